Context: an optimization exercise on an open-source flow, tuned for small area, a short achievable clock period and few clock cycles per item. The choices shown serve that exercise and are no tape-out recipe. At most, simulation tests tie the RTL to the original design; equivalence was not proved. The runs stand in the order in which they began. Some may have run side by side, so a run need not build on the results above it, and the first need not be the original design. The series may have gaps, and a smaller design here may also do less where the tests do not look. For runs 5, 8 to 12, 14, 26, 28 and 29, only the layout was checked, not whether the RTL still works.

[design/flow/run.sh]
#!/bin/bash
# synth_recipe.tcl (not shown) runs the flow's synth.tcl, then flattens the netlist and writes it again
# the make line also repeats each setting of config.mk as NAME=value (left out here)
make -C /OpenROAD-flow-scripts/flow DESIGN_CONFIG=/design/flow/config.mk WORK_HOME=/design/flow/orfs CLKGATE_MAP_FILE= SYNTH_SCRIPT=/design/flow/synth_recipe.tcl finish
[design/flow/constraint.sdc]
create_clock -name core_clock -period 8.0 [get_ports {clk}]
set_input_delay 1.6000 -clock core_clock [delete_from_list [all_inputs] [get_ports {clk}]]
set_output_delay 1.6000 -clock core_clock [all_outputs]
set_load 0.01 [all_outputs]
[design/flow/config.mk]
export PLATFORM = sky130hd
export DESIGN_NAME = indent_style_detector_core
export DESIGN_NICKNAME = indent_style_detector_core
export VERILOG_FILES = /design/flow/design.v
export SDC_FILE = /design/flow/constraint.sdc
export NUM_CORES = 4
export LEC_CHECK = 0
export CAP_MARGIN = 20
export CORE_MARGIN = 2
export CORE_UTILIZATION = 40
export PLACE_DENSITY = 0.6
export SLEW_MARGIN = 20
[design/flow/design.v]
package isd_pkg;
	localparam logic [7:0] CH_TAB   = 8'h09;
	localparam logic [7:0] CH_LF    = 8'h0A;
	localparam logic [7:0] CH_CR    = 8'h0D;
	localparam logic [7:0] CH_SPACE = 8'h20;
	localparam logic [7:0] CH_STAR  = 8'h2A;
	localparam logic [1:0] REG_MIN_INDENT = 2'd0;
	localparam logic [1:0] REG_MAX_INDENT = 2'd1;
	localparam logic [1:0] REG_MAX_LINES  = 2'd2;
	localparam logic [7:0]  MIN_INDENT_RST = 8'd2;
	localparam logic [7:0]  MAX_INDENT_RST = 8'd8;
	localparam logic [15:0] MAX_LINES_RST  = 16'd500;
	localparam logic [1:0] STYLE_UNKNOWN = 2'd0;
	localparam logic [1:0] STYLE_TABS    = 2'd1;
	localparam logic [1:0] STYLE_SPACES  = 2'd2;
	typedef enum logic [3:0] {
		ST_IDLE  = 4'b0001,
		ST_BUMP  = 4'b0010,
		ST_SWEEP = 4'b0100,
		ST_OUT   = 4'b1000
	} isd_state_t;
	typedef struct packed {
		logic        saw_tab;
		logic        skip;
		logic        has_content;
		logic [15:0] lead_spaces;
	} isd_line_t;
endpackage
module isd_hist #(
	parameter int BINS = 8,
	parameter int CW   = 32,
	parameter int AW   = 3
) (
	input  logic          clk,
	input  logic          arst_n,
	input  logic          rd_en,
	input  logic [AW-1:0] rd_addr,
	output logic [CW-1:0] rd_data,
	input  logic          wr_en,
	input  logic [AW-1:0] wr_addr,
	input  logic [CW-1:0] wr_data
);
	logic [CW-1:0]   hist_mem_q [BINS];
	logic [CW-1:0]   rd_data_q;
	logic [BINS-1:0] valid_q;
	logic            rd_valid_q;
	always_ff @(posedge clk) begin
		if (wr_en) begin
			hist_mem_q[wr_addr] <= wr_data;
		end
		if (rd_en) begin
			rd_data_q <= hist_mem_q[rd_addr];
		end
	end
	always_ff @(posedge clk or negedge arst_n) begin
		if (!arst_n) begin
			valid_q    <= '0;
			rd_valid_q <= 1'b0;
		end else begin
			if (wr_en) begin
				valid_q[wr_addr] <= 1'b1;
			end
			if (rd_en) begin
				rd_valid_q <= valid_q[rd_addr];
			end
		end
	end
	assign rd_data = rd_valid_q ? rd_data_q : '0;
endmodule
module isd_scan (
	input  logic       clk,
	input  logic       arst_n,
	input  logic       take,
	input  logic [7:0] text_byte,
	input  logic       has_byte,
	input  logic       end_of_line,
	output isd_pkg::isd_line_t line
);
	logic        in_run_q;
	logic        saw_tab_q;
	logic        skip_q;
	logic        content_q;
	logic [15:0] spaces_q;
	logic        in_run_d;
	logic        saw_tab_d;
	logic        skip_d;
	logic        content_d;
	logic [15:0] spaces_d;
	always_comb begin
		in_run_d  = in_run_q;
		saw_tab_d = saw_tab_q;
		skip_d    = skip_q;
		content_d = content_q;
		spaces_d  = spaces_q;
		if (has_byte) begin
			if (text_byte != isd_pkg::CH_CR && text_byte != isd_pkg::CH_LF) begin
				content_d = 1'b1;
			end
			if (in_run_q) begin
				case (text_byte)
					isd_pkg::CH_TAB: begin
						saw_tab_d = 1'b1;
						if (spaces_q != 16'd0) begin
							skip_d   = 1'b1;
							in_run_d = 1'b0;
						end
					end
					isd_pkg::CH_SPACE: begin
						if (spaces_q != 16'hFFFF) begin
							spaces_d = spaces_q + 16'd1;
						end
						if (saw_tab_q) begin
							skip_d   = 1'b1;
							in_run_d = 1'b0;
						end
					end
					isd_pkg::CH_STAR: begin
						skip_d   = 1'b1;
						in_run_d = 1'b0;
					end
					default: begin
						in_run_d = 1'b0;
					end
				endcase
			end
		end
	end
	assign line.saw_tab     = saw_tab_d;
	assign line.skip        = skip_d;
	assign line.has_content = content_d;
	assign line.lead_spaces = spaces_d;
	always_ff @(posedge clk or negedge arst_n) begin
		if (!arst_n) begin
			in_run_q  <= 1'b1;
			saw_tab_q <= 1'b0;
			skip_q    <= 1'b0;
			content_q <= 1'b0;
			spaces_q  <= 16'd0;
		end else if (take) begin
			if (end_of_line) begin
				in_run_q  <= 1'b1;
				saw_tab_q <= 1'b0;
				skip_q    <= 1'b0;
				content_q <= 1'b0;
				spaces_q  <= 16'd0;
			end else begin
				in_run_q  <= in_run_d;
				saw_tab_q <= saw_tab_d;
				skip_q    <= skip_d;
				content_q <= content_d;
				spaces_q  <= spaces_d;
			end
		end
	end
endmodule
module indent_style_detector_core #(
	parameter int HIST_BINS   = 8,
	parameter int COUNT_WIDTH = 16
) (
	input  logic        clk,
	input  logic        arst_n,
	input  logic        in_valid,
	output logic        in_ready,
	input  logic [7:0]  text_byte,
	input  logic        has_byte,
	input  logic        end_of_line,
	output logic        out_valid,
	input  logic        out_ready,
	output logic        keep_going,
	output logic [1:0]  tab_style,
	output logic [7:0]  indent_size,
	output logic [31:0] lines_seen,
	input  logic        cfg_we,
	input  logic [1:0]  cfg_index,
	input  logic [15:0] cfg_data
);
	localparam int CW = COUNT_WIDTH;
	localparam int AW = (HIST_BINS > 1) ? $clog2(HIST_BINS) : 1;
	localparam int SW = $clog2(HIST_BINS + 1);
	function automatic logic [CW-1:0] sat_inc(input logic [CW-1:0] v);
		sat_inc = (&v) ? v : v + 1'b1;
	endfunction
	isd_pkg::isd_state_t state_q;
	logic [7:0]    min_indent_q;
	logic [7:0]    max_indent_q;
	logic [15:0]   max_lines_q;
	logic [CW-1:0] line_total_q;
	logic [CW-1:0] thresh_total_q;
	logic [CW-1:0] tab_total_q;
	logic [CW-1:0] space_total_q;
	logic [15:0]   prev_indent_q;
	logic [AW-1:0] bin_q;
	logic          hit_q;
	logic [SW-1:0] sweep_q;
	logic          rd_vld_s1;
	logic [AW-1:0] rd_idx_s1;
	logic [CW-1:0] best_val_q;
	logic [7:0]    best_pos_q;
	logic          out_valid_q;
	logic          keep_going_q;
	logic [1:0]    tab_style_q;
	logic [7:0]    indent_size_q;
	logic [31:0]   lines_seen_q;
	logic          in_fire;
	logic          out_free;
	isd_pkg::isd_line_t     line;
	logic [15:0]   delta;
	logic [15:0]   delta_off;
	logic          hist_hit;
	logic          hist_rd_en;
	logic [AW-1:0] hist_rd_addr;
	logic [CW-1:0] hist_rd_data;
	logic          hist_we;
	logic          sweep_issue;
	logic [8:0]    sweep_pos;
	logic          sweep_in_range;
	logic [CW+3:0] bin_x10;
	logic          sweep_take;
	logic [1:0]    style_now;
	assign in_ready  = (state_q == isd_pkg::ST_IDLE);
	assign in_fire   = in_valid && in_ready;
	assign out_free  = !out_valid_q || out_ready;
	isd_scan u_scan (
		.clk         (clk),
		.arst_n      (arst_n),
		.take        (in_fire),
		.text_byte   (text_byte),
		.has_byte    (has_byte),
		.end_of_line (end_of_line),
		.line        (line)
	);
	isd_hist #(
		.BINS (HIST_BINS),
		.CW   (CW),
		.AW   (AW)
	) u_hist (
		.clk     (clk),
		.arst_n  (arst_n),
		.rd_en   (hist_rd_en),
		.rd_addr (hist_rd_addr),
		.rd_data (hist_rd_data),
		.wr_en   (hist_we),
		.wr_addr (bin_q),
		.wr_data (sat_inc(hist_rd_data))
	);
	always_comb begin
		delta     = (line.lead_spaces >= prev_indent_q) ? line.lead_spaces - prev_indent_q
			: prev_indent_q - line.lead_spaces;
		delta_off = delta - {8'd0, min_indent_q};
		hist_hit  = !line.skip && !line.saw_tab && line.has_content
			&& (delta >= {8'd0, min_indent_q}) && (delta <= {8'd0, max_indent_q})
			&& (delta_off < 16'(HIST_BINS));
	end
	assign sweep_issue  = (state_q == isd_pkg::ST_SWEEP) && (sweep_q < SW'(HIST_BINS));
	assign hist_rd_en   = (in_fire && end_of_line) || sweep_issue;
	assign hist_rd_addr = sweep_issue ? sweep_q[AW-1:0] : delta_off[AW-1:0];
	assign hist_we      = (state_q == isd_pkg::ST_BUMP) && hit_q;
	always_comb begin
		sweep_pos      = {1'b0, min_indent_q} + 9'(rd_idx_s1);
		sweep_in_range = sweep_pos <= {1'b0, max_indent_q};
		bin_x10        = ((CW+4)'(hist_rd_data) << 3) + ((CW+4)'(hist_rd_data) << 1);
		sweep_take     = rd_vld_s1 && sweep_in_range && (hist_rd_data > best_val_q)
			&& (bin_x10 > (CW+4)'(thresh_total_q));
	end
	always_comb begin
		if (tab_total_q > space_total_q) begin
			style_now = isd_pkg::STYLE_TABS;
		end else if (space_total_q > tab_total_q) begin
			style_now = isd_pkg::STYLE_SPACES;
		end else begin
			style_now = isd_pkg::STYLE_UNKNOWN;
		end
	end
	always_ff @(posedge clk or negedge arst_n) begin
		if (!arst_n) begin
			min_indent_q <= isd_pkg::MIN_INDENT_RST;
			max_indent_q <= isd_pkg::MAX_INDENT_RST;
			max_lines_q  <= isd_pkg::MAX_LINES_RST;
		end else if (cfg_we) begin
			case (cfg_index)
				isd_pkg::REG_MIN_INDENT: min_indent_q <= cfg_data[7:0];
				isd_pkg::REG_MAX_INDENT: max_indent_q <= cfg_data[7:0];
				isd_pkg::REG_MAX_LINES:  max_lines_q  <= cfg_data;
				default: ;
			endcase
		end
	end
	always_ff @(posedge clk or negedge arst_n) begin
		if (!arst_n) begin
			line_total_q   <= '0;
			thresh_total_q <= '0;
			tab_total_q    <= '0;
			space_total_q  <= '0;
			prev_indent_q  <= 16'd0;
			bin_q          <= '0;
			hit_q          <= 1'b0;
		end else if (in_fire && end_of_line) begin
			line_total_q <= sat_inc(line_total_q);
			bin_q        <= delta_off[AW-1:0];
			hit_q        <= hist_hit;
			if (!line.skip) begin
				if (line.saw_tab) begin
					tab_total_q    <= sat_inc(tab_total_q);
					thresh_total_q <= sat_inc(thresh_total_q);
				end else begin
					if (line.lead_spaces != 16'd0) begin
						space_total_q <= sat_inc(space_total_q);
					end
					if (line.has_content) begin
						prev_indent_q <= line.lead_spaces;
					end
					if (hist_hit) begin
						thresh_total_q <= sat_inc(thresh_total_q);
					end
				end
			end
		end
	end
	always_ff @(posedge clk or negedge arst_n) begin
		if (!arst_n) begin
			state_q    <= isd_pkg::ST_IDLE;
			sweep_q    <= '0;
			rd_vld_s1  <= 1'b0;
			rd_idx_s1  <= '0;
			best_val_q <= '0;
			best_pos_q <= 8'd0;
		end else begin
			case (state_q)
				isd_pkg::ST_IDLE: begin
					if (in_fire && end_of_line) begin
						state_q <= isd_pkg::ST_BUMP;
					end
				end
				isd_pkg::ST_BUMP: begin
					sweep_q    <= '0;
					rd_vld_s1  <= 1'b0;
					best_val_q <= '0;
					best_pos_q <= 8'd0;
					state_q    <= isd_pkg::ST_SWEEP;
				end
				isd_pkg::ST_SWEEP: begin
					rd_vld_s1 <= sweep_issue;
					rd_idx_s1 <= sweep_q[AW-1:0];
					if (sweep_issue) begin
						sweep_q <= sweep_q + 1'b1;
					end
					if (sweep_take) begin
						best_val_q <= hist_rd_data;
						best_pos_q <= sweep_pos[7:0];
					end
					if (rd_vld_s1 && rd_idx_s1 == AW'(HIST_BINS - 1)) begin
						state_q <= isd_pkg::ST_OUT;
					end
				end
				isd_pkg::ST_OUT: begin
					if (out_free) begin
						state_q <= isd_pkg::ST_IDLE;
					end
				end
				default: begin
					state_q <= isd_pkg::ST_IDLE;
				end
			endcase
		end
	end
	always_ff @(posedge clk or negedge arst_n) begin
		if (!arst_n) begin
			out_valid_q <= 1'b0;
		end else if (state_q == isd_pkg::ST_OUT && out_free) begin
			out_valid_q <= 1'b1;
		end else if (out_ready) begin
			out_valid_q <= 1'b0;
		end
	end
	always_ff @(posedge clk) begin
		if (state_q == isd_pkg::ST_OUT && out_free) begin
			keep_going_q  <= line_total_q < CW'(max_lines_q);
			tab_style_q   <= style_now;
			indent_size_q <= best_pos_q;
			lines_seen_q  <= ((line_total_q >> 32) != '0) ? 32'hFFFF_FFFF
				: 32'(line_total_q);
		end
	end
	assign out_valid   = out_valid_q;
	assign keep_going  = keep_going_q;
	assign tab_style   = tab_style_q;
	assign indent_size = indent_size_q;
	assign lines_seen  = lines_seen_q;
endmodule
==> results list, run 1 <==
- Timing analysis after detailed placement gives a worst setup slack of -0.296 ns.
- Cell family with most CP delay: simple AND/OR/NAND/NOR gates
* Number of nets with antenna violations after routing: 0
- Setup violations remaining at the end of the flow were counted as 0.
- The net count of the finished layout is 2089.
* Avg WL per Cell: 17.8 microns
- Cell area after technology mapping: 0.0198 sq mm
* Met2 Usage GRT: 30.5%
- In this run, distinct cell masters in the synthesized netlist total 89.
- Busiest grt layer: met2
- Antenna violations before repair: 0
- The initial utilization of the core area, before any placement, comes to 40.5%.
- The first global-routing pass estimated 75.0 mm of wire.
* Clock Sink Count: 353
- The die is 227 microns wide.
- Post-CTS clock slew at the launch and capture registers of the worst setup and hold paths: 0.05 ns
- The floorplan step set the die height to 227 microns.
- Syn avg cell area: 11.3 sq um
- CP bufs+invs: 3
* Type of the most critical hold path: reg -> reg
- Counting flops with a built-in enable in the synthesized netlist gives 171.
- Worst-case setup margin in the final layout: 0.464 ns
* Worst Path Required: 8.45 ns
- Skew-Pair Late Insertion Delay: 0.56 ns
- Number of DRC violations after detailed-routing iteration 0: 831
* Clock tree buffer depth: 3
* Vias per cell: 5.23
- After routing the design area is 0.0232 sq mm.
* Category of the critical setup timing path: in -> reg
* DR pass1 iterations: 5
* Half-perimeter wire length after placement: 33.3 mm
- The largest total area in the synthesized netlist belongs to edfxtp_1.
- STA classifies the critical path startpoint as a primary input.
- The placed instances occupy a cell area of 0.0218 sq mm.
- Number of synthesis warnings: 3
* Final cell count without fillers: 2601
- TritonCTS built the clock tree.
* Min Clock Period, post-route: 7.54 ns
* Number of buffers added by the clock tree synthesis step: 40
- Max-capacitance violation count: 0
* Delay of the slowest cell on the worst path: 0.67 ns
- Placeable core area: 0.0490 sq mm
* Standard-cell rows: 81
* Post-Place Cells: 2527
- Layout filler cell count: 4427
* Outcome: no timing/DRC/antenna violations
* PortBufs: 61
* Overflow left after global routing: 0
- For met3 alone, demand over resource in global routing was 2.31%.
* Area share of the largest cell type after synthesis: 25.9%
- Entering global routing, the biggest net connects 107 pins.
- The startpoint identified for the worst register-to-register timing path is u_scan.spaces_q[14]$_DFFE_PN0P_.
- CTS Root Cell: clkbuf_16
* Sequential area share after synthesis: 48.9%
- Yosys instantiated no cell more often than dfrtp_1.
- Derived from the worst setup path, the maximum achievable clock frequency is 133 MHz.
- Master of the slowest instance on the critical path: or4b_2
* Post-detailed-routing wire length: 46.4 mm
* Number of max-slew violations in the final report: 0
- At the pin with the least slew margin, the transition time is 1.07 ns.
* Largest clock skew in the final design: 0.0344 ns
* Part of the cycle the worst path needs: 94.2%
* Routability congestion estimate from global placement: 0.900
- Gate Count Post-Synth: 1763
- The hold violation total from the final report came to 0.
- Most common library cells after synthesis: 172 x dfrtp_1, 171 x edfxtp_1, 169 x nand2_1, 149 x inv_1, 145 x ha_1
- The most used flip-flop cell after synthesis is dfrtp_1.
* H-Tree Depth: 2
- STA classifies the critical path endpoint as a register.
* Post-CTS Hold Buffers: 0
- In this run the worst path has a maximum fanout of 8.
- Ranking of synthesized cells by area: edfxtp_1 26%, dfrtp_1 22%, ha_1 9.1%
- Data arrival, critical path: 7.99 ns
* I/O pin cnt: 78
- In this run the tightest slew margin relative to its limit is 28.7%.
* Number of synthesized register bits: 353
* Count of antenna diodes in the layout: 0
- Counting flops with an async set or reset pin after synthesis yields a share of 51.6%.
* Launch point of the worst path: text_byte[6]
* Growth of design area from synthesis to finish: 16.9%
* Worst hold start: best_pos_q[6]$_DFFE_PN0P_
* Die ar.: 0.0514 sq mm
- The number of global-route vias before repair was 13869.
- Of the cells placed in the final design, the portion with a size suffix greater than 1 is 16.3%.
- GR met1 Demand/Resource: 25.4%
- Vias: 13615
- For this run, design rule violations remaining after detail routing come to 0.
- Global-route usage over all layers: 18.5%
## per-stage QoR
| stage | hold WS (ns) | utilization [%] | TNS, ns |
|---|---|---|---|
| 4_1_cts | 0.440 | 47.2 | 0 |
| 5_1_grt | 0.455 | 47.4 | -0.0946 |
| 6_report | 0.440 | 47.4 | 0 |
| 3_3_place_gp | 0.428 | 44.5 | -0.652 |
| 3_5_place_dp | 0.428 | 44.5 | -2.74 |
| 2_1_floorplan | 0.417 | - | 0 |
## worst paths after layout
kind                                                   endpoint  slack [ns]  depth (start not counted)
worst max-delay path             thresh_total_q[15]$_DFFE_PN0P_        0.46                         27
worst min-delay path                 indent_size_q[6]$_DFFE_PP_        0.44                          0
worst max register to register   thresh_total_q[15]$_DFFE_PN0P_        0.93                         25
worst min register to register       indent_size_q[6]$_DFFE_PP_        0.44                          0
max in group asynchronous         thresh_total_q[8]$_DFFE_PN0P_        5.55                          2
min in group asynchronous       u_scan.spaces_q[15]$_DFFE_PN0P_        1.12                          1
## timing repair
item / CTS / global route
setup buffers: 0 / 0
setup endpoints to repair: 0 / 16
gates resized for setup: 0 / 17
## sequential cells by signal (all words and copies together), names as in the netlist, 8 cells and up
| name | count |
|---|---|
| max_indent_q | 8 |
| space_total_q | 16 |
| prev_indent_q | 16 |
| u_hist.hist_mem_q | 128 |
| u_hist.valid_q | 8 |
| max_lines_q | 16 |
| best_pos_q | 8 |
| thresh_total_q | 16 |
| indent_size_q | 8 |
| best_val_q | 16 |
| lines_seen_q | 16 |
| u_scan.spaces_q | 16 |
| tab_total_q | 16 |
| line_total_q | 16 |
| min_indent_q | 8 |
| u_hist.rd_data_q | 16 |
## metal layers
| metal | wire [microns] | vias to the layer above |
|---|---|---|
| li1 | - | 6619 |
| met1 | 21800 | 6720 |
| met2 | 21900 | 215 |
| met3 | 1630 | 61 |
| met4 | 1050 | 0 |
| met5 | 0 | - |
## cells in the final DEF, fill, tap and decap left out, types with 7 or more instances in the layout
cell type and count:
xor2_1 26, o21ai_0 69, a21oi_1 79, clkinv_1 7, nor2_1 85, conb_1 16, clkbuf_16 41, inv_1 149
clkdlybuf4s50_1 60, ha_1 145, buf_4 87, nor2b_1 24, dfrtp_1 172, nand4_1 42, nand2_1 168, xnor2_1 90
nor4_1 7, nand3b_1 9, a211oi_1 18, nand2b_1 11, nor3_1 30, mux2i_1 27, o21a_1 16, mux4_2 34
edfxtp_1 171, or3_1 13, a31o_2 10, a21o_1 42, and3_1 17, nor3b_1 7, and2_1 9, dfstp_2 10
mux2_2 57, nand3_1 40
## kinds of logic after synthesis
kind of cell | synth area share [%]
AO/OA/AOI/OAI | 10.7
adder cells (fa/ha/maj) | 9.65
multiplexers | 8.55
AND/OR/NAND/NOR | 12.4
flip-flops | 48.9
XOR/XNOR | 5.20
buffers and inverters | 4.61
other | 0.0189
## cell type report
class | instances | area [sq um] | share of cell area, %
clock buffers | 50 | 1090 | 4.70
clock inverters | 23 | 255 | 1.10
inverters | 152 | 571 | 2.46
multi-input cells | 1208 | 9450 | 40.7
flip-flops and latches | 353 | 9700 | 41.8
well taps | 664 | 831 | 3.58
repair buffers | 151 | 1310 | 5.64
Testbench counts, summed over its fixed seeds: cycles 277,406, lines 9,600.
Power of run 1 is not shown: the default activity estimate is doubtful for this run.
==> inputs of run 2 (changes only) <==
==> design/flow/design.v (replaced) <==
package isd_pkg;
	localparam logic [7:0] CH_TAB   = 8'h09;
	localparam logic [7:0] CH_LF    = 8'h0A;
	localparam logic [7:0] CH_CR    = 8'h0D;
	localparam logic [7:0] CH_SPACE = 8'h20;
	localparam logic [7:0] CH_STAR  = 8'h2A;
	localparam logic [1:0] REG_MIN_INDENT = 2'd0;
	localparam logic [1:0] REG_MAX_INDENT = 2'd1;
	localparam logic [1:0] REG_MAX_LINES  = 2'd2;
	localparam logic [7:0]  MIN_INDENT_RST = 8'd2;
	localparam logic [7:0]  MAX_INDENT_RST = 8'd8;
	localparam logic [15:0] MAX_LINES_RST  = 16'd500;
	localparam logic [1:0] STYLE_UNKNOWN = 2'd0;
	localparam logic [1:0] STYLE_TABS    = 2'd1;
	localparam logic [1:0] STYLE_SPACES  = 2'd2;
	typedef struct packed {
		logic eol;
		logic content;    
		logic sp;         
		logic tab;        
		logic star;       
		logic other;      
	} isd_word_t;
endpackage
module indent_style_detector_core (
	input  logic        clk,
	input  logic        arst_n,
	input  logic        in_valid,
	output logic        in_ready,
	input  logic [7:0]  text_byte,
	input  logic        has_byte,
	input  logic        end_of_line,
	output logic        out_valid,
	input  logic        out_ready,
	output logic        keep_going,
	output logic [1:0]  tab_style,
	output logic [7:0]  indent_size,
	output logic [31:0] lines_seen,
	input  logic        cfg_we,
	input  logic [1:0]  cfg_index,
	input  logic [15:0] cfg_data
);
	function automatic logic [15:0] sat_inc(input logic [15:0] v);
		sat_inc = (&v) ? v : v + 16'd1;
	endfunction
	logic [7:0]  min_indent_q;
	logic [7:0]  max_indent_q;
	logic [15:0] max_lines_q;
	logic [7:0]  in_range;    
	always_ff @(posedge clk or negedge arst_n) begin
		if (!arst_n) begin
			min_indent_q <= isd_pkg::MIN_INDENT_RST;
			max_indent_q <= isd_pkg::MAX_INDENT_RST;
			max_lines_q  <= isd_pkg::MAX_LINES_RST;
		end else if (cfg_we) begin
			case (cfg_index)
				isd_pkg::REG_MIN_INDENT: min_indent_q <= cfg_data[7:0];
				isd_pkg::REG_MAX_INDENT: max_indent_q <= cfg_data[7:0];
				isd_pkg::REG_MAX_LINES:  max_lines_q  <= cfg_data;
				default: ;
			endcase
		end
	end
	always_comb begin
		for (int i = 0; i < 8; i++) begin
			in_range[i] = ({1'b0, min_indent_q} + 9'(i)) <= {1'b0, max_indent_q};
		end
	end
	logic       rc_busy_q;
	logic [2:0] rc_idx_q;
	logic       rc_start;
	assign rc_start = cfg_we && (cfg_index == isd_pkg::REG_MIN_INDENT
		|| cfg_index == isd_pkg::REG_MAX_INDENT);
	logic out_valid_q;
	logic adv;
	assign adv = (!out_valid_q || out_ready) && !rc_busy_q;
	isd_pkg::isd_word_t in_word;
	isd_pkg::isd_word_t w0_q, w1_q;
	logic w0_v_q, w1_v_q;
	logic in_ready_q;
	logic acc, cons;
	logic w0_v_d, w1_v_d;
	always_comb begin
		in_word.eol     = end_of_line;
		in_word.content = has_byte && text_byte != isd_pkg::CH_CR && text_byte != isd_pkg::CH_LF;
		in_word.sp      = has_byte && text_byte == isd_pkg::CH_SPACE;
		in_word.tab     = has_byte && text_byte == isd_pkg::CH_TAB;
		in_word.star    = has_byte && text_byte == isd_pkg::CH_STAR;
		in_word.other   = has_byte && text_byte != isd_pkg::CH_SPACE
			&& text_byte != isd_pkg::CH_TAB && text_byte != isd_pkg::CH_STAR;
	end
	assign acc  = in_valid && in_ready_q;
	assign cons = adv && w0_v_q;
	always_comb begin
		if (cons) begin
			w0_v_d = w1_v_q || acc;
			w1_v_d = w1_v_q && acc;
		end else begin
			w0_v_d = w0_v_q || acc;
			w1_v_d = w1_v_q || (w0_v_q && acc);
		end
	end
	always_ff @(posedge clk or negedge arst_n) begin
		if (!arst_n) begin
			w0_v_q     <= 1'b0;
			w1_v_q     <= 1'b0;
			in_ready_q <= 1'b1;
		end else begin
			w0_v_q     <= w0_v_d;
			w1_v_q     <= w1_v_d;
			in_ready_q <= !(w0_v_d && w1_v_d);
		end
	end
	always_ff @(posedge clk) begin
		if (cons ? (w1_v_q || acc) : (!w0_v_q && acc)) begin
			w0_q <= (cons && w1_v_q) ? w1_q : in_word;
		end
		if (acc && (cons ? w1_v_q : w0_v_q)) begin
			w1_q <= in_word;
		end
	end
	assign in_ready = in_ready_q;
	logic        run_q, tab_q, skip_q, cont_q, spnz_q;
	logic [15:0] sp_q;
	logic        run_d, tab_d, skip_d, cont_d, spnz_d;
	logic [15:0] sp_d;
	always_comb begin
		run_d  = run_q;
		tab_d  = tab_q;
		skip_d = skip_q;
		cont_d = cont_q || w0_q.content;
		spnz_d = spnz_q;
		sp_d   = sp_q;
		if (run_q) begin
			if (w0_q.tab) begin
				tab_d = 1'b1;
				if (spnz_q) begin
					skip_d = 1'b1;
					run_d  = 1'b0;
				end
			end
			if (w0_q.sp) begin
				sp_d   = sat_inc(sp_q);
				spnz_d = 1'b1;
				if (tab_q) begin
					skip_d = 1'b1;
					run_d  = 1'b0;
				end
			end
			if (w0_q.star) begin
				skip_d = 1'b1;
				run_d  = 1'b0;
			end
			if (w0_q.other) begin
				run_d = 1'b0;
			end
		end
	end
	logic        s2_v_q;
	logic        s2_tab_q, s2_skip_q, s2_cont_q, s2_spnz_q;
	logic [15:0] s2_sp_q;
	always_ff @(posedge clk or negedge arst_n) begin
		if (!arst_n) begin
			run_q  <= 1'b1;
			tab_q  <= 1'b0;
			skip_q <= 1'b0;
			cont_q <= 1'b0;
			spnz_q <= 1'b0;
			sp_q   <= 16'd0;
			s2_v_q <= 1'b0;
		end else if (adv) begin
			s2_v_q <= cons && w0_q.eol;
			if (cons) begin
				if (w0_q.eol) begin
					run_q  <= 1'b1;
					tab_q  <= 1'b0;
					skip_q <= 1'b0;
					cont_q <= 1'b0;
					spnz_q <= 1'b0;
					sp_q   <= 16'd0;
				end else begin
					run_q  <= run_d;
					tab_q  <= tab_d;
					skip_q <= skip_d;
					cont_q <= cont_d;
					spnz_q <= spnz_d;
					sp_q   <= sp_d;
				end
			end
		end
	end
	always_ff @(posedge clk) begin
		if (cons && w0_q.eol) begin
			s2_tab_q  <= tab_d;
			s2_skip_q <= skip_d;
			s2_cont_q <= cont_d;
			s2_spnz_q <= spnz_d;
			s2_sp_q   <= sp_d;
		end
	end
	logic [15:0] prev_q;
	logic [15:0] delta;
	logic [16:0] delta_off;
	logic        hit;
	logic        s3_v_q, s3_tabl_q, s3_spl_q, s3_hit_q;
	logic [2:0]  s3_bin_q;
	always_comb begin
		delta     = (s2_sp_q >= prev_q) ? s2_sp_q - prev_q : prev_q - s2_sp_q;
		delta_off = {1'b0, delta} - {9'd0, min_indent_q};
		hit       = !s2_skip_q && !s2_tab_q && s2_cont_q
			&& !delta_off[16] && (delta_off[15:3] == 13'd0)
			&& in_range[delta_off[2:0]];
	end
	always_ff @(posedge clk or negedge arst_n) begin
		if (!arst_n) begin
			prev_q <= 16'd0;
			s3_v_q <= 1'b0;
		end else if (adv) begin
			s3_v_q <= s2_v_q;
			if (s2_v_q && !s2_skip_q && !s2_tab_q && s2_cont_q) begin
				prev_q <= s2_sp_q;
			end
		end
	end
	always_ff @(posedge clk) begin
		if (adv && s2_v_q) begin
			s3_tabl_q <= !s2_skip_q && s2_tab_q;
			s3_spl_q  <= !s2_skip_q && !s2_tab_q && s2_spnz_q;
			s3_hit_q  <= hit;
			s3_bin_q  <= delta_off[2:0];
		end
	end
	logic [15:0] line_total_q, tab_total_q, space_total_q;
	logic [12:0] th_floor_q;    
	logic [3:0]  th_rem_q;      
	logic [15:0] hist_q [8];
	logic [7:0]  hist_v_q;
	logic [15:0] max_q;
	logic [2:0]  max_idx_q;
	logic        s3_fire;
	logic [2:0]  rd_idx;
	logic [15:0] rd_val;
	logic [15:0] bump_val;
	logic [15:0] cand;
	logic        cand_take;
	logic        th_inc;
	assign s3_fire  = adv && s3_v_q;
	assign rd_idx   = rc_busy_q ? rc_idx_q : s3_bin_q;
	assign rd_val   = hist_v_q[rd_idx] ? hist_q[rd_idx] : 16'd0;
	assign bump_val = sat_inc(rd_val);
	assign th_inc   = s3_tabl_q || s3_hit_q;
	always_comb begin
		if (rc_busy_q) begin
			cand      = rd_val;
			cand_take = in_range[rc_idx_q] && (rd_val > max_q);
		end else begin
			cand      = bump_val;
			cand_take = s3_fire && s3_hit_q && ((bump_val > max_q)
				|| (bump_val == max_q && s3_bin_q < max_idx_q));
		end
	end
	always_ff @(posedge clk or negedge arst_n) begin
		if (!arst_n) begin
			line_total_q  <= 16'd0;
			tab_total_q   <= 16'd0;
			space_total_q <= 16'd0;
			th_floor_q    <= 13'd0;
			th_rem_q      <= 4'd0;
			hist_v_q      <= 8'd0;
			max_q         <= 16'd0;
			max_idx_q     <= 3'd0;
			rc_busy_q     <= 1'b0;
			rc_idx_q      <= 3'd0;
		end else begin
			if (s3_fire) begin
				line_total_q <= sat_inc(line_total_q);
				if (s3_tabl_q) begin
					tab_total_q <= sat_inc(tab_total_q);
				end
				if (s3_spl_q) begin
					space_total_q <= sat_inc(space_total_q);
				end
				if (th_inc && !(th_floor_q == 13'd6553 && th_rem_q == 4'd5)) begin
					if (th_rem_q == 4'd9) begin
						th_rem_q   <= 4'd0;
						th_floor_q <= th_floor_q + 13'd1;
					end else begin
						th_rem_q <= th_rem_q + 4'd1;
					end
				end
				if (s3_hit_q) begin
					hist_v_q[s3_bin_q] <= 1'b1;
				end
			end
			if (rc_start) begin
				rc_busy_q <= 1'b1;
				rc_idx_q  <= 3'd0;
				max_q     <= 16'd0;
				max_idx_q <= 3'd0;
			end else begin
				if (cand_take) begin
					max_q     <= cand;
					max_idx_q <= rd_idx;
				end
				if (rc_busy_q) begin
					rc_idx_q <= rc_idx_q + 3'd1;
					if (rc_idx_q == 3'd7) begin
						rc_busy_q <= 1'b0;
					end
				end
			end
		end
	end
	always_ff @(posedge clk) begin
		if (s3_fire && s3_hit_q) begin
			hist_q[s3_bin_q] <= bump_val;
		end
	end
	logic       snap_v_q;
	logic       keep_going_q;
	logic [1:0] tab_style_q;
	logic [7:0] indent_size_q;
	logic [15:0] lines_seen_q;
	always_ff @(posedge clk or negedge arst_n) begin
		if (!arst_n) begin
			snap_v_q    <= 1'b0;
			out_valid_q <= 1'b0;
		end else if (adv) begin
			snap_v_q    <= s3_v_q;
			out_valid_q <= snap_v_q;
		end
	end
	always_ff @(posedge clk) begin
		if (adv) begin
			keep_going_q <= line_total_q < max_lines_q;
			if (tab_total_q > space_total_q) begin
				tab_style_q <= isd_pkg::STYLE_TABS;
			end else if (space_total_q > tab_total_q) begin
				tab_style_q <= isd_pkg::STYLE_SPACES;
			end else begin
				tab_style_q <= isd_pkg::STYLE_UNKNOWN;
			end
			indent_size_q <= (max_q > {3'd0, th_floor_q}) ? min_indent_q + {5'd0, max_idx_q} : 8'd0;
			lines_seen_q  <= line_total_q;
		end
	end
	assign out_valid   = out_valid_q;
	assign keep_going  = keep_going_q;
	assign tab_style   = tab_style_q;
	assign indent_size = indent_size_q;
	assign lines_seen  = {16'd0, lines_seen_q};
endmodule
==> results list, run 2 <==
- The slack of the worst reg-to-reg path came to 0.62 ns (was 0.93 ns).
- Post-CTS clock slew at the launch and capture registers of the worst setup and hold paths: 0.06 ns (was 0.05 ns)
- Growth of design area from synthesis to finish: 12.6% (was 16.9%)
- Most common library cells after synthesis: 208 x nand2_1, 196 x ha_1, 193 x edfxtp_1, 162 x dfrtp_1, 151 x inv_1 (was 172 x dfrtp_1, 171 x edfxtp_1, 169 x nand2_1, 149 x inv_1, 145 x ha_1)
* Area share of the largest cell type after synthesis: 25.9% (about the same)
* Unrepaired setup endpoints after global routing: no
- Antenna violations before repair: 0 (unchanged)
- CP bufs+invs: 3 (unchanged)
- The maximum level of the CTS H-tree was 2 (unchanged).
- CTS Root Cell: clkbuf_16 (unchanged)
- Relative slew slack: 24.7% (was 28.7%)
- I/O pin cnt: 78 (unchanged)
* Accumulated negative setup slack: 0 ns (unchanged)
- Pin slew with the least headroom to its limit: 1.12 ns (was 1.07 ns)
* Number of endpoints with negative hold slack in the final report: 0 (unchanged)
- Fraction of layout cells with a size suffix above 1: 8.98% (was 16.3%)
* Number of nets with antenna violations after routing: 0 (unchanged)
* Die height: 241 microns (was 227 microns)
* Crit path capture type: register (unchanged)
* Highest clock rate: 136 MHz (was 133 MHz)
* Number of buffers added by the clock tree synthesis step: 43 (was 40)
- Half-perimeter wire length after placement: 44.5 mm (was 33.3 mm)
* PortBufs: 61 (unchanged)
- Type of the most critical hold path: reg -> reg (unchanged)
* Multiplexer share of the synthesized area: 4.44% (was 8.55%)
* Syn avg cell area: 10.3 sq um (was 11.3 sq um)
- The largest family of logic cells by synthesized area is compound AO/OA/AOI/OAI gates (was simple AND/OR/NAND/NOR gates).
- Parity-gate share of the synthesized area counting xor and xnor cells: 6.06% (was 5.20%)
* Initial cell density of the core: 40.6% (was 40.5%)
* Worst Path Required: 8.51 ns (was 8.45 ns)
- Outcome: no timing/DRC/antenna violations (unchanged).
- Commonest non-fill, non-tap cell in the layout: nand2_1 (was dfrtp_1)
- The cell accounting for the most synthesized area is edfxtp_1 (unchanged).
- The count of hold buffers inserted by post-cts repair was 0 (unchanged).
- Critical Path Most Common Cell: a21oi_1
* Worst Setup Start Kind: register (was primary input)
- EDFF count, synth: 193 (was 171)
* Adder-cell share of the synthesized area: 11.3% (was 9.65%)
- The number of sinks driven by the clock tree is 365 (was 353).
- Worst-path fanout max: 32 (was 8)
- The register area share after synthesis came to 45.2% (was 48.9%).
- The TritonCTS clock tree is done (unchanged).
- The overall overflow remaining after global route was 0 (unchanged).
* Maximum number of pins on one net before global-route repair: 111 (was 107)
- Min Clock Period, post-route: 7.38 ns (was 7.54 ns)
- Traced cell by cell, the critical path runs through mux2_4 > and2_0 > o22ai_1 > and4_4 > nor2_1 > ha_1 > inv_1 > a2111oi_2 > nand4_2 > buf_4 > or2_2 > nand2_1 > xnor2_1 > ha_1 > and3_1 > nand3_1 > nor4_1 > o21ai_0 > nand3_1 > a21oi_1 > a311oi_4 > buf_4 > a21oi_1 > a21oi_1.
* Number of synthesis warnings: 1 (was 3)
* Basic-gate share of the synthesized area counting and, or, nand and nor cells: 13.8% (was 12.4%)
- The number of DRC violations after detailed routing is 0 (unchanged).
- The max-capacitance violation count was 0 (unchanged).
* Delay of the slowest cell on the worst path: 0.93 ns (was 0.67 ns)
- Cell family with most CP delay: simple AND/OR/NAND/NOR gates (unchanged)
- The number of setup buffers added after CTS was 0 (unchanged).
- The post-route clock skew is 0.0392 ns (was 0.0344 ns).
- Clock tree buffer depth: 3 (unchanged)
- The number of filler instances in the final layout was 5112 (was 4427).
- The core box area came to 0.0552 sq mm (was 0.0490 sq mm).
- The total inserted antenna cells is 0 (unchanged).
* DR pass1 iterations: 5 (unchanged)
- The global router's overall resource usage is 21.1% (was 18.5%).
- Category of the critical setup timing path: reg -> reg (was in -> reg)
* Part of the cycle the worst path needs: 92.2% (was 94.2%)
- Async S/R FF share, synth: 47.1% (was 51.6%)
- The worst-skew pair later-pin latency came to 0.58 ns (was 0.56 ns).
- Cell area after technology mapping: 0.0224 sq mm (was 0.0198 sq mm)
- Die ar.: 0.0579 sq mm (was 0.0514 sq mm)
* Standard-cell rows: 86 (was 81)
- Most frequently used cell type in the post-synthesis netlist: nand2_1 (was dfrtp_1)
- Routability congestion estimate from global placement: 0.911 (was 0.900)
- Number of max-slew violations in the final report: 0 (unchanged)
- The routed via count came to 16694 (was 13615).
- Gate Count Post-Synth: 2173 (was 1763)
- The largest register by flop count is hist_q (was u_hist.hist_mem_q).
* Master of the slowest instance on the critical path: edfxtp_1 (was or4b_2)
* Compound-cell area share of the yosys netlist: 14.4% (was 10.7%)
- The post-layout net count is 2460 (was 2089).
* Dominant synthesized flop cell: edfxtp_1 (was dfrtp_1)
- Data arrival, critical path: 7.88 ns (was 7.99 ns)
* Post-detailed-routing wire length: 60.6 mm (was 46.4 mm)
- Most frequent cells in the layout: 208 x nand2_1, 196 x ha_1, 193 x edfxtp_1 (was 172 x dfrtp_1, 171 x edfxtp_1, 168 x nand2_1)
- Ranking of synthesized cells by area: edfxtp_1 26%, dfrtp_1 18%, ha_1 11% (was edfxtp_1 26%, dfrtp_1 22%, ha_1 9.1%).
- The count of cells resized by post-cts repair came to 0 (unchanged).
* Number of global-route vias before repair: 16589 (was 13869)
- The number of endpoints failing setup at the final stage came to 0 (unchanged).
- The synthesized flop and latch total came to 365 (was 353).
- Number of distinct standard cells referenced by the synthesized netlist: 89 (unchanged)
- Max FFs per register: 128 (unchanged)
- First-pass GRT wire length: 95.1 mm (was 75.0 mm)
- The initial detailed-routing violation count came to 1097 (was 831).
- The floorplan die width came to 241 microns (was 227 microns).
* Vias per cell: 5.55 (was 5.23)
- The average wire per standard cell was 20.2 microns (was 17.8 microns).
## run 2: cell count changes after synthesis, sizes merged, moves of 22 or more
cell and delta:
nand3 +27, nor2 +43, mux4 -26, nand2 +39, o21ai +43, edfxtp +22
ha +51
## run 2: cells by family (layout without fill, tap and decap cells)
kind of cell,after synthesis,after routing
buf+inv,251,323
compound gates,491,491
fa+ha+maj,200,200
flops,365,365
other cells,1,16
mux,80,80
xor+xnor,155,155
simple gates,630,630
## run 2: worst min-delay path, cell delays in order, from the launching register on
cell and delay (ns):
dfrtp_1 0.34, nand2_1 0.05, nand2_1 0.05
## run 2: through the flow
stage                     area, sq um  setup slack [ns]  util, %  std cells  hold WS [ns]
after floorplan                 22400              2.26        -       2188         0.420
after global placement          23800             0.722     43.0       2930         0.452
after detailed placement        23800             0.614     43.1       2930         0.462
after CTS                       25200             0.608     45.6       3008         0.476
after global routing            25200            0.0118     45.7       3008         0.510
final                           25200             0.625     45.7       3008         0.469
## run 2: layout make-up
| class | instances | area, sq um | area share (%) |
|---|---|---|---|
| Clock inverter | 23 | 198 | 0.784 |
| Tap cell | 748 | 936 | 3.71 |
| Timing Repair Buffer | 89 | 825 | 3.27 |
| Sequential cell | 365 | 10100 | 40.1 |
| Clock buffer | 55 | 1220 | 4.85 |
| Multi-Input combinational cell | 1572 | 11300 | 44.9 |
| Inverter | 156 | 586 | 2.32 |
## run 2: final timing paths
path                                       start                           to  cells after the start
max                        s3_bin_q[0]$_DFFE_PP_     max_idx_q[2]$_DFFE_PN0P_                     24
min                         snap_v_q$_DFFE_PN0P_      out_valid_q$_DFFE_PN0P_                      2
max reg2reg                s3_bin_q[0]$_DFFE_PP_     max_idx_q[2]$_DFFE_PN0P_                     24
min reg2reg                 snap_v_q$_DFFE_PN0P_      out_valid_q$_DFFE_PN0P_                      2
max in group asynchronous                 arst_n          rc_busy_q$_DFF_PN0_                      2
min in group asynchronous                 arst_n  max_lines_q[12]$_DFFE_PN0P_                      1
## run 2: layer usage
layer | up-vias | wire length (microns) | global-route usage (%)
li1 | 7924 | - | -
met1 | 8232 | 27900 | 28.8
met2 | 436 | 28100 | 34.7
met3 | 102 | 2890 | 3.10
met4 | 0 | 1700 | 6.66
met5 | - | 0 | 0
Testbench counts for the RTL of run 2, summed over its fixed seeds: cycles 171,886, lines 9,600.
Power of run 2 is not shown: the default activity estimate is doubtful for this run.
==> inputs of run 3 (changes only) <==
==> design/flow/design.v (replaced) <==
package isd_pkg;
	localparam logic [7:0] CH_TAB   = 8'h09;
	localparam logic [7:0] CH_LF    = 8'h0A;
	localparam logic [7:0] CH_CR    = 8'h0D;
	localparam logic [7:0] CH_SPACE = 8'h20;
	localparam logic [7:0] CH_STAR  = 8'h2A;
	localparam logic [1:0] REG_MIN_INDENT = 2'd0;
	localparam logic [1:0] REG_MAX_INDENT = 2'd1;
	localparam logic [1:0] REG_MAX_LINES  = 2'd2;
	localparam logic [7:0]  MIN_INDENT_RST = 8'd2;
	localparam logic [7:0]  MAX_INDENT_RST = 8'd8;
	localparam logic [15:0] MAX_LINES_RST  = 16'd500;
	localparam logic [1:0] STYLE_UNKNOWN = 2'd0;
	localparam logic [1:0] STYLE_TABS    = 2'd1;
	localparam logic [1:0] STYLE_SPACES  = 2'd2;
	typedef struct packed {
		logic eol;
		logic content;    
		logic sp;         
		logic tab;        
		logic star;       
		logic other;      
	} isd_word_t;
endpackage
module indent_style_detector_core (
	input  logic        clk,
	input  logic        arst_n,
	input  logic        in_valid,
	output logic        in_ready,
	input  logic [7:0]  text_byte,
	input  logic        has_byte,
	input  logic        end_of_line,
	output logic        out_valid,
	input  logic        out_ready,
	output logic        keep_going,
	output logic [1:0]  tab_style,
	output logic [7:0]  indent_size,
	output logic [31:0] lines_seen,
	input  logic        cfg_we,
	input  logic [1:0]  cfg_index,
	input  logic [15:0] cfg_data
);
	function automatic logic [15:0] sat_inc(input logic [15:0] v);
		sat_inc = (&v) ? v : v + 16'd1;
	endfunction
	logic [7:0]  min_indent_q;
	logic [7:0]  max_indent_q;
	logic [15:0] max_lines_q;
	logic [7:0]  in_range;    
	always_ff @(posedge clk or negedge arst_n) begin
		if (!arst_n) begin
			min_indent_q <= isd_pkg::MIN_INDENT_RST;
			max_indent_q <= isd_pkg::MAX_INDENT_RST;
			max_lines_q  <= isd_pkg::MAX_LINES_RST;
		end else if (cfg_we) begin
			case (cfg_index)
				isd_pkg::REG_MIN_INDENT: min_indent_q <= cfg_data[7:0];
				isd_pkg::REG_MAX_INDENT: max_indent_q <= cfg_data[7:0];
				isd_pkg::REG_MAX_LINES:  max_lines_q  <= cfg_data;
				default: ;
			endcase
		end
	end
	always_comb begin
		for (int i = 0; i < 8; i++) begin
			in_range[i] = ({1'b0, min_indent_q} + 9'(i)) <= {1'b0, max_indent_q};
		end
	end
	logic       rc_busy_q;
	logic [3:0] rc_idx_q;
	logic       rc_fin;
	assign rc_fin = rc_busy_q && rc_idx_q[3];
	logic out_valid_q;
	logic adv;
	assign adv = (!out_valid_q || out_ready) && !rc_busy_q;
	isd_pkg::isd_word_t in_word;
	isd_pkg::isd_word_t w0_q, w1_q;
	logic w0_v_q, w1_v_q;
	logic in_ready_q;
	logic acc, cons;
	logic w0_v_d, w1_v_d;
	always_comb begin
		in_word.eol     = end_of_line;
		in_word.content = has_byte && text_byte != isd_pkg::CH_CR && text_byte != isd_pkg::CH_LF;
		in_word.sp      = has_byte && text_byte == isd_pkg::CH_SPACE;
		in_word.tab     = has_byte && text_byte == isd_pkg::CH_TAB;
		in_word.star    = has_byte && text_byte == isd_pkg::CH_STAR;
		in_word.other   = has_byte && text_byte != isd_pkg::CH_SPACE
			&& text_byte != isd_pkg::CH_TAB && text_byte != isd_pkg::CH_STAR;
	end
	logic        pend_q;    
	logic        clr_q;     
	logic        run_q, tab_q, skip_q, cont_q, spnz_q;
	logic [15:0] sp_q;
	logic        run_b, tab_b, skip_b, cont_b, spnz_b;
	logic [15:0] sp_b;
	logic        run_d, tab_d, skip_d, cont_d, spnz_d;
	logic [15:0] sp_d;
	assign acc  = in_valid && in_ready_q;
	assign cons = w0_v_q && (!pend_q || adv);
	always_comb begin
		if (cons) begin
			w0_v_d = w1_v_q || acc;
			w1_v_d = w1_v_q && acc;
		end else begin
			w0_v_d = w0_v_q || acc;
			w1_v_d = w1_v_q || (w0_v_q && acc);
		end
	end
	always_ff @(posedge clk or negedge arst_n) begin
		if (!arst_n) begin
			w0_v_q     <= 1'b0;
			w1_v_q     <= 1'b0;
			in_ready_q <= 1'b1;
		end else begin
			w0_v_q     <= w0_v_d;
			w1_v_q     <= w1_v_d;
			in_ready_q <= !(w0_v_d && w1_v_d);
		end
	end
	always_ff @(posedge clk) begin
		if (cons ? (w1_v_q || acc) : (!w0_v_q && acc)) begin
			w0_q <= (cons && w1_v_q) ? w1_q : in_word;
		end
		if (acc && (cons ? w1_v_q : w0_v_q)) begin
			w1_q <= in_word;
		end
	end
	assign in_ready = in_ready_q;
	always_comb begin
		run_b  = clr_q || run_q;
		tab_b  = !clr_q && tab_q;
		skip_b = !clr_q && skip_q;
		cont_b = !clr_q && cont_q;
		spnz_b = !clr_q && spnz_q;
		sp_b   = clr_q ? 16'd0 : sp_q;
		run_d  = run_b;
		tab_d  = tab_b;
		skip_d = skip_b;
		cont_d = cont_b || w0_q.content;
		spnz_d = spnz_b;
		sp_d   = sp_b;
		if (run_b) begin
			if (w0_q.tab) begin
				tab_d = 1'b1;
				if (spnz_b) begin
					skip_d = 1'b1;
					run_d  = 1'b0;
				end
			end
			if (w0_q.sp) begin
				sp_d   = sat_inc(sp_b);
				spnz_d = 1'b1;
				if (tab_b) begin
					skip_d = 1'b1;
					run_d  = 1'b0;
				end
			end
			if (w0_q.star) begin
				skip_d = 1'b1;
				run_d  = 1'b0;
			end
			if (w0_q.other) begin
				run_d = 1'b0;
			end
		end
	end
	always_ff @(posedge clk or negedge arst_n) begin
		if (!arst_n) begin
			pend_q <= 1'b0;
			clr_q  <= 1'b1;
		end else begin
			if (cons) begin
				pend_q <= w0_q.eol;
				clr_q  <= w0_q.eol;
			end else if (adv) begin
				pend_q <= 1'b0;
			end
		end
	end
	always_ff @(posedge clk) begin
		if (cons) begin
			run_q  <= run_d;
			tab_q  <= tab_d;
			skip_q <= skip_d;
			cont_q <= cont_d;
			spnz_q <= spnz_d;
			sp_q   <= sp_d;
		end
	end
	logic [15:0] prev_q;
	logic [15:0] delta;
	logic [2:0]  bin;
	logic        hit;
	logic        s2_fire;
	logic        s3_v_q, s3_tabl_q, s3_spl_q, s3_hit_q;
	logic [2:0]  s3_bin_q;
	assign s2_fire = adv && pend_q;
	always_comb begin
		delta = (sp_q >= prev_q) ? sp_q - prev_q : prev_q - sp_q;
		bin   = delta[2:0] - min_indent_q[2:0];
		hit   = !skip_q && !tab_q && cont_q && (delta[15:8] == 8'd0)
			&& (delta[7:0] >= min_indent_q)
			&& ({1'b0, delta[7:0]} < {1'b0, min_indent_q} + 9'd8)
			&& in_range[bin];
	end
	always_ff @(posedge clk or negedge arst_n) begin
		if (!arst_n) begin
			prev_q <= 16'd0;
			s3_v_q <= 1'b0;
		end else if (adv) begin
			s3_v_q <= pend_q;
			if (pend_q && !skip_q && !tab_q && cont_q) begin
				prev_q <= sp_q;
			end
		end
	end
	always_ff @(posedge clk) begin
		if (s2_fire) begin
			s3_tabl_q <= !skip_q && tab_q;
			s3_spl_q  <= !skip_q && !tab_q && spnz_q;
			s3_hit_q  <= hit;
			s3_bin_q  <= bin;
		end
	end
	logic [15:0] line_total_q, tab_total_q, space_total_q;
	logic [12:0] th_floor_q;    
	logic [3:0]  th_rem_q;      
	logic [15:0] hist_q [8];
	logic [7:0]  hist_v_q;
	logic [15:0] max_q;         
	logic [2:0]  max_idx_q;     
	logic        qual_q;        
	logic        s3_fire;
	logic [2:0]  rd_idx;
	logic [15:0] rd_val;
	logic [15:0] bump_val;
	logic        th_inc, th_sat, fl_inc;
	logic [12:0] floor_inc;
	logic        max_inc, idx_take;
	logic [15:0] line_nx, tab_nx, space_nx;
	logic        qual_nx;
	logic [2:0]  idx_nx;
	logic        rc_take;
	logic        keep_going_q;
	logic [1:0]  tab_style_q;
	logic [7:0]  indent_size_q;
	assign s3_fire   = adv && s3_v_q;
	assign rd_idx    = rc_busy_q ? rc_idx_q[2:0] : s3_bin_q;
	assign rd_val    = hist_v_q[rd_idx] ? hist_q[rd_idx] : 16'd0;
	assign bump_val  = sat_inc(rd_val);
	assign th_inc    = s3_tabl_q || s3_hit_q;
	assign th_sat    = (th_floor_q == 13'd6553) && (th_rem_q == 4'd5);
	assign fl_inc    = th_inc && !th_sat && (th_rem_q == 4'd9);
	assign floor_inc = th_floor_q + 13'd1;
	assign max_inc   = s3_hit_q && (rd_val == max_q) && !(&max_q);
	assign idx_take  = max_inc || (s3_hit_q && (bump_val == max_q) && (s3_bin_q < max_idx_q));
	assign idx_nx    = idx_take ? s3_bin_q : max_idx_q;
	assign line_nx   = sat_inc(line_total_q);
	assign tab_nx    = s3_tabl_q ? sat_inc(tab_total_q) : tab_total_q;
	assign space_nx  = s3_spl_q ? sat_inc(space_total_q) : space_total_q;
	always_comb begin
		qual_nx = qual_q;
		if (max_inc && !fl_inc) begin
			qual_nx = qual_q || (max_q == {3'd0, th_floor_q});
		end else if (!max_inc && fl_inc) begin
			qual_nx = qual_q && (max_q != {3'd0, floor_inc});
		end
	end
	assign rc_take = !rc_idx_q[3] && in_range[rc_idx_q[2:0]] && (rd_val > max_q);
	always_ff @(posedge clk or negedge arst_n) begin
		if (!arst_n) begin
			line_total_q  <= 16'd0;
			tab_total_q   <= 16'd0;
			space_total_q <= 16'd0;
			th_floor_q    <= 13'd0;
			th_rem_q      <= 4'd0;
			hist_v_q      <= 8'd0;
			max_q         <= 16'd0;
			max_idx_q     <= 3'd0;
			qual_q        <= 1'b0;
			keep_going_q  <= 1'b1;
			tab_style_q   <= isd_pkg::STYLE_UNKNOWN;
			indent_size_q <= 8'd0;
			rc_busy_q     <= 1'b0;
			rc_idx_q      <= 4'd0;
		end else if (cfg_we) begin
			rc_busy_q <= 1'b1;
			rc_idx_q  <= 4'd0;
			max_q     <= 16'd0;
			max_idx_q <= 3'd0;
		end else if (rc_busy_q) begin
			rc_idx_q <= rc_idx_q + 4'd1;
			if (rc_take) begin
				max_q     <= rd_val;
				max_idx_q <= rc_idx_q[2:0];
			end
			if (rc_fin) begin
				rc_busy_q     <= 1'b0;
				qual_q        <= max_q > {3'd0, th_floor_q};
				keep_going_q  <= line_total_q < max_lines_q;
				indent_size_q <= (max_q > {3'd0, th_floor_q}) ? min_indent_q + {5'd0, max_idx_q} : 8'd0;
			end
		end else if (s3_fire) begin
			line_total_q  <= line_nx;
			tab_total_q   <= tab_nx;
			space_total_q <= space_nx;
			if (th_inc && !th_sat) begin
				if (th_rem_q == 4'd9) begin
					th_rem_q   <= 4'd0;
					th_floor_q <= floor_inc;
				end else begin
					th_rem_q <= th_rem_q + 4'd1;
				end
			end
			if (s3_hit_q) begin
				hist_v_q[s3_bin_q] <= 1'b1;
			end
			if (max_inc) begin
				max_q <= max_q + 16'd1;
			end
			max_idx_q     <= idx_nx;
			qual_q        <= qual_nx;
			keep_going_q  <= keep_going_q && (line_nx != max_lines_q);
			if (tab_nx > space_nx) begin
				tab_style_q <= isd_pkg::STYLE_TABS;
			end else if (space_nx > tab_nx) begin
				tab_style_q <= isd_pkg::STYLE_SPACES;
			end else begin
				tab_style_q <= isd_pkg::STYLE_UNKNOWN;
			end
			indent_size_q <= qual_nx ? min_indent_q + {5'd0, idx_nx} : 8'd0;
		end
	end
	always_ff @(posedge clk) begin
		if (s3_fire && s3_hit_q) begin
			hist_q[s3_bin_q] <= bump_val;
		end
	end
	always_ff @(posedge clk or negedge arst_n) begin
		if (!arst_n) begin
			out_valid_q <= 1'b0;
		end else if (adv) begin
			out_valid_q <= s3_v_q;
		end
	end
	assign out_valid   = out_valid_q;
	assign keep_going  = keep_going_q;
	assign tab_style   = tab_style_q;
	assign indent_size = indent_size_q;
	assign lines_seen  = {16'd0, line_total_q};
endmodule
==> results list, run 3 <==
- The die extent in y came to 244 microns (was 241 microns).
- The post-layout net count was 2645 (was 2460).
- Relative slew slack: 30.3% (was 24.7%)
* Cell family with most CP delay: simple AND/OR/NAND/NOR gates (unchanged)
* Worst Path Required: 8.48 ns (was 8.51 ns)
- The placement-stage cell area was 0.0243 sq mm (was 0.0238 sq mm).
* Data arrival, critical path: 7.60 ns (was 7.88 ns)
- Largest clock skew in the final design: 0.0258 ns (was 0.0392 ns)
- CTS Root Cell: clkbuf_16 (unchanged)
* Number of synthesis warnings: 1 (unchanged)
- The share of the cycle needed by the critical path after routing came to 89.1% (was 92.2%).
* Post-CTS Resized: 0 (unchanged)
- Worst-path fanout max: 27 (was 32)
* Initial cell density of the core: 40.6% (about the same)
* Number of design rule violations left after detail routing: 0 (unchanged)
- The final instance area came to 0.0258 sq mm (was 0.0252 sq mm).
* Reg-to-Reg End: indent_size_q[6]$_DFFE_PN0P_ (was max_idx_q[2]$_DFFE_PN0P_)
* Ranking of synthesized cells by area: edfxtp_1 22%, dfrtp_1 17%, ha_1 10% (was edfxtp_1 26%, dfrtp_1 18%, ha_1 11%)
- Cell count of the worst reg-to-reg path: 25 (was 24)
- Die ar.: 0.0596 sq mm (was 0.0579 sq mm)
- Async S/R FF share, synth: 49.5% (was 47.1%)
- Delay of the slowest cell on the worst path: 0.75 ns (was 0.93 ns)
- The global-route wire length before repair was 98.6 mm (was 95.1 mm).
- Die X-Extent: 244 microns (was 241 microns)
- Global-route usage over all layers: 20.6% (was 21.1%)
- The most common library cell in the layout ignoring fill and taps was nand2_1 (unchanged).
- Number of endpoints with negative hold slack in the final report: 0 (unchanged)
* Max FFs per register: 128 (unchanged)
* Skew-Pair Late Insertion Delay: 0.58 ns (about the same)
- Post-detailed-routing wire length: 61.6 mm (was 60.6 mm)
- Number of max-slew violations in the final report: 0 (unchanged)
- The slack of the worst reg-to-reg path is 0.87 ns (was 0.62 ns).
- The kind of end point of the critical path was a register (unchanged).
* Standard-cell rows: 87 (was 86)
- The I/O pin count was 78 (unchanged).
- Number of buffers added by the clock tree synthesis step: 42 (was 43)
* Syn avg cell area: 9.69 sq um (was 10.3 sq um)
* Clock Sink Count: 331 (was 365)
- The TritonCTS clock tree is done (unchanged).
- The maximum level of the CTS H-tree was 2 (unchanged).
* Number of distinct standard cells referenced by the synthesized netlist: 109 (was 89)
* Pin slew with the least headroom to its limit: 1.04 ns (was 1.12 ns)
- Min Clock Period, post-route: 7.13 ns (was 7.38 ns)
* Post-CTS Hold Buffers: 0 (unchanged)
- The cell accounting for the most synthesized area is edfxtp_1 (unchanged).
* Antenna violations before repair: 0 (unchanged)
- Sequential area share after synthesis: 39.6% (was 45.2%)
* Cell area after technology mapping: 0.0231 sq mm (was 0.0224 sq mm)
- Outcome: no timing/DRC/antenna violations (unchanged).
- Worst Setup Start Kind: register (unchanged)
- Dominant synthesized flop cell: edfxtp_1 (unchanged)
- Avg WL per Cell: 19.2 microns (was 20.2 microns)
* Min-Delay Endpoint: th_rem_q[2]$_DFFE_PN0P_ (was out_valid_q$_DFFE_PN0P_)
- Fraction of layout cells with a size suffix above 1: 8.81% (was 8.98%)
* Final setup fails: 0 (unchanged)
* Post-CTS clock slew at the launch and capture registers of the worst setup and hold paths: 0.06 ns (about the same)
- Vias: 17992 (was 16694)
* Most frequent cells in the layout: 239 x nand2_1, 188 x ha_1, 167 x edfxtp_1 (was 208 x nand2_1, 196 x ha_1, 193 x edfxtp_1)
- The number of instances on the worst hold path came to 1 (was 2).
- The core box area is 0.0567 sq mm (was 0.0552 sq mm).
- The final antenna-violating net count is 0 (unchanged).
- Worst hold start: th_rem_q[2]$_DFFE_PN0P_ (was snap_v_q$_DFFE_PN0P_)
- Category of the critical setup timing path: reg -> reg (unchanged)
- The number of setup buffers added after CTS was 0 (unchanged).
* Reg-to-reg critical path startpoint: rc_busy_q$_DFF_PN0_ (was s3_bin_q[0]$_DFFE_PP_)
- Highest clock rate: 140 MHz (was 136 MHz)
- Clock tree buffer depth: 3 (unchanged)
* Number of global-route vias before repair: 18022 (was 16589)
* Half-perimeter wire length after placement: 44.8 mm (was 44.5 mm)
- Count of antenna diodes in the layout: 0 (unchanged)
- The detailed-route vias per instance came to 5.61 (was 5.55).
- Max-capacitance violation count: 0 (unchanged)
- Routability congestion estimate from global placement: 0.911 (about the same)
- The number of buffers and inverters on the critical path was 2 (was 3).
* Most frequently used cell type in the post-synthesis netlist: nand2_1 (unchanged)
- Type of the most critical hold path: reg -> reg (unchanged)
* Most flops, register: hist_q (unchanged)
* Area share of the largest cell type after synthesis: 21.8% (was 25.9%)
* Unrepaired setup endpoints after global routing: no (unchanged)
- Gate Count Post-Synth: 2378 (was 2173)
- The number of synthesized flops with an enable pin was 167 (was 193).
* Number of DRC violations after detailed-routing iteration 0: 1320 (was 1097)
- The overall overflow remaining after global route is 0 (unchanged).
- Final Hold Slack: 0.482 ns (was 0.469 ns)
* Number of synthesized register bits: 331 (was 365)
* PortBufs: 61 (unchanged)
- The length of the first detailed-routing pass in iterations was 5 (unchanged).
- Master of the slowest instance on the critical path: dfrtp_2 (was edfxtp_1)
* Maximum number of pins on one net before global-route repair: 99 (was 111)
- Accumulated negative setup slack: 0 ns (unchanged)
- The relative area change from synthesis to final layout is 11.8% (was 12.6%).
- Most common library cells after synthesis: 239 x nand2_1, 188 x ha_1, 167 x edfxtp_1, 165 x nor2_1, 153 x dfrtp_1 (was 208 x nand2_1, 196 x ha_1, 193 x edfxtp_1, 162 x dfrtp_1, 151 x inv_1)
run 3: cell count changes in the layout (fill, tap and decap cells not counted), moves of 19 or more:
cell and delta:
nor2_1 +40, xnor2_1 +35, nor2b_1 +26, nor3_1 +23
o21ai_0 +23, edfxtp_1 -26, nand2b_1 +19, nand2_1 +31
run 3: cells by family after synthesis:
family	share of synthesized area, %
AOI/OAI and AO/OA	15.9
xor gates and xnor gates	7.91
adders and majority gates	10.6
buffers and inverters	4.82
DFF	39.6
muxes	4.77
other	0.0163
and+or+nand+nor	16.3
run 3: worst register-to-register path, delay by kind of cell, from the launching register on:
| kind | cells | cell delay [ns] |
|---|---|---|
| fa+ha+maj | 3 | 0.90 |
| flops | 1 | 0.75 |
| simple gates | 13 | 3.16 |
| buf+inv | 2 | 0.39 |
| mux | 2 | 0.81 |
| compound gates | 5 | 1.00 |
run 3: area by class of cell:
cell class | instances | area (sq um)
Clock buffer | 57 | 1190
Clock inverter | 21 | 251
Fill cell | 5347 | 30900
Inverter | 143 | 537
Multi-Input combinational cell | 1811 | 12900
Sequential cell | 331 | 9130
Tap cell | 756 | 946
Timing Repair Buffer | 90 | 830
run 3: how the worst max path moves through the flow:
stage | slack, ns | from | end | cells after the start
final | 0.87 | rc_busy_q$_DFF_PN0_ | indent_size_q[6]$_DFFE_PN0P_ | 25
after global routing | 0.31 | rc_busy_q$_DFF_PN0_ | indent_size_q[6]$_DFFE_PN0P_ | 24
after CTS | 0.91 | rc_busy_q$_DFF_PN0_ | indent_size_q[6]$_DFFE_PN0P_ | 24
after detailed placement | 0.96 | rc_busy_q$_DFF_PN0_ | indent_size_q[6]$_DFFE_PN0P_ | 24
after global placement | 1.13 | rc_busy_q$_DFF_PN0_ | indent_size_q[6]$_DFFE_PN0P_ | 24
after floorplan | 2.13 | sp_q[0]$_DFFE_PP_ | s3_hit_q$_DFFE_PP_ | 28
run 3: stage by stage:
stage	setup WS (ns)	instances	utilization [%]
after floorplan	2.13	2393	-
after global placement	1.13	3130	42.9
after detailed placement	0.964	3130	42.9
after CTS	0.915	3208	45.4
after global routing	0.307	3209	45.4
final	0.872	3209	45.4
run 3: per-layer routing:
metal / up-vias / routed length (microns) / track usage (%)
met5: - / 0 / 0
met4: 0 / 1960 / 7.23
met3: 129 / 3400 / 2.86
met2: 524 / 28400 / 33.7
met1: 8736 / 27900 / 28.1
li1: 8603 / - / -
Testbench counts for the RTL of run 3, summed over its fixed seeds: cycles 171,833, lines 9,600.
Power of run 3 is not shown: the default activity estimate is doubtful for this run.
==> inputs of run 4 (changes only) <==
--- a/design/flow/config.mk
+++ b/design/flow/config.mk
@@ -5,8 +5,10 @@
 export SDC_FILE = /design/flow/constraint.sdc
 export NUM_CORES = 4
 export LEC_CHECK = 0
+export ABC_CLOCK_PERIOD_IN_PS = 3000
 export CAP_MARGIN = 20
 export CORE_MARGIN = 2
 export CORE_UTILIZATION = 40
 export PLACE_DENSITY = 0.6
+export SETUP_SLACK_MARGIN = 4.5
 export SLEW_MARGIN = 20
==> results list, run 4 <==
* Clock Sink Count: 331 (unchanged)
- The detailed-route vias per instance was 5.69 (was 5.61).
- Outcome: no timing/DRC/antenna violations (unchanged).
* Part of the cycle the worst path needs: 70.7% (was 89.1%)
- Max FFs per register: 128 (unchanged)
* Number of buffers added by the clock tree synthesis step: 39 (was 42)
* Avg WL per Cell: 20.5 microns (was 19.2 microns)
- Max-capacitance violation count: 0 (unchanged)
- Most frequent cells in the layout: 233 x nand2_1, 181 x ha_1, 167 x edfxtp_1 (was 239 x nand2_1, 188 x ha_1, 167 x edfxtp_1)
- Cell type with the highest aggregate area in the netlist: edfxtp_1 (unchanged)
- Async S/R FF share, synth: 49.5% (unchanged)
- The critical path required time was 8.49 ns (was 8.48 ns).
- The maximum level of the CTS H-tree came to 2 (unchanged).
- Cell count of the worst reg-to-reg path: 27 (was 25)
- The worst-skew pair later-pin latency was 0.58 ns (about the same).
* Number of synthesis warnings: 1 (unchanged)
* Number of max-slew violations in the final report: 0 (unchanged)
- Worst hold start: th_rem_q[2]$_DFFE_PN0P_ (unchanged)
* Met1 Wirelength: 30.4 mm (was 27.9 mm)
- Dominant synthesized flop cell: edfxtp_1 (unchanged)
- Ranking of synthesized cells by area: edfxtp_1 22%, dfrtp_1 17%, ha_1 10% (unchanged).
- Post-detailed-routing wire length: 69.1 mm (was 61.6 mm)
* DR pass1 iterations: 5 (unchanged)
- Category of the critical setup timing path: reg -> reg (unchanged)
* Number of nets with antenna violations after routing: 0 (unchanged)
- Initial cell density of the core: 40.6% (unchanged)
- The shortest period the worst path allows is 5.66 ns (was 7.13 ns).
* NumNets Final: 2814 (was 2645)
* Highest clock rate: 177 MHz (was 140 MHz)
- The total inserted antenna cells is 0 (unchanged).
- Number of synthesized register bits: 331 (unchanged)
- The slack of the worst reg-to-reg path is 2.34 ns (was 0.87 ns).
* Relative slew slack: 25.0% (was 30.3%)
- Final cell count without fillers: 3372 (was 3209)
- The clock root buffer is clkbuf_16 (unchanged).
- The largest net degree at the start of global routing was 66 (was 99).
* Number of global-route vias before repair: 19194 (was 18022)
- The routed via count came to 19196 (was 17992).
* Gate Count Post-Synth: 2378 (unchanged)
- The global-route wire length before repair is 108 mm (was 98.6 mm).
- The start of the worst register-to-register path is rc_busy_q$_DFF_PN0_ (unchanged).
* Die X-Extent: 244 microns (unchanged)
- The number of antenna violations at the first check in global routing is 0 (unchanged).
* Number of DRC violations after detailed-routing iteration 0: 1664 (was 1320)
* Worst-case setup margin in the final layout: 2.34 ns (was 0.872 ns)
* Growth of design area from synthesis to finish: 23.9% (was 11.8%)
- The die extent in y is 244 microns (unchanged).
- Syn avg cell area: 9.69 sq um (unchanged)
- Commonest non-fill, non-tap cell in the layout: nand2_1 (unchanged)
- The type of the tightest min-delay check is reg -> reg (unchanged).
- Half-perimeter wire length after placement: 45.9 mm (was 44.8 mm)
- The final weighted congestion in routability-driven placement came to 0.898 (was 0.911).
- The sequential standard cell area came to 0.00915 sq mm (was 0.00913 sq mm).
* Util after Layout: 50.4% (was 45.4%)
- The post-route clock skew was 0.0264 ns (was 0.0258 ns).
* Highest metal layer with signal wires: met4 (unchanged)
- Global-route usage over all layers: 22.8% (was 20.6%)
- The worst-case clock buffer depth is 3 (unchanged).
- Crit path capture type: register (unchanged)
* PortBufs: 61 (unchanged)
- Pin slew with the least headroom to its limit: 1.12 ns (was 1.04 ns)
- Area share of the largest cell type after synthesis: 21.8% (unchanged)
* Placeable core area: 0.0567 sq mm (unchanged)
* Die ar.: 0.0596 sq mm (unchanged)
* Standard-cell rows: 87 (unchanged)
- The met2 wire length came to 32.0 mm (was 28.4 mm).
- Reg-to-Reg End: indent_size_q[4]$_DFFE_PN0P_ (was indent_size_q[6]$_DFFE_PN0P_)
- Post-Place Cells: 3126 (was 3130)
- Unrepaired setup endpoints after global routing: yes (was no).
- The number of endpoints failing setup at the final stage came to 0 (unchanged).
- The number of distinct standard cells referenced by the synthesized netlist came to 109 (unchanged).
* Overflow left after global routing: 0 (unchanged)
- The I/O pin count is 78 (unchanged).
* EDFF count, synth: 167 (unchanged)
* Most common library cells after synthesis: 239 x nand2_1, 188 x ha_1, 167 x edfxtp_1, 165 x nor2_1, 153 x dfrtp_1 (unchanged)
- The launching element type of the critical path is a register (unchanged).
- The hold violation total from the final report was 0 (unchanged).
* Most frequently used cell type in the post-synthesis netlist: nand2_1 (unchanged)
* Minimum setup slack after placement: 1.15 ns (was 0.964 ns)
- Number of design rule violations left after detail routing: 0 (unchanged)
- Post-CTS Hold Buffers: 0 (unchanged)
- Most flops, register: hist_q (unchanged)
- The TritonCTS clock tree was done (unchanged).
- The endpoint arrival time on the critical path is 6.15 ns (was 7.60 ns).
- The register area share after synthesis is 39.6% (unchanged).
* Layout filler cell count: 5100 (was 5347)
* Area of combinational cells with multiple inputs: 0.0143 sq mm (was 0.0129 sq mm)
* Fraction of layout cells with a size suffix above 1: 21.0% (was 8.81%)
- Met3 routed WL: 4.32 mm (was 3.40 mm)
* Post-CTS clock slew at the launch and capture registers of the worst setup and hold paths: 0.06 ns (about the same)
* Hold Path Depth: 1 (unchanged)
- Accumulated negative setup slack: 0 ns (unchanged)
* Worst-path fanout max: 8 (was 27)
- Min-Delay Endpoint: th_rem_q[2]$_DFFE_PN0P_ (unchanged)
* Cell area after technology mapping: 0.0231 sq mm (unchanged)
run 4: cell types whose count changed in the layout (fill, tap and decap cells not counted), sizes merged:
| cell | previous run | this run |
|---|---|---|
| buf | 29 | 193 |
| bufbuf | 0 | 1 |
| bufinv | 4 | 3 |
| clkbuf | 58 | 49 |
| clkdlybuf4s15 | 0 | 1 |
| clkdlybuf4s50 | 60 | 59 |
| clkinv | 16 | 14 |
| clkinvlp | 2 | 4 |
| inv | 142 | 144 |
| mux2 | 45 | 47 |
| mux2i | 39 | 40 |
| nand2 | 240 | 241 |
| o211a | 4 | 5 |
| or2 | 9 | 10 |
run 4: cell type report:
type                       count  area share (%)
timing repair inverter         1          0.0307
multi-input combinational   1817            49.9
inverter                     143            1.98
tap                          756            3.31
clock buffer                  48            3.71
clock inverter                21           0.775
sequential                   331            32.0
timing repair buffer         255            8.23
run 4: how the worst max path moves through the flow:
stage	to	slack [ns]	from	depth (start not counted)
2_1_floorplan	indent_size_q[4]$_DFFE_PN0P_	2.67	s3_bin_q[1]$_DFFE_PP_	26
3_3_place_gp	indent_size_q[6]$_DFFE_PN0P_	1.34	s3_bin_q[1]$_DFFE_PP_	25
3_5_place_dp	indent_size_q[6]$_DFFE_PN0P_	1.15	s3_bin_q[1]$_DFFE_PP_	25
4_1_cts	indent_size_q[4]$_DFFE_PN0P_	2.48	rc_busy_q$_DFF_PN0_	27
5_1_grt	indent_size_q[4]$_DFFE_PN0P_	2.11	rc_busy_q$_DFF_PN0_	29
6_report	indent_size_q[4]$_DFFE_PN0P_	2.34	rc_busy_q$_DFF_PN0_	27
run 4: critical path, stage by stage (launching register included):
cell and delay [ns]:
dfrtp_4 0.57, mux2i_4 0.22, buf_12 0.15, buf_8 0.12, nand2b_4 0.06, a21oi_2 0.06, o32a_4 0.41, nor2_4 0.13
ha_4 0.16, nand2b_4 0.07, nor3_4 0.25, nand3_4 0.15, or2_4 0.32, mux2i_1 0.13, or4_4 0.54, a2111oi_4 0.26
nand4_1 0.23, and2_4 0.22, o21ai_4 0.13, ha_4 0.15, inv_2 0.04, fa_2 0.35, nor2b_2 0.13, nor2_1 0.05
nor2_1 0.08, a21oi_1 0.06, or3_1 0.34, a31oi_1 0.18
run 4: repair_timing:
action / CTS / global route
pin swaps: 63 / 51
cloned: 9 / 3
gates resized for setup: 224 / 73
setup endpoints to repair: 406 / 150
setup buffers: 130 / 35
run 4: logic make-up (layout without fill, tap and decap cells):
group                      count (synthesis)  count (layout)  synth area share [%]
AOI/OAI and AO/OA                        544             545                  15.9
xor gates and xnor gates                 205             205                  7.91
adders and majority gates                193             193                  10.6
buffers and inverters                    251             468                  4.82
DFF                                      331             331                  39.6
muxes                                     91              94                  4.77
other                                      1              16                0.0163
and+or+nand+nor                          762             764                  16.3
run 4: through the flow:
| step | hold WS [ns] | instance area (sq um) |
|---|---|---|
| final | 0.492 | 28600 |
| after global routing | 0.498 | 28600 |
| after CTS | 0.489 | 28000 |
| after detailed placement | 0.472 | 24500 |
| after global placement | 0.466 | 24500 |
| after floorplan | 0.428 | 23400 |
run 4: routing by layer:
metal / up-vias / track usage (%)
met5: - / 0
met4: 0 / 8.45
met3: 165 / 3.01
met2: 650 / 36.9
met1: 9402 / 31.2
li1: 8979 / -
Power of run 4 is not shown: the default activity estimate is doubtful for this run.
==> inputs of run 5 (changes only) <==
--- a/design/flow/design.v
+++ b/design/flow/design.v
@@ -189,20 +189,24 @@
 		end
 	end
 	logic [15:0] prev_q;
-	logic [15:0] delta;
 	logic [2:0]  bin;
 	logic        hit;
 	logic        s2_fire;
 	logic        s3_v_q, s3_tabl_q, s3_spl_q, s3_hit_q;
 	logic [2:0]  s3_bin_q;
 	assign s2_fire = adv && pend_q;
+	logic [16:0] d_up, d_dn;
+	logic [8:0]  e_up, e_dn;
+	logic        win_up, win_dn;
 	always_comb begin
-		delta = (sp_q >= prev_q) ? sp_q - prev_q : prev_q - sp_q;
-		bin   = delta[2:0] - min_indent_q[2:0];
-		hit   = !skip_q && !tab_q && cont_q && (delta[15:8] == 8'd0)
-			&& (delta[7:0] >= min_indent_q)
-			&& ({1'b0, delta[7:0]} < {1'b0, min_indent_q} + 9'd8)
-			&& in_range[bin];
+		d_up   = {1'b0, sp_q} - {1'b0, prev_q};
+		d_dn   = {1'b0, prev_q} - {1'b0, sp_q};
+		e_up   = {1'b0, d_up[7:0]} - {1'b0, min_indent_q};
+		e_dn   = {1'b0, d_dn[7:0]} - {1'b0, min_indent_q};
+		win_up = (d_up[15:8] == 8'd0) && !e_up[8] && (e_up[7:3] == 5'd0) && in_range[e_up[2:0]];
+		win_dn = (d_dn[15:8] == 8'd0) && !e_dn[8] && (e_dn[7:3] == 5'd0) && in_range[e_dn[2:0]];
+		bin    = d_up[16] ? e_dn[2:0] : e_up[2:0];
+		hit    = !skip_q && !tab_q && cont_q && (d_up[16] ? win_dn : win_up);
 	end
 	always_ff @(posedge clk or negedge arst_n) begin
 		if (!arst_n) begin
@@ -238,7 +242,10 @@
 	logic        th_inc, th_sat, fl_inc;
 	logic [12:0] floor_inc;
 	logic        max_inc, idx_take;
-	logic [15:0] line_nx, tab_nx, space_nx;
+	logic [15:0] line_nx, tab_inc, space_inc;
+	logic [15:0] max_m1;
+	logic [7:0]  ind_bin, ind_cur;
+	logic [1:0]  style_nx;
 	logic        qual_nx;
 	logic [2:0]  idx_nx;
 	logic        rc_take;
@@ -253,12 +260,15 @@
 	assign th_sat    = (th_floor_q == 13'd6553) && (th_rem_q == 4'd5);
 	assign fl_inc    = th_inc && !th_sat && (th_rem_q == 4'd9);
 	assign floor_inc = th_floor_q + 13'd1;
+	assign max_m1    = max_q - 16'd1;
 	assign max_inc   = s3_hit_q && (rd_val == max_q) && !(&max_q);
-	assign idx_take  = max_inc || (s3_hit_q && (bump_val == max_q) && (s3_bin_q < max_idx_q));
+	assign idx_take  = max_inc || (s3_hit_q && (rd_val == max_m1) && (s3_bin_q < max_idx_q));
 	assign idx_nx    = idx_take ? s3_bin_q : max_idx_q;
+	assign ind_bin   = min_indent_q + {5'd0, s3_bin_q};
+	assign ind_cur   = min_indent_q + {5'd0, max_idx_q};
 	assign line_nx   = sat_inc(line_total_q);
-	assign tab_nx    = s3_tabl_q ? sat_inc(tab_total_q) : tab_total_q;
-	assign space_nx  = s3_spl_q ? sat_inc(space_total_q) : space_total_q;
+	assign tab_inc   = sat_inc(tab_total_q);
+	assign space_inc = sat_inc(space_total_q);
 	always_comb begin
 		qual_nx = qual_q;
 		if (max_inc && !fl_inc) begin
@@ -267,6 +277,22 @@
 			qual_nx = qual_q && (max_q != {3'd0, floor_inc});
 		end
 	end
+	always_comb begin
+		style_nx = tab_style_q;
+		if (s3_tabl_q && !(&tab_total_q)) begin
+			if (tab_style_q == isd_pkg::STYLE_SPACES) begin
+				style_nx = (tab_inc == space_total_q) ? isd_pkg::STYLE_UNKNOWN : isd_pkg::STYLE_SPACES;
+			end else begin
+				style_nx = isd_pkg::STYLE_TABS;
+			end
+		end else if (s3_spl_q && !(&space_total_q)) begin
+			if (tab_style_q == isd_pkg::STYLE_TABS) begin
+				style_nx = (space_inc == tab_total_q) ? isd_pkg::STYLE_UNKNOWN : isd_pkg::STYLE_TABS;
+			end else begin
+				style_nx = isd_pkg::STYLE_SPACES;
+			end
+		end
+	end
 	assign rc_take = !rc_idx_q[3] && in_range[rc_idx_q[2:0]] && (rd_val > max_q);
 	always_ff @(posedge clk or negedge arst_n) begin
 		if (!arst_n) begin
@@ -299,12 +325,16 @@
 				rc_busy_q     <= 1'b0;
 				qual_q        <= max_q > {3'd0, th_floor_q};
 				keep_going_q  <= line_total_q < max_lines_q;
-				indent_size_q <= (max_q > {3'd0, th_floor_q}) ? min_indent_q + {5'd0, max_idx_q} : 8'd0;
+				indent_size_q <= (max_q > {3'd0, th_floor_q}) ? ind_cur : 8'd0;
 			end
 		end else if (s3_fire) begin
 			line_total_q  <= line_nx;
-			tab_total_q   <= tab_nx;
-			space_total_q <= space_nx;
+			if (s3_tabl_q) begin
+				tab_total_q <= tab_inc;
+			end
+			if (s3_spl_q) begin
+				space_total_q <= space_inc;
+			end
 			if (th_inc && !th_sat) begin
 				if (th_rem_q == 4'd9) begin
 					th_rem_q   <= 4'd0;
@@ -322,14 +352,8 @@
 			max_idx_q     <= idx_nx;
 			qual_q        <= qual_nx;
 			keep_going_q  <= keep_going_q && (line_nx != max_lines_q);
-			if (tab_nx > space_nx) begin
-				tab_style_q <= isd_pkg::STYLE_TABS;
-			end else if (space_nx > tab_nx) begin
-				tab_style_q <= isd_pkg::STYLE_SPACES;
-			end else begin
-				tab_style_q <= isd_pkg::STYLE_UNKNOWN;
-			end
-			indent_size_q <= qual_nx ? min_indent_q + {5'd0, idx_nx} : 8'd0;
+			tab_style_q   <= style_nx;
+			indent_size_q <= !qual_nx ? 8'd0 : idx_take ? ind_bin : ind_cur;
 		end
 	end
 	always_ff @(posedge clk) begin
==> results list, run 5 <==
- CP bufs+invs: 6 (was 3)
- The total CTS buffers is 42 (was 39).
* Post-detailed-routing wire length: 75.7 mm (was 69.1 mm)
* Layout filler cell count: 5286 (was 5100)
- Accumulated negative setup slack: 0 ns (unchanged)
* Number of global-route vias before repair: 20402 (was 19194)
- The fraction of layout instances using a drive strength above 1 is 21.1% (was 21.0%).
- The TritonCTS clock tree was done (unchanged).
- The cell with the largest stage delay on the worst path is dfrtp_4 (unchanged).
- The average wire per standard cell was 21.3 microns (was 20.5 microns).
- Number of nets with antenna violations after routing: 0 (unchanged)
- Type of the most critical hold path: reg -> reg (unchanged)
- The most instantiated flip-flop cell in the synthesis netlist is edfxtp_1 (unchanged).
- The slack of the worst reg-to-reg path was 3.47 ns (was 2.34 ns).
- CTS Root Cell: clkbuf_16 (unchanged)
- Commonest non-fill, non-tap cell in the layout: nor2_1 (was nand2_1)
- The largest net degree at the start of global routing came to 77 (was 66).
- The launching element type of the critical path is a register (unchanged).
- Die X-Extent: 248 microns (was 244 microns)
* Largest clock skew in the final design: 0.0260 ns (was 0.0264 ns)
- Worst Path Required: 8.48 ns (was 8.49 ns)
- Crit path capture type: register (unchanged)
- Clock Sink Count: 331 (unchanged)
- Count of antenna diodes in the layout: 0 (unchanged)
- The maximum frequency from static timing analysis was 221 MHz (was 177 MHz).
- I/O pin cnt: 78 (unchanged)
- The number of endpoints failing setup at the final stage came to 0 (unchanged).
* Max-capacitance violation count: 0 (unchanged)
- Ranking of synthesized cells by area: edfxtp_1 21%, dfrtp_1 16%, ha_1 9.1% (was edfxtp_1 22%, dfrtp_1 17%, ha_1 10%)
- The shortest period the worst path allows is 4.53 ns (was 5.66 ns).
- Die height: 248 microns (was 244 microns)
* H-Tree Depth: 2 (unchanged)
- The post-layout net count was 2954 (was 2814).
- Vias per cell: 5.88 (was 5.69)
* Hold Path Depth: 1 (unchanged)
- Skew-Pair Late Insertion Delay: 0.58 ns (about the same)
* Part of the cycle the worst path needs: 56.6% (was 70.7%)
- Cell area after technology mapping: 0.0238 sq mm (was 0.0231 sq mm)
- The number of distinct standard cells referenced by the synthesized netlist is 101 (was 109).
- DR pass1 iterations: 6 (was 5)
- The endpoint of the lowest-slack register-to-register path is max_q[0]$_DFFE_PN0P_ (was indent_size_q[4]$_DFFE_PN0P_).
* Most common library cells after synthesis: 250 x nor2_1, 210 x nand2_1, 174 x ha_1, 167 x edfxtp_1, 163 x xnor2_1 (was 239 x nand2_1, 188 x ha_1, 167 x edfxtp_1, 165 x nor2_1, 153 x dfrtp_1)
- Worst hold start: th_rem_q[0]$_DFFE_PN0P_ (was th_rem_q[2]$_DFFE_PN0P_)
- Sequence of cells on the critical path: buf_6 > buf_8 > a211oi_4 > a21oi_4 > o221a_4 > buf_4 > o22a_4 > and2_4 > ha_4 > nand4_1 > buf_4 > nor3_4 > and4_4 > a211o_1 > a31o_2 > nor2_1 > a2111o_1 > o21ai_4 > buf_4 > buf_6 > a31oi_1 > o22ai_2
- Data arrival, critical path: 5.01 ns (was 6.15 ns)
* Number of max-slew violations in the final report: 0 (unchanged)
- Worst-path fanout max: 8 (unchanged)
* Placeable core area: 0.0590 sq mm (was 0.0567 sq mm)
- Cell type with the highest aggregate area in the netlist: edfxtp_1 (unchanged)
* Most frequently used cell type in the post-synthesis netlist: nor2_1 (was nand2_1)
- The global-route wire length before repair came to 116 mm (was 108 mm).
* Min-Delay Endpoint: th_rem_q[0]$_DFFE_PN0P_ (was th_rem_q[2]$_DFFE_PN0P_)
* Outcome: no timing/DRC/antenna violations (unchanged)
- The number of antenna violations at the first check in global routing is 0 (unchanged).
* EDFF count, synth: 167 (unchanged)
- Unrepaired setup endpoints after global routing: yes (unchanged).
- Cell family with most CP delay: compound AO/OA/AOI/OAI gates (was simple AND/OR/NAND/NOR gates)
- Number of design rule violations left after detail routing: 0 (unchanged)
* Growth of design area from synthesis to finish: 25.5% (was 23.9%)
- Cell count of the worst reg-to-reg path: 22 (was 27)
* Half-perimeter wire length after placement: 50.1 mm (was 45.9 mm)
* Vias: 20852 (was 19196)
- The cell that appears most often on the critical path is buf_4.
* Most frequent cells in the layout: 221 x nor2_1, 199 x nand2_1, 167 x edfxtp_1 (was 233 x nand2_1, 181 x ha_1, 167 x edfxtp_1)
- Number of DRC violations after detailed-routing iteration 0: 1866 (was 1664)
- The area fraction of the dominant cell type after synthesis came to 21.0% (was 21.8%).
* Overflow left after global routing: 0 (unchanged)
* Post-CTS clock slew at the launch and capture registers of the worst setup and hold paths: 0.06 ns (about the same)
- Pin slew with the least headroom to its limit: 1.11 ns (was 1.12 ns)
- The synthesized flop and latch total came to 331 (unchanged).
- Clock tree buffer depth: 3 (unchanged)
* Area of combinational cells with multiple inputs: 0.0153 sq mm (was 0.0143 sq mm)
- The largest register by flop count is hist_q (unchanged).
* Relative slew slack: 25.1% (was 25.0%)
- Max FFs per register: 128 (unchanged)
* Global-route usage over all layers: 24.0% (was 22.8%)
- The starting density of the core is 40.4% (was 40.6%).
- Gate Count Post-Synth: 2563 (was 2378)
- Number of endpoints with negative hold slack in the final report: 0 (unchanged)
- Standard-cell rows: 89 (was 87)
- The final weighted congestion in routability-driven placement is 0.945 (was 0.898).
- The start of the worst register-to-register path was rc_busy_q$_DFF_PN0_ (unchanged).
* Seq. cell area: 0.00915 sq mm (about the same)
* Category of the critical setup timing path: reg -> reg (unchanged)
- PortBufs: 61 (unchanged)
- The count of hold buffers inserted by post-cts repair was 0 (unchanged).
- Delay of the slowest cell on the worst path: 0.57 ns (about the same)
- The die area came to 0.0616 sq mm (was 0.0596 sq mm).
* Number of synthesis warnings: 1 (unchanged)
* Async S/R FF share, synth: 49.5% (unchanged)
- Syn avg cell area: 9.30 sq um (was 9.69 sq um)
- Sequential area share after synthesis: 38.3% (was 39.6%)
-- run 5: changes by cell type after synthesis, moves of 19 or more --
cell     delta
a21oi_1    +19
nor2_1     +85
nand2_1    -29
nand4_1    +21
nand3_1    +25
-- run 5: timing repair --
| action | in CTS | in global routing |
|---|---|---|
| pin swaps | 50 | 83 |
| setup buffers | 104 | 48 |
| setup endpoints to repair | 349 | 290 |
| gates resized for setup | 209 | 121 |
| endpoints found under the hold margin | 0 | 0 |
| gates cloned | 12 | 1 |
-- run 5: routing by layer --
metal,vias to the layer above,part of all wire (%),track usage [%]
li1,9629,-,-
met1,10178,42,31.8
met2,837,48,39.7
met3,208,6.4,3.16
met4,0,4.0,9.52
met5,-,0,0
-- run 5: worst max path at each step --
stage,start,end,slack (ns),depth (start not counted)
6_report,rc_busy_q$_DFF_PN0_,max_q[0]$_DFFE_PN0P_,3.47,22
5_1_grt,rc_busy_q$_DFF_PN0_,max_q[4]$_DFFE_PN0P_,3.36,22
4_1_cts,rc_busy_q$_DFF_PN0_,max_q[14]$_DFFE_PN0P_,3.63,22
3_5_place_dp,rc_busy_q$_DFF_PN0_,max_q[15]$_DFFE_PN0P_,2.18,16
3_3_place_gp,rc_busy_q$_DFF_PN0_,max_q[13]$_DFFE_PN0P_,2.26,16
2_1_floorplan,rc_busy_q$_DFF_PN0_,indent_size_q[4]$_DFFE_PN0P_,3.99,18
-- run 5: kinds of logic (layout without fill, tap and decap cells) --
kind of cell	after synthesis	after routing	share of synthesized area, %
buf+inv	283	473	5.02
other cells	1	16	0.0157
xor+xnor	224	224	8.29
fa+ha+maj	180	180	9.63
flops	331	331	38.3
simple gates	882	885	18.1
mux	91	94	4.67
compound gates	571	571	16.0
-- run 5: through the flow --
step           setup slack (ns)  util [%]  cell area, sq um  instances  hold WS, ns
6_report                   3.47      50.7             29900       3547        0.473
2_1_floorplan              3.99         -             24300       2578        0.428
5_1_grt                    3.36      50.7             29900       3547        0.494
4_1_cts                    3.63      49.1             29000       3498        0.475
3_5_place_dp               2.18      43.0             25400       3305        0.463
3_3_place_gp               2.26      43.0             25400       3305        0.468
-- run 5: final cells by class --
| cell class | instances | area share (%) |
|---|---|---|
| Timing Repair Buffer | 240 | 8.13 |
| Multi-Input combinational cell | 1970 | 51.0 |
| Clock inverter | 27 | 1.25 |
| Clock buffer | 50 | 3.78 |
| Sequential cell | 331 | 30.6 |
| Inverter | 156 | 2.02 |
| Tap cell | 773 | 3.23 |
Power of run 5 is not shown: the default activity estimate is doubtful for this run.
==> inputs of run 6 (changes only) <==
--- a/design/flow/design.v
+++ b/design/flow/design.v
@@ -13,13 +13,15 @@
 	localparam logic [1:0] STYLE_UNKNOWN = 2'd0;
 	localparam logic [1:0] STYLE_TABS    = 2'd1;
 	localparam logic [1:0] STYLE_SPACES  = 2'd2;
+	localparam logic [2:0] K_NONE  = 3'd0;   
+	localparam logic [2:0] K_SPACE = 3'd1;
+	localparam logic [2:0] K_TAB   = 3'd2;
+	localparam logic [2:0] K_STAR  = 3'd3;
+	localparam logic [2:0] K_TEXT  = 3'd4;   
+	localparam logic [2:0] K_CRLF  = 3'd5;   
 	typedef struct packed {
-		logic eol;
-		logic content;    
-		logic sp;         
-		logic tab;        
-		logic star;       
-		logic other;      
+		logic       eol;
+		logic [2:0] kind;
 	} isd_word_t;
 endpackage
 module indent_style_detector_core (
@@ -61,15 +63,17 @@
 			endcase
 		end
 	end
+	logic [8:0] win_span;    
+	assign win_span = {1'b0, max_indent_q} - {1'b0, min_indent_q};
 	always_comb begin
 		for (int i = 0; i < 8; i++) begin
-			in_range[i] = ({1'b0, min_indent_q} + 9'(i)) <= {1'b0, max_indent_q};
+			in_range[i] = !win_span[8] && ((win_span[7:3] != 5'd0) || (win_span[2:0] >= 3'(i)));
 		end
 	end
 	logic       rc_busy_q;
 	logic [3:0] rc_idx_q;
 	logic       rc_fin;
-	assign rc_fin = rc_busy_q && rc_idx_q[3];
+	assign rc_fin = rc_busy_q && rc_idx_q == 4'd9;
 	logic out_valid_q;
 	logic adv;
 	assign adv = (!out_valid_q || out_ready) && !rc_busy_q;
@@ -80,13 +84,19 @@
 	logic acc, cons;
 	logic w0_v_d, w1_v_d;
 	always_comb begin
-		in_word.eol     = end_of_line;
-		in_word.content = has_byte && text_byte != isd_pkg::CH_CR && text_byte != isd_pkg::CH_LF;
-		in_word.sp      = has_byte && text_byte == isd_pkg::CH_SPACE;
-		in_word.tab     = has_byte && text_byte == isd_pkg::CH_TAB;
-		in_word.star    = has_byte && text_byte == isd_pkg::CH_STAR;
-		in_word.other   = has_byte && text_byte != isd_pkg::CH_SPACE
-			&& text_byte != isd_pkg::CH_TAB && text_byte != isd_pkg::CH_STAR;
+		in_word.eol = end_of_line;
+		if (!has_byte) begin
+			in_word.kind = isd_pkg::K_NONE;
+		end else begin
+			case (text_byte)
+				isd_pkg::CH_SPACE: in_word.kind = isd_pkg::K_SPACE;
+				isd_pkg::CH_TAB:   in_word.kind = isd_pkg::K_TAB;
+				isd_pkg::CH_STAR:  in_word.kind = isd_pkg::K_STAR;
+				isd_pkg::CH_CR,
+				isd_pkg::CH_LF:    in_word.kind = isd_pkg::K_CRLF;
+				default:           in_word.kind = isd_pkg::K_TEXT;
+			endcase
+		end
 	end
 	logic        pend_q;    
 	logic        clr_q;     
@@ -137,18 +147,18 @@
 		run_d  = run_b;
 		tab_d  = tab_b;
 		skip_d = skip_b;
-		cont_d = cont_b || w0_q.content;
+		cont_d = cont_b || (w0_q.kind != isd_pkg::K_NONE && w0_q.kind != isd_pkg::K_CRLF);
 		spnz_d = spnz_b;
 		sp_d   = sp_b;
 		if (run_b) begin
-			if (w0_q.tab) begin
+			if (w0_q.kind == isd_pkg::K_TAB) begin
 				tab_d = 1'b1;
 				if (spnz_b) begin
 					skip_d = 1'b1;
 					run_d  = 1'b0;
 				end
 			end
-			if (w0_q.sp) begin
+			if (w0_q.kind == isd_pkg::K_SPACE) begin
 				sp_d   = sat_inc(sp_b);
 				spnz_d = 1'b1;
 				if (tab_b) begin
@@ -156,11 +166,11 @@
 					run_d  = 1'b0;
 				end
 			end
-			if (w0_q.star) begin
+			if (w0_q.kind == isd_pkg::K_STAR) begin
 				skip_d = 1'b1;
 				run_d  = 1'b0;
 			end
-			if (w0_q.other) begin
+			if (w0_q.kind == isd_pkg::K_TEXT || w0_q.kind == isd_pkg::K_CRLF) begin
 				run_d = 1'b0;
 			end
 		end
@@ -195,16 +205,16 @@
 	logic        s3_v_q, s3_tabl_q, s3_spl_q, s3_hit_q;
 	logic [2:0]  s3_bin_q;
 	assign s2_fire = adv && pend_q;
-	logic [16:0] d_up, d_dn;
-	logic [8:0]  e_up, e_dn;
+	logic [16:0] d_up;
+	logic [8:0]  e_up;
+	logic [9:0]  e_dn;
 	logic        win_up, win_dn;
 	always_comb begin
 		d_up   = {1'b0, sp_q} - {1'b0, prev_q};
-		d_dn   = {1'b0, prev_q} - {1'b0, sp_q};
 		e_up   = {1'b0, d_up[7:0]} - {1'b0, min_indent_q};
-		e_dn   = {1'b0, d_dn[7:0]} - {1'b0, min_indent_q};
+		e_dn   = {2'b0, ~d_up[7:0]} + 10'd1 - {2'b0, min_indent_q};
 		win_up = (d_up[15:8] == 8'd0) && !e_up[8] && (e_up[7:3] == 5'd0) && in_range[e_up[2:0]];
-		win_dn = (d_dn[15:8] == 8'd0) && !e_dn[8] && (e_dn[7:3] == 5'd0) && in_range[e_dn[2:0]];
+		win_dn = (d_up[15:8] == 8'hFF) && (e_dn[9:3] == 7'd0) && in_range[e_dn[2:0]];
 		bin    = d_up[16] ? e_dn[2:0] : e_up[2:0];
 		hit    = !skip_q && !tab_q && cont_q && (d_up[16] ? win_dn : win_up);
 	end
@@ -227,18 +237,57 @@
 			s3_bin_q  <= bin;
 		end
 	end
+	logic [15:0] hist_q [8];
+	logic [7:0]  hist_v_q;
+	logic [2:0]  rd_idx;
+	logic [15:0] rd_val;
+	logic [15:0] bump_val;
+	logic [15:0] rd_q;
+	logic        s4_v_q, s4_tabl_q, s4_spl_q, s4_hit_q;
+	logic [2:0]  s4_bin_q;
+	logic        rcb_v_q;        
+	logic [2:0]  rcb_idx_q;
+	logic        s3_fire, s4_fire;
+	assign s3_fire  = adv && s3_v_q;
+	assign s4_fire  = adv && s4_v_q;
+	assign rd_idx   = rc_busy_q ? rc_idx_q[2:0] : s3_bin_q;
+	assign bump_val = sat_inc(rd_q);
+	assign rd_val   = (s4_fire && s4_hit_q && s4_bin_q == rd_idx) ? bump_val
+		: hist_v_q[rd_idx] ? hist_q[rd_idx] : 16'd0;
+	always_ff @(posedge clk or negedge arst_n) begin
+		if (!arst_n) begin
+			s4_v_q  <= 1'b0;
+			rcb_v_q <= 1'b0;
+		end else begin
+			if (adv) begin
+				s4_v_q <= s3_v_q;
+			end
+			rcb_v_q <= !cfg_we && rc_busy_q && !rc_idx_q[3];
+		end
+	end
+	always_ff @(posedge clk) begin
+		if (s3_fire || rc_busy_q) begin
+			rd_q <= rd_val;
+		end
+		if (s3_fire) begin
+			s4_tabl_q <= s3_tabl_q;
+			s4_spl_q  <= s3_spl_q;
+			s4_hit_q  <= s3_hit_q;
+			s4_bin_q  <= s3_bin_q;
+		end
+		rcb_idx_q <= rc_idx_q[2:0];
+	end
+	always_ff @(posedge clk) begin
+		if (s4_fire && s4_hit_q) begin
+			hist_q[s4_bin_q] <= bump_val;
+		end
+	end
 	logic [15:0] line_total_q, tab_total_q, space_total_q;
 	logic [12:0] th_floor_q;    
 	logic [3:0]  th_rem_q;      
-	logic [15:0] hist_q [8];
-	logic [7:0]  hist_v_q;
 	logic [15:0] max_q;         
 	logic [2:0]  max_idx_q;     
 	logic        qual_q;        
-	logic        s3_fire;
-	logic [2:0]  rd_idx;
-	logic [15:0] rd_val;
-	logic [15:0] bump_val;
 	logic        th_inc, th_sat, fl_inc;
 	logic [12:0] floor_inc;
 	logic        max_inc, idx_take;
@@ -252,19 +301,15 @@
 	logic        keep_going_q;
 	logic [1:0]  tab_style_q;
 	logic [7:0]  indent_size_q;
-	assign s3_fire   = adv && s3_v_q;
-	assign rd_idx    = rc_busy_q ? rc_idx_q[2:0] : s3_bin_q;
-	assign rd_val    = hist_v_q[rd_idx] ? hist_q[rd_idx] : 16'd0;
-	assign bump_val  = sat_inc(rd_val);
-	assign th_inc    = s3_tabl_q || s3_hit_q;
+	assign th_inc    = s4_tabl_q || s4_hit_q;
 	assign th_sat    = (th_floor_q == 13'd6553) && (th_rem_q == 4'd5);
 	assign fl_inc    = th_inc && !th_sat && (th_rem_q == 4'd9);
 	assign floor_inc = th_floor_q + 13'd1;
 	assign max_m1    = max_q - 16'd1;
-	assign max_inc   = s3_hit_q && (rd_val == max_q) && !(&max_q);
-	assign idx_take  = max_inc || (s3_hit_q && (rd_val == max_m1) && (s3_bin_q < max_idx_q));
-	assign idx_nx    = idx_take ? s3_bin_q : max_idx_q;
-	assign ind_bin   = min_indent_q + {5'd0, s3_bin_q};
+	assign max_inc   = s4_hit_q && (rd_q == max_q) && !(&max_q);
+	assign idx_take  = max_inc || (s4_hit_q && (rd_q == max_m1) && (s4_bin_q < max_idx_q));
+	assign idx_nx    = idx_take ? s4_bin_q : max_idx_q;
+	assign ind_bin   = min_indent_q + {5'd0, s4_bin_q};
 	assign ind_cur   = min_indent_q + {5'd0, max_idx_q};
 	assign line_nx   = sat_inc(line_total_q);
 	assign tab_inc   = sat_inc(tab_total_q);
@@ -279,13 +324,13 @@
 	end
 	always_comb begin
 		style_nx = tab_style_q;
-		if (s3_tabl_q && !(&tab_total_q)) begin
+		if (s4_tabl_q && !(&tab_total_q)) begin
 			if (tab_style_q == isd_pkg::STYLE_SPACES) begin
 				style_nx = (tab_inc == space_total_q) ? isd_pkg::STYLE_UNKNOWN : isd_pkg::STYLE_SPACES;
 			end else begin
 				style_nx = isd_pkg::STYLE_TABS;
 			end
-		end else if (s3_spl_q && !(&space_total_q)) begin
+		end else if (s4_spl_q && !(&space_total_q)) begin
 			if (tab_style_q == isd_pkg::STYLE_TABS) begin
 				style_nx = (space_inc == tab_total_q) ? isd_pkg::STYLE_UNKNOWN : isd_pkg::STYLE_TABS;
 			end else begin
@@ -293,7 +338,7 @@
 			end
 		end
 	end
-	assign rc_take = !rc_idx_q[3] && in_range[rc_idx_q[2:0]] && (rd_val > max_q);
+	assign rc_take = rcb_v_q && in_range[rcb_idx_q] && (rd_q > max_q);
 	always_ff @(posedge clk or negedge arst_n) begin
 		if (!arst_n) begin
 			line_total_q  <= 16'd0;
@@ -303,36 +348,31 @@
 			th_rem_q      <= 4'd0;
 			hist_v_q      <= 8'd0;
 			max_q         <= 16'd0;
-			max_idx_q     <= 3'd0;
 			qual_q        <= 1'b0;
 			keep_going_q  <= 1'b1;
 			tab_style_q   <= isd_pkg::STYLE_UNKNOWN;
-			indent_size_q <= 8'd0;
 			rc_busy_q     <= 1'b0;
 			rc_idx_q      <= 4'd0;
 		end else if (cfg_we) begin
 			rc_busy_q <= 1'b1;
 			rc_idx_q  <= 4'd0;
 			max_q     <= 16'd0;
-			max_idx_q <= 3'd0;
 		end else if (rc_busy_q) begin
 			rc_idx_q <= rc_idx_q + 4'd1;
 			if (rc_take) begin
-				max_q     <= rd_val;
-				max_idx_q <= rc_idx_q[2:0];
+				max_q <= rd_q;
 			end
 			if (rc_fin) begin
 				rc_busy_q     <= 1'b0;
 				qual_q        <= max_q > {3'd0, th_floor_q};
 				keep_going_q  <= line_total_q < max_lines_q;
-				indent_size_q <= (max_q > {3'd0, th_floor_q}) ? ind_cur : 8'd0;
 			end
-		end else if (s3_fire) begin
+		end else if (s4_fire) begin
 			line_total_q  <= line_nx;
-			if (s3_tabl_q) begin
+			if (s4_tabl_q) begin
 				tab_total_q <= tab_inc;
 			end
-			if (s3_spl_q) begin
+			if (s4_spl_q) begin
 				space_total_q <= space_inc;
 			end
 			if (th_inc && !th_sat) begin
@@ -343,29 +383,35 @@
 					th_rem_q <= th_rem_q + 4'd1;
 				end
 			end
-			if (s3_hit_q) begin
-				hist_v_q[s3_bin_q] <= 1'b1;
+			if (s4_hit_q) begin
+				hist_v_q[s4_bin_q] <= 1'b1;
 			end
 			if (max_inc) begin
 				max_q <= max_q + 16'd1;
 			end
-			max_idx_q     <= idx_nx;
 			qual_q        <= qual_nx;
 			keep_going_q  <= keep_going_q && (line_nx != max_lines_q);
 			tab_style_q   <= style_nx;
-			indent_size_q <= !qual_nx ? 8'd0 : idx_take ? ind_bin : ind_cur;
 		end
 	end
 	always_ff @(posedge clk) begin
-		if (s3_fire && s3_hit_q) begin
-			hist_q[s3_bin_q] <= bump_val;
+		if (!cfg_we && rc_busy_q) begin
+			if (rc_take) begin
+				max_idx_q <= rcb_idx_q;
+			end
+			if (rc_fin) begin
+				indent_size_q <= (max_q > {3'd0, th_floor_q}) ? ind_cur : 8'd0;
+			end
+		end else if (!cfg_we && s4_fire) begin
+			max_idx_q     <= idx_nx;
+			indent_size_q <= !qual_nx ? 8'd0 : idx_take ? ind_bin : ind_cur;
 		end
 	end
 	always_ff @(posedge clk or negedge arst_n) begin
 		if (!arst_n) begin
 			out_valid_q <= 1'b0;
 		end else if (adv) begin
-			out_valid_q <= s3_v_q;
+			out_valid_q <= s4_v_q;
 		end
 	end
 	assign out_valid   = out_valid_q;
--- a/design/flow/config.mk
+++ b/design/flow/config.mk
@@ -5,10 +5,10 @@
 export SDC_FILE = /design/flow/constraint.sdc
 export NUM_CORES = 4
 export LEC_CHECK = 0
-export ABC_CLOCK_PERIOD_IN_PS = 3000
+export ABC_CLOCK_PERIOD_IN_PS = 2500
 export CAP_MARGIN = 20
 export CORE_MARGIN = 2
 export CORE_UTILIZATION = 40
 export PLACE_DENSITY = 0.6
-export SETUP_SLACK_MARGIN = 4.5
+export SETUP_SLACK_MARGIN = 5.0
 export SLEW_MARGIN = 20
==> results list, run 6 <==
- Outcome: no timing/DRC/antenna violations (unchanged).
- The die area came to 0.0556 sq mm (was 0.0616 sq mm).
- Cell area after technology mapping: 0.0215 sq mm (was 0.0238 sq mm)
- The number of distinct standard cells referenced by the synthesized netlist came to 94 (was 101).
* EDFF count, synth: 196 (was 167)
- Unrepaired setup endpoints after global routing: yes (unchanged).
- The hold violation total from the final report is 0 (unchanged).
* Fraction of layout cells with a size suffix above 1: 26.5% (was 21.1%)
- Most flops, register: hist_q (unchanged)
- The starting density of the core was 40.7% (was 40.4%).
- The endpoint arrival time on the critical path is 4.32 ns (was 5.01 ns).
- Relative slew slack: 37.9% (was 25.1%)
- I/O pin cnt: 78 (unchanged)
- The final antenna-violating net count is 0 (unchanged).
- Clock tree buffer depth: 3 (unchanged)
- The final wirelength is 55.3 mm (was 75.7 mm).
- The floorplan die width is 236 microns (was 248 microns).
- Syn avg cell area: 10.7 sq um (was 9.30 sq um)
- Delay of the slowest cell on the worst path: 0.58 ns (was 0.57 ns)
* Commonest non-fill, non-tap cell in the layout: edfxtp_1 (was nor2_1)
* Half-perimeter wire length after placement: 37.5 mm (was 50.1 mm)
- Clock Sink Count: 354 (was 331)
- Vias per cell: 5.56 (was 5.88)
- The most used standard cell by instance count after synthesis is edfxtp_1 (was nor2_1).
- PortBufs: 61 (unchanged)
* Routability congestion estimate from global placement: 0.877 (was 0.945)
* Count of antenna diodes in the layout: 0 (unchanged)
- Max-capacitance violation count: 0 (unchanged)
- Category of the critical setup timing path: reg -> reg (unchanged)
- Post-CTS clock slew at the launch and capture registers of the worst setup and hold paths: 0.06 ns (about the same)
- Number of buffers added by the clock tree synthesis step: 42 (unchanged)
- Gate Count Post-Synth: 2017 (was 2563)
- The cell with the largest stage delay on the worst path is fa_2 (was dfrtp_4).
- Most common library cells after synthesis: 196 x edfxtp_1, 194 x nand2_1, 144 x dfrtp_1, 131 x nor2_1, 128 x xnor2_1 (was 250 x nor2_1, 210 x nand2_1, 174 x ha_1, 167 x edfxtp_1, 163 x xnor2_1).
- Pin slew with the least headroom to its limit: 0.932 ns (was 1.11 ns)
- The number of core rows came to 84 (was 89).
- Part of the cycle the worst path needs: 48.6% (was 56.6%)
* Layout filler cell count: 4604 (was 5286)
* Cell family with most CP delay: adder cells (was compound AO/OA/AOI/OAI gates)
- Final setup fails: 0 (unchanged)
- Avg WL per Cell: 19.0 microns (was 21.3 microns)
* Die height: 236 microns (was 248 microns)
- DR pass1 iterations: 5 (was 6)
- Maximum number of pins on one net before global-route repair: 93 (was 77)
- Type of the most critical hold path: reg -> reg (unchanged)
- The worst-skew pair later-pin latency came to 0.59 ns (was 0.58 ns).
- Sequence of cells on the critical path: inv_2 > ha_4 > fa_2 > inv_2 > ha_4 > ha_4 > inv_2 > fa_2 > nor2b_4 > o21ai_4 > a21oi_4 > a21oi_2 > or3_4 > a2111oi_4 > o2111ai_2 > nor4_2 > a32o_2 (was buf_6 > buf_8 > a211oi_4 > a21oi_4 > o221a_4 > buf_4 > o22a_4 > and2_4 > ha_4 > nand4_1 > buf_4 > nor3_4 > and4_4 > a211o_1 > a31o_2 > nor2_1 > a2111o_1 > o21ai_4 > buf_4 > buf_6 > a31oi_1 > o22ai_2)
- Most frequent cells in the layout: 196 x edfxtp_1, 187 x nand2_1, 123 x xnor2_1 (was 221 x nor2_1, 199 x nand2_1, 167 x edfxtp_1)
* Global-route usage over all layers: 19.7% (was 24.0%)
- CTS tree: done (unchanged)
- Ranking of synthesized cells by area: edfxtp_1 27%, dfrtp_1 17%, ha_1 6.6% (was edfxtp_1 21%, dfrtp_1 16%, ha_1 9.1%)
- Number of design rule violations left after detail routing: 0 (unchanged)
- The number of flip-flops under the largest register name came to 128 (unchanged).
* Growth of design area from synthesis to finish: 24.3% (was 25.5%)
- Async S/R FF share, synth: 43.8% (was 49.5%)
- The post-layout net count is 2346 (was 2954).
- The register area share after synthesis is 45.8% (was 38.3%).
- The cell accounting for the most synthesized area is edfxtp_1 (unchanged).
* CTS Root Cell: clkbuf_16 (unchanged)
- H-Tree Depth: 2 (unchanged)
- Worst Setup Start Kind: register (unchanged)
- The overall overflow remaining after global route came to 0 (unchanged).
- Number of synthesized register bits: 354 (was 331)
- Min Clock Period, post-route: 3.89 ns (was 4.53 ns)
* Highest clock rate: 257 MHz (was 221 MHz)
- Number of synthesis warnings: 1 (unchanged)
- CP bufs+invs: 3 (was 6)
- The number of antenna violations at the first check in global routing came to 1 (was 0).
- Number of max-slew violations in the final report: 0 (unchanged)
* Worst Path Required: 8.43 ns (was 8.48 ns)
- The area fraction of the dominant cell type after synthesis came to 27.4% (was 21.0%).
- The number of global-route vias before repair came to 16290 (was 20402).
- Crit path capture type: register (unchanged)
- The global-route wire length before repair came to 88.7 mm (was 116 mm).
* Vias: 16194 (was 20852)
* Placeable core area: 0.0529 sq mm (was 0.0590 sq mm)
- The biggest fanout along the worst timing path came to 3 (was 8).
* Final Hold Slack: 0.422 ns (was 0.473 ns)
* Accumulated negative setup slack: 0 ns (unchanged)
- The post-route clock skew is 0.0512 ns (was 0.0260 ns).
* Post-CTS Hold Buffers: 0 (unchanged)
- Dominant synthesized flop cell: edfxtp_1 (unchanged)
- The initial detailed-routing violation count was 1296 (was 1866).
[run 6: stage by stage]
step                      worst slack [ns]  cells  cell area (sq um)  utilization [%]
final                                 4.11   2914              26700             50.5
after global routing                  3.92   2914              26700             50.5
after CTS                             4.04   2881              26000             49.1
after detailed placement              3.39   2701              23200             43.8
after global placement                3.48   2701              23200             43.8
after floorplan                       4.36   2032              22200                -
[run 6: worst reg2reg max path, stage by stage (launching register included)]
cell	delay, ns
edfxtp_1	0.37
inv_2	0.07
ha_4	0.16
fa_2	0.58
inv_2	0.07
ha_4	0.27
ha_4	0.13
inv_2	0.04
fa_2	0.39
nor2b_4	0.16
o21ai_4	0.09
a21oi_4	0.17
a21oi_2	0.07
or3_4	0.40
a2111oi_4	0.31
o2111ai_2	0.16
nor4_2	0.16
a32o_2	0.17
[run 6: cells by family (layout without fill, tap and decap cells)]
family / after synthesis / after routing / synth area share [%]
AO/OA/AOI/OAI: 353 / 353 / 10.9
XOR/XNOR: 194 / 194 / 7.98
adder cells (fa/ha/maj): 125 / 125 / 7.48
buffers and inverters: 210 / 403 / 4.17
flip-flops: 354 / 354 / 45.8
multiplexers: 123 / 123 / 8.13
other: 1 / 16 / 0.0174
AND/OR/NAND/NOR: 657 / 658 / 15.5
[run 6: worst paths after layout]
path | endpoint | slack (ns) | cells after the start | startpoint
hold / removal | s4_spl_q$_DFFE_PP_ | 0.42 | 0 | s3_spl_q$_DFFE_PP_
max in group asynchronous | line_total_q[6]$_DFFE_PN0P_ | 5.43 | 2 | arst_n
min in group asynchronous | max_q[4]$_DFFE_PN0P_ | 1.14 | 1 | arst_n
setup / recovery | s3_hit_q$_DFFE_PP_ | 4.11 | 17 | sp_q[0]$_DFFE_PP_
setup reg to reg | s3_hit_q$_DFFE_PP_ | 4.11 | 17 | sp_q[0]$_DFFE_PP_
hold reg to reg | s4_spl_q$_DFFE_PP_ | 0.42 | 0 | s3_spl_q$_DFFE_PP_
[run 6: timing repair]
action / 4_1_cts / 5_1_grt
endpoints found under the setup margin: 382 / 102
pin swaps: 46 / 67
cloned: 3 / 0
setup buffers: 99 / 33
resized for setup: 179 / 98
[run 6: area by class of cell]
type | instances | area [sq um] | area share (%)
Tap cell | 688 | 861 | 3.22
Clock buffer | 51 | 1130 | 4.25
Clock inverter | 27 | 327 | 1.22
Timing Repair Buffer | 206 | 1840 | 6.88
Sequential cell | 354 | 9880 | 37.0
Multi-Input combinational cell | 1469 | 12200 | 45.7
Inverter | 119 | 463 | 1.73
[run 6: per-layer routing]
metal	global-route usage, %	part of all wire (%)	vias up
met5	0	0	-
met4	7.14	3.3	0
met3	2.49	4.9	120
met2	32.2	47	439
met1	26.9	44	7959
li1	-	-	7676
Testbench counts for the RTL of run 6, summed over its fixed seeds: cycles 171,843, lines 9,600.
Power of run 6 is not shown: the default activity estimate is doubtful for this run.
==> inputs of run 7 (changes only) <==
--- a/design/flow/config.mk
+++ b/design/flow/config.mk
@@ -5,10 +5,10 @@
 export SDC_FILE = /design/flow/constraint.sdc
 export NUM_CORES = 4
 export LEC_CHECK = 0
-export ABC_CLOCK_PERIOD_IN_PS = 2500
+export ABC_CLOCK_PERIOD_IN_PS = 3000
 export CAP_MARGIN = 20
 export CORE_MARGIN = 2
 export CORE_UTILIZATION = 40
 export PLACE_DENSITY = 0.6
-export SETUP_SLACK_MARGIN = 5.0
+export SETUP_SLACK_MARGIN = 4.5
 export SLEW_MARGIN = 20
==> results list, run 7 <==
* Outcome: no timing/DRC/antenna violations (unchanged)
* Highest clock rate: 259 MHz (was 257 MHz)
- The post-route clock skew was 0.0223 ns (was 0.0512 ns).
* EDFF count, synth: 196 (unchanged)
- Area of combinational cells with multiple inputs: 0.0113 sq mm (was 0.0122 sq mm)
- The sequential standard cell area was 0.00986 sq mm (was 0.00988 sq mm).
- Most frequent cells in the layout: 196 x edfxtp_1, 194 x nand2_1, 127 x dfrtp_1 (was 196 x edfxtp_1, 187 x nand2_1, 123 x xnor2_1).
* Worst-path fanout max: 2 (was 3)
- Worst Path Required: 8.45 ns (was 8.43 ns)
- Type of the most critical hold path: reg -> reg (unchanged)
- Post-CTS clock slew at the launch and capture registers of the worst setup and hold paths: 0.06 ns (about the same)
- The register area share after synthesis was 45.8% (unchanged).
- The family with the most delay on the worst path is adder cells (unchanged).
- Clock Sink Count: 354 (unchanged)
* Clock tree buffer depth: 3 (unchanged)
- Async S/R FF share, synth: 43.8% (unchanged)
* Layout filler cell count: 4674 (was 4604)
- The maximum level of the CTS H-tree is 2 (unchanged).
- Count of antenna diodes in the layout: 0 (unchanged)
* Gate Count Post-Synth: 2017 (unchanged)
- The final weighted congestion in routability-driven placement was 0.865 (was 0.877).
* Growth of design area from synthesis to finish: 18.2% (was 24.3%)
- The most common library cell in the layout ignoring fill and taps is edfxtp_1 (unchanged).
* NumNets Final: 2307 (was 2346)
- Most common library cells after synthesis: 196 x edfxtp_1, 194 x nand2_1, 144 x dfrtp_1, 131 x nor2_1, 128 x xnor2_1 (unchanged).
* Category of the critical setup timing path: reg -> reg (unchanged)
- The shortest period the worst path allows was 3.86 ns (was 3.89 ns).
* Number of buffers added by the clock tree synthesis step: 42 (unchanged)
* Area share of the largest cell type after synthesis: 27.4% (unchanged)
* CP bufs+invs: 3 (unchanged)
- Number of endpoints with negative hold slack in the final report: 0 (unchanged)
* Cell area after technology mapping: 0.0215 sq mm (unchanged)
- Skew-Pair Late Insertion Delay: 0.59 ns (about the same)
- The number of DRC violations after detailed routing was 0 (unchanged).
* CTS tree: done (unchanged)
* Placeable core area: 0.0529 sq mm (unchanged)
* Fraction of layout cells with a size suffix above 1: 19.2% (was 26.5%)
* Global-route usage over all layers: 19.0% (was 19.7%)
- The average cell area after synthesis was 10.7 sq um (unchanged).
- The length of the first detailed-routing pass in iterations was 6 (was 5).
- The launching element type of the critical path was a register (unchanged).
- The number of global-route vias before repair came to 15614 (was 16290).
* Met2 Usage GRT: 30.4% (was 32.2%)
- Die height: 236 microns (unchanged)
- Initial cell density of the core: 40.7% (unchanged)
- The floorplan die width came to 236 microns (unchanged).
- The cell with the largest stage delay on the worst path was fa_2 (unchanged).
- First-pass GRT wire length: 85.1 mm (was 88.7 mm)
* Relative slew slack: 33.5% (was 37.9%)
* Unrepaired setup endpoints after global routing: yes (unchanged)
- Standard-cell rows: 84 (unchanged)
- Avg WL per Cell: 18.5 microns (was 19.0 microns)
* Number of synthesis warnings: 1 (unchanged)
- Overflow left after global routing: 0 (unchanged)
- GR met1 Demand/Resource: 25.9% (was 26.9%)
- Maximum number of pins on one net before global-route repair: 58 (was 93)
- Dominant synthesized flop cell: edfxtp_1 (unchanged)
* Delay of the slowest cell on the worst path: 0.59 ns (was 0.58 ns)
- The kind of end point of the critical path is a register (unchanged).
- Antenna violations before repair: 0 (was 1)
- The placed wire-length estimate was 37.3 mm (was 37.5 mm).
* Most frequently used cell type in the post-synthesis netlist: edfxtp_1 (unchanged)
- Part of the cycle the worst path needs: 48.3% (was 48.6%)
- The clock root buffer was clkbuf_16 (unchanged).
- Met3 Track Usage GR: 2.80% (was 2.49%)
* Number of distinct standard cells referenced by the synthesized netlist: 94 (unchanged)
- The synthesized flop and latch total came to 354 (unchanged).
* Post-detailed-routing wire length: 53.2 mm (was 55.3 mm)
- Max-capacitance violation count: 0 (unchanged)
- The initial detailed-routing violation count was 1233 (was 1296).
* Die ar.: 0.0556 sq mm (unchanged)
- The largest register by flop count is hist_q (unchanged).
* Number of max-slew violations in the final report: 0 (unchanged)
- Busiest grt layer: met2 (unchanged)
* Register-to-register setup slack: 4.14 ns (was 4.11 ns)
- The number of I/O port buffers is 61 (unchanged).
- I/O pin cnt: 78 (unchanged)
- The detailed-route vias per instance is 5.55 (was 5.56).
- The cell accounting for the most synthesized area was edfxtp_1 (unchanged).
- Number of nets with antenna violations after routing: 0 (unchanged)
- The number of endpoints failing setup at the final stage was 0 (unchanged).
* Sequence of cells on the critical path: inv_2 > ha_4 > fa_2 > inv_2 > ha_4 > ha_4 > inv_2 > fa_2 > nor2b_4 > o21ai_2 > a21oi_2 > a21oi_1 > or3_4 > a2111oi_4 > o2111ai_2 > nor4_2 > a32o_2 (was inv_2 > ha_4 > fa_2 > inv_2 > ha_4 > ha_4 > inv_2 > fa_2 > nor2b_4 > o21ai_4 > a21oi_4 > a21oi_2 > or3_4 > a2111oi_4 > o2111ai_2 > nor4_2 > a32o_2)
* Max FFs per register: 128 (unchanged)
- Data arrival, critical path: 4.31 ns (was 4.32 ns)
- The final sum of negative setup slack was 0 ns (unchanged).
- Ranking of synthesized cells by area: edfxtp_1 27%, dfrtp_1 17%, ha_1 6.6% (unchanged).
- The routed via count was 15965 (was 16194).
- The transition time at the pin with the least slew margin was 0.990 ns (was 0.932 ns).
## run 7: cell counts after synthesis
Identical to the previous run, type by type.
## run 7: area by class of cell
type                            instances  area share (%)
Clock inverter                         25            1.14
Multi-Input combinational cell       1468            44.6
Sequential cell                       354            38.8
Clock buffer                           53            4.46
Timing Repair Buffer                  168            5.79
Inverter                              119            1.76
Tap cell                              688            3.39
## run 7: layer usage
layer  wire length [microns]  share of wire [%]  vias to the layer above
li1                        -                  -                     7610
met1                   24100                 45                     7853
met2                   24900                 47                      398
met3                    2410                4.5                      104
met4                    1780                3.3                        0
met5                       0                  0                        -
## run 7: timing repair
action | in CTS | in global routing
setup buffers | 32 | 61
resized for setup | 57 | 56
hold endpoints to repair | 0 | 0
pin swaps | 27 | 35
hold buffers | 0 | 0
setup endpoints to repair | 219 | 138
cloned | 0 | 0
## run 7: logic make-up (layout without fill, tap and decap cells)
| family | count (synthesis) | in the layout | synth area share [%] |
|---|---|---|---|
| AO/OA/AOI/OAI | 353 | 353 | 10.9 |
| XOR/XNOR | 194 | 194 | 7.98 |
| adder cells (fa/ha/maj) | 125 | 125 | 7.48 |
| buffers and inverters | 210 | 365 | 4.17 |
| flip-flops | 354 | 354 | 45.8 |
| multiplexers | 123 | 123 | 8.13 |
| other | 1 | 16 | 0.0174 |
| AND/OR/NAND/NOR | 657 | 657 | 15.5 |
## run 7: worst paths after layout
kind / startpoint / cells after the start / to
worst min register to register: s3_spl_q$_DFFE_PP_ / 0 / s4_spl_q$_DFFE_PP_
min in group asynchronous: arst_n / 1 / tab_total_q[8]$_DFFE_PN0P_
worst max register to register: sp_q[0]$_DFFE_PP_ / 17 / s3_hit_q$_DFFE_PP_
worst max-delay path: sp_q[0]$_DFFE_PP_ / 17 / s3_hit_q$_DFFE_PP_
max in group asynchronous: arst_n / 2 / prev_q[1]$_DFFE_PN0P_
worst min-delay path: s3_spl_q$_DFFE_PP_ / 0 / s4_spl_q$_DFFE_PP_
## run 7: through the flow
stage | instance area [sq um] | utilization, % | setup WS (ns) | cells | hold slack [ns]
3_5_place_dp | 22800 | 43.1 | 3.24 | 2704 | 0.414
4_1_cts | 24700 | 46.6 | 3.97 | 2814 | 0.416
5_1_grt | 25400 | 48.1 | 3.94 | 2875 | 0.435
3_3_place_gp | 22800 | 43.1 | 3.20 | 2704 | 0.418
2_1_floorplan | 21600 | - | 4.36 | 2032 | 0.400
6_report | 25400 | 48.1 | 4.14 | 2875 | 0.414
Power of run 7 is not shown: the default activity estimate is doubtful for this run.
==> inputs of run 8 (changes only) <==
--- a/design/flow/design.v
+++ b/design/flow/design.v
@@ -206,33 +206,55 @@
 	logic [2:0]  s3_bin_q;
 	assign s2_fire = adv && pend_q;
 	logic [16:0] d_up;
+	logic        s2b_v_q, s2b_neg_q, s2b_hiz_q, s2b_hio_q, s2b_cls_q, s2b_tabl_q, s2b_spl_q;
+	logic [7:0]  s2b_dlo_q;
+	assign d_up = {1'b0, sp_q} - {1'b0, prev_q};
+	always_ff @(posedge clk or negedge arst_n) begin
+		if (!arst_n) begin
+			prev_q  <= 16'd0;
+			s2b_v_q <= 1'b0;
+		end else if (adv) begin
+			s2b_v_q <= pend_q;
+			if (pend_q && !skip_q && !tab_q && cont_q) begin
+				prev_q <= sp_q;
+			end
+		end
+	end
+	always_ff @(posedge clk) begin
+		if (s2_fire) begin
+			s2b_neg_q  <= d_up[16];
+			s2b_hiz_q  <= d_up[15:8] == 8'd0;
+			s2b_hio_q  <= d_up[15:8] == 8'hFF;
+			s2b_dlo_q  <= d_up[7:0];
+			s2b_cls_q  <= !skip_q && !tab_q && cont_q;
+			s2b_tabl_q <= !skip_q && tab_q;
+			s2b_spl_q  <= !skip_q && !tab_q && spnz_q;
+		end
+	end
 	logic [8:0]  e_up;
 	logic [9:0]  e_dn;
 	logic        win_up, win_dn;
+	logic        s2b_fire;
+	assign s2b_fire = adv && s2b_v_q;
 	always_comb begin
-		d_up   = {1'b0, sp_q} - {1'b0, prev_q};
-		e_up   = {1'b0, d_up[7:0]} - {1'b0, min_indent_q};
-		e_dn   = {2'b0, ~d_up[7:0]} + 10'd1 - {2'b0, min_indent_q};
-		win_up = (d_up[15:8] == 8'd0) && !e_up[8] && (e_up[7:3] == 5'd0) && in_range[e_up[2:0]];
-		win_dn = (d_up[15:8] == 8'hFF) && (e_dn[9:3] == 7'd0) && in_range[e_dn[2:0]];
-		bin    = d_up[16] ? e_dn[2:0] : e_up[2:0];
-		hit    = !skip_q && !tab_q && cont_q && (d_up[16] ? win_dn : win_up);
+		e_up   = {1'b0, s2b_dlo_q} - {1'b0, min_indent_q};
+		e_dn   = {2'b0, ~s2b_dlo_q} + 10'd1 - {2'b0, min_indent_q};
+		win_up = s2b_hiz_q && !e_up[8] && (e_up[7:3] == 5'd0) && in_range[e_up[2:0]];
+		win_dn = s2b_hio_q && (e_dn[9:3] == 7'd0) && in_range[e_dn[2:0]];
+		bin    = s2b_neg_q ? e_dn[2:0] : e_up[2:0];
+		hit    = s2b_cls_q && (s2b_neg_q ? win_dn : win_up);
 	end
 	always_ff @(posedge clk or negedge arst_n) begin
 		if (!arst_n) begin
-			prev_q <= 16'd0;
 			s3_v_q <= 1'b0;
 		end else if (adv) begin
-			s3_v_q <= pend_q;
-			if (pend_q && !skip_q && !tab_q && cont_q) begin
-				prev_q <= sp_q;
-			end
+			s3_v_q <= s2b_v_q;
 		end
 	end
 	always_ff @(posedge clk) begin
-		if (s2_fire) begin
-			s3_tabl_q <= !skip_q && tab_q;
-			s3_spl_q  <= !skip_q && !tab_q && spnz_q;
+		if (s2b_fire) begin
+			s3_tabl_q <= s2b_tabl_q;
+			s3_spl_q  <= s2b_spl_q;
 			s3_hit_q  <= hit;
 			s3_bin_q  <= bin;
 		end
==> results list, run 8 <==
- The most common library cell in the layout ignoring fill and taps is edfxtp_1 (unchanged).
* Skew-Pair Late Insertion Delay: 0.59 ns (about the same)
* H-Tree Depth: 2 (unchanged)
- Area share of the largest cell type after synthesis: 28.9% (was 27.4%)
- The worst slew slack as a fraction of its limit is 36.0% (was 33.5%).
- The critical path required time is 8.21 ns (was 8.45 ns).
- Clock Sink Count: 369 (was 354)
- The clock root buffer is clkbuf_16 (unchanged).
- The I/O pin count was 78 (unchanged).
* Data arrival, critical path: 3.72 ns (was 4.31 ns)
- Syn avg cell area: 10.8 sq um (was 10.7 sq um)
- The core box area came to 0.0539 sq mm (was 0.0529 sq mm).
* Final setup fails: 0 (unchanged)
- The hold violation total from the final report was 0 (unchanged).
- The synthesized flop and latch total is 369 (was 354).
* Category of the critical setup timing path: in -> reg (was reg -> reg)
- Standard-cell rows: 85 (was 84)
- The shortest period the worst path allows came to 3.50 ns (was 3.86 ns).
- Dominant synthesized flop cell: edfxtp_1 (unchanged)
- The post-layout net count is 2255 (was 2307).
- Outcome: no timing/DRC/antenna violations (unchanged).
- Die X-Extent: 238 microns (was 236 microns)
* Maximum number of pins on one net before global-route repair: 99 (was 58)
- The total CTS buffers was 42 (unchanged).
- The routed via count is 15862 (was 15965).
* Most frequently used cell type in the post-synthesis netlist: edfxtp_1 (unchanged)
- The number of synthesized flops with an enable pin is 210 (was 196).
- Crit path capture type: register (unchanged)
- The share of flip-flops with an asynchronous set or reset after synthesis is 42.3% (was 43.8%).
- The total standard cell area after synthesis is 0.0218 sq mm (was 0.0215 sq mm).
- Clock tree buffer depth: 3 (unchanged)
* Pin slew with the least headroom to its limit: 0.957 ns (was 0.990 ns)
- Die height: 238 microns (was 236 microns)
- The relative area change from synthesis to final layout came to 14.4% (was 18.2%).
- Gate Count Post-Synth: 2023 (was 2017)
- Antenna violations before repair: 1 (was 0)
- Highest clock rate: 285 MHz (was 259 MHz)
* Cell type with the highest aggregate area in the netlist: edfxtp_1 (unchanged)
* Post-CTS Hold Buffers: 0 (unchanged)
* Number of global-route vias before repair: 15855 (was 15614)
- Sequential area share after synthesis: 47.1% (was 45.8%)
- Half-perimeter wire length after placement: 36.5 mm (was 37.3 mm)
- Number of synthesis warnings: 1 (unchanged)
- The largest register by flop count is hist_q (unchanged).
* Vias per cell: 5.60 (was 5.55)
- The number of max-slew violations in the final report is 0 (unchanged).
* PortBufs: 61 (unchanged)
* Post-detailed-routing wire length: 51.6 mm (was 53.2 mm)
* Initial cell density of the core: 40.5% (was 40.7%)
* Fraction of layout cells with a size suffix above 1: 13.3% (was 19.2%)
- Max FFs per register: 128 (unchanged)
- The post-route clock skew was 0.0178 ns (was 0.0223 ns).
- Routability congestion estimate from global placement: 0.897 (was 0.865)
* Worst-path fanout max: 17 (was 2)
- Number of design rule violations left after detail routing: 0 (unchanged)
- The number of distinct standard cells referenced by the synthesized netlist is 88 (was 94).
* Accumulated negative setup slack: 0 ns (unchanged)
- Avg WL per Cell: 18.2 microns (was 18.5 microns)
- The TritonCTS clock tree was done (unchanged).
* Worst Setup Start Kind: primary input (was register)
- The global router's overall resource usage is 18.5% (was 19.0%).
* Overflow left after global routing: 0 (unchanged)
* Max-capacitance violation count: 0 (unchanged)
- The type of the tightest min-delay check is reg -> reg (unchanged).
* DR pass1 iterations: 5 (was 6)
- The final antenna-violating net count came to 0 (unchanged).
* Ranking of synthesized cells by area: edfxtp_1 29%, dfrtp_1 17%, ha_1 6.5% (was edfxtp_1 27%, dfrtp_1 17%, ha_1 6.6%)
- Post-CTS clock slew at the launch and capture registers of the worst setup and hold paths: 0.06 ns (about the same)
* Most frequent cells in the layout: 210 x edfxtp_1, 147 x nand2_1, 138 x dfrtp_1 (was 196 x edfxtp_1, 194 x nand2_1, 127 x dfrtp_1)
- Die ar.: 0.0565 sq mm (was 0.0556 sq mm)
- The initial detailed-routing violation count came to 1158 (was 1233).
* First-pass GRT wire length: 84.3 mm (was 85.1 mm)
- Most common library cells after synthesis: 210 x edfxtp_1, 149 x nand2_1, 145 x dfrtp_1, 132 x nor2_1, 120 x inv_1 (was 196 x edfxtp_1, 194 x nand2_1, 144 x dfrtp_1, 131 x nor2_1, 128 x xnor2_1).
- Unrepaired setup endpoints after global routing: yes (unchanged).
- The share of the cycle needed by the critical path after routing is 43.8% (was 48.3%).
[run 8: cell count changes in the layout (fill, tap and decap cells not counted), sizes merged, moves of 21 or more]
cell,delta
a21oi,-30
mux2i,+22
buf,-60
o21ai,+27
xnor2,-21
nand2,-45
[run 8: cells by family (layout without fill, tap and decap cells)]
logic type	after synthesis	in the layout	share of synthesized area, %
muxes	135	135	8.49
other	1	17	0.0172
AOI/OAI and AO/OA	369	369	11.2
DFF	369	369	47.1
xor gates and xnor gates	174	174	6.98
adders and majority gates	124	124	7.31
buffers and inverters	209	306	3.95
and+or+nand+nor	642	642	15.0
[run 8: layout make-up]
cell class                      count  area (sq um)
Tap cell                          696           871
Clock buffer                       56          1140
Sequential cell                   369         10300
Fill cell                        4873         28900
Multi-Input combinational cell   1460         11000
Inverter                          120           459
Antenna cell                        1          2.50
Clock inverter                     22           223
Timing Repair Buffer              108          1000
[run 8: per-layer routing]
metal | GRT usage (%) | share of wire, % | up-vias
li1 | - | - | 7575
met1 | 24.9 | 46 | 7847
met2 | 30.5 | 48 | 340
met3 | 2.74 | 4.0 | 100
met4 | 6.23 | 2.8 | 0
met5 | 0 | 0 | -
[run 8: path summary, 6_finish.rpt]
path / startpoint / end / slack (ns) / depth (start not counted)
max: cfg_we / indent_size_q[5]$_DFFE_PP_ / 4.50 / 5
min: s2b_spl_q$_DFFE_PP_ / s3_spl_q$_DFFE_PP_ / 0.42 / 0
max reg2reg: max_q[1]$_DFFE_PN0P_ / indent_size_q[6]$_DFFE_PP_ / 4.59 / 13
min reg2reg: s2b_spl_q$_DFFE_PP_ / s3_spl_q$_DFFE_PP_ / 0.42 / 0
max in group asynchronous: arst_n / w1_v_q$_DFF_PN0_ / 5.55 / 2
min in group asynchronous: arst_n / line_total_q[9]$_DFFE_PN0P_ / 1.10 / 1
[run 8: stage by stage]
step	cells	hold slack [ns]	setup WS (ns)	util, %	instance area, sq um
floorplan	2038	0.400	4.39	-	21900
global placement	2723	0.401	2.86	42.9	23200
detailed placement	2724	0.406	2.94	43.0	23200
CTS	2814	0.418	4.51	45.9	24700
global route	2832	0.427	4.42	46.3	25000
finish	2832	0.417	4.50	46.3	25000
[run 8: timing repair]
action | 4_1_cts | 5_1_grt
gates resized for setup | 24 | 29
pin swaps | 6 | 12
setup endpoints to repair | 287 | 31
setup buffers | 12 | 17
gates cloned | 0 | 0
[run 8: critical path, stage by stage]
cell	delay (ns)
clkdlybuf4s50_1	0.42
buf_4	0.23
nor2_4	0.23
nand3_1	0.55
o21ai_1	0.68
Power of run 8 is not shown: the default activity estimate is doubtful for this run.
==> inputs of run 9 (changes only) <==
--- a/design/flow/config.mk
+++ b/design/flow/config.mk
@@ -8,7 +8,7 @@
 export ABC_CLOCK_PERIOD_IN_PS = 3000
 export CAP_MARGIN = 20
 export CORE_MARGIN = 2
-export CORE_UTILIZATION = 40
-export PLACE_DENSITY = 0.6
-export SETUP_SLACK_MARGIN = 4.5
+export CORE_UTILIZATION = 55
+export PLACE_DENSITY = 0.7
+export SETUP_SLACK_MARGIN = 4.7
 export SLEW_MARGIN = 20
==> results list, run 9 <==
* Max FFs per register: 128 (unchanged)
- Master of the slowest instance on the critical path: dfrtp_2 (was o21ai_1)
- The transition time at the pin with the least slew margin came to 1.05 ns (was 0.957 ns).
- The placed wire-length estimate was 34.5 mm (was 36.5 mm).
- Number of DRC violations after detailed-routing iteration 0: 980 (was 1158)
* Die X-Extent: 203 microns (was 238 microns)
- The global router's overall resource usage is 24.4% (was 18.5%).
- Commonest non-fill, non-tap cell in the layout: edfxtp_1 (unchanged)
* Worst hold start: s2b_spl_q$_DFFE_PP_ (unchanged)
- The start of the worst register-to-register path was max_q[0]$_DFFE_PN0P_ (was max_q[1]$_DFFE_PN0P_).
* Cell type with the highest aggregate area in the netlist: edfxtp_1 (unchanged)
* Clock tree buffer depth: 3 (unchanged)
* Number of max-slew violations in the final report: 0 (unchanged)
- The global-route wire length before repair is 81.3 mm (was 84.3 mm).
- Number of design rule violations left after detail routing: 0 (unchanged)
* Most frequently used cell type in the post-synthesis netlist: edfxtp_1 (unchanged)
- Antenna violations before repair: 0 (was 1)
- The TritonCTS clock tree was done (unchanged).
- Part of the cycle the worst path needs: 42.0% (was 43.8%)
- Final cell count without fillers: 2666 (was 2832)
- The post-route clock skew came to 0.0175 ns (was 0.0178 ns).
- Area share of the largest cell type after synthesis: 28.9% (unchanged)
* Highest clock rate: 298 MHz (was 285 MHz)
* Post-detailed-routing wire length: 50.8 mm (was 51.6 mm)
* Worst-path fanout max: 4 (was 17)
* CTS Root Cell: clkbuf_16 (unchanged)
- Register-to-register setup slack: 4.64 ns (was 4.59 ns)
- Unrepaired setup endpoints after global routing: yes (unchanged)
- Reg-to-Reg End: indent_size_q[6]$_DFFE_PP_ (unchanged)
- Standard-cell rows: 72 (was 85)
- Accumulated negative setup slack: 0 ns (unchanged)
- Final setup fails: 0 (unchanged)
- Vias: 16087 (was 15862)
- NumNets Final: 2270 (was 2255)
- The clock transition time at the flip-flop clock pins of the worst setup and hold paths is 0.06 ns (about the same).
- Outcome: no timing/DRC/antenna violations (unchanged)
- The family with the most delay on the worst path was simple AND/OR/NAND/NOR gates (unchanged).
- Ranking of synthesized cells by area: edfxtp_1 29%, dfrtp_1 17%, ha_1 6.5% (unchanged)
* Sequence of cells on the critical path: inv_4 > ha_4 > nor4b_4 > and4_1 > a211oi_1 > or3b_1 > a221o_1 > o31ai_4 > buf_6 > mux2_4 > a222oi_1 > nand2_1 (was clkdlybuf4s50_1 > buf_4 > nor2_4 > nand3_1 > o21ai_1)
- Async S/R FF share, synth: 42.3% (unchanged)
- Most flops, register: hist_q (unchanged)
- The worst slew slack as a fraction of its limit came to 28.8% (was 36.0%).
* Routability congestion estimate from global placement: 0.910 (was 0.897)
- The fraction of layout instances using a drive strength above 1 was 16.7% (was 13.3%).
- Min-Delay Endpoint: s3_spl_q$_DFFE_PP_ (unchanged)
- The die area came to 0.0413 sq mm (was 0.0565 sq mm).
- The total standard cell area after synthesis was 0.0218 sq mm (unchanged).
* Overflow left after global routing: 0 (unchanged)
- Number of nets with antenna violations after routing: 0 (unchanged)
* Gate Count Post-Synth: 2023 (unchanged)
* Post-Place Cells: 2537 (was 2724)
- The number of buffers and inverters on the critical path was 2 (unchanged).
* Sequential area share after synthesis: 47.1% (unchanged)
- The largest net degree at the start of global routing was 80 (was 99).
- Worst Path Required: 8.29 ns (was 8.21 ns)
- DR pass1 iterations: 5 (unchanged)
- Crit path capture type: register (unchanged)
- Die height: 203 microns (was 238 microns)
* Delay of the slowest cell on the worst path: 0.43 ns (was 0.68 ns)
* Min Clock Period, post-route: 3.36 ns (was 3.50 ns)
* Clock Sink Count: 369 (unchanged)
- Data arrival, critical path: 3.65 ns (was 3.72 ns)
* Number of synthesized register bits: 369 (unchanged)
* PortBufs: 61 (unchanged)
- The worst-skew pair later-pin latency came to 0.57 ns (was 0.59 ns).
- Initial cell density of the core: 56.1% (was 40.5%)
* Type of the most critical hold path: reg -> reg (unchanged)
- The core box area came to 0.0389 sq mm (was 0.0539 sq mm).
- Number of global-route vias before repair: 15633 (was 15855)
* Hold Path Depth: 0 (unchanged)
- The number of distinct standard cells referenced by the synthesized netlist is 88 (unchanged).
- Dominant synthesized flop cell: edfxtp_1 (unchanged)
- Vias per cell: 6.03 (was 5.60)
- The I/O pin count came to 78 (unchanged).
* EDFF count, synth: 210 (unchanged)
- The hold violation total from the final report is 0 (unchanged).
* Final Hold Slack: 0.425 ns (was 0.417 ns)
- Max-capacitance violation count: 0 (unchanged)
* H-Tree Depth: 2 (unchanged)
- Number of buffers added by the clock tree synthesis step: 41 (was 42)
- Count of antenna diodes in the layout: 0 (was 1)
- Cell count of the worst reg-to-reg path: 12 (was 13)
- The count of hold buffers inserted by post-cts repair is 0 (unchanged).
* Most common library cells after synthesis: 210 x edfxtp_1, 149 x nand2_1, 145 x dfrtp_1, 132 x nor2_1, 120 x inv_1 (unchanged)
- The average wire per standard cell was 19.1 microns (was 18.2 microns).
- Category of the critical setup timing path: reg -> reg (was in -> reg)
- The average cell area after synthesis was 10.8 sq um (unchanged).
- Most frequent cells in the layout: 210 x edfxtp_1, 146 x nand2_1, 122 x nor2_1 (was 210 x edfxtp_1, 147 x nand2_1, 138 x dfrtp_1)
- The relative area change from synthesis to final layout is 15.9% (was 14.4%).
- Number of synthesis warnings: 1 (unchanged)
- The launching element type of the critical path is a register (was primary input).
==> run 9: cell counts after synthesis <==
Identical to the previous run, type by type.
==> run 9: per-stage QoR <==
stage	util [%]	setup WS, ns	instance area (sq um)
floorplan	-	4.65	22000
global placement	58.9	3.17	22900
detailed placement	58.9	3.05	22900
CTS	63.9	4.59	24900
global route	65.0	4.53	25300
finish	65.0	4.64	25300
==> run 9: cell families after synthesis <==
logic type | share of synthesized area (%)
buffers and inverters | 3.95
AND/OR/NAND/NOR | 15.0
XOR/XNOR | 6.98
AO/OA/AOI/OAI | 11.2
other | 0.0172
adder cells (fa/ha/maj) | 7.31
multiplexers | 8.49
flip-flops | 47.1
==> run 9: worst register-to-register path: cells and delay by family, from the launching register on <==
| family | cells | cell delay (ns) |
|---|---|---|
| AOI/OAI and AO/OA | 4 | 0.90 |
| and+or+nand+nor | 4 | 1.06 |
| muxes | 1 | 0.32 |
| buffers and inverters | 2 | 0.23 |
| adders and majority gates | 1 | 0.14 |
| DFF | 1 | 0.43 |
==> run 9: what timing repair did <==
item | 4_1_cts | 5_1_grt
gates cloned | 1 | 3
endpoints found under the setup margin | 290 | 117
setup buffers | 29 | 20
pin swaps | 23 | 16
gates resized for setup | 59 | 63
hold endpoints to repair | 0 | 0
==> run 9: per-layer routing <==
metal	track usage, %	vias up	share of wire [%]
met5	0	-	0
met4	7.30	0	2.4
met1	32.9	7907	43
met3	3.29	86	5.4
li1	-	7613	-
met2	41.3	481	49
==> run 9: layout make-up <==
class	instances	area, sq um
Clock inverter	26	254
Tap cell	518	648
Timing Repair Buffer	122	1300
Inverter	120	457
Clock buffer	49	1120
Multi-Input combinational cell	1462	11200
Sequential cell	369	10300
Fill cell	2964	13600
==> run 9: worst max-delay path by stage <==
stage / start / to / slack, ns / depth (start not counted)
2_1_floorplan: cfg_we / space_total_q[15]$_DFFE_PN0P_ / 4.65 / 8
3_3_place_gp: cfg_we / th_floor_q[5]$_DFFE_PN0P_ / 3.17 / 8
3_5_place_dp: cfg_we / th_floor_q[6]$_DFFE_PN0P_ / 3.05 / 8
4_1_cts: cfg_we / space_total_q[15]$_DFFE_PN0P_ / 4.59 / 7
5_1_grt: max_q[0]$_DFFE_PN0P_ / indent_size_q[6]$_DFFE_PP_ / 4.53 / 12
6_report: max_q[0]$_DFFE_PN0P_ / indent_size_q[6]$_DFFE_PP_ / 4.64 / 12
Power of run 9 is not shown: the default activity estimate is doubtful for this run.
==> inputs of run 10 (changes only) <==
--- a/design/flow/design.v
+++ b/design/flow/design.v
@@ -75,8 +75,12 @@
 	logic       rc_fin;
 	assign rc_fin = rc_busy_q && rc_idx_q == 4'd9;
 	logic out_valid_q;
-	logic adv;
-	assign adv = (!out_valid_q || out_ready) && !rc_busy_q;
+	logic out_free;    
+	logic s2_go;       
+	logic s2_fire;
+	assign out_free = !out_valid_q || out_ready;
+	assign s2_go    = pend_q && !rc_busy_q;
+	assign s2_fire  = s2_go && out_free;
 	isd_pkg::isd_word_t in_word;
 	isd_pkg::isd_word_t w0_q, w1_q;
 	logic w0_v_q, w1_v_q;
@@ -107,7 +111,7 @@
 	logic        run_d, tab_d, skip_d, cont_d, spnz_d;
 	logic [15:0] sp_d;
 	assign acc  = in_valid && in_ready_q;
-	assign cons = w0_v_q && (!pend_q || adv);
+	assign cons = w0_v_q && (!pend_q || s2_fire);
 	always_comb begin
 		if (cons) begin
 			w0_v_d = w1_v_q || acc;
@@ -183,7 +187,7 @@
 			if (cons) begin
 				pend_q <= w0_q.eol;
 				clr_q  <= w0_q.eol;
-			end else if (adv) begin
+			end else if (s2_fire) begin
 				pend_q <= 1'b0;
 			end
 		end
@@ -201,10 +205,8 @@
 	logic [15:0] prev_q;
 	logic [2:0]  bin;
 	logic        hit;
-	logic        s2_fire;
 	logic        s3_v_q, s3_tabl_q, s3_spl_q, s3_hit_q;
 	logic [2:0]  s3_bin_q;
-	assign s2_fire = adv && pend_q;
 	logic [16:0] d_up;
 	logic        s2b_v_q, s2b_neg_q, s2b_hiz_q, s2b_hio_q, s2b_cls_q, s2b_tabl_q, s2b_spl_q;
 	logic [7:0]  s2b_dlo_q;
@@ -213,9 +215,9 @@
 		if (!arst_n) begin
 			prev_q  <= 16'd0;
 			s2b_v_q <= 1'b0;
-		end else if (adv) begin
-			s2b_v_q <= pend_q;
-			if (pend_q && !skip_q && !tab_q && cont_q) begin
+		end else if (out_free) begin
+			s2b_v_q <= s2_go;
+			if (s2_go && !skip_q && !tab_q && cont_q) begin
 				prev_q <= sp_q;
 			end
 		end
@@ -235,7 +237,7 @@
 	logic [9:0]  e_dn;
 	logic        win_up, win_dn;
 	logic        s2b_fire;
-	assign s2b_fire = adv && s2b_v_q;
+	assign s2b_fire = out_free && s2b_v_q;
 	always_comb begin
 		e_up   = {1'b0, s2b_dlo_q} - {1'b0, min_indent_q};
 		e_dn   = {2'b0, ~s2b_dlo_q} + 10'd1 - {2'b0, min_indent_q};
@@ -247,7 +249,7 @@
 	always_ff @(posedge clk or negedge arst_n) begin
 		if (!arst_n) begin
 			s3_v_q <= 1'b0;
-		end else if (adv) begin
+		end else if (out_free) begin
 			s3_v_q <= s2b_v_q;
 		end
 	end
@@ -270,8 +272,8 @@
 	logic        rcb_v_q;        
 	logic [2:0]  rcb_idx_q;
 	logic        s3_fire, s4_fire;
-	assign s3_fire  = adv && s3_v_q;
-	assign s4_fire  = adv && s4_v_q;
+	assign s3_fire  = out_free && s3_v_q;
+	assign s4_fire  = out_free && s4_v_q;
 	assign rd_idx   = rc_busy_q ? rc_idx_q[2:0] : s3_bin_q;
 	assign bump_val = sat_inc(rd_q);
 	assign rd_val   = (s4_fire && s4_hit_q && s4_bin_q == rd_idx) ? bump_val
@@ -281,7 +283,7 @@
 			s4_v_q  <= 1'b0;
 			rcb_v_q <= 1'b0;
 		end else begin
-			if (adv) begin
+			if (out_free) begin
 				s4_v_q <= s3_v_q;
 			end
 			rcb_v_q <= !cfg_we && rc_busy_q && !rc_idx_q[3];
@@ -432,7 +434,7 @@
 	always_ff @(posedge clk or negedge arst_n) begin
 		if (!arst_n) begin
 			out_valid_q <= 1'b0;
-		end else if (adv) begin
+		end else if (out_free) begin
 			out_valid_q <= s4_v_q;
 		end
 	end
--- a/design/flow/config.mk
+++ b/design/flow/config.mk
@@ -8,7 +8,7 @@
 export ABC_CLOCK_PERIOD_IN_PS = 3000
 export CAP_MARGIN = 20
 export CORE_MARGIN = 2
-export CORE_UTILIZATION = 55
-export PLACE_DENSITY = 0.7
-export SETUP_SLACK_MARGIN = 4.7
+export CORE_UTILIZATION = 40
+export PLACE_DENSITY = 0.6
+export SETUP_SLACK_MARGIN = 4.5
 export SLEW_MARGIN = 20
==> results list, run 10 <==
- Outcome: no timing/DRC/antenna violations (unchanged)
- The final wirelength is 53.0 mm (was 50.8 mm).
* Ranking of synthesized cells by area: edfxtp_1 29%, dfrtp_1 17%, ha_1 6.5% (unchanged)
- The number of endpoints failing setup at the final stage is 0 (unchanged).
- Number of DRC violations after detailed-routing iteration 0: 1096 (was 980)
- The largest net degree at the start of global routing was 106 (was 80).
- Clock tree buffer depth: 3 (unchanged)
* Area share of the largest cell type after synthesis: 28.9% (about the same)
- Post-CTS clock slew at the launch and capture registers of the worst setup and hold paths: 0.06 ns (about the same)
* Antenna violations before repair: 0 (unchanged)
* Delay of the slowest cell on the worst path: 0.48 ns (was 0.43 ns)
- Sequence of cells on the critical path: ha_4 > nand3_2 > or4_4 > or3_4 > o211a_4 > o41a_1 > o21a_1 > buf_4 > a21bo_2 > a22o_2 (was inv_4 > ha_4 > nor4b_4 > and4_1 > a211oi_1 > or3b_1 > a221o_1 > o31ai_4 > buf_6 > mux2_4 > a222oi_1 > nand2_1).
* Count of antenna diodes in the layout: 0 (unchanged)
* Die ar.: 0.0565 sq mm (was 0.0413 sq mm)
* Max FFs per register: 128 (unchanged)
- The max-capacitance violation count came to 0 (unchanged).
- Most common library cells after synthesis: 210 x edfxtp_1, 154 x nand2_1, 145 x dfrtp_1, 131 x nor2_1, 119 x xnor2_1 (was 210 x edfxtp_1, 149 x nand2_1, 145 x dfrtp_1, 132 x nor2_1, 120 x inv_1)
* Dominant synthesized flop cell: edfxtp_1 (unchanged)
- The number of sinks driven by the clock tree came to 369 (unchanged).
- The length of the first detailed-routing pass in iterations came to 6 (was 5).
- Post-Place Cells: 2717 (was 2537)
- The most common library cell in the layout ignoring fill and taps is edfxtp_1 (unchanged).
* Highest clock rate: 291 MHz (was 298 MHz)
- Category of the critical setup timing path: reg -> reg (unchanged)
* Post-CTS Hold Buffers: 0 (unchanged)
- Number of nets with antenna violations after routing: 0 (unchanged)
- The post-layout worst setup margin came to 4.56 ns (was 4.64 ns).
- Avg WL per Cell: 18.7 microns (was 19.1 microns)
* Worst Path Required: 8.33 ns (was 8.29 ns)
* Pin slew with the least headroom to its limit: 0.943 ns (was 1.05 ns)
- The die extent in y was 238 microns (was 203 microns).
- The launching instance or port of the critical path is max_q[0]$_DFFE_PN0P_ (unchanged).
* Fraction of layout cells with a size suffix above 1: 15.0% (was 16.7%)
* Initial cell density of the core: 40.5% (was 56.1%)
* NumNets Final: 2260 (was 2270)
- The number of max-slew violations in the final report came to 0 (unchanged).
* Vias per cell: 5.57 (was 6.03)
- The number of synthesized flops with an enable pin was 210 (unchanged).
- The average cell area after synthesis was 10.8 sq um (about the same).
- Type of the most critical hold path: reg -> reg (unchanged)
* Minimum setup slack after placement: 2.89 ns (was 3.05 ns)
* Cell type with the highest aggregate area in the netlist: edfxtp_1 (unchanged)
- The slack of the worst reg-to-reg path is 4.56 ns (was 4.64 ns).
* Skew-Pair Late Insertion Delay: 0.59 ns (was 0.57 ns)
* CTS Root Cell: clkbuf_16 (unchanged)
- Most frequent cells in the layout: 210 x edfxtp_1, 148 x nand2_1, 131 x dfrtp_1 (was 210 x edfxtp_1, 146 x nand2_1, 122 x nor2_1).
- Gate Count Post-Synth: 2022 (was 2023)
* Cell count of the worst reg-to-reg path: 10 (was 12)
* H-Tree Depth: 2 (unchanged)
* PortBufs: 61 (unchanged)
- CTS tree: done (unchanged)
- Met1 Wirelength: 23.5 mm (was 22.1 mm)
* I/O pin cnt: 78 (unchanged)
- Relative slew slack: 36.6% (was 28.8%)
- The launching element type of the critical path was a register (unchanged).
* Reg-to-Reg End: indent_size_q[2]$_DFFE_PP_ (was indent_size_q[6]$_DFFE_PP_)
- Number of endpoints with negative hold slack in the final report: 0 (unchanged)
- Placeable core area: 0.0539 sq mm (was 0.0389 sq mm)
- Highest metal layer with signal wires: met4 (unchanged)
- Met3 routed WL: 2.79 mm (was 2.77 mm)
- Standard-cell rows: 85 (was 72)
- Crit path capture type: register (unchanged)
- Most flops, register: hist_q (unchanged)
- Cell area after technology mapping: 0.0218 sq mm (about the same)
- The global-route wire length before repair came to 85.2 mm (was 81.3 mm).
* Accumulated negative setup slack: 0 ns (unchanged)
- The shortest period the worst path allows was 3.44 ns (was 3.36 ns).
* Number of buffers added by the clock tree synthesis step: 42 (was 41)
- Unrepaired setup endpoints after global routing: yes (unchanged).
* Half-perimeter wire length after placement: 37.0 mm (was 34.5 mm)
* Met2 routed wirelength: 25.1 mm (was 24.8 mm)
* Dpl cell area: 0.0231 sq mm (was 0.0229 sq mm)
- The post-route clock skew came to 0.0374 ns (was 0.0175 ns).
* Global-route usage over all layers: 18.8% (was 24.4%)
* Sequential area share after synthesis: 47.1% (about the same)
- The number of distinct standard cells referenced by the synthesized netlist was 90 (was 88).
- Cell area after layout: 0.0252 sq mm (was 0.0253 sq mm)
- The cell with the largest stage delay on the worst path is o41a_1 (was dfrtp_2).
- Number of synthesis warnings: 1 (unchanged)
- Growth of design area from synthesis to finish: 15.4% (was 15.9%)
- The routed via count is 15794 (was 16087).
- Data arrival, critical path: 3.77 ns (was 3.65 ns)
* Number of global-route vias before repair: 15619 (was 15633)
- Final cell count without fillers: 2836 (was 2666)
- Reg-to-reg critical path startpoint: max_q[0]$_DFFE_PN0P_ (unchanged)
* Die X-Extent: 238 microns (was 203 microns)
* Part of the cycle the worst path needs: 43.0% (was 42.0%)
- The most used standard cell by instance count after synthesis is edfxtp_1 (unchanged).
- The end of the critical path is indent_size_q[2]$_DFFE_PP_ (was indent_size_q[6]$_DFFE_PP_).
- The final weighted congestion in routability-driven placement came to 0.888 (was 0.910).
- Worst-path fanout max: 5 (was 4)
* Number of design rule violations left after detail routing: 0 (unchanged)
- The share of flip-flops with an asynchronous set or reset after synthesis came to 42.3% (unchanged).
- Number of synthesized register bits: 369 (unchanged)
* Overflow left after global routing: 0 (unchanged)
[run 10: cell types whose count changed after synthesis, moves of 10 or more]
cell and change:
o21ai_0 -16, a21oi_1 +20, nor2b_1 -13, nand3_1 +10, xnor2_1 +12, o211ai_1 +10
[run 10: layout make-up]
cell class	count	area (sq um)
fillers	4864	28700
multi-input cells	1460	11100
flip-flops and latches	369	10300
clock buffers	58	1150
repair buffers	118	1070
well taps	696	871
inverters	115	445
clock inverters	20	293
[run 10: timing repair]
action,4_1_cts,5_1_grt
pin swaps,5,18
gates cloned,1,0
setup buffers,12,28
setup endpoints to repair,90,67
gates resized for setup,43,33
[run 10: worst min path at each step]
| stage | start | endpoint | slack (ns) | cells after the start |
|---|---|---|---|---|
| 6_report | s2b_spl_q$_DFFE_PP_ | s3_spl_q$_DFFE_PP_ | 0.42 | 0 |
| 5_1_grt | s3_hit_q$_DFFE_PP_ | s4_hit_q$_DFFE_PP_ | 0.43 | 0 |
| 4_1_cts | s2b_spl_q$_DFFE_PP_ | s3_spl_q$_DFFE_PP_ | 0.42 | 0 |
| 3_5_place_dp | s2b_spl_q$_DFFE_PP_ | s3_spl_q$_DFFE_PP_ | 0.41 | 0 |
| 3_3_place_gp | s2b_tabl_q$_DFFE_PP_ | s3_tabl_q$_DFFE_PP_ | 0.40 | 0 |
| 2_1_floorplan | s2b_spl_q$_DFFE_PP_ | s3_spl_q$_DFFE_PP_ | 0.40 | 0 |
[run 10: through the flow]
| stage | hold WS [ns] | utilization [%] |
|---|---|---|
| 2_1_floorplan | 0.400 | - |
| 3_3_place_gp | 0.404 | 42.8 |
| 5_1_grt | 0.426 | 46.7 |
| 3_5_place_dp | 0.407 | 42.8 |
| 6_report | 0.419 | 46.7 |
| 4_1_cts | 0.421 | 46.1 |
[run 10: cells by family (layout without fill, tap and decap cells)]
family / count (synthesis) / after routing / share of synthesized area, %
AOI/OAI and AO/OA: 360 / 361 / 10.9
adders and majority gates: 124 / 124 / 7.31
muxes: 128 / 128 / 8.14
buffers and inverters: 209 / 311 / 4.24
and+or+nand+nor: 646 / 646 / 14.9
DFF: 369 / 369 / 47.1
other: 1 / 16 / 0.0172
xor gates and xnor gates: 185 / 185 / 7.42
[run 10: layer usage]
layer / vias up / global-route usage (%)
met5: - / 0
met1: 7737 / 25.0
li1: 7548 / -
met4: 0 / 6.88
met2: 405 / 30.8
met3: 104 / 3.31
[run 10: worst max-delay path: cells and delay by family (launching register included)]
| family | cells | cell delay (ns) |
|---|---|---|
| AOI/OAI and AO/OA | 5 | 1.51 |
| adders and majority gates | 1 | 0.16 |
| buffers and inverters | 1 | 0.14 |
| DFF | 1 | 0.45 |
| and+or+nand+nor | 3 | 0.93 |
Power of run 10 is not shown: the default activity estimate is doubtful for this run.
==> inputs of run 11 (changes only) <==
--- a/design/flow/config.mk
+++ b/design/flow/config.mk
@@ -8,7 +8,7 @@
 export ABC_CLOCK_PERIOD_IN_PS = 3000
 export CAP_MARGIN = 20
 export CORE_MARGIN = 2
-export CORE_UTILIZATION = 40
-export PLACE_DENSITY = 0.6
-export SETUP_SLACK_MARGIN = 4.5
+export CORE_UTILIZATION = 55
+export PLACE_DENSITY = 0.7
+export SETUP_SLACK_MARGIN = 4.7
 export SLEW_MARGIN = 20
==> results list, run 11 <==
- The core box area was 0.0395 sq mm (was 0.0539 sq mm).
* Dominant synthesized flop cell: edfxtp_1 (unchanged)
- Most flops, register: hist_q (unchanged)
- Clock tree buffer depth: 3 (unchanged)
* Commonest non-fill, non-tap cell in the layout: edfxtp_1 (unchanged)
- The number of warnings reported in the yosys synthesis log came to 1 (unchanged).
- Outcome: no timing/DRC/antenna violations (unchanged).
* Category of the critical setup timing path: reg -> reg (unchanged)
* Relative slew slack: 34.4% (was 36.6%)
* Post-detailed-routing wire length: 52.0 mm (was 53.0 mm)
- The number of filler instances in the final layout was 3128 (was 4864).
* Most frequent cells in the layout: 210 x edfxtp_1, 146 x nand2_1, 125 x nor2_1 (was 210 x edfxtp_1, 148 x nand2_1, 131 x dfrtp_1)
- Unrepaired setup endpoints after global routing: yes (unchanged).
- The routed via count came to 15967 (was 15794).
- Number of distinct standard cells referenced by the synthesized netlist: 90 (unchanged)
- The critical path required time is 8.32 ns (was 8.33 ns).
* Master of the slowest instance on the critical path: or4_4 (was o41a_1)
- Die X-Extent: 203 microns (was 238 microns)
- The average wire per standard cell is 19.4 microns (was 18.7 microns).
- Sequence of cells on the critical path: inv_4 > or4_4 > or3_4 > o211a_4 > o41a_1 > o21a_1 > a21bo_4 > a221oi_2 > a21oi_1 (was ha_4 > nand3_2 > or4_4 > or3_4 > o211a_4 > o41a_1 > o21a_1 > buf_4 > a21bo_2 > a22o_2).
- Worst hold start: s2b_spl_q$_DFFE_PP_ (unchanged)
* CTS tree: done (unchanged)
- The post-layout net count is 2276 (was 2260).
* Overflow left after global routing: 0 (unchanged)
- H-Tree Depth: 2 (unchanged)
* Max FFs per register: 128 (unchanged)
- Delay of the slowest cell on the worst path: 0.55 ns (was 0.48 ns)
- The share of the cycle needed by the critical path after routing is 41.9% (was 43.0%).
- The synthesized flop and latch total is 369 (unchanged).
* CTS Root Cell: clkbuf_16 (unchanged)
- Number of endpoints with negative hold slack in the final report: 0 (unchanged)
- The die extent in y was 203 microns (was 238 microns).
- Skew-Pair Late Insertion Delay: 0.58 ns (was 0.59 ns)
- The launching element type of the critical path is a register (unchanged).
- Number of design rule violations left after detail routing: 0 (unchanged)
- The kind of end point of the critical path was a register (unchanged).
- The max-capacitance violation count was 0 (unchanged).
- The length of the first detailed-routing pass in iterations came to 7 (was 6).
* Half-perimeter wire length after placement: 35.3 mm (was 37.0 mm)
- First-pass GRT wire length: 82.7 mm (was 85.2 mm)
- Syn avg cell area: 10.8 sq um (unchanged)
- The cell accounting for the most synthesized area is edfxtp_1 (unchanged).
- The clock transition time at the flip-flop clock pins of the worst setup and hold paths is 0.06 ns (about the same).
- The final sum of negative setup slack was 0 ns (unchanged).
* Area of combinational cells with multiple inputs: 0.0113 sq mm (was 0.0111 sq mm)
- Number of max-slew violations in the final report: 0 (unchanged)
- The largest net degree at the start of global routing is 97 (was 106).
* Min Clock Period, post-route: 3.35 ns (was 3.44 ns)
- The sequential standard cell area came to 0.0103 sq mm (about the same).
- The detailed-route vias per instance is 5.96 (was 5.57).
- Initial cell density of the core: 55.4% (was 40.5%)
- Launch point of the worst path: max_q[5]$_DFFE_PN0P_ (was max_q[0]$_DFFE_PN0P_)
- The global router's overall resource usage came to 25.1% (was 18.8%).
* Async S/R FF share, synth: 42.3% (unchanged)
* I/O pin cnt: 78 (unchanged)
- Final setup fails: 0 (unchanged)
- Type of the most critical hold path: reg -> reg (unchanged)
- Standard-cell rows: 73 (was 85)
* Highest clock rate: 298 MHz (was 291 MHz)
- The total CTS buffers is 42 (unchanged).
* Growth of design area from synthesis to finish: 15.8% (was 15.4%)
- Count of antenna diodes in the layout: 0 (unchanged)
* Most common library cells after synthesis: 210 x edfxtp_1, 154 x nand2_1, 145 x dfrtp_1, 131 x nor2_1, 119 x xnor2_1 (unchanged)
* Area share of the largest cell type after synthesis: 28.9% (unchanged)
- The number of I/O port buffers came to 61 (unchanged).
- The biggest fanout along the worst timing path came to 8 (was 5).
- Gate Count Post-Synth: 2022 (unchanged)
- Ranking of synthesized cells by area: edfxtp_1 29%, dfrtp_1 17%, ha_1 6.5% (unchanged).
- Number of DRC violations after detailed-routing iteration 0: 1072 (was 1096)
- Cell area after technology mapping: 0.0218 sq mm (unchanged)
- The final antenna-violating net count was 0 (unchanged).
- The count of hold buffers inserted by post-cts repair was 0 (unchanged).
- The final weighted congestion in routability-driven placement is 0.873 (was 0.888).
- The endpoint arrival time on the critical path is 3.67 ns (was 3.77 ns).
- The transition time at the pin with the least slew margin came to 0.985 ns (was 0.943 ns).
- EDFF count, synth: 210 (unchanged)
- Clock Sink Count: 369 (unchanged)
- The start of the worst register-to-register path was max_q[5]$_DFFE_PN0P_ (was max_q[0]$_DFFE_PN0P_).
* Sequential area share after synthesis: 47.1% (unchanged)
- The number of global-route vias before repair was 15633 (was 15619).
* Die ar.: 0.0413 sq mm (was 0.0565 sq mm)
* Antenna violations before repair: 0 (unchanged)
- The post-route clock skew is 0.0145 ns (was 0.0374 ns).
- Fraction of layout cells with a size suffix above 1: 17.5% (was 15.0%)
- The most used standard cell by instance count after synthesis is edfxtp_1 (unchanged).
run 11: cell types whose count changed in the layout (fill, tap and decap cells not counted), sizes merged:
| cell | before | now |
|---|---|---|
| buf | 57 | 72 |
| clkbuf | 59 | 66 |
| clkinv | 11 | 7 |
| clkinvlp | 6 | 4 |
| bufinv | 5 | 4 |
| inv | 113 | 114 |
run 11: area by class of cell:
type	count	share of cell area, %
inverters	115	1.76
clock inverters	13	0.856
repair buffers	133	4.66
flip-flops and latches	369	40.8
repair inverters	1	0.0297
multi-input cells	1460	44.5
well taps	525	2.60
clock buffers	65	4.77
run 11: per-layer routing:
layer	vias up	wire length, microns	global-route usage [%]
li1	7604	-	-
met1	7828	23000	34.4
met2	437	24700	41.2
met3	98	2970	4.43
met4	0	1300	7.38
met5	-	0	0
run 11: worst max-delay path, delay by kind of cell (launching register included):
family	cells	cell delay [ns]
buffers and inverters	1	0.06
AOI/OAI and AO/OA	6	1.59
DFF	1	0.51
and+or+nand+nor	2	0.91
run 11: kinds of logic (layout without fill, tap and decap cells):
logic type      after synthesis  after routing  synth area share [%]
mux                         128            128                  8.14
flops                       369            369                  47.1
fa+ha+maj                   124            124                  7.31
compound gates              360            361                  10.9
other cells                   1             16                0.0172
simple gates                646            646                  14.9
buf+inv                     209            327                  4.24
xor+xnor                    185            185                  7.42
run 11: worst paths after layout:
path | end | slack, ns | cells past startpoint
max | indent_size_q[6]$_DFFE_PP_ | 4.65 | 9
min in group asynchronous | max_lines_q[11]$_DFFE_PN0P_ | 1.14 | 1
max reg2reg | indent_size_q[6]$_DFFE_PP_ | 4.65 | 9
max in group asynchronous | space_total_q[1]$_DFFE_PN0P_ | 5.47 | 2
min reg2reg | s3_spl_q$_DFFE_PP_ | 0.42 | 0
min | s3_spl_q$_DFFE_PP_ | 0.42 | 0
run 11: timing repair:
action | in CTS | in global routing
setup buffers | 20 | 34
endpoints found under the setup margin | 112 | 146
resized for setup | 65 | 65
gates cloned | 1 | 1
pin swaps | 12 | 25
run 11: metrics by stage:
stage	hold WS (ns)	setup slack [ns]	utilization, %	area, sq um	cells
after global routing	0.428	4.53	64.1	25300	2681
after floorplan	0.400	4.68	-	22000	2037
after CTS	0.421	4.62	62.7	24700	2646
final	0.418	4.65	64.1	25300	2681
after global placement	0.402	3.18	58.1	22900	2547
after detailed placement	0.408	3.10	58.1	22900	2547
Power of run 11 is not shown: the default activity estimate is doubtful for this run.
==> inputs of run 12 (changes only) <==
--- a/design/flow/config.mk
+++ b/design/flow/config.mk
@@ -5,7 +5,7 @@
 export SDC_FILE = /design/flow/constraint.sdc
 export NUM_CORES = 4
 export LEC_CHECK = 0
-export ABC_CLOCK_PERIOD_IN_PS = 3000
+export ABC_AREA = 1
 export CAP_MARGIN = 20
 export CORE_MARGIN = 2
 export CORE_UTILIZATION = 55
==> results list, run 12 <==
- The placed wire-length estimate is 39.4 mm (was 35.3 mm).
- Gate Count Post-Synth: 2724 (was 2022)
- The worst-skew pair later-pin latency is 0.58 ns (about the same).
- Master of the slowest instance on the critical path: clkdlybuf4s50_1 (was or4_4)
- The combined area of the multi-input logic cells is 0.0107 sq mm (was 0.0113 sq mm).
* Number of endpoints with negative hold slack in the final report: 0 (unchanged)
* Highest clock rate: 306 MHz (was 298 MHz)
- Cell type with the highest aggregate area in the netlist: edfxtp_1 (unchanged)
- CTS Root Cell: clkbuf_16 (unchanged)
* Post-detailed-routing wire length: 56.2 mm (was 52.0 mm)
* Pin slew with the least headroom to its limit: 1.12 ns (was 0.985 ns)
- The die area was 0.0425 sq mm (was 0.0413 sq mm).
* Number of buffers added by the clock tree synthesis step: 42 (unchanged)
* Die height: 206 microns (was 203 microns)
- The launching element type of the critical path is a register (unchanged).
* Outcome: no timing/DRC/antenna violations (unchanged)
- Clock tree buffer depth: 3 (unchanged)
- The number of core rows is 74 (was 73).
- Part of the cycle the worst path needs: 40.8% (was 41.9%)
- Minimum setup slack after placement: 2.30 ns (was 3.10 ns)
* Most flops, register: hist_q (unchanged)
* Post-CTS clock slew at the launch and capture registers of the worst setup and hold paths: 0.06 ns (about the same)
* Antenna violations before repair: 0 (unchanged)
* Delay of the slowest cell on the worst path: 0.60 ns (was 0.55 ns)
- Number of distinct standard cells referenced by the synthesized netlist: 64 (was 90)
* Relative slew slack: 24.4% (was 34.4%)
- Syn avg cell area: 8.24 sq um (was 10.8 sq um)
- Category of the critical setup timing path: reg -> out (was reg -> reg)
* Global-route usage over all layers: 26.7% (was 25.1%)
- The post-layout net count came to 2942 (was 2276).
- The most used standard cell by instance count after synthesis is nand2_1 (was edfxtp_1).
- The number of max-slew violations in the final report is 0 (unchanged).
- The total inserted antenna cells came to 0 (unchanged).
- Final setup fails: 0 (unchanged)
- The most instantiated flip-flop cell in the synthesis netlist is edfxtp_1 (unchanged).
- Sequential area share after synthesis: 45.8% (was 47.1%)
* CP bufs+invs: 1 (unchanged)
- The number of sinks driven by the clock tree is 369 (unchanged).
- The starting density of the core came to 55.4% (about the same).
- The average wire per standard cell is 16.8 microns (was 19.4 microns).
- The number of global-route vias before repair was 17902 (was 15633).
* Vias: 18684 (was 15967)
- Seq. cell area: 0.0103 sq mm (about the same)
- The max-capacitance violation count is 0 (unchanged).
* Crit path capture type: primary output (was register)
- The number of warnings reported in the yosys synthesis log came to 1 (unchanged).
- Placeable core area: 0.0406 sq mm (was 0.0395 sq mm)
- The final sum of negative setup slack was 0 ns (unchanged).
* Data arrival, critical path: 1.66 ns (was 3.67 ns)
* Growth of design area from synthesis to finish: 12.3% (was 15.8%)
* Type of the most critical hold path: reg -> reg (unchanged)
* Sequence of cells on the critical path: clkdlybuf4s50_1 (was inv_4 > or4_4 > or3_4 > o211a_4 > o41a_1 > o21a_1 > a21bo_4 > a221oi_2 > a21oi_1)
* Final Hold Slack: 0.427 ns (was 0.418 ns)
- Cell area after technology mapping: 0.0225 sq mm (was 0.0218 sq mm)
- The final antenna-violating net count was 0 (unchanged).
- The family with the most delay on the worst path is buffers and inverters (was compound AO/OA/AOI/OAI gates).
- Overflow left after global routing: 0 (unchanged)
- Worst-case setup margin in the final layout: 4.74 ns (was 4.65 ns)
- Min Clock Period, post-route: 3.26 ns (was 3.35 ns)
- The synthesized flop and latch total came to 369 (unchanged).
- The number of synthesized flops with an enable pin was 210 (unchanged).
* Largest clock skew in the final design: 0.0254 ns (was 0.0145 ns)
- H-Tree Depth: 2 (unchanged)
- The global-route wire length before repair came to 90.4 mm (was 82.7 mm).
- CTS tree: done (unchanged)
* Layout filler cell count: 3444 (was 3128)
- Routability congestion estimate from global placement: 0.938 (was 0.873)
- DR pass1 iterations: 6 (was 7)
- Commonest non-fill, non-tap cell in the layout: nand2_1 (was edfxtp_1)
- PortBufs: 61 (unchanged)
* Max FFs per register: 128 (unchanged)
- Fraction of layout cells with a size suffix above 1: 6.49% (was 17.5%)
- Most common library cells after synthesis: 661 x nand2_1, 314 x inv_1, 303 x nor2_1, 210 x edfxtp_1, 204 x o21ai_0 (was 210 x edfxtp_1, 154 x nand2_1, 145 x dfrtp_1, 131 x nor2_1, 119 x xnor2_1).
- Unrepaired setup endpoints after global routing: no (was yes).
* I/O pin cnt: 78 (unchanged)
- Most frequent cells in the layout: 657 x nand2_1, 311 x inv_1, 296 x nor2_1 (was 210 x edfxtp_1, 146 x nand2_1, 125 x nor2_1)
- Number of DRC violations after detailed-routing iteration 0: 1652 (was 1072)
- Async S/R FF share, synth: 42.3% (unchanged)
- Area share of the largest cell type after synthesis: 28.1% (was 28.9%)
- Worst Path Required: 6.40 ns (was 8.32 ns)
* Ranking of synthesized cells by area: edfxtp_1 28%, dfrtp_1 16%, nand2_1 11% (was edfxtp_1 29%, dfrtp_1 17%, ha_1 6.5%)
- Maximum number of pins on one net before global-route repair: 66 (was 97)
- The number of DRC violations after detailed routing was 0 (unchanged).
- Worst-path fanout max: 5 (was 8)
- The floorplan die width came to 206 microns (was 203 microns).
- Vias per cell: 5.57 (was 5.96)
[run 12: changes by cell type after synthesis, moves of 37 or more]
cell	previous run	this run
mux2i_1	37	0
nand2_1	154	661
nand3_1	86	168
inv_1	113	314
mux2_2	57	0
xor2_1	66	116
xnor2_1	119	20
o21ai_0	78	204
nor2_1	131	303
[run 12: through the flow]
step | instances | utilization, % | area (sq um)
after floorplan | 2739 | - | 22500
after global placement | 3256 | 57.8 | 23400
after detailed placement | 3256 | 57.8 | 23400
after CTS | 3344 | 61.9 | 25100
after global routing | 3352 | 62.2 | 25200
final | 3352 | 62.2 | 25200
[run 12: path summary, 6_finish.rpt]
kind / cells after the start / slack [ns] / from / to
min: 0 / 0.43 / s3_hit_q$_DFFE_PP_ / s4_hit_q$_DFFE_PP_
min in group asynchronous: 1 / 1.01 / arst_n / max_lines_q[9]$_DFFE_PN0P_
max: 1 / 4.74 / line_total_q[15]$_DFFE_PN0P_ / lines_seen[15]
max in group asynchronous: 3 / 5.26 / arst_n / tab_total_q[15]$_DFFE_PN0P_
max reg2reg: 14 / 4.90 / min_indent_q[1]$_DFFE_PN1P_ / s3_hit_q$_DFFE_PP_
min reg2reg: 0 / 0.43 / s3_hit_q$_DFFE_PP_ / s4_hit_q$_DFFE_PP_
[run 12: timing repair]
action	4_1_cts	5_1_grt
setup endpoints to repair	170	121
resized for setup	17	23
hold buffers	0	0
cloned	3	2
pin swaps	2	2
setup buffers	9	6
endpoints found under the hold margin	0	0
[run 12: layout make-up]
| class | instances | share of cell area [%] |
|---|---|---|
| multi-input combinational | 1956 | 42.2 |
| sequential | 369 | 40.8 |
| inverter | 324 | 4.86 |
| clock buffer | 53 | 4.53 |
| timing repair buffer | 93 | 3.47 |
| tap | 532 | 2.64 |
| clock inverter | 23 | 1.43 |
| timing repair inverter | 2 | 0.0496 |
[run 12: kinds of logic after synthesis]
family | after synthesis | synth area share, %
other | 1 | 0.0167
DFF | 369 | 45.8
adders and majority gates | 121 | 6.97
AOI/OAI and AO/OA | 427 | 11.0
xor gates and xnor gates | 136 | 5.30
buffers and inverters | 416 | 7.60
and+or+nand+nor | 1254 | 23.4
[run 12: routing by layer]
metal / global-route usage, % / part of all wire, % / vias to the layer above
met3: 3.64 / 5.3 / 104
met1: 36.8 / 46 / 8854
met4: 8.72 / 2.5 / 0
met5: 0 / 0 / -
met2: 43.6 / 46 / 542
li1: - / - / 9184
Power of run 12 is not shown: the default activity estimate is doubtful for this run.
==> inputs of run 13 (changes only) <==
--- a/design/flow/design.v
+++ b/design/flow/design.v
@@ -316,7 +316,6 @@
 	logic [12:0] floor_inc;
 	logic        max_inc, idx_take;
 	logic [15:0] line_nx, tab_inc, space_inc;
-	logic [15:0] max_m1;
 	logic [7:0]  ind_bin, ind_cur;
 	logic [1:0]  style_nx;
 	logic        qual_nx;
@@ -329,9 +328,8 @@
 	assign th_sat    = (th_floor_q == 13'd6553) && (th_rem_q == 4'd5);
 	assign fl_inc    = th_inc && !th_sat && (th_rem_q == 4'd9);
 	assign floor_inc = th_floor_q + 13'd1;
-	assign max_m1    = max_q - 16'd1;
 	assign max_inc   = s4_hit_q && (rd_q == max_q) && !(&max_q);
-	assign idx_take  = max_inc || (s4_hit_q && (rd_q == max_m1) && (s4_bin_q < max_idx_q));
+	assign idx_take  = max_inc || (s4_hit_q && (bump_val == max_q) && (s4_bin_q < max_idx_q));
 	assign idx_nx    = idx_take ? s4_bin_q : max_idx_q;
 	assign ind_bin   = min_indent_q + {5'd0, s4_bin_q};
 	assign ind_cur   = min_indent_q + {5'd0, max_idx_q};
==> results list, run 13 <==
* Cell family with most CP delay: buffers and inverters (unchanged)
* Layout filler cell count: 3591 (was 3444)
- Met2 routed wirelength: 27.1 mm (was 25.9 mm)
* Accumulated negative setup slack: 0 ns (unchanged)
* Number of synthesized register bits: 369 (unchanged)
* Routability congestion estimate from global placement: 0.942 (was 0.938)
* Most common library cells after synthesis: 664 x nand2_1, 328 x inv_1, 284 x nor2_1, 217 x o21ai_0, 210 x edfxtp_1 (was 661 x nand2_1, 314 x inv_1, 303 x nor2_1, 210 x edfxtp_1, 204 x o21ai_0)
- The overall overflow remaining after global route was 0 (unchanged).
- Fraction of layout cells with a size suffix above 1: 7.04% (was 6.49%)
- Placeable core area: 0.0406 sq mm (unchanged)
- NumNets Final: 2959 (was 2942)
- Vias: 19029 (was 18684)
- The total inserted antenna cells came to 0 (unchanged).
- Highest metal layer with signal wires: met4 (unchanged)
- The kind of critical path was reg -> out (unchanged).
* Data arrival, critical path: 1.64 ns (was 1.66 ns)
- Largest clock skew in the final design: 0.0167 ns (was 0.0254 ns)
- The number of I/O port buffers is 61 (unchanged).
* Growth of design area from synthesis to finish: 11.7% (was 12.3%)
- Commonest non-fill, non-tap cell in the layout: nand2_1 (unchanged)
- Die X-Extent: 206 microns (about the same)
- The hold violation total from the final report is 0 (unchanged).
* Post-detailed-routing wire length: 58.6 mm (was 56.2 mm)
- The total standard cell area after synthesis is 0.0225 sq mm (about the same).
- The worst-skew pair later-pin latency came to 0.57 ns (was 0.58 ns).
* Met1 Wirelength: 26.2 mm (was 25.9 mm)
* Number of max-slew violations in the final report: 0 (unchanged)
- Highest clock rate: 309 MHz (was 306 MHz)
* Sequential area share after synthesis: 45.8% (about the same)
* Met3 routed WL: 3.88 mm (was 3.00 mm)
- Number of distinct standard cells referenced by the synthesized netlist: 65 (was 64)
- The starting density of the core is 55.4% (about the same).
* Delay of the slowest cell on the worst path: 0.59 ns (was 0.60 ns)
- Relative slew slack: 29.3% (was 24.4%)
- The total CTS buffers is 41 (was 42).
- The detailed-route vias per instance came to 5.64 (was 5.57).
- The maximum level of the CTS H-tree was 2 (unchanged).
- Worst-path fanout max: 6 (was 5)
* Dominant synthesized flop cell: edfxtp_1 (unchanged)
- The length of the first detailed-routing pass in iterations is 6 (unchanged).
- Max-capacitance violation count: 0 (unchanged)
- The average wire per standard cell is 17.4 microns (was 16.8 microns).
* Ranking of synthesized cells by area: edfxtp_1 28%, dfrtp_1 16%, nand2_1 11% (unchanged)
- Unrepaired setup endpoints after global routing: yes (was no)
- The clock root buffer is clkbuf_16 (unchanged).
* Half-perimeter wire length after placement: 41.0 mm (was 39.4 mm)
- The launching element type of the critical path is a register (unchanged).
- Die height: 206 microns (about the same)
* Crit path capture type: primary output (unchanged)
* Number of design rule violations left after detail routing: 0 (unchanged)
- The worst-case clock buffer depth came to 3 (unchanged).
* Pin slew with the least headroom to its limit: 1.06 ns (was 1.12 ns)
- Most frequently used cell type in the post-synthesis netlist: nand2_1 (unchanged)
- The I/O pin count came to 78 (unchanged).
* Antenna violations before repair: 0 (unchanged)
- The number of endpoints failing setup at the final stage was 0 (unchanged).
* Worst Path Required: 6.40 ns (about the same)
- Number of synthesis warnings: 1 (unchanged)
- Global-route usage over all layers: 27.6% (was 26.7%)
* Cell type with the highest aggregate area in the netlist: edfxtp_1 (unchanged)
- Type of the most critical hold path: reg -> reg (unchanged)
- The number of synthesized flops with an enable pin came to 210 (unchanged).
- The average cell area after synthesis is 8.22 sq um (was 8.24 sq um).
* Die ar.: 0.0425 sq mm (about the same)
- The global-route wire length before repair came to 93.0 mm (was 90.4 mm).
- Standard-cell rows: 74 (unchanged)
* Part of the cycle the worst path needs: 40.5% (was 40.8%)
- The number of global-route vias before repair came to 17884 (was 17902).
- Max FFs per register: 128 (unchanged)
* Area share of the largest cell type after synthesis: 28.1% (about the same)
* Maximum number of pins on one net before global-route repair: 95 (was 66)
- The cell with the largest stage delay on the worst path is clkdlybuf4s50_1 (unchanged).
- Gate Count Post-Synth: 2735 (was 2724)
- Post-CTS clock slew at the launch and capture registers of the worst setup and hold paths: 0.06 ns (about the same)
- The number of buffers and inverters on the critical path is 1 (unchanged).
- The share of flip-flops with an asynchronous set or reset after synthesis is 42.3% (unchanged).
- The shortest period the worst path allows came to 3.24 ns (was 3.26 ns).
* Most flops, register: hist_q (unchanged)
* CTS tree: done (unchanged)
- The final antenna-violating net count was 0 (unchanged).
* Sequence of cells on the critical path: clkdlybuf4s50_1 (unchanged)
* Number of DRC violations after detailed-routing iteration 0: 1534 (was 1652)
- Most frequent cells in the layout: 658 x nand2_1, 324 x inv_1, 281 x nor2_1 (was 657 x nand2_1, 311 x inv_1, 296 x nor2_1).
* Outcome: no timing/DRC/antenna violations (unchanged)
- Clock Sink Count: 369 (unchanged)
[run 13: final timing paths]
path	start	to	slack [ns]	cells after the start
worst max-delay path	line_total_q[9]$_DFFE_PN0P_	lines_seen[9]	4.76	1
worst min-delay path	s2b_spl_q$_DFFE_PP_	s3_spl_q$_DFFE_PP_	0.42	0
worst max register to register	max_q[7]$_DFFE_PN0P_	max_q[4]$_DFFE_PN0P_	4.83	11
worst min register to register	s2b_spl_q$_DFFE_PP_	s3_spl_q$_DFFE_PP_	0.42	0
max in group asynchronous	arst_n	tab_total_q[10]$_DFFE_PN0P_	5.43	2
min in group asynchronous	arst_n	th_floor_q[10]$_DFFE_PN0P_	1.13	1
[run 13: timing repair]
item                       4_1_cts  5_1_grt
cloned                           3        3
gates resized for setup         21       23
setup endpoints to repair      132       89
setup buffers                    8        8
pin swaps                        5        3
hold buffers                     0        0
[run 13: through the flow]
| step | std cells | util, % | area, sq um | hold slack [ns] | setup slack, ns |
|---|---|---|---|---|---|
| 4_1_cts | 3360 | 61.5 | 24900 | 0.428 | 4.59 |
| 5_1_grt | 3371 | 61.9 | 25100 | 0.431 | 4.69 |
| 3_3_place_gp | 3273 | 57.9 | 23500 | 0.402 | 3.25 |
| 2_1_floorplan | 2750 | - | 22500 | 0.400 | 4.83 |
| 6_report | 3371 | 61.9 | 25100 | 0.424 | 4.76 |
| 3_5_place_dp | 3273 | 57.9 | 23500 | 0.411 | 3.18 |
[run 13: layout make-up]
cell class | instances | area (sq um) | share of cell area (%)
multi-input cells | 1965 | 10700 | 42.6
clock inverters | 28 | 230 | 0.917
repair inverters | 1 | 5.00 | 0.0199
repair buffers | 92 | 888 | 3.54
clock buffers | 48 | 1050 | 4.19
well taps | 532 | 666 | 2.65
flip-flops and latches | 369 | 10300 | 41.0
inverters | 336 | 1280 | 5.11
[run 13: per-layer routing]
metal / up-vias / global-route usage (%)
met5: - / 0
met4: 0 / 7.30
met3: 100 / 3.94
met2: 656 / 45.0
met1: 9001 / 38.9
li1: 9272 / -
[run 13: cells by family (layout without fill, tap and decap cells)]
kind of cell / count (synthesis) / after routing / synth area share (%)
compound gates: 425 / 425 / 10.9
xor+xnor: 107 / 107 / 4.17
fa+ha+maj: 120 / 120 / 6.92
buf+inv: 420 / 505 / 7.58
flops: 369 / 369 / 45.8
other cells: 1 / 16 / 0.0167
simple gates: 1293 / 1297 / 24.7
Testbench counts for the RTL of run 13, summed over its fixed seeds: cycles 171,851, lines 9,600.
Power of run 13 is not shown: the default activity estimate is doubtful for this run.
==> inputs of run 14 (changes only) <==
--- a/design/flow/design.v
+++ b/design/flow/design.v
@@ -316,6 +316,7 @@
 	logic [12:0] floor_inc;
 	logic        max_inc, idx_take;
 	logic [15:0] line_nx, tab_inc, space_inc;
+	logic [15:0] max_m1;
 	logic [7:0]  ind_bin, ind_cur;
 	logic [1:0]  style_nx;
 	logic        qual_nx;
@@ -328,8 +329,9 @@
 	assign th_sat    = (th_floor_q == 13'd6553) && (th_rem_q == 4'd5);
 	assign fl_inc    = th_inc && !th_sat && (th_rem_q == 4'd9);
 	assign floor_inc = th_floor_q + 13'd1;
+	assign max_m1    = max_q - 16'd1;
 	assign max_inc   = s4_hit_q && (rd_q == max_q) && !(&max_q);
-	assign idx_take  = max_inc || (s4_hit_q && (bump_val == max_q) && (s4_bin_q < max_idx_q));
+	assign idx_take  = max_inc || (s4_hit_q && (rd_q == max_m1) && (s4_bin_q < max_idx_q));
 	assign idx_nx    = idx_take ? s4_bin_q : max_idx_q;
 	assign ind_bin   = min_indent_q + {5'd0, s4_bin_q};
 	assign ind_cur   = min_indent_q + {5'd0, max_idx_q};
--- a/design/flow/config.mk
+++ b/design/flow/config.mk
@@ -10,5 +10,5 @@
 export CORE_MARGIN = 2
 export CORE_UTILIZATION = 55
 export PLACE_DENSITY = 0.7
-export SETUP_SLACK_MARGIN = 4.7
+export SETUP_SLACK_MARGIN = 5.0
 export SLEW_MARGIN = 20
==> results list, run 14 <==
- Placeable core area: 0.0406 sq mm (unchanged)
- The average cell area after synthesis is 8.24 sq um (was 8.22 sq um).
- Final cell count without fillers: 3370 (was 3371)
- Die X-Extent: 206 microns (about the same)
- Worst hold start: s3_spl_q$_DFFE_PP_ (was s2b_spl_q$_DFFE_PP_)
- The final wirelength is 56.1 mm (was 58.6 mm).
* Number of distinct standard cells referenced by the synthesized netlist: 64 (was 65)
- Cell type with the highest aggregate area in the netlist: edfxtp_1 (unchanged)
* Worst Path Required: 6.40 ns (about the same)
- The overall overflow remaining after global route was 0 (unchanged).
- The final instance area was 0.0257 sq mm (was 0.0251 sq mm).
- Count of antenna diodes in the layout: 0 (unchanged)
- The multiplexer share of the synthesized area came to 0% (unchanged).
- Clock tree buffer depth: 3 (unchanged)
- Clock Sink Count: 369 (unchanged)
- Parity-gate share of the synthesized area counting xor and xnor cells: 5.30% (was 4.17%)
* Compound-cell area share of the yosys netlist: 11.0% (was 10.9%)
- Area of combinational cells with multiple inputs: 0.0108 sq mm (was 0.0107 sq mm)
- The transition time at the pin with the least slew margin was 1.02 ns (was 1.06 ns).
* Category of the critical setup timing path: reg -> out (unchanged)
- I/O pin cnt: 78 (unchanged)
- Gate Count Post-Synth: 2724 (was 2735)
* Min Clock Period, post-route: 2.95 ns (was 3.24 ns)
- Highest clock rate: 339 MHz (was 309 MHz)
- The endpoint arrival time on the critical path is 1.35 ns (was 1.64 ns).
* Initial cell density of the core: 55.4% (about the same)
* Accumulated negative setup slack: 0 ns (unchanged)
* PortBufs: 61 (unchanged)
* Part of the cycle the worst path needs: 36.9% (was 40.5%)
* Worst-path fanout max: 2 (was 6)
- Number of global-route vias before repair: 17803 (was 17884)
- CP bufs+invs: 1 (unchanged)
- Minimum setup slack after placement: 2.72 ns (was 3.18 ns)
* Number of buffers added by the clock tree synthesis step: 41 (unchanged)
* Post-CTS Hold Buffers: 0 (unchanged)
- Worst-case setup margin in the final layout: 5.05 ns (was 4.76 ns)
* Number of nets with antenna violations after routing: 0 (unchanged)
* EDFF count, synth: 210 (unchanged)
- Most common library cells after synthesis: 661 x nand2_1, 314 x inv_1, 303 x nor2_1, 210 x edfxtp_1, 204 x o21ai_0 (was 664 x nand2_1, 328 x inv_1, 284 x nor2_1, 217 x o21ai_0, 210 x edfxtp_1).
- The relative area change from synthesis to final layout is 14.3% (was 11.7%).
* CTS tree: done (unchanged)
- The kind of end point of the critical path was a primary output (unchanged).
* Type of the most critical hold path: reg -> reg (unchanged)
* Number of endpoints with negative hold slack in the final report: 0 (unchanged)
- The cell count of the worst reg-to-reg path came to 14 (was 11).
* Avg WL per Cell: 16.7 microns (was 17.4 microns)
- Hold Path Depth: 0 (unchanged)
- Most frequently used cell type in the post-synthesis netlist: nand2_1 (unchanged)
- Max FFs per register: 128 (unchanged)
- The register area share after synthesis came to 45.8% (about the same).
- The synthesized flop and latch total came to 369 (unchanged).
* Master of the slowest instance on the critical path: dfstp_2 (was clkdlybuf4s50_1)
- The number of filler instances in the final layout came to 3445 (was 3591).
- Relative slew slack: 31.4% (was 29.3%)
* Number of synthesis warnings: 1 (unchanged)
* Number of DRC violations after detailed-routing iteration 0: 1857 (was 1534)
- The total standard cell area after synthesis was 0.0225 sq mm (about the same).
- Post-Place Cells: 3250 (was 3273)
- The clock root buffer is clkbuf_16 (unchanged).
- Adder-cell share of the synthesized area: 6.97% (was 6.92%)
* Number of max-slew violations in the final report: 0 (unchanged)
- The family with the most delay on the worst path was flip-flops (was buffers and inverters).
* Dominant synthesized flop cell: edfxtp_1 (unchanged)
* Largest clock skew in the final design: 0.0172 ns (was 0.0167 ns)
- Combinational family with the most area after synthesis: simple AND/OR/NAND/NOR gates (unchanged)
- Sequence of cells on the critical path: dlygate4sd2_1 (was clkdlybuf4s50_1)
* Delay of the slowest cell on the worst path: 0.52 ns (was 0.59 ns)
- The number of endpoints failing setup at the final stage came to 0 (unchanged).
* Reg-to-reg critical path startpoint: min_indent_q[1]$_DFFE_PN1P_ (was max_q[7]$_DFFE_PN0P_)
- Ranking of synthesized cells by area: edfxtp_1 28%, dfrtp_1 16%, nand2_1 11% (unchanged)
* Vias: 18824 (was 19029)
- Die ar.: 0.0425 sq mm (about the same)
- The detailed-route vias per instance came to 5.59 (was 5.64).
- The largest register by flop count was hist_q (unchanged).
- Fraction of layout cells with a size suffix above 1: 8.32% (was 7.04%)
- Commonest non-fill, non-tap cell in the layout: nand2_1 (unchanged)
* Area share of the largest cell type after synthesis: 28.1% (about the same)
- The length of the first detailed-routing pass in iterations came to 6 (unchanged).
* Min-Delay Endpoint: s4_spl_q$_DFFE_PP_ (was s3_spl_q$_DFFE_PP_)
- The final weighted congestion in routability-driven placement is 0.933 (was 0.942).
- Basic-gate share of the synthesized area counting and, or, nand and nor cells: 23.4% (was 24.7%)
- The number of core rows was 74 (unchanged).
- The number of DRC violations after detailed routing came to 0 (unchanged).
- Post-CTS clock slew at the launch and capture registers of the worst setup and hold paths: 0.06 ns (about the same)
* NumNets Final: 2959 (unchanged)
* Skew-Pair Late Insertion Delay: 0.56 ns (was 0.57 ns)
* Die height: 206 microns (about the same)
* Seq. cell area: 0.0103 sq mm (about the same)
- Worst Setup Start Kind: register (unchanged)
- The share of flip-flops with an asynchronous set or reset after synthesis was 42.3% (unchanged).
- The largest net degree at the start of global routing is 84 (was 95).
- The number of antenna violations at the first check in global routing is 0 (unchanged).
- The endpoint of the lowest-slack register-to-register path was s3_hit_q$_DFFE_PP_ (was max_q[4]$_DFFE_PN0P_).
* Half-perimeter wire length after placement: 38.3 mm (was 41.0 mm)
- Global-route usage over all layers: 26.6% (was 27.6%)
* Max-capacitance violation count: 0 (unchanged)
- Most frequent cells in the layout: 653 x nand2_1, 310 x inv_1, 289 x nor2_1 (was 658 x nand2_1, 324 x inv_1, 281 x nor2_1)
- Outcome: no timing/DRC/antenna violations (unchanged).
- The global-route wire length before repair was 90.4 mm (was 93.0 mm).
* Unrepaired setup endpoints after global routing: no (was yes)
- The slack of the worst reg-to-reg path was 5.10 ns (was 4.83 ns).
* H-Tree Depth: 2 (unchanged)
* Dpl cell area: 0.0234 sq mm (was 0.0235 sq mm)
## run 14: repair_timing
item	CTS	global route
gates resized for setup	85	57
setup buffers	28	7
pin swaps	8	6
hold endpoints to repair	0	0
gates cloned	7	1
endpoints found under the setup margin	289	167
## run 14: worst max path at each step
stage	startpoint	endpoint	cells after the start
final	keep_going_q$_DFFE_PN1P_	keep_going	1
after global routing	min_indent_q[0]$_DFFE_PN0P_	s3_hit_q$_DFFE_PP_	16
after CTS	rc_busy_q$_DFF_PN0_	rd_q[14]$_DFFE_PP_	10
after detailed placement	cfg_we	tab_total_q[12]$_DFFE_PN0P_	10
after global placement	cfg_we	tab_total_q[0]$_DFFE_PN0P_	10
after floorplan	out_ready	hist_q[2][0]$_DFFE_PP_	6
## run 14: through the flow
step	hold slack, ns	util, %
after CTS	0.421	62.6
after global placement	0.401	57.8
after floorplan	0.400	-
after detailed placement	0.407	57.8
after global routing	0.426	63.3
final	0.419	63.3
## run 14: cell families after synthesis
kind of cell | count (synthesis)
buf+inv | 416
flops | 369
other cells | 1
xor+xnor | 136
fa+ha+maj | 121
simple gates | 1254
compound gates | 427
## run 14: routing by layer
metal	track usage [%]	wire length, microns	vias to the layer above
met5	0	0	-
met4	8.90	1610	0
met3	4.16	3820	125
met2	42.4	25600	661
met1	37.2	25100	8818
li1	-	-	9220
## run 14: area by class of cell
class                           count  area share [%]
Clock inverter                     16           0.922
Multi-Input combinational cell   1956            42.3
Tap cell                          532            2.59
Clock buffer                       60            4.75
Timing Repair Buffer              109            4.34
Timing Repair inverter              4           0.112
Inverter                          324            4.85
Sequential cell                   369            40.2
Power of run 14 is not shown: the default activity estimate is doubtful for this run.
==> inputs of run 15 (changes only) <==
--- a/design/flow/design.v
+++ b/design/flow/design.v
@@ -316,7 +316,6 @@
 	logic [12:0] floor_inc;
 	logic        max_inc, idx_take;
 	logic [15:0] line_nx, tab_inc, space_inc;
-	logic [15:0] max_m1;
 	logic [7:0]  ind_bin, ind_cur;
 	logic [1:0]  style_nx;
 	logic        qual_nx;
@@ -329,9 +328,8 @@
 	assign th_sat    = (th_floor_q == 13'd6553) && (th_rem_q == 4'd5);
 	assign fl_inc    = th_inc && !th_sat && (th_rem_q == 4'd9);
 	assign floor_inc = th_floor_q + 13'd1;
-	assign max_m1    = max_q - 16'd1;
 	assign max_inc   = s4_hit_q && (rd_q == max_q) && !(&max_q);
-	assign idx_take  = max_inc || (s4_hit_q && (rd_q == max_m1) && (s4_bin_q < max_idx_q));
+	assign idx_take  = max_inc || (s4_hit_q && (bump_val == max_q) && (s4_bin_q < max_idx_q));
 	assign idx_nx    = idx_take ? s4_bin_q : max_idx_q;
 	assign ind_bin   = min_indent_q + {5'd0, s4_bin_q};
 	assign ind_cur   = min_indent_q + {5'd0, max_idx_q};
==> results list, run 15 <==
- The largest register by flop count is hist_q (unchanged).
- The number of I/O port buffers came to 61 (unchanged).
* Post-CTS clock slew at the launch and capture registers of the worst setup and hold paths: 0.06 ns (about the same)
- The family with the most delay on the worst path is flip-flops (unchanged).
- The core box area came to 0.0406 sq mm (unchanged).
- Growth of design area from synthesis to finish: 14.9% (was 14.3%)
- The largest net degree at the start of global routing came to 83 (was 84).
* Gate Count Post-Synth: 2735 (was 2724)
* Overflow left after global routing: 0 (unchanged)
- Worst setup path endpoint: keep_going (unchanged)
* Standard-cell rows: 74 (unchanged)
- The critical path required time is 6.40 ns (about the same).
- NumNets Final: 3005 (was 2959)
- CTS Root Cell: clkbuf_16 (unchanged)
* Syn avg cell area: 8.22 sq um (was 8.24 sq um)
- The number of non-filler instances in the completed layout was 3416 (was 3370).
- The critical hold path startpoint is s3_tabl_q$_DFFE_PP_ (was s3_spl_q$_DFFE_PP_).
* Seq. cell area: 0.0103 sq mm (about the same)
* Number of max-slew violations in the final report: 0 (unchanged)
- The endpoint of the lowest-slack register-to-register path was rd_q[15]$_DFFE_PP_ (was s3_hit_q$_DFFE_PP_).
- First-pass GRT wire length: 93.4 mm (was 90.4 mm)
- The launching instance or port of the critical path is keep_going_q$_DFFE_PN1P_ (unchanged).
* Number of nets with antenna violations after routing: 0 (unchanged)
- Type of the most critical hold path: reg -> reg (unchanged)
* Area share of the largest cell type after synthesis: 28.1% (about the same)
- The share of flip-flops with an asynchronous set or reset after synthesis was 42.3% (unchanged).
* Antenna violations before repair: 0 (unchanged)
- The final wirelength is 59.1 mm (was 56.1 mm).
- Skew-Pair Late Insertion Delay: 0.58 ns (was 0.56 ns)
- Sequential area share after synthesis: 45.8% (about the same)
- Most frequently used cell type in the post-synthesis netlist: nand2_1 (unchanged)
* DR pass1 iterations: 5 (was 6)
- Commonest non-fill, non-tap cell in the layout: nand2_1 (unchanged)
- The worst slew slack as a fraction of its limit is 40.6% (was 31.4%).
- The utilization after layout came to 63.7% (was 63.3%).
- The post-route clock skew came to 0.0216 ns (was 0.0172 ns).
- Number of buffers added by the clock tree synthesis step: 40 (was 41)
- Die X-Extent: 206 microns (about the same)
* Outcome: no timing/DRC/antenna violations (unchanged)
* Data arrival, critical path: 1.36 ns (was 1.35 ns)
- Half-perimeter wire length after placement: 40.9 mm (was 38.3 mm)
- The number of sinks driven by the clock tree came to 369 (unchanged).
- Final setup fails: 0 (unchanged)
- Number of distinct standard cells referenced by the synthesized netlist: 65 (was 64)
* Number of design rule violations left after detail routing: 0 (unchanged)
- I/O pin cnt: 78 (unchanged)
* Layout filler cell count: 3488 (was 3445)
* Cell count of the worst reg-to-reg path: 9 (was 14)
- Most common library cells after synthesis: 664 x nand2_1, 328 x inv_1, 284 x nor2_1, 217 x o21ai_0, 210 x edfxtp_1 (was 661 x nand2_1, 314 x inv_1, 303 x nor2_1, 210 x edfxtp_1, 204 x o21ai_0).
* Part of the cycle the worst path needs: 37.0% (was 36.9%)
- The synthesized flop and latch total came to 369 (unchanged).
- The total standard cell area after synthesis was 0.0225 sq mm (about the same).
- Dominant synthesized flop cell: edfxtp_1 (unchanged)
* Worst-path fanout max: 3 (was 2)
- The kind of critical path is reg -> out (unchanged).
* Min Clock Period, post-route: 2.96 ns (was 2.95 ns)
- The delay of the slowest cell on the worst path was 0.55 ns (was 0.52 ns).
- The die extent in y is 206 microns (about the same).
- Vias per cell: 5.65 (was 5.59)
- Final Hold Slack: 0.409 ns (was 0.419 ns)
- Vias: 19289 (was 18824)
- The number of synthesized flops with an enable pin was 210 (unchanged).
* Clock tree buffer depth: 3 (unchanged)
- The total inserted antenna cells came to 0 (unchanged).
* Unrepaired setup endpoints after global routing: yes (was no)
- Reg-to-reg critical path startpoint: rc_idx_q[1]$_DFFE_PN0N_ (was min_indent_q[1]$_DFFE_PN1P_)
- Post-CTS Hold Buffers: 0 (unchanged)
- The launching element type of the critical path is a register (unchanged).
- Number of endpoints with negative hold slack in the final report: 0 (unchanged)
- The max-capacitance violation count came to 0 (unchanged).
* Avg WL per Cell: 17.3 microns (was 16.7 microns)
- Die ar.: 0.0425 sq mm (about the same)
- Sequence of cells on the critical path: clkdlybuf4s15_2 (was dlygate4sd2_1).
* Number of synthesis warnings: 1 (unchanged)
* Number of DRC violations after detailed-routing iteration 0: 1773 (was 1857)
- The maximum level of the CTS H-tree is 2 (unchanged).
* Most frequent cells in the layout: 654 x nand2_1, 321 x inv_1, 277 x nor2_1 (was 653 x nand2_1, 310 x inv_1, 289 x nor2_1)
- The cell with the largest stage delay on the worst path is dfstp_2 (unchanged).
- The number of buffers and inverters on the critical path is 1 (unchanged).
- Register-to-register setup slack: 5.13 ns (was 5.10 ns)
- The transition time at the pin with the least slew margin came to 0.891 ns (was 1.02 ns).
* Max FFs per register: 128 (unchanged)
- Highest clock rate: 338 MHz (was 339 MHz)
- The fraction of layout instances using a drive strength above 1 was 9.64% (was 8.32%).
- Number of global-route vias before repair: 18165 (was 17803)
* CTS tree: done (unchanged)
* Post-Place Cells: 3275 (was 3250)
* Ranking of synthesized cells by area: edfxtp_1 28%, dfrtp_1 16%, nand2_1 11% (unchanged)
* Global-route usage over all layers: 27.7% (was 26.6%)
- The number of stages on the worst setup path is 1 (unchanged).
- The kind of end point of the critical path is a primary output (unchanged).
* Accumulated negative setup slack: 0 ns (unchanged)
- Area of combinational cells with multiple inputs: 0.0108 sq mm (about the same)
- The starting density of the core is 55.4% (about the same).
- Routability congestion estimate from global placement: 0.935 (was 0.933)
- The cell accounting for the most synthesized area is edfxtp_1 (unchanged).
-- run 15: cell types whose count changed in the layout (fill, tap and decap cells not counted), moves of 8 or more --
cell      before  now
nand4_1       38   50
o21ai_0      200  217
nand3_1      165  182
clkbuf_8       8    0
o221ai_1      19   32
nand2_2        4   18
nor3_1        36   51
inv_1        310  321
buf_4         31   65
o21ai_1       21    3
xor2_1       114   86
nor2_1       289  277
-- run 15: layout make-up --
type	instances	area share, %
Sequential cell	369	39.9
Clock buffer	48	4.08
Multi-Input combinational cell	1966	41.9
Timing Repair Buffer	137	5.02
Timing Repair inverter	2	0.0388
Tap cell	532	2.58
Clock inverter	26	1.43
Inverter	336	5.05
-- run 15: per-layer routing --
layer,GRT usage [%],vias to the layer above,routed length [microns]
met4,8.62,0,1540
li1,-,9381,-
met1,38.1,9158,26400
met3,3.69,102,3620
met2,45.7,648,27600
met5,0,-,0
-- run 15: worst min-delay path by stage --
stage	end	slack, ns	depth (start not counted)
finish	s4_tabl_q$_DFFE_PP_	0.41	0
global route	s4_tabl_q$_DFFE_PP_	0.42	0
CTS	s4_tabl_q$_DFFE_PP_	0.41	0
detailed placement	s3_tabl_q$_DFFE_PP_	0.41	0
global placement	s3_tabl_q$_DFFE_PP_	0.40	0
floorplan	s3_spl_q$_DFFE_PP_	0.40	0
-- run 15: what timing repair did --
item,in CTS,in global routing
pin swaps,6,9
cloned,7,2
resized for setup,85,32
endpoints found under the setup margin,226,97
setup buffers,27,31
-- run 15: through the flow --
step,setup slack (ns),cell area [sq um]
CTS,4.95,25400
floorplan,4.88,22600
global route,4.93,25800
detailed placement,3.39,23500
finish,5.04,25800
global placement,3.45,23500
-- run 15: cells by family (layout without fill, tap and decap cells) --
| group | after synthesis | after routing | share of synthesized area, % |
|---|---|---|---|
| adders and majority gates | 120 | 120 | 6.92 |
| other | 1 | 16 | 0.0167 |
| DFF | 369 | 369 | 45.8 |
| and+or+nand+nor | 1293 | 1298 | 24.7 |
| buffers and inverters | 420 | 549 | 7.58 |
| xor gates and xnor gates | 107 | 107 | 4.17 |
| AOI/OAI and AO/OA | 425 | 425 | 10.9 |
Testbench counts for the RTL of run 15, summed over its fixed seeds: cycles 171,851, lines 9,600.
Power of run 15 is not shown: the default activity estimate is doubtful for this run.
==> inputs of run 16 (changes only) <==
==> design/flow/flow/run.sh (new file) <==
#!/bin/bash
set -euo pipefail
sed 's/SETUP_SLACK_MARGIN=[0-9.]*/SETUP_SLACK_MARGIN=5.4/' standard.sh > standard_margin.sh
bash standard_margin.sh > standard.log 2>&1
==> design/flow/standard.sh (new file) <==
#!/bin/bash
# synth_recipe.tcl (not shown) runs the flow's synth.tcl, then flattens the netlist and writes it again
# the make line also repeats each setting of config.mk as NAME=value (left out here)
make -C /OpenROAD-flow-scripts/flow DESIGN_CONFIG=/design/flow/config.mk WORK_HOME=/design/flow/orfs CLKGATE_MAP_FILE= SYNTH_SCRIPT=/design/flow/synth_recipe.tcl "${@:-finish}"
removed: design/flow/run.sh
==> results list, run 16 <==
- Fraction of layout cells with a size suffix above 1: 21.0% (was 9.64%)
- Highest clock rate: 354 MHz (was 338 MHz)
- Min-Delay Endpoint: s4_hit_q$_DFFE_PP_ (was s4_tabl_q$_DFFE_PP_)
- Type of the most critical hold path: reg -> reg (unchanged)
- Ranking of synthesized cells by area: edfxtp_1 28%, dfrtp_1 16%, nand2_1 11% (unchanged).
- The largest family of logic cells by synthesized area is simple AND/OR/NAND/NOR gates (unchanged).
- Cell family with most CP delay: flip-flops (unchanged)
* Cell type with the highest aggregate area in the netlist: edfxtp_1 (unchanged)
- Adder-cell share of the synthesized area: 6.92% (unchanged)
* Maximum number of pins on one net before global-route repair: 65 (was 83)
- Clock tree buffer depth: 3 (unchanged)
- Unrepaired setup endpoints after global routing: yes (unchanged).
* Area share of the largest cell type after synthesis: 28.1% (unchanged)
- Part of the cycle the worst path needs: 35.3% (was 37.0%)
- Vias: 20279 (was 19289)
- Most frequent cells in the layout: 599 x nand2_1, 305 x inv_1, 248 x nor2_1 (was 654 x nand2_1, 321 x inv_1, 277 x nor2_1)
* EDFF count, synth: 210 (unchanged)
- The global router's overall resource usage came to 29.3% (was 27.7%).
* Final setup fails: 0 (unchanged)
- Worst Path Required: 6.40 ns (about the same)
- Syn avg cell area: 8.22 sq um (unchanged)
- Register-to-register setup slack: 5.24 ns (was 5.13 ns)
- Outcome: no timing/DRC/antenna violations (unchanged).
- The overall overflow remaining after global route came to 0 (unchanged).
- Commonest non-fill, non-tap cell in the layout: nand2_1 (unchanged)
- Worst hold start: s3_hit_q$_DFFE_PP_ (was s3_tabl_q$_DFFE_PP_)
* NumNets Final: 3127 (was 3005)
- Number of endpoints with negative hold slack in the final report: 0 (unchanged)
- The max-capacitance violation count is 0 (unchanged).
- The sequential standard cell area came to 0.0103 sq mm (about the same).
* Number of max-slew violations in the final report: 0 (unchanged)
- Placeable core area: 0.0406 sq mm (unchanged)
- Max FFs per register: 128 (unchanged)
* Number of distinct standard cells referenced by the synthesized netlist: 65 (unchanged)
- The number of I/O port buffers is 61 (unchanged).
- Most frequently used cell type in the post-synthesis netlist: nand2_1 (unchanged)
* Hold Path Depth: 0 (unchanged)
* CTS tree: done (unchanged)
- Reg-to-reg critical path startpoint: rd_q[1]$_DFFE_PP_ (was rc_idx_q[1]$_DFFE_PN0N_)
* Number of nets with antenna violations after routing: 0 (unchanged)
- CTS Root Cell: clkbuf_16 (unchanged)
* Min Clock Period, post-route: 2.82 ns (was 2.96 ns)
- Die height: 206 microns (unchanged)
- The number of warnings reported in the yosys synthesis log is 1 (unchanged).
* Cell count of the worst reg-to-reg path: 17 (was 9)
- The maximum level of the CTS H-tree came to 2 (unchanged).
* Relative slew slack: 52.4% (was 40.6%)
- Pin slew with the least headroom to its limit: 0.714 ns (was 0.891 ns)
- The cell with the largest stage delay on the worst path is dfstp_2 (unchanged).
- The average wire per standard cell came to 18.2 microns (was 17.3 microns).
* Most flops, register: hist_q (unchanged)
- Accumulated negative setup slack: 0 ns (unchanged)
* Growth of design area from synthesis to finish: 24.9% (was 14.9%)
- I/O pin cnt: 78 (unchanged)
- Die X-Extent: 206 microns (unchanged)
- Dominant synthesized flop cell: edfxtp_1 (unchanged)
- The kind of critical path was reg -> out (unchanged).
- DR pass1 iterations: 5 (unchanged)
- Standard-cell rows: 74 (unchanged)
- Largest clock skew in the final design: 0.0279 ns (was 0.0216 ns)
- Sequential area share after synthesis: 45.8% (unchanged)
- The number of sinks driven by the clock tree was 369 (unchanged).
- CP bufs+invs: 1 (unchanged)
- Delay of the slowest cell on the worst path: 0.55 ns (about the same)
* Half-perimeter wire length after placement: 40.7 mm (was 40.9 mm)
- The area share of xor/xnor cells in the synthesized design was 4.17% (unchanged).
- Initial cell density of the core: 55.4% (unchanged)
* Async S/R FF share, synth: 42.3% (unchanged)
- Post-CTS clock slew at the launch and capture registers of the worst setup and hold paths: 0.06 ns (about the same)
- Number of global-route vias before repair: 18821 (was 18165)
- Area of combinational cells with multiple inputs: 0.0119 sq mm (was 0.0108 sq mm)
- Number of buffers added by the clock tree synthesis step: 43 (was 40)
* Worst-path fanout max: 2 (was 3)
* Die ar.: 0.0425 sq mm (unchanged)
- Multiplexer share of the synthesized area: 0% (unchanged)
- Layout filler cell count: 3127 (was 3488)
- Number of synthesized register bits: 369 (unchanged)
- Number of DRC violations after detailed-routing iteration 0: 1924 (was 1773)
- Routability congestion estimate from global placement: 0.931 (was 0.935)
- The global-route wire length before repair is 98.2 mm (was 93.4 mm).
* Post-detailed-routing wire length: 64.6 mm (was 59.1 mm)
- The detailed-route vias per instance was 5.73 (was 5.65).
- Compound-cell area share of the yosys netlist: 10.9% (unchanged)
- Crit path capture type: primary output (unchanged)
- Most common library cells after synthesis: 664 x nand2_1, 328 x inv_1, 284 x nor2_1, 217 x o21ai_0, 210 x edfxtp_1 (unchanged).
- Gate Count Post-Synth: 2735 (unchanged)
- Skew-Pair Late Insertion Delay: 0.59 ns (was 0.58 ns)
- The number of DRC violations after detailed routing is 0 (unchanged).
- Data arrival, critical path: 1.22 ns (was 1.36 ns)
- The area share of and/or/nand/nor cells after synthesis was 24.7% (unchanged).
* Cell area after technology mapping: 0.0225 sq mm (unchanged)
- Sequence of cells on the critical path: buf_6 (was clkdlybuf4s15_2)
- Worst Setup Start Kind: register (unchanged)
- Count of antenna diodes in the layout: 0 (unchanged)
* Antenna violations before repair: 0 (unchanged)
- Reg-to-Reg End: indent_size_q[1]$_DFFE_PP_ (was rd_q[15]$_DFFE_PP_)
[run 16: cell counts after synthesis]
No cell type changed its count.
[run 16: layout make-up]
cell class / instances / share of cell area, %
Multi-Input combinational cell: 1970 / 42.6
Sequential cell: 369 / 36.8
Timing Repair Buffer: 252 / 8.53
Inverter: 336 / 4.72
Clock buffer: 51 / 4.16
Tap cell: 532 / 2.37
Clock inverter: 27 / 0.812
Timing Repair inverter: 2 / 0.0491
[run 16: cell families (layout without fill, tap and decap cells)]
| kind of cell | count (synthesis) | in the layout |
|---|---|---|
| XOR/XNOR | 107 | 107 |
| buffers and inverters | 420 | 668 |
| AO/OA/AOI/OAI | 425 | 425 |
| other | 1 | 16 |
| adder cells (fa/ha/maj) | 120 | 120 |
| flip-flops | 369 | 369 |
| AND/OR/NAND/NOR | 1293 | 1302 |
[run 16: metrics by stage]
step | worst slack [ns] | instances | hold WS, ns | cell area, sq um | utilization [%]
6_report | 5.18 | 3539 | 0.425 | 28100 | 69.2
5_1_grt | 5.11 | 3539 | 0.438 | 28100 | 69.2
4_1_cts | 5.08 | 3446 | 0.430 | 26500 | 65.3
3_5_place_dp | 3.24 | 3266 | 0.406 | 23700 | 58.5
3_3_place_gp | 3.30 | 3266 | 0.404 | 23700 | 58.5
2_1_floorplan | 4.94 | 2750 | 0.400 | 23000 | -
[run 16: layer usage]
layer	global-route usage (%)	routed length, microns	vias to the layer above
li1	-	-	9643
met1	40.0	26700	9586
met2	48.6	30700	835
met3	4.49	4760	215
met4	8.52	2360	0
met5	0	0	-
[run 16: timing repair]
item,CTS,global route
cloned,11,3
pin swaps,38,101
gates resized for setup,255,205
setup buffers,91,90
endpoints found under the setup margin,408,168
hold buffers,0,0
[run 16: how the worst max path moves through the flow]
| stage | startpoint | to | slack, ns | depth (start not counted) |
|---|---|---|---|---|
| finish | keep_going_q$_DFFE_PN1P_ | keep_going | 5.18 | 1 |
| detailed placement | cfg_we | tab_style_q[1]$_DFFE_PN0P_ | 3.24 | 12 |
| global route | rd_q[1]$_DFFE_PP_ | indent_size_q[1]$_DFFE_PP_ | 5.11 | 17 |
| CTS | tab_total_q[0]$_DFFE_PN0P_ | tab_style_q[1]$_DFFE_PN0P_ | 5.08 | 13 |
| floorplan | out_ready | cont_q$_DFFE_PP_ | 4.94 | 4 |
| global placement | cfg_we | tab_style_q[1]$_DFFE_PN0P_ | 3.30 | 12 |
Power of run 16 is not shown: the default activity estimate is doubtful for this run.
==> inputs of run 17 (changes only) <==
==> design/flow/flow/run.sh (replaced) <==
#!/bin/bash
# The standard layout (standard.sh, unchanged synthesis and steps) with three
# tool settings changed: port buffers use the plain buf cell family, CTS adds no
# dummy loads, and the setup repair aims further below the period.
# The clock period and I/O constraints are untouched.
set -euo pipefail
sed -e 's/SETUP_SLACK_MARGIN=[0-9.]*/SETUP_SLACK_MARGIN=5.4 "BUFFER_PORTS_ARGS=-buffer_cell sky130_fd_sc_hd__buf_2" "CTS_ARGS=-sink_clustering_enable -repair_clock_nets -dont_use_dummy_load"/' standard.sh > standard_tuned.sh
bash standard_tuned.sh > standard.log 2>&1
==> results list, run 17 <==
* Category of the critical setup timing path: reg -> out (unchanged)
* Syn avg cell area: 8.22 sq um (unchanged)
- The I/O pin count came to 78 (unchanged).
- Data arrival, critical path: 1.20 ns (was 1.22 ns)
- PortBufs: 61 (unchanged)
* Half-perimeter wire length after placement: 40.8 mm (was 40.7 mm)
- Unrepaired setup endpoints after global routing: yes (unchanged).
- The fraction of layout instances using a drive strength above 1 is 20.3% (was 21.0%).
- Placeable core area: 0.0406 sq mm (unchanged)
* Outcome: no timing/DRC/antenna violations (unchanged)
- DR pass1 iterations: 6 (was 5)
* Most frequently used cell type in the post-synthesis netlist: nand2_1 (unchanged)
* Worst Path Required: 6.40 ns (about the same)
* Maximum number of pins on one net before global-route repair: 96 (was 65)
- The detailed-route vias per instance came to 5.73 (about the same).
- The number of max-slew violations in the final report came to 0 (unchanged).
- Register-to-register setup slack: 5.24 ns (about the same)
- The register area share after synthesis came to 45.8% (unchanged).
- Growth of design area from synthesis to finish: 20.7% (was 24.9%)
* Adder-cell share of the synthesized area: 6.92% (unchanged)
- Avg WL per Cell: 18.0 microns (was 18.2 microns)
- Reg-to-Reg End: indent_size_q[7]$_DFFE_PP_ (was indent_size_q[1]$_DFFE_PP_)
- Minimum setup slack after placement: 3.78 ns (was 3.24 ns)
- Largest clock skew in the final design: 0.0289 ns (was 0.0279 ns)
- The family with the most delay on the worst path is flip-flops (unchanged).
* H-Tree Depth: 2 (unchanged)
* Basic-gate share of the synthesized area counting and, or, nand and nor cells: 24.7% (unchanged)
- Number of design rule violations left after detail routing: 0 (unchanged)
- Parity-gate share of the synthesized area counting xor and xnor cells: 4.17% (unchanged)
* Pin slew with the least headroom to its limit: 0.902 ns (was 0.714 ns)
- Number of endpoints with negative hold slack in the final report: 0 (unchanged)
- Worst-path fanout max: 2 (unchanged)
- Number of nets with antenna violations after routing: 0 (unchanged)
- Max-capacitance violation count: 0 (unchanged)
- The floorplan die width is 206 microns (unchanged).
- Number of synthesis warnings: 1 (unchanged)
* Compound-cell area share of the yosys netlist: 10.9% (unchanged)
- Post-Place Cells: 3263 (was 3266)
- The number of synthesized flops with an enable pin came to 210 (unchanged).
- Overflow left after global routing: 0 (unchanged)
- Type of the most critical hold path: reg -> reg (unchanged)
* Relative slew slack: 39.9% (was 52.4%)
* Multiplexer share of the synthesized area: 0% (unchanged)
- The end of the worst hold path is s4_tabl_q$_DFFE_PP_ (was s4_hit_q$_DFFE_PP_).
* Delay of the slowest cell on the worst path: 0.54 ns (was 0.55 ns)
* Cell type with the highest aggregate area in the netlist: edfxtp_1 (unchanged)
* NumNets Final: 3087 (was 3127)
* Reg-to-reg critical path startpoint: rd_q[1]$_DFFE_PP_ (unchanged)
- Number of buffers added by the clock tree synthesis step: 42 (was 43)
- Max FFs per register: 128 (unchanged)
- Post-detailed-routing wire length: 62.3 mm (was 64.6 mm)
- The worst-skew pair later-pin latency came to 0.57 ns (was 0.59 ns).
- Min Clock Period, post-route: 2.80 ns (was 2.82 ns)
* Worst hold start: s3_tabl_q$_DFFE_PP_ (was s3_hit_q$_DFFE_PP_)
- The post-layout worst setup margin was 5.20 ns (was 5.18 ns).
* Dominant synthesized flop cell: edfxtp_1 (unchanged)
- Master of the slowest instance on the critical path: dfstp_2 (unchanged)
- Final cell count without fillers: 3464 (was 3539)
* Vias: 19844 (was 20279)
* Sequence of cells on the critical path: buf_6 (unchanged)
- The die area came to 0.0425 sq mm (unchanged).
- The total standard cell area after synthesis is 0.0225 sq mm (unchanged).
- Worst Setup Start Kind: register (unchanged)
- Final setup fails: 0 (unchanged)
- The total inserted antenna cells was 0 (unchanged).
- The area fraction of the dominant cell type after synthesis is 28.1% (unchanged).
* Accumulated negative setup slack: 0 ns (unchanged)
- Util after Layout: 66.9% (was 69.2%)
- Standard-cell rows: 74 (unchanged)
- Cell count of the worst reg-to-reg path: 16 (was 17)
* Async S/R FF share, synth: 42.3% (unchanged)
- Die height: 206 microns (unchanged)
- The maximum frequency from static timing analysis came to 357 MHz (was 354 MHz).
- The clock root buffer is clkbuf_16 (unchanged).
* Gate Count Post-Synth: 2735 (unchanged)
- The number of antenna violations at the first check in global routing is 0 (unchanged).
- The number of distinct standard cells referenced by the synthesized netlist was 65 (unchanged).
* Combinational family with the most area after synthesis: simple AND/OR/NAND/NOR gates (unchanged)
- Routability congestion estimate from global placement: 0.936 (was 0.931)
- The share of the cycle needed by the critical path after routing came to 35.0% (was 35.3%).
- The largest register by flop count is hist_q (unchanged).
- The most common library cell in the layout ignoring fill and taps was nand2_1 (unchanged).
- Hold Path Depth: 0 (unchanged)
* Number of global-route vias before repair: 18303 (was 18821)
* Clock tree buffer depth: 3 (unchanged)
- Number of synthesized register bits: 369 (unchanged)
- Crit path capture type: primary output (unchanged)
- First-pass GRT wire length: 94.8 mm (was 98.2 mm)
- CTS tree: done (unchanged)
- Ranking of synthesized cells by area: edfxtp_1 28%, dfrtp_1 16%, nand2_1 11% (unchanged).
- The number of sinks driven by the clock tree came to 369 (unchanged).
* Most common library cells after synthesis: 664 x nand2_1, 328 x inv_1, 284 x nor2_1, 217 x o21ai_0, 210 x edfxtp_1 (unchanged)
- Number of DRC violations after detailed-routing iteration 0: 1440 (was 1924)
- Most frequent cells in the layout: 598 x nand2_1, 303 x inv_1, 243 x nor2_1 (was 599 x nand2_1, 305 x inv_1, 248 x nor2_1).
* Launch point of the worst path: in_ready_q$_DFF_PN1_ (was keep_going_q$_DFFE_PN1P_)
- CP bufs+invs: 1 (unchanged)
- Initial cell density of the core: 55.4% (unchanged)
- The clock transition time at the flip-flop clock pins of the worst setup and hold paths came to 0.06 ns (about the same).
- Global-route usage over all layers: 28.2% (was 29.3%)
## run 17: timing repair
item | in CTS | in global routing
resized for setup | 123 | 209
hold buffers | 0 | 0
setup buffers | 80 | 65
gates cloned | 8 | 6
setup endpoints to repair | 414 | 130
pin swaps | 27 | 80
## run 17: area by class of cell
cell class                      count  area [sq um]
Timing Repair Buffer              212          1850
Timing Repair inverter              3          18.8
Clock buffer                       42          1050
Inverter                          336          1320
Sequential cell                   369         10300
Fill cell                        3224         13400
Multi-Input combinational cell   1970         11900
Tap cell                          532           666
## run 17: metal layers
layer	routed length (microns)	global-route usage [%]	vias to the layer above
li1	-	-	9502
met2	30100	47.1	756
met5	0	0	-
met4	1850	8.90	0
met3	4230	3.83	134
met1	26100	38.2	9452
## run 17: kinds of logic (layout without fill, tap and decap cells)
kind of cell             after synthesis  count (layout)
AND/OR/NAND/NOR                     1293            1302
XOR/XNOR                             107             107
adder cells (fa/ha/maj)              120             120
other                                  1              16
flip-flops                           369             369
AO/OA/AOI/OAI                        425             425
buffers and inverters                420             593
## run 17: how the worst max path moves through the flow
| stage | slack (ns) | cells after the start | end |
|---|---|---|---|
| 6_report | 5.20 | 1 | in_ready |
| 5_1_grt | 5.09 | 14 | max_q[7]$_DFFE_PN0P_ |
| 4_1_cts | 5.17 | 1 | in_ready |
| 3_5_place_dp | 3.78 | 12 | tab_style_q[1]$_DFFE_PN0P_ |
| 3_3_place_gp | 3.85 | 12 | tab_style_q[1]$_DFFE_PN0P_ |
| 2_1_floorplan | 4.94 | 4 | cont_q$_DFFE_PP_ |
## run 17: per-stage QoR
| step | area [sq um] | hold WS, ns |
|---|---|---|
| 2_1_floorplan | 23000 | 0.400 |
| 5_1_grt | 27100 | 0.424 |
| 4_1_cts | 25700 | 0.423 |
| 3_5_place_dp | 23400 | 0.410 |
| 6_report | 27100 | 0.422 |
| 3_3_place_gp | 23400 | 0.403 |
Power of run 17 is not shown: the default activity estimate is doubtful for this run.
==> inputs of run 18 (changes only) <==
==> design/flow/flow/run.sh (replaced) <==
#!/bin/bash
# The standard layout (standard.sh, unchanged synthesis and steps) with three
# tool settings changed: port buffers use the plain buf cell family, CTS adds no
# dummy loads, and the setup margin stays at 5.0.
# The clock period and I/O constraints are untouched.
set -euo pipefail
sed -e 's/SETUP_SLACK_MARGIN=[0-9.]*/SETUP_SLACK_MARGIN=5.0 "BUFFER_PORTS_ARGS=-buffer_cell sky130_fd_sc_hd__buf_2" "CTS_ARGS=-sink_clustering_enable -repair_clock_nets -dont_use_dummy_load"/' standard.sh > standard_tuned.sh
bash standard_tuned.sh > standard.log 2>&1
==> results list, run 18 <==
- Outcome: no timing/DRC/antenna violations (unchanged)
* Seq. cell area: 0.0103 sq mm (about the same)
- Ranking of synthesized cells by area: edfxtp_1 28%, dfrtp_1 16%, nand2_1 11% (unchanged)
- Commonest non-fill, non-tap cell in the layout: nand2_1 (unchanged)
- The total inserted antenna cells came to 0 (unchanged).
* Growth of design area from synthesis to finish: 10.3% (was 20.7%)
- Post-detailed-routing wire length: 57.4 mm (was 62.3 mm)
- Number of distinct standard cells referenced by the synthesized netlist: 65 (unchanged)
- CP bufs+invs: 4 (was 1)
- Relative slew slack: 37.8% (was 39.9%)
- The area fraction of the dominant cell type after synthesis was 28.1% (unchanged).
* Die height: 206 microns (unchanged)
- The placement-stage cell area is 0.0232 sq mm (was 0.0234 sq mm).
* Worst Path Required: 8.32 ns (was 6.40 ns)
- The fraction of layout instances using a drive strength above 1 is 9.30% (was 20.3%).
- The most used standard cell by instance count after synthesis was nand2_1 (unchanged).
- CTS Root Cell: clkbuf_16 (unchanged)
* Master of the slowest instance on the critical path: inv_1 (was dfstp_2)
* NumNets Final: 2972 (was 3087)
- Most flops, register: hist_q (unchanged)
- The max-capacitance violation count is 0 (unchanged).
- Async S/R FF share, synth: 42.3% (unchanged)
- DR pass1 iterations: 6 (unchanged)
- The most instantiated flip-flop cell in the synthesis netlist is edfxtp_1 (unchanged).
- The number of sinks driven by the clock tree came to 369 (unchanged).
* Number of global-route vias before repair: 17907 (was 18303)
* Global-route usage over all layers: 27.4% (was 28.2%)
- Sequence of cells on the critical path: buf_2 > nor2_4 > nor2_1 > inv_1 > nor3_1 > nand2_1 > buf_4 > inv_1 > a31oi_1 > a31oi_1 (was buf_6)
- The global-route wire length before repair is 92.4 mm (was 94.8 mm).
- The die area was 0.0425 sq mm (unchanged).
- The utilization after layout came to 61.1% (was 66.9%).
* H-Tree Depth: 2 (unchanged)
* Data arrival, critical path: 3.21 ns (was 1.20 ns)
* Layout filler cell count: 3555 (was 3224)
* Clock tree buffer depth: 3 (unchanged)
- Cell count of the worst reg-to-reg path: 16 (unchanged)
- The delay of the slowest cell on the worst path came to 0.26 ns (was 0.54 ns).
- Initial cell density of the core: 55.4% (unchanged)
- The start of the worst register-to-register path is rd_q[0]$_DFFE_PP_ (was rd_q[1]$_DFFE_PP_).
* Syn avg cell area: 8.22 sq um (unchanged)
* Number of max-slew violations in the final report: 0 (unchanged)
- The register area share after synthesis was 45.8% (unchanged).
* Vias: 18947 (was 19844)
- The kind of critical path is in -> reg (was reg -> out).
* Post-CTS Hold Buffers: 0 (unchanged)
* Accumulated negative setup slack: 0 ns (unchanged)
* PortBufs: 61 (unchanged)
* Skew-Pair Late Insertion Delay: 0.58 ns (was 0.57 ns)
* Register-to-register setup slack: 5.15 ns (was 5.24 ns)
- CTS tree: done (unchanged)
- The total standard cell area after synthesis was 0.0225 sq mm (unchanged).
* Unrepaired setup endpoints after global routing: no (was yes)
- The number of non-filler instances in the completed layout came to 3349 (was 3464).
- The type of the tightest min-delay check is reg -> reg (unchanged).
- The launching element type of the critical path is a primary input (was register).
* Number of nets with antenna violations after routing: 0 (unchanged)
- Standard-cell rows: 74 (unchanged)
* Max FFs per register: 128 (unchanged)
- Crit path capture type: register (was primary output)
* Cell family with most CP delay: buffers and inverters (was flip-flops)
- Most common library cells after synthesis: 664 x nand2_1, 328 x inv_1, 284 x nor2_1, 217 x o21ai_0, 210 x edfxtp_1 (unchanged)
- The number of antenna violations at the first check in global routing came to 0 (unchanged).
- EDFF count, synth: 210 (unchanged)
- Number of design rule violations left after detail routing: 0 (unchanged)
* Area of combinational cells with multiple inputs: 0.0108 sq mm (was 0.0119 sq mm)
- The clock transition time at the flip-flop clock pins of the worst setup and hold paths is 0.06 ns (about the same).
- The transition time at the pin with the least slew margin is 0.932 ns (was 0.902 ns).
- The cell total after placement was 3275 (was 3263).
* Gate Count Post-Synth: 2735 (unchanged)
* Cell area after layout: 0.0248 sq mm (was 0.0271 sq mm)
- Number of synthesized register bits: 369 (unchanged)
- Hold Path Depth: 0 (unchanged)
* Largest clock skew in the final design: 0.0455 ns (was 0.0289 ns)
* Min-Delay Endpoint: s4_spl_q$_DFFE_PP_ (was s4_tabl_q$_DFFE_PP_)
- The average wire per standard cell is 17.1 microns (was 18.0 microns).
- I/O pin cnt: 78 (unchanged)
- Die X-Extent: 206 microns (unchanged)
* Number of buffers added by the clock tree synthesis step: 42 (unchanged)
- Most frequent cells in the layout: 656 x nand2_1, 321 x inv_1, 276 x nor2_1 (was 598 x nand2_1, 303 x inv_1, 243 x nor2_1)
* Half-perimeter wire length after placement: 40.5 mm (was 40.8 mm)
- Vias per cell: 5.66 (was 5.73)
- Part of the cycle the worst path needs: 36.1% (was 35.0%)
- Number of synthesis warnings: 1 (unchanged)
- Maximum number of pins on one net before global-route repair: 92 (was 96)
* Number of DRC violations after detailed-routing iteration 0: 1572 (was 1440)
- The critical hold path startpoint is s3_spl_q$_DFFE_PP_ (was s3_tabl_q$_DFFE_PP_).
* Overflow left after global routing: 0 (unchanged)
- The cell accounting for the most synthesized area was edfxtp_1 (unchanged).
- The biggest fanout along the worst timing path was 19 (was 2).
* Final setup fails: 0 (unchanged)
* Routability congestion estimate from global placement: 0.953 (was 0.936)
- The maximum frequency from static timing analysis is 346 MHz (was 357 MHz).
* Placeable core area: 0.0406 sq mm (unchanged)
- The endpoint of the lowest-slack register-to-register path was max_idx_q[1]$_DFFE_PP_ (was indent_size_q[7]$_DFFE_PP_).
- Number of endpoints with negative hold slack in the final report: 0 (unchanged)
- The shortest period the worst path allows is 2.89 ns (was 2.80 ns).
## run 18: cell counts after synthesis
Identical to the previous run, type by type.
## run 18: worst max path at each step
stage,startpoint,endpoint,slack [ns],depth (start not counted)
finish,out_ready,rd_q[15]$_DFFE_PP_,5.11,10
global route,rd_q[0]$_DFFE_PP_,max_idx_q[1]$_DFFE_PP_,4.98,16
CTS,rd_q[2]$_DFFE_PP_,indent_size_q[5]$_DFFE_PP_,5.00,13
detailed placement,cfg_we,tab_style_q[1]$_DFFE_PN0P_,3.91,13
global placement,cfg_we,tab_style_q[1]$_DFFE_PN0P_,3.95,13
floorplan,out_ready,hist_q[1][0]$_DFFE_PP_,4.88,6
## run 18: cell type report
type,count,share of cell area (%)
Tap cell,532,2.69
Sequential cell,369,41.5
Timing Repair Buffer,105,2.76
Clock buffer,42,4.24
Multi-Input combinational cell,1963,43.5
Inverter,336,5.22
Timing Repair inverter,2,0.0404
## run 18: routing by layer
layer	vias up	part of all wire [%]	routed length (microns)	GRT usage (%)
met5	-	0	0	0
met2	636	46	26400	44.5
met4	0	2.7	1540	7.78
li1	9281	-	-	-
met3	107	6.6	3760	4.24
met1	8923	45	25700	38.1
## run 18: kinds of logic (layout without fill, tap and decap cells)
group | count (synthesis) | after routing | share of synthesized area [%]
and+or+nand+nor | 1293 | 1295 | 24.7
AOI/OAI and AO/OA | 425 | 425 | 10.9
buffers and inverters | 420 | 485 | 7.58
DFF | 369 | 369 | 45.8
adders and majority gates | 120 | 120 | 6.92
xor gates and xnor gates | 107 | 107 | 4.17
other | 1 | 16 | 0.0167
## run 18: what timing repair did
action	in CTS	in global routing
setup buffers	9	19
endpoints found under the setup margin	95	79
gates cloned	4	0
pin swaps	4	3
endpoints found under the hold margin	0	0
resized for setup	18	44
## run 18: metrics by stage
stage / hold WS, ns / setup WS, ns
after floorplan: 0.400 / 4.88
after global placement: 0.404 / 3.95
after detailed placement: 0.405 / 3.91
after CTS: 0.418 / 5.00
after global routing: 0.420 / 4.98
final: 0.415 / 5.11
Power of run 18 is not shown: the default activity estimate is doubtful for this run.
==> inputs of run 19 (changes only) <==
==> design/flow/flow/run.sh (replaced) <==
#!/bin/bash
# The standard layout (standard.sh, unchanged synthesis and steps) with three
# tool settings changed: port buffers use the plain buf cell family, CTS uses clkbuf_4 and clkbuf_8 and adds no
# dummy loads, and the setup margin stays at 5.0.
# The clock period and I/O constraints are untouched.
set -euo pipefail
sed -e 's/SETUP_SLACK_MARGIN=[0-9.]*/SETUP_SLACK_MARGIN=5.0 "BUFFER_PORTS_ARGS=-buffer_cell sky130_fd_sc_hd__buf_2" "CTS_ARGS=-sink_clustering_enable -repair_clock_nets -dont_use_dummy_load -buf_list {sky130_fd_sc_hd__clkbuf_4 sky130_fd_sc_hd__clkbuf_8}"/' standard.sh > standard_tuned.sh
bash standard_tuned.sh > standard.log 2>&1
==> results list, run 19 <==
- Routability congestion estimate from global placement: 0.953 (unchanged)
* Sequence of cells on the critical path: buf_4 (was buf_2 > nor2_4 > nor2_1 > inv_1 > nor3_1 > nand2_1 > buf_4 > inv_1 > a31oi_1 > a31oi_1)
* Vias: 18961 (was 18947)
* Overflow left after global routing: 0 (unchanged)
* Reg-to-reg critical path startpoint: rc_busy_q$_DFF_PN0_ (was rd_q[0]$_DFFE_PP_)
- The floorplan die width is 206 microns (unchanged).
* Post-CTS clock slew at the launch and capture registers of the worst setup and hold paths: 0.06 ns (about the same)
* Skew-Pair Late Insertion Delay: 0.69 ns (was 0.58 ns)
- The endpoint of the lowest-slack register-to-register path is rd_q[15]$_DFFE_PP_ (was max_idx_q[1]$_DFFE_PP_).
* Dominant synthesized flop cell: edfxtp_1 (unchanged)
* Standard-cell rows: 74 (unchanged)
- Worst-path fanout max: 3 (was 19)
* Number of stages on the worst setup path: 1 (was 10)
- The pre-CTS setup slack was 3.91 ns (unchanged).
- Clock Sink Count: 369 (unchanged)
- Highest clock rate: 339 MHz (was 346 MHz)
* Crit path capture type: primary output (was register)
* Half-perimeter wire length after placement: 40.5 mm (unchanged)
- The transition time at the pin with the least slew margin came to 0.960 ns (was 0.932 ns).
- Number of nets with antenna violations after routing: 0 (unchanged)
- The die extent in y is 206 microns (unchanged).
- Number of distinct standard cells referenced by the synthesized netlist: 65 (unchanged)
- Growth of design area from synthesis to finish: 9.54% (was 10.3%)
* Clock tree buffer depth: 3 (unchanged)
- The final wirelength came to 57.4 mm (about the same).
* CTS tree: done (unchanged)
* Number of synthesized register bits: 369 (unchanged)
* Most common library cells after synthesis: 664 x nand2_1, 328 x inv_1, 284 x nor2_1, 217 x o21ai_0, 210 x edfxtp_1 (unchanged)
* Antenna violations before repair: 0 (unchanged)
- The core box area is 0.0406 sq mm (unchanged).
- The type of the tightest min-delay check is reg -> reg (unchanged).
- Layout filler cell count: 3592 (was 3555)
- Master of the slowest instance on the critical path: dfstp_2 (was inv_1)
- Number of buffers added by the clock tree synthesis step: 60 (was 42)
- NumNets Final: 2995 (was 2972)
- The most used standard cell by instance count after synthesis was nand2_1 (unchanged).
- Most flops, register: hist_q (unchanged)
- The max-capacitance violation count came to 0 (unchanged).
- Delay of the slowest cell on the worst path: 0.55 ns (was 0.26 ns)
- The count of hold buffers inserted by post-cts repair is 0 (unchanged).
- Commonest non-fill, non-tap cell in the layout: nand2_1 (unchanged)
* Category of the critical setup timing path: reg -> out (was in -> reg)
- Cell area after technology mapping: 0.0225 sq mm (unchanged)
- The launching element type of the critical path was a register (was primary input).
* Most frequent cells in the layout: 654 x nand2_1, 320 x inv_1, 277 x nor2_1 (was 656 x nand2_1, 321 x inv_1, 276 x nor2_1)
- DR pass1 iterations: 6 (unchanged)
- EDFF count, synth: 210 (unchanged)
- The post-synthesis cell count is 2735 (unchanged).
* Syn avg cell area: 8.22 sq um (unchanged)
* Worst hold start: s3_spl_q$_DFFE_PP_ (unchanged)
* I/O pin cnt: 78 (unchanged)
* Die ar.: 0.0425 sq mm (unchanged)
- Data arrival, critical path: 1.35 ns (was 3.21 ns)
- The global router's overall resource usage is 27.3% (was 27.4%).
- The share of the cycle needed by the critical path after routing is 36.8% (was 36.1%).
- Ranking of synthesized cells by area: edfxtp_1 28%, dfrtp_1 16%, nand2_1 11% (unchanged).
- The starting density of the core came to 55.4% (unchanged).
- First-pass GRT wire length: 91.9 mm (was 92.4 mm)
- Number of design rule violations left after detail routing: 0 (unchanged)
* Cell count of the worst reg-to-reg path: 11 (was 16)
* Accumulated negative setup slack: 0 ns (unchanged)
* Worst Path Required: 6.40 ns (was 8.32 ns)
- The clock root buffer was clkbuf_8 (was clkbuf_16).
- The maximum level of the CTS H-tree is 2 (unchanged).
- The number of global-route vias before repair is 17899 (was 17907).
* Sequential area share after synthesis: 45.8% (unchanged)
- Final setup fails: 0 (unchanged)
* Number of synthesis warnings: 1 (unchanged)
- Maximum number of pins on one net before global-route repair: 92 (unchanged)
- The final instance area is 0.0246 sq mm (was 0.0248 sq mm).
- The slack of the worst reg-to-reg path came to 5.13 ns (was 5.15 ns).
- Number of max-slew violations in the final report: 0 (unchanged)
- Cell type with the highest aggregate area in the netlist: edfxtp_1 (unchanged)
- The post-layout worst setup margin came to 5.05 ns (was 5.11 ns).
- The initial detailed-routing violation count is 1474 (was 1572).
- The combined area of the multi-input logic cells is 0.0108 sq mm (about the same).
- The area fraction of the dominant cell type after synthesis came to 28.1% (unchanged).
- The number of flip-flops under the largest register name is 128 (unchanged).
- Relative slew slack: 35.8% (was 37.8%)
- The fraction of layout instances using a drive strength above 1 is 10.2% (was 9.30%).
- Outcome: no timing/DRC/antenna violations (unchanged)
- Cell family with most CP delay: flip-flops (was buffers and inverters)
- The end of the critical path is keep_going (was rd_q[15]$_DFFE_PP_).
- The detailed-route vias per instance came to 5.62 (was 5.66).
- Unrepaired setup endpoints after global routing: yes (was no)
* Largest clock skew in the final design: 0.0907 ns (was 0.0455 ns)
* Count of antenna diodes in the layout: 0 (unchanged)
* Dpl cell area: 0.0232 sq mm (unchanged)
- Min Clock Period, post-route: 2.95 ns (was 2.89 ns)
- Avg WL per Cell: 17.0 microns (was 17.1 microns)
* Async S/R FF share, synth: 42.3% (unchanged)
- The number of buffers and inverters on the critical path is 1 (was 4).
- PortBufs: 61 (unchanged)
* Launch point of the worst path: keep_going_q$_DFFE_PN1P_ (was out_ready)
- The hold violation total from the final report was 0 (unchanged).
* Seq. cell area: 0.0103 sq mm (about the same)
[run 19: cell counts after synthesis]
No cell type changed its count.
[run 19: routing by layer]
| metal | global-route usage, % | vias to the layer above | share of wire [%] |
|---|---|---|---|
| met4 | 7.68 | 0 | 2.5 |
| met3 | 4.18 | 105 | 6.4 |
| met5 | 0 | - | 0 |
| met1 | 38.0 | 8906 | 45 |
| li1 | - | 9331 | - |
| met2 | 44.5 | 619 | 46 |
[run 19: worst min-delay path by stage]
stage	slack [ns]	cells after the start	to
finish	0.41	0	s4_spl_q$_DFFE_PP_
global route	0.41	0	s4_spl_q$_DFFE_PP_
CTS	0.41	0	s4_spl_q$_DFFE_PP_
detailed placement	0.40	0	s4_spl_q$_DFFE_PP_
global placement	0.40	0	s4_tabl_q$_DFFE_PP_
floorplan	0.40	0	s3_spl_q$_DFFE_PP_
[run 19: cells by family (layout without fill, tap and decap cells)]
group | Yosys count | count (layout) | share of synthesized area [%]
AND/OR/NAND/NOR | 1293 | 1296 | 24.7
AO/OA/AOI/OAI | 425 | 425 | 10.9
buffers and inverters | 420 | 507 | 7.58
flip-flops | 369 | 369 | 45.8
adder cells (fa/ha/maj) | 120 | 120 | 6.92
XOR/XNOR | 107 | 107 | 4.17
other | 1 | 16 | 0.0167
[run 19: cell type report]
cell class	count	share of cell area (%)
Clock buffer	60	3.35
Sequential cell	369	41.8
Multi-Input combinational cell	1964	43.9
Timing Repair Buffer	109	2.91
Timing Repair inverter	2	0.0407
Tap cell	532	2.70
Inverter	336	5.29
[run 19: what timing repair did]
item                                   4_1_cts  5_1_grt
resized for setup                           22       43
setup endpoints to repair                   85       73
gates cloned                                 4        1
setup buffers                               12       20
pin swaps                                    3        4
endpoints found under the hold margin        0        0
[run 19: through the flow]
stage | std cells | hold WS (ns) | util [%]
final | 3372 | 0.407 | 60.7
after global routing | 3372 | 0.409 | 60.7
after CTS | 3351 | 0.409 | 59.9
after detailed placement | 3275 | 0.405 | 57.3
after global placement | 3275 | 0.404 | 57.3
after floorplan | 2750 | 0.400 | -
Power of run 19 is not shown: the default activity estimate is doubtful for this run.
==> inputs of run 20 (changes only) <==
==> design/flow/flow/run.sh (replaced) <==
#!/bin/bash
# The standard layout (standard.sh, unchanged synthesis and steps) with three
# tool settings changed: port buffers use the plain buf cell family, CTS uses clkbuf_8, clusters of up to 16 sinks and adds no
# dummy loads, and the setup margin stays at 5.0.
# The clock period and I/O constraints are untouched.
set -euo pipefail
sed -e 's/SETUP_SLACK_MARGIN=[0-9.]*/SETUP_SLACK_MARGIN=5.0 "BUFFER_PORTS_ARGS=-buffer_cell sky130_fd_sc_hd__buf_2" "CTS_ARGS=-sink_clustering_enable -repair_clock_nets -dont_use_dummy_load -buf_list sky130_fd_sc_hd__clkbuf_8 -sink_clustering_size 16 -sink_clustering_max_diameter 50"/' standard.sh > standard_tuned.sh
bash standard_tuned.sh > standard.log 2>&1
==> results list, run 20 <==
- Outcome: no timing/DRC/antenna violations (unchanged)
- Combinational family with the most area after synthesis: simple AND/OR/NAND/NOR gates (unchanged)
- Most flops, register: hist_q (unchanged)
- The share of flip-flops with an asynchronous set or reset after synthesis is 42.3% (unchanged).
- Routability congestion estimate from global placement: 0.953 (unchanged)
* Max-capacitance violation count: 0 (unchanged)
- Crit path capture type: register (was primary output)
- Final setup fails: 0 (unchanged)
- Cell family with most CP delay: buffers and inverters (was flip-flops)
* Growth of design area from synthesis to finish: 8.20% (was 9.54%)
- Overflow left after global routing: 0 (unchanged)
* Worst-case setup margin in the final layout: 5.05 ns (about the same)
* Number of nets with antenna violations after routing: 0 (unchanged)
* Commonest non-fill, non-tap cell in the layout: nand2_1 (unchanged)
- Placeable core area: 0.0406 sq mm (unchanged)
* H-Tree Depth: 2 (unchanged)
- The multiplexer share of the synthesized area was 0% (unchanged).
- Die ar.: 0.0425 sq mm (unchanged)
* Number of global-route vias before repair: 17772 (was 17899)
- DR pass1 iterations: 8 (was 6)
- Adder-cell share of the synthesized area: 6.92% (unchanged)
* Syn avg cell area: 8.22 sq um (unchanged)
- Relative slew slack: 36.1% (was 35.8%)
* Most common library cells after synthesis: 664 x nand2_1, 328 x inv_1, 284 x nor2_1, 217 x o21ai_0, 210 x edfxtp_1 (unchanged)
* Post-CTS clock slew at the launch and capture registers of the worst setup and hold paths: 0.08 ns (was 0.06 ns)
* Post-detailed-routing wire length: 57.2 mm (was 57.4 mm)
- Seq. cell area: 0.0103 sq mm (about the same)
- Number of DRC violations after detailed-routing iteration 0: 1473 (was 1474)
* Gate Count Post-Synth: 2735 (unchanged)
- The fraction of layout instances using a drive strength above 1 is 9.37% (was 10.2%).
- Min Clock Period, post-route: 2.95 ns (about the same)
- The number of flip-flops under the largest register name was 128 (unchanged).
* Critical Path Most Common Cell: nor2_4
- The number of core rows was 74 (unchanged).
- The number of max-slew violations in the final report came to 0 (unchanged).
- Half-perimeter wire length after placement: 40.5 mm (unchanged)
- Avg WL per Cell: 17.1 microns (was 17.0 microns)
* Data arrival, critical path: 3.47 ns (was 1.35 ns)
- Post-CTS Hold Buffers: 0 (unchanged)
* Worst-path fanout max: 23 (was 3)
* Number of endpoints with negative hold slack in the final report: 0 (unchanged)
* Parity-gate share of the synthesized area counting xor and xnor cells: 4.17% (unchanged)
- Most frequent cells in the layout: 655 x nand2_1, 321 x inv_1, 277 x nor2_1 (was 654 x nand2_1, 320 x inv_1, 277 x nor2_1)
- The complex-gate fraction of the synthesized area was 10.9% (unchanged).
- The final sum of negative setup slack is 0 ns (unchanged).
- Clock tree buffer depth: 3 (unchanged)
- The launching element type of the critical path is a primary input (was register).
- Number of distinct standard cells referenced by the synthesized netlist: 65 (unchanged)
- The kind of critical path is in -> reg (was reg -> out).
* Delay of the slowest cell on the worst path: 0.31 ns (was 0.55 ns)
* Count of antenna diodes in the layout: 0 (unchanged)
- The worst-skew pair later-pin latency is 0.62 ns (was 0.69 ns).
- Initial cell density of the core: 55.4% (unchanged)
- The number of DRC violations after detailed routing was 0 (unchanged).
- The post-layout net count is 2974 (was 2995).
* Unrepaired setup endpoints after global routing: yes (unchanged)
- Number of synthesized register bits: 369 (unchanged)
* Type of the most critical hold path: reg -> reg (unchanged)
- The most instantiated flip-flop cell in the synthesis netlist was edfxtp_1 (unchanged).
* Worst Path Required: 8.52 ns (was 6.40 ns)
- Vias per cell: 5.62 (about the same)
- Sequence of cells on the critical path: buf_2 > nor2_4 > clkinvlp_4 > nor2_2 > buf_6 > inv_2 > nor2_4 > buf_4 > nor2_1 > a31oi_1 (was buf_4).
- The share of the cycle needed by the critical path after routing is 36.9% (was 36.8%).
* Minimum setup slack after placement: 3.91 ns (unchanged)
- Die X-Extent: 206 microns (unchanged)
- The total CTS buffers came to 41 (was 60).
* Number of synthesis warnings: 1 (unchanged)
* Cell type with the highest aggregate area in the netlist: edfxtp_1 (unchanged)
- Vias: 18832 (was 18961)
- CTS tree: done (unchanged)
- CP bufs+invs: 5 (was 1)
* Most frequently used cell type in the post-synthesis netlist: nand2_1 (unchanged)
- The utilization after layout came to 60.0% (was 60.7%).
- PortBufs: 61 (unchanged)
- Ranking of synthesized cells by area: edfxtp_1 28%, dfrtp_1 16%, nand2_1 11% (unchanged).
- CTS Root Cell: clkbuf_8 (unchanged)
* Area of combinational cells with multiple inputs: 0.0108 sq mm (about the same)
* Clock Sink Count: 369 (unchanged)
* EDFF count, synth: 210 (unchanged)
- The register area share after synthesis is 45.8% (unchanged).
* First-pass GRT wire length: 91.5 mm (was 91.9 mm)
- The area share of and/or/nand/nor cells after synthesis was 24.7% (unchanged).
- The total standard cell area after synthesis came to 0.0225 sq mm (unchanged).
- The global router's overall resource usage was 27.1% (was 27.3%).
* Die height: 206 microns (unchanged)
* Area share of the largest cell type after synthesis: 28.1% (unchanged)
- Antenna violations before repair: 0 (unchanged)
- Highest clock rate: 339 MHz (about the same)
* Master of the slowest instance on the critical path: nor2_4 (was dfstp_2)
- The post-route clock skew is 0.0596 ns (was 0.0907 ns).
- The largest net degree at the start of global routing was 92 (unchanged).
* Pin slew with the least headroom to its limit: 0.957 ns (was 0.960 ns)
- The number of filler instances in the final layout came to 3627 (was 3592).
* I/O pin cnt: 78 (unchanged)
## run 20: layout make-up
type / count / share of cell area [%]
Multi-Input combinational cell: 1965 / 44.4
Tap cell: 532 / 2.74
Inverter: 336 / 5.32
Sequential cell: 369 / 42.3
Clock buffer: 41 / 2.32
Timing Repair Buffer: 106 / 2.79
Timing Repair inverter: 2 / 0.0412
## run 20: cell families (layout without fill, tap and decap cells)
logic type,count (synthesis),count (layout)
and+or+nand+nor,1293,1297
AOI/OAI and AO/OA,425,425
buffers and inverters,420,485
DFF,369,369
adders and majority gates,120,120
xor gates and xnor gates,107,107
other,1,16
## run 20: layer usage
metal  vias to the layer above  wire [microns]  track usage [%]
li1                       9279               -                -
met1                      8838           26000             38.0
met2                       599           26100             43.8
met3                       116            3420             3.23
met4                         0            1640             9.08
met5                         -               0                0
## run 20: worst paths after layout
check,start,to,slack [ns],cells after the start
min in group asynchronous,arst_n,max_q[2]$_DFFE_PN0P_,1.06,1
max,cfg_we,tab_total_q[9]$_DFFE_PN0P_,5.05,10
max reg2reg,rc_busy_q$_DFF_PN0_,rd_q[15]$_DFFE_PP_,5.12,12
min,s3_spl_q$_DFFE_PP_,s4_spl_q$_DFFE_PP_,0.41,0
min reg2reg,s3_spl_q$_DFFE_PP_,s4_spl_q$_DFFE_PP_,0.41,0
max in group asynchronous,arst_n,rc_busy_q$_DFF_PN0_,5.31,2
## run 20: per-stage QoR
step | std cells | hold WS (ns) | cell area [sq um]
3_3_place_gp | 3275 | 0.404 | 23200
5_1_grt | 3351 | 0.414 | 24300
2_1_floorplan | 2750 | 0.400 | 22600
4_1_cts | 3329 | 0.409 | 24000
6_report | 3351 | 0.411 | 24300
3_5_place_dp | 3275 | 0.405 | 23200
## run 20: what timing repair did
action | in CTS | in global routing
gates resized for setup | 17 | 40
setup buffers | 9 | 20
setup endpoints to repair | 83 | 77
pin swaps | 4 | 6
gates cloned | 4 | 2
Power of run 20 is not shown: the default activity estimate is doubtful for this run.
==> inputs of run 21 (changes only) <==
==> design/flow/flow/run.sh (replaced) <==
#!/bin/bash
# The standard layout (standard.sh, unchanged synthesis and steps) with three
# tool settings changed: port buffers use the plain buf cell family, CTS uses clkbuf_8 and adds no
# dummy loads, and the setup margin stays at 5.0.
# The clock period and I/O constraints are untouched.
set -euo pipefail
sed -e 's/SETUP_SLACK_MARGIN=[0-9.]*/SETUP_SLACK_MARGIN=5.0 "BUFFER_PORTS_ARGS=-buffer_cell sky130_fd_sc_hd__buf_2" "CTS_ARGS=-sink_clustering_enable -repair_clock_nets -dont_use_dummy_load -buf_list sky130_fd_sc_hd__clkbuf_8"/' standard.sh > standard_tuned.sh
bash standard_tuned.sh > standard.log 2>&1
==> results list, run 21 <==
- Outcome: no timing/DRC/antenna violations (unchanged)
- Vias: 18961 (was 18832)
- Part of the cycle the worst path needs: 36.8% (was 36.9%)
- Worst-path fanout max: 3 (was 23)
- The max-capacitance violation count was 0 (unchanged).
* Number of buffers added by the clock tree synthesis step: 60 (was 41)
- Global-route usage over all layers: 27.3% (was 27.1%)
- Category of the critical setup timing path: reg -> out (was in -> reg)
- Die ar.: 0.0425 sq mm (unchanged)
- The shortest period the worst path allows was 2.95 ns (about the same).
- Routability congestion estimate from global placement: 0.953 (unchanged)
* Most common library cells after synthesis: 664 x nand2_1, 328 x inv_1, 284 x nor2_1, 217 x o21ai_0, 210 x edfxtp_1 (unchanged)
* Master of the slowest instance on the critical path: dfstp_2 (was nor2_4)
* Data arrival, critical path: 1.35 ns (was 3.47 ns)
- Number of endpoints with negative hold slack in the final report: 0 (unchanged)
- Number of nets with antenna violations after routing: 0 (unchanged)
- Most frequently used cell type in the post-synthesis netlist: nand2_1 (unchanged)
* PortBufs: 61 (unchanged)
* Sequential area share after synthesis: 45.8% (unchanged)
- Post-detailed-routing wire length: 57.4 mm (was 57.2 mm)
* Commonest non-fill, non-tap cell in the layout: nand2_1 (unchanged)
* Type of the most critical hold path: reg -> reg (unchanged)
* Placeable core area: 0.0406 sq mm (unchanged)
- Maximum number of pins on one net before global-route repair: 92 (unchanged)
- The number of filler instances in the final layout is 3592 (was 3627).
* Overflow left after global routing: 0 (unchanged)
- The initial detailed-routing violation count came to 1474 (was 1473).
* Number of global-route vias before repair: 17899 (was 17772)
- Standard-cell rows: 74 (unchanged)
- EDFF count, synth: 210 (unchanged)
- Clock tree buffer depth: 3 (unchanged)
* Cell type with the highest aggregate area in the netlist: edfxtp_1 (unchanged)
- The I/O pin count was 78 (unchanged).
- Number of synthesized register bits: 369 (unchanged)
- Clock Sink Count: 369 (unchanged)
- Delay of the slowest cell on the worst path: 0.55 ns (was 0.31 ns)
- The number of DRC violations after detailed routing is 0 (unchanged).
- The clock root buffer is clkbuf_8 (unchanged).
- The starting density of the core came to 55.4% (unchanged).
- The post-synthesis cell count was 2735 (unchanged).
- The worst slew slack as a fraction of its limit came to 35.8% (was 36.1%).
* Pin slew with the least headroom to its limit: 0.960 ns (was 0.957 ns)
- Ranking of synthesized cells by area: edfxtp_1 28%, dfrtp_1 16%, nand2_1 11% (unchanged)
* Cell family with most CP delay: flip-flops (was buffers and inverters)
- The total inserted antenna cells was 0 (unchanged).
- Area share of the largest cell type after synthesis: 28.1% (unchanged)
- DR pass1 iterations: 6 (was 8)
- Vias per cell: 5.62 (about the same)
- The final sum of negative setup slack is 0 ns (unchanged).
* Die height: 206 microns (unchanged)
- Sequence of cells on the critical path: buf_4 (was buf_2 > nor2_4 > clkinvlp_4 > nor2_2 > buf_6 > inv_2 > nor2_4 > buf_4 > nor2_1 > a31oi_1).
- The number of max-slew violations in the final report was 0 (unchanged).
- The maximum frequency from static timing analysis came to 339 MHz (about the same).
* CTS tree: done (unchanged)
- The share of flip-flops with an asynchronous set or reset after synthesis came to 42.3% (unchanged).
- Final setup fails: 0 (unchanged)
* Avg WL per Cell: 17.0 microns (was 17.1 microns)
- Syn avg cell area: 8.22 sq um (unchanged)
- The number of buffers and inverters on the critical path was 1 (was 5).
- Max FFs per register: 128 (unchanged)
- The largest register by flop count is hist_q (unchanged).
- The launching element type of the critical path is a register (was primary input).
- Number of distinct standard cells referenced by the synthesized netlist: 65 (unchanged)
* H-Tree Depth: 2 (unchanged)
- Half-perimeter wire length after placement: 40.5 mm (unchanged)
- The number of antenna violations at the first check in global routing came to 0 (unchanged).
- NumNets Final: 2995 (was 2974)
- Worst Path Required: 6.40 ns (was 8.52 ns)
- Unrepaired setup endpoints after global routing: yes (unchanged).
- Cell area after technology mapping: 0.0225 sq mm (unchanged)
* Post-CTS clock slew at the launch and capture registers of the worst setup and hold paths: 0.06 ns (was 0.08 ns)
- Most frequent cells in the layout: 654 x nand2_1, 320 x inv_1, 277 x nor2_1 (was 655 x nand2_1, 321 x inv_1, 277 x nor2_1).
- Number of synthesis warnings: 1 (unchanged)
* Skew-Pair Late Insertion Delay: 0.69 ns (was 0.62 ns)
* Growth of design area from synthesis to finish: 9.54% (was 8.20%)
- The fraction of layout instances using a drive strength above 1 is 10.2% (was 9.37%).
- The most instantiated flip-flop cell in the synthesis netlist is edfxtp_1 (unchanged).
- The global-route wire length before repair was 91.9 mm (was 91.5 mm).
- The floorplan die width was 206 microns (unchanged).
- The post-route clock skew was 0.0907 ns (was 0.0596 ns).
- The kind of end point of the critical path is a primary output (was register).
run 21: through the flow:
step                      setup WS [ns]  util [%]  hold slack, ns  cell area [sq um]  std cells
after floorplan                    4.88         -           0.400              22600       2750
after global placement             3.95      57.3           0.404              23200       3275
after detailed placement           3.91      57.3           0.405              23200       3275
after CTS                          5.00      59.9           0.409              24300       3351
after global routing               4.99      60.7           0.409              24600       3372
final                              5.05      60.7           0.407              24600       3372
run 21: what timing repair did:
item / 4_1_cts / 5_1_grt
hold buffers: 0 / 0
gates cloned: 4 / 1
gates resized for setup: 22 / 43
pin swaps: 3 / 4
setup buffers: 12 / 20
endpoints found under the setup margin: 85 / 73
run 21: cell type report:
| type | instances | area [sq um] | share of cell area, % |
|---|---|---|---|
| Inverter | 336 | 1300 | 5.29 |
| Multi-Input combinational cell | 1964 | 10800 | 43.9 |
| Clock buffer | 60 | 826 | 3.35 |
| Tap cell | 532 | 666 | 2.70 |
| Timing Repair Buffer | 109 | 716 | 2.91 |
| Sequential cell | 369 | 10300 | 41.8 |
| Timing Repair inverter | 2 | 10.0 | 0.0407 |
run 21: final timing paths:
check / from / slack [ns] / depth (start not counted) / endpoint
worst max-delay path: keep_going_q$_DFFE_PN1P_ / 5.05 / 1 / keep_going
worst max register to register: rc_busy_q$_DFF_PN0_ / 5.13 / 11 / rd_q[15]$_DFFE_PP_
min in group asynchronous: arst_n / 1.01 / 1 / max_q[0]$_DFFE_PN0P_
worst min register to register: s3_spl_q$_DFFE_PP_ / 0.41 / 0 / s4_spl_q$_DFFE_PP_
max in group asynchronous: arst_n / 5.41 / 2 / rc_busy_q$_DFF_PN0_
worst min-delay path: s3_spl_q$_DFFE_PP_ / 0.41 / 0 / s4_spl_q$_DFFE_PP_
run 21: cells by family (layout without fill, tap and decap cells):
family          Yosys count  count (layout)  share of synthesized area [%]
flops                   369             369                           45.8
buf+inv                 420             507                           7.58
fa+ha+maj               120             120                           6.92
xor+xnor                107             107                           4.17
simple gates           1293            1296                           24.7
other cells               1              16                         0.0167
compound gates          425             425                           10.9
run 21: routing by layer:
layer  part of all wire [%]  routed length (microns)  up-vias  global-route usage [%]
met5                      0                        0        -                       0
met4                    2.5                     1450        0                    7.68
met3                    6.4                     3690      105                    4.18
met2                     46                    26500      619                    44.5
met1                     45                    25700     8906                    38.0
li1                       -                        -     9331                       -
Power of run 21 is not shown: the default activity estimate is doubtful for this run.
==> inputs of run 22 (changes only) <==
--- a/design/flow/config.mk
+++ b/design/flow/config.mk
@@ -8,7 +8,7 @@
 export ABC_AREA = 1
 export CAP_MARGIN = 20
 export CORE_MARGIN = 2
-export CORE_UTILIZATION = 55
-export PLACE_DENSITY = 0.7
+export CORE_UTILIZATION = 65
+export PLACE_DENSITY = 0.8
 export SETUP_SLACK_MARGIN = 5.0
 export SLEW_MARGIN = 20
==> results list, run 22 <==
- The most instantiated flip-flop cell in the synthesis netlist is edfxtp_1 (unchanged).
- Number of nets with antenna violations after routing: 0 (unchanged)
- Part of the cycle the worst path needs: 36.8% (about the same)
* Register-to-register setup slack: 5.15 ns (was 5.13 ns)
- Vias per cell: 5.93 (was 5.62)
- Util after Layout: 71.3% (was 60.7%)
* Gate Count Post-Synth: 2735 (unchanged)
* Die X-Extent: 190 microns (was 206 microns)
- Most frequent cells in the layout: 655 x nand2_1, 323 x inv_1, 277 x nor2_1 (was 654 x nand2_1, 320 x inv_1, 277 x nor2_1).
- Reg-to-reg critical path startpoint: rd_q[1]$_DFFE_PP_ (was rc_busy_q$_DFF_PN0_)
- The global-route wire length before repair came to 92.4 mm (was 91.9 mm).
- Initial cell density of the core: 65.5% (was 55.4%)
- Final setup fails: 0 (unchanged)
* Pin slew with the least headroom to its limit: 0.906 ns (was 0.960 ns)
- Maximum number of pins on one net before global-route repair: 80 (was 92)
- The shortest period the worst path allows was 2.95 ns (about the same).
- DR pass1 iterations: 8 (was 6)
- The number of DRC violations after detailed routing is 0 (unchanged).
* Relative slew slack: 39.6% (was 35.8%)
- Clock tree buffer depth: 3 (unchanged)
* Number of max-slew violations in the final report: 0 (unchanged)
* Ranking of synthesized cells by area: edfxtp_1 28%, dfrtp_1 16%, nand2_1 11% (unchanged)
- Growth of design area from synthesis to finish: 8.85% (was 9.54%)
- Area of combinational cells with multiple inputs: 0.0108 sq mm (about the same)
* Met2 routed wirelength: 27.5 mm (was 26.5 mm)
- The number of warnings reported in the yosys synthesis log was 1 (unchanged).
* Launch point of the worst path: line_total_q[2]$_DFFE_PN0P_ (was keep_going_q$_DFFE_PN1P_)
- Max-capacitance violation count: 0 (unchanged)
- Overflow left after global routing: 0 (unchanged)
- Reg-to-Reg End: indent_size_q[3]$_DFFE_PP_ (was rd_q[15]$_DFFE_PP_)
- The delay of the slowest cell on the worst path is 0.53 ns (was 0.55 ns).
* Sequence of cells on the critical path: buf_2 (was buf_4)
- Largest clock skew in the final design: 0.0459 ns (was 0.0907 ns)
- Unrepaired setup endpoints after global routing: yes (unchanged).
- The average wire per standard cell is 17.6 microns (was 17.0 microns).
- Cell count of the worst reg-to-reg path: 15 (was 11)
* Worst Setup Start Kind: register (unchanged)
- The number of buffers and inverters on the critical path came to 1 (unchanged).
* Accumulated negative setup slack: 0 ns (unchanged)
- Die height: 190 microns (was 206 microns)
* Hold Path Depth: 0 (unchanged)
- The maximum level of the CTS H-tree came to 2 (unchanged).
* Worst-path fanout max: 8 (was 3)
- Met1 Wirelength: 24.3 mm (was 25.7 mm)
* Commonest non-fill, non-tap cell in the layout: nand2_1 (unchanged)
- The post-layout net count came to 2992 (was 2995).
* Category of the critical setup timing path: reg -> out (unchanged)
- The I/O pin count is 78 (unchanged).
* Highest metal layer with signal wires: met4 (unchanged)
- The detailed-routed wire length on met3 is 4.69 mm (was 3.69 mm).
- The final wirelength was 57.9 mm (was 57.4 mm).
- Routability congestion estimate from global placement: 0.966 (was 0.953)
- The number of global-route vias before repair was 18330 (was 17899).
* Half-perimeter wire length after placement: 40.5 mm (about the same)
* EDFF count, synth: 210 (unchanged)
- Vias: 19523 (was 18961)
- Standard-cell rows: 68 (was 74)
- Highest clock rate: 340 MHz (was 339 MHz)
* CTS tree: done (unchanged)
* Number of distinct standard cells referenced by the synthesized netlist: 65 (unchanged)
- Global-route usage over all layers: 32.0% (was 27.3%)
* Sequential area share after synthesis: 45.8% (unchanged)
- The end of the critical path is lines_seen[2] (was keep_going).
* Die ar.: 0.0361 sq mm (was 0.0425 sq mm)
- The type of the tightest min-delay check is reg -> reg (unchanged).
- Post-CTS clock slew at the launch and capture registers of the worst setup and hold paths: 0.06 ns (about the same)
- Async S/R FF share, synth: 42.3% (unchanged)
- The most used standard cell by instance count after synthesis was nand2_1 (unchanged).
- Outcome: no timing/DRC/antenna violations (unchanged).
- The total standard cell area after synthesis is 0.0225 sq mm (unchanged).
- Fraction of layout cells with a size suffix above 1: 9.90% (was 10.2%)
* PortBufs: 61 (unchanged)
- Area share of the largest cell type after synthesis: 28.1% (unchanged)
- Number of stages on the worst setup path: 1 (unchanged)
- The total inserted antenna cells was 0 (unchanged).
- Crit path capture type: primary output (unchanged)
* Syn avg cell area: 8.22 sq um (unchanged)
* Cell type with the highest aggregate area in the netlist: edfxtp_1 (unchanged)
- The core box area came to 0.0343 sq mm (was 0.0406 sq mm).
* Master of the slowest instance on the critical path: dfrtp_1 (was dfstp_2)
- CTS Root Cell: clkbuf_8 (unchanged)
- Post-CTS Hold Buffers: 0 (unchanged)
* Number of synthesized register bits: 369 (unchanged)
* Data arrival, critical path: 1.35 ns (about the same)
* Seq. cell area: 0.0103 sq mm (about the same)
- Clock Sink Count: 369 (unchanged)
- The initial detailed-routing violation count is 1899 (was 1474).
- The hold violation total from the final report is 0 (unchanged).
- The total CTS buffers is 58 (was 60).
- Skew-Pair Late Insertion Delay: 0.66 ns (was 0.69 ns)
* Layout filler cell count: 2695 (was 3592)
- The critical path required time was 6.40 ns (about the same).
- Cell family with most CP delay: flip-flops (unchanged)
- The number of flip-flops under the largest register name came to 128 (unchanged).
* Most common library cells after synthesis: 664 x nand2_1, 328 x inv_1, 284 x nor2_1, 217 x o21ai_0, 210 x edfxtp_1 (unchanged)
* Antenna violations before repair: 0 (unchanged)
* Most flops, register: hist_q (unchanged)
[run 22: cell counts after synthesis]
No cell type changed its count.
[run 22: worst min-delay path by stage]
stage	slack [ns]	start	endpoint
after floorplan	0.40	s2b_spl_q$_DFFE_PP_	s3_spl_q$_DFFE_PP_
after global routing	0.41	s3_spl_q$_DFFE_PP_	s4_spl_q$_DFFE_PP_
after detailed placement	0.41	s2b_tabl_q$_DFFE_PP_	s3_tabl_q$_DFFE_PP_
after global placement	0.40	s2b_tabl_q$_DFFE_PP_	s3_tabl_q$_DFFE_PP_
after CTS	0.40	s3_spl_q$_DFFE_PP_	s4_spl_q$_DFFE_PP_
final	0.40	s3_spl_q$_DFFE_PP_	s4_spl_q$_DFFE_PP_
[run 22: cells by family (layout without fill, tap and decap cells)]
kind of cell	Yosys count	after routing	share of synthesized area, %
and+or+nand+nor	1293	1296	24.7
AOI/OAI and AO/OA	425	425	10.9
buffers and inverters	420	504	7.58
DFF	369	369	45.8
adders and majority gates	120	120	6.92
xor gates and xnor gates	107	107	4.17
other	1	16	0.0167
[run 22: repair_timing]
item,CTS,global route
cloned,3,2
resized for setup,16,38
pin swaps,4,4
endpoints found under the setup margin,99,94
setup buffers,7,23
[run 22: routing by layer]
layer  vias to the layer above  track usage, %
met5                         -               0
met4                         0            10.1
met3                       118            4.56
met2                       855            52.8
met1                      9241            44.0
li1                       9309               -
[run 22: metrics by stage]
stage	hold slack (ns)	instance area, sq um	setup slack [ns]	cells
final	0.399	24500	5.05	3292
after global placement	0.402	23100	4.02	3198
after global routing	0.414	24500	4.96	3292
after detailed placement	0.407	23100	3.89	3198
after floorplan	0.400	22600	4.88	2750
after CTS	0.398	24100	5.01	3266
[run 22: cell type report]
type | instances | share of cell area (%)
tap | 455 | 2.33
multi-input combinational | 1964 | 44.0
timing repair inverter | 2 | 0.0512
timing repair buffer | 108 | 2.98
clock buffer | 58 | 3.26
sequential | 369 | 42.1
inverter | 336 | 5.24
Power of run 22 is not shown: the default activity estimate is doubtful for this run.
==> inputs of run 23 (changes only) <==
==> design/flow/flow/run.sh (replaced) <==
#!/bin/bash
# The standard layout (standard.sh, unchanged synthesis and steps) with three
# tool settings changed: port buffers use the plain buf cell family, CTS uses clkbuf_8 and adds no
# dummy loads, and the setup margin is 4.8.
# The clock period and I/O constraints are untouched.
set -euo pipefail
sed -e 's/SETUP_SLACK_MARGIN=[0-9.]*/SETUP_SLACK_MARGIN=4.8 "BUFFER_PORTS_ARGS=-buffer_cell sky130_fd_sc_hd__buf_2" "CTS_ARGS=-sink_clustering_enable -repair_clock_nets -dont_use_dummy_load -buf_list sky130_fd_sc_hd__clkbuf_8"/' standard.sh > standard_tuned.sh
bash standard_tuned.sh > standard.log 2>&1
--- a/design/flow/config.mk
+++ b/design/flow/config.mk
@@ -8,7 +8,7 @@
 export ABC_AREA = 1
 export CAP_MARGIN = 20
 export CORE_MARGIN = 2
-export CORE_UTILIZATION = 65
-export PLACE_DENSITY = 0.8
+export CORE_UTILIZATION = 55
+export PLACE_DENSITY = 0.7
 export SETUP_SLACK_MARGIN = 5.0
 export SLEW_MARGIN = 20
==> results list, run 23 <==
- Outcome: no timing/DRC/antenna violations (unchanged).
- EDFF count, synth: 210 (unchanged)
- Hold Path Depth: 0 (unchanged)
- I/O pin cnt: 78 (unchanged)
* Compound-cell area share of the yosys netlist: 10.9% (unchanged)
- The post-synthesis cell count came to 2735 (unchanged).
- The total inserted antenna cells came to 0 (unchanged).
- Fraction of layout cells with a size suffix above 1: 8.98% (was 9.90%)
- The end of the worst hold path is s4_tabl_q$_DFFE_PP_ (was s4_spl_q$_DFFE_PP_).
- Area share of the largest cell type after synthesis: 28.1% (unchanged)
- The placed wire-length estimate was 41.1 mm (was 40.5 mm).
- The most common library cell in the layout ignoring fill and taps is nand2_1 (unchanged).
- Number of buffers added by the clock tree synthesis step: 61 (was 58)
- Number of global-route vias before repair: 17869 (was 18330)
- The maximum level of the CTS H-tree is 2 (unchanged).
* Adder-cell share of the synthesized area: 6.92% (unchanged)
- The die area is 0.0425 sq mm (was 0.0361 sq mm).
* Sequential area share after synthesis: 45.8% (unchanged)
* Number of nets with antenna violations after routing: 0 (unchanged)
- The transition time at the pin with the least slew margin came to 0.989 ns (was 0.906 ns).
* Number of DRC violations after detailed-routing iteration 0: 1444 (was 1899)
- The synthesized flop and latch total was 369 (unchanged).
- Layout filler cell count: 3639 (was 2695)
- Parity-gate share of the synthesized area counting xor and xnor cells: 4.17% (unchanged)
- Final setup fails: 0 (unchanged)
- Vias: 18916 (was 19523)
* Max FFs per register: 128 (unchanged)
* Avg WL per Cell: 17.3 microns (was 17.6 microns)
- The clock transition time at the flip-flop clock pins of the worst setup and hold paths was 0.06 ns (about the same).
- Accumulated negative setup slack: 0 ns (unchanged)
* Register-to-register setup slack: 5.05 ns (was 5.15 ns)
- DR pass1 iterations: 7 (was 8)
- Min Clock Period, post-route: 3.06 ns (was 2.95 ns)
- Worst hold start: s3_tabl_q$_DFFE_PP_ (was s3_spl_q$_DFFE_PP_)
- Max-capacitance violation count: 0 (unchanged)
* Category of the critical setup timing path: in -> reg (was reg -> out)
* Maximum number of pins on one net before global-route repair: 96 (was 80)
* Standard-cell rows: 74 (was 68)
- The biggest fanout along the worst timing path was 23 (was 8).
- Relative slew slack: 34.0% (was 39.6%)
- Die height: 206 microns (was 190 microns)
* Combinational family with the most area after synthesis: simple AND/OR/NAND/NOR gates (unchanged)
* Most frequently used cell type in the post-synthesis netlist: nand2_1 (unchanged)
- Highest clock rate: 326 MHz (was 340 MHz)
* Growth of design area from synthesis to finish: 8.60% (was 8.85%)
- The post-route clock skew was 0.0673 ns (was 0.0459 ns).
- Reg-to-Reg End: s3_hit_q$_DFFE_PP_ (was indent_size_q[3]$_DFFE_PP_)
- Vias per cell: 5.63 (was 5.93)
* Cell area after technology mapping: 0.0225 sq mm (unchanged)
- Overflow left after global routing: 0 (unchanged)
- The post-layout net count came to 2983 (was 2992).
* Post-detailed-routing wire length: 58.1 mm (was 57.9 mm)
- The cell accounting for the most synthesized area is edfxtp_1 (unchanged).
- The final weighted congestion in routability-driven placement was 0.965 (was 0.966).
- Part of the cycle the worst path needs: 38.3% (was 36.8%)
* Initial cell density of the core: 55.4% (was 65.5%)
- Data arrival, critical path: 3.63 ns (was 1.35 ns)
- Cell count of the worst reg-to-reg path: 16 (was 15)
- Unrepaired setup endpoints after global routing: yes (unchanged)
* Number of max-slew violations in the final report: 0 (unchanged)
- The largest register by flop count is hist_q (unchanged).
- The TritonCTS clock tree was done (unchanged).
* Final Hold Slack: 0.429 ns (was 0.399 ns)
- The clock root buffer was clkbuf_8 (unchanged).
- The start of the worst register-to-register path was min_indent_q[1]$_DFFE_PN1P_ (was rd_q[1]$_DFFE_PP_).
* Ranking of synthesized cells by area: edfxtp_1 28%, dfrtp_1 16%, nand2_1 11% (unchanged)
- Skew-Pair Late Insertion Delay: 0.68 ns (was 0.66 ns)
- Dominant synthesized flop cell: edfxtp_1 (unchanged)
- The core box area is 0.0406 sq mm (was 0.0343 sq mm).
- Die X-Extent: 206 microns (was 190 microns)
- Most frequent cells in the layout: 658 x nand2_1, 326 x inv_1, 280 x nor2_1 (was 655 x nand2_1, 323 x inv_1, 277 x nor2_1).
- Number of distinct standard cells referenced by the synthesized netlist: 65 (unchanged)
* Global-route usage over all layers: 27.5% (was 32.0%)
* Async S/R FF share, synth: 42.3% (unchanged)
- Number of synthesis warnings: 1 (unchanged)
- Number of design rule violations left after detail routing: 0 (unchanged)
- PortBufs: 61 (unchanged)
* Clock tree buffer depth: 3 (unchanged)
- The number of sinks driven by the clock tree is 369 (unchanged).
- Basic-gate share of the synthesized area counting and, or, nand and nor cells: 24.7% (unchanged)
- Worst Setup Start Kind: primary input (was register)
* First-pass GRT wire length: 92.1 mm (was 92.4 mm)
- The average cell area after synthesis is 8.22 sq um (unchanged).
* Type of the most critical hold path: reg -> reg (unchanged)
- Worst Path Required: 8.57 ns (was 6.40 ns)
* Crit path capture type: register (was primary output)
- Antenna violations before repair: 0 (unchanged)
* Most common library cells after synthesis: 664 x nand2_1, 328 x inv_1, 284 x nor2_1, 217 x o21ai_0, 210 x edfxtp_1 (unchanged)
- Number of endpoints with negative hold slack in the final report: 0 (unchanged)
* Multiplexer share of the synthesized area: 0% (unchanged)
-- run 23: cell count changes in the layout (fill, tap and decap cells not counted), sizes merged --
cell,before,now
buf,108,94
clkbuf,58,62
clkinvlp,6,4
inv,332,333
nor2,304,305
o21ai,223,224
-- run 23: worst max path at each step --
stage / slack, ns / to / startpoint
2_1_floorplan: 4.83 / hist_q[1][0]$_DFFE_PP_ / out_ready
3_3_place_gp: 3.73 / tab_total_q[14]$_DFFE_PN0P_ / cfg_we
3_5_place_dp: 3.65 / tab_total_q[12]$_DFFE_PN0P_ / cfg_we
4_1_cts: 4.82 / max_idx_q[2]$_DFFE_PP_ / rd_q[1]$_DFFE_PP_
5_1_grt: 4.79 / w1_q[3]$_DFFE_PP_ / out_ready
6_report: 4.94 / tab_style_q[1]$_DFFE_PN0P_ / cfg_we
-- run 23: kinds of logic (layout without fill, tap and decap cells) --
family,Yosys count,after routing
AO/OA/AOI/OAI,425,426
adder cells (fa/ha/maj),120,120
XOR/XNOR,107,107
flip-flops,369,369
buffers and inverters,420,493
other,1,16
AND/OR/NAND/NOR,1293,1297
-- run 23: area by class of cell --
class,count,area (sq um),area share (%)
clock buffer,61,840,3.44
inverter,336,1270,5.22
timing repair inverter,1,5.00,0.0205
multi-input combinational,1966,10700,44.0
sequential,369,10300,42.2
tap,532,666,2.73
timing repair buffer,95,586,2.40
-- run 23: through the flow --
| stage | setup slack (ns) | util [%] | cells | cell area [sq um] |
|---|---|---|---|---|
| 4_1_cts | 4.82 | 59.5 | 3340 | 24100 |
| 3_5_place_dp | 3.65 | 57.2 | 3274 | 23200 |
| 6_report | 4.94 | 60.2 | 3360 | 24400 |
| 3_3_place_gp | 3.73 | 57.2 | 3274 | 23200 |
| 5_1_grt | 4.79 | 60.2 | 3360 | 24400 |
| 2_1_floorplan | 4.83 | - | 2750 | 22500 |
-- run 23: routing by layer --
layer  share of wire, %  vias to the layer above  GRT usage, %
li1                   -                     9283             -
met1                 44                     8920          37.8
met2                 47                      621          44.8
met4                2.6                        0          8.27
met5                  0                        -             0
met3                6.3                       92          4.42
-- run 23: worst max-delay path: stages --
cell and delay [ns]:
buf_2 0.17, nor2_4 0.17, clkinvlp_4 0.13, nor2_2 0.10
buf_4 0.31, nand2_2 0.21, inv_4 0.22, o31ai_1 0.11
o21ai_1 0.14, inv_1 0.10, a211oi_1 0.21, nand2_1 0.09
nand2_1 0.06
-- run 23: what timing repair did --
| item | CTS | global route |
|---|---|---|
| endpoints found under the hold margin | 0 | 0 |
| pin swaps | 1 | 4 |
| endpoints found under the setup margin | 74 | 117 |
| setup buffers | 3 | 16 |
| hold buffers | 0 | 0 |
| gates cloned | 2 | 4 |
| resized for setup | 11 | 22 |
Power of run 23 is not shown: the default activity estimate is doubtful for this run.
==> inputs of run 24 (changes only) <==
==> design/flow/flow/run.sh (replaced) <==
#!/bin/bash
# The standard layout (standard.sh, unchanged synthesis and steps) with three
# tool settings changed: port buffers use the plain buf cell family, CTS uses clkbuf_8 and adds no
# dummy loads, and the setup margin is 5.2.
# The clock period and I/O constraints are untouched.
set -euo pipefail
sed -e 's/SETUP_SLACK_MARGIN=[0-9.]*/SETUP_SLACK_MARGIN=5.2 "BUFFER_PORTS_ARGS=-buffer_cell sky130_fd_sc_hd__buf_2" "CTS_ARGS=-sink_clustering_enable -repair_clock_nets -dont_use_dummy_load -buf_list sky130_fd_sc_hd__clkbuf_8"/' standard.sh > standard_tuned.sh
bash standard_tuned.sh > standard.log 2>&1
==> results list, run 24 <==
- The most heavily used metal layer in global routing is met2 (unchanged).
- Highest clock rate: 352 MHz (was 326 MHz)
- Outcome: no timing/DRC/antenna violations (unchanged)
* Die X-Extent: 206 microns (unchanged)
- Cell count of the worst reg-to-reg path: 11 (was 16)
* CTS tree: done (unchanged)
- The global router's overall resource usage was 28.2% (was 27.5%).
- Sequence of cells on the critical path: buf_6 (was buf_2 > nor2_4 > clkinvlp_4 > nor2_2 > buf_4 > nand2_2 > inv_4 > o31ai_1 > o21ai_1 > inv_1 > a211oi_1 > nand2_1 > nand2_1).
* CP bufs+invs: 1 (was 5)
- Number of synthesis warnings: 1 (unchanged)
* Growth of design area from synthesis to finish: 14.5% (was 8.60%)
* NumNets Final: 3059 (was 2983)
- Worst hold start: s3_hit_q$_DFFE_PP_ (was s3_tabl_q$_DFFE_PP_)
- Most frequent cells in the layout: 644 x nand2_1, 314 x inv_1, 258 x nor2_1 (was 658 x nand2_1, 326 x inv_1, 280 x nor2_1)
- The core box area is 0.0406 sq mm (unchanged).
- The most common library cell in the layout ignoring fill and taps was nand2_1 (unchanged).
- The endpoint arrival time on the critical path was 1.24 ns (was 3.63 ns).
* Largest clock skew in the final design: 0.0556 ns (was 0.0673 ns)
- The count of hold buffers inserted by post-cts repair is 0 (unchanged).
- The met3 track utilization from global routing was 4.01% (was 4.42%).
- Part of the cycle the worst path needs: 35.5% (was 38.3%)
- The I/O pin count is 78 (unchanged).
- Worst setup path endpoint: in_ready (was tab_style_q[1]$_DFFE_PN0P_)
- The share of flip-flops with an asynchronous set or reset after synthesis is 42.3% (unchanged).
* Cell type with the highest aggregate area in the netlist: edfxtp_1 (unchanged)
- GR met1 Demand/Resource: 38.9% (was 37.8%)
- Type of the most critical hold path: reg -> reg (unchanged)
- Overflow left after global routing: 0 (unchanged)
- Count of antenna diodes in the layout: 0 (unchanged)
* Relative slew slack: 39.1% (was 34.0%)
* Number of endpoints with negative hold slack in the final report: 0 (unchanged)
- Max-capacitance violation count: 0 (unchanged)
- Met2 Usage GRT: 46.2% (was 44.8%)
- Number of max-slew violations in the final report: 0 (unchanged)
* Accumulated negative setup slack: 0 ns (unchanged)
- Pin slew with the least headroom to its limit: 0.914 ns (was 0.989 ns)
- Die height: 206 microns (unchanged)
* Routability congestion estimate from global placement: 0.929 (was 0.965)
- The number of distinct standard cells referenced by the synthesized netlist is 65 (unchanged).
- Hold Path Depth: 0 (unchanged)
- The register area share after synthesis is 45.8% (unchanged).
- Initial cell density of the core: 55.4% (unchanged)
* Fraction of layout cells with a size suffix above 1: 15.3% (was 8.98%)
- Area share of the largest cell type after synthesis: 28.1% (unchanged)
- Number of buffers added by the clock tree synthesis step: 69 (was 61)
* Standard-cell rows: 74 (unchanged)
- The initial detailed-routing violation count was 1681 (was 1444).
- EDFF count, synth: 210 (unchanged)
* Launch point of the worst path: in_ready_q$_DFF_PN1_ (was cfg_we)
- The routed via count came to 19524 (was 18916).
- Vias per cell: 5.68 (was 5.63)
- The final antenna-violating net count was 0 (unchanged).
* Worst Path Required: 6.40 ns (was 8.57 ns)
* CTS Root Cell: clkbuf_8 (unchanged)
- The number of sinks driven by the clock tree came to 369 (unchanged).
- Worst Setup Start Kind: register (was primary input)
- The global-route wire length before repair was 94.6 mm (was 92.1 mm).
- The post-synthesis cell count was 2735 (unchanged).
* Most frequently used cell type in the post-synthesis netlist: nand2_1 (unchanged)
- The biggest fanout along the worst timing path is 2 (was 23).
- Reg-to-reg critical path startpoint: max_q[1]$_DFFE_PN0P_ (was min_indent_q[1]$_DFFE_PN1P_)
* Avg WL per Cell: 17.6 microns (was 17.3 microns)
- The total standard cell area after synthesis came to 0.0225 sq mm (unchanged).
- Most common library cells after synthesis: 664 x nand2_1, 328 x inv_1, 284 x nor2_1, 217 x o21ai_0, 210 x edfxtp_1 (unchanged).
- Antenna violations before repair: 0 (unchanged)
* Delay of the slowest cell on the worst path: 0.53 ns (was 0.31 ns)
* DR pass1 iterations: 7 (unchanged)
* Number of stages on the worst setup path: 1 (was 13)
* Final setup fails: 0 (unchanged)
* Min Clock Period, post-route: 2.84 ns (was 3.06 ns)
- The cell with the largest stage delay on the worst path is dfstp_2 (was buf_4).
- The number of flip-flops under the largest register name came to 128 (unchanged).
* Die ar.: 0.0425 sq mm (unchanged)
- Half-perimeter wire length after placement: 41.3 mm (was 41.1 mm)
- The slack of the worst reg-to-reg path was 5.21 ns (was 5.05 ns).
* Crit path capture type: primary output (was register)
- The largest register by flop count is hist_q (unchanged).
* Skew-Pair Late Insertion Delay: 0.63 ns (was 0.68 ns)
- The number of DRC violations after detailed routing came to 0 (unchanged).
* Maximum number of pins on one net before global-route repair: 93 (was 96)
- Clock tree buffer depth: 3 (unchanged)
- The final wirelength was 60.4 mm (was 58.1 mm).
- Reg-to-Reg End: max_q[10]$_DFFE_PN0P_ (was s3_hit_q$_DFFE_PP_)
- The average cell area after synthesis is 8.22 sq um (unchanged).
- The maximum level of the CTS H-tree came to 3 (was 2).
- Unrepaired setup endpoints after global routing: yes (unchanged)
- Ranking of synthesized cells by area: edfxtp_1 28%, dfrtp_1 16%, nand2_1 11% (unchanged)
- Category of the critical setup timing path: reg -> out (was in -> reg)
- The number of I/O port buffers is 61 (unchanged).
- The clock transition time at the flip-flop clock pins of the worst setup and hold paths is 0.06 ns (about the same).
- The most instantiated flip-flop cell in the synthesis netlist is edfxtp_1 (unchanged).
- Cell family with most CP delay: flip-flops (was buffers and inverters)
- Number of global-route vias before repair: 18022 (was 17869)
* Number of synthesized register bits: 369 (unchanged)
## run 24: area by class of cell
class / instances / area (sq um)
clock buffer: 69 / 950
fill: 3474 / 14800
inverter: 336 / 1290
multi-input combinational: 1967 / 11200
sequential: 369 / 10300
tap: 532 / 666
timing repair buffer: 161 / 1270
timing repair inverter: 2 / 12.5
## run 24: logic make-up (layout without fill, tap and decap cells)
logic type / after synthesis / after routing / synth area share [%]
simple gates: 1293 / 1299 / 24.7
compound gates: 425 / 425 / 10.9
buf+inv: 420 / 568 / 7.58
flops: 369 / 369 / 45.8
fa+ha+maj: 120 / 120 / 6.92
xor+xnor: 107 / 107 / 4.17
other cells: 1 / 16 / 0.0167
## run 24: what timing repair did
| item | CTS | global route |
|---|---|---|
| setup buffers | 34 | 60 |
| setup endpoints to repair | 167 | 162 |
| gates resized for setup | 60 | 108 |
| cloned | 5 | 5 |
| pin swaps | 7 | 47 |
## run 24: worst reg2reg max path, stage by stage (launching register included)
cell and delay (ns):
dfrtp_1 0.49, inv_1 0.20, ha_1 0.31, inv_1 0.06, nor3_1 0.16, nand2_1 0.10, nor3_1 0.21, nand2_1 0.23
o21ai_4 0.39, buf_4 0.34, nand3_2 0.13, nand2_1 0.08
## run 24: worst min path at each step
| stage | slack, ns | endpoint |
|---|---|---|
| 5_1_grt | 0.39 | s4_hit_q$_DFFE_PP_ |
| 6_report | 0.39 | s4_hit_q$_DFFE_PP_ |
| 3_5_place_dp | 0.41 | s4_hit_q$_DFFE_PP_ |
| 3_3_place_gp | 0.41 | s4_hit_q$_DFFE_PP_ |
| 4_1_cts | 0.39 | s4_hit_q$_DFFE_PP_ |
| 2_1_floorplan | 0.40 | s3_spl_q$_DFFE_PP_ |
## run 24: metrics by stage
stage | instance area, sq um | setup slack [ns] | std cells | hold slack (ns) | util, %
after detailed placement | 23300 | 3.88 | 3263 | 0.407 | 57.4
after CTS | 24700 | 5.12 | 3371 | 0.387 | 61.0
after global routing | 25700 | 5.10 | 3436 | 0.390 | 63.5
final | 25700 | 5.16 | 3436 | 0.388 | 63.5
after global placement | 23300 | 3.94 | 3263 | 0.406 | 57.4
after floorplan | 22800 | 4.94 | 2750 | 0.400 | -
## run 24: metal layers
layer | share of wire (%) | wire (microns)
met1 | 42 | 25700
met4 | 2.7 | 1650
met3 | 6.7 | 4030
met5 | 0 | 0
met2 | 48 | 29100
Power of run 24 is not shown: the default activity estimate is doubtful for this run.
==> inputs of run 25 (changes only) <==
==> design/flow/flow/run.sh (replaced) <==
#!/bin/bash
# The standard layout (standard.sh, unchanged synthesis and steps) with three
# tool settings changed: port buffers use the plain buf cell family, CTS uses clkbuf_8 and adds no
# dummy loads, and the setup margin stays at 5.0.
# The clock period and I/O constraints are untouched.
set -euo pipefail
sed -e 's/SETUP_SLACK_MARGIN=[0-9.]*/SETUP_SLACK_MARGIN=5.0 "BUFFER_PORTS_ARGS=-buffer_cell sky130_fd_sc_hd__buf_2" "CTS_ARGS=-sink_clustering_enable -repair_clock_nets -dont_use_dummy_load -buf_list sky130_fd_sc_hd__clkbuf_8"/' standard.sh > standard_tuned.sh
bash standard_tuned.sh > standard.log 2>&1
--- a/design/flow/config.mk
+++ b/design/flow/config.mk
@@ -12,3 +12,4 @@
 export PLACE_DENSITY = 0.7
 export SETUP_SLACK_MARGIN = 5.0
 export SLEW_MARGIN = 20
+export TNS_END_PERCENT = 30
==> results list, run 25 <==
* Outcome: no timing/DRC/antenna violations (unchanged)
- Number of synthesized register bits: 369 (unchanged)
- Number of buffers added by the clock tree synthesis step: 66 (was 69)
- Number of distinct standard cells referenced by the synthesized netlist: 65 (unchanged)
* Skew-Pair Late Insertion Delay: 0.62 ns (was 0.63 ns)
- The launching instance or port of the critical path is out_ready (was in_ready_q$_DFF_PN1_).
- The final-layout worst hold slack came to 0.421 ns (was 0.388 ns).
- The average wire per standard cell is 17.3 microns (was 17.6 microns).
* CTS Root Cell: clkbuf_8 (unchanged)
- The clock transition time at the flip-flop clock pins of the worst setup and hold paths is 0.06 ns (about the same).
- Unrepaired setup endpoints after global routing: yes (unchanged).
- Half-perimeter wire length after placement: 40.9 mm (was 41.3 mm)
- Vias: 19296 (was 19524)
- The fraction of layout instances using a drive strength above 1 was 10.5% (was 15.3%).
* Worst hold start: s3_hit_q$_DFFE_PP_ (unchanged)
- Final setup fails: 0 (unchanged)
- Clock tree buffer depth: 3 (unchanged)
- Maximum number of pins on one net before global-route repair: 82 (was 93)
- The number of core rows came to 74 (unchanged).
- Cell type with the highest aggregate area in the netlist: edfxtp_1 (unchanged)
- The relative area change from synthesis to final layout was 10.0% (was 14.5%).
* Area share of the largest cell type after synthesis: 28.1% (unchanged)
* Commonest non-fill, non-tap cell in the layout: nand2_1 (unchanged)
* NumNets Final: 3002 (was 3059)
* DR pass1 iterations: 8 (was 7)
- The most heavily used metal layer in global routing is met2 (unchanged).
* Pin slew with the least headroom to its limit: 0.969 ns (was 0.914 ns)
- The start of the worst register-to-register path is rc_busy_q$_DFF_PN0_ (was max_q[1]$_DFFE_PN0P_).
- The number of flip-flops under the largest register name was 128 (unchanged).
- Most frequent cells in the layout: 656 x nand2_1, 320 x inv_1, 274 x nor2_1 (was 644 x nand2_1, 314 x inv_1, 258 x nor2_1).
* Category of the critical setup timing path: in -> reg (was reg -> out)
- Dominant synthesized flop cell: edfxtp_1 (unchanged)
* Number of synthesis warnings: 1 (unchanged)
- The number of sinks driven by the clock tree is 369 (unchanged).
* Number of DRC violations after detailed-routing iteration 0: 1600 (was 1681)
- The endpoint arrival time on the critical path came to 3.34 ns (was 1.24 ns).
* Sequential area share after synthesis: 45.8% (unchanged)
- The final weighted congestion in routability-driven placement was 0.954 (was 0.929).
* Worst Setup Start Kind: primary input (was register)
- Ranking of synthesized cells by area: edfxtp_1 28%, dfrtp_1 16%, nand2_1 11% (unchanged).
* Worst Path Required: 8.35 ns (was 6.40 ns)
* Number of endpoints with negative hold slack in the final report: 0 (unchanged)
- Gate Count Post-Synth: 2735 (unchanged)
- The share of flip-flops with an asynchronous set or reset after synthesis came to 42.3% (unchanged).
* Cell count of the worst reg-to-reg path: 7 (was 11)
- The number of antenna violations at the first check in global routing is 0 (unchanged).
* Initial cell density of the core: 55.4% (unchanged)
* Met2 Usage GRT: 44.4% (was 46.2%)
- Type of the most critical hold path: reg -> reg (unchanged)
* Crit path capture type: register (was primary output)
- Accumulated negative setup slack: 0 ns (unchanged)
- I/O pin cnt: 78 (unchanged)
- The maximum frequency from static timing analysis is 335 MHz (was 352 MHz).
- The number of DRC violations after detailed routing is 0 (unchanged).
- The detailed-route vias per instance is 5.71 (was 5.68).
- Most flops, register: hist_q (unchanged)
- Part of the cycle the worst path needs: 37.4% (was 35.5%)
- Relative slew slack: 35.4% (was 39.1%)
* Count of antenna diodes in the layout: 0 (unchanged)
- CTS tree: done (unchanged)
* First-pass GRT wire length: 93.5 mm (was 94.6 mm)
- Hold Path Depth: 0 (unchanged)
- Die ar.: 0.0425 sq mm (unchanged)
* Global-route usage over all layers: 27.6% (was 28.2%)
- The core box area is 0.0406 sq mm (unchanged).
- The met1 demand-to-capacity share in global routing came to 38.1% (was 38.9%).
* PortBufs: 61 (unchanged)
- H-Tree Depth: 3 (unchanged)
- Die X-Extent: 206 microns (unchanged)
* Most frequently used cell type in the post-synthesis netlist: nand2_1 (unchanged)
* Post-detailed-routing wire length: 58.3 mm (was 60.4 mm)
* Syn avg cell area: 8.22 sq um (unchanged)
- Max-capacitance violation count: 0 (unchanged)
* Min Clock Period, post-route: 2.99 ns (was 2.84 ns)
* Largest clock skew in the final design: 0.0443 ns (was 0.0556 ns)
- Number of global-route vias before repair: 18378 (was 18022)
- Most common library cells after synthesis: 664 x nand2_1, 328 x inv_1, 284 x nor2_1, 217 x o21ai_0, 210 x edfxtp_1 (unchanged).
- Layout filler cell count: 3599 (was 3474)
- Overflow left after global routing: 0 (unchanged)
- Die height: 206 microns (unchanged)
- Number of max-slew violations in the final report: 0 (unchanged)
* Worst-path fanout max: 19 (was 2)
* Cell area after technology mapping: 0.0225 sq mm (unchanged)
- The number of synthesized flops with an enable pin is 210 (unchanged).
- Met3 Track Usage GR: 4.70% (was 4.01%)
* Number of nets with antenna violations after routing: 0 (unchanged)
## run 25: cell counts after synthesis
No cell type changed its count.
## run 25: metrics by stage
step / area, sq um / util, % / cells / worst slack, ns
detailed placement: 23200 / 57.3 / 3276 / 3.54
global placement: 23200 / 57.3 / 3276 / 3.60
finish: 24700 / 61.0 / 3379 / 5.01
floorplan: 22600 / - / 2750 / 4.88
global route: 24700 / 61.0 / 3379 / 4.91
CTS: 24300 / 59.9 / 3350 / 4.91
## run 25: worst paths after layout
path,to,slack [ns]
min,s4_hit_q$_DFFE_PP_,0.42
max in group asynchronous,min_indent_q[0]$_DFFE_PN0P_,5.42
min reg2reg,s4_hit_q$_DFFE_PP_,0.42
max reg2reg,rd_q[11]$_DFFE_PP_,5.09
min in group asynchronous,max_q[4]$_DFFE_PN0P_,1.02
max,rd_q[9]$_DFFE_PP_,5.01
## run 25: critical path, stage by stage
cell	delay, ns
buf_2	0.13
nor2_4	0.17
nor2_1	0.06
inv_1	0.27
nor3_1	0.10
nand2_1	0.08
buf_4	0.28
clkinvlp_4	0.27
buf_2	0.24
nand2_1	0.06
o21ai_0	0.08
## run 25: cell type report
type	count	area, sq um	share of cell area, %
repair buffers	109	728	2.95
well taps	532	666	2.69
flip-flops and latches	369	10300	41.6
clock buffers	66	908	3.67
multi-input cells	1965	10800	43.8
repair inverters	2	10.0	0.0405
inverters	336	1290	5.24
## run 25: what timing repair did
item | 4_1_cts | 5_1_grt
gates resized for setup | 23 | 44
setup buffers | 5 | 25
hold buffers | 0 | 0
pin swaps | 2 | 6
endpoints found under the setup margin | 84 | 86
gates cloned | 3 | 4
## run 25: per-layer routing
metal  wire (microns)  vias to the layer above
met5                0                        -
met4             1510                        0
met3             4220                      125
met2            26900                      689
met1            25700                     9151
li1                 -                     9331
## run 25: cell families (layout without fill, tap and decap cells)
logic type,after synthesis,in the layout,synth area share [%]
xor+xnor,107,107,4.17
simple gates,1293,1297,24.7
other cells,1,16,0.0167
buf+inv,420,513,7.58
compound gates,425,425,10.9
fa+ha+maj,120,120,6.92
flops,369,369,45.8
Power of run 25 is not shown: the default activity estimate is doubtful for this run.
==> inputs of run 26 (changes only) <==
--- a/design/flow/design.v
+++ b/design/flow/design.v
@@ -76,11 +76,10 @@
 	assign rc_fin = rc_busy_q && rc_idx_q == 4'd9;
 	logic out_valid_q;
 	logic out_free;    
-	logic s2_go;       
-	logic s2_fire;
+	logic go_q;        
+	logic s2_fire;     
 	assign out_free = !out_valid_q || out_ready;
-	assign s2_go    = pend_q && !rc_busy_q;
-	assign s2_fire  = s2_go && out_free;
+	assign s2_fire  = pend_q && go_q;
 	isd_pkg::isd_word_t in_word;
 	isd_pkg::isd_word_t w0_q, w1_q;
 	logic w0_v_q, w1_v_q;
@@ -216,8 +215,8 @@
 			prev_q  <= 16'd0;
 			s2b_v_q <= 1'b0;
 		end else if (out_free) begin
-			s2b_v_q <= s2_go;
-			if (s2_go && !skip_q && !tab_q && cont_q) begin
+			s2b_v_q <= s2_fire;
+			if (s2_fire && !skip_q && !tab_q && cont_q) begin
 				prev_q <= sp_q;
 			end
 		end
@@ -360,6 +359,9 @@
 			end
 		end
 	end
+	logic [16:0] kg_sub, ql_sub;
+	assign kg_sub = {1'b0, line_total_q} - {1'b0, max_lines_q};
+	assign ql_sub = {4'd0, th_floor_q} - {1'b0, max_q};
 	assign rc_take = rcb_v_q && in_range[rcb_idx_q] && (rd_q > max_q);
 	always_ff @(posedge clk or negedge arst_n) begin
 		if (!arst_n) begin
@@ -386,8 +388,8 @@
 			end
 			if (rc_fin) begin
 				rc_busy_q     <= 1'b0;
-				qual_q        <= max_q > {3'd0, th_floor_q};
-				keep_going_q  <= line_total_q < max_lines_q;
+				qual_q        <= ql_sub[16];
+				keep_going_q  <= kg_sub[16];
 			end
 		end else if (s4_fire) begin
 			line_total_q  <= line_nx;
@@ -422,7 +424,7 @@
 				max_idx_q <= rcb_idx_q;
 			end
 			if (rc_fin) begin
-				indent_size_q <= (max_q > {3'd0, th_floor_q}) ? ind_cur : 8'd0;
+				indent_size_q <= ql_sub[16] ? ind_cur : 8'd0;
 			end
 		end else if (!cfg_we && s4_fire) begin
 			max_idx_q     <= idx_nx;
@@ -436,6 +438,13 @@
 			out_valid_q <= s4_v_q;
 		end
 	end
+	always_ff @(posedge clk or negedge arst_n) begin
+		if (!arst_n) begin
+			go_q <= 1'b1;
+		end else begin
+			go_q <= !(out_free ? s4_v_q : out_valid_q) && !cfg_we && !(rc_busy_q && !rc_fin);
+		end
+	end
 	assign out_valid   = out_valid_q;
 	assign keep_going  = keep_going_q;
 	assign tab_style   = tab_style_q;
--- a/design/flow/config.mk
+++ b/design/flow/config.mk
@@ -12,4 +12,3 @@
 export PLACE_DENSITY = 0.7
 export SETUP_SLACK_MARGIN = 5.0
 export SLEW_MARGIN = 20
-export TNS_END_PERCENT = 30
==> results list, run 26 <==
* Die height: 205 microns (was 206 microns)
- Unrepaired setup endpoints after global routing: yes (unchanged)
* Register-to-register setup slack: 5.09 ns (about the same)
* Pin slew with the least headroom to its limit: 0.925 ns (was 0.969 ns)
* CTS tree: done (unchanged)
* Clock Sink Count: 370 (was 369)
* Most common library cells after synthesis: 673 x nand2_1, 328 x inv_1, 248 x nor2_1, 210 x edfxtp_1, 173 x o21ai_0 (was 664 x nand2_1, 328 x inv_1, 284 x nor2_1, 217 x o21ai_0, 210 x edfxtp_1)
- Highest clock rate: 343 MHz (was 335 MHz)
- Final setup fails: 0 (unchanged)
- Avg WL per Cell: 16.9 microns (was 17.3 microns)
- The kind of end point of the critical path is a register (unchanged).
- The detailed-route vias per instance was 5.58 (was 5.71).
- The cell with the largest stage delay on the worst path is o21ai_2 (was buf_4).
- The post-synthesis cell count is 2668 (was 2735).
- The relative area change from synthesis to final layout was 10.3% (was 10.0%).
- H-Tree Depth: 3 (unchanged)
- Hold Path Depth: 0 (unchanged)
* Number of DRC violations after detailed-routing iteration 0: 1212 (was 1600)
- The total inserted antenna cells came to 0 (unchanged).
- Number of endpoints with negative hold slack in the final report: 0 (unchanged)
- I/O pin cnt: 78 (unchanged)
- Standard-cell rows: 73 (was 74)
- The clock transition time at the flip-flop clock pins of the worst setup and hold paths came to 0.06 ns (about the same).
- The register area share after synthesis was 46.5% (was 45.8%).
- The start of the worst register-to-register path is max_q[11]$_DFFE_PN0P_ (was rc_busy_q$_DFF_PN0_).
- The overall overflow remaining after global route was 0 (unchanged).
- The number of buffers and inverters on the critical path was 2 (was 5).
- The largest register by flop count is hist_q (unchanged).
* Global-route usage over all layers: 27.4% (was 27.6%)
- The area fraction of the dominant cell type after synthesis came to 28.4% (was 28.1%).
- The count of hold buffers inserted by post-cts repair came to 0 (unchanged).
- Part of the cycle the worst path needs: 36.4% (was 37.4%)
* Ranking of synthesized cells by area: edfxtp_1 28%, dfrtp_1 16%, nand2_1 11% (unchanged)
- The number of max-slew violations in the final report was 0 (unchanged).
- The global-route wire length before repair was 91.4 mm (was 93.5 mm).
* Skew-Pair Late Insertion Delay: 0.63 ns (was 0.62 ns)
- The share of flip-flops with an asynchronous set or reset after synthesis was 42.4% (was 42.3%).
* Post-detailed-routing wire length: 55.9 mm (was 58.3 mm)
* Cell area after layout: 0.0245 sq mm (was 0.0247 sq mm)
- The number of distinct standard cells referenced by the synthesized netlist was 58 (was 65).
- Commonest non-fill, non-tap cell in the layout: nand2_1 (unchanged)
- The core box area came to 0.0397 sq mm (was 0.0406 sq mm).
- NumNets Final: 2941 (was 3002)
* Number of nets with antenna violations after routing: 0 (unchanged)
* Initial cell density of the core: 55.8% (was 55.4%)
- Reg-to-Reg End: max_q[13]$_DFFE_PN0P_ (was rd_q[11]$_DFFE_PP_)
* Dominant synthesized flop cell: edfxtp_1 (unchanged)
- Largest clock skew in the final design: 0.0626 ns (was 0.0443 ns)
- The end of the worst hold path is s3_spl_q$_DFFE_PP_ (was s4_hit_q$_DFFE_PP_).
- The cell total after placement was 3207 (was 3276).
* Delay of the slowest cell on the worst path: 0.62 ns (was 0.28 ns)
- Half-perimeter wire length after placement: 39.0 mm (was 40.9 mm)
* Worst Setup Start Kind: register (was primary input)
* EDFF count, synth: 210 (unchanged)
- Worst-path fanout max: 8 (was 19)
- Data arrival, critical path: 3.37 ns (was 3.34 ns)
- The worst-case clock buffer depth is 3 (unchanged).
* Accumulated negative setup slack: 0 ns (unchanged)
- Syn avg cell area: 8.31 sq um (was 8.22 sq um)
* Maximum number of pins on one net before global-route repair: 83 (was 82)
- The worst slew slack as a fraction of its limit was 38.2% (was 35.4%).
- Most frequent cells in the layout: 667 x nand2_1, 320 x inv_1, 236 x nor2_1 (was 656 x nand2_1, 320 x inv_1, 274 x nor2_1)
- Sequence of cells on the critical path: clkinvlp_4 > ha_1 > nand2_1 > inv_1 > nand4_1 > nor3_2 > nand3_2 > o21ai_2 > nand2_4 > nor2_1 > a21oi_1 (was buf_2 > nor2_4 > nor2_1 > inv_1 > nor3_1 > nand2_1 > buf_4 > clkinvlp_4 > buf_2 > nand2_1 > o21ai_0)
- The number of DRC violations after detailed routing is 0 (unchanged).
- The total standard cell area after synthesis was 0.0222 sq mm (was 0.0225 sq mm).
* Outcome: no timing/DRC/antenna violations (unchanged)
- The floorplan die width was 205 microns (was 206 microns).
* Number of synthesized register bits: 370 (was 369)
- The number of global-route vias before repair was 17984 (was 18378).
* Routability congestion estimate from global placement: 0.931 (was 0.954)
- Fraction of layout cells with a size suffix above 1: 10.4% (was 10.5%)
- The critical path required time was 8.46 ns (was 8.35 ns).
- Category of the critical setup timing path: reg -> reg (was in -> reg)
- The critical hold path startpoint is s2b_spl_q$_DFFE_PP_ (was s3_hit_q$_DFFE_PP_).
- The clock root buffer was clkbuf_8 (unchanged).
- Min Clock Period, post-route: 2.91 ns (was 2.99 ns)
- The routed via count was 18465 (was 19296).
* Most frequently used cell type in the post-synthesis netlist: nand2_1 (unchanged)
- Max FFs per register: 128 (unchanged)
* Die ar.: 0.0419 sq mm (was 0.0425 sq mm)
- The number of antenna violations at the first check in global routing was 1 (was 0).
* Cell count of the worst reg-to-reg path: 11 (was 7)
* PortBufs: 61 (unchanged)
- The cell accounting for the most synthesized area is edfxtp_1 (unchanged).
- The placement-stage cell area came to 0.0230 sq mm (was 0.0232 sq mm).
* Number of stages on the worst setup path: 11 (unchanged)
- Max-capacitance violation count: 0 (unchanged)
- The number of warnings reported in the yosys synthesis log is 1 (unchanged).
- The type of the tightest min-delay check is reg -> reg (unchanged).
- Final cell count without fillers: 3311 (was 3379)
* DR pass1 iterations: 6 (was 8)
* Cell family with most CP delay: simple AND/OR/NAND/NOR gates (was buffers and inverters)
* Number of buffers added by the clock tree synthesis step: 66 (unchanged)
## run 26: how the worst max path moves through the flow
stage / endpoint / from / slack [ns]
final: max_q[13]$_DFFE_PN0P_ / max_q[11]$_DFFE_PN0P_ / 5.09
after global routing: max_q[13]$_DFFE_PN0P_ / min_indent_q[0]$_DFFE_PN0P_ / 4.91
after CTS: max_q[7]$_DFFE_PN0P_ / max_q[10]$_DFFE_PN0P_ / 4.83
after detailed placement: tab_total_q[6]$_DFFE_PN0P_ / cfg_we / 2.90
after global placement: tab_total_q[6]$_DFFE_PN0P_ / cfg_we / 3.02
after floorplan: hist_q[1][0]$_DFFE_PP_ / out_ready / 4.83
## run 26: worst reg2reg max path: stages, from the launching register on
cell and delay [ns]:
dfrtp_1 0.52, clkinvlp_4 0.18, ha_1 0.32, nand2_1 0.07, inv_1 0.05, nand4_1 0.17, nor3_2 0.22, nand3_2 0.20
o21ai_2 0.62, nand2_4 0.22, nor2_1 0.16, a21oi_1 0.05
## run 26: layout make-up
| type | count | area [sq um] |
|---|---|---|
| Timing Repair Buffer | 109 | 713 |
| Sequential cell | 370 | 10300 |
| Inverter | 339 | 1320 |
| Fill cell | 3523 | 15300 |
| Tap cell | 525 | 657 |
| Multi-Input combinational cell | 1902 | 10500 |
| Clock buffer | 66 | 908 |
## run 26: kinds of logic (layout without fill, tap and decap cells)
family | after synthesis | after routing | synth area share (%)
XOR/XNOR | 115 | 115 | 4.54
AO/OA/AOI/OAI | 424 | 424 | 11.2
flip-flops | 370 | 370 | 46.5
buffers and inverters | 416 | 514 | 7.53
other | 1 | 16 | 0.0169
AND/OR/NAND/NOR | 1222 | 1227 | 23.2
adder cells (fa/ha/maj) | 120 | 120 | 7.01
## run 26: routing by layer
metal / global-route usage, % / up-vias / share of wire [%]
met2: 44.1 / 550 / 46
met5: 0 / - / 0.020
met3: 5.19 / 116 / 6.6
li1: - / 9078 / -
met4: 10.9 / 2 / 3.1
met1: 36.7 / 8719 / 44
## run 26: per-stage QoR
stage,hold slack [ns],worst slack (ns),utilization [%]
floorplan,0.400,4.83,-
global placement,0.405,3.02,57.8
detailed placement,0.407,2.90,57.8
CTS,0.405,4.83,60.8
global route,0.409,4.91,61.5
finish,0.394,5.09,61.5
## run 26: repair_timing
item / 4_1_cts / 5_1_grt
gates cloned: 4 / 1
resized for setup: 31 / 41
setup buffers: 16 / 17
pin swaps: 5 / 5
endpoints found under the setup margin: 110 / 86
Power of run 26 is not shown: the default activity estimate is doubtful for this run.
==> inputs of run 27 (changes only) <==
--- a/design/flow/design.v
+++ b/design/flow/design.v
@@ -76,10 +76,11 @@
 	assign rc_fin = rc_busy_q && rc_idx_q == 4'd9;
 	logic out_valid_q;
 	logic out_free;    
-	logic go_q;        
-	logic s2_fire;     
+	logic s2_go;       
+	logic s2_fire;
 	assign out_free = !out_valid_q || out_ready;
-	assign s2_fire  = pend_q && go_q;
+	assign s2_go    = pend_q && !rc_busy_q;
+	assign s2_fire  = s2_go && out_free;
 	isd_pkg::isd_word_t in_word;
 	isd_pkg::isd_word_t w0_q, w1_q;
 	logic w0_v_q, w1_v_q;
@@ -215,8 +216,8 @@
 			prev_q  <= 16'd0;
 			s2b_v_q <= 1'b0;
 		end else if (out_free) begin
-			s2b_v_q <= s2_fire;
-			if (s2_fire && !skip_q && !tab_q && cont_q) begin
+			s2b_v_q <= s2_go;
+			if (s2_go && !skip_q && !tab_q && cont_q) begin
 				prev_q <= sp_q;
 			end
 		end
@@ -438,13 +439,6 @@
 			out_valid_q <= s4_v_q;
 		end
 	end
-	always_ff @(posedge clk or negedge arst_n) begin
-		if (!arst_n) begin
-			go_q <= 1'b1;
-		end else begin
-			go_q <= !(out_free ? s4_v_q : out_valid_q) && !cfg_we && !(rc_busy_q && !rc_fin);
-		end
-	end
 	assign out_valid   = out_valid_q;
 	assign keep_going  = keep_going_q;
 	assign tab_style   = tab_style_q;
==> results list, run 27 <==
- The share of the cycle needed by the critical path after routing came to 36.7% (was 36.4%).
- Worst-case setup margin in the final layout: 5.07 ns (was 5.09 ns)
- Avg WL per Cell: 16.5 microns (was 16.9 microns)
* Sequence of cells on the critical path: buf_2 (was clkinvlp_4 > ha_1 > nand2_1 > inv_1 > nand4_1 > nor3_2 > nand3_2 > o21ai_2 > nand2_4 > nor2_1 > a21oi_1)
- Type of the most critical hold path: reg -> reg (unchanged)
- Unrepaired setup endpoints after global routing: yes (unchanged)
* Master of the slowest instance on the critical path: dfrtp_1 (was o21ai_2)
* Final Hold Slack: 0.417 ns (was 0.394 ns)
* CP bufs+invs: 1 (was 2)
- EDFF count, synth: 210 (unchanged)
* I/O pin cnt: 78 (unchanged)
- Count of antenna diodes in the layout: 0 (unchanged)
* Die height: 204 microns (was 205 microns)
* Ranking of synthesized cells by area: edfxtp_1 29%, dfrtp_1 16%, nand2_1 12% (was edfxtp_1 28%, dfrtp_1 16%, nand2_1 11%)
* Number of distinct standard cells referenced by the synthesized netlist: 62 (was 58)
* Async S/R FF share, synth: 42.3% (was 42.4%)
- The number of filler instances in the final layout is 3568 (was 3523).
* Gate Count Post-Synth: 2661 (was 2668)
- Cell type with the highest aggregate area in the netlist: edfxtp_1 (unchanged)
- Commonest non-fill, non-tap cell in the layout: nand2_1 (unchanged)
- Max FFs per register: 128 (unchanged)
* Number of max-slew violations in the final report: 0 (unchanged)
* Crit path capture type: primary output (was register)
- The worst-case clock buffer depth came to 3 (unchanged).
* Most common library cells after synthesis: 700 x nand2_1, 313 x inv_1, 219 x nor2_1, 210 x edfxtp_1, 207 x nand3_1 (was 673 x nand2_1, 328 x inv_1, 248 x nor2_1, 210 x edfxtp_1, 173 x o21ai_0)
- Half-perimeter wire length after placement: 38.6 mm (was 39.0 mm)
- Accumulated negative setup slack: 0 ns (unchanged)
- The starting density of the core was 55.6% (was 55.8%).
* PortBufs: 61 (unchanged)
- Maximum number of pins on one net before global-route repair: 84 (was 83)
- Vias: 18214 (was 18465)
* DR pass1 iterations: 6 (unchanged)
- The register area share after synthesis came to 46.5% (about the same).
- Seq. cell area: 0.0103 sq mm (about the same)
- Number of DRC violations after detailed-routing iteration 0: 1292 (was 1212)
* Global-route usage over all layers: 26.4% (was 27.4%)
- Post-CTS Hold Buffers: 0 (unchanged)
- Category of the critical setup timing path: reg -> out (was reg -> reg)
- The number of endpoints failing setup at the final stage is 0 (unchanged).
* Cell area after technology mapping: 0.0221 sq mm (was 0.0222 sq mm)
* Minimum setup slack after placement: 3.31 ns (was 2.90 ns)
- The TritonCTS clock tree is done (unchanged).
- Number of endpoints with negative hold slack in the final report: 0 (unchanged)
- Placeable core area: 0.0397 sq mm (unchanged)
- Number of synthesized register bits: 369 (was 370)
- The number of warnings reported in the yosys synthesis log was 1 (unchanged).
- Relative slew slack: 30.2% (was 38.2%)
* Area share of the largest cell type after synthesis: 28.5% (was 28.4%)
- The die area was 0.0418 sq mm (was 0.0419 sq mm).
- Post-CTS clock slew at the launch and capture registers of the worst setup and hold paths: 0.06 ns (about the same)
- Delay of the slowest cell on the worst path: 0.51 ns (was 0.62 ns)
- Number of nets with antenna violations after routing: 0 (unchanged)
- Number of global-route vias before repair: 17369 (was 17984)
- The shortest period the worst path allows was 2.93 ns (was 2.91 ns).
* Worst-path fanout max: 7 (was 8)
- Growth of design area from synthesis to finish: 9.56% (was 10.3%)
* Die X-Extent: 204 microns (was 205 microns)
- The fraction of layout instances using a drive strength above 1 was 9.37% (was 10.4%).
* Data arrival, critical path: 1.33 ns (was 3.37 ns)
- The final wirelength was 54.4 mm (was 55.9 mm).
* Worst Setup Start Kind: register (unchanged)
* Standard-cell rows: 73 (unchanged)
- The combined area of the multi-input logic cells came to 0.0105 sq mm (about the same).
- The maximum frequency from static timing analysis came to 341 MHz (was 343 MHz).
- Antenna violations before repair: 0 (was 1)
- The total CTS buffers was 66 (unchanged).
- Largest clock skew in the final design: 0.0535 ns (was 0.0626 ns)
* Worst Path Required: 6.40 ns (was 8.46 ns)
* Clock Sink Count: 369 (was 370)
- Most frequent cells in the layout: 694 x nand2_1, 309 x inv_1, 210 x edfxtp_1 (was 667 x nand2_1, 320 x inv_1, 236 x nor2_1)
* Syn avg cell area: 8.31 sq um (about the same)
- Routability congestion estimate from global placement: 0.904 (was 0.931)
* CTS Root Cell: clkbuf_8 (unchanged)
* Max-capacitance violation count: 0 (unchanged)
- Number of design rule violations left after detail routing: 0 (unchanged)
- The worst-skew pair later-pin latency is 0.63 ns (about the same).
- The most instantiated flip-flop cell in the synthesis netlist is edfxtp_1 (unchanged).
- The largest register by flop count is hist_q (unchanged).
- Most frequently used cell type in the post-synthesis netlist: nand2_1 (unchanged)
- Vias per cell: 5.54 (was 5.58)
- H-Tree Depth: 3 (unchanged)
- The global-route wire length before repair is 88.3 mm (was 91.4 mm).
- The family with the most delay on the worst path is flip-flops (was simple AND/OR/NAND/NOR gates).
- The post-layout net count is 2920 (was 2941).
- The overall overflow remaining after global route came to 0 (unchanged).
- The transition time at the pin with the least slew margin came to 1.05 ns (was 0.925 ns).
- Register-to-register setup slack: 5.17 ns (was 5.09 ns)
- Outcome: no timing/DRC/antenna violations (unchanged).
run 27: cell count changes after synthesis, moves of 6 or more:
cell      before  now
nand3_1      151  207
nor2_1       248  219
nand2_1      673  700
a21oi_1      136  121
inv_1        328  313
nand4_1       50   39
nor3_1        52   41
o21ai_0      173  182
o22ai_1       15    7
xor2_1        93  100
clkbuf_1      33   39
o221ai_1       8    2
run 27: logic make-up after synthesis:
logic type               count (synthesis)  share of synthesized area (%)
AO/OA/AOI/OAI                          402                           10.6
XOR/XNOR                               120                           4.82
adder cells (fa/ha/maj)                120                           7.03
buffers and inverters                  398                           7.20
flip-flops                             369                           46.5
other                                    1                         0.0170
AND/OR/NAND/NOR                       1251                           23.9
run 27: worst paths after layout:
| kind | cells past startpoint | startpoint | endpoint |
|---|---|---|---|
| setup / recovery | 1 | line_total_q[4]$_DFFE_PN0P_ | lines_seen[4] |
| hold / removal | 0 | s3_tabl_q$_DFFE_PP_ | s4_tabl_q$_DFFE_PP_ |
| setup reg to reg | 11 | min_indent_q[1]$_DFFE_PN1P_ | s3_hit_q$_DFFE_PP_ |
| hold reg to reg | 0 | s3_tabl_q$_DFFE_PP_ | s4_tabl_q$_DFFE_PP_ |
| max in group asynchronous | 2 | arst_n | min_indent_q[0]$_DFFE_PN0P_ |
| min in group asynchronous | 1 | arst_n | space_total_q[11]$_DFFE_PN0P_ |
run 27: repair_timing:
action                     in CTS  in global routing
pin swaps                       1                  5
setup buffers                   9                  8
gates resized for setup        22                 36
gates cloned                    0                  2
setup endpoints to repair     111                 64
run 27: final cells by class:
cell class / instances / area share (%)
sequential: 369 / 42.5
timing repair buffer: 97 / 2.60
inverter: 322 / 5.06
timing repair inverter: 1 / 0.0310
multi-input combinational: 1910 / 43.3
clock buffer: 66 / 3.75
tap: 525 / 2.71
run 27: metal layers:
layer / track usage, % / routed length, microns / vias up
li1: - / - / 9036
met1: 36.3 / 24400 / 8552
met2: 43.3 / 25400 / 523
met3: 3.85 / 3040 / 103
met4: 8.51 / 1500 / 0
met5: 0 / 0 / -
run 27: through the flow:
stage                     utilization, %  instance area (sq um)  std cells
final                               61.0                  24200       3290
after global routing                61.0                  24200       3290
after CTS                           60.4                  24000       3279
after detailed placement            57.7                  22900       3204
after global placement              57.7                  22900       3204
after floorplan                        -                  22200       2676
Testbench counts for the RTL of run 27, summed over its fixed seeds: cycles 171,851, lines 9,600.
Power of run 27 is not shown: the default activity estimate is doubtful for this run.
==> inputs of run 28 (changes only) <==
--- a/design/flow/design.v
+++ b/design/flow/design.v
@@ -412,7 +412,7 @@
 				hist_v_q[s4_bin_q] <= 1'b1;
 			end
 			if (max_inc) begin
-				max_q <= max_q + 16'd1;
+				max_q <= bump_val;    
 			end
 			qual_q        <= qual_nx;
 			keep_going_q  <= keep_going_q && (line_nx != max_lines_q);
==> results list, run 28 <==
- Outcome: no timing/DRC/antenna violations (unchanged).
* CP bufs+invs: 1 (unchanged)
- Vias: 18445 (was 18214)
- Die X-Extent: 204 microns (about the same)
- Async S/R FF share, synth: 42.3% (unchanged)
* Final cell count without fillers: 3266 (was 3290)
* Number of endpoints with negative hold slack in the final report: 0 (unchanged)
* Max-capacitance violation count: 0 (unchanged)
- The number of antenna violations at the first check in global routing was 0 (unchanged).
- The core box area was 0.0396 sq mm (was 0.0397 sq mm).
* Area share of the largest cell type after synthesis: 28.6% (was 28.5%)
* CTS Root Cell: clkbuf_8 (unchanged)
* H-Tree Depth: 2 (was 3)
* Count of antenna diodes in the layout: 0 (unchanged)
- Worst-path fanout max: 8 (was 7)
- The worst-case clock buffer depth came to 3 (unchanged).
* Sequential area share after synthesis: 46.7% (was 46.5%)
- The die extent in y is 204 microns (about the same).
- Dominant synthesized flop cell: edfxtp_1 (unchanged)
- The delay of the slowest cell on the worst path is 0.64 ns (was 0.51 ns).
- The complex-gate fraction of the synthesized area came to 11.0% (was 10.6%).
- Commonest non-fill, non-tap cell in the layout: nand2_1 (unchanged)
- The largest net degree at the start of global routing is 86 (was 84).
- The endpoint arrival time on the critical path was 3.52 ns (was 1.33 ns).
- The multiplexer share of the synthesized area is 0% (unchanged).
* Min Clock Period, post-route: 3.02 ns (was 2.93 ns)
- The launching element type of the critical path was a register (unchanged).
* Initial cell density of the core: 55.6% (about the same)
* Type of the most critical hold path: reg -> reg (unchanged)
- The number of max-slew violations in the final report is 0 (unchanged).
- Overflow left after global routing: 0 (unchanged)
- Number of distinct standard cells referenced by the synthesized netlist: 63 (was 62)
- Most common library cells after synthesis: 587 x nand2_1, 328 x inv_1, 269 x nor2_1, 210 x edfxtp_1, 203 x o21ai_0 (was 700 x nand2_1, 313 x inv_1, 219 x nor2_1, 210 x edfxtp_1, 207 x nand3_1)
- Cell type with the highest aggregate area in the netlist: edfxtp_1 (unchanged)
* Number of synthesis warnings: 1 (unchanged)
- Sequence of cells on the critical path: inv_1 > ha_1 > nand2_1 > nor2_1 > nand3_1 > nor3_2 > nand3_4 > o21ai_2 > nand2_4 > nand2_1 > o21ai_0 (was buf_2)
- The pre-CTS setup slack is 3.25 ns (was 3.31 ns).
- Number of design rule violations left after detail routing: 0 (unchanged)
* Most frequently used cell type in the post-synthesis netlist: nand2_1 (unchanged)
- The global-route wire length before repair came to 89.5 mm (was 88.3 mm).
- The clock transition time at the flip-flop clock pins of the worst setup and hold paths was 0.06 ns (about the same).
- I/O pin cnt: 78 (unchanged)
* Master of the slowest instance on the critical path: o21ai_2 (was dfrtp_1)
- Gate Count Post-Synth: 2626 (was 2661)
- The kind of critical path is reg -> reg (was reg -> out).
- The number of global-route vias before repair is 17741 (was 17369).
- Crit path capture type: register (was primary output)
* Skew-Pair Late Insertion Delay: 0.66 ns (was 0.63 ns)
- Cell area after technology mapping: 0.0220 sq mm (was 0.0221 sq mm)
- PortBufs: 61 (unchanged)
- Most frequent cells in the layout: 571 x nand2_1, 321 x inv_1, 263 x nor2_1 (was 694 x nand2_1, 309 x inv_1, 210 x edfxtp_1).
- The worst slew slack as a fraction of its limit is 38.2% (was 30.2%).
- Growth of design area from synthesis to finish: 10.7% (was 9.56%)
* Parity-gate share of the synthesized area counting xor and xnor cells: 4.90% (was 4.82%)
- The number of core rows came to 73 (unchanged).
- NumNets Final: 2894 (was 2920)
* Max FFs per register: 128 (unchanged)
- The post-route clock skew was 0.0434 ns (was 0.0535 ns).
- Dpl cell area: 0.0228 sq mm (was 0.0229 sq mm)
- Cell family with most CP delay: simple AND/OR/NAND/NOR gates (was flip-flops)
- Seq. cell area: 0.0103 sq mm (about the same)
- The share of the cycle needed by the critical path after routing was 37.7% (was 36.7%).
- The number of sinks driven by the clock tree is 369 (unchanged).
- Critical Path Most Common Cell: nand2_1
- The cell total after placement is 3161 (was 3204).
* Routability congestion estimate from global placement: 0.941 (was 0.904)
- The fraction of layout instances using a drive strength above 1 came to 11.0% (was 9.37%).
- Worst-case setup margin in the final layout: 4.98 ns (was 5.07 ns)
- The length of the first detailed-routing pass in iterations came to 8 (was 6).
* Global-route usage over all layers: 26.9% (was 26.4%)
- The average cell area after synthesis is 8.39 sq um (was 8.31 sq um).
- Final setup fails: 0 (unchanged)
- The area share of fa/ha/maj cells after synthesis was 6.94% (was 7.03%).
- Avg WL per Cell: 17.1 microns (was 16.5 microns)
* Half-perimeter wire length after placement: 38.1 mm (was 38.6 mm)
- CTS tree: done (unchanged)
- Accumulated negative setup slack: 0 ns (unchanged)
- The critical path required time came to 8.50 ns (was 6.40 ns).
- EDFF count, synth: 210 (unchanged)
- The final instance area came to 0.0244 sq mm (was 0.0242 sq mm).
* Combinational family with the most area after synthesis: simple AND/OR/NAND/NOR gates (unchanged)
* Number of buffers added by the clock tree synthesis step: 61 (was 66)
- Die ar.: 0.0417 sq mm (was 0.0418 sq mm)
- Vias per cell: 5.65 (was 5.54)
* Number of synthesized register bits: 369 (unchanged)
- Post-CTS Hold Buffers: 0 (unchanged)
* Number of DRC violations after detailed-routing iteration 0: 1611 (was 1292)
- Highest clock rate: 331 MHz (was 341 MHz)
- Basic-gate share of the synthesized area counting and, or, nand and nor cells: 22.8% (was 23.9%)
- The transition time at the pin with the least slew margin is 0.928 ns (was 1.05 ns).
- Most flops, register: hist_q (unchanged)
- The number of filler instances in the final layout was 3407 (was 3568).
* Unrepaired setup endpoints after global routing: yes (unchanged)
- Area of combinational cells with multiple inputs: 0.0106 sq mm (was 0.0105 sq mm)
- Ranking of synthesized cells by area: edfxtp_1 29%, dfrtp_1 16%, nand2_1 10% (was edfxtp_1 29%, dfrtp_1 16%, nand2_1 12%)
* Post-detailed-routing wire length: 55.9 mm (was 54.4 mm)
- The final antenna-violating net count is 0 (unchanged).
## run 28: kinds of logic (layout without fill, tap and decap cells)
family,after synthesis,count (layout)
fa+ha+maj,118,118
simple gates,1173,1181
flops,369,369
compound gates,421,421
xor+xnor,120,120
other cells,1,16
buf+inv,424,516
## run 28: layout make-up
type,count,area share [%]
flip-flops and latches,369,42.2
clock buffers,61,3.44
well taps,525,2.69
inverters,343,5.33
repair buffers,112,3.06
multi-input cells,1856,43.3
## run 28: routing by layer
metal,GRT usage (%),vias up,routed length (microns)
li1,-,8956,-
met1,35.4,8743,24200
met2,43.7,617,26400
met3,5.09,129,3380
met4,11.0,0,1960
met5,0,-,0
## run 28: per-stage QoR
step	utilization, %	hold WS [ns]
3_3_place_gp	57.6	0.401
2_1_floorplan	-	0.400
6_report	61.5	0.405
5_1_grt	61.5	0.400
3_5_place_dp	57.6	0.405
4_1_cts	60.3	0.398
## run 28: path summary, 6_finish.rpt
path / start / cells after the start / slack (ns) / endpoint
max: max_q[12]$_DFFE_PN0P_ / 11 / 4.98 / max_q[8]$_DFFE_PN0P_
min: s3_tabl_q$_DFFE_PP_ / 0 / 0.41 / s4_tabl_q$_DFFE_PP_
max reg2reg: max_q[12]$_DFFE_PN0P_ / 11 / 4.98 / max_q[8]$_DFFE_PN0P_
min reg2reg: s3_tabl_q$_DFFE_PP_ / 0 / 0.41 / s4_tabl_q$_DFFE_PP_
max in group asynchronous: arst_n / 2 / 5.52 / rc_busy_q$_DFF_PN0_
min in group asynchronous: arst_n / 1 / 1.01 / line_total_q[9]$_DFFE_PN0P_
## run 28: worst register-to-register path: stages, from the launching register on
cell     delay [ns]
dfrtp_1        0.48
inv_1          0.21
ha_1           0.32
nand2_1        0.05
nor2_1         0.18
nand3_1        0.22
nor3_2         0.23
nand3_4        0.15
o21ai_2        0.64
nand2_4        0.22
nand2_1        0.10
o21ai_0        0.08
## run 28: timing repair
action,CTS,global route
pin swaps,5,10
endpoints found under the setup margin,137,80
resized for setup,40,52
setup buffers,5,31
gates cloned,7,1
Power of run 28 is not shown: the default activity estimate is doubtful for this run.
==> inputs of run 29 (changes only) <==
==> design/flow/flow/run.sh (replaced) <==
#!/bin/bash
# The standard layout (standard.sh, unchanged synthesis and steps) with three
# tool settings changed: port buffers use the plain buf cell family, CTS uses clkbuf_8, clusters of up to 16 sinks and adds no
# dummy loads, and the setup margin stays at 5.0.
# The clock period and I/O constraints are untouched.
set -euo pipefail
sed -e 's/SETUP_SLACK_MARGIN=[0-9.]*/SETUP_SLACK_MARGIN=5.0 "BUFFER_PORTS_ARGS=-buffer_cell sky130_fd_sc_hd__buf_2" "CTS_ARGS=-sink_clustering_enable -repair_clock_nets -dont_use_dummy_load -buf_list sky130_fd_sc_hd__clkbuf_8 -sink_clustering_size 16 -sink_clustering_max_diameter 50"/' standard.sh > standard_tuned.sh
bash standard_tuned.sh > standard.log 2>&1
==> results list, run 29 <==
* Fraction of layout cells with a size suffix above 1: 10.5% (was 11.0%)
* CTS tree: done (unchanged)
- The global-route wire length before repair came to 88.9 mm (was 89.5 mm).
- The average cell area after synthesis is 8.39 sq um (unchanged).
- The most used standard cell by instance count after synthesis is nand2_1 (unchanged).
- Cell count of the worst reg-to-reg path: 18 (was 11)
- Delay of the slowest cell on the worst path: 0.54 ns (was 0.64 ns)
- Sequence of cells on the critical path: buf_2 (was inv_1 > ha_1 > nand2_1 > nor2_1 > nand3_1 > nor3_2 > nand3_4 > o21ai_2 > nand2_4 > nand2_1 > o21ai_0)
- CP bufs+invs: 1 (unchanged)
- The placed wire-length estimate is 38.1 mm (unchanged).
- The final wirelength came to 55.4 mm (was 55.9 mm).
- Min Clock Period, post-route: 2.96 ns (was 3.02 ns)
- The number of global-route vias before repair is 17534 (was 17741).
* Type of the most critical hold path: reg -> reg (unchanged)
* Register-to-register setup slack: 5.05 ns (was 4.98 ns)
- The die extent in y is 204 microns (unchanged).
- DR pass1 iterations: 6 (was 8)
* Clock tree buffer depth: 3 (unchanged)
* Number of DRC violations after detailed-routing iteration 0: 1807 (was 1611)
- Die X-Extent: 204 microns (unchanged)
- Most frequent cells in the layout: 571 x nand2_1, 322 x inv_1, 263 x nor2_1 (was 571 x nand2_1, 321 x inv_1, 263 x nor2_1)
- Outcome: no timing/DRC/antenna violations (unchanged).
* Commonest non-fill, non-tap cell in the layout: nand2_1 (unchanged)
* Category of the critical setup timing path: reg -> out (was reg -> reg)
- The family with the most delay on the worst path is flip-flops (was simple AND/OR/NAND/NOR gates).
- The starting density of the core came to 55.6% (unchanged).
* Most common library cells after synthesis: 587 x nand2_1, 328 x inv_1, 269 x nor2_1, 210 x edfxtp_1, 203 x o21ai_0 (unchanged)
- Minimum setup slack after placement: 3.25 ns (unchanged)
- The detailed-route vias per instance is 5.65 (about the same).
* Cell type with the highest aggregate area in the netlist: edfxtp_1 (unchanged)
- The area share of xor/xnor cells in the synthesized design was 4.90% (unchanged).
- Worst Path Required: 6.40 ns (was 8.50 ns)
* Gate Count Post-Synth: 2626 (unchanged)
- The complex-gate fraction of the synthesized area came to 11.0% (unchanged).
* Worst-case setup margin in the final layout: 5.04 ns (was 4.98 ns)
- EDFF count, synth: 210 (unchanged)
* Number of nets with antenna violations after routing: 0 (unchanged)
- NumNets Final: 2879 (was 2894)
- Sequential area share after synthesis: 46.7% (unchanged)
- The cell with the largest stage delay on the worst path was dfrtp_1 (was o21ai_2).
* Data arrival, critical path: 1.36 ns (was 3.52 ns)
- PortBufs: 61 (unchanged)
- Growth of design area from synthesis to finish: 9.77% (was 10.7%)
- Post-CTS Hold Buffers: 0 (unchanged)
- The number of antenna violations at the first check in global routing came to 0 (unchanged).
- Part of the cycle the worst path needs: 37.0% (was 37.7%)
- Max-capacitance violation count: 0 (unchanged)
- Number of synthesized register bits: 369 (unchanged)
- Accumulated negative setup slack: 0 ns (unchanged)
* Number of endpoints with negative hold slack in the final report: 0 (unchanged)
- Unrepaired setup endpoints after global routing: yes (unchanged)
* Maximum number of pins on one net before global-route repair: 86 (unchanged)
* Worst hold start: s3_hit_q$_DFFE_PP_ (was s3_tabl_q$_DFFE_PP_)
- Reg-to-Reg End: max_idx_q[1]$_DFFE_PP_ (was max_q[8]$_DFFE_PN0P_)
- CTS Root Cell: clkbuf_8 (unchanged)
* Crit path capture type: primary output (was register)
- The number of filler instances in the final layout is 3410 (was 3407).
- The most instantiated flip-flop cell in the synthesis netlist was edfxtp_1 (unchanged).
* Most flops, register: hist_q (unchanged)
- I/O pin cnt: 78 (unchanged)
- The final instance area was 0.0242 sq mm (was 0.0244 sq mm).
- Ranking of synthesized cells by area: edfxtp_1 29%, dfrtp_1 16%, nand2_1 10% (unchanged)
- The start of the worst register-to-register path was rd_q[13]$_DFFE_PP_ (was max_q[12]$_DFFE_PN0P_).
* Multiplexer share of the synthesized area: 0% (unchanged)
- The number of core rows is 73 (unchanged).
- Highest clock rate: 338 MHz (was 331 MHz)
- H-Tree Depth: 2 (unchanged)
- Post-CTS clock slew at the launch and capture registers of the worst setup and hold paths: 0.09 ns (was 0.06 ns)
* Hold Path Depth: 0 (unchanged)
* Die ar.: 0.0417 sq mm (unchanged)
* Area share of the largest cell type after synthesis: 28.6% (unchanged)
- Relative slew slack: 37.8% (was 38.2%)
- The total standard cell area after synthesis is 0.0220 sq mm (unchanged).
- The routed via count is 18353 (was 18445).
- The largest family of logic cells by synthesized area is simple AND/OR/NAND/NOR gates (unchanged).
- Number of buffers added by the clock tree synthesis step: 46 (was 61)
* Routability congestion estimate from global placement: 0.941 (unchanged)
- Pin slew with the least headroom to its limit: 0.934 ns (was 0.928 ns)
* Number of distinct standard cells referenced by the synthesized netlist: 63 (unchanged)
- The number of DRC violations after detailed routing came to 0 (unchanged).
- Largest clock skew in the final design: 0.0693 ns (was 0.0434 ns)
- Number of max-slew violations in the final report: 0 (unchanged)
- Number of synthesis warnings: 1 (unchanged)
- The worst-skew pair later-pin latency came to 0.65 ns (was 0.66 ns).
- Max FFs per register: 128 (unchanged)
- The average wire per standard cell was 17.0 microns (was 17.1 microns).
- The global router's overall resource usage is 26.7% (was 26.9%).
- Dpl cell area: 0.0228 sq mm (unchanged)
* Placeable core area: 0.0396 sq mm (unchanged)
- The area share of and/or/nand/nor cells after synthesis came to 22.8% (unchanged).
- The share of flip-flops with an asynchronous set or reset after synthesis was 42.3% (unchanged).
* Adder-cell share of the synthesized area: 6.94% (unchanged)
- Worst-path fanout max: 8 (unchanged)
* Overflow left after global routing: 0 (unchanged)
* Count of antenna diodes in the layout: 0 (unchanged)
- Worst Setup Start Kind: register (unchanged)
* Final setup fails: 0 (unchanged)
* Clock Sink Count: 369 (unchanged)
* Min-Delay Endpoint: s4_hit_q$_DFFE_PP_ (was s4_tabl_q$_DFFE_PP_)
-- run 29: cell types whose count changed in the layout (fill, tap and decap cells not counted), sizes merged --
cell	change
clkbuf	-15
buf	+2
clkinvlp	+1
inv	-1
nand2	-1
nor2	-1
-- run 29: cell type report --
cell class	instances	area, sq um	share of cell area [%]
Tap cell	525	657	2.72
Multi-Input combinational cell	1854	10500	43.5
Clock buffer	46	633	2.62
Sequential cell	369	10300	42.6
Inverter	343	1310	5.40
Timing Repair Buffer	114	773	3.20
-- run 29: layer usage --
layer / global-route usage [%] / vias to the layer above / routed length, microns
li1: - / 8921 / -
met1: 35.4 / 8672 / 23700
met2: 44.1 / 622 / 26100
met3: 3.76 / 138 / 3530
met4: 10.8 / 0 / 2080
met5: 0 / - / 0
-- run 29: timing repair --
action,4_1_cts,5_1_grt
gates resized for setup,39,47
pin swaps,4,12
cloned,6,0
setup endpoints to repair,135,93
setup buffers,5,33
-- run 29: how the worst max path moves through the flow --
stage / start / slack [ns] / cells past startpoint / end
6_report: line_total_q[3]$_DFFE_PN0P_ / 5.04 / 1 / lines_seen[3]
4_1_cts: out_ready / 5.00 / 5 / sp_q[13]$_DFFE_PP_
3_3_place_gp: cfg_we / 3.34 / 9 / tab_total_q[1]$_DFFE_PN0P_
3_5_place_dp: cfg_we / 3.25 / 9 / tab_total_q[0]$_DFFE_PN0P_
2_1_floorplan: out_ready / 4.84 / 6 / hist_q[2][0]$_DFFE_PP_
5_1_grt: rd_q[13]$_DFFE_PP_ / 4.84 / 18 / max_idx_q[1]$_DFFE_PP_
-- run 29: cell families (layout without fill, tap and decap cells) --
group,after synthesis,count (layout)
other,1,16
and+or+nand+nor,1173,1179
AOI/OAI and AO/OA,421,421
adders and majority gates,118,118
buffers and inverters,424,503
DFF,369,369
xor gates and xnor gates,120,120
-- run 29: stage by stage --
| step | hold WS [ns] | std cells | utilization (%) |
|---|---|---|---|
| 3_3_place_gp | 0.401 | 3161 | 57.6 |
| 5_1_grt | 0.432 | 3251 | 61.0 |
| 2_1_floorplan | 0.400 | 2641 | - |
| 3_5_place_dp | 0.405 | 3161 | 57.6 |
| 6_report | 0.431 | 3251 | 61.0 |
| 4_1_cts | 0.428 | 3218 | 59.7 |
Power of run 29 is not shown: the default activity estimate is doubtful for this run.
==> inputs of run 30 (changes only) <==
--- a/design/flow/design.v
+++ b/design/flow/design.v
@@ -412,7 +412,7 @@
 				hist_v_q[s4_bin_q] <= 1'b1;
 			end
 			if (max_inc) begin
-				max_q <= bump_val;    
+				max_q <= max_q + 16'd1;
 			end
 			qual_q        <= qual_nx;
 			keep_going_q  <= keep_going_q && (line_nx != max_lines_q);
==> design/flow/flow/run.sh (replaced) <==
#!/bin/bash
# The standard layout (standard.sh, unchanged synthesis and steps) with three
# tool settings changed: port buffers use the plain buf cell family, CTS uses clkbuf_8 and adds no
# dummy loads, and the setup margin stays at 5.0.
# The clock period and I/O constraints are untouched.
set -euo pipefail
sed -e 's/SETUP_SLACK_MARGIN=[0-9.]*/SETUP_SLACK_MARGIN=5.0 "BUFFER_PORTS_ARGS=-buffer_cell sky130_fd_sc_hd__buf_2" "CTS_ARGS=-sink_clustering_enable -repair_clock_nets -dont_use_dummy_load -buf_list sky130_fd_sc_hd__clkbuf_8"/' standard.sh > standard_tuned.sh
bash standard_tuned.sh > standard.log 2>&1
--- a/design/flow/config.mk
+++ b/design/flow/config.mk
@@ -5,7 +5,7 @@
 export SDC_FILE = /design/flow/constraint.sdc
 export NUM_CORES = 4
 export LEC_CHECK = 0
-export ABC_AREA = 1
+export ABC_CLOCK_PERIOD_IN_PS = 3000
 export CAP_MARGIN = 20
 export CORE_MARGIN = 2
 export CORE_UTILIZATION = 55
==> results list, run 30 <==
- Outcome: no timing/DRC/antenna violations (unchanged).
- Final setup fails: 0 (unchanged)
* Most frequent cells in the layout: 210 x edfxtp_1, 163 x nand2_1, 157 x buf_4 (was 571 x nand2_1, 322 x inv_1, 263 x nor2_1)
- Part of the cycle the worst path needs: 43.0% (was 37.0%)
* Die X-Extent: 207 microns (was 204 microns)
* Clock Sink Count: 369 (unchanged)
- The I/O pin count came to 78 (unchanged).
- Post-detailed-routing wire length: 62.6 mm (was 55.4 mm)
- The transition time at the pin with the least slew margin was 0.993 ns (was 0.934 ns).
- Cell type with the highest aggregate area in the netlist: edfxtp_1 (unchanged)
- Fraction of layout cells with a size suffix above 1: 26.2% (was 10.5%)
- The largest net degree at the start of global routing came to 102 (was 86).
- The clock root buffer is clkbuf_8 (unchanged).
- Skew-Pair Late Insertion Delay: 0.67 ns (was 0.65 ns)
- Die height: 207 microns (was 204 microns)
* NumNets Final: 2515 (was 2879)
- Initial cell density of the core: 55.6% (about the same)
- Routability congestion estimate from global placement: 1.02 (was 0.941)
* Accumulated negative setup slack: 0 ns (unchanged)
- The type of the tightest min-delay check is reg -> reg (unchanged).
- The average cell area after synthesis was 10.6 sq um (was 8.39 sq um).
- The number of I/O port buffers was 61 (unchanged).
- The max-capacitance violation count came to 0 (unchanged).
- DR pass1 iterations: 7 (was 6)
- The register area share after synthesis came to 45.3% (was 46.7%).
* Ranking of synthesized cells by area: edfxtp_1 28%, dfrtp_1 16%, ha_1 6.2% (was edfxtp_1 29%, dfrtp_1 16%, nand2_1 10%)
* Area share of the largest cell type after synthesis: 27.8% (was 28.6%)
- EDFF count, synth: 210 (unchanged)
* H-Tree Depth: 2 (unchanged)
* Async S/R FF share, synth: 42.3% (unchanged)
- Dominant synthesized flop cell: edfxtp_1 (unchanged)
* Standard-cell rows: 74 (was 73)
- Worst Path Required: 8.31 ns (was 6.40 ns)
- The die area came to 0.0429 sq mm (was 0.0417 sq mm).
* Half-perimeter wire length after placement: 41.9 mm (was 38.1 mm)
* Gate Count Post-Synth: 2149 (was 2626)
- Relative slew slack: 33.8% (was 37.8%)
- Global-route usage over all layers: 28.2% (was 26.7%)
* Vias: 18225 (was 18353)
- Most frequently used cell type in the post-synthesis netlist: edfxtp_1 (was nand2_1)
- Number of endpoints with negative hold slack in the final report: 0 (unchanged)
- The final antenna-violating net count came to 0 (unchanged).
* Data arrival, critical path: 3.76 ns (was 1.36 ns)
- Worst Setup Start Kind: register (unchanged)
- The average wire per standard cell came to 21.7 microns (was 17.0 microns).
- Max FFs per register: 128 (unchanged)
- The kind of end point of the critical path is a register (was primary output).
- The TritonCTS clock tree is done (unchanged).
- Overflow left after global routing: 0 (unchanged)
* Number of global-route vias before repair: 17503 (was 17534)
- The total standard cell area after synthesis was 0.0227 sq mm (was 0.0220 sq mm).
- Number of design rule violations left after detail routing: 0 (unchanged)
- The global-route wire length before repair is 97.6 mm (was 88.9 mm).
* Antenna violations before repair: 2 (was 0)
- Number of max-slew violations in the final report: 0 (unchanged)
* Most common library cells after synthesis: 210 x edfxtp_1, 173 x nand2_1, 145 x dfrtp_1, 137 x nor2_1 (was 587 x nand2_1, 328 x inv_1, 269 x nor2_1, 210 x edfxtp_1, 203 x o21ai_0)
* Vias per cell: 6.30 (was 5.65)
* Number of DRC violations after detailed-routing iteration 0: 1847 (was 1807)
* Placeable core area: 0.0408 sq mm (was 0.0396 sq mm)
- The kind of critical path is reg -> reg (was reg -> out).
* Commonest non-fill, non-tap cell in the layout: edfxtp_1 (was nand2_1)
- Highest clock rate: 290 MHz (was 338 MHz)
* Growth of design area from synthesis to finish: 17.7% (was 9.77%)
- Number of synthesized register bits: 369 (unchanged)
* Worst-path fanout max: 3 (was 8)
- Unrepaired setup endpoints after global routing: yes (unchanged)
- The number of warnings reported in the yosys synthesis log came to 1 (unchanged).
* Largest clock skew in the final design: 0.0989 ns (was 0.0693 ns)
* Min Clock Period, post-route: 3.44 ns (was 2.96 ns)
* Most flops, register: hist_q (unchanged)
- Number of buffers added by the clock tree synthesis step: 61 (was 46)
- The number of filler instances in the final layout is 3049 (was 3410).
- The number of distinct standard cells referenced by the synthesized netlist was 95 (was 63).
- Clock tree buffer depth: 3 (unchanged)
- The clock transition time at the flip-flop clock pins of the worst setup and hold paths came to 0.06 ns (was 0.09 ns).
==> run 30: cell count changes after synthesis, sizes merged, moves of 74 or more <==
cell / delta
nand3: -74
inv: -220
nor2: -143
nand2: -424
o21ai: -127
xnor2: +102
==> run 30: cells by family after synthesis <==
kind of cell	Yosys count	synth area share (%)
XOR/XNOR	171	6.60
flip-flops	369	45.3
other	1	0.0165
AND/OR/NAND/NOR	732	16.9
buffers and inverters	225	4.37
adder cells (fa/ha/maj)	123	6.98
multiplexers	135	8.15
AO/OA/AOI/OAI	393	11.7
==> run 30: layout make-up <==
type / instances / area [sq um] / area share, %
Clock buffer: 61 / 840 / 3.14
Sequential cell: 369 / 10300 / 38.6
Timing Repair Buffer: 235 / 1770 / 6.63
Tap cell: 532 / 666 / 2.49
Inverter: 121 / 458 / 1.71
Multi-Input combinational cell: 1574 / 12700 / 47.4
Antenna cell: 1 / 2.50 / 0.00937
==> run 30: final timing paths <==
check / startpoint / cells past startpoint / end / slack (ns)
min in group asynchronous: arst_n / 1 / max_lines_q[10]$_DFFE_PN0P_ / 1.11
max in group asynchronous: arst_n / 2 / rc_busy_q$_DFF_PN0_ / 5.41
max: s4_bin_q[1]$_DFFE_PP_ / 10 / indent_size_q[5]$_DFFE_PP_ / 4.56
min: s3_hit_q$_DFFE_PP_ / 0 / s4_hit_q$_DFFE_PP_ / 0.42
min reg2reg: s3_hit_q$_DFFE_PP_ / 0 / s4_hit_q$_DFFE_PP_ / 0.42
max reg2reg: s4_bin_q[1]$_DFFE_PP_ / 10 / indent_size_q[5]$_DFFE_PP_ / 4.56
==> run 30: per-stage QoR <==
step | setup slack (ns) | area (sq um) | utilization (%) | cells | hold slack [ns]
global route | 4.49 | 26700 | 65.4 | 2892 | 0.428
floorplan | 4.78 | 23000 | - | 2164 | 0.400
CTS | 4.69 | 25800 | 63.3 | 2837 | 0.424
global placement | 3.53 | 23500 | 57.7 | 2668 | 0.402
detailed placement | 3.62 | 23500 | 57.7 | 2668 | 0.408
finish | 4.56 | 26700 | 65.4 | 2893 | 0.423
==> run 30: repair_timing <==
action | 4_1_cts | 5_1_grt
endpoints found under the setup margin | 117 | 65
gates resized for setup | 135 | 87
pin swaps | 44 | 42
setup buffers | 106 | 52
gates cloned | 2 | 3
hold buffers | 0 | 0
==> run 30: per-layer routing <==
metal / track usage (%) / share of wire (%) / up-vias
li1: - / - / 8313
met1: 38.9 / 42 / 8893
met2: 45.4 / 47 / 802
met3: 4.09 / 7.2 / 215
met4: 11.1 / 4.1 / 2
met5: 0 / 0.018 / -
==> run 30: critical path: stages, from the launching register on <==
cell       delay (ns)
edfxtp_1         0.41
ha_2             0.20
or3b_4           0.36
o211ai_1         0.27
nand4_1          0.25
a2111oi_4        0.50
nand4_1          0.14
or4_4            0.48
o211ai_4         0.23
o21a_1           0.18
o211ai_1         0.10
Testbench counts for the RTL of run 30, summed over its fixed seeds: cycles 171,851, lines 9,600.
Power of run 30 is not shown: the default activity estimate is doubtful for this run.
==> inputs of run 31 (changes only) <==
--- a/design/flow/config.mk
+++ b/design/flow/config.mk
@@ -5,7 +5,6 @@
 export SDC_FILE = /design/flow/constraint.sdc
 export NUM_CORES = 4
 export LEC_CHECK = 0
-export ABC_CLOCK_PERIOD_IN_PS = 3000
 export CAP_MARGIN = 20
 export CORE_MARGIN = 2
 export CORE_UTILIZATION = 55
==> results list, run 31 <==
* Register-to-register setup slack: 4.56 ns (about the same)
- Most common library cells after synthesis: 210 x edfxtp_1, 173 x nand2_1, 145 x dfrtp_1, 137 x nor2_1 (unchanged)
* Final setup fails: 0 (unchanged)
- The TritonCTS clock tree was done (unchanged).
* Async S/R FF share, synth: 42.3% (unchanged)
- Number of synthesized register bits: 369 (unchanged)
* Die height: 207 microns (unchanged)
- The post-route clock skew was 0.0989 ns (unchanged).
- The average wire per standard cell is 21.7 microns (unchanged).
- Number of DRC violations after detailed-routing iteration 0: 1847 (unchanged)
- The overall overflow remaining after global route came to 0 (unchanged).
- Die ar.: 0.0429 sq mm (unchanged)
* Min Clock Period, post-route: 3.44 ns (unchanged)
* DR pass1 iterations: 7 (unchanged)
- Commonest non-fill, non-tap cell in the layout: edfxtp_1 (unchanged)
* Cell area after layout: 0.0267 sq mm (unchanged)
- Post-detailed-routing wire length: 62.6 mm (unchanged)
- Outcome: no timing/DRC/antenna violations (unchanged).
- The number of global-route vias before repair came to 17503 (unchanged).
- Vias: 18225 (unchanged)
- Data arrival, critical path: 3.76 ns (about the same)
- Unrepaired setup endpoints after global routing: yes (unchanged).
* Worst hold start: s3_hit_q$_DFFE_PP_ (unchanged)
- Max-capacitance violation count: 0 (unchanged)
* Skew-Pair Late Insertion Delay: 0.67 ns (about the same)
- The cell accounting for the most synthesized area is edfxtp_1 (unchanged).
* Clock Sink Count: 369 (unchanged)
- Worst Setup Start Kind: register (unchanged)
- The number of DRC violations after detailed routing is 0 (unchanged).
- The placed wire-length estimate is 41.9 mm (unchanged).
- Placeable core area: 0.0408 sq mm (unchanged)
* Growth of design area from synthesis to finish: 17.7% (unchanged)
- The total standard cell area after synthesis was 0.0227 sq mm (unchanged).
- The end of the worst hold path is s4_hit_q$_DFFE_PP_ (unchanged).
* Number of synthesis warnings: 1 (unchanged)
- The number of filler instances in the final layout came to 3049 (unchanged).
- Gate Count Post-Synth: 2149 (unchanged)
- The clock root buffer is clkbuf_8 (unchanged).
* EDFF count, synth: 210 (unchanged)
* Dpl cell area: 0.0235 sq mm (unchanged)
- The number of distinct standard cells referenced by the synthesized netlist came to 95 (unchanged).
- Standard-cell rows: 74 (unchanged)
- Most frequent cells in the layout: 210 x edfxtp_1, 163 x nand2_1, 157 x buf_4 (unchanged).
* Number of nets with antenna violations after routing: 0 (unchanged)
- Relative slew slack: 33.8% (unchanged)
- The type of the tightest min-delay check is reg -> reg (unchanged).
- Global-route usage over all layers: 28.2% (unchanged)
- Ranking of synthesized cells by area: edfxtp_1 28%, dfrtp_1 16%, ha_1 6.2% (unchanged).
- Area share of the largest cell type after synthesis: 27.8% (unchanged)
- The global-route wire length before repair came to 97.6 mm (unchanged).
* Sequential area share after synthesis: 45.3% (unchanged)
* Initial cell density of the core: 55.6% (unchanged)
- Cell count of the worst reg-to-reg path: 10 (unchanged)
- Number of buffers added by the clock tree synthesis step: 61 (unchanged)
- The kind of critical path is reg -> reg (unchanged).
- Most flops, register: hist_q (unchanged)
* Reg-to-reg critical path startpoint: s4_bin_q[1]$_DFFE_PP_ (unchanged)
- Accumulated negative setup slack: 0 ns (unchanged)
- Vias per cell: 6.30 (unchanged)
- Worst-path fanout max: 3 (unchanged)
- Pin slew with the least headroom to its limit: 0.993 ns (unchanged)
* Maximum number of pins on one net before global-route repair: 102 (unchanged)
- Highest clock rate: 290 MHz (unchanged)
* PortBufs: 61 (unchanged)
* Routability congestion estimate from global placement: 1.02 (unchanged)
- Number of max-slew violations in the final report: 0 (unchanged)
- Die X-Extent: 207 microns (unchanged)
- Syn avg cell area: 10.6 sq um (unchanged)
- H-Tree Depth: 2 (unchanged)
- Most frequently used cell type in the post-synthesis netlist: edfxtp_1 (unchanged)
- The number of instances on the worst hold path was 0 (unchanged).
* Part of the cycle the worst path needs: 43.0% (unchanged)
- Clock tree buffer depth: 3 (unchanged)
- The fraction of layout instances using a drive strength above 1 came to 26.2% (unchanged).
* Antenna violations before repair: 2 (unchanged)
- The endpoint of the lowest-slack register-to-register path is indent_size_q[5]$_DFFE_PP_ (unchanged).
- Dominant synthesized flop cell: edfxtp_1 (unchanged)
* Number of endpoints with negative hold slack in the final report: 0 (unchanged)
- The I/O pin count is 78 (unchanged).
- The kind of end point of the critical path is a register (unchanged).
- The post-layout net count came to 2515 (unchanged).
- Worst Path Required: 8.31 ns (about the same)
* Max FFs per register: 128 (unchanged)
- The clock transition time at the flip-flop clock pins of the worst setup and hold paths came to 0.06 ns (about the same).
==> run 31: cell counts after synthesis <==
No cell type changed its count.
==> run 31: kinds of logic (layout without fill, tap and decap cells) <==
logic type	after synthesis	after routing	synth area share [%]
buffers and inverters	225	417	4.37
AND/OR/NAND/NOR	732	734	16.9
adder cells (fa/ha/maj)	123	123	6.98
AO/OA/AOI/OAI	393	395	11.7
other	1	17	0.0165
multiplexers	135	135	8.15
flip-flops	369	369	45.3
XOR/XNOR	171	171	6.60
==> run 31: how the worst max path moves through the flow <==
stage	slack, ns	cells after the start	end	from
final	4.56	10	indent_size_q[5]$_DFFE_PP_	s4_bin_q[1]$_DFFE_PP_
after global routing	4.49	12	indent_size_q[5]$_DFFE_PP_	rd_q[5]$_DFFE_PP_
after CTS	4.69	11	indent_size_q[5]$_DFFE_PP_	rd_q[5]$_DFFE_PP_
after detailed placement	3.62	7	keep_going_q$_DFFE_PN1P_	cfg_we
after global placement	3.53	7	keep_going_q$_DFFE_PN1P_	cfg_we
after floorplan	4.78	4	hist_q[2][0]$_DFFE_PP_	out_ready
==> run 31: area by class of cell <==
cell class	instances	area [sq um]	area share [%]
inverters	121	458	1.71
flip-flops and latches	369	10300	38.6
clock buffers	61	840	3.14
repair buffers	235	1770	6.63
well taps	532	666	2.49
diodes	1	2.50	0.00937
multi-input cells	1574	12700	47.4
==> run 31: metrics by stage <==
| stage | util, % | setup WS (ns) | hold WS (ns) | instances |
|---|---|---|---|---|
| finish | 65.4 | 4.56 | 0.423 | 2893 |
| global route | 65.4 | 4.49 | 0.428 | 2892 |
| CTS | 63.3 | 4.69 | 0.424 | 2837 |
| detailed placement | 57.7 | 3.62 | 0.408 | 2668 |
| global placement | 57.7 | 3.53 | 0.402 | 2668 |
| floorplan | - | 4.78 | 0.400 | 2164 |
==> run 31: repair_timing <==
| item | in CTS | in global routing |
|---|---|---|
| pin swaps | 44 | 42 |
| hold buffers | 0 | 0 |
| setup buffers | 106 | 52 |
| resized for setup | 135 | 87 |
| setup endpoints to repair | 117 | 65 |
| gates cloned | 2 | 3 |
==> run 31: layer usage <==
metal,part of all wire [%],track usage (%),vias up
met2,47,45.4,802
li1,-,-,8313
met5,0.018,0,-
met4,4.1,11.1,2
met1,42,38.9,8893
met3,7.2,4.09,215
==> run 31: worst max-delay path, stage by stage (launching register included) <==
cell and delay, ns:
edfxtp_1 0.41, ha_2 0.20, or3b_4 0.36, o211ai_1 0.27, nand4_1 0.25, a2111oi_4 0.50, nand4_1 0.14, or4_4 0.48
o211ai_4 0.23, o21a_1 0.18, o211ai_1 0.10
Power of run 31 is not shown: the default activity estimate is doubtful for this run.
==> inputs of run 32 (changes only) <==
==> design/flow/flow/run.sh (replaced) <==
#!/bin/bash
# The standard layout (standard.sh, unchanged synthesis and steps) with three
# tool settings changed (and the wire-load timing repair at floorplan is skipped, as REMOVE_ABC_BUFFERS does): port buffers use the plain buf cell family, CTS uses clkbuf_8 and adds no
# dummy loads, and the setup margin stays at 5.0.
# The clock period and I/O constraints are untouched.
set -euo pipefail
sed -e 's/SETUP_SLACK_MARGIN=[0-9.]*/SETUP_SLACK_MARGIN=5.0 REMOVE_ABC_BUFFERS=1 "BUFFER_PORTS_ARGS=-buffer_cell sky130_fd_sc_hd__buf_2" "CTS_ARGS=-sink_clustering_enable -repair_clock_nets -dont_use_dummy_load -buf_list sky130_fd_sc_hd__clkbuf_8"/' standard.sh > standard_tuned.sh
bash standard_tuned.sh > standard.log 2>&1
--- a/design/flow/config.mk
+++ b/design/flow/config.mk
@@ -5,6 +5,7 @@
 export SDC_FILE = /design/flow/constraint.sdc
 export NUM_CORES = 4
 export LEC_CHECK = 0
+export ABC_AREA = 1
 export CAP_MARGIN = 20
 export CORE_MARGIN = 2
 export CORE_UTILIZATION = 55
==> results list, run 32 <==
- The total CTS buffers was 67 (was 61).
- Most frequently used cell type in the post-synthesis netlist: nand2_1 (was edfxtp_1)
* DR pass1 iterations: 5 (was 7)
- Number of synthesis warnings: 1 (unchanged)
* Initial cell density of the core: 55.6% (about the same)
* First-pass GRT wire length: 87.8 mm (was 97.6 mm)
- The worst-case clock buffer depth came to 3 (unchanged).
- The endpoint of the lowest-slack register-to-register path was max_idx_q[1]$_DFFE_PP_ (was indent_size_q[5]$_DFFE_PP_).
- Most flops, register: hist_q (unchanged)
* Vias: 18289 (was 18225)
- The kind of end point of the critical path is a primary output (was register).
* Final setup fails: 0 (unchanged)
- CTS Root Cell: clkbuf_8 (unchanged)
* Met3 Track Usage GR: 5.09% (was 4.09%)
- Most common library cells after synthesis: 700 x nand2_1, 313 x inv_1, 219 x nor2_1, 210 x edfxtp_1, 207 x nand3_1 (was 210 x edfxtp_1, 173 x nand2_1, 145 x dfrtp_1, 137 x nor2_1).
* Pin slew with the least headroom to its limit: 1.00 ns (was 0.993 ns)
* Overflow left after global routing: 0 (unchanged)
- The global router's overall resource usage came to 26.1% (was 28.2%).
- The floorplan die width came to 204 microns (was 207 microns).
- Die ar.: 0.0418 sq mm (was 0.0429 sq mm)
- Max FFs per register: 128 (unchanged)
- The share of the cycle needed by the critical path after routing was 36.5% (was 43.0%).
* Seq. cell area: 0.0103 sq mm (about the same)
* Worst setup path endpoint: lines_seen[7] (was indent_size_q[5]$_DFFE_PP_)
- Clock Sink Count: 369 (unchanged)
- Number of nets with antenna violations after routing: 0 (unchanged)
- Syn avg cell area: 8.31 sq um (was 10.6 sq um)
* Sequential area share after synthesis: 46.5% (was 45.3%)
* Min Clock Period, post-route: 2.92 ns (was 3.44 ns)
- Vias per cell: 5.57 (was 6.30)
- Number of endpoints with negative hold slack in the final report: 0 (unchanged)
- Area share of the largest cell type after synthesis: 28.5% (was 27.8%)
- The most instantiated flip-flop cell in the synthesis netlist was edfxtp_1 (unchanged).
- Placeable core area: 0.0397 sq mm (was 0.0408 sq mm)
- The family with the most delay on the worst path is flip-flops (was compound AO/OA/AOI/OAI gates).
* Skew-Pair Late Insertion Delay: 0.63 ns (was 0.67 ns)
* Sequence of cells on the critical path: buf_2 (was ha_2 > or3b_4 > o211ai_1 > nand4_1 > a2111oi_4 > nand4_1 > or4_4 > o211ai_4 > o21a_1 > o211ai_1)
- Async S/R FF share, synth: 42.3% (unchanged)
- The average wire per standard cell is 16.3 microns (was 21.7 microns).
- Number of global-route vias before repair: 17579 (was 17503)
* Number of DRC violations after detailed-routing iteration 0: 1235 (was 1847)
- The I/O pin count was 78 (unchanged).
- Register-to-register setup slack: 5.16 ns (was 4.56 ns)
- Ranking of synthesized cells by area: edfxtp_1 29%, dfrtp_1 16%, nand2_1 12% (was edfxtp_1 28%, dfrtp_1 16%, ha_1 6.2%)
- The number of buffers and inverters on the critical path was 1 (was 0).
- Growth of design area from synthesis to finish: 9.22% (was 17.7%)
- The number of filler instances in the final layout was 3446 (was 3049).
- The final weighted congestion in routability-driven placement is 0.913 (was 1.02).
* EDFF count, synth: 210 (unchanged)
- The number of stages on the worst setup path was 1 (was 10).
- The met1 demand-to-capacity share in global routing came to 35.2% (was 38.9%).
- Category of the critical setup timing path: reg -> out (was reg -> reg)
- Half-perimeter wire length after placement: 38.3 mm (was 41.9 mm)
- Reg-to-reg critical path startpoint: rd_q[1]$_DFFE_PP_ (was s4_bin_q[1]$_DFFE_PP_)
* Unrepaired setup endpoints after global routing: no (was yes)
* Cell count of the worst reg-to-reg path: 17 (was 10)
- The number of DRC violations after detailed routing is 0 (unchanged).
- Worst Setup Start Kind: register (unchanged)
- The number of I/O port buffers came to 61 (unchanged).
- Commonest non-fill, non-tap cell in the layout: nand2_1 (was edfxtp_1)
* NumNets Final: 2914 (was 2515)
- The TritonCTS clock tree was done (unchanged).
- The max-capacitance violation count was 0 (unchanged).
- Most frequent cells in the layout: 688 x nand2_1, 310 x inv_1, 210 x edfxtp_1 (was 210 x edfxtp_1, 163 x nand2_1, 157 x buf_4).
* Type of the most critical hold path: reg -> reg (unchanged)
* Die height: 204 microns (was 207 microns)
- Cell area after technology mapping: 0.0221 sq mm (was 0.0227 sq mm)
- The cell accounting for the most synthesized area was edfxtp_1 (unchanged).
- Antenna violations before repair: 1 (was 2)
- The final wirelength is 53.6 mm (was 62.6 mm).
- Maximum number of pins on one net before global-route repair: 88 (was 102)
* Delay of the slowest cell on the worst path: 0.49 ns (was 0.50 ns)
- The biggest fanout along the worst timing path came to 6 (was 3).
- Largest clock skew in the final design: 0.0582 ns (was 0.0989 ns)
* Data arrival, critical path: 1.32 ns (was 3.76 ns)
- The combined area of the multi-input logic cells is 0.0105 sq mm (was 0.0127 sq mm).
- Busiest grt layer: met2 (unchanged)
- Number of synthesized register bits: 369 (unchanged)
* Met2 Usage GRT: 42.1% (was 45.4%)
* Fraction of layout cells with a size suffix above 1: 9.35% (was 26.2%)
- The final sum of negative setup slack was 0 ns (unchanged).
- Relative slew slack: 33.2% (was 33.8%)
- Launch point of the worst path: line_total_q[7]$_DFFE_PN0P_ (was s4_bin_q[1]$_DFFE_PP_)
- The maximum level of the CTS H-tree was 3 (was 2).
- The critical path required time is 6.40 ns (was 8.31 ns).
- Number of max-slew violations in the final report: 0 (unchanged)
* Standard-cell rows: 73 (was 74)
- The number of distinct standard cells referenced by the synthesized netlist came to 62 (was 95).
- The post-synthesis cell count came to 2661 (was 2149).
- The count of hold buffers inserted by post-cts repair is 0 (unchanged).
- The maximum frequency from static timing analysis is 342 MHz (was 290 MHz).
- The cell with the largest stage delay on the worst path was dfrtp_1 (was a2111oi_4).
- The clock transition time at the flip-flop clock pins of the worst setup and hold paths was 0.06 ns (about the same).
* Outcome: no timing/DRC/antenna violations (unchanged)
[run 32: through the flow]
step / worst slack (ns) / cell area (sq um) / hold WS (ns) / std cells / util [%]
2_1_floorplan: 2.35 / 21800 / 0.400 / 2600 / -
3_3_place_gp: 3.45 / 22900 / 0.401 / 3205 / 57.7
3_5_place_dp: 3.34 / 22900 / 0.408 / 3205 / 57.7
4_1_cts: 4.90 / 24000 / 0.417 / 3279 / 60.4
5_1_grt: 5.00 / 24100 / 0.417 / 3285 / 60.8
6_report: 5.08 / 24100 / 0.417 / 3285 / 60.8
[run 32: worst min path at each step]
stage                         from                   to  slack [ns]  cells past startpoint
2_1_floorplan  s2b_spl_q$_DFFE_PP_   s3_spl_q$_DFFE_PP_        0.40                      0
3_3_place_gp   s3_tabl_q$_DFFE_PP_  s4_tabl_q$_DFFE_PP_        0.40                      0
3_5_place_dp   s2b_spl_q$_DFFE_PP_   s3_spl_q$_DFFE_PP_        0.41                      0
4_1_cts        s2b_spl_q$_DFFE_PP_   s3_spl_q$_DFFE_PP_        0.42                      0
5_1_grt        s2b_spl_q$_DFFE_PP_   s3_spl_q$_DFFE_PP_        0.42                      0
6_report       s2b_spl_q$_DFFE_PP_   s3_spl_q$_DFFE_PP_        0.42                      0
[run 32: per-layer routing]
| metal | share of wire [%] | vias up | routed length (microns) |
|---|---|---|---|
| li1 | - | 9032 | - |
| met1 | 45 | 8612 | 23900 |
| met2 | 46 | 525 | 24900 |
| met3 | 5.9 | 120 | 3150 |
| met4 | 3.0 | 0 | 1610 |
| met5 | 0 | - | 0 |
[run 32: logic make-up (layout without fill, tap and decap cells)]
| logic type | Yosys count | in the layout | share of synthesized area [%] |
|---|---|---|---|
| xor+xnor | 120 | 120 | 4.82 |
| simple gates | 1251 | 1252 | 23.9 |
| fa+ha+maj | 120 | 120 | 7.03 |
| buf+inv | 398 | 480 | 7.20 |
| other cells | 1 | 17 | 0.0170 |
| compound gates | 402 | 402 | 10.6 |
| flops | 369 | 369 | 46.5 |
[run 32: timing repair]
action | 4_1_cts | 5_1_grt
setup buffers | 7 | 4
setup endpoints to repair | 105 | 95
pin swaps | 1 | 5
gates resized for setup | 26 | 40
gates cloned | 0 | 1
[run 32: layout make-up]
class                      instances  area share, %
inverter                         322           5.07
multi-input combinational       1910           43.4
sequential                       369           42.7
tap                              525           2.72
timing repair buffer              91           2.31
antenna                            1         0.0104
clock buffer                      67           3.82
Power of run 32 is not shown: the default activity estimate is doubtful for this run.
==> inputs of run 33 (changes only) <==
==> design/flow/flow/run.sh (replaced) <==
#!/bin/bash
# The standard layout (standard.sh, unchanged synthesis and steps) with three
# tool settings changed (and the wire-load timing repair at floorplan is skipped, as REMOVE_ABC_BUFFERS does): port buffers use the plain buf cell family, CTS uses clkbuf_8 and adds no
# dummy loads, and the setup margin is 5.2.
# The clock period and I/O constraints are untouched.
set -euo pipefail
sed -e 's/SETUP_SLACK_MARGIN=[0-9.]*/SETUP_SLACK_MARGIN=5.2 REMOVE_ABC_BUFFERS=1 "BUFFER_PORTS_ARGS=-buffer_cell sky130_fd_sc_hd__buf_2" "CTS_ARGS=-sink_clustering_enable -repair_clock_nets -dont_use_dummy_load -buf_list sky130_fd_sc_hd__clkbuf_8"/' standard.sh > standard_tuned.sh
bash standard_tuned.sh > standard.log 2>&1
==> results list, run 33 <==
* Relative slew slack: 39.4% (was 33.2%)
- The total standard cell area after synthesis is 0.0221 sq mm (unchanged).
- The worst-case clock buffer depth is 3 (unchanged).
* Delay of the slowest cell on the worst path: 0.55 ns (was 0.49 ns)
- Cell count of the worst reg-to-reg path: 19 (was 17)
- The shortest period the worst path allows was 2.87 ns (was 2.92 ns).
* Routability congestion estimate from global placement: 0.913 (unchanged)
- Vias per cell: 5.60 (was 5.57)
* Standard-cell rows: 73 (unchanged)
- The kind of end point of the critical path is a primary output (unchanged).
- The cell accounting for the most synthesized area is edfxtp_1 (unchanged).
* Number of distinct standard cells referenced by the synthesized netlist: 62 (unchanged)
- The fraction of layout instances using a drive strength above 1 is 13.4% (was 9.35%).
* Number of synthesis warnings: 1 (unchanged)
- Sequential area share after synthesis: 46.5% (unchanged)
- Most frequent cells in the layout: 675 x nand2_1, 305 x inv_1, 210 x edfxtp_1 (was 688 x nand2_1, 310 x inv_1, 210 x edfxtp_1).
- First-pass GRT wire length: 89.2 mm (was 87.8 mm)
- Post-detailed-routing wire length: 55.9 mm (was 53.6 mm)
* Reg-to-reg critical path startpoint: rd_q[1]$_DFFE_PP_ (unchanged)
* Accumulated negative setup slack: 0 ns (unchanged)
* CTS Root Cell: clkbuf_8 (unchanged)
* Most frequently used cell type in the post-synthesis netlist: nand2_1 (unchanged)
- Growth of design area from synthesis to finish: 13.5% (was 9.22%)
* Syn avg cell area: 8.31 sq um (unchanged)
- The number of buffers and inverters on the critical path was 1 (unchanged).
- Sequence of cells on the critical path: buf_6 (was buf_2)
- The worst-skew pair later-pin latency is 0.63 ns (about the same).
- The post-layout net count was 2976 (was 2914).
- The maximum level of the CTS H-tree is 3 (unchanged).
- The routed via count is 18737 (was 18289).
- Hold Path Depth: 0 (unchanged)
* Category of the critical setup timing path: reg -> out (unchanged)
* DR pass1 iterations: 6 (was 5)
- Number of synthesized register bits: 369 (unchanged)
- I/O pin cnt: 78 (unchanged)
* Part of the cycle the worst path needs: 35.9% (was 36.5%)
- Gate Count Post-Synth: 2661 (unchanged)
* Dominant synthesized flop cell: edfxtp_1 (unchanged)
- The final antenna-violating net count was 0 (unchanged).
* Data arrival, critical path: 1.27 ns (was 1.32 ns)
- The area fraction of the dominant cell type after synthesis came to 28.5% (unchanged).
- Avg WL per Cell: 16.7 microns (was 16.3 microns)
* CTS tree: done (unchanged)
* Clock Sink Count: 369 (unchanged)
- The launching element type of the critical path was a register (unchanged).
- The largest register by flop count was hist_q (unchanged).
- Number of global-route vias before repair: 17778 (was 17579)
- The initial detailed-routing violation count came to 1280 (was 1235).
- The number of flip-flops under the largest register name came to 128 (unchanged).
- The number of endpoints failing setup at the final stage was 0 (unchanged).
* Antenna violations before repair: 1 (unchanged)
* Number of max-slew violations in the final report: 0 (unchanged)
* Most common library cells after synthesis: 700 x nand2_1, 313 x inv_1, 219 x nor2_1, 210 x edfxtp_1, 207 x nand3_1 (unchanged)
* Commonest non-fill, non-tap cell in the layout: nand2_1 (unchanged)
- The largest net degree at the start of global routing is 88 (unchanged).
* Cell family with most CP delay: flip-flops (unchanged)
* Ranking of synthesized cells by area: edfxtp_1 29%, dfrtp_1 16%, nand2_1 12% (unchanged)
* EDFF count, synth: 210 (unchanged)
- The maximum frequency from static timing analysis came to 348 MHz (was 342 MHz).
- Die height: 204 microns (unchanged)
- Max-capacitance violation count: 0 (unchanged)
- Outcome: no timing/DRC/antenna violations (unchanged)
- The biggest fanout along the worst timing path came to 2 (was 6).
- Register-to-register setup slack: 5.18 ns (was 5.16 ns)
- PortBufs: 61 (unchanged)
* Number of endpoints with negative hold slack in the final report: 0 (unchanged)
- Largest clock skew in the final design: 0.0554 ns (was 0.0582 ns)
* Placeable core area: 0.0397 sq mm (unchanged)
- The global router's overall resource usage was 26.6% (was 26.1%).
- The type of the tightest min-delay check is reg -> reg (unchanged).
- The number of DRC violations after detailed routing came to 0 (unchanged).
* Die X-Extent: 204 microns (unchanged)
* Number of buffers added by the clock tree synthesis step: 67 (unchanged)
- The starting density of the core was 55.6% (unchanged).
* Min-Delay Endpoint: s3_spl_q$_DFFE_PP_ (unchanged)
- The cell with the largest stage delay on the worst path is dfstp_2 (was dfrtp_1).
- Unrepaired setup endpoints after global routing: yes (was no).
* Half-perimeter wire length after placement: 38.3 mm (unchanged)
- The overall overflow remaining after global route is 0 (unchanged).
* Worst hold start: s2b_spl_q$_DFFE_PP_ (unchanged)
* Reg-to-Reg End: indent_size_q[2]$_DFFE_PP_ (was max_idx_q[1]$_DFFE_PP_)
- Die ar.: 0.0418 sq mm (unchanged)
- The count of hold buffers inserted by post-cts repair is 0 (unchanged).
* Worst Path Required: 6.40 ns (about the same)
- Pin slew with the least headroom to its limit: 0.909 ns (was 1.00 ns)
- Post-CTS clock slew at the launch and capture registers of the worst setup and hold paths: 0.05 ns (was 0.06 ns)
- Async S/R FF share, synth: 42.3% (unchanged)
run 33: repair_timing:
| item | CTS | global route |
|---|---|---|
| setup buffers | 30 | 38 |
| endpoints found under the setup margin | 161 | 186 |
| resized for setup | 70 | 117 |
| pin swaps | 6 | 26 |
| gates cloned | 1 | 5 |
run 33: cells by family after synthesis:
| kind of cell | count (synthesis) | synth area share [%] |
|---|---|---|
| other | 1 | 0.0170 |
| DFF | 369 | 46.5 |
| and+or+nand+nor | 1251 | 23.9 |
| buffers and inverters | 398 | 7.20 |
| AOI/OAI and AO/OA | 402 | 10.6 |
| xor gates and xnor gates | 120 | 4.82 |
| adders and majority gates | 120 | 7.03 |
run 33: worst max-delay path by stage:
| stage | from | to | cells after the start |
|---|---|---|---|
| global placement | cfg_we | th_rem_q[3]$_DFFE_PN0P_ | 10 |
| finish | keep_going_q$_DFFE_PN1P_ | keep_going | 1 |
| CTS | keep_going_q$_DFFE_PN1P_ | keep_going | 1 |
| global route | keep_going_q$_DFFE_PN1P_ | keep_going | 1 |
| detailed placement | cfg_we | th_floor_q[2]$_DFFE_PN0P_ | 10 |
| floorplan | rc_busy_q$_DFF_PN0_ | rd_q[14]$_DFFE_PP_ | 11 |
run 33: final cells by class:
cell class / count / area (sq um)
Timing Repair Buffer: 149 / 1100
Multi-Input combinational cell: 1911 / 10800
Fill cell: 3349 / 14600
Inverter: 322 / 1250
Sequential cell: 369 / 10300
Antenna cell: 1 / 2.50
Timing Repair inverter: 3 / 26.3
Tap cell: 525 / 657
Clock buffer: 67 / 922
run 33: routing by layer:
layer  track usage (%)  vias to the layer above  share of wire (%)
met5                 0                        -                  0
met4              10.1                        0                3.1
met3              4.80                      132                6.1
met2              42.7                      588                 47
met1              36.0                     8859                 44
li1                  -                     9158                  -
run 33: through the flow:
step           std cells  area [sq um]  setup WS [ns]  utilization, %  hold WS (ns)
2_1_floorplan       2600         21800           2.35               -         0.400
3_3_place_gp        3205         22900           3.45            57.7         0.401
3_5_place_dp        3205         22900           3.34            57.7         0.408
4_1_cts             3303         24300           5.07            61.2         0.417
5_1_grt             3347         25100           5.06            63.2         0.417
6_report            3347         25100           5.13            63.2         0.416
Power of run 33 is not shown: the default activity estimate is doubtful for this run.
==> inputs of run 34 (changes only) <==
==> design/flow/flow/run.sh (replaced) <==
#!/bin/bash
# The standard layout (standard.sh, unchanged synthesis and steps) with three
# tool settings changed: port buffers use the plain buf cell family, CTS uses clkbuf_16 with clusters of up to 24 sinks and adds no
# dummy loads, and the setup margin stays at 5.0.
# The clock period and I/O constraints are untouched.
set -euo pipefail
sed -e 's/SETUP_SLACK_MARGIN=[0-9.]*/SETUP_SLACK_MARGIN=5.0 "BUFFER_PORTS_ARGS=-buffer_cell sky130_fd_sc_hd__buf_2" "CTS_ARGS=-sink_clustering_enable -repair_clock_nets -dont_use_dummy_load -buf_list sky130_fd_sc_hd__clkbuf_16 -sink_clustering_size 24 -sink_clustering_max_diameter 60"/' standard.sh > standard_tuned.sh
bash standard_tuned.sh > standard.log 2>&1
==> results list, run 34 <==
- The placed wire-length estimate came to 38.6 mm (was 38.3 mm).
- The number of buffers and inverters on the critical path is 5 (was 1).
- The biggest fanout along the worst timing path was 25 (was 2).
- The most used standard cell by instance count after synthesis is nand2_1 (unchanged).
* Number of synthesized register bits: 369 (unchanged)
- Met3 routed WL: 2.99 mm (was 3.40 mm)
- The total CTS buffers was 35 (was 67).
* Number of stages on the worst setup path: 11 (was 1)
* Number of max-slew violations in the final report: 0 (unchanged)
- The max-capacitance violation count is 0 (unchanged).
- The final wirelength came to 54.2 mm (was 55.9 mm).
- Clock Sink Count: 369 (unchanged)
- The clock root buffer is clkbuf_16 (was clkbuf_8).
* Antenna violations before repair: 0 (was 1)
- The post-synthesis cell count was 2661 (unchanged).
* Unrepaired setup endpoints after global routing: no (was yes)
- Die ar.: 0.0418 sq mm (unchanged)
* Min Clock Period, post-route: 2.90 ns (was 2.87 ns)
- Worst Path Required: 8.45 ns (was 6.40 ns)
- Overflow left after global routing: 0 (unchanged)
* Worst setup path endpoint: tab_style_q[1]$_DFFE_PN0P_ (was keep_going)
* Post-Place Cells: 3204 (was 3205)
* Cell type with the highest aggregate area in the netlist: edfxtp_1 (unchanged)
* Placeable core area: 0.0397 sq mm (unchanged)
* Number of synthesis warnings: 1 (unchanged)
* H-Tree Depth: 2 (was 3)
* Number of DRC violations after detailed-routing iteration 0: 1409 (was 1280)
- Die height: 204 microns (unchanged)
* Number of distinct standard cells referenced by the synthesized netlist: 62 (unchanged)
- Delay of the slowest cell on the worst path: 0.21 ns (was 0.55 ns)
- The number of endpoints failing setup at the final stage was 0 (unchanged).
- The post-layout net count is 2893 (was 2976).
- Sequential area share after synthesis: 46.5% (unchanged)
* Master of the slowest instance on the critical path: o21a_1 (was dfstp_2)
* Dominant synthesized flop cell: edfxtp_1 (unchanged)
- The worst-case clock buffer depth was 3 (unchanged).
* Relative slew slack: 35.7% (was 39.4%)
* Syn avg cell area: 8.31 sq um (unchanged)
- Ranking of synthesized cells by area: edfxtp_1 29%, dfrtp_1 16%, nand2_1 12% (unchanged).
- The kind of critical path was in -> reg (was reg -> out).
* Number of design rule violations left after detail routing: 0 (unchanged)
* Cell count of the worst reg-to-reg path: 12 (was 19)
- The number of core rows came to 73 (unchanged).
- The met2 wire length was 25.5 mm (was 26.2 mm).
- The number of global-route vias before repair is 17144 (was 17778).
- The number of flip-flops under the largest register name was 128 (unchanged).
* Most flops, register: hist_q (unchanged)
- Post-CTS Hold Buffers: 0 (unchanged)
- Worst Setup Start Kind: primary input (was register)
* I/O pin cnt: 78 (unchanged)
* Crit path capture type: register (was primary output)
- Type of the most critical hold path: reg -> reg (unchanged)
- The post-route clock skew is 0.0618 ns (was 0.0554 ns).
- Outcome: no timing/DRC/antenna violations (unchanged).
* Async S/R FF share, synth: 42.3% (unchanged)
- Pin slew with the least headroom to its limit: 0.965 ns (was 0.909 ns)
* Highest clock rate: 344 MHz (was 348 MHz)
* Initial cell density of the core: 55.6% (unchanged)
- The global router's overall resource usage is 26.1% (was 26.6%).
- The area fraction of the dominant cell type after synthesis was 28.5% (unchanged).
- Sequence of cells on the critical path: buf_2 > nor2_4 > inv_1 > nor2_2 > buf_12 > clkinvlp_4 > buf_4 > o21a_1 > a211oi_1 > nand2_1 > nand2_1 (was buf_6)
* Final cell count without fillers: 3263 (was 3347)
* Met1 Wirelength: 24.4 mm (was 24.5 mm)
- Most common library cells after synthesis: 700 x nand2_1, 313 x inv_1, 219 x nor2_1, 210 x edfxtp_1, 207 x nand3_1 (unchanged)
- The slack of the worst reg-to-reg path is 5.19 ns (was 5.18 ns).
- DR pass1 iterations: 7 (was 6)
- The clock transition time at the flip-flop clock pins of the worst setup and hold paths came to 0.07 ns (was 0.05 ns).
- The fraction of layout instances using a drive strength above 1 was 8.80% (was 13.4%).
- Commonest non-fill, non-tap cell in the layout: nand2_1 (unchanged)
- The endpoint of the lowest-slack register-to-register path was s3_hit_q$_DFFE_PP_ (was indent_size_q[2]$_DFFE_PP_).
- Highest metal layer with signal wires: met4 (unchanged)
- The total standard cell area after synthesis came to 0.0221 sq mm (unchanged).
- Number of nets with antenna violations after routing: 0 (unchanged)
* Skew-Pair Late Insertion Delay: 0.56 ns (was 0.63 ns)
- The total inserted antenna cells came to 0 (was 1).
* Number of endpoints with negative hold slack in the final report: 0 (unchanged)
* Launch point of the worst path: cfg_we (was keep_going_q$_DFFE_PN1P_)
* PortBufs: 61 (unchanged)
* Cell family with most CP delay: buffers and inverters (was flip-flops)
* Part of the cycle the worst path needs: 36.3% (was 35.9%)
* Maximum number of pins on one net before global-route repair: 84 (was 88)
* Critical Path Most Common Cell: nand2_1
- The relative area change from synthesis to final layout came to 9.79% (was 13.5%).
* Die X-Extent: 204 microns (unchanged)
* Reg-to-reg critical path startpoint: min_indent_q[1]$_DFFE_PN1P_ (was rd_q[1]$_DFFE_PP_)
- CTS tree: done (unchanged)
* EDFF count, synth: 210 (unchanged)
* Accumulated negative setup slack: 0 ns (unchanged)
- The final weighted congestion in routability-driven placement came to 0.904 (was 0.913).
- Data arrival, critical path: 3.35 ns (was 1.27 ns)
- Vias per cell: 5.57 (was 5.60)
* Avg WL per Cell: 16.6 microns (was 16.7 microns)
- Most frequent cells in the layout: 688 x nand2_1, 307 x inv_1, 210 x edfxtp_1 (was 675 x nand2_1, 305 x inv_1, 210 x edfxtp_1)
- The global-route wire length before repair came to 87.2 mm (was 89.2 mm).
- The routed via count is 18169 (was 18737).
run 34: worst min path at each step:
stage                        startpoint                   to  slack (ns)  cells past startpoint
floorplan           s2b_spl_q$_DFFE_PP_   s3_spl_q$_DFFE_PP_        0.40                      0
global placement    s3_tabl_q$_DFFE_PP_  s4_tabl_q$_DFFE_PP_        0.40                      0
detailed placement  s3_tabl_q$_DFFE_PP_  s4_tabl_q$_DFFE_PP_        0.41                      0
CTS                 s2b_spl_q$_DFFE_PP_   s3_spl_q$_DFFE_PP_        0.42                      0
global route        s3_tabl_q$_DFFE_PP_  s4_tabl_q$_DFFE_PP_        0.43                      0
finish               s3_spl_q$_DFFE_PP_   s4_spl_q$_DFFE_PP_        0.42                      0
run 34: logic make-up (layout without fill, tap and decap cells):
| logic type | Yosys count | in the layout | share of synthesized area [%] |
|---|---|---|---|
| xor gates and xnor gates | 120 | 120 | 4.82 |
| other | 1 | 16 | 0.0170 |
| DFF | 369 | 369 | 46.5 |
| buffers and inverters | 398 | 459 | 7.20 |
| and+or+nand+nor | 1251 | 1252 | 23.9 |
| adders and majority gates | 120 | 120 | 7.03 |
| AOI/OAI and AO/OA | 402 | 402 | 10.6 |
run 34: cell type report:
| type | instances | area, sq um |
|---|---|---|
| clock buffers | 35 | 876 |
| fillers | 3550 | 15500 |
| inverters | 322 | 1240 |
| multi-input cells | 1910 | 10500 |
| flip-flops and latches | 369 | 10300 |
| well taps | 525 | 657 |
| repair buffers | 100 | 651 |
| repair inverters | 2 | 15.0 |
run 34: what timing repair did:
| item | 4_1_cts | 5_1_grt |
|---|---|---|
| endpoints found under the setup margin | 116 | 79 |
| resized for setup | 24 | 51 |
| gates cloned | 0 | 4 |
| setup buffers | 9 | 10 |
| pin swaps | 1 | 8 |
run 34: metal layers:
metal / track usage [%] / vias up
met3: 3.09 / 90
met5: 0 / -
li1: - / 8989
met4: 7.95 / 0
met1: 35.8 / 8596
met2: 43.4 / 494
run 34: metrics by stage:
step | cell area (sq um) | worst slack [ns] | utilization (%) | hold slack [ns]
global placement | 22900 | 3.41 | 57.7 | 0.401
CTS | 24000 | 5.01 | 60.4 | 0.420
finish | 24300 | 5.10 | 61.1 | 0.421
global route | 24300 | 4.99 | 61.1 | 0.433
detailed placement | 22900 | 3.31 | 57.7 | 0.406
floorplan | 22200 | 4.89 | - | 0.400
Power of run 34 is not shown: the default activity estimate is doubtful for this run.

static timing again, ports no longer ideal:
How much do the figures lean on ideal ports? The routed layouts below were timed once more, with nothing changed but the port constraints. Step 1 sets driving cells, clkbuf_16 on the clock port and buf_2 on the other inputs (assumed; they add their load-dependent delay and slew). Step 2 moves the port delays by t, midway between the first and last clock arrival at a register: inputs arrive t later, outputs are due t later. That takes back most of the time a late clock gives input paths. a / b / c = no drivers / after step 1 / after step 2; a / b = the first two.
run | shift t [ns] | setup slack, ns | worst data-port slew with drivers (ns)
run 1 | 0.598 | 0.464 / 0.494 / -0.104 | 0.06
run 2 | 0.610 | 0.625 / 0.625 / 0.625 | 0.05
run 3 | 0.622 | 0.872 / 0.872 / 0.872 | 0.04
run 4 | 0.630 | 2.341 / 2.341 / 2.341 | 0.06
run 5 | 0.629 | 3.474 / 3.474 / 3.474 | 0.07
run 6 | 0.621 | 4.112 / 4.112 / 4.112 | 0.09
run 7 | 0.634 | 4.137 / 4.137 / 3.971 | 0.08
run 8 | 0.633 | 4.496 / 4.530 / 3.897 | 0.07
run 9 | 0.615 | 4.643 / 4.643 / 4.246 | 0.08
run 10 | 0.637 | 4.558 / 4.558 / 3.948 | 0.05
run 11 | 0.625 | 4.648 / 4.648 / 4.178 | 0.06
run 12 | 0.621 | 4.737 / 4.683 / 4.244 | 0.06
run 13 | 0.620 | 4.764 / 4.705 / 4.255 | 0.06
run 14 | 0.610 | 5.051 / 4.996 / 4.578 | 0.04
run 15 | 0.621 | 5.042 / 4.984 / 4.479 | 0.05
run 16 | 0.636 | 5.179 / 5.121 / 4.743 | 0.04
run 17 | 0.611 | 5.201 / 5.141 / 4.865 | 0.05
run 18 | 0.611 | 5.112 / 5.072 / 4.539 | 0.04
run 19 | 0.699 | 5.054 / 5.005 / 4.444 | 0.04
run 20 | 0.647 | 5.048 / 5.002 / 4.429 | 0.04
run 21 | 0.699 | 5.054 / 5.005 / 4.444 | 0.04
run 22 | 0.683 | 5.055 / 5.002 / 4.472 | 0.04
run 23 | 0.697 | 4.935 / 4.964 / 4.267 | 0.05
run 24 | 0.651 | 5.156 / 5.103 / 4.651 | 0.04
run 25 | 0.645 | 5.012 / 4.999 / 4.393 | 0.05
run 26 | 0.651 | 5.086 / 5.046 / 4.546 | 0.06
run 27 | 0.645 | 5.068 / 5.017 / 4.530 | 0.04
run 28 | 0.694 | 4.982 / 4.982 / 4.452 | 0.05
run 29 | 0.669 | 5.039 / 4.987 / 4.453 | 0.05
run 30 | 0.674 | 4.557 / 4.557 / 4.245 | 0.07
run 31 | 0.674 | 4.557 / 4.557 / 4.245 | 0.07
run 32 | 0.655 | 5.078 / 5.028 / 4.497 | 0.07
run 33 | 0.654 | 5.126 / 5.073 / 4.535 | 0.08
run 34 | 0.586 | 5.096 / 5.080 / 4.544 | 0.04
Met with ideal ports but missed after step 2: setup timing in run 1. For run 23, which loses most, drivers alone change the setup slack by +0.029 ns; drivers and shift together by -0.668 ns.
